This is an optimization exercise on Yosys and OpenROAD, whose aim is small area and a short achievable clock period, not a production implementation.
The RTL was checked by simulation tests, not by an equivalence proof against the original design.
Order is by start time. A run may have started before the one above it ended, and the first run may already hold edits.
The series may have gaps, and a smaller design here may also do less where the tests do not look.
No activity file was given, so power comes from the tool's default toggle rates.

==> design.v <==
module aigc_seg #(
    parameter int UNIFORM_BITS  = 32,
    parameter int TABLE_ENTRIES = 16
) (
    input  logic [UNIFORM_BITS-1:0] i_uniform,
    output logic                    o_upper,
    output logic [31:0]             o_frac,
    output logic signed [19:0]      o_c0,
    output logic [30:0]             o_c1
);
    localparam int IDX_W   = 4;    
    localparam int STORED  = 16;
    localparam int FRAC_W  = 32;   
    localparam int C0_W    = 20;   
    localparam int C1_W    = 31;   
    localparam int LZ_MAX = (TABLE_ENTRIES - 1 < STORED - 1) ? TABLE_ENTRIES - 1 : STORED - 1;
    logic                    w_upper;
    logic [UNIFORM_BITS-1:0] w_neg;
    logic [UNIFORM_BITS-1:0] w_f;
    logic [FRAC_W-1:0]       w_frac;
    logic [IDX_W-1:0]        w_idx;
    assign w_upper = i_uniform[UNIFORM_BITS-1];
    assign w_neg   = '0 - i_uniform;
    always_comb begin
        w_f = w_upper ? w_neg : i_uniform;
        if (w_f == '0) begin
            w_f = {{(UNIFORM_BITS-1){1'b0}}, 1'b1};
        end
    end
    always_comb begin
        w_idx = IDX_W'(LZ_MAX);
        for (int i = LZ_MAX - 1; i >= 0; i--) begin
            if (w_f[UNIFORM_BITS-1-i]) begin
                w_idx = IDX_W'(i);
            end
        end
    end
    generate
        if (UNIFORM_BITS >= FRAC_W) begin : g_trunc
            assign w_frac = w_f[UNIFORM_BITS-1 -: FRAC_W];
        end else begin : g_pad
            assign w_frac = {w_f, {(FRAC_W-UNIFORM_BITS){1'b0}}};
        end
    endgenerate
    always_comb begin
        case (w_idx)
            4'd0:    begin o_c0 = 20'sd0;       o_c1 = 31'd0;          end
            4'd1:    begin o_c0 = -20'sd86970;  o_c1 = 31'd175181;     end
            4'd2:    begin o_c0 = -20'sd104996; o_c1 = 31'd247020;     end
            4'd3:    begin o_c0 = -20'sd124202; o_c1 = 31'd397946;     end
            4'd4:    begin o_c0 = -20'sd142232; o_c1 = 31'd680898;     end
            4'd5:    begin o_c0 = -20'sd158955; o_c1 = 31'd1205771;    end
            4'd6:    begin o_c0 = -20'sd174519; o_c1 = 31'd2183103;    end
            4'd7:    begin o_c0 = -20'sd189095; o_c1 = 31'd4014170;    end
            4'd8:    begin o_c0 = -20'sd202829; o_c1 = 31'd7465469;    end
            4'd9:    begin o_c0 = -20'sd215838; o_c1 = 31'd14005597;   end
            4'd10:   begin o_c0 = -20'sd228219; o_c1 = 31'd26456583;   end
            4'd11:   begin o_c0 = -20'sd240049; o_c1 = 31'd50255452;   end
            4'd12:   begin o_c0 = -20'sd251393; o_c1 = 31'd95901975;   end
            4'd13:   begin o_c0 = -20'sd262303; o_c1 = 31'd183715380;  end
            4'd14:   begin o_c0 = -20'sd272823; o_c1 = 31'd353091315;  end
            default: begin o_c0 = -20'sd299110; o_c1 = 31'd1417716448; end
        endcase
    end
    assign o_upper = w_upper;
    assign o_frac  = w_frac;
endmodule
module approx_inverse_gaussian_cdf #(
    parameter int TABLE_ENTRIES = 16,
    parameter int UNIFORM_BITS  = 32
) (
    input  logic                                  i_clk,
    input  logic                                  i_rst_n,
    input  logic                                  start,
    output logic                                  busy,
    input  logic [UNIFORM_BITS-1:0]               i_uniform,
    output logic                                  o_valid,
    output logic signed [30:0]                    o_gaussian
);
    localparam int FRAC_W  = 32;   
    localparam int C0_W    = 20;   
    localparam int C1_W    = 31;   
    localparam int PROD_W  = FRAC_W + C1_W;
    localparam int SUM_W   = 64;
    localparam int RND_SH  = 21;   
    localparam int RND_W   = SUM_W - RND_SH;
    localparam int OUT_W   = 31;
    localparam logic signed [OUT_W-1:0] OUT_LIMIT = 31'sd671088640;   
    localparam logic signed [RND_W-1:0] RND_LIMIT = 43'sd671088640;   
    logic [UNIFORM_BITS-1:0] r_u;
    logic                    w_seg_upper;
    logic [FRAC_W-1:0]       w_seg_frac;
    logic signed [C0_W-1:0]  w_seg_c0;
    logic [C1_W-1:0]         w_seg_c1;
    logic                    r_seg_upper;
    logic [FRAC_W-1:0]       r_seg_frac;
    logic signed [C0_W-1:0]  r_seg_c0;
    logic [C1_W-1:0]         r_seg_c1;
    logic [PROD_W-1:0]       r_prod;
    logic signed [C0_W-1:0]  r_c0;
    logic                    r_up_p;
    logic signed [SUM_W-1:0] w_sum;
    logic signed [RND_W-1:0] r_rnd;
    logic                    r_up_r;
    logic signed [OUT_W-1:0] w_sat;
    logic signed [OUT_W-1:0] n_gaussian;
    logic [3:0]              r_vld;
    assign busy = 1'b0;
    aigc_seg #(
        .UNIFORM_BITS  (UNIFORM_BITS),
        .TABLE_ENTRIES (TABLE_ENTRIES)
    ) u_seg (
        .i_uniform (r_u),
        .o_upper   (w_seg_upper),
        .o_frac    (w_seg_frac),
        .o_c0      (w_seg_c0),
        .o_c1      (w_seg_c1)
    );
    assign w_sum = $signed({{(SUM_W-C0_W-FRAC_W){r_c0[C0_W-1]}}, r_c0, {FRAC_W{1'b0}}})
                 + $signed({{(SUM_W-PROD_W){1'b0}}, r_prod})
                 + $signed(SUM_W'(64'd1 << (RND_SH - 1)));
    always_comb begin
        if (r_rnd > RND_LIMIT) begin
            w_sat = OUT_LIMIT;
        end else if (r_rnd < -RND_LIMIT) begin
            w_sat = -OUT_LIMIT;
        end else begin
            w_sat = r_rnd[OUT_W-1:0];
        end
        n_gaussian = r_up_r ? -w_sat : w_sat;
    end
    always_ff @(posedge i_clk) begin
        r_u         <= i_uniform;
        r_seg_upper <= w_seg_upper;
        r_seg_frac  <= w_seg_frac;
        r_seg_c0    <= w_seg_c0;
        r_seg_c1    <= w_seg_c1;
        r_prod     <= PROD_W'(r_seg_frac) * PROD_W'(r_seg_c1);
        r_c0       <= r_seg_c0;
        r_up_p     <= r_seg_upper;
        r_rnd      <= w_sum[SUM_W-1:RND_SH];
        r_up_r     <= r_up_p;
        o_gaussian <= n_gaussian;
    end
    always_ff @(posedge i_clk) begin
        if (!i_rst_n) begin
            r_vld   <= '0;
            o_valid <= 1'b0;
        end else begin
            r_vld   <= {r_vld[2:0], start & ~busy};
            o_valid <= r_vld[3];
        end
    end
endmodule
==> run.sh <==
#!/bin/bash
# synth_recipe.tcl (not shown) runs the flow's synth.tcl, then flattens the netlist and writes it again
# the make line also repeats each setting of config.mk as NAME=value (left out here)
make -C /OpenROAD-flow-scripts/flow DESIGN_CONFIG=/design/flow/config.mk WORK_HOME=/design/flow/orfs CLKGATE_MAP_FILE= SYNTH_SCRIPT=/design/flow/synth_recipe.tcl finish
==> config.mk <==
export PLATFORM = sky130hd
export DESIGN_NAME = approx_inverse_gaussian_cdf
export DESIGN_NICKNAME = approx_inverse_gaussian_cdf
export VERILOG_FILES = /design/flow/design.v
export SDC_FILE = /design/flow/constraint.sdc
export NUM_CORES = 4
export LEC_CHECK = 0
export CAP_MARGIN = 20
export CORE_MARGIN = 2
export CORE_UTILIZATION = 40
export SLEW_MARGIN = 20
==> constraint.sdc <==
create_clock -name core_clock -period 10.0 [get_ports {i_clk}]
set_input_delay 2.0000 -clock core_clock [delete_from_list [all_inputs] [get_ports {i_clk}]]
set_output_delay 2.0000 -clock core_clock [all_outputs]
set_load 0.01 [all_outputs]
==> results.yml, run 1 <==
setup_path:
  crit_fanout: 17
  r2r-end: "r_prod[52]$_DFF_P_"
  reg2reg_slack_ns: 0.88
  path_cells: "buf_4 -> nand2_1 -> fa_1 -> inv_1 -> fa_1 -> fa_1 -> inv_1 -> fa_1 -> inv_1 -> fa_1 -> ha_1 -> fa_1 -> fa_1 -> ha_1 -> a21oi_1 -> o211ai_1 -> a32oi_1 -> a31oi_1 -> a211oi_1 -> o21ai_0 -> a31o_2 -> a221o_1 -> a21oi_1 -> xnor2_1"
  slowest_stage: "dfxtp_1"
  crit_required_ns: 10.53
  crit_buf_inv: 4
  reg2reg_from: "r_seg_c1[7]$_DFF_P_"
  cp.arrival_ns: 9.65
  worst_path_largest_cell_delay_ns: 0.92
  critPathMostFrequentCell: "fa_1"
  critPathTopFamily: "adder cells"
  critical_path_class: "reg2reg"
  start_kind: "register"
  worst_setup_path_end_kind: "register"
  reg2reg_depth: 24
hold_path:
  hp-start: "r_seg_c0[17]$_DFF_P_"
  hold_path_end: "r_c0[17]$_DFF_P_"
  whs_path_depth: 0
  holdCritPathClass: "reg2reg"
yosys:
  syn-mean-instance-area_um2: 9.368
  synthTopCellsByCount: "fa_1, inv_1, and2_1, nand2_1, ha_1"
  synth-async-reset-ratio: 0
  ys.warnings.count: 2
  synth.cell_area_um2: 40460
  syn_inst: 4319
  synthFlopType: "dfxtp_1"
  synthXorXnorAreaFrac: 0.02728
  synthDistinctLibCells: 80
  synthAdderAreaFrac: 0.5125
  syn-num-nets: 5511
  muxShareOfSynthArea: 0.002103
  synth_comb_area_leader: "adder cells"
  synth_area_leaders: "fa_1, dfxtp_1, ha_1, and2_1, inv_1"
  synth_top_cell_by_area: "fa_1"
  yosysSeqAreaShare: 0.1282
  synth_compound_area_frac: 0.05792
  yosysMostFrequentCell: "fa_1"
  synth_top_area_frac: 0.4127
  synthSimpleGateAreaFrac: 0.1725
  synth_edf_count: 0
  ys_ff_latch: 259
job:
  drv_cap: 0
detailed_routing:
  routed_wl_um: 110800
  drtAntennaViolNets: 0
  vias_per_cell: 5.121
  first_pass_iters: 6
  dr_total_vias: 28740
  drt_iter0_markers: 1584
  drc_errors: 0
  wire_per_inst_um: 19.73
timing:
  hold_ws_ns: 0.3265
  max_freq_mhz: 109.6
  tightest_slew_ns: 1.152
  slew_headroom: 0.2307
  period_share: 0.9123
  min_period_ns: 9.123
  rsz0062_at_grt: "no"
  hold_viol: 0
  timing.setup.tns_ns: 0
  setup_violations: 0
  skew_ns: 0.02735
  slew_viol_final: 0
  setup_slack_ns: 0.8769
clock_tree:
  cts.path.max_buffers: 3
  insertion_delay_ns: 0.62
  htreeDepth: 1
  cts_resized: 0
  hold_buffers: 0
  cts_root_buf: "clkbuf_16"
  post_cts_buffers: 0
  path_clk_slew_ns: 0.06
  cts_made_buffers: 29
  cts_sinks: 259
  tritoncts: "done"
grt:
  grt_pass1_vias: 30260
  grt_max_degree: 47
  grt_use_total: 0.2203
  grt_pass1_wl_um: 175400
  antenna_found_initial: 7
  grt_overflow: 0
layout:
  layout-drive-gt1-share: 0.04591
  syn_to_final_growth_pct: 7.867
  utilization: 0.4358
  layout.nets: 5482
die:
  core_um2: 100100
  fp.dieArea_um2: 103700
  start_util: 0.4040
  ioPinCount: 68
  die_w_um: 322.0
  std_cell_rows: 116
  die_y_um: 322.0
placed_design:
  port_buffers: 66
  hpwlAfterDp_um: 91660
  dp_slack_ns: 1.158
  gp_routability_congestion: 0.9108
outcome:
  status: "complete, no violations"
-- through the flow --
stage                     std cells  cell area, um^2
after floorplan                4319            40460
after CTS                      5611            43640
after detailed placement       5557            42620
after global routing           5611            43640
after global placement         5557            42620
final                          5613            43640
-- final cells by class --
type | count | area (um^2)
Antenna cell | 2 | 5.005
Clock buffer | 33 | 760.7
Clock inverter | 21 | 260.3
Fill cell | 9757 | 56500
Inverter | 834 | 3131
Multi-Input combinational cell | 3000 | 31260
Sequential cell | 259 | 5191
Tap cell | 1298 | 1624
Timing Repair Buffer | 166 | 1411
-- cell families after synthesis --
| family | Yosys count |
|---|---|
| flops | 259 |
| simple gates | 1355 |
| compound gates | 354 |
| fa+ha+maj | 1157 |
| mux | 7 |
| other cells | 1 |
| xor+xnor | 126 |
| buf+inv | 1060 |
-- worst register-to-register path: cells and delay by family (launching register included) --
kind | cells | cell delay [ns]
fa+ha+maj | 9 | 3.77
buf+inv | 4 | 0.59
flops | 1 | 0.92
xor+xnor | 1 | 0.13
simple gates | 1 | 0.11
compound gates | 9 | 3.51
-- flip-flops by register name, summed over array words and instances (netlist names) --
name         cells
r_up_r           1
r_vld            4
o_gaussian      31
r_up_p           1
o_valid          1
r_rnd           43
r_prod          43
r_c0            20
r_seg_c1        30
r_seg_frac      32
r_u             32
r_seg_upper      1
r_seg_c0        20
-- placed cells by master, fill, tap and decap left out, types with 30 or more instances in the layout --
master           instances
o21ai_0                 68
nand3_1                 35
xor2_1                  40
inv_1                  833
ha_1                   323
xnor2_1                 86
a21oi_1                 88
a21o_1                  39
fa_1                   834
nor2_1                  98
buf_4                  100
clkdlybuf4s50_1         66
and2_1                 553
nor3_1                  30
nand2_1                512
dfxtp_1                254
-- worst max-delay path by stage --
stage / start / end / slack, ns / cells after the start
2_1_floorplan: r_seg_c1[7]$_DFF_P_ / r_prod[52]$_DFF_P_ / 2.55 / 24
3_3_place_gp: r_seg_frac[18]$_DFF_P_ / r_prod[52]$_DFF_P_ / 1.24 / 24
3_5_place_dp: r_seg_c1[7]$_DFF_P_ / r_prod[52]$_DFF_P_ / 1.16 / 24
4_1_cts: r_seg_c1[14]$_DFF_P_ / r_prod[62]$_DFF_P_ / 1.08 / 25
5_1_grt: r_seg_c1[14]$_DFF_P_ / r_prod[62]$_DFF_P_ / 0.59 / 25
6_report: r_seg_c1[7]$_DFF_P_ / r_prod[52]$_DFF_P_ / 0.88 / 24
-- per-layer routing --
layer / vias up / wire length [um] / global-route usage
met5: - / 13 / 0
li1: 12990 / - / -
met4: 2 / 4395 / 0.08162
met3: 178 / 6470 / 0.02584
met2: 822 / 53820 / 0.3725
met1: 14750 / 46050 / 0.2901
Power of run 1 is left out: the tool's default activity adds up to more than one toggle a clock period on the data nets, which glitch-free logic cannot reach.
--- run 2: outline of the changes from run 1 ---
design.v: 154 -> 1511 lines; modules unchanged: 0
  aigc_seg: edited, 67 -> 24 lines
  approx_inverse_gaussian_cdf: edited, 87 -> 1487 lines, shown in part
==> module aigc_seg as of run 2 <==
module aigc_seg (
    input  logic [31:0] i_u,
    output logic [29:0] o_r,
    output logic [15:1] o_oh,
    output logic        o_z
);
    logic [30:0] v;
    logic [30:17] any;    
    assign v = i_u[30:0] ^ {31{i_u[31]}};
    always_comb begin
        any[30] = v[30];
        for (int i = 29; i >= 17; i--) any[i] = any[i+1] | v[i];
    end
    always_comb begin
        o_r[16:0] = i_u[16:0];
        for (int i = 17; i <= 29; i++) o_r[i] = i_u[i] & any[i+1];
    end
    always_comb begin
        o_oh[1] = v[30];
        for (int s = 2; s <= 14; s++) o_oh[s] = v[31-s] & ~any[32-s];
        o_oh[15] = ~any[17];
    end
    assign o_z = ~|o_r;
endmodule
==> module approx_inverse_gaussian_cdf, changes in run 2, first 41 of 1557 lines <==
@@ -2,86 +2,1486 @@
     parameter int TABLE_ENTRIES = 16,
     parameter int UNIFORM_BITS  = 32
 ) (
-    input  logic                                  i_clk,
-    input  logic                                  i_rst_n,
-    input  logic                                  start,
-    output logic                                  busy,
-    input  logic [UNIFORM_BITS-1:0]               i_uniform,
-    output logic                                  o_valid,
-    output logic signed [30:0]                    o_gaussian
+    input  logic                    i_clk,
+    input  logic                    i_rst_n,
+    input  logic                    start,
+    output logic                    busy,
+    input  logic [UNIFORM_BITS-1:0] i_uniform,
+    output logic                    o_valid,
+    output logic signed [30:0]      o_gaussian
 );
-    localparam int FRAC_W  = 32;   
-    localparam int C0_W    = 20;   
-    localparam int C1_W    = 31;   
-    localparam int PROD_W  = FRAC_W + C1_W;
-    localparam int SUM_W   = 64;
-    localparam int RND_SH  = 21;   
-    localparam int RND_W   = SUM_W - RND_SH;
-    localparam int OUT_W   = 31;
-    localparam logic signed [OUT_W-1:0] OUT_LIMIT = 31'sd671088640;   
-    localparam logic signed [RND_W-1:0] RND_LIMIT = 43'sd671088640;   
-    logic [UNIFORM_BITS-1:0] r_u;
-    logic                    w_seg_upper;
-    logic [FRAC_W-1:0]       w_seg_frac;
-    logic signed [C0_W-1:0]  w_seg_c0;
-    logic [C1_W-1:0]         w_seg_c1;
-    logic                    r_seg_upper;
-    logic [FRAC_W-1:0]       r_seg_frac;
-    logic signed [C0_W-1:0]  r_seg_c0;
-    logic [C1_W-1:0]         r_seg_c1;
-    logic [PROD_W-1:0]       r_prod;
-    logic signed [C0_W-1:0]  r_c0;
-    logic                    r_up_p;
==> run 2 against run 1 <==
Against the previous run: still clean on timing, DRC and antenna; critical path depth fell by 14; design area fell by 26%; first-iteration DRC count rose by 140%; via count fell by 10%; synthesized area fell by 28%; die area fell by 28%; global-route usage rose by 7.8 points; fmax rose by 95%.
==> results.yml, run 2 <==
layout:
  top_register: "q_kk"
  layout_common_cells: "dfxtp_1, fa_1, nand2_1"
  layout.nets: 3429
  final.fill_count: 7023
  design_area_um2: 32210
  stdcell_count: 4029
  largest_reg_flops: 37
  layout-drive-gt1-share: 0.08347
  layout_commonest_cell: "dfxtp_1"
  utilization: 0.4437
  syn_to_final_growth_pct: 10.38
detailed_routing:
  vias_per_cell: 6.394
  first_pass_iters: 9
  drt_iter0_markers: 3809
  drc_errors: 0
  drtAntennaViolNets: 0
  dr_total_vias: 25760
  routed_wl_um: 113300
  wire_per_inst_um: 28.11
power:
  cellInternalPower_mw: 6.412
  power.share.clock: 0.144
  p_seq_frac: 0.194
  power_density_nw_per_um2: 376.6
  swShare: 0.4713
  vdd.ir_drop.worst_v: 0.0005691
  combPwrFrac: 0.662
  p_total_mw: 12.13
  p_leak_nw: 13.29
  p_sw_mw: 5.716
hold_path:
  holdCritPathClass: "reg2reg"
  whs_path_depth: 0
die:
  fp.dieArea_um2: 75120
  std_cell_rows: 99
  start_util: 0.4020
  die_y_um: 274.1
  core_um2: 72590
  ioPinCount: 68
  die_w_um: 274.1
yosys:
  synth_edf_count: 0
  yosysSeqAreaShare: 0.2607
  ys.warnings.count: 2
  ys_ff_latch: 380
  synth_top_area_frac: 0.2607
  syn_inst: 3143
  synth_area_leaders: "dfxtp_1, fa_1, a22o_1, a221oi_1, xnor2_1"
  synth-async-reset-ratio: 0
  syn-mean-instance-area_um2: 9.283
  synthDistinctLibCells: 84
  synthTopCellsByCount: "dfxtp_1, fa_1, clkbuf_1, nand2_1, inv_1"
  synth.cell_area_um2: 29180
  synth_top_cell_by_area: "dfxtp_1"
  yosysMostFrequentCell: "dfxtp_1"
  synthFlopType: "dfxtp_1"
  syn-num-nets: 3538
clock_tree:
  cts_resized: 0
  cts_sinks: 380
  cts_root_buf: "clkbuf_16"
  post_cts_buffers: 0
  cts.path.max_buffers: 3
  htreeDepth: 2
  tritoncts: "done"
  cts_made_buffers: 45
  hold_buffers: 0
  path_clk_slew_ns: 0.08
  insertion_delay_ns: 0.62
timing:
  tightest_slew_ns: 1.161
  setup_slack_ns: 5.319
  rsz0062_at_grt: "no"
  max_freq_mhz: 213.6
  skew_ns: 0.04009
  slew_headroom: 0.2258
  min_period_ns: 4.681
  slew_viol_final: 0
  hold_ws_ns: 0.3366
  hold_viol: 0
  setup_violations: 0
  period_share: 0.4681
  timing.setup.tns_ns: 0
placed_design:
  placedCellCount: 3946
  dp_slack_ns: 5.483
  hpwlAfterDp_um: 80340
  gp_routability_congestion: 0.9667
  placed_cell_area_um2: 30630
  port_buffers: 66
grt:
  grt_pass1_wl_um: 168100
  antenna_found_initial: 3
  grt_overflow: 0
  grt_use_total: 0.2978
  grt_max_degree: 78
  grt_pass1_vias: 25270
setup_path:
  critical_path_class: "reg2reg"
  worst_setup_path_end_kind: "register"
  reg2reg_depth: 10
  crit_fanout: 71
  crit_required_ns: 10.52
  cp.arrival_ns: 5.20
  start_kind: "register"
outcome:
  status: "complete, no violations"
job:
  drv_cap: 0
## run 2: cell types whose count changed after synthesis, sizes merged, moves of 108 or more
cell	previous run	this run
a221oi	4	196
a22o	0	213
and2	553	22
dfxtp	259	380
fa	834	271
ha	323	89
inv	834	251
nand2	515	251
xnor2	86	194
## run 2: per-layer routing
layer,vias to the layer above,track usage,share of wire
li1,10940,-,-
met1,12730,0.4014,0.41
met2,1734,0.4411,0.42
met3,359,0.08757,0.12
met4,2,0.1311,0.049
met5,-,0,0.00015
## run 2: path summary, 6_finish.rpt
check,startpoint,endpoint,slack [ns]
min,q_kk[51]$_DFF_P_,q_t191$_DFF_P_,0.34
min reg2reg,q_kk[51]$_DFF_P_,q_t191$_DFF_P_,0.34
max,q_u[31]$_DFF_P_,q_kk[30]$_DFF_P_,5.32
max reg2reg,q_u[31]$_DFF_P_,q_kk[30]$_DFF_P_,5.32
## run 2: power groups by stage
stage | combinational (mW) | sequential [mW] | clock [mW]
6_report | 8.03 | 2.35 | 1.74
5_1_grt | 8.95 | 2.40 | 1.84
4_1_cts | 8.02 | 2.36 | 1.77
3_5_place_dp | 7.96 | 2.39 | 0
3_3_place_gp | 7.78 | 2.37 | 0
2_1_floorplan | 5.61 | 2.29 | 0
## run 2: kinds of logic (layout without fill, tap and decap cells)
group / Yosys count / count (layout) / synth area share
AO/OA/AOI/OAI: 833 / 833 / 0.2224
XOR/XNOR: 313 / 313 / 0.09395
adder cells (fa/ha/maj): 361 / 361 / 0.2244
buffers and inverters: 561 / 485 / 0.07328
flip-flops: 380 / 380 / 0.2607
multiplexers: 53 / 53 / 0.02037
other: 1 / 4 / 0.0001285
AND/OR/NAND/NOR: 641 / 641 / 0.1047
## run 2: critical path, stage by stage, from the launching register on
cell and delay, ns:
dfxtp_2 0.31, buf_4 0.61, and4_1 0.44, and3_1 0.34
o211a_1 0.45, nand2b_1 0.34, inv_1 0.65, nand2_1 0.59
and3_1 0.35, a21oi_1 0.20, o21a_1 0.30
## run 2: layout make-up
class / count / area, um^2 / share of cell area
multi-input combinational: 2202 / 19550 / 0.6069
timing repair buffer: 153 / 1314 / 0.04079
tap: 959 / 1200 / 0.03726
clock buffer: 51 / 1159 / 0.03597
antenna: 3 / 7.507 / 0.0002331
clock inverter: 29 / 410.4 / 0.01274
inverter: 252 / 945.9 / 0.02937
sequential: 380 / 7625 / 0.2367
==> inputs of run 3 (changes only) <==
--- a/design.v
+++ b/design.v
@@ -1,8 +1,7 @@
 module aigc_seg (
     input  logic [31:0] i_u,
     output logic [29:0] o_r,
-    output logic [15:1] o_oh,
-    output logic        o_z
+    output logic [15:1] o_oh
 );
     logic [30:0] v;
     logic [30:17] any;    
@@ -20,7 +19,6 @@
         for (int s = 2; s <= 14; s++) o_oh[s] = v[31-s] & ~any[32-s];
         o_oh[15] = ~any[17];
     end
-    assign o_z = ~|o_r;
 endmodule
 module approx_inverse_gaussian_cdf #(
     parameter int TABLE_ENTRIES = 16,
@@ -36,107 +34,106 @@
 );
     localparam int LAT = 4;
     assign busy = 1'b0;
-    logic [31:0] q_u;
     logic [29:0] w_r, q_r;
-    logic [15:1] w_oh;
-    logic        w_z;
+    logic [15:1] w_oh, q_oh;
+    logic        q_up;
     aigc_seg u_seg (
-        .i_u  (q_u),
+        .i_u  (i_uniform),
         .o_r  (w_r),
-        .o_oh (w_oh),
-        .o_z  (w_z)
+        .o_oh (w_oh)
     );
-    logic [30:0] c1;
-    logic [32:0] c3;
-    logic [51:0] kk, kl, ku, kp;
-    logic [30:0] w_c1;
-    logic [32:0] w_c3;
-    logic [51:0] w_kk;
-    assign w_c1 = ({31{w_oh[1]}} & 31'h2ac4d)
-        | ({31{w_oh[2]}} & 31'h3c4ec)
-        | ({31{w_oh[3]}} & 31'h6127a)
-        | ({31{w_oh[4]}} & 31'ha63c2)
-        | ({31{w_oh[5]}} & 31'h12660b)
-        | ({31{w_oh[6]}} & 31'h214fbf)
-        | ({31{w_oh[7]}} & 31'h3d405a)
-        | ({31{w_oh[8]}} & 31'h71e9fd)
-        | ({31{w_oh[9]}} & 31'hd5b55d)
-        | ({31{w_oh[10]}} & 31'h193b207)
-        | ({31{w_oh[11]}} & 31'h2fed65c)
-        | ({31{w_oh[12]}} & 31'h5b75917)
-        | ({31{w_oh[13]}} & 31'haf34634)
-        | ({31{w_oh[14]}} & 31'h150bbef3)
-        | ({31{w_oh[15]}} & 31'h5480a2e0);
-    assign w_c3 = ({33{w_oh[1]}} & 33'h804e7)
-        | ({33{w_oh[2]}} & 33'hb4ec4)
-        | ({33{w_oh[3]}} & 33'h12376e)
-        | ({33{w_oh[4]}} & 33'h1f2b46)
-        | ({33{w_oh[5]}} & 33'h373221)
-        | ({33{w_oh[6]}} & 33'h63ef3d)
-        | ({33{w_oh[7]}} & 33'hb7c10e)
-        | ({33{w_oh[8]}} & 33'h155bdf7)
-        | ({33{w_oh[9]}} & 33'h2812017)
-        | ({33{w_oh[10]}} & 33'h4bb1615)
-        | ({33{w_oh[11]}} & 33'h8fc8314)
-        | ({33{w_oh[12]}} & 33'h11260b45)
-        | ({33{w_oh[13]}} & 33'h20d9d29c)
-        | ({33{w_oh[14]}} & 33'h3f233cd9)
-        | ({33{w_oh[15]}} & 33'hfd81e8a0);
-    assign kl = ({52{w_oh[1]}} & 52'hcb2c740100000)
-        | ({52{w_oh[2]}} & 52'hc39e780100000)
-        | ({52{w_oh[3]}} & 52'hbd76ba0100000)
-        | ({52{w_oh[4]}} & 52'hb82f410100000)
-        | ({52{w_oh[5]}} & 52'hb381b2c100000)
-        | ({52{w_oh[6]}} & 52'haf4567e100000)
-        | ({52{w_oh[7]}} & 52'hab6075a100000)
-        | ({52{w_oh[8]}} & 52'ha7c15fe900000)
-        | ({52{w_oh[9]}} & 52'ha45bd57500000)
-        | ({52{w_oh[10]}} & 52'ha126940f00000)
-        | ({52{w_oh[11]}} & 52'h9e1aa65d00000)
-        | ({52{w_oh[12]}} & 52'h9b327c8c80000)
-        | ({52{w_oh[13]}} & 52'h9869c18e00000)
-        | ({52{w_oh[14]}} & 52'h95bce7df60000)
-        | ({52{w_oh[15]}} & 52'h8cb0800100000);
-    assign ku = ({52{w_oh[1]}} & 52'hd5901800fffff)
-        | ({52{w_oh[2]}} & 52'he0457000fffff)
-        | ({52{w_oh[3]}} & 52'he7e48c00fffff)
-        | ({52{w_oh[4]}} & 52'hee0c9e00fffff)
-        | ({52{w_oh[5]}} & 52'hf3528a80fffff)
-        | ({52{w_oh[6]}} & 52'hf7fe6040fffff)
-        | ({52{w_oh[7]}} & 52'hfc3944c0fffff)
-        | ({52{w_oh[8]}} & 52'h1d1030fffff)
-        | ({52{w_oh[9]}} & 52'h3bb1518fffff)
-        | ({52{w_oh[10]}} & 52'h71fc7e4fffff)
-        | ({52{w_oh[11]}} & 52'ha544348fffff)
-        | ({52{w_oh[12]}} & 52'hd5f96e9fffff)
-        | ({52{w_oh[13]}} & 52'h10472ce6fffff)
-        | ({52{w_oh[14]}} & 52'h130f60443ffff)
-        | ({52{w_oh[15]}} & 52'h142d2ba4fffff);
-    assign kp = ({52{w_oh[1]}} & 52'hd5b6e000fffff)
-        | ({52{w_oh[2]}} & 52'he0414c00fffff)
-        | ({52{w_oh[3]}} & 52'he7cf4800fffff)
-        | ({52{w_oh[4]}} & 52'hedf70600fffff)
-        | ({52{w_oh[5]}} & 52'hf33e7f00fffff)
-        | ({52{w_oh[6]}} & 52'hf7ec0d40fffff)
-        | ({52{w_oh[7]}} & 52'hfc285820fffff)
-        | ({52{w_oh[8]}} & 52'hd4a60fffff)
-        | ({52{w_oh[9]}} & 52'h3ac6018fffff)
-        | ({52{w_oh[10]}} & 52'h711ea8cfffff)
-        | ({52{w_oh[11]}} & 52'ha472bf2fffff)
-        | ({52{w_oh[12]}} & 52'hd5319a4fffff)
-        | ({52{w_oh[13]}} & 52'h103b43757ffff)
-        | ({52{w_oh[14]}} & 52'h1303fe73fffff)
-        | ({52{w_oh[15]}} & 52'h15b0d8229ffff);
-    assign w_kk = q_u[31] ? (w_z ? kp : ku) : ((w_z & w_oh[15]) ? 52'h8cb085490a2e0 : kl);
+    logic zz;
+    assign zz = ~|q_r;   
+    logic [51:0] kl, ku, kp;
+    logic [30:0] w_c1, c1;
+    logic [32:0] w_c3, c3;
+    logic [51:0] w_kk, kk;
+    assign w_c1 = ({31{q_oh[1]}} & 31'h2ac4d)
+        | ({31{q_oh[2]}} & 31'h3c4ec)
+        | ({31{q_oh[3]}} & 31'h6127a)
+        | ({31{q_oh[4]}} & 31'ha63c2)
+        | ({31{q_oh[5]}} & 31'h12660b)
+        | ({31{q_oh[6]}} & 31'h214fbf)
+        | ({31{q_oh[7]}} & 31'h3d405a)
+        | ({31{q_oh[8]}} & 31'h71e9fd)
+        | ({31{q_oh[9]}} & 31'hd5b55d)
+        | ({31{q_oh[10]}} & 31'h193b207)
+        | ({31{q_oh[11]}} & 31'h2fed65c)
+        | ({31{q_oh[12]}} & 31'h5b75917)
+        | ({31{q_oh[13]}} & 31'haf34634)
+        | ({31{q_oh[14]}} & 31'h150bbef3)
+        | ({31{q_oh[15]}} & 31'h5480a2e0);
+    assign w_c3 = ({33{q_oh[1]}} & 33'h804e7)
+        | ({33{q_oh[2]}} & 33'hb4ec4)
+        | ({33{q_oh[3]}} & 33'h12376e)
+        | ({33{q_oh[4]}} & 33'h1f2b46)
+        | ({33{q_oh[5]}} & 33'h373221)
+        | ({33{q_oh[6]}} & 33'h63ef3d)
+        | ({33{q_oh[7]}} & 33'hb7c10e)
+        | ({33{q_oh[8]}} & 33'h155bdf7)
+        | ({33{q_oh[9]}} & 33'h2812017)
+        | ({33{q_oh[10]}} & 33'h4bb1615)
+        | ({33{q_oh[11]}} & 33'h8fc8314)
+        | ({33{q_oh[12]}} & 33'h11260b45)
+        | ({33{q_oh[13]}} & 33'h20d9d29c)
+        | ({33{q_oh[14]}} & 33'h3f233cd9)
+        | ({33{q_oh[15]}} & 33'hfd81e8a0);
+    assign kl = ({52{q_oh[1]}} & 52'hcb2c740100000)
+        | ({52{q_oh[2]}} & 52'hc39e780100000)
+        | ({52{q_oh[3]}} & 52'hbd76ba0100000)
+        | ({52{q_oh[4]}} & 52'hb82f410100000)
+        | ({52{q_oh[5]}} & 52'hb381b2c100000)
+        | ({52{q_oh[6]}} & 52'haf4567e100000)
+        | ({52{q_oh[7]}} & 52'hab6075a100000)
+        | ({52{q_oh[8]}} & 52'ha7c15fe900000)
+        | ({52{q_oh[9]}} & 52'ha45bd57500000)
+        | ({52{q_oh[10]}} & 52'ha126940f00000)
+        | ({52{q_oh[11]}} & 52'h9e1aa65d00000)
+        | ({52{q_oh[12]}} & 52'h9b327c8c80000)
+        | ({52{q_oh[13]}} & 52'h9869c18e00000)
+        | ({52{q_oh[14]}} & 52'h95bce7df60000)
+        | ({52{q_oh[15]}} & 52'h8cb0800100000);
+    assign ku = ({52{q_oh[1]}} & 52'hd5901800fffff)
+        | ({52{q_oh[2]}} & 52'he0457000fffff)
+        | ({52{q_oh[3]}} & 52'he7e48c00fffff)
+        | ({52{q_oh[4]}} & 52'hee0c9e00fffff)
+        | ({52{q_oh[5]}} & 52'hf3528a80fffff)
+        | ({52{q_oh[6]}} & 52'hf7fe6040fffff)
+        | ({52{q_oh[7]}} & 52'hfc3944c0fffff)
+        | ({52{q_oh[8]}} & 52'h1d1030fffff)
+        | ({52{q_oh[9]}} & 52'h3bb1518fffff)
+        | ({52{q_oh[10]}} & 52'h71fc7e4fffff)
+        | ({52{q_oh[11]}} & 52'ha544348fffff)
+        | ({52{q_oh[12]}} & 52'hd5f96e9fffff)
+        | ({52{q_oh[13]}} & 52'h10472ce6fffff)
+        | ({52{q_oh[14]}} & 52'h130f60443ffff)
+        | ({52{q_oh[15]}} & 52'h142d2ba4fffff);
+    assign kp = ({52{q_oh[1]}} & 52'hd5b6e000fffff)
+        | ({52{q_oh[2]}} & 52'he0414c00fffff)
+        | ({52{q_oh[3]}} & 52'he7cf4800fffff)
+        | ({52{q_oh[4]}} & 52'hedf70600fffff)
+        | ({52{q_oh[5]}} & 52'hf33e7f00fffff)
+        | ({52{q_oh[6]}} & 52'hf7ec0d40fffff)
+        | ({52{q_oh[7]}} & 52'hfc285820fffff)
+        | ({52{q_oh[8]}} & 52'hd4a60fffff)
+        | ({52{q_oh[9]}} & 52'h3ac6018fffff)
+        | ({52{q_oh[10]}} & 52'h711ea8cfffff)
+        | ({52{q_oh[11]}} & 52'ha472bf2fffff)
+        | ({52{q_oh[12]}} & 52'hd5319a4fffff)
+        | ({52{q_oh[13]}} & 52'h103b43757ffff)
+        | ({52{q_oh[14]}} & 52'h1303fe73fffff)
+        | ({52{q_oh[15]}} & 52'h15b0d8229ffff);
+    assign w_kk = q_up ? (zz ? kp : ku) : ((zz & q_oh[15]) ? 52'h8cb085490a2e0 : kl);
+    logic [32:0] rb;
+    assign rb = {3'b000, q_r};
     logic [30:0] q_c1;
     logic [32:0] q_c3;
     logic [51:0] q_kk;
     assign c1 = q_c1;
     assign c3 = q_c3;
     assign kk = q_kk;
-    logic [32:0] rb;
-    assign rb = {3'b000, q_r};
     logic neg0, o0, w0, t0, f0;
+    logic e_n0, e_o0, e_w0, e_t0, e_f0;
     logic [32:0] pp0;
     always_comb begin
         logic x2, x1, x0, xm;
@@ -144,12 +141,22 @@
         x1 = rb[1] ^ x2;
         x0 = rb[0] ^ x2;
         xm = 1'b0 ^ x2;
-        o0 = ~x1 & (x0 ^ xm);
-        w0 = (~x1 & x0 & xm) | (x1 & ~x0 & ~xm);
-        t0 = x1 & (x0 ^ xm);
-        f0 = x1 & x0 & xm;
-        neg0 = x2 & ~(rb[1] & rb[0] & 1'b0);
+        e_o0 = ~x1 & (x0 ^ xm);
+        e_w0 = (~x1 & x0 & xm) | (x1 & ~x0 & ~xm);
+        e_t0 = x1 & (x0 ^ xm);
+        e_f0 = x1 & x0 & xm;
+        e_n0 = x2 & ~(rb[1] & rb[0] & 1'b0);
     end
+    logic q_bn0;
+    assign neg0 = q_bn0;
+    logic q_bo0;
+    assign o0 = q_bo0;
+    logic q_bw0;
+    assign w0 = q_bw0;
+    logic q_bt0;
+    assign t0 = q_bt0;
+    logic q_bf0;
+    assign f0 = q_bf0;
     assign pp0[0] = ((o0 & c1[0]) | (t0 & c3[0])) ^ neg0;
     assign pp0[1] = ((o0 & c1[1]) | (w0 & c1[0]) | (t0 & c3[1])) ^ neg0;
     assign pp0[2] = ((o0 & c1[2]) | (w0 & c1[1]) | (t0 & c3[2]) | (f0 & c1[0])) ^ neg0;
@@ -184,6 +191,7 @@
     assign pp0[31] = ((w0 & c1[30]) | (t0 & c3[31]) | (f0 & c1[29])) ^ neg0;
     assign pp0[32] = ((t0 & c3[32]) | (f0 & c1[30])) ^ neg0;
     logic neg1, o1, w1, t1, f1;
+    logic e_n1, e_o1, e_w1, e_t1, e_f1;
     logic [32:0] pp1;
     always_comb begin
         logic x2, x1, x0, xm;
@@ -191,12 +199,22 @@
         x1 = rb[4] ^ x2;
         x0 = rb[3] ^ x2;
         xm = rb[2] ^ x2;
-        o1 = ~x1 & (x0 ^ xm);
-        w1 = (~x1 & x0 & xm) | (x1 & ~x0 & ~xm);
-        t1 = x1 & (x0 ^ xm);
-        f1 = x1 & x0 & xm;
-        neg1 = x2 & ~(rb[4] & rb[3] & rb[2]);
+        e_o1 = ~x1 & (x0 ^ xm);
+        e_w1 = (~x1 & x0 & xm) | (x1 & ~x0 & ~xm);
+        e_t1 = x1 & (x0 ^ xm);
+        e_f1 = x1 & x0 & xm;
+        e_n1 = x2 & ~(rb[4] & rb[3] & rb[2]);
     end
+    logic q_bn1;
+    assign neg1 = q_bn1;
+    logic q_bo1;
+    assign o1 = q_bo1;
+    logic q_bw1;
+    assign w1 = q_bw1;
+    logic q_bt1;
+    assign t1 = q_bt1;
+    logic q_bf1;
+    assign f1 = q_bf1;
     assign pp1[0] = ((o1 & c1[0]) | (t1 & c3[0])) ^ neg1;
     assign pp1[1] = ((o1 & c1[1]) | (w1 & c1[0]) | (t1 & c3[1])) ^ neg1;
     assign pp1[2] = ((o1 & c1[2]) | (w1 & c1[1]) | (t1 & c3[2]) | (f1 & c1[0])) ^ neg1;
@@ -231,6 +249,7 @@
     assign pp1[31] = ((w1 & c1[30]) | (t1 & c3[31]) | (f1 & c1[29])) ^ neg1;
     assign pp1[32] = ((t1 & c3[32]) | (f1 & c1[30])) ^ neg1;
     logic neg2, o2, w2, t2, f2;
+    logic e_n2, e_o2, e_w2, e_t2, e_f2;
     logic [32:0] pp2;
     always_comb begin
         logic x2, x1, x0, xm;
@@ -238,12 +257,22 @@
         x1 = rb[7] ^ x2;
         x0 = rb[6] ^ x2;
         xm = rb[5] ^ x2;
-        o2 = ~x1 & (x0 ^ xm);
-        w2 = (~x1 & x0 & xm) | (x1 & ~x0 & ~xm);
-        t2 = x1 & (x0 ^ xm);
-        f2 = x1 & x0 & xm;
-        neg2 = x2 & ~(rb[7] & rb[6] & rb[5]);
+        e_o2 = ~x1 & (x0 ^ xm);
+        e_w2 = (~x1 & x0 & xm) | (x1 & ~x0 & ~xm);
+        e_t2 = x1 & (x0 ^ xm);
+        e_f2 = x1 & x0 & xm;
+        e_n2 = x2 & ~(rb[7] & rb[6] & rb[5]);
     end
+    logic q_bn2;
+    assign neg2 = q_bn2;
+    logic q_bo2;
+    assign o2 = q_bo2;
+    logic q_bw2;
+    assign w2 = q_bw2;
+    logic q_bt2;
+    assign t2 = q_bt2;
+    logic q_bf2;
+    assign f2 = q_bf2;
     assign pp2[0] = ((o2 & c1[0]) | (t2 & c3[0])) ^ neg2;
     assign pp2[1] = ((o2 & c1[1]) | (w2 & c1[0]) | (t2 & c3[1])) ^ neg2;
     assign pp2[2] = ((o2 & c1[2]) | (w2 & c1[1]) | (t2 & c3[2]) | (f2 & c1[0])) ^ neg2;
@@ -278,6 +307,7 @@
     assign pp2[31] = ((w2 & c1[30]) | (t2 & c3[31]) | (f2 & c1[29])) ^ neg2;
     assign pp2[32] = ((t2 & c3[32]) | (f2 & c1[30])) ^ neg2;
     logic neg3, o3, w3, t3, f3;
+    logic e_n3, e_o3, e_w3, e_t3, e_f3;
     logic [32:0] pp3;
     always_comb begin
         logic x2, x1, x0, xm;
@@ -285,12 +315,22 @@
         x1 = rb[10] ^ x2;
         x0 = rb[9] ^ x2;
         xm = rb[8] ^ x2;
-        o3 = ~x1 & (x0 ^ xm);
-        w3 = (~x1 & x0 & xm) | (x1 & ~x0 & ~xm);
-        t3 = x1 & (x0 ^ xm);
-        f3 = x1 & x0 & xm;
-        neg3 = x2 & ~(rb[10] & rb[9] & rb[8]);
+        e_o3 = ~x1 & (x0 ^ xm);
+        e_w3 = (~x1 & x0 & xm) | (x1 & ~x0 & ~xm);
+        e_t3 = x1 & (x0 ^ xm);
+        e_f3 = x1 & x0 & xm;
+        e_n3 = x2 & ~(rb[10] & rb[9] & rb[8]);
     end
+    logic q_bn3;
+    assign neg3 = q_bn3;
+    logic q_bo3;
+    assign o3 = q_bo3;
+    logic q_bw3;
+    assign w3 = q_bw3;
+    logic q_bt3;
+    assign t3 = q_bt3;
+    logic q_bf3;
+    assign f3 = q_bf3;
     assign pp3[0] = ((o3 & c1[0]) | (t3 & c3[0])) ^ neg3;
     assign pp3[1] = ((o3 & c1[1]) | (w3 & c1[0]) | (t3 & c3[1])) ^ neg3;
     assign pp3[2] = ((o3 & c1[2]) | (w3 & c1[1]) | (t3 & c3[2]) | (f3 & c1[0])) ^ neg3;
@@ -325,6 +365,7 @@
     assign pp3[31] = ((w3 & c1[30]) | (t3 & c3[31]) | (f3 & c1[29])) ^ neg3;
     assign pp3[32] = ((t3 & c3[32]) | (f3 & c1[30])) ^ neg3;
     logic neg4, o4, w4, t4, f4;
+    logic e_n4, e_o4, e_w4, e_t4, e_f4;
     logic [32:0] pp4;
     always_comb begin
         logic x2, x1, x0, xm;
@@ -332,12 +373,22 @@
         x1 = rb[13] ^ x2;
         x0 = rb[12] ^ x2;
         xm = rb[11] ^ x2;
-        o4 = ~x1 & (x0 ^ xm);
-        w4 = (~x1 & x0 & xm) | (x1 & ~x0 & ~xm);
-        t4 = x1 & (x0 ^ xm);
-        f4 = x1 & x0 & xm;
-        neg4 = x2 & ~(rb[13] & rb[12] & rb[11]);
+        e_o4 = ~x1 & (x0 ^ xm);
+        e_w4 = (~x1 & x0 & xm) | (x1 & ~x0 & ~xm);
+        e_t4 = x1 & (x0 ^ xm);
+        e_f4 = x1 & x0 & xm;
+        e_n4 = x2 & ~(rb[13] & rb[12] & rb[11]);
     end
+    logic q_bn4;
+    assign neg4 = q_bn4;
+    logic q_bo4;
+    assign o4 = q_bo4;
+    logic q_bw4;
+    assign w4 = q_bw4;
+    logic q_bt4;
+    assign t4 = q_bt4;
+    logic q_bf4;
+    assign f4 = q_bf4;
     assign pp4[0] = ((o4 & c1[0]) | (t4 & c3[0])) ^ neg4;
     assign pp4[1] = ((o4 & c1[1]) | (w4 & c1[0]) | (t4 & c3[1])) ^ neg4;
     assign pp4[2] = ((o4 & c1[2]) | (w4 & c1[1]) | (t4 & c3[2]) | (f4 & c1[0])) ^ neg4;
@@ -372,6 +423,7 @@
     assign pp4[31] = ((w4 & c1[30]) | (t4 & c3[31]) | (f4 & c1[29])) ^ neg4;
     assign pp4[32] = ((t4 & c3[32]) | (f4 & c1[30])) ^ neg4;
     logic neg5, o5, w5, t5, f5;
+    logic e_n5, e_o5, e_w5, e_t5, e_f5;
     logic [32:0] pp5;
     always_comb begin
         logic x2, x1, x0, xm;
@@ -379,12 +431,22 @@
         x1 = rb[16] ^ x2;
         x0 = rb[15] ^ x2;
         xm = rb[14] ^ x2;
-        o5 = ~x1 & (x0 ^ xm);
-        w5 = (~x1 & x0 & xm) | (x1 & ~x0 & ~xm);
-        t5 = x1 & (x0 ^ xm);
-        f5 = x1 & x0 & xm;
-        neg5 = x2 & ~(rb[16] & rb[15] & rb[14]);
+        e_o5 = ~x1 & (x0 ^ xm);
+        e_w5 = (~x1 & x0 & xm) | (x1 & ~x0 & ~xm);
+        e_t5 = x1 & (x0 ^ xm);
+        e_f5 = x1 & x0 & xm;
+        e_n5 = x2 & ~(rb[16] & rb[15] & rb[14]);
     end
+    logic q_bn5;
+    assign neg5 = q_bn5;
+    logic q_bo5;
+    assign o5 = q_bo5;
+    logic q_bw5;
+    assign w5 = q_bw5;
+    logic q_bt5;
+    assign t5 = q_bt5;
+    logic q_bf5;
+    assign f5 = q_bf5;
     assign pp5[0] = ((o5 & c1[0]) | (t5 & c3[0])) ^ neg5;
     assign pp5[1] = ((o5 & c1[1]) | (w5 & c1[0]) | (t5 & c3[1])) ^ neg5;
     assign pp5[2] = ((o5 & c1[2]) | (w5 & c1[1]) | (t5 & c3[2]) | (f5 & c1[0])) ^ neg5;
@@ -419,6 +481,7 @@
     assign pp5[31] = ((w5 & c1[30]) | (t5 & c3[31]) | (f5 & c1[29])) ^ neg5;
     assign pp5[32] = ((t5 & c3[32]) | (f5 & c1[30])) ^ neg5;
     logic neg6, o6, w6, t6, f6;
+    logic e_n6, e_o6, e_w6, e_t6, e_f6;
     logic [27:0] pp6;
     always_comb begin
         logic x2, x1, x0, xm;
@@ -426,12 +489,22 @@
         x1 = rb[19] ^ x2;
         x0 = rb[18] ^ x2;
         xm = rb[17] ^ x2;
-        o6 = ~x1 & (x0 ^ xm);
-        w6 = (~x1 & x0 & xm) | (x1 & ~x0 & ~xm);
-        t6 = x1 & (x0 ^ xm);
-        f6 = x1 & x0 & xm;
-        neg6 = x2 & ~(rb[19] & rb[18] & rb[17]);
+        e_o6 = ~x1 & (x0 ^ xm);
+        e_w6 = (~x1 & x0 & xm) | (x1 & ~x0 & ~xm);
+        e_t6 = x1 & (x0 ^ xm);
+        e_f6 = x1 & x0 & xm;
+        e_n6 = x2 & ~(rb[19] & rb[18] & rb[17]);
     end
+    logic q_bn6;
+    assign neg6 = q_bn6;
+    logic q_bo6;
+    assign o6 = q_bo6;
+    logic q_bw6;
+    assign w6 = q_bw6;
+    logic q_bt6;
+    assign t6 = q_bt6;
+    logic q_bf6;
+    assign f6 = q_bf6;
     assign pp6[0] = ((o6 & c1[0]) | (t6 & c3[0])) ^ neg6;
     assign pp6[1] = ((o6 & c1[1]) | (w6 & c1[0]) | (t6 & c3[1])) ^ neg6;
     assign pp6[2] = ((o6 & c1[2]) | (w6 & c1[1]) | (t6 & c3[2]) | (f6 & c1[0])) ^ neg6;
@@ -461,6 +534,7 @@
     assign pp6[26] = ((o6 & c1[26]) | (w6 & c1[25]) | (t6 & c3[26]) | (f6 & c1[24])) ^ neg6;
     assign pp6[27] = ((o6 & c1[27]) | (w6 & c1[26]) | (t6 & c3[27]) | (f6 & c1[25])) ^ neg6;
     logic neg7, o7, w7, t7, f7;
+    logic e_n7, e_o7, e_w7, e_t7, e_f7;
     logic [24:0] pp7;
     always_comb begin
         logic x2, x1, x0, xm;
@@ -468,12 +542,22 @@
         x1 = rb[22] ^ x2;
         x0 = rb[21] ^ x2;
         xm = rb[20] ^ x2;
-        o7 = ~x1 & (x0 ^ xm);
-        w7 = (~x1 & x0 & xm) | (x1 & ~x0 & ~xm);
-        t7 = x1 & (x0 ^ xm);
-        f7 = x1 & x0 & xm;
-        neg7 = x2 & ~(rb[22] & rb[21] & rb[20]);
+        e_o7 = ~x1 & (x0 ^ xm);
+        e_w7 = (~x1 & x0 & xm) | (x1 & ~x0 & ~xm);
+        e_t7 = x1 & (x0 ^ xm);
+        e_f7 = x1 & x0 & xm;
+        e_n7 = x2 & ~(rb[22] & rb[21] & rb[20]);
     end
+    logic q_bn7;
+    assign neg7 = q_bn7;
+    logic q_bo7;
+    assign o7 = q_bo7;
+    logic q_bw7;
+    assign w7 = q_bw7;
+    logic q_bt7;
+    assign t7 = q_bt7;
+    logic q_bf7;
+    assign f7 = q_bf7;
     assign pp7[0] = ((o7 & c1[0]) | (t7 & c3[0])) ^ neg7;
     assign pp7[1] = ((o7 & c1[1]) | (w7 & c1[0]) | (t7 & c3[1])) ^ neg7;
     assign pp7[2] = ((o7 & c1[2]) | (w7 & c1[1]) | (t7 & c3[2]) | (f7 & c1[0])) ^ neg7;
@@ -500,6 +584,7 @@
     assign pp7[23] = ((o7 & c1[23]) | (w7 & c1[22]) | (t7 & c3[23]) | (f7 & c1[21])) ^ neg7;
     assign pp7[24] = ((o7 & c1[24]) | (w7 & c1[23]) | (t7 & c3[24]) | (f7 & c1[22])) ^ neg7;
     logic neg8, o8, w8, t8, f8;
+    logic e_n8, e_o8, e_w8, e_t8, e_f8;
     logic [22:0] pp8;
     always_comb begin
         logic x2, x1, x0, xm;
@@ -507,12 +592,22 @@
         x1 = rb[25] ^ x2;
         x0 = rb[24] ^ x2;
         xm = rb[23] ^ x2;
-        o8 = ~x1 & (x0 ^ xm);
-        w8 = (~x1 & x0 & xm) | (x1 & ~x0 & ~xm);
-        t8 = x1 & (x0 ^ xm);
-        f8 = x1 & x0 & xm;
-        neg8 = x2 & ~(rb[25] & rb[24] & rb[23]);
+        e_o8 = ~x1 & (x0 ^ xm);
+        e_w8 = (~x1 & x0 & xm) | (x1 & ~x0 & ~xm);
+        e_t8 = x1 & (x0 ^ xm);
+        e_f8 = x1 & x0 & xm;
+        e_n8 = x2 & ~(rb[25] & rb[24] & rb[23]);
     end
+    logic q_bn8;
+    assign neg8 = q_bn8;
+    logic q_bo8;
+    assign o8 = q_bo8;
+    logic q_bw8;
+    assign w8 = q_bw8;
+    logic q_bt8;
+    assign t8 = q_bt8;
+    logic q_bf8;
+    assign f8 = q_bf8;
     assign pp8[0] = ((o8 & c1[0]) | (t8 & c3[0])) ^ neg8;
     assign pp8[1] = ((o8 & c1[1]) | (w8 & c1[0]) | (t8 & c3[1])) ^ neg8;
     assign pp8[2] = ((o8 & c1[2]) | (w8 & c1[1]) | (t8 & c3[2]) | (f8 & c1[0])) ^ neg8;
@@ -537,6 +632,7 @@
     assign pp8[21] = ((o8 & c1[21]) | (w8 & c1[20]) | (t8 & c3[21]) | (f8 & c1[19])) ^ neg8;
     assign pp8[22] = ((o8 & c1[22]) | (w8 & c1[21]) | (t8 & c3[22]) | (f8 & c1[20])) ^ neg8;
     logic neg9, o9, w9, t9, f9;
+    logic e_n9, e_o9, e_w9, e_t9, e_f9;
     logic [19:0] pp9;
     always_comb begin
         logic x2, x1, x0, xm;
@@ -544,12 +640,22 @@
         x1 = rb[28] ^ x2;
         x0 = rb[27] ^ x2;
         xm = rb[26] ^ x2;
-        o9 = ~x1 & (x0 ^ xm);
-        w9 = (~x1 & x0 & xm) | (x1 & ~x0 & ~xm);
-        t9 = x1 & (x0 ^ xm);
-        f9 = x1 & x0 & xm;
-        neg9 = x2 & ~(rb[28] & rb[27] & rb[26]);
+        e_o9 = ~x1 & (x0 ^ xm);
+        e_w9 = (~x1 & x0 & xm) | (x1 & ~x0 & ~xm);
+        e_t9 = x1 & (x0 ^ xm);
+        e_f9 = x1 & x0 & xm;
+        e_n9 = x2 & ~(rb[28] & rb[27] & rb[26]);
     end
+    logic q_bn9;
+    assign neg9 = q_bn9;
+    logic q_bo9;
+    assign o9 = q_bo9;
+    logic q_bw9;
+    assign w9 = q_bw9;
+    logic q_bt9;
+    assign t9 = q_bt9;
+    logic q_bf9;
+    assign f9 = q_bf9;
     assign pp9[0] = ((o9 & c1[0]) | (t9 & c3[0])) ^ neg9;
     assign pp9[1] = ((o9 & c1[1]) | (w9 & c1[0]) | (t9 & c3[1])) ^ neg9;
     assign pp9[2] = ((o9 & c1[2]) | (w9 & c1[1]) | (t9 & c3[2]) | (f9 & c1[0])) ^ neg9;
@@ -571,7 +677,8 @@
     assign pp9[18] = ((o9 & c1[18]) | (w9 & c1[17]) | (t9 & c3[18]) | (f9 & c1[16])) ^ neg9;
     assign pp9[19] = ((o9 & c1[19]) | (w9 & c1[18]) | (t9 & c3[19]) | (f9 & c1[17])) ^ neg9;
     logic bm10;
-    assign bm10 = rb[29];   
+    logic q_bm10;
+    assign bm10 = q_bm10;   
     logic s1, c2, s3, c4, s5, c6, s7, c8;
     logic s9, c10, s11, c12, s13, c14, s15, c16;
     logic s17, c18, s19, c20, s21, c22, s23, c24;
@@ -668,12 +775,7 @@
     logic q_t120, q_t121, q_t122, q_t123, q_t124, q_t125, q_t126, q_t127;
     logic q_t128, q_t129, q_t130, q_t131, q_t132, q_t133, q_t134, q_t135;
     logic q_t136, q_t137, q_t138, q_t139, q_t140, q_t141, q_t142, q_t143;
-    logic q_t144, q_t145, q_t146, q_t147, q_t148, q_t149, q_t150, q_t151;
-    logic q_t152, q_t153, q_t154, q_t155, q_t156, q_t157, q_t158, q_t159;
-    logic q_t160, q_t161, q_t162, q_t163, q_t164, q_t165, q_t166, q_t167;
-    logic q_t168, q_t169, q_t170, q_t171, q_t172, q_t173, q_t174, q_t175;
-    logic q_t176, q_t177, q_t178, q_t179, q_t180, q_t181, q_t182, q_t183;
-    logic q_t184, q_t185, q_t186, q_t187, q_t188, q_t189, q_t190, q_t191;
+    logic q_t144, q_t145, q_t146, q_t147, q_t148;
     assign s1 = neg7 ^ kk[21];
     assign c2 = neg7 & kk[21];
     assign s3 = kk[22] ^ pp0[22];
@@ -1102,208 +1204,260 @@
     assign c426 = (bm10 & ~neg8) | (bm10 & ~neg9) | (~neg8 & ~neg9);
     assign s427 = kk[47] ^ pp5[32] ^ c266;
     assign c428 = (kk[47] & pp5[32]) | (kk[47] & c266) | (pp5[32] & c266);
-    assign s429 = q_t7 ^ q_t8;
-    assign c430 = q_t7 & q_t8;
-    assign s431 = q_t11 ^ q_t12;
-    assign c432 = q_t11 & q_t12;
-    assign s433 = q_t14 ^ q_t15;
-    assign c434 = q_t14 & q_t15;
-    assign s435 = q_t17 ^ q_t18 ^ q_t19;
-    assign c436 = (q_t17 & q_t18) | (q_t17 & q_t19) | (q_t18 & q_t19);
-    assign s437 = q_t21 ^ q_t22 ^ q_t23;
-    assign c438 = (q_t21 & q_t22) | (q_t21 & q_t23) | (q_t22 & q_t23);
-    assign s439 = q_t25 ^ q_t26 ^ q_t27;
-    assign c440 = (q_t25 & q_t26) | (q_t25 & q_t27) | (q_t26 & q_t27);
-    assign s441 = q_t29 ^ q_t30 ^ q_t31;
-    assign c442 = (q_t29 & q_t30) | (q_t29 & q_t31) | (q_t30 & q_t31);
-    assign s443 = q_t33 ^ q_t34 ^ q_t35;
-    assign c444 = (q_t33 & q_t34) | (q_t33 & q_t35) | (q_t34 & q_t35);
-    assign s445 = q_t37 ^ q_t38 ^ q_t39;
-    assign c446 = (q_t37 & q_t38) | (q_t37 & q_t39) | (q_t38 & q_t39);
-    assign s447 = q_t41 ^ q_t42 ^ q_t43;
-    assign c448 = (q_t41 & q_t42) | (q_t41 & q_t43) | (q_t42 & q_t43);
-    assign s449 = q_t45 ^ q_t46 ^ q_t47;
-    assign c450 = (q_t45 & q_t46) | (q_t45 & q_t47) | (q_t46 & q_t47);
-    assign s451 = q_t49 ^ q_t50 ^ q_t51;
-    assign c452 = (q_t49 & q_t50) | (q_t49 & q_t51) | (q_t50 & q_t51);
-    assign s453 = q_t53 ^ q_t54 ^ q_t55;
-    assign c454 = (q_t53 & q_t54) | (q_t53 & q_t55) | (q_t54 & q_t55);
-    assign s455 = q_t57 ^ q_t58 ^ q_t59;
-    assign c456 = (q_t57 & q_t58) | (q_t57 & q_t59) | (q_t58 & q_t59);
-    assign s457 = q_t61 ^ q_t62 ^ q_t63;
-    assign c458 = (q_t61 & q_t62) | (q_t61 & q_t63) | (q_t62 & q_t63);
-    assign s459 = q_t65 ^ q_t66 ^ q_t67;
-    assign c460 = (q_t65 & q_t66) | (q_t65 & q_t67) | (q_t66 & q_t67);
-    assign s461 = q_t69 ^ q_t70 ^ q_t71;
-    assign c462 = (q_t69 & q_t70) | (q_t69 & q_t71) | (q_t70 & q_t71);
-    assign s463 = q_t73 ^ q_t74 ^ q_t75;
-    assign c464 = (q_t73 & q_t74) | (q_t73 & q_t75) | (q_t74 & q_t75);
-    assign s465 = q_t77 ^ q_t78 ^ q_t79;
-    assign c466 = (q_t77 & q_t78) | (q_t77 & q_t79) | (q_t78 & q_t79);
-    assign s467 = q_t81 ^ q_t82 ^ q_t83;
-    assign c468 = (q_t81 & q_t82) | (q_t81 & q_t83) | (q_t82 & q_t83);
-    assign s469 = q_t85 ^ q_t86 ^ q_t87;
-    assign c470 = (q_t85 & q_t86) | (q_t85 & q_t87) | (q_t86 & q_t87);
-    assign s471 = q_t89 ^ q_t90 ^ q_t91;
-    assign c472 = (q_t89 & q_t90) | (q_t89 & q_t91) | (q_t90 & q_t91);
-    assign s473 = q_t93 ^ q_t94 ^ q_t95;
-    assign c474 = (q_t93 & q_t94) | (q_t93 & q_t95) | (q_t94 & q_t95);
-    assign s475 = q_t97 ^ q_t98 ^ q_t99;
-    assign c476 = (q_t97 & q_t98) | (q_t97 & q_t99) | (q_t98 & q_t99);
-    assign s477 = q_t101 ^ q_t102 ^ q_t103;
-    assign c478 = (q_t101 & q_t102) | (q_t101 & q_t103) | (q_t102 & q_t103);
-    assign s479 = q_t105 ^ q_t106 ^ q_t107;
-    assign c480 = (q_t105 & q_t106) | (q_t105 & q_t107) | (q_t106 & q_t107);
-    assign s481 = q_t109 ^ q_t110 ^ q_t111;
-    assign c482 = (q_t109 & q_t110) | (q_t109 & q_t111) | (q_t110 & q_t111);
-    assign s483 = q_t113 ^ q_t114 ^ q_t115;
-    assign c484 = (q_t113 & q_t114) | (q_t113 & q_t115) | (q_t114 & q_t115);
-    assign s485 = q_t117 ^ q_t118 ^ q_t119;
-    assign c486 = (q_t117 & q_t118) | (q_t117 & q_t119) | (q_t118 & q_t119);
-    assign s487 = q_t121 ^ q_t122 ^ q_t123;
-    assign c488 = (q_t121 & q_t122) | (q_t121 & q_t123) | (q_t122 & q_t123);
-    assign s489 = q_t125 ^ q_t126 ^ q_t127;
-    assign c490 = (q_t125 & q_t126) | (q_t125 & q_t127) | (q_t126 & q_t127);
-    assign s491 = q_t129 ^ q_t130 ^ q_t131;
-    assign c492 = (q_t129 & q_t130) | (q_t129 & q_t131) | (q_t130 & q_t131);
-    assign s493 = q_t133 ^ q_t134 ^ q_t135;
-    assign c494 = (q_t133 & q_t134) | (q_t133 & q_t135) | (q_t134 & q_t135);
-    assign s495 = q_t137 ^ q_t138 ^ q_t139;
-    assign c496 = (q_t137 & q_t138) | (q_t137 & q_t139) | (q_t138 & q_t139);
-    assign s497 = q_t141 ^ q_t142 ^ q_t143;
-    assign c498 = (q_t141 & q_t142) | (q_t141 & q_t143) | (q_t142 & q_t143);
-    assign s499 = q_t145 ^ q_t146 ^ q_t147;
-    assign c500 = (q_t145 & q_t146) | (q_t145 & q_t147) | (q_t146 & q_t147);
-    assign s501 = q_t149 ^ q_t150 ^ q_t151;
-    assign c502 = (q_t149 & q_t150) | (q_t149 & q_t151) | (q_t150 & q_t151);
-    assign s503 = q_t153 ^ q_t154 ^ q_t155;
-    assign c504 = (q_t153 & q_t154) | (q_t153 & q_t155) | (q_t154 & q_t155);
-    assign s505 = q_t157 ^ q_t158 ^ q_t159;
-    assign c506 = (q_t157 & q_t158) | (q_t157 & q_t159) | (q_t158 & q_t159);
-    assign s507 = q_t161 ^ q_t162 ^ q_t163;
-    assign c508 = (q_t161 & q_t162) | (q_t161 & q_t163) | (q_t162 & q_t163);
-    assign s509 = q_t165 ^ q_t166 ^ q_t167;
-    assign c510 = (q_t165 & q_t166) | (q_t165 & q_t167) | (q_t166 & q_t167);
-    assign s511 = q_t169 ^ q_t170 ^ q_t171;
-    assign c512 = (q_t169 & q_t170) | (q_t169 & q_t171) | (q_t170 & q_t171);
-    assign s513 = q_t173 ^ q_t174 ^ q_t175;
-    assign c514 = (q_t173 & q_t174) | (q_t173 & q_t175) | (q_t174 & q_t175);
-    assign s515 = q_t177 ^ q_t178 ^ q_t179;
-    assign c516 = (q_t177 & q_t178) | (q_t177 & q_t179) | (q_t178 & q_t179);
-    assign s517 = q_t181 ^ q_t182 ^ q_t183;
-    assign c518 = (q_t181 & q_t182) | (q_t181 & q_t183) | (q_t182 & q_t183);
-    assign s519 = q_t185 ^ q_t186 ^ q_t187;
-    assign c520 = (q_t185 & q_t186) | (q_t185 & q_t187) | (q_t186 & q_t187);
+    assign s429 = neg1 ^ kk[3];
+    assign c430 = neg1 & kk[3];
+    assign s431 = kk[4] ^ pp0[4];
+    assign c432 = kk[4] & pp0[4];
+    assign s433 = kk[5] ^ pp0[5];
+    assign c434 = kk[5] & pp0[5];
+    assign s435 = s267 ^ pp0[6] ^ pp1[3];
+    assign c436 = (s267 & pp0[6]) | (s267 & pp1[3]) | (pp0[6] & pp1[3]);
+    assign s437 = c268 ^ pp1[4] ^ pp2[1];
+    assign c438 = (c268 & pp1[4]) | (c268 & pp2[1]) | (pp1[4] & pp2[1]);
+    assign s439 = pp1[5] ^ pp2[2] ^ c270;
+    assign c440 = (pp1[5] & pp2[2]) | (pp1[5] & c270) | (pp2[2] & c270);
+    assign s441 = pp3[0] ^ c272 ^ s275;
+    assign c442 = (pp3[0] & c272) | (pp3[0] & s275) | (c272 & s275);
+    assign s443 = c276 ^ s279 ^ c274;
+    assign c444 = (c276 & s279) | (c276 & c274) | (s279 & c274);
+    assign s445 = c280 ^ s283 ^ c278;
+    assign c446 = (c280 & s283) | (c280 & c278) | (s283 & c278);
+    assign s447 = c284 ^ c282 ^ s285;
+    assign c448 = (c284 & c282) | (c284 & s285) | (c282 & s285);
+    assign s449 = c286 ^ c288 ^ s289;
+    assign c450 = (c286 & c288) | (c286 & s289) | (c288 & s289);
+    assign s451 = c290 ^ s293 ^ c292;
+    assign c452 = (c290 & s293) | (c290 & c292) | (s293 & c292);
+    assign s453 = c294 ^ s297 ^ c296;
+    assign c454 = (c294 & s297) | (c294 & c296) | (s297 & c296);
+    assign s455 = c298 ^ s301 ^ c300;
+    assign c456 = (c298 & s301) | (c298 & c300) | (s301 & c300);
+    assign s457 = c302 ^ s305 ^ c304;
+    assign c458 = (c302 & s305) | (c302 & c304) | (s305 & c304);
+    assign s459 = c306 ^ s309 ^ c308;
+    assign c460 = (c306 & s309) | (c306 & c308) | (s309 & c308);
+    assign s461 = c310 ^ c312 ^ s313;
+    assign c462 = (c310 & c312) | (c310 & s313) | (c312 & s313);
+    assign s463 = c314 ^ c316 ^ s317;
+    assign c464 = (c314 & c316) | (c314 & s317) | (c316 & s317);
+    assign s465 = c318 ^ c320 ^ s321;
+    assign c466 = (c318 & c320) | (c318 & s321) | (c320 & s321);
+    assign s467 = c322 ^ c324 ^ s325;
+    assign c468 = (c322 & c324) | (c322 & s325) | (c324 & s325);
+    assign s469 = c326 ^ s329 ^ c328;
+    assign c470 = (c326 & s329) | (c326 & c328) | (s329 & c328);
+    assign s471 = c330 ^ s333 ^ c332;
+    assign c472 = (c330 & s333) | (c330 & c332) | (s333 & c332);
+    assign s473 = c334 ^ s337 ^ c336;
+    assign c474 = (c334 & s337) | (c334 & c336) | (s337 & c336);
+    assign s475 = c338 ^ s341 ^ c340;
+    assign c476 = (c338 & s341) | (c338 & c340) | (s341 & c340);
+    assign s477 = c342 ^ s345 ^ c344;
+    assign c478 = (c342 & s345) | (c342 & c344) | (s345 & c344);
+    assign s479 = c346 ^ s349 ^ c348;
+    assign c480 = (c346 & s349) | (c346 & c348) | (s349 & c348);
+    assign s481 = c350 ^ c352 ^ s353;
+    assign c482 = (c350 & c352) | (c350 & s353) | (c352 & s353);
+    assign s483 = c354 ^ c356 ^ s357;
+    assign c484 = (c354 & c356) | (c354 & s357) | (c356 & s357);
+    assign s485 = c358 ^ c360 ^ s361;
+    assign c486 = (c358 & c360) | (c358 & s361) | (c360 & s361);
+    assign s487 = c362 ^ c364 ^ s365;
+    assign c488 = (c362 & c364) | (c362 & s365) | (c364 & s365);
+    assign s489 = c366 ^ c368 ^ s369;
+    assign c490 = (c366 & c368) | (c366 & s369) | (c368 & s369);
+    assign s491 = c370 ^ c372 ^ s373;
+    assign c492 = (c370 & c372) | (c370 & s373) | (c372 & s373);
+    assign s493 = s377 ^ c374 ^ c376;
+    assign c494 = (s377 & c374) | (s377 & c376) | (c374 & c376);
+    assign s495 = s381 ^ c378 ^ c380;
+    assign c496 = (s381 & c378) | (s381 & c380) | (c378 & c380);
+    assign s497 = s385 ^ c382 ^ c384;
+    assign c498 = (s385 & c382) | (s385 & c384) | (c382 & c384);
+    assign s499 = c386 ^ s389 ^ c388;
+    assign c500 = (c386 & s389) | (c386 & c388) | (s389 & c388);
+    assign s501 = c390 ^ s393 ^ c392;
+    assign c502 = (c390 & s393) | (c390 & c392) | (s393 & c392);
+    assign s503 = c394 ^ s397 ^ s399;
+    assign c504 = (c394 & s397) | (c394 & s399) | (s397 & s399);
+    assign s505 = c398 ^ s401 ^ s403;
+    assign c506 = (c398 & s401) | (c398 & s403) | (s401 & s403);
+    assign s507 = c402 ^ c404 ^ s405;
+    assign c508 = (c402 & c404) | (c402 & s405) | (c404 & s405);
+    assign s509 = c406 ^ c408 ^ s409;
+    assign c510 = (c406 & c408) | (c406 & s409) | (c408 & s409);
+    assign s511 = c410 ^ c412 ^ s413;
+    assign c512 = (c410 & c412) | (c410 & s413) | (c412 & s413);
+    assign s513 = s417 ^ c414 ^ c416;
+    assign c514 = (s417 & c414) | (s417 & c416) | (c414 & c416);
+    assign s515 = s421 ^ c418 ^ c420;
+    assign c516 = (s421 & c418) | (s421 & c420) | (c418 & c420);
+    assign s517 = s425 ^ c422 ^ s427;
+    assign c518 = (s425 & c422) | (s425 & s427) | (c422 & s427);
+    assign s519 = ~neg5 ^ kk[48] ^ c426;
+    assign c520 = (~neg5 & kk[48]) | (~neg5 & c426) | (kk[48] & c426);
     assign s521 = q_t0 ^ q_t1;
     assign c522 = q_t0 & q_t1;
     assign s523 = q_t3 ^ q_t4;
     assign c524 = q_t3 & q_t4;
     assign s525 = q_t5 ^ q_t6;
     assign c526 = q_t5 & q_t6;
-    assign s527 = q_t9 ^ q_t10 ^ s429;
-    assign c528 = (q_t9 & q_t10) | (q_t9 & s429) | (q_t10 & s429);
-    assign s529 = q_t13 ^ c430 ^ s431;
-    assign c530 = (q_t13 & c430) | (q_t13 & s431) | (c430 & s431);
-    assign s531 = q_t16 ^ c432 ^ s433;
-    assign c532 = (q_t16 & c432) | (q_t16 & s433) | (c432 & s433);
-    assign s533 = q_t20 ^ c434 ^ s435;
-    assign c534 = (q_t20 & c434) | (q_t20 & s435) | (c434 & s435);
-    assign s535 = q_t24 ^ c436 ^ s437;
-    assign c536 = (q_t24 & c436) | (q_t24 & s437) | (c436 & s437);
-    assign s537 = q_t28 ^ c438 ^ s439;
-    assign c538 = (q_t28 & c438) | (q_t28 & s439) | (c438 & s439);
-    assign s539 = q_t32 ^ c440 ^ s441;
-    assign c540 = (q_t32 & c440) | (q_t32 & s441) | (c440 & s441);
-    assign s541 = q_t36 ^ c442 ^ s443;
-    assign c542 = (q_t36 & c442) | (q_t36 & s443) | (c442 & s443);
-    assign s543 = q_t40 ^ c444 ^ s445;
-    assign c544 = (q_t40 & c444) | (q_t40 & s445) | (c444 & s445);
-    assign s545 = q_t44 ^ c446 ^ s447;
-    assign c546 = (q_t44 & c446) | (q_t44 & s447) | (c446 & s447);
-    assign s547 = q_t48 ^ c448 ^ s449;
-    assign c548 = (q_t48 & c448) | (q_t48 & s449) | (c448 & s449);
-    assign s549 = q_t52 ^ c450 ^ s451;
-    assign c550 = (q_t52 & c450) | (q_t52 & s451) | (c450 & s451);
-    assign s551 = q_t56 ^ c452 ^ s453;
-    assign c552 = (q_t56 & c452) | (q_t56 & s453) | (c452 & s453);
-    assign s553 = q_t60 ^ c454 ^ s455;
-    assign c554 = (q_t60 & c454) | (q_t60 & s455) | (c454 & s455);
-    assign s555 = q_t64 ^ c456 ^ s457;
-    assign c556 = (q_t64 & c456) | (q_t64 & s457) | (c456 & s457);
-    assign s557 = q_t68 ^ c458 ^ s459;
-    assign c558 = (q_t68 & c458) | (q_t68 & s459) | (c458 & s459);
-    assign s559 = q_t72 ^ c460 ^ s461;
-    assign c560 = (q_t72 & c460) | (q_t72 & s461) | (c460 & s461);
-    assign s561 = q_t76 ^ c462 ^ s463;
-    assign c562 = (q_t76 & c462) | (q_t76 & s463) | (c462 & s463);
-    assign s563 = q_t80 ^ c464 ^ s465;
-    assign c564 = (q_t80 & c464) | (q_t80 & s465) | (c464 & s465);
-    assign s565 = q_t84 ^ c466 ^ s467;
-    assign c566 = (q_t84 & c466) | (q_t84 & s467) | (c466 & s467);
-    assign s567 = q_t88 ^ c468 ^ s469;
-    assign c568 = (q_t88 & c468) | (q_t88 & s469) | (c468 & s469);
-    assign s569 = q_t92 ^ c470 ^ s471;
-    assign c570 = (q_t92 & c470) | (q_t92 & s471) | (c470 & s471);
-    assign s571 = q_t96 ^ c472 ^ s473;
-    assign c572 = (q_t96 & c472) | (q_t96 & s473) | (c472 & s473);
-    assign s573 = q_t100 ^ c474 ^ s475;
-    assign c574 = (q_t100 & c474) | (q_t100 & s475) | (c474 & s475);
-    assign s575 = q_t104 ^ c476 ^ s477;
-    assign c576 = (q_t104 & c476) | (q_t104 & s477) | (c476 & s477);
-    assign s577 = q_t108 ^ c478 ^ s479;
-    assign c578 = (q_t108 & c478) | (q_t108 & s479) | (c478 & s479);
-    assign s579 = q_t112 ^ c480 ^ s481;
-    assign c580 = (q_t112 & c480) | (q_t112 & s481) | (c480 & s481);
-    assign s581 = q_t116 ^ c482 ^ s483;
-    assign c582 = (q_t116 & c482) | (q_t116 & s483) | (c482 & s483);
-    assign s583 = q_t120 ^ c484 ^ s485;
-    assign c584 = (q_t120 & c484) | (q_t120 & s485) | (c484 & s485);
-    assign s585 = q_t124 ^ c486 ^ s487;
-    assign c586 = (q_t124 & c486) | (q_t124 & s487) | (c486 & s487);
-    assign s587 = q_t128 ^ c488 ^ s489;
-    assign c588 = (q_t128 & c488) | (q_t128 & s489) | (c488 & s489);
-    assign s589 = q_t132 ^ c490 ^ s491;
-    assign c590 = (q_t132 & c490) | (q_t132 & s491) | (c490 & s491);
-    assign s591 = q_t136 ^ c492 ^ s493;
-    assign c592 = (q_t136 & c492) | (q_t136 & s493) | (c492 & s493);
-    assign s593 = q_t140 ^ c494 ^ s495;
-    assign c594 = (q_t140 & c494) | (q_t140 & s495) | (c494 & s495);
-    assign s595 = q_t144 ^ c496 ^ s497;
-    assign c596 = (q_t144 & c496) | (q_t144 & s497) | (c496 & s497);
-    assign s597 = q_t148 ^ c498 ^ s499;
-    assign c598 = (q_t148 & c498) | (q_t148 & s499) | (c498 & s499);
-    assign s599 = q_t152 ^ c500 ^ s501;
-    assign c600 = (q_t152 & c500) | (q_t152 & s501) | (c500 & s501);
-    assign s601 = q_t156 ^ c502 ^ s503;
-    assign c602 = (q_t156 & c502) | (q_t156 & s503) | (c502 & s503);
-    assign s603 = q_t160 ^ c504 ^ s505;
-    assign c604 = (q_t160 & c504) | (q_t160 & s505) | (c504 & s505);
-    assign s605 = q_t164 ^ c506 ^ s507;
-    assign c606 = (q_t164 & c506) | (q_t164 & s507) | (c506 & s507);
-    assign s607 = q_t168 ^ c508 ^ s509;
-    assign c608 = (q_t168 & c508) | (q_t168 & s509) | (c508 & s509);
-    assign s609 = q_t172 ^ c510 ^ s511;
-    assign c610 = (q_t172 & c510) | (q_t172 & s511) | (c510 & s511);
-    assign s611 = q_t176 ^ c512 ^ s513;
-    assign c612 = (q_t176 & c512) | (q_t176 & s513) | (c512 & s513);
-    assign s613 = q_t180 ^ c514 ^ s515;
-    assign c614 = (q_t180 & c514) | (q_t180 & s515) | (c514 & s515);
-    assign s615 = q_t184 ^ c516 ^ s517;
-    assign c616 = (q_t184 & c516) | (q_t184 & s517) | (c516 & s517);
-    assign s617 = q_t188 ^ c518 ^ s519;
-    assign c618 = (q_t188 & c518) | (q_t188 & s519) | (c518 & s519);
-    assign s619 = q_t189 ^ c520;
-    assign c620 = q_t189 & c520;
+    assign s527 = q_t7 ^ q_t8 ^ q_t9;
+    assign c528 = (q_t7 & q_t8) | (q_t7 & q_t9) | (q_t8 & q_t9);
+    assign s529 = q_t10 ^ q_t11 ^ q_t12;
+    assign c530 = (q_t10 & q_t11) | (q_t10 & q_t12) | (q_t11 & q_t12);
+    assign s531 = q_t13 ^ q_t14 ^ q_t15;
+    assign c532 = (q_t13 & q_t14) | (q_t13 & q_t15) | (q_t14 & q_t15);
+    assign s533 = q_t16 ^ q_t17 ^ q_t18;
+    assign c534 = (q_t16 & q_t17) | (q_t16 & q_t18) | (q_t17 & q_t18);
+    assign s535 = q_t19 ^ q_t20 ^ q_t21;
+    assign c536 = (q_t19 & q_t20) | (q_t19 & q_t21) | (q_t20 & q_t21);
+    assign s537 = q_t22 ^ q_t23 ^ q_t24;
+    assign c538 = (q_t22 & q_t23) | (q_t22 & q_t24) | (q_t23 & q_t24);
+    assign s539 = q_t25 ^ q_t26 ^ q_t27;
+    assign c540 = (q_t25 & q_t26) | (q_t25 & q_t27) | (q_t26 & q_t27);
+    assign s541 = q_t28 ^ q_t29 ^ q_t30;
+    assign c542 = (q_t28 & q_t29) | (q_t28 & q_t30) | (q_t29 & q_t30);
+    assign s543 = q_t31 ^ q_t32 ^ q_t33;
+    assign c544 = (q_t31 & q_t32) | (q_t31 & q_t33) | (q_t32 & q_t33);
+    assign s545 = q_t34 ^ q_t35 ^ q_t36;
+    assign c546 = (q_t34 & q_t35) | (q_t34 & q_t36) | (q_t35 & q_t36);
+    assign s547 = q_t37 ^ q_t38 ^ q_t39;
+    assign c548 = (q_t37 & q_t38) | (q_t37 & q_t39) | (q_t38 & q_t39);
+    assign s549 = q_t40 ^ q_t41 ^ q_t42;
+    assign c550 = (q_t40 & q_t41) | (q_t40 & q_t42) | (q_t41 & q_t42);
+    assign s551 = q_t43 ^ q_t44 ^ q_t45;
+    assign c552 = (q_t43 & q_t44) | (q_t43 & q_t45) | (q_t44 & q_t45);
+    assign s553 = q_t46 ^ q_t47 ^ q_t48;
+    assign c554 = (q_t46 & q_t47) | (q_t46 & q_t48) | (q_t47 & q_t48);
+    assign s555 = q_t49 ^ q_t50 ^ q_t51;
+    assign c556 = (q_t49 & q_t50) | (q_t49 & q_t51) | (q_t50 & q_t51);
+    assign s557 = q_t52 ^ q_t53 ^ q_t54;
+    assign c558 = (q_t52 & q_t53) | (q_t52 & q_t54) | (q_t53 & q_t54);
+    assign s559 = q_t55 ^ q_t56 ^ q_t57;
+    assign c560 = (q_t55 & q_t56) | (q_t55 & q_t57) | (q_t56 & q_t57);
+    assign s561 = q_t58 ^ q_t59 ^ q_t60;
+    assign c562 = (q_t58 & q_t59) | (q_t58 & q_t60) | (q_t59 & q_t60);
+    assign s563 = q_t61 ^ q_t62 ^ q_t63;
+    assign c564 = (q_t61 & q_t62) | (q_t61 & q_t63) | (q_t62 & q_t63);
+    assign s565 = q_t64 ^ q_t65 ^ q_t66;
+    assign c566 = (q_t64 & q_t65) | (q_t64 & q_t66) | (q_t65 & q_t66);
+    assign s567 = q_t67 ^ q_t68 ^ q_t69;
+    assign c568 = (q_t67 & q_t68) | (q_t67 & q_t69) | (q_t68 & q_t69);
+    assign s569 = q_t70 ^ q_t71 ^ q_t72;
+    assign c570 = (q_t70 & q_t71) | (q_t70 & q_t72) | (q_t71 & q_t72);
+    assign s571 = q_t73 ^ q_t74 ^ q_t75;
+    assign c572 = (q_t73 & q_t74) | (q_t73 & q_t75) | (q_t74 & q_t75);
+    assign s573 = q_t76 ^ q_t77 ^ q_t78;
+    assign c574 = (q_t76 & q_t77) | (q_t76 & q_t78) | (q_t77 & q_t78);
+    assign s575 = q_t79 ^ q_t80 ^ q_t81;
+    assign c576 = (q_t79 & q_t80) | (q_t79 & q_t81) | (q_t80 & q_t81);
+    assign s577 = q_t82 ^ q_t83 ^ q_t84;
+    assign c578 = (q_t82 & q_t83) | (q_t82 & q_t84) | (q_t83 & q_t84);
+    assign s579 = q_t85 ^ q_t86 ^ q_t87;
+    assign c580 = (q_t85 & q_t86) | (q_t85 & q_t87) | (q_t86 & q_t87);
+    assign s581 = q_t88 ^ q_t89 ^ q_t90;
+    assign c582 = (q_t88 & q_t89) | (q_t88 & q_t90) | (q_t89 & q_t90);
+    assign s583 = q_t91 ^ q_t92 ^ q_t93;
+    assign c584 = (q_t91 & q_t92) | (q_t91 & q_t93) | (q_t92 & q_t93);
+    assign s585 = q_t94 ^ q_t95 ^ q_t96;
+    assign c586 = (q_t94 & q_t95) | (q_t94 & q_t96) | (q_t95 & q_t96);
+    assign s587 = q_t97 ^ q_t98 ^ q_t99;
+    assign c588 = (q_t97 & q_t98) | (q_t97 & q_t99) | (q_t98 & q_t99);
+    assign s589 = q_t100 ^ q_t101 ^ q_t102;
+    assign c590 = (q_t100 & q_t101) | (q_t100 & q_t102) | (q_t101 & q_t102);
+    assign s591 = q_t103 ^ q_t104 ^ q_t105;
+    assign c592 = (q_t103 & q_t104) | (q_t103 & q_t105) | (q_t104 & q_t105);
+    assign s593 = q_t106 ^ q_t107 ^ q_t108;
+    assign c594 = (q_t106 & q_t107) | (q_t106 & q_t108) | (q_t107 & q_t108);
+    assign s595 = q_t109 ^ q_t110 ^ q_t111;
+    assign c596 = (q_t109 & q_t110) | (q_t109 & q_t111) | (q_t110 & q_t111);
+    assign s597 = q_t112 ^ q_t113 ^ q_t114;
+    assign c598 = (q_t112 & q_t113) | (q_t112 & q_t114) | (q_t113 & q_t114);
+    assign s599 = q_t115 ^ q_t116 ^ q_t117;
+    assign c600 = (q_t115 & q_t116) | (q_t115 & q_t117) | (q_t116 & q_t117);
+    assign s601 = q_t118 ^ q_t119 ^ q_t120;
+    assign c602 = (q_t118 & q_t119) | (q_t118 & q_t120) | (q_t119 & q_t120);
+    assign s603 = q_t121 ^ q_t122 ^ q_t123;
+    assign c604 = (q_t121 & q_t122) | (q_t121 & q_t123) | (q_t122 & q_t123);
+    assign s605 = q_t124 ^ q_t125 ^ q_t126;
+    assign c606 = (q_t124 & q_t125) | (q_t124 & q_t126) | (q_t125 & q_t126);
+    assign s607 = q_t127 ^ q_t128 ^ q_t129;
+    assign c608 = (q_t127 & q_t128) | (q_t127 & q_t129) | (q_t128 & q_t129);
+    assign s609 = q_t130 ^ q_t131 ^ q_t132;
+    assign c610 = (q_t130 & q_t131) | (q_t130 & q_t132) | (q_t131 & q_t132);
+    assign s611 = q_t133 ^ q_t134 ^ q_t135;
+    assign c612 = (q_t133 & q_t134) | (q_t133 & q_t135) | (q_t134 & q_t135);
+    assign s613 = q_t136 ^ q_t137 ^ q_t138;
+    assign c614 = (q_t136 & q_t137) | (q_t136 & q_t138) | (q_t137 & q_t138);
+    assign s615 = q_t139 ^ q_t140 ^ q_t141;
+    assign c616 = (q_t139 & q_t140) | (q_t139 & q_t141) | (q_t140 & q_t141);
+    assign s617 = q_t142 ^ q_t143 ^ q_t144;
+    assign c618 = (q_t142 & q_t143) | (q_t142 & q_t144) | (q_t143 & q_t144);
+    assign s619 = q_t145 ^ q_t146;
+    assign c620 = q_t145 & q_t146;
     logic [51:0] fa_a, fa_b, fa_s;
-    assign fa_a = {q_t191, c620, c618, c616, c614, c612, c610, c608, c606, c604, c602, c600, c598, c596, c594, c592, c590, c588, c586, c584, c582, c580, c578, c576, c574, c572, c570, c568, c566, c564, c562, c560, c558, c556, c554, c552, c550, c548, c546, c544, c542, c540, c538, c536, c534, c532, c530, c528, c526, c524, c522, s521};
-    assign fa_b = {1'b0, q_t190, s619, s617, s615, s613, s611, s609, s607, s605, s603, s601, s599, s597, s595, s593, s591, s589, s587, s585, s583, s581, s579, s577, s575, s573, s571, s569, s567, s565, s563, s561, s559, s557, s555, s553, s551, s549, s547, s545, s543, s541, s539, s537, s535, s533, s531, s529, s527, s525, s523, q_t2};
+    assign fa_a = {q_t148, c620, c618, c616, c614, c612, c610, c608, c606, c604, c602, c600, c598, c596, c594, c592, c590, c588, c586, c584, c582, c580, c578, c576, c574, c572, c570, c568, c566, c564, c562, c560, c558, c556, c554, c552, c550, c548, c546, c544, c542, c540, c538, c536, c534, c532, c530, c528, c526, c524, c522, s521};
+    assign fa_b = {1'b0, q_t147, s619, s617, s615, s613, s611, s609, s607, s605, s603, s601, s599, s597, s595, s593, s591, s589, s587, s585, s583, s581, s579, s577, s575, s573, s571, s569, s567, s565, s563, s561, s559, s557, s555, s553, s551, s549, s547, s545, s543, s541, s539, s537, s535, s533, s531, s529, s527, s525, s523, q_t2};
     assign fa_s = fa_a + fa_b;
     always_ff @(posedge i_clk) begin
-        q_u  <= i_uniform;
         q_r  <= w_r;
+        q_oh <= w_oh;
+        q_up <= i_uniform[31];
         q_c1 <= w_c1;
         q_c3 <= w_c3;
         q_kk <= w_kk;
+        q_bn0 <= e_n0;
+        q_bo0 <= e_o0;
+        q_bw0 <= e_w0;
+        q_bt0 <= e_t0;
+        q_bf0 <= e_f0;
+        q_bn1 <= e_n1;
+        q_bo1 <= e_o1;
+        q_bw1 <= e_w1;
+        q_bt1 <= e_t1;
+        q_bf1 <= e_f1;
+        q_bn2 <= e_n2;
+        q_bo2 <= e_o2;
+        q_bw2 <= e_w2;
+        q_bt2 <= e_t2;
+        q_bf2 <= e_f2;
+        q_bn3 <= e_n3;
+        q_bo3 <= e_o3;
+        q_bw3 <= e_w3;
+        q_bt3 <= e_t3;
+        q_bf3 <= e_f3;
+        q_bn4 <= e_n4;
+        q_bo4 <= e_o4;
+        q_bw4 <= e_w4;
+        q_bt4 <= e_t4;
+        q_bf4 <= e_f4;
+        q_bn5 <= e_n5;
+        q_bo5 <= e_o5;
+        q_bw5 <= e_w5;
+        q_bt5 <= e_t5;
+        q_bf5 <= e_f5;
+        q_bn6 <= e_n6;
+        q_bo6 <= e_o6;
+        q_bw6 <= e_w6;
+        q_bt6 <= e_t6;
+        q_bf6 <= e_f6;
+        q_bn7 <= e_n7;
+        q_bo7 <= e_o7;
+        q_bw7 <= e_w7;
+        q_bt7 <= e_t7;
+        q_bf7 <= e_f7;
+        q_bn8 <= e_n8;
+        q_bo8 <= e_o8;
+        q_bw8 <= e_w8;
+        q_bt8 <= e_t8;
+        q_bf8 <= e_f8;
+        q_bn9 <= e_n9;
+        q_bo9 <= e_o9;
+        q_bw9 <= e_w9;
+        q_bt9 <= e_t9;
+        q_bf9 <= e_f9;
+        q_bm10 <= rb[29];
         q_t0 <= neg0;
         q_t1 <= kk[0];
         q_t2 <= pp0[0];
@@ -1311,191 +1465,148 @@
         q_t4 <= pp0[1];
         q_t5 <= kk[2];
         q_t6 <= pp0[2];
-        q_t7 <= neg1;
-        q_t8 <= kk[3];
-        q_t9 <= pp0[3];
-        q_t10 <= pp1[0];
-        q_t11 <= kk[4];
-        q_t12 <= pp0[4];
-        q_t13 <= pp1[1];
-        q_t14 <= kk[5];
-        q_t15 <= pp0[5];
-        q_t16 <= pp1[2];
-        q_t17 <= s267;
-        q_t18 <= pp0[6];
-        q_t19 <= pp1[3];
-        q_t20 <= pp2[0];
-        q_t21 <= c268;
-        q_t22 <= s269;
-        q_t23 <= pp1[4];
-        q_t24 <= pp2[1];
-        q_t25 <= c270;
-        q_t26 <= s271;
-        q_t27 <= pp1[5];
-        q_t28 <= pp2[2];
-        q_t29 <= c272;
-        q_t30 <= s273;
-        q_t31 <= s275;
-        q_t32 <= pp3[0];
-        q_t33 <= c274;
-        q_t34 <= c276;
-        q_t35 <= s277;
-        q_t36 <= s279;
-        q_t37 <= c278;
-        q_t38 <= c280;
-        q_t39 <= s281;
-        q_t40 <= s283;
-        q_t41 <= c282;
-        q_t42 <= c284;
-        q_t43 <= s285;
-        q_t44 <= s287;
-        q_t45 <= c286;
-        q_t46 <= c288;
-        q_t47 <= s289;
-        q_t48 <= s291;
-        q_t49 <= c290;
-        q_t50 <= c292;
-        q_t51 <= s293;
-        q_t52 <= s295;
-        q_t53 <= c294;
-        q_t54 <= c296;
-        q_t55 <= s297;
-        q_t56 <= s299;
-        q_t57 <= c298;
-        q_t58 <= c300;
-        q_t59 <= s301;
-        q_t60 <= s303;
-        q_t61 <= c302;
-        q_t62 <= c304;
-        q_t63 <= s305;
-        q_t64 <= s307;
-        q_t65 <= c306;
-        q_t66 <= c308;
-        q_t67 <= s309;
-        q_t68 <= s311;
-        q_t69 <= c310;
-        q_t70 <= c312;
-        q_t71 <= s313;
-        q_t72 <= s315;
-        q_t73 <= c314;
-        q_t74 <= c316;
-        q_t75 <= s317;
-        q_t76 <= s319;
-        q_t77 <= c318;
-        q_t78 <= c320;
-        q_t79 <= s321;
-        q_t80 <= s323;
-        q_t81 <= c322;
-        q_t82 <= c324;
-        q_t83 <= s325;
-        q_t84 <= s327;
-        q_t85 <= c326;
-        q_t86 <= c328;
-        q_t87 <= s329;
-        q_t88 <= s331;
-        q_t89 <= c330;
-        q_t90 <= c332;
-        q_t91 <= s333;
-        q_t92 <= s335;
-        q_t93 <= c334;
-        q_t94 <= c336;
-        q_t95 <= s337;
-        q_t96 <= s339;
-        q_t97 <= c338;
-        q_t98 <= c340;
-        q_t99 <= s341;
-        q_t100 <= s343;
-        q_t101 <= c342;
-        q_t102 <= c344;
-        q_t103 <= s345;
-        q_t104 <= s347;
-        q_t105 <= c346;
-        q_t106 <= c348;
-        q_t107 <= s349;
-        q_t108 <= s351;
-        q_t109 <= c350;
-        q_t110 <= c352;
-        q_t111 <= s353;
-        q_t112 <= s355;
-        q_t113 <= c354;
-        q_t114 <= c356;
-        q_t115 <= s357;
-        q_t116 <= s359;
-        q_t117 <= c358;
-        q_t118 <= c360;
-        q_t119 <= s361;
-        q_t120 <= s363;
-        q_t121 <= c362;
-        q_t122 <= c364;
-        q_t123 <= s365;
-        q_t124 <= s367;
-        q_t125 <= c366;
-        q_t126 <= c368;
-        q_t127 <= s369;
-        q_t128 <= s371;
-        q_t129 <= c370;
-        q_t130 <= c372;
-        q_t131 <= s373;
-        q_t132 <= s375;
-        q_t133 <= c374;
-        q_t134 <= c376;
-        q_t135 <= s377;
-        q_t136 <= s379;
-        q_t137 <= c378;
-        q_t138 <= c380;
-        q_t139 <= s381;
-        q_t140 <= s383;
-        q_t141 <= c382;
-        q_t142 <= c384;
-        q_t143 <= s385;
-        q_t144 <= s387;
-        q_t145 <= c386;
-        q_t146 <= c388;
-        q_t147 <= s389;
-        q_t148 <= s391;
-        q_t149 <= c390;
-        q_t150 <= c392;
-        q_t151 <= s393;
-        q_t152 <= s395;
-        q_t153 <= c394;
-        q_t154 <= c396;
-        q_t155 <= s397;
-        q_t156 <= s399;
-        q_t157 <= c398;
-        q_t158 <= c400;
-        q_t159 <= s401;
-        q_t160 <= s403;
-        q_t161 <= c402;
-        q_t162 <= c404;
-        q_t163 <= s405;
-        q_t164 <= s407;
-        q_t165 <= c406;
-        q_t166 <= c408;
-        q_t167 <= s409;
-        q_t168 <= s411;
-        q_t169 <= c410;
-        q_t170 <= c412;
-        q_t171 <= s413;
-        q_t172 <= s415;
-        q_t173 <= c414;
-        q_t174 <= c416;
-        q_t175 <= s417;
-        q_t176 <= s419;
-        q_t177 <= c418;
-        q_t178 <= c420;
-        q_t179 <= s421;
-        q_t180 <= s423;
-        q_t181 <= c422;
-        q_t182 <= c424;
-        q_t183 <= s425;
-        q_t184 <= s427;
-        q_t185 <= c426;
-        q_t186 <= c428;
-        q_t187 <= ~neg5;
-        q_t188 <= kk[48];
-        q_t189 <= kk[49];
-        q_t190 <= kk[50];
-        q_t191 <= kk[51];
+        q_t7 <= s429;
+        q_t8 <= pp0[3];
+        q_t9 <= pp1[0];
+        q_t10 <= c430;
+        q_t11 <= s431;
+        q_t12 <= pp1[1];
+        q_t13 <= c432;
+        q_t14 <= s433;
+        q_t15 <= pp1[2];
+        q_t16 <= c434;
+        q_t17 <= s435;
+        q_t18 <= pp2[0];
+        q_t19 <= c436;
+        q_t20 <= s437;
+        q_t21 <= s269;
+        q_t22 <= c438;
+        q_t23 <= s439;
+        q_t24 <= s271;
+        q_t25 <= c440;
+        q_t26 <= s441;
+        q_t27 <= s273;
+        q_t28 <= c442;
+        q_t29 <= s443;
+        q_t30 <= s277;
+        q_t31 <= c444;
+        q_t32 <= s445;
+        q_t33 <= s281;
+        q_t34 <= c446;
+        q_t35 <= s447;
+        q_t36 <= s287;
+        q_t37 <= c448;
+        q_t38 <= s449;
+        q_t39 <= s291;
+        q_t40 <= c450;
+        q_t41 <= s451;
+        q_t42 <= s295;
+        q_t43 <= c452;
+        q_t44 <= s453;
+        q_t45 <= s299;
+        q_t46 <= c454;
+        q_t47 <= s455;
+        q_t48 <= s303;
+        q_t49 <= c456;
+        q_t50 <= s457;
+        q_t51 <= s307;
+        q_t52 <= c458;
+        q_t53 <= s459;
+        q_t54 <= s311;
+        q_t55 <= c460;
+        q_t56 <= s461;
+        q_t57 <= s315;
+        q_t58 <= c462;
+        q_t59 <= s463;
+        q_t60 <= s319;
+        q_t61 <= c464;
+        q_t62 <= s465;
+        q_t63 <= s323;
+        q_t64 <= c466;
+        q_t65 <= s467;
+        q_t66 <= s327;
+        q_t67 <= c468;
+        q_t68 <= s469;
+        q_t69 <= s331;
+        q_t70 <= c470;
+        q_t71 <= s471;
+        q_t72 <= s335;
+        q_t73 <= c472;
+        q_t74 <= s473;
+        q_t75 <= s339;
+        q_t76 <= c474;
+        q_t77 <= s475;
+        q_t78 <= s343;
+        q_t79 <= c476;
+        q_t80 <= s477;
+        q_t81 <= s347;
+        q_t82 <= c478;
+        q_t83 <= s479;
+        q_t84 <= s351;
+        q_t85 <= c480;
+        q_t86 <= s481;
+        q_t87 <= s355;
+        q_t88 <= c482;
+        q_t89 <= s483;
+        q_t90 <= s359;
+        q_t91 <= c484;
+        q_t92 <= s485;
+        q_t93 <= s363;
+        q_t94 <= c486;
+        q_t95 <= s487;
+        q_t96 <= s367;
+        q_t97 <= c488;
+        q_t98 <= s489;
+        q_t99 <= s371;
+        q_t100 <= c490;
+        q_t101 <= s491;
+        q_t102 <= s375;
+        q_t103 <= c492;
+        q_t104 <= s493;
+        q_t105 <= s379;
+        q_t106 <= c494;
+        q_t107 <= s495;
+        q_t108 <= s383;
+        q_t109 <= c496;
+        q_t110 <= s497;
+        q_t111 <= s387;
+        q_t112 <= c498;
+        q_t113 <= s499;
+        q_t114 <= s391;
+        q_t115 <= c500;
+        q_t116 <= s501;
+        q_t117 <= s395;
+        q_t118 <= c502;
+        q_t119 <= s503;
+        q_t120 <= c396;
+        q_t121 <= c504;
+        q_t122 <= s505;
+        q_t123 <= c400;
+        q_t124 <= c506;
+        q_t125 <= s507;
+        q_t126 <= s407;
+        q_t127 <= c508;
+        q_t128 <= s509;
+        q_t129 <= s411;
+        q_t130 <= c510;
+        q_t131 <= s511;
+        q_t132 <= s415;
+        q_t133 <= c512;
+        q_t134 <= s513;
+        q_t135 <= s419;
+        q_t136 <= c514;
+        q_t137 <= s515;
+        q_t138 <= s423;
+        q_t139 <= c516;
+        q_t140 <= s517;
+        q_t141 <= c424;
+        q_t142 <= c518;
+        q_t143 <= s519;
+        q_t144 <= c428;
+        q_t145 <= c520;
+        q_t146 <= kk[49];
+        q_t147 <= kk[50];
+        q_t148 <= kk[51];
         o_gaussian <= fa_s[51:21];
     end
     logic [LAT-2:0] q_vld;
==> flow/run.sh (new file) <==
#!/bin/bash
set -euo pipefail
bash standard.sh SETUP_SLACK_MARGIN="${AIGC_SETUP_MARGIN:-7}" finish > flow_make.log 2>&1
==> standard.sh (new file) <==
#!/bin/bash
# synth_recipe.tcl (not shown) runs the flow's synth.tcl, then flattens the netlist and writes it again
# the make line also repeats each setting of config.mk as NAME=value (left out here)
make -C /OpenROAD-flow-scripts/flow DESIGN_CONFIG=/design/flow/config.mk WORK_HOME=/design/flow/orfs CLKGATE_MAP_FILE= SYNTH_SCRIPT=/design/flow/synth_recipe.tcl "${@:-finish}"
removed: run.sh
==> run 3 against run 2 <==
Against the previous run: still clean; routed wire length fell by 0.49%; synthesized area fell by 3.0%; design area rose by 7.6%; setup slack improved by 1.3 ns; die area fell by 3.0%; first-iteration DRC count fell by 1.9%; via count fell by 0.75%; synthesized cell count fell by 3.9%; largest cell class unchanged.
==> results.yml, run 3 <==
outcome:
  status: "complete, no violations"
clock_tree:
  tritoncts: "done"
  cts_root_buf: "clkbuf_16"
  htreeDepth: 2
  insertion_delay_ns: 0.62
  path_clk_slew_ns: 0.06
  cts.path.max_buffers: 3
  cts_sinks: 374
  cts_made_buffers: 43
yosys:
  yosysSeqAreaShare: 0.2646
  ys_ff_latch: 374
  synthDistinctLibCells: 70
  synth_top_area_frac: 0.2646
  synth.cell_area_um2: 28300
  synth_top_cell_by_area: "dfxtp_1"
  synth_edf_count: 0
  syn-mean-instance-area_um2: 9.373
  synth-async-reset-ratio: 0
  syn-num-nets: 3419
  ys.warnings.count: 2
  yosysMostFrequentCell: "dfxtp_1"
  synth_area_leaders: "dfxtp_1, fa_1, xnor2_1, a22o_1, a221oi_1"
  synthFlopType: "dfxtp_1"
  syn_inst: 3019
  synthTopCellsByCount: "dfxtp_1, inv_1, xnor2_1, clkbuf_1, fa_1"
layout:
  syn_to_final_growth_pct: 22.50
  layout.nets: 3426
  stdcell_count: 4000
  layout_common_cells: "dfxtp_1, xnor2_1, inv_1"
  top_register: "q_kk"
  layout_commonest_cell: "dfxtp_1"
  layout-drive-gt1-share: 0.2334
  design_area_um2: 34670
  final.fill_count: 6319
  largest_reg_flops: 37
die:
  die_y_um: 270.0
  std_cell_rows: 97
  die_w_um: 270.0
  start_util: 0.4041
  core_um2: 70030
  fp.dieArea_um2: 72890
  ioPinCount: 68
power:
  power_density_nw_per_um2: 338.8
  vdd.ir_drop.worst_v: 0.0002492
  p_leak_nw: 14.33
setup_path:
  critical_path_class: "reg2reg"
  cp.arrival_ns: 3.86
  crit_required_ns: 10.46
  crit_fanout: 3
  worst_setup_path_end_kind: "register"
  start_kind: "register"
placed_design:
  hpwlAfterDp_um: 71030
  placed_cell_area_um2: 29870
  gp_routability_congestion: 0.9446
  placedCellCount: 3786
  port_buffers: 66
detailed_routing:
  first_pass_iters: 9
  drc_errors: 0
  dr_total_vias: 25570
  routed_wl_um: 112700
  wire_per_inst_um: 28.18
  vias_per_cell: 6.392
  drt_iter0_markers: 3736
  drtAntennaViolNets: 0
timing:
  hold_viol: 0
  timing.setup.tns_ns: 0
  tightest_slew_ns: 1.169
  period_share: 0.3393
  setup_violations: 0
  max_freq_mhz: 294.8
  rsz0062_at_grt: "yes"
  min_period_ns: 3.393
  skew_ns: 0.04046
  slew_viol_final: 0
  slew_headroom: 0.2196
job:
  drv_cap: 0
grt:
  antenna_found_initial: 6
  use_met2: 0.4563
  grt.busiest_layer: "met2"
  grt_pass1_wl_um: 166800
  use_met1: 0.3848
  met3_usage: 0.1032
  grt_max_degree: 67
  grt_use_total: 0.3022
  grt_overflow: 0
  grt_pass1_vias: 25380
hold_path:
  holdCritPathClass: "reg2reg"
run 3: what timing repair did:
action / 4_1_cts / 5_1_grt
hold buffers: 0 / 0
resized for setup: 514 / 148
setup buffers: 79 / 37
gates cloned: 17 / 2
pin swaps: 110 / 96
endpoints found under the setup margin: 162 / 139
run 3: power by group:
part | internal (mW) | total (mW) | switching (mW)
registers | 2.01 | 2.33 | 0.317
clock network | 1.07 | 1.77 | 0.703
logic | 3.24 | 7.64 | 4.40
total | 6.32 | 11.7 | 5.42
run 3: stage by stage:
step | setup slack (ns) | power, mW | hold WS, ns | util
floorplan | 6.273 | 6.810 | 0.3096 | -
global placement | 5.236 | 8.713 | 0.3145 | 0.4264
CTS | 6.603 | 11.45 | 0.3286 | 0.4834
finish | 6.607 | 11.74 | 0.3262 | 0.4950
global route | 6.516 | 12.68 | 0.3394 | 0.4950
detailed placement | 5.192 | 8.844 | 0.3132 | 0.4265
run 3: area by class of cell:
type	count	area (um^2)	share of cell area
Inverter	316	1202	0.03469
Clock buffer	49	1139	0.03284
Sequential cell	374	7677	0.2215
Multi-Input combinational cell	2017	19830	0.5720
Timing Repair Buffer	274	3159	0.09114
Tap cell	940	1176	0.03393
Clock inverter	29	479.2	0.01382
Antenna cell	1	2.502	0.00007219
run 3: cell families (layout without fill, tap and decap cells):
kind of cell    Yosys count  count (layout)  synth area share
compound gates          806             806            0.2221
xor+xnor                346             346            0.1071
fa+ha+maj               365             365            0.2335
buf+inv                 628             668           0.08383
flops                   374             374            0.2646
mux                       8               8          0.002962
other cells               1               2         0.0001325
simple gates            491             491           0.08573
run 3: worst max-delay path, cell delays in order, from the launching register on:
cell,delay [ns]
dfxtp_2,0.32
inv_2,0.03
fa_1,0.55
inv_2,0.05
ha_4,0.22
a211o_4,0.35
buf_4,0.14
buf_6,0.10
o2111ai_2,0.17
nand3_2,0.16
a31o_4,0.32
a31o_4,0.28
a31oi_4,0.34
buf_6,0.15
xnor2_1,0.05
run 3: final timing paths:
kind / depth (start not counted) / startpoint / slack, ns / endpoint
setup reg to reg: 14 / q_t16$_DFF_P_ / 6.61 / o_gaussian[22]$_DFF_P_
setup / recovery: 14 / q_t16$_DFF_P_ / 6.61 / o_gaussian[22]$_DFF_P_
hold / removal: 0 / q_kk[49]$_DFF_P_ / 0.33 / q_t146$_DFF_P_
hold reg to reg: 0 / q_kk[49]$_DFF_P_ / 0.33 / q_t146$_DFF_P_
run 3: metal layers:
metal	wire, um	part of all wire	up-vias
met4	7257	0.064	4
met5	63	0.00056	-
met2	47550	0.42	1945
met1	43230	0.38	12490
met3	14610	0.13	527
li1	-	-	10600
==> inputs of run 4 (changes only) <==
--- a/design.v
+++ b/design.v
@@ -32,106 +32,112 @@
     output logic                    o_valid,
     output logic signed [30:0]      o_gaussian
 );
-    localparam int LAT = 4;
+    localparam int LAT = 3;
     assign busy = 1'b0;
-    logic [29:0] w_r, q_r;
-    logic [15:1] w_oh, q_oh;
-    logic        q_up;
+    logic [29:0] w_r, r;
+    logic [15:1] w_oh, oh;
+    logic        up;
     aigc_seg u_seg (
         .i_u  (i_uniform),
         .o_r  (w_r),
         .o_oh (w_oh)
     );
-    logic zz;
-    assign zz = ~|q_r;   
-    logic [51:0] kl, ku, kp;
-    logic [30:0] w_c1, c1;
-    logic [32:0] w_c3, c3;
-    logic [51:0] w_kk, kk;
-    assign w_c1 = ({31{q_oh[1]}} & 31'h2ac4d)
-        | ({31{q_oh[2]}} & 31'h3c4ec)
-        | ({31{q_oh[3]}} & 31'h6127a)
-        | ({31{q_oh[4]}} & 31'ha63c2)
-        | ({31{q_oh[5]}} & 31'h12660b)
-        | ({31{q_oh[6]}} & 31'h214fbf)
-        | ({31{q_oh[7]}} & 31'h3d405a)
-        | ({31{q_oh[8]}} & 31'h71e9fd)
-        | ({31{q_oh[9]}} & 31'hd5b55d)
-        | ({31{q_oh[10]}} & 31'h193b207)
-        | ({31{q_oh[11]}} & 31'h2fed65c)
-        | ({31{q_oh[12]}} & 31'h5b75917)
-        | ({31{q_oh[13]}} & 31'haf34634)
-        | ({31{q_oh[14]}} & 31'h150bbef3)
-        | ({31{q_oh[15]}} & 31'h5480a2e0);
-    assign w_c3 = ({33{q_oh[1]}} & 33'h804e7)
-        | ({33{q_oh[2]}} & 33'hb4ec4)
-        | ({33{q_oh[3]}} & 33'h12376e)
-        | ({33{q_oh[4]}} & 33'h1f2b46)
-        | ({33{q_oh[5]}} & 33'h373221)
-        | ({33{q_oh[6]}} & 33'h63ef3d)
-        | ({33{q_oh[7]}} & 33'hb7c10e)
-        | ({33{q_oh[8]}} & 33'h155bdf7)
-        | ({33{q_oh[9]}} & 33'h2812017)
-        | ({33{q_oh[10]}} & 33'h4bb1615)
-        | ({33{q_oh[11]}} & 33'h8fc8314)
-        | ({33{q_oh[12]}} & 33'h11260b45)
-        | ({33{q_oh[13]}} & 33'h20d9d29c)
-        | ({33{q_oh[14]}} & 33'h3f233cd9)
-        | ({33{q_oh[15]}} & 33'hfd81e8a0);
-    assign kl = ({52{q_oh[1]}} & 52'hcb2c740100000)
-        | ({52{q_oh[2]}} & 52'hc39e780100000)
-        | ({52{q_oh[3]}} & 52'hbd76ba0100000)
-        | ({52{q_oh[4]}} & 52'hb82f410100000)
-        | ({52{q_oh[5]}} & 52'hb381b2c100000)
-        | ({52{q_oh[6]}} & 52'haf4567e100000)
-        | ({52{q_oh[7]}} & 52'hab6075a100000)
-        | ({52{q_oh[8]}} & 52'ha7c15fe900000)
-        | ({52{q_oh[9]}} & 52'ha45bd57500000)
-        | ({52{q_oh[10]}} & 52'ha126940f00000)
-        | ({52{q_oh[11]}} & 52'h9e1aa65d00000)
-        | ({52{q_oh[12]}} & 52'h9b327c8c80000)
-        | ({52{q_oh[13]}} & 52'h9869c18e00000)
-        | ({52{q_oh[14]}} & 52'h95bce7df60000)
-        | ({52{q_oh[15]}} & 52'h8cb0800100000);
-    assign ku = ({52{q_oh[1]}} & 52'hd5901800fffff)
-        | ({52{q_oh[2]}} & 52'he0457000fffff)
-        | ({52{q_oh[3]}} & 52'he7e48c00fffff)
-        | ({52{q_oh[4]}} & 52'hee0c9e00fffff)
-        | ({52{q_oh[5]}} & 52'hf3528a80fffff)
-        | ({52{q_oh[6]}} & 52'hf7fe6040fffff)
-        | ({52{q_oh[7]}} & 52'hfc3944c0fffff)
-        | ({52{q_oh[8]}} & 52'h1d1030fffff)
-        | ({52{q_oh[9]}} & 52'h3bb1518fffff)
-        | ({52{q_oh[10]}} & 52'h71fc7e4fffff)
-        | ({52{q_oh[11]}} & 52'ha544348fffff)
-        | ({52{q_oh[12]}} & 52'hd5f96e9fffff)
-        | ({52{q_oh[13]}} & 52'h10472ce6fffff)
-        | ({52{q_oh[14]}} & 52'h130f60443ffff)
-        | ({52{q_oh[15]}} & 52'h142d2ba4fffff);
-    assign kp = ({52{q_oh[1]}} & 52'hd5b6e000fffff)
-        | ({52{q_oh[2]}} & 52'he0414c00fffff)
-        | ({52{q_oh[3]}} & 52'he7cf4800fffff)
-        | ({52{q_oh[4]}} & 52'hedf70600fffff)
-        | ({52{q_oh[5]}} & 52'hf33e7f00fffff)
-        | ({52{q_oh[6]}} & 52'hf7ec0d40fffff)
-        | ({52{q_oh[7]}} & 52'hfc285820fffff)
-        | ({52{q_oh[8]}} & 52'hd4a60fffff)
-        | ({52{q_oh[9]}} & 52'h3ac6018fffff)
-        | ({52{q_oh[10]}} & 52'h711ea8cfffff)
-        | ({52{q_oh[11]}} & 52'ha472bf2fffff)
-        | ({52{q_oh[12]}} & 52'hd5319a4fffff)
-        | ({52{q_oh[13]}} & 52'h103b43757ffff)
-        | ({52{q_oh[14]}} & 52'h1303fe73fffff)
-        | ({52{q_oh[15]}} & 52'h15b0d8229ffff);
-    assign w_kk = q_up ? (zz ? kp : ku) : ((zz & q_oh[15]) ? 52'h8cb085490a2e0 : kl);
-    logic [32:0] rb;
-    assign rb = {3'b000, q_r};
-    logic [30:0] q_c1;
-    logic [32:0] q_c3;
-    logic [51:0] q_kk;
+    assign r  = w_r;
+    assign oh = w_oh;
+    assign up = i_uniform[31];
+    logic [30:0] w_c1, c1, q_c1;
+    logic [32:0] w_c3, c3, q_c3;
+    assign w_c1 = ({31{oh[1]}} & 31'h2ac4d)
+        | ({31{oh[2]}} & 31'h3c4ec)
+        | ({31{oh[3]}} & 31'h6127a)
+        | ({31{oh[4]}} & 31'ha63c2)
+        | ({31{oh[5]}} & 31'h12660b)
+        | ({31{oh[6]}} & 31'h214fbf)
+        | ({31{oh[7]}} & 31'h3d405a)
+        | ({31{oh[8]}} & 31'h71e9fd)
+        | ({31{oh[9]}} & 31'hd5b55d)
+        | ({31{oh[10]}} & 31'h193b207)
+        | ({31{oh[11]}} & 31'h2fed65c)
+        | ({31{oh[12]}} & 31'h5b75917)
+        | ({31{oh[13]}} & 31'haf34634)
+        | ({31{oh[14]}} & 31'h150bbef3)
+        | ({31{oh[15]}} & 31'h5480a2e0);
+    assign w_c3 = ({33{oh[1]}} & 33'h804e7)
+        | ({33{oh[2]}} & 33'hb4ec4)
+        | ({33{oh[3]}} & 33'h12376e)
+        | ({33{oh[4]}} & 33'h1f2b46)
+        | ({33{oh[5]}} & 33'h373221)
+        | ({33{oh[6]}} & 33'h63ef3d)
+        | ({33{oh[7]}} & 33'hb7c10e)
+        | ({33{oh[8]}} & 33'h155bdf7)
+        | ({33{oh[9]}} & 33'h2812017)
+        | ({33{oh[10]}} & 33'h4bb1615)
+        | ({33{oh[11]}} & 33'h8fc8314)
+        | ({33{oh[12]}} & 33'h11260b45)
+        | ({33{oh[13]}} & 33'h20d9d29c)
+        | ({33{oh[14]}} & 33'h3f233cd9)
+        | ({33{oh[15]}} & 33'hfd81e8a0);
     assign c1 = q_c1;
     assign c3 = q_c3;
-    assign kk = q_kk;
+    logic [51:0] kk;
+    logic zz, w_zz;
+    logic [29:17] w_ord;
+    always_comb begin
+        for (int i = 17; i <= 29; i++) w_ord[i] = i_uniform[i+1] | ~i_uniform[i];
+    end
+    assign w_zz = i_uniform[31] ? ((i_uniform[16:0] == 17'd0) & (&w_ord)) : (i_uniform[30:0] == 31'd0);
+    assign zz = w_zz;
+    logic [15:1] q_koh;
+    logic        q_kup, q_kz;
+    logic [51:0] kl, ku, kp;
+    assign kl = ({52{q_koh[1]}} & 52'hcb2c740100000)
+        | ({52{q_koh[2]}} & 52'hc39e780100000)
+        | ({52{q_koh[3]}} & 52'hbd76ba0100000)
+        | ({52{q_koh[4]}} & 52'hb82f410100000)
+        | ({52{q_koh[5]}} & 52'hb381b2c100000)
+        | ({52{q_koh[6]}} & 52'haf4567e100000)
+        | ({52{q_koh[7]}} & 52'hab6075a100000)
+        | ({52{q_koh[8]}} & 52'ha7c15fe900000)
+        | ({52{q_koh[9]}} & 52'ha45bd57500000)
+        | ({52{q_koh[10]}} & 52'ha126940f00000)
+        | ({52{q_koh[11]}} & 52'h9e1aa65d00000)
+        | ({52{q_koh[12]}} & 52'h9b327c8c80000)
+        | ({52{q_koh[13]}} & 52'h9869c18e00000)
+        | ({52{q_koh[14]}} & 52'h95bce7df60000)
+        | ({52{q_koh[15]}} & 52'h8cb0800100000);
+    assign ku = ({52{q_koh[1]}} & 52'hd5901800fffff)
+        | ({52{q_koh[2]}} & 52'he0457000fffff)
+        | ({52{q_koh[3]}} & 52'he7e48c00fffff)
+        | ({52{q_koh[4]}} & 52'hee0c9e00fffff)
+        | ({52{q_koh[5]}} & 52'hf3528a80fffff)
+        | ({52{q_koh[6]}} & 52'hf7fe6040fffff)
+        | ({52{q_koh[7]}} & 52'hfc3944c0fffff)
+        | ({52{q_koh[8]}} & 52'h1d1030fffff)
+        | ({52{q_koh[9]}} & 52'h3bb1518fffff)
+        | ({52{q_koh[10]}} & 52'h71fc7e4fffff)
+        | ({52{q_koh[11]}} & 52'ha544348fffff)
+        | ({52{q_koh[12]}} & 52'hd5f96e9fffff)
+        | ({52{q_koh[13]}} & 52'h10472ce6fffff)
+        | ({52{q_koh[14]}} & 52'h130f60443ffff)
+        | ({52{q_koh[15]}} & 52'h142d2ba4fffff);
+    assign kp = ({52{q_koh[1]}} & 52'hd5b6e000fffff)
+        | ({52{q_koh[2]}} & 52'he0414c00fffff)
+        | ({52{q_koh[3]}} & 52'he7cf4800fffff)
+        | ({52{q_koh[4]}} & 52'hedf70600fffff)
+        | ({52{q_koh[5]}} & 52'hf33e7f00fffff)
+        | ({52{q_koh[6]}} & 52'hf7ec0d40fffff)
+        | ({52{q_koh[7]}} & 52'hfc285820fffff)
+        | ({52{q_koh[8]}} & 52'hd4a60fffff)
+        | ({52{q_koh[9]}} & 52'h3ac6018fffff)
+        | ({52{q_koh[10]}} & 52'h711ea8cfffff)
+        | ({52{q_koh[11]}} & 52'ha472bf2fffff)
+        | ({52{q_koh[12]}} & 52'hd5319a4fffff)
+        | ({52{q_koh[13]}} & 52'h103b43757ffff)
+        | ({52{q_koh[14]}} & 52'h1303fe73fffff)
+        | ({52{q_koh[15]}} & 52'h15b0d8229ffff);
+    assign kk = q_kup ? (q_kz ? kp : ku) : (q_kz ? 52'h8cb085490a2e0 : kl);
+    logic [32:0] rb;
+    assign rb = {3'b000, r};
     logic neg0, o0, w0, t0, f0;
     logic e_n0, e_o0, e_w0, e_t0, e_f0;
     logic [32:0] pp0;
@@ -676,8 +682,7 @@
     assign pp9[17] = ((o9 & c1[17]) | (w9 & c1[16]) | (t9 & c3[17]) | (f9 & c1[15])) ^ neg9;
     assign pp9[18] = ((o9 & c1[18]) | (w9 & c1[17]) | (t9 & c3[18]) | (f9 & c1[16])) ^ neg9;
     assign pp9[19] = ((o9 & c1[19]) | (w9 & c1[18]) | (t9 & c3[19]) | (f9 & c1[17])) ^ neg9;
-    logic bm10;
-    logic q_bm10;
+    logic bm10, q_bm10;
     assign bm10 = q_bm10;   
     logic s1, c2, s3, c4, s5, c6, s7, c8;
     logic s9, c10, s11, c12, s13, c14, s15, c16;
@@ -776,316 +781,316 @@
     logic q_t128, q_t129, q_t130, q_t131, q_t132, q_t133, q_t134, q_t135;
     logic q_t136, q_t137, q_t138, q_t139, q_t140, q_t141, q_t142, q_t143;
     logic q_t144, q_t145, q_t146, q_t147, q_t148;
-    assign s1 = neg7 ^ kk[21];
-    assign c2 = neg7 & kk[21];
-    assign s3 = kk[22] ^ pp0[22];
-    assign c4 = kk[22] & pp0[22];
-    assign s5 = kk[23] ^ pp0[23];
-    assign c6 = kk[23] & pp0[23];
-    assign s7 = neg8 ^ kk[24] ^ pp0[24];
-    assign c8 = (neg8 & kk[24]) | (neg8 & pp0[24]) | (kk[24] & pp0[24]);
-    assign s9 = pp1[21] ^ pp2[18];
-    assign c10 = pp1[21] & pp2[18];
-    assign s11 = kk[25] ^ pp0[25] ^ pp1[22];
-    assign c12 = (kk[25] & pp0[25]) | (kk[25] & pp1[22]) | (pp0[25] & pp1[22]);
-    assign s13 = pp2[19] ^ pp3[16];
-    assign c14 = pp2[19] & pp3[16];
-    assign s15 = kk[26] ^ pp0[26] ^ pp1[23];
-    assign c16 = (kk[26] & pp0[26]) | (kk[26] & pp1[23]) | (pp0[26] & pp1[23]);
-    assign s17 = pp2[20] ^ pp3[17];
-    assign c18 = pp2[20] & pp3[17];
-    assign s19 = neg9 ^ kk[27] ^ pp0[27];
-    assign c20 = (neg9 & kk[27]) | (neg9 & pp0[27]) | (kk[27] & pp0[27]);
-    assign s21 = pp1[24] ^ pp2[21] ^ pp3[18];
-    assign c22 = (pp1[24] & pp2[21]) | (pp1[24] & pp3[18]) | (pp2[21] & pp3[18]);
-    assign s23 = pp4[15] ^ pp5[12];
-    assign c24 = pp4[15] & pp5[12];
-    assign s25 = kk[28] ^ pp0[28] ^ pp1[25];
-    assign c26 = (kk[28] & pp0[28]) | (kk[28] & pp1[25]) | (pp0[28] & pp1[25]);
-    assign s27 = pp2[22] ^ pp3[19] ^ pp4[16];
-    assign c28 = (pp2[22] & pp3[19]) | (pp2[22] & pp4[16]) | (pp3[19] & pp4[16]);
-    assign s29 = pp5[13] ^ pp6[10];
-    assign c30 = pp5[13] & pp6[10];
-    assign s31 = kk[29] ^ pp0[29] ^ pp1[26];
-    assign c32 = (kk[29] & pp0[29]) | (kk[29] & pp1[26]) | (pp0[29] & pp1[26]);
-    assign s33 = pp2[23] ^ pp3[20] ^ pp4[17];
-    assign c34 = (pp2[23] & pp3[20]) | (pp2[23] & pp4[17]) | (pp3[20] & pp4[17]);
-    assign s35 = pp5[14] ^ pp6[11];
-    assign c36 = pp5[14] & pp6[11];
-    assign s37 = bm10 ^ kk[30] ^ pp0[30];
-    assign c38 = (bm10 & kk[30]) | (bm10 & pp0[30]) | (kk[30] & pp0[30]);
-    assign s39 = pp1[27] ^ pp2[24] ^ pp3[21];
-    assign c40 = (pp1[27] & pp2[24]) | (pp1[27] & pp3[21]) | (pp2[24] & pp3[21]);
-    assign s41 = pp4[18] ^ pp5[15] ^ pp6[12];
-    assign c42 = (pp4[18] & pp5[15]) | (pp4[18] & pp6[12]) | (pp5[15] & pp6[12]);
-    assign s43 = kk[31] ^ pp0[31] ^ pp1[28];
-    assign c44 = (kk[31] & pp0[31]) | (kk[31] & pp1[28]) | (pp0[31] & pp1[28]);
-    assign s45 = pp2[25] ^ pp3[22] ^ pp4[19];
-    assign c46 = (pp2[25] & pp3[22]) | (pp2[25] & pp4[19]) | (pp3[22] & pp4[19]);
-    assign s47 = pp5[16] ^ pp6[13];
-    assign c48 = pp5[16] & pp6[13];
-    assign s49 = bm10 ^ kk[32] ^ pp0[32];
-    assign c50 = (bm10 & kk[32]) | (bm10 & pp0[32]) | (kk[32] & pp0[32]);
-    assign s51 = pp1[29] ^ pp2[26] ^ pp3[23];
-    assign c52 = (pp1[29] & pp2[26]) | (pp1[29] & pp3[23]) | (pp2[26] & pp3[23]);
-    assign s53 = pp4[20] ^ pp5[17] ^ pp6[14];
-    assign c54 = (pp4[20] & pp5[17]) | (pp4[20] & pp6[14]) | (pp5[17] & pp6[14]);
-    assign s55 = bm10 ^ ~neg0 ^ kk[33];
-    assign c56 = (bm10 & ~neg0) | (bm10 & kk[33]) | (~neg0 & kk[33]);
-    assign s57 = pp1[30] ^ pp2[27] ^ pp3[24];
-    assign c58 = (pp1[30] & pp2[27]) | (pp1[30] & pp3[24]) | (pp2[27] & pp3[24]);
-    assign s59 = pp4[21] ^ pp5[18] ^ pp6[15];
-    assign c60 = (pp4[21] & pp5[18]) | (pp4[21] & pp6[15]) | (pp5[18] & pp6[15]);
-    assign s61 = kk[34] ^ pp1[31] ^ pp2[28];
-    assign c62 = (kk[34] & pp1[31]) | (kk[34] & pp2[28]) | (pp1[31] & pp2[28]);
-    assign s63 = pp3[25] ^ pp4[22] ^ pp5[19];
-    assign c64 = (pp3[25] & pp4[22]) | (pp3[25] & pp5[19]) | (pp4[22] & pp5[19]);
-    assign s65 = kk[35] ^ pp1[32] ^ pp2[29];
-    assign c66 = (kk[35] & pp1[32]) | (kk[35] & pp2[29]) | (pp1[32] & pp2[29]);
-    assign s67 = pp3[26] ^ pp4[23];
-    assign c68 = pp3[26] & pp4[23];
-    assign s69 = bm10 ^ ~neg1 ^ kk[36];
-    assign c70 = (bm10 & ~neg1) | (bm10 & kk[36]) | (~neg1 & kk[36]);
-    assign s71 = pp2[30] ^ pp3[27] ^ pp4[24];
-    assign c72 = (pp2[30] & pp3[27]) | (pp2[30] & pp4[24]) | (pp3[27] & pp4[24]);
-    assign s73 = kk[37] ^ pp2[31] ^ pp3[28];
-    assign c74 = (kk[37] & pp2[31]) | (kk[37] & pp3[28]) | (pp2[31] & pp3[28]);
-    assign s75 = kk[38] ^ pp2[32];
-    assign c76 = kk[38] & pp2[32];
-    assign s77 = ~neg2 ^ kk[39];
-    assign c78 = ~neg2 & kk[39];
-    assign s79 = bm10 ^ kk[40];
-    assign c80 = bm10 & kk[40];
-    assign s81 = bm10 ^ kk[41];
-    assign c82 = bm10 & kk[41];
-    assign s83 = neg4 ^ kk[12];
-    assign c84 = neg4 & kk[12];
-    assign s85 = kk[13] ^ pp0[13];
-    assign c86 = kk[13] & pp0[13];
-    assign s87 = kk[14] ^ pp0[14];
-    assign c88 = kk[14] & pp0[14];
-    assign s89 = neg5 ^ kk[15] ^ pp0[15];
-    assign c90 = (neg5 & kk[15]) | (neg5 & pp0[15]) | (kk[15] & pp0[15]);
-    assign s91 = pp1[12] ^ pp2[9];
-    assign c92 = pp1[12] & pp2[9];
-    assign s93 = kk[16] ^ pp0[16] ^ pp1[13];
-    assign c94 = (kk[16] & pp0[16]) | (kk[16] & pp1[13]) | (pp0[16] & pp1[13]);
-    assign s95 = pp2[10] ^ pp3[7];
-    assign c96 = pp2[10] & pp3[7];
-    assign s97 = kk[17] ^ pp0[17] ^ pp1[14];
-    assign c98 = (kk[17] & pp0[17]) | (kk[17] & pp1[14]) | (pp0[17] & pp1[14]);
-    assign s99 = pp2[11] ^ pp3[8];
-    assign c100 = pp2[11] & pp3[8];
-    assign s101 = neg6 ^ kk[18] ^ pp0[18];
-    assign c102 = (neg6 & kk[18]) | (neg6 & pp0[18]) | (kk[18] & pp0[18]);
-    assign s103 = pp1[15] ^ pp2[12] ^ pp3[9];
-    assign c104 = (pp1[15] & pp2[12]) | (pp1[15] & pp3[9]) | (pp2[12] & pp3[9]);
-    assign s105 = pp4[6] ^ pp5[3];
-    assign c106 = pp4[6] & pp5[3];
-    assign s107 = kk[19] ^ pp0[19] ^ pp1[16];
-    assign c108 = (kk[19] & pp0[19]) | (kk[19] & pp1[16]) | (pp0[19] & pp1[16]);
-    assign s109 = pp2[13] ^ pp3[10] ^ pp4[7];
-    assign c110 = (pp2[13] & pp3[10]) | (pp2[13] & pp4[7]) | (pp3[10] & pp4[7]);
-    assign s111 = pp5[4] ^ pp6[1];
-    assign c112 = pp5[4] & pp6[1];
-    assign s113 = kk[20] ^ pp0[20] ^ pp1[17];
-    assign c114 = (kk[20] & pp0[20]) | (kk[20] & pp1[17]) | (pp0[20] & pp1[17]);
-    assign s115 = pp2[14] ^ pp3[11] ^ pp4[8];
-    assign c116 = (pp2[14] & pp3[11]) | (pp2[14] & pp4[8]) | (pp3[11] & pp4[8]);
-    assign s117 = pp5[5] ^ pp6[2];
-    assign c118 = pp5[5] & pp6[2];
-    assign s119 = s1 ^ pp0[21] ^ pp1[18];
-    assign c120 = (s1 & pp0[21]) | (s1 & pp1[18]) | (pp0[21] & pp1[18]);
-    assign s121 = pp2[15] ^ pp3[12] ^ pp4[9];
-    assign c122 = (pp2[15] & pp3[12]) | (pp2[15] & pp4[9]) | (pp3[12] & pp4[9]);
-    assign s123 = pp5[6] ^ pp6[3] ^ pp7[0];
-    assign c124 = (pp5[6] & pp6[3]) | (pp5[6] & pp7[0]) | (pp6[3] & pp7[0]);
-    assign s125 = c2 ^ pp1[19] ^ pp2[16];
-    assign c126 = (c2 & pp1[19]) | (c2 & pp2[16]) | (pp1[19] & pp2[16]);
-    assign s127 = pp3[13] ^ pp4[10] ^ pp5[7];
-    assign c128 = (pp3[13] & pp4[10]) | (pp3[13] & pp5[7]) | (pp4[10] & pp5[7]);
-    assign s129 = pp6[4] ^ pp7[1] ^ s3;
-    assign c130 = (pp6[4] & pp7[1]) | (pp6[4] & s3) | (pp7[1] & s3);
-    assign s131 = pp1[20] ^ pp2[17] ^ pp3[14];
-    assign c132 = (pp1[20] & pp2[17]) | (pp1[20] & pp3[14]) | (pp2[17] & pp3[14]);
-    assign s133 = pp4[11] ^ pp5[8] ^ pp6[5];
-    assign c134 = (pp4[11] & pp5[8]) | (pp4[11] & pp6[5]) | (pp5[8] & pp6[5]);
-    assign s135 = pp7[2] ^ c4 ^ s5;
-    assign c136 = (pp7[2] & c4) | (pp7[2] & s5) | (c4 & s5);
-    assign s137 = pp3[15] ^ pp4[12] ^ pp5[9];
-    assign c138 = (pp3[15] & pp4[12]) | (pp3[15] & pp5[9]) | (pp4[12] & pp5[9]);
-    assign s139 = pp6[6] ^ pp7[3] ^ pp8[0];
-    assign c140 = (pp6[6] & pp7[3]) | (pp6[6] & pp8[0]) | (pp7[3] & pp8[0]);
+    assign s1 = neg7 ^ pp0[21];
+    assign c2 = neg7 & pp0[21];
+    assign s3 = pp0[22] ^ pp1[19];
+    assign c4 = pp0[22] & pp1[19];
+    assign s5 = pp0[23] ^ pp1[20];
+    assign c6 = pp0[23] & pp1[20];
+    assign s7 = neg8 ^ pp0[24] ^ pp1[21];
+    assign c8 = (neg8 & pp0[24]) | (neg8 & pp1[21]) | (pp0[24] & pp1[21]);
+    assign s9 = pp2[18] ^ pp3[15];
+    assign c10 = pp2[18] & pp3[15];
+    assign s11 = pp0[25] ^ pp1[22] ^ pp2[19];
+    assign c12 = (pp0[25] & pp1[22]) | (pp0[25] & pp2[19]) | (pp1[22] & pp2[19]);
+    assign s13 = pp3[16] ^ pp4[13];
+    assign c14 = pp3[16] & pp4[13];
+    assign s15 = pp0[26] ^ pp1[23] ^ pp2[20];
+    assign c16 = (pp0[26] & pp1[23]) | (pp0[26] & pp2[20]) | (pp1[23] & pp2[20]);
+    assign s17 = pp3[17] ^ pp4[14];
+    assign c18 = pp3[17] & pp4[14];
+    assign s19 = neg9 ^ pp0[27] ^ pp1[24];
+    assign c20 = (neg9 & pp0[27]) | (neg9 & pp1[24]) | (pp0[27] & pp1[24]);
+    assign s21 = pp2[21] ^ pp3[18] ^ pp4[15];
+    assign c22 = (pp2[21] & pp3[18]) | (pp2[21] & pp4[15]) | (pp3[18] & pp4[15]);
+    assign s23 = pp5[12] ^ pp6[9];
+    assign c24 = pp5[12] & pp6[9];
+    assign s25 = pp0[28] ^ pp1[25] ^ pp2[22];
+    assign c26 = (pp0[28] & pp1[25]) | (pp0[28] & pp2[22]) | (pp1[25] & pp2[22]);
+    assign s27 = pp3[19] ^ pp4[16] ^ pp5[13];
+    assign c28 = (pp3[19] & pp4[16]) | (pp3[19] & pp5[13]) | (pp4[16] & pp5[13]);
+    assign s29 = pp6[10] ^ pp7[7];
+    assign c30 = pp6[10] & pp7[7];
+    assign s31 = pp0[29] ^ pp1[26] ^ pp2[23];
+    assign c32 = (pp0[29] & pp1[26]) | (pp0[29] & pp2[23]) | (pp1[26] & pp2[23]);
+    assign s33 = pp3[20] ^ pp4[17] ^ pp5[14];
+    assign c34 = (pp3[20] & pp4[17]) | (pp3[20] & pp5[14]) | (pp4[17] & pp5[14]);
+    assign s35 = pp6[11] ^ pp7[8];
+    assign c36 = pp6[11] & pp7[8];
+    assign s37 = bm10 ^ pp0[30] ^ pp1[27];
+    assign c38 = (bm10 & pp0[30]) | (bm10 & pp1[27]) | (pp0[30] & pp1[27]);
+    assign s39 = pp2[24] ^ pp3[21] ^ pp4[18];
+    assign c40 = (pp2[24] & pp3[21]) | (pp2[24] & pp4[18]) | (pp3[21] & pp4[18]);
+    assign s41 = pp5[15] ^ pp6[12] ^ pp7[9];
+    assign c42 = (pp5[15] & pp6[12]) | (pp5[15] & pp7[9]) | (pp6[12] & pp7[9]);
+    assign s43 = pp0[31] ^ pp1[28] ^ pp2[25];
+    assign c44 = (pp0[31] & pp1[28]) | (pp0[31] & pp2[25]) | (pp1[28] & pp2[25]);
+    assign s45 = pp3[22] ^ pp4[19] ^ pp5[16];
+    assign c46 = (pp3[22] & pp4[19]) | (pp3[22] & pp5[16]) | (pp4[19] & pp5[16]);
+    assign s47 = pp6[13] ^ pp7[10];
+    assign c48 = pp6[13] & pp7[10];
+    assign s49 = bm10 ^ pp0[32] ^ pp1[29];
+    assign c50 = (bm10 & pp0[32]) | (bm10 & pp1[29]) | (pp0[32] & pp1[29]);
+    assign s51 = pp2[26] ^ pp3[23] ^ pp4[20];
+    assign c52 = (pp2[26] & pp3[23]) | (pp2[26] & pp4[20]) | (pp3[23] & pp4[20]);
+    assign s53 = pp5[17] ^ pp6[14] ^ pp7[11];
+    assign c54 = (pp5[17] & pp6[14]) | (pp5[17] & pp7[11]) | (pp6[14] & pp7[11]);
+    assign s55 = bm10 ^ ~neg0 ^ pp1[30];
+    assign c56 = (bm10 & ~neg0) | (bm10 & pp1[30]) | (~neg0 & pp1[30]);
+    assign s57 = pp2[27] ^ pp3[24] ^ pp4[21];
+    assign c58 = (pp2[27] & pp3[24]) | (pp2[27] & pp4[21]) | (pp3[24] & pp4[21]);
+    assign s59 = pp5[18] ^ pp6[15] ^ pp7[12];
+    assign c60 = (pp5[18] & pp6[15]) | (pp5[18] & pp7[12]) | (pp6[15] & pp7[12]);
+    assign s61 = pp1[31] ^ pp2[28] ^ pp3[25];
+    assign c62 = (pp1[31] & pp2[28]) | (pp1[31] & pp3[25]) | (pp2[28] & pp3[25]);
+    assign s63 = pp4[22] ^ pp5[19] ^ pp6[16];
+    assign c64 = (pp4[22] & pp5[19]) | (pp4[22] & pp6[16]) | (pp5[19] & pp6[16]);
+    assign s65 = pp1[32] ^ pp2[29] ^ pp3[26];
+    assign c66 = (pp1[32] & pp2[29]) | (pp1[32] & pp3[26]) | (pp2[29] & pp3[26]);
+    assign s67 = pp4[23] ^ pp5[20];
+    assign c68 = pp4[23] & pp5[20];
+    assign s69 = bm10 ^ ~neg1 ^ pp2[30];
+    assign c70 = (bm10 & ~neg1) | (bm10 & pp2[30]) | (~neg1 & pp2[30]);
+    assign s71 = pp3[27] ^ pp4[24] ^ pp5[21];
+    assign c72 = (pp3[27] & pp4[24]) | (pp3[27] & pp5[21]) | (pp4[24] & pp5[21]);
+    assign s73 = pp2[31] ^ pp3[28] ^ pp4[25];
+    assign c74 = (pp2[31] & pp3[28]) | (pp2[31] & pp4[25]) | (pp3[28] & pp4[25]);
+    assign s75 = pp2[32] ^ pp3[29];
+    assign c76 = pp2[32] & pp3[29];
+    assign s77 = ~neg2 ^ pp3[30];
+    assign c78 = ~neg2 & pp3[30];
+    assign s79 = bm10 ^ pp3[31];
+    assign c80 = bm10 & pp3[31];
+    assign s81 = bm10 ^ pp3[32];
+    assign c82 = bm10 & pp3[32];
+    assign s83 = neg4 ^ pp0[12];
+    assign c84 = neg4 & pp0[12];
+    assign s85 = pp0[13] ^ pp1[10];
+    assign c86 = pp0[13] & pp1[10];
+    assign s87 = pp0[14] ^ pp1[11];
+    assign c88 = pp0[14] & pp1[11];
+    assign s89 = neg5 ^ pp0[15] ^ pp1[12];
+    assign c90 = (neg5 & pp0[15]) | (neg5 & pp1[12]) | (pp0[15] & pp1[12]);
+    assign s91 = pp2[9] ^ pp3[6];
+    assign c92 = pp2[9] & pp3[6];
+    assign s93 = pp0[16] ^ pp1[13] ^ pp2[10];
+    assign c94 = (pp0[16] & pp1[13]) | (pp0[16] & pp2[10]) | (pp1[13] & pp2[10]);
+    assign s95 = pp3[7] ^ pp4[4];
+    assign c96 = pp3[7] & pp4[4];
+    assign s97 = pp0[17] ^ pp1[14] ^ pp2[11];
+    assign c98 = (pp0[17] & pp1[14]) | (pp0[17] & pp2[11]) | (pp1[14] & pp2[11]);
+    assign s99 = pp3[8] ^ pp4[5];
+    assign c100 = pp3[8] & pp4[5];
+    assign s101 = neg6 ^ pp0[18] ^ pp1[15];
+    assign c102 = (neg6 & pp0[18]) | (neg6 & pp1[15]) | (pp0[18] & pp1[15]);
+    assign s103 = pp2[12] ^ pp3[9] ^ pp4[6];
+    assign c104 = (pp2[12] & pp3[9]) | (pp2[12] & pp4[6]) | (pp3[9] & pp4[6]);
+    assign s105 = pp5[3] ^ pp6[0];
+    assign c106 = pp5[3] & pp6[0];
+    assign s107 = pp0[19] ^ pp1[16] ^ pp2[13];
+    assign c108 = (pp0[19] & pp1[16]) | (pp0[19] & pp2[13]) | (pp1[16] & pp2[13]);
+    assign s109 = pp3[10] ^ pp4[7] ^ pp5[4];
+    assign c110 = (pp3[10] & pp4[7]) | (pp3[10] & pp5[4]) | (pp4[7] & pp5[4]);
+    assign s111 = pp6[1] ^ kk[19];
+    assign c112 = pp6[1] & kk[19];
+    assign s113 = pp0[20] ^ pp1[17] ^ pp2[14];
+    assign c114 = (pp0[20] & pp1[17]) | (pp0[20] & pp2[14]) | (pp1[17] & pp2[14]);
+    assign s115 = pp3[11] ^ pp4[8] ^ pp5[5];
+    assign c116 = (pp3[11] & pp4[8]) | (pp3[11] & pp5[5]) | (pp4[8] & pp5[5]);
+    assign s117 = pp6[2] ^ kk[20];
+    assign c118 = pp6[2] & kk[20];
+    assign s119 = pp1[18] ^ pp2[15] ^ pp3[12];
+    assign c120 = (pp1[18] & pp2[15]) | (pp1[18] & pp3[12]) | (pp2[15] & pp3[12]);
+    assign s121 = pp4[9] ^ pp5[6] ^ pp6[3];
+    assign c122 = (pp4[9] & pp5[6]) | (pp4[9] & pp6[3]) | (pp5[6] & pp6[3]);
+    assign s123 = pp7[0] ^ kk[21] ^ s1;
+    assign c124 = (pp7[0] & kk[21]) | (pp7[0] & s1) | (kk[21] & s1);
+    assign s125 = pp2[16] ^ pp3[13] ^ pp4[10];
+    assign c126 = (pp2[16] & pp3[13]) | (pp2[16] & pp4[10]) | (pp3[13] & pp4[10]);
+    assign s127 = pp5[7] ^ pp6[4] ^ pp7[1];
+    assign c128 = (pp5[7] & pp6[4]) | (pp5[7] & pp7[1]) | (pp6[4] & pp7[1]);
+    assign s129 = kk[22] ^ c2 ^ s3;
+    assign c130 = (kk[22] & c2) | (kk[22] & s3) | (c2 & s3);
+    assign s131 = pp2[17] ^ pp3[14] ^ pp4[11];
+    assign c132 = (pp2[17] & pp3[14]) | (pp2[17] & pp4[11]) | (pp3[14] & pp4[11]);
+    assign s133 = pp5[8] ^ pp6[5] ^ pp7[2];
+    assign c134 = (pp5[8] & pp6[5]) | (pp5[8] & pp7[2]) | (pp6[5] & pp7[2]);
+    assign s135 = kk[23] ^ c4 ^ s5;
+    assign c136 = (kk[23] & c4) | (kk[23] & s5) | (c4 & s5);
+    assign s137 = pp4[12] ^ pp5[9] ^ pp6[6];
+    assign c138 = (pp4[12] & pp5[9]) | (pp4[12] & pp6[6]) | (pp5[9] & pp6[6]);
+    assign s139 = pp7[3] ^ pp8[0] ^ kk[24];
+    assign c140 = (pp7[3] & pp8[0]) | (pp7[3] & kk[24]) | (pp8[0] & kk[24]);
     assign s141 = c6 ^ s9 ^ s7;
     assign c142 = (c6 & s9) | (c6 & s7) | (s9 & s7);
-    assign s143 = pp4[13] ^ pp5[10] ^ pp6[7];
-    assign c144 = (pp4[13] & pp5[10]) | (pp4[13] & pp6[7]) | (pp5[10] & pp6[7]);
-    assign s145 = pp7[4] ^ pp8[1] ^ c10;
-    assign c146 = (pp7[4] & pp8[1]) | (pp7[4] & c10) | (pp8[1] & c10);
+    assign s143 = pp5[10] ^ pp6[7] ^ pp7[4];
+    assign c144 = (pp5[10] & pp6[7]) | (pp5[10] & pp7[4]) | (pp6[7] & pp7[4]);
+    assign s145 = pp8[1] ^ kk[25] ^ c10;
+    assign c146 = (pp8[1] & kk[25]) | (pp8[1] & c10) | (kk[25] & c10);
     assign s147 = s13 ^ c8 ^ s11;
     assign c148 = (s13 & c8) | (s13 & s11) | (c8 & s11);
-    assign s149 = pp4[14] ^ pp5[11] ^ pp6[8];
-    assign c150 = (pp4[14] & pp5[11]) | (pp4[14] & pp6[8]) | (pp5[11] & pp6[8]);
-    assign s151 = pp7[5] ^ pp8[2] ^ c14;
-    assign c152 = (pp7[5] & pp8[2]) | (pp7[5] & c14) | (pp8[2] & c14);
+    assign s149 = pp5[11] ^ pp6[8] ^ pp7[5];
+    assign c150 = (pp5[11] & pp6[8]) | (pp5[11] & pp7[5]) | (pp6[8] & pp7[5]);
+    assign s151 = pp8[2] ^ kk[26] ^ c14;
+    assign c152 = (pp8[2] & kk[26]) | (pp8[2] & c14) | (kk[26] & c14);
     assign s153 = s17 ^ c12 ^ s15;
     assign c154 = (s17 & c12) | (s17 & s15) | (c12 & s15);
-    assign s155 = pp6[9] ^ pp7[6] ^ pp8[3];
-    assign c156 = (pp6[9] & pp7[6]) | (pp6[9] & pp8[3]) | (pp7[6] & pp8[3]);
-    assign s157 = pp9[0] ^ c18 ^ s23;
-    assign c158 = (pp9[0] & c18) | (pp9[0] & s23) | (c18 & s23);
+    assign s155 = pp7[6] ^ pp8[3] ^ pp9[0];
+    assign c156 = (pp7[6] & pp8[3]) | (pp7[6] & pp9[0]) | (pp8[3] & pp9[0]);
+    assign s157 = kk[27] ^ c18 ^ s23;
+    assign c158 = (kk[27] & c18) | (kk[27] & s23) | (c18 & s23);
     assign s159 = c16 ^ s19 ^ s21;
     assign c160 = (c16 & s19) | (c16 & s21) | (s19 & s21);
-    assign s161 = pp7[7] ^ pp8[4] ^ pp9[1];
-    assign c162 = (pp7[7] & pp8[4]) | (pp7[7] & pp9[1]) | (pp8[4] & pp9[1]);
+    assign s161 = pp8[4] ^ pp9[1] ^ kk[28];
+    assign c162 = (pp8[4] & pp9[1]) | (pp8[4] & kk[28]) | (pp9[1] & kk[28]);
     assign s163 = c24 ^ s29 ^ c20;
     assign c164 = (c24 & s29) | (c24 & c20) | (s29 & c20);
     assign s165 = c22 ^ s25 ^ s27;
     assign c166 = (c22 & s25) | (c22 & s27) | (s25 & s27);
-    assign s167 = pp7[8] ^ pp8[5] ^ pp9[2];
-    assign c168 = (pp7[8] & pp8[5]) | (pp7[8] & pp9[2]) | (pp8[5] & pp9[2]);
+    assign s167 = pp8[5] ^ pp9[2] ^ kk[29];
+    assign c168 = (pp8[5] & pp9[2]) | (pp8[5] & kk[29]) | (pp9[2] & kk[29]);
     assign s169 = c30 ^ s35 ^ c26;
     assign c170 = (c30 & s35) | (c30 & c26) | (s35 & c26);
     assign s171 = c28 ^ s31 ^ s33;
     assign c172 = (c28 & s31) | (c28 & s33) | (s31 & s33);
-    assign s173 = pp7[9] ^ pp8[6] ^ pp9[3];
-    assign c174 = (pp7[9] & pp8[6]) | (pp7[9] & pp9[3]) | (pp8[6] & pp9[3]);
+    assign s173 = pp8[6] ^ pp9[3] ^ kk[30];
+    assign c174 = (pp8[6] & pp9[3]) | (pp8[6] & kk[30]) | (pp9[3] & kk[30]);
     assign s175 = c36 ^ c32 ^ c34;
     assign c176 = (c36 & c32) | (c36 & c34) | (c32 & c34);
     assign s177 = s37 ^ s39 ^ s41;
     assign c178 = (s37 & s39) | (s37 & s41) | (s39 & s41);
-    assign s179 = pp7[10] ^ pp8[7] ^ pp9[4];
-    assign c180 = (pp7[10] & pp8[7]) | (pp7[10] & pp9[4]) | (pp8[7] & pp9[4]);
+    assign s179 = pp8[7] ^ pp9[4] ^ kk[31];
+    assign c180 = (pp8[7] & pp9[4]) | (pp8[7] & kk[31]) | (pp9[4] & kk[31]);
     assign s181 = s47 ^ c38 ^ c40;
     assign c182 = (s47 & c38) | (s47 & c40) | (c38 & c40);
     assign s183 = c42 ^ s43 ^ s45;
     assign c184 = (c42 & s43) | (c42 & s45) | (s43 & s45);
-    assign s185 = pp7[11] ^ pp8[8] ^ pp9[5];
-    assign c186 = (pp7[11] & pp8[8]) | (pp7[11] & pp9[5]) | (pp8[8] & pp9[5]);
+    assign s185 = pp8[8] ^ pp9[5] ^ kk[32];
+    assign c186 = (pp8[8] & pp9[5]) | (pp8[8] & kk[32]) | (pp9[5] & kk[32]);
     assign s187 = c48 ^ c44 ^ c46;
     assign c188 = (c48 & c44) | (c48 & c46) | (c44 & c46);
     assign s189 = s49 ^ s51 ^ s53;
     assign c190 = (s49 & s51) | (s49 & s53) | (s51 & s53);
-    assign s191 = pp7[12] ^ pp8[9] ^ pp9[6];
-    assign c192 = (pp7[12] & pp8[9]) | (pp7[12] & pp9[6]) | (pp8[9] & pp9[6]);
-    assign s193 = s55 ^ c50 ^ c52;
-    assign c194 = (s55 & c50) | (s55 & c52) | (c50 & c52);
-    assign s195 = c54 ^ s57 ^ s59;
-    assign c196 = (c54 & s57) | (c54 & s59) | (s57 & s59);
-    assign s197 = pp6[16] ^ pp7[13] ^ pp8[10];
-    assign c198 = (pp6[16] & pp7[13]) | (pp6[16] & pp8[10]) | (pp7[13] & pp8[10]);
-    assign s199 = pp9[7] ^ c56 ^ c58;
-    assign c200 = (pp9[7] & c56) | (pp9[7] & c58) | (c56 & c58);
+    assign s191 = pp8[9] ^ pp9[6] ^ kk[33];
+    assign c192 = (pp8[9] & pp9[6]) | (pp8[9] & kk[33]) | (pp9[6] & kk[33]);
+    assign s193 = c50 ^ c52 ^ c54;
+    assign c194 = (c50 & c52) | (c50 & c54) | (c52 & c54);
+    assign s195 = s55 ^ s57 ^ s59;
+    assign c196 = (s55 & s57) | (s55 & s59) | (s57 & s59);
+    assign s197 = pp7[13] ^ pp8[10] ^ pp9[7];
+    assign c198 = (pp7[13] & pp8[10]) | (pp7[13] & pp9[7]) | (pp8[10] & pp9[7]);
+    assign s199 = kk[34] ^ c56 ^ c58;
+    assign c200 = (kk[34] & c56) | (kk[34] & c58) | (c56 & c58);
     assign s201 = c60 ^ s61 ^ s63;
     assign c202 = (c60 & s61) | (c60 & s63) | (s61 & s63);
-    assign s203 = pp5[20] ^ pp6[17] ^ pp7[14];
-    assign c204 = (pp5[20] & pp6[17]) | (pp5[20] & pp7[14]) | (pp6[17] & pp7[14]);
-    assign s205 = pp8[11] ^ pp9[8] ^ s67;
-    assign c206 = (pp8[11] & pp9[8]) | (pp8[11] & s67) | (pp9[8] & s67);
+    assign s203 = pp6[17] ^ pp7[14] ^ pp8[11];
+    assign c204 = (pp6[17] & pp7[14]) | (pp6[17] & pp8[11]) | (pp7[14] & pp8[11]);
+    assign s205 = pp9[8] ^ kk[35] ^ s67;
+    assign c206 = (pp9[8] & kk[35]) | (pp9[8] & s67) | (kk[35] & s67);
     assign s207 = c62 ^ c64 ^ s65;
     assign c208 = (c62 & c64) | (c62 & s65) | (c64 & s65);
-    assign s209 = pp5[21] ^ pp6[18] ^ pp7[15];
-    assign c210 = (pp5[21] & pp6[18]) | (pp5[21] & pp7[15]) | (pp6[18] & pp7[15]);
-    assign s211 = pp8[12] ^ pp9[9] ^ s69;
-    assign c212 = (pp8[12] & pp9[9]) | (pp8[12] & s69) | (pp9[9] & s69);
-    assign s213 = c68 ^ c66 ^ s71;
-    assign c214 = (c68 & c66) | (c68 & s71) | (c66 & s71);
-    assign s215 = pp4[25] ^ pp5[22] ^ pp6[19];
-    assign c216 = (pp4[25] & pp5[22]) | (pp4[25] & pp6[19]) | (pp5[22] & pp6[19]);
-    assign s217 = pp7[16] ^ pp8[13] ^ pp9[10];
-    assign c218 = (pp7[16] & pp8[13]) | (pp7[16] & pp9[10]) | (pp8[13] & pp9[10]);
+    assign s209 = pp6[18] ^ pp7[15] ^ pp8[12];
+    assign c210 = (pp6[18] & pp7[15]) | (pp6[18] & pp8[12]) | (pp7[15] & pp8[12]);
+    assign s211 = pp9[9] ^ kk[36] ^ c68;
+    assign c212 = (pp9[9] & kk[36]) | (pp9[9] & c68) | (kk[36] & c68);
+    assign s213 = c66 ^ s69 ^ s71;
+    assign c214 = (c66 & s69) | (c66 & s71) | (s69 & s71);
+    assign s215 = pp5[22] ^ pp6[19] ^ pp7[16];
+    assign c216 = (pp5[22] & pp6[19]) | (pp5[22] & pp7[16]) | (pp6[19] & pp7[16]);
+    assign s217 = pp8[13] ^ pp9[10] ^ kk[37];
+    assign c218 = (pp8[13] & pp9[10]) | (pp8[13] & kk[37]) | (pp9[10] & kk[37]);
     assign s219 = c70 ^ c72 ^ s73;
     assign c220 = (c70 & c72) | (c70 & s73) | (c72 & s73);
-    assign s221 = pp3[29] ^ pp4[26] ^ pp5[23];
-    assign c222 = (pp3[29] & pp4[26]) | (pp3[29] & pp5[23]) | (pp4[26] & pp5[23]);
-    assign s223 = pp6[20] ^ pp7[17] ^ pp8[14];
-    assign c224 = (pp6[20] & pp7[17]) | (pp6[20] & pp8[14]) | (pp7[17] & pp8[14]);
-    assign s225 = pp9[11] ^ s75 ^ c74;
-    assign c226 = (pp9[11] & s75) | (pp9[11] & c74) | (s75 & c74);
-    assign s227 = s77 ^ pp3[30] ^ pp4[27];
-    assign c228 = (s77 & pp3[30]) | (s77 & pp4[27]) | (pp3[30] & pp4[27]);
-    assign s229 = pp5[24] ^ pp6[21] ^ pp7[18];
-    assign c230 = (pp5[24] & pp6[21]) | (pp5[24] & pp7[18]) | (pp6[21] & pp7[18]);
-    assign s231 = pp8[15] ^ pp9[12] ^ c76;
-    assign c232 = (pp8[15] & pp9[12]) | (pp8[15] & c76) | (pp9[12] & c76);
-    assign s233 = c78 ^ s79 ^ pp3[31];
-    assign c234 = (c78 & s79) | (c78 & pp3[31]) | (s79 & pp3[31]);
-    assign s235 = pp4[28] ^ pp5[25] ^ pp6[22];
-    assign c236 = (pp4[28] & pp5[25]) | (pp4[28] & pp6[22]) | (pp5[25] & pp6[22]);
-    assign s237 = pp7[19] ^ pp8[16] ^ pp9[13];
-    assign c238 = (pp7[19] & pp8[16]) | (pp7[19] & pp9[13]) | (pp8[16] & pp9[13]);
-    assign s239 = c80 ^ s81 ^ pp3[32];
-    assign c240 = (c80 & s81) | (c80 & pp3[32]) | (s81 & pp3[32]);
-    assign s241 = pp4[29] ^ pp5[26] ^ pp6[23];
-    assign c242 = (pp4[29] & pp5[26]) | (pp4[29] & pp6[23]) | (pp5[26] & pp6[23]);
-    assign s243 = pp7[20] ^ pp8[17] ^ pp9[14];
-    assign c244 = (pp7[20] & pp8[17]) | (pp7[20] & pp9[14]) | (pp8[17] & pp9[14]);
-    assign s245 = ~neg3 ^ kk[42] ^ c82;
-    assign c246 = (~neg3 & kk[42]) | (~neg3 & c82) | (kk[42] & c82);
-    assign s247 = pp4[30] ^ pp5[27] ^ pp6[24];
-    assign c248 = (pp4[30] & pp5[27]) | (pp4[30] & pp6[24]) | (pp5[27] & pp6[24]);
-    assign s249 = pp7[21] ^ pp8[18] ^ pp9[15];
-    assign c250 = (pp7[21] & pp8[18]) | (pp7[21] & pp9[15]) | (pp8[18] & pp9[15]);
-    assign s251 = bm10 ^ kk[43] ^ pp4[31];
-    assign c252 = (bm10 & kk[43]) | (bm10 & pp4[31]) | (kk[43] & pp4[31]);
-    assign s253 = pp5[28] ^ pp6[25] ^ pp7[22];
-    assign c254 = (pp5[28] & pp6[25]) | (pp5[28] & pp7[22]) | (pp6[25] & pp7[22]);
-    assign s255 = pp8[19] ^ pp9[16];
-    assign c256 = pp8[19] & pp9[16];
-    assign s257 = kk[44] ^ pp4[32] ^ pp5[29];
-    assign c258 = (kk[44] & pp4[32]) | (kk[44] & pp5[29]) | (pp4[32] & pp5[29]);
-    assign s259 = pp6[26] ^ pp7[23] ^ pp8[20];
-    assign c260 = (pp6[26] & pp7[23]) | (pp6[26] & pp8[20]) | (pp7[23] & pp8[20]);
-    assign s261 = bm10 ^ ~neg4 ^ kk[45];
-    assign c262 = (bm10 & ~neg4) | (bm10 & kk[45]) | (~neg4 & kk[45]);
-    assign s263 = pp5[30] ^ pp6[27] ^ pp7[24];
-    assign c264 = (pp5[30] & pp6[27]) | (pp5[30] & pp7[24]) | (pp6[27] & pp7[24]);
-    assign s265 = ~neg6 ^ ~neg7 ^ kk[46];
-    assign c266 = (~neg6 & ~neg7) | (~neg6 & kk[46]) | (~neg7 & kk[46]);
-    assign s267 = neg2 ^ kk[6];
-    assign c268 = neg2 & kk[6];
-    assign s269 = kk[7] ^ pp0[7];
-    assign c270 = kk[7] & pp0[7];
-    assign s271 = kk[8] ^ pp0[8];
-    assign c272 = kk[8] & pp0[8];
-    assign s273 = neg3 ^ kk[9] ^ pp0[9];
-    assign c274 = (neg3 & kk[9]) | (neg3 & pp0[9]) | (kk[9] & pp0[9]);
-    assign s275 = pp1[6] ^ pp2[3];
-    assign c276 = pp1[6] & pp2[3];
-    assign s277 = kk[10] ^ pp0[10] ^ pp1[7];
-    assign c278 = (kk[10] & pp0[10]) | (kk[10] & pp1[7]) | (pp0[10] & pp1[7]);
-    assign s279 = pp2[4] ^ pp3[1];
-    assign c280 = pp2[4] & pp3[1];
-    assign s281 = kk[11] ^ pp0[11] ^ pp1[8];
-    assign c282 = (kk[11] & pp0[11]) | (kk[11] & pp1[8]) | (pp0[11] & pp1[8]);
-    assign s283 = pp2[5] ^ pp3[2];
-    assign c284 = pp2[5] & pp3[2];
-    assign s285 = s83 ^ pp0[12] ^ pp1[9];
-    assign c286 = (s83 & pp0[12]) | (s83 & pp1[9]) | (pp0[12] & pp1[9]);
-    assign s287 = pp2[6] ^ pp3[3] ^ pp4[0];
-    assign c288 = (pp2[6] & pp3[3]) | (pp2[6] & pp4[0]) | (pp3[3] & pp4[0]);
-    assign s289 = c84 ^ pp1[10] ^ pp2[7];
-    assign c290 = (c84 & pp1[10]) | (c84 & pp2[7]) | (pp1[10] & pp2[7]);
-    assign s291 = pp3[4] ^ pp4[1] ^ s85;
-    assign c292 = (pp3[4] & pp4[1]) | (pp3[4] & s85) | (pp4[1] & s85);
-    assign s293 = pp1[11] ^ pp2[8] ^ pp3[5];
-    assign c294 = (pp1[11] & pp2[8]) | (pp1[11] & pp3[5]) | (pp2[8] & pp3[5]);
-    assign s295 = pp4[2] ^ c86 ^ s87;
-    assign c296 = (pp4[2] & c86) | (pp4[2] & s87) | (c86 & s87);
-    assign s297 = pp3[6] ^ pp4[3] ^ pp5[0];
-    assign c298 = (pp3[6] & pp4[3]) | (pp3[6] & pp5[0]) | (pp4[3] & pp5[0]);
+    assign s221 = pp4[26] ^ pp5[23] ^ pp6[20];
+    assign c222 = (pp4[26] & pp5[23]) | (pp4[26] & pp6[20]) | (pp5[23] & pp6[20]);
+    assign s223 = pp7[17] ^ pp8[14] ^ pp9[11];
+    assign c224 = (pp7[17] & pp8[14]) | (pp7[17] & pp9[11]) | (pp8[14] & pp9[11]);
+    assign s225 = kk[38] ^ s75 ^ c74;
+    assign c226 = (kk[38] & s75) | (kk[38] & c74) | (s75 & c74);
+    assign s227 = pp4[27] ^ pp5[24] ^ pp6[21];
+    assign c228 = (pp4[27] & pp5[24]) | (pp4[27] & pp6[21]) | (pp5[24] & pp6[21]);
+    assign s229 = pp7[18] ^ pp8[15] ^ pp9[12];
+    assign c230 = (pp7[18] & pp8[15]) | (pp7[18] & pp9[12]) | (pp8[15] & pp9[12]);
+    assign s231 = kk[39] ^ c76 ^ s77;
+    assign c232 = (kk[39] & c76) | (kk[39] & s77) | (c76 & s77);
+    assign s233 = pp4[28] ^ pp5[25] ^ pp6[22];
+    assign c234 = (pp4[28] & pp5[25]) | (pp4[28] & pp6[22]) | (pp5[25] & pp6[22]);
+    assign s235 = pp7[19] ^ pp8[16] ^ pp9[13];
+    assign c236 = (pp7[19] & pp8[16]) | (pp7[19] & pp9[13]) | (pp8[16] & pp9[13]);
+    assign s237 = kk[40] ^ c78 ^ s79;
+    assign c238 = (kk[40] & c78) | (kk[40] & s79) | (c78 & s79);
+    assign s239 = pp4[29] ^ pp5[26] ^ pp6[23];
+    assign c240 = (pp4[29] & pp5[26]) | (pp4[29] & pp6[23]) | (pp5[26] & pp6[23]);
+    assign s241 = pp7[20] ^ pp8[17] ^ pp9[14];
+    assign c242 = (pp7[20] & pp8[17]) | (pp7[20] & pp9[14]) | (pp8[17] & pp9[14]);
+    assign s243 = kk[41] ^ c80 ^ s81;
+    assign c244 = (kk[41] & c80) | (kk[41] & s81) | (c80 & s81);
+    assign s245 = ~neg3 ^ pp4[30] ^ pp5[27];
+    assign c246 = (~neg3 & pp4[30]) | (~neg3 & pp5[27]) | (pp4[30] & pp5[27]);
+    assign s247 = pp6[24] ^ pp7[21] ^ pp8[18];
+    assign c248 = (pp6[24] & pp7[21]) | (pp6[24] & pp8[18]) | (pp7[21] & pp8[18]);
+    assign s249 = pp9[15] ^ kk[42] ^ c82;
+    assign c250 = (pp9[15] & kk[42]) | (pp9[15] & c82) | (kk[42] & c82);
+    assign s251 = bm10 ^ pp4[31] ^ pp5[28];
+    assign c252 = (bm10 & pp4[31]) | (bm10 & pp5[28]) | (pp4[31] & pp5[28]);
+    assign s253 = pp6[25] ^ pp7[22] ^ pp8[19];
+    assign c254 = (pp6[25] & pp7[22]) | (pp6[25] & pp8[19]) | (pp7[22] & pp8[19]);
+    assign s255 = pp9[16] ^ kk[43];
+    assign c256 = pp9[16] & kk[43];
+    assign s257 = pp4[32] ^ pp5[29] ^ pp6[26];
+    assign c258 = (pp4[32] & pp5[29]) | (pp4[32] & pp6[26]) | (pp5[29] & pp6[26]);
+    assign s259 = pp7[23] ^ pp8[20] ^ pp9[17];
+    assign c260 = (pp7[23] & pp8[20]) | (pp7[23] & pp9[17]) | (pp8[20] & pp9[17]);
+    assign s261 = bm10 ^ ~neg4 ^ pp5[30];
+    assign c262 = (bm10 & ~neg4) | (bm10 & pp5[30]) | (~neg4 & pp5[30]);
+    assign s263 = pp6[27] ^ pp7[24] ^ pp8[21];
+    assign c264 = (pp6[27] & pp7[24]) | (pp6[27] & pp8[21]) | (pp7[24] & pp8[21]);
+    assign s265 = ~neg6 ^ ~neg7 ^ pp5[31];
+    assign c266 = (~neg6 & ~neg7) | (~neg6 & pp5[31]) | (~neg7 & pp5[31]);
+    assign s267 = neg2 ^ pp0[6];
+    assign c268 = neg2 & pp0[6];
+    assign s269 = pp0[7] ^ pp1[4];
+    assign c270 = pp0[7] & pp1[4];
+    assign s271 = pp0[8] ^ pp1[5];
+    assign c272 = pp0[8] & pp1[5];
+    assign s273 = neg3 ^ pp0[9] ^ pp1[6];
+    assign c274 = (neg3 & pp0[9]) | (neg3 & pp1[6]) | (pp0[9] & pp1[6]);
+    assign s275 = pp2[3] ^ pp3[0];
+    assign c276 = pp2[3] & pp3[0];
+    assign s277 = pp0[10] ^ pp1[7] ^ pp2[4];
+    assign c278 = (pp0[10] & pp1[7]) | (pp0[10] & pp2[4]) | (pp1[7] & pp2[4]);
+    assign s279 = pp3[1] ^ kk[10];
+    assign c280 = pp3[1] & kk[10];
+    assign s281 = pp0[11] ^ pp1[8] ^ pp2[5];
+    assign c282 = (pp0[11] & pp1[8]) | (pp0[11] & pp2[5]) | (pp1[8] & pp2[5]);
+    assign s283 = pp3[2] ^ kk[11];
+    assign c284 = pp3[2] & kk[11];
+    assign s285 = pp1[9] ^ pp2[6] ^ pp3[3];
+    assign c286 = (pp1[9] & pp2[6]) | (pp1[9] & pp3[3]) | (pp2[6] & pp3[3]);
+    assign s287 = pp4[0] ^ kk[12] ^ s83;
+    assign c288 = (pp4[0] & kk[12]) | (pp4[0] & s83) | (kk[12] & s83);
+    assign s289 = pp2[7] ^ pp3[4] ^ pp4[1];
+    assign c290 = (pp2[7] & pp3[4]) | (pp2[7] & pp4[1]) | (pp3[4] & pp4[1]);
+    assign s291 = kk[13] ^ c84 ^ s85;
+    assign c292 = (kk[13] & c84) | (kk[13] & s85) | (c84 & s85);
+    assign s293 = pp2[8] ^ pp3[5] ^ pp4[2];
+    assign c294 = (pp2[8] & pp3[5]) | (pp2[8] & pp4[2]) | (pp3[5] & pp4[2]);
+    assign s295 = kk[14] ^ c86 ^ s87;
+    assign c296 = (kk[14] & c86) | (kk[14] & s87) | (c86 & s87);
+    assign s297 = pp4[3] ^ pp5[0] ^ kk[15];
+    assign c298 = (pp4[3] & pp5[0]) | (pp4[3] & kk[15]) | (pp5[0] & kk[15]);
     assign s299 = c88 ^ s91 ^ s89;
     assign c300 = (c88 & s91) | (c88 & s89) | (s91 & s89);
-    assign s301 = pp4[4] ^ pp5[1] ^ c92;
-    assign c302 = (pp4[4] & pp5[1]) | (pp4[4] & c92) | (pp5[1] & c92);
+    assign s301 = pp5[1] ^ kk[16] ^ c92;
+    assign c302 = (pp5[1] & kk[16]) | (pp5[1] & c92) | (kk[16] & c92);
     assign s303 = s95 ^ c90 ^ s93;
     assign c304 = (s95 & c90) | (s95 & s93) | (c90 & s93);
-    assign s305 = pp4[5] ^ pp5[2] ^ c96;
-    assign c306 = (pp4[5] & pp5[2]) | (pp4[5] & c96) | (pp5[2] & c96);
+    assign s305 = pp5[2] ^ kk[17] ^ c96;
+    assign c306 = (pp5[2] & kk[17]) | (pp5[2] & c96) | (kk[17] & c96);
     assign s307 = s99 ^ c94 ^ s97;
     assign c308 = (s99 & c94) | (s99 & s97) | (c94 & s97);
-    assign s309 = pp6[0] ^ c100 ^ s105;
-    assign c310 = (pp6[0] & c100) | (pp6[0] & s105) | (c100 & s105);
+    assign s309 = kk[18] ^ c100 ^ s105;
+    assign c310 = (kk[18] & c100) | (kk[18] & s105) | (c100 & s105);
     assign s311 = c98 ^ s101 ^ s103;
     assign c312 = (c98 & s101) | (c98 & s103) | (s101 & s103);
     assign s313 = c106 ^ s111 ^ c102;
@@ -1100,10 +1105,10 @@
     assign c322 = (c118 & c114) | (c118 & c116) | (c114 & c116);
     assign s323 = s119 ^ s121 ^ s123;
     assign c324 = (s119 & s121) | (s119 & s123) | (s121 & s123);
-    assign s325 = c120 ^ c122 ^ c124;
-    assign c326 = (c120 & c122) | (c120 & c124) | (c122 & c124);
-    assign s327 = s125 ^ s127 ^ s129;
-    assign c328 = (s125 & s127) | (s125 & s129) | (s127 & s129);
+    assign s325 = c120 ^ c122 ^ s125;
+    assign c326 = (c120 & c122) | (c120 & s125) | (c122 & s125);
+    assign s327 = s127 ^ c124 ^ s129;
+    assign c328 = (s127 & c124) | (s127 & s129) | (c124 & s129);
     assign s329 = c126 ^ c128 ^ s131;
     assign c330 = (c126 & c128) | (c126 & s131) | (c128 & s131);
     assign s331 = s133 ^ c130 ^ s135;
@@ -1156,10 +1161,10 @@
     assign c378 = (c198 & s203) | (c198 & s205) | (s203 & s205);
     assign s379 = c200 ^ c202 ^ s207;
     assign c380 = (c200 & c202) | (c200 & s207) | (c202 & s207);
-    assign s381 = c204 ^ s209 ^ s211;
-    assign c382 = (c204 & s209) | (c204 & s211) | (s209 & s211);
-    assign s383 = c206 ^ c208 ^ s213;
-    assign c384 = (c206 & c208) | (c206 & s213) | (c208 & s213);
+    assign s381 = c204 ^ s209 ^ c206;
+    assign c382 = (c204 & s209) | (c204 & c206) | (s209 & c206);
+    assign s383 = s211 ^ c208 ^ s213;
+    assign c384 = (s211 & c208) | (s211 & s213) | (c208 & s213);
     assign s385 = c210 ^ s215 ^ s217;
     assign c386 = (c210 & s215) | (c210 & s217) | (s215 & s217);
     assign s387 = c212 ^ c214 ^ s219;
@@ -1174,58 +1179,58 @@
     assign c396 = (s229 & s231) | (s229 & c226) | (s231 & c226);
     assign s397 = c228 ^ c230 ^ s233;
     assign c398 = (c228 & c230) | (c228 & s233) | (c230 & s233);
-    assign s399 = s235 ^ s237 ^ c232;
-    assign c400 = (s235 & s237) | (s235 & c232) | (s237 & c232);
-    assign s401 = c234 ^ c236 ^ c238;
-    assign c402 = (c234 & c236) | (c234 & c238) | (c236 & c238);
-    assign s403 = s239 ^ s241 ^ s243;
-    assign c404 = (s239 & s241) | (s239 & s243) | (s241 & s243);
-    assign s405 = c240 ^ c242 ^ c244;
-    assign c406 = (c240 & c242) | (c240 & c244) | (c242 & c244);
-    assign s407 = s245 ^ s247 ^ s249;
-    assign c408 = (s245 & s247) | (s245 & s249) | (s247 & s249);
+    assign s399 = s235 ^ c232 ^ s237;
+    assign c400 = (s235 & c232) | (s235 & s237) | (c232 & s237);
+    assign s401 = c234 ^ c236 ^ s239;
+    assign c402 = (c234 & c236) | (c234 & s239) | (c236 & s239);
+    assign s403 = s241 ^ c238 ^ s243;
+    assign c404 = (s241 & c238) | (s241 & s243) | (c238 & s243);
+    assign s405 = c240 ^ c242 ^ s245;
+    assign c406 = (c240 & c242) | (c240 & s245) | (c242 & s245);
+    assign s407 = s247 ^ c244 ^ s249;
+    assign c408 = (s247 & c244) | (s247 & s249) | (c244 & s249);
     assign s409 = s255 ^ c246 ^ c248;
     assign c410 = (s255 & c246) | (s255 & c248) | (c246 & c248);
-    assign s411 = c250 ^ s251 ^ s253;
-    assign c412 = (c250 & s251) | (c250 & s253) | (s251 & s253);
-    assign s413 = pp9[17] ^ c256 ^ c252;
-    assign c414 = (pp9[17] & c256) | (pp9[17] & c252) | (c256 & c252);
+    assign s411 = s251 ^ s253 ^ c250;
+    assign c412 = (s251 & s253) | (s251 & c250) | (s253 & c250);
+    assign s413 = kk[44] ^ c256 ^ c252;
+    assign c414 = (kk[44] & c256) | (kk[44] & c252) | (c256 & c252);
     assign s415 = c254 ^ s257 ^ s259;
     assign c416 = (c254 & s257) | (c254 & s259) | (s257 & s259);
-    assign s417 = pp8[21] ^ pp9[18] ^ s261;
-    assign c418 = (pp8[21] & pp9[18]) | (pp8[21] & s261) | (pp9[18] & s261);
-    assign s419 = c258 ^ c260 ^ s263;
-    assign c420 = (c258 & c260) | (c258 & s263) | (c260 & s263);
-    assign s421 = pp5[31] ^ pp8[22] ^ pp9[19];
-    assign c422 = (pp5[31] & pp8[22]) | (pp5[31] & pp9[19]) | (pp8[22] & pp9[19]);
-    assign s423 = c262 ^ s265 ^ c264;
-    assign c424 = (c262 & s265) | (c262 & c264) | (s265 & c264);
+    assign s417 = pp9[18] ^ kk[45] ^ c258;
+    assign c418 = (pp9[18] & kk[45]) | (pp9[18] & c258) | (kk[45] & c258);
+    assign s419 = c260 ^ s261 ^ s263;
+    assign c420 = (c260 & s261) | (c260 & s263) | (s261 & s263);
+    assign s421 = pp8[22] ^ pp9[19] ^ kk[46];
+    assign c422 = (pp8[22] & pp9[19]) | (pp8[22] & kk[46]) | (pp9[19] & kk[46]);
+    assign s423 = c262 ^ c264 ^ s265;
+    assign c424 = (c262 & c264) | (c262 & s265) | (c264 & s265);
     assign s425 = bm10 ^ ~neg8 ^ ~neg9;
     assign c426 = (bm10 & ~neg8) | (bm10 & ~neg9) | (~neg8 & ~neg9);
-    assign s427 = kk[47] ^ pp5[32] ^ c266;
-    assign c428 = (kk[47] & pp5[32]) | (kk[47] & c266) | (pp5[32] & c266);
-    assign s429 = neg1 ^ kk[3];
-    assign c430 = neg1 & kk[3];
-    assign s431 = kk[4] ^ pp0[4];
-    assign c432 = kk[4] & pp0[4];
-    assign s433 = kk[5] ^ pp0[5];
-    assign c434 = kk[5] & pp0[5];
-    assign s435 = s267 ^ pp0[6] ^ pp1[3];
-    assign c436 = (s267 & pp0[6]) | (s267 & pp1[3]) | (pp0[6] & pp1[3]);
-    assign s437 = c268 ^ pp1[4] ^ pp2[1];
-    assign c438 = (c268 & pp1[4]) | (c268 & pp2[1]) | (pp1[4] & pp2[1]);
-    assign s439 = pp1[5] ^ pp2[2] ^ c270;
-    assign c440 = (pp1[5] & pp2[2]) | (pp1[5] & c270) | (pp2[2] & c270);
-    assign s441 = pp3[0] ^ c272 ^ s275;
-    assign c442 = (pp3[0] & c272) | (pp3[0] & s275) | (c272 & s275);
+    assign s427 = pp5[32] ^ kk[47] ^ c266;
+    assign c428 = (pp5[32] & kk[47]) | (pp5[32] & c266) | (kk[47] & c266);
+    assign s429 = neg1 ^ pp0[3];
+    assign c430 = neg1 & pp0[3];
+    assign s431 = pp0[4] ^ pp1[1];
+    assign c432 = pp0[4] & pp1[1];
+    assign s433 = pp0[5] ^ pp1[2];
+    assign c434 = pp0[5] & pp1[2];
+    assign s435 = pp1[3] ^ pp2[0] ^ kk[6];
+    assign c436 = (pp1[3] & pp2[0]) | (pp1[3] & kk[6]) | (pp2[0] & kk[6]);
+    assign s437 = pp2[1] ^ kk[7] ^ c268;
+    assign c438 = (pp2[1] & kk[7]) | (pp2[1] & c268) | (kk[7] & c268);
+    assign s439 = pp2[2] ^ kk[8] ^ c270;
+    assign c440 = (pp2[2] & kk[8]) | (pp2[2] & c270) | (kk[8] & c270);
+    assign s441 = kk[9] ^ c272 ^ s275;
+    assign c442 = (kk[9] & c272) | (kk[9] & s275) | (c272 & s275);
     assign s443 = c276 ^ s279 ^ c274;
     assign c444 = (c276 & s279) | (c276 & c274) | (s279 & c274);
     assign s445 = c280 ^ s283 ^ c278;
     assign c446 = (c280 & s283) | (c280 & c278) | (s283 & c278);
     assign s447 = c284 ^ c282 ^ s285;
     assign c448 = (c284 & c282) | (c284 & s285) | (c282 & s285);
-    assign s449 = c286 ^ c288 ^ s289;
-    assign c450 = (c286 & c288) | (c286 & s289) | (c288 & s289);
+    assign s449 = c286 ^ s289 ^ c288;
+    assign c450 = (c286 & s289) | (c286 & c288) | (s289 & c288);
     assign s451 = c290 ^ s293 ^ c292;
     assign c452 = (c290 & s293) | (c290 & c292) | (s293 & c292);
     assign s453 = c294 ^ s297 ^ c296;
@@ -1242,8 +1247,8 @@
     assign c464 = (c314 & c316) | (c314 & s317) | (c316 & s317);
     assign s465 = c318 ^ c320 ^ s321;
     assign c466 = (c318 & c320) | (c318 & s321) | (c320 & s321);
-    assign s467 = c322 ^ c324 ^ s325;
-    assign c468 = (c322 & c324) | (c322 & s325) | (c324 & s325);
+    assign s467 = c322 ^ s325 ^ c324;
+    assign c468 = (c322 & s325) | (c322 & c324) | (s325 & c324);
     assign s469 = c326 ^ s329 ^ c328;
     assign c470 = (c326 & s329) | (c326 & c328) | (s329 & c328);
     assign s471 = c330 ^ s333 ^ c332;
@@ -1270,8 +1275,8 @@
     assign c492 = (c370 & c372) | (c370 & s373) | (c372 & s373);
     assign s493 = s377 ^ c374 ^ c376;
     assign c494 = (s377 & c374) | (s377 & c376) | (c374 & c376);
-    assign s495 = s381 ^ c378 ^ c380;
-    assign c496 = (s381 & c378) | (s381 & c380) | (c378 & c380);
+    assign s495 = c378 ^ s381 ^ c380;
+    assign c496 = (c378 & s381) | (c378 & c380) | (s381 & c380);
     assign s497 = s385 ^ c382 ^ c384;
     assign c498 = (s385 & c382) | (s385 & c384) | (c382 & c384);
     assign s499 = c386 ^ s389 ^ c388;
@@ -1280,20 +1285,20 @@
     assign c502 = (c390 & s393) | (c390 & c392) | (s393 & c392);
     assign s503 = c394 ^ s397 ^ s399;
     assign c504 = (c394 & s397) | (c394 & s399) | (s397 & s399);
-    assign s505 = c398 ^ s401 ^ s403;
-    assign c506 = (c398 & s401) | (c398 & s403) | (s401 & s403);
-    assign s507 = c402 ^ c404 ^ s405;
-    assign c508 = (c402 & c404) | (c402 & s405) | (c404 & s405);
-    assign s509 = c406 ^ c408 ^ s409;
-    assign c510 = (c406 & c408) | (c406 & s409) | (c408 & s409);
-    assign s511 = c410 ^ c412 ^ s413;
-    assign c512 = (c410 & c412) | (c410 & s413) | (c412 & s413);
-    assign s513 = s417 ^ c414 ^ c416;
-    assign c514 = (s417 & c414) | (s417 & c416) | (c414 & c416);
+    assign s505 = c398 ^ s401 ^ c400;
+    assign c506 = (c398 & s401) | (c398 & c400) | (s401 & c400);
+    assign s507 = c402 ^ s405 ^ c404;
+    assign c508 = (c402 & s405) | (c402 & c404) | (s405 & c404);
+    assign s509 = c406 ^ s409 ^ c408;
+    assign c510 = (c406 & s409) | (c406 & c408) | (s409 & c408);
+    assign s511 = c410 ^ s413 ^ s415;
+    assign c512 = (c410 & s413) | (c410 & s415) | (s413 & s415);
+    assign s513 = c414 ^ c416 ^ s417;
+    assign c514 = (c414 & c416) | (c414 & s417) | (c416 & s417);
     assign s515 = s421 ^ c418 ^ c420;
     assign c516 = (s421 & c418) | (s421 & c420) | (c418 & c420);
-    assign s517 = s425 ^ c422 ^ s427;
-    assign c518 = (s425 & c422) | (s425 & s427) | (c422 & s427);
+    assign s517 = s425 ^ c422 ^ c424;
+    assign c518 = (s425 & c422) | (s425 & c424) | (c422 & c424);
     assign s519 = ~neg5 ^ kk[48] ^ c426;
     assign c520 = (~neg5 & kk[48]) | (~neg5 & c426) | (kk[48] & c426);
     assign s521 = q_t0 ^ q_t1;
@@ -1401,12 +1406,11 @@
     assign fa_b = {1'b0, q_t147, s619, s617, s615, s613, s611, s609, s607, s605, s603, s601, s599, s597, s595, s593, s591, s589, s587, s585, s583, s581, s579, s577, s575, s573, s571, s569, s567, s565, s563, s561, s559, s557, s555, s553, s551, s549, s547, s545, s543, s541, s539, s537, s535, s533, s531, s529, s527, s525, s523, q_t2};
     assign fa_s = fa_a + fa_b;
     always_ff @(posedge i_clk) begin
-        q_r  <= w_r;
-        q_oh <= w_oh;
-        q_up <= i_uniform[31];
         q_c1 <= w_c1;
         q_c3 <= w_c3;
-        q_kk <= w_kk;
+        q_koh <= oh;
+        q_kup <= up;
+        q_kz <= zz;
         q_bn0 <= e_n0;
         q_bo0 <= e_o0;
         q_bw0 <= e_w0;
@@ -1459,24 +1463,24 @@
         q_bf9 <= e_f9;
         q_bm10 <= rb[29];
         q_t0 <= neg0;
-        q_t1 <= kk[0];
-        q_t2 <= pp0[0];
-        q_t3 <= kk[1];
-        q_t4 <= pp0[1];
-        q_t5 <= kk[2];
-        q_t6 <= pp0[2];
+        q_t1 <= pp0[0];
+        q_t2 <= kk[0];
+        q_t3 <= pp0[1];
+        q_t4 <= kk[1];
+        q_t5 <= pp0[2];
+        q_t6 <= kk[2];
         q_t7 <= s429;
-        q_t8 <= pp0[3];
-        q_t9 <= pp1[0];
+        q_t8 <= pp1[0];
+        q_t9 <= kk[3];
         q_t10 <= c430;
         q_t11 <= s431;
-        q_t12 <= pp1[1];
+        q_t12 <= kk[4];
         q_t13 <= c432;
         q_t14 <= s433;
-        q_t15 <= pp1[2];
+        q_t15 <= kk[5];
         q_t16 <= c434;
         q_t17 <= s435;
-        q_t18 <= pp2[0];
+        q_t18 <= s267;
         q_t19 <= c436;
         q_t20 <= s437;
         q_t21 <= s269;
@@ -1581,7 +1585,7 @@
         q_t120 <= c396;
         q_t121 <= c504;
         q_t122 <= s505;
-        q_t123 <= c400;
+        q_t123 <= s403;
         q_t124 <= c506;
         q_t125 <= s507;
         q_t126 <= s407;
@@ -1590,7 +1594,7 @@
         q_t129 <= s411;
         q_t130 <= c510;
         q_t131 <= s511;
-        q_t132 <= s415;
+        q_t132 <= c412;
         q_t133 <= c512;
         q_t134 <= s513;
         q_t135 <= s419;
@@ -1599,7 +1603,7 @@
         q_t138 <= s423;
         q_t139 <= c516;
         q_t140 <= s517;
-        q_t141 <= c424;
+        q_t141 <= s427;
         q_t142 <= c518;
         q_t143 <= s519;
         q_t144 <= c428;
==> flow/run.sh (replaced) <==
#!/bin/bash
set -euo pipefail
bash standard.sh SETUP_SLACK_MARGIN="${AIGC_SETUP_MARGIN:-6}" finish > flow_make.log 2>&1
==> run 4 against run 3 <==
Against the previous run: still clean; setup slack worse by 0.60 ns; combinational power is 12% lower; power shrank 14%; hold slack improved by 0.097 ns.
==> results.yml, run 4 <==
setup_path:
  cp.arrival_ns: 4.42
  worst_path_largest_cell_delay_ns: 0.93
  critPathTopFamily: "adder cells"
  path_cells: "a22o_1 -> a221oi_1 -> xor2_1 -> fa_1 -> inv_1 -> fa_1 -> inv_1 -> fa_1 -> inv_1 -> fa_1"
  start_kind: "register"
  slowest_stage: "dfxtp_1"
  crit_required_ns: 10.43
  crit_fanout: 10
  critPathMostFrequentCell: "fa_1"
  crit_buf_inv: 3
  worst_setup_path_end_kind: "register"
  critical_path_class: "reg2reg"
timing:
  hold_viol: 0
  skew_ns: 0.02198
  slew_headroom: 0.1319
  slew_viol_final: 0
  period_share: 0.3992
  tightest_slew_ns: 1.300
  setup_violations: 0
  min_period_ns: 3.992
  rsz0062_at_grt: "yes"
  timing.setup.tns_ns: 0
  max_freq_mhz: 250.5
grt:
  antenna_found_initial: 4
  grt_pass1_wl_um: 166600
  grt_max_degree: 46
  grt_overflow: 0
  grt_pass1_vias: 24460
  grt_use_total: 0.3183
placed_design:
  hpwlAfterDp_um: 74610
  port_buffers: 66
  gp_routability_congestion: 1.001
power:
  power_density_nw_per_um2: 337.4
  swShare: 0.4766
  p_seq_frac: 0.196
  power.share.clock: 0.139
  cellInternalPower_mw: 5.288
  combPwrFrac: 0.665
  vdd.ir_drop.worst_v: 0.0001861
  p_sw_mw: 4.815
  p_leak_nw: 12.27
detailed_routing:
  first_pass_iters: 7
  wire_per_inst_um: 30.38
  vias_per_cell: 6.588
  drt_iter0_markers: 3863
  drc_errors: 0
  routed_wl_um: 114100
  drtAntennaViolNets: 0
  dr_total_vias: 24740
clock_tree:
  path_clk_slew_ns: 0.05
  cts_root_buf: "clkbuf_16"
  cts_sinks: 303
  tritoncts: "done"
  htreeDepth: 2
  insertion_delay_ns: 0.57
  cts.path.max_buffers: 3
  cts_made_buffers: 37
yosys:
  synth_area_leaders: "dfxtp_1, fa_1, xnor2_1, a221oi_1, a22o_1"
  syn-num-nets: 3394
  syn_inst: 2998
  synth-async-reset-ratio: 0
  synthDistinctLibCells: 80
  syn-mean-instance-area_um2: 9.098
  synth_edf_count: 0
  yosysMostFrequentCell: "dfxtp_1"
  ys.warnings.count: 2
  synth.cell_area_um2: 27270
  ys_ff_latch: 303
  synthFlopType: "dfxtp_1"
  yosysSeqAreaShare: 0.2224
  synth_top_cell_by_area: "dfxtp_1"
  synth_top_area_frac: 0.2224
  synthTopCellsByCount: "dfxtp_1, clkbuf_1, fa_1, inv_1, xnor2_1"
layout:
  utilization: 0.4443
  layout_commonest_cell: "dfxtp_1"
  layout.nets: 3250
  layout-drive-gt1-share: 0.08119
  syn_to_final_growth_pct: 9.790
  layout_common_cells: "dfxtp_1, fa_1, inv_1, xnor2_1, a22o_1"
die:
  start_util: 0.4047
  die_y_um: 265.1
  die_w_um: 265.1
  ioPinCount: 68
  std_cell_rows: 95
  fp.dieArea_um2: 70290
  core_um2: 67400
outcome:
  status: "complete, no violations"
hold_path:
  holdCritPathClass: "reg2reg"
job:
  drv_cap: 0
## run 4: cell types whose count changed after synthesis, moves of 12 or more
| cell | change |
|---|---|
| dfxtp_1 | -71 |
| xor2_1 | +28 |
| xnor2_1 | -25 |
| o21ai_0 | +17 |
| inv_1 | -46 |
| nor2_1 | -13 |
| buf_1 | +12 |
| o22ai_1 | +13 |
## run 4: worst paths after layout
| check | cells past startpoint | startpoint | end | slack [ns] |
|---|---|---|---|---|
| setup reg to reg | 10 | c3[15]$_DFF_P_ | q_t92$_DFF_P_ | 6.01 |
| hold reg to reg | 1 | q_t148$_DFF_P_ | o_gaussian[30]$_DFF_P_ | 0.42 |
| setup / recovery | 10 | c3[15]$_DFF_P_ | q_t92$_DFF_P_ | 6.01 |
| hold / removal | 1 | q_t148$_DFF_P_ | o_gaussian[30]$_DFF_P_ | 0.42 |
## run 4: logic make-up after synthesis
kind of cell	after synthesis	synth area share
flip-flops	303	0.2224
adder cells (fa/ha/maj)	363	0.2404
AND/OR/NAND/NOR	508	0.09363
XOR/XNOR	349	0.1121
other	1	0.0001375
AO/OA/AOI/OAI	862	0.2446
multiplexers	8	0.002982
buffers and inverters	604	0.08377
## run 4: final cells by class
cell class | count | area (um^2)
inverters | 275 | 1044
diodes | 1 | 2.502
repair buffers | 146 | 1300
clock buffers | 54 | 1121
multi-input cells | 2091 | 19110
fillers | 6458 | 37450
flip-flops and latches | 303 | 6103
well taps | 873 | 1092
clock inverters | 13 | 168.9
## run 4: timing repair
action | in CTS | in global routing
setup endpoints to repair | 103 | 65
setup buffers | 3 | 4
pin swaps | 1 | 1
resized for setup | 33 | 31
cloned | 0 | 1
hold buffers | 0 | 0
## run 4: per-layer routing
metal,global-route usage,routed length [um],vias up
li1,-,-,10380
met2,0.4464,45250,1949
met5,0,31,-
met4,0.1576,6707,4
met3,0.1333,16540,466
met1,0.4184,45580,11950
## run 4: power by group through the flow
stage	logic, mW	registers, mW	clock network, mW
after global routing	7.44	2.01	1.48
final	6.72	1.98	1.41
after detailed placement	6.56	2.00	0
after floorplan	4.53	1.91	0
after global placement	6.49	1.99	0
after CTS	6.60	1.98	1.44
## run 4: worst reg2reg max path, stage by stage, from the launching register on
cell	delay (ns)
dfxtp_1	0.93
a22o_1	0.28
a221oi_1	0.06
xor2_1	0.20
fa_1	0.73
inv_1	0.14
fa_1	0.55
inv_1	0.06
fa_1	0.42
inv_1	0.09
fa_1	0.40
## run 4: stage by stage
| stage | hold WS (ns) | setup WS (ns) | total power [mW] | cells | instance area (um^2) |
|---|---|---|---|---|---|
| 2_1_floorplan | 0.3290 | 6.103 | 6.441 | 2998 | 27270 |
| 3_3_place_gp | 0.4113 | 4.797 | 8.474 | 3680 | 28350 |
| 3_5_place_dp | 0.4161 | 4.736 | 8.565 | 3680 | 28350 |
| 4_1_cts | 0.4250 | 5.869 | 10.01 | 3750 | 29770 |
| 5_1_grt | 0.4524 | 5.966 | 10.94 | 3755 | 29940 |
| 6_report | 0.4230 | 6.008 | 10.10 | 3756 | 29950 |
==> inputs of run 5 (changes only) <==
--- a/design.v
+++ b/design.v
@@ -32,7 +32,7 @@
     output logic                    o_valid,
     output logic signed [30:0]      o_gaussian
 );
-    localparam int LAT = 3;
+    localparam int LAT = 4;
     assign busy = 1'b0;
     logic [29:0] w_r, r;
     logic [15:1] w_oh, oh;
@@ -42,9 +42,12 @@
         .o_r  (w_r),
         .o_oh (w_oh)
     );
-    assign r  = w_r;
-    assign oh = w_oh;
-    assign up = i_uniform[31];
+    logic [29:0] q_r;
+    logic [15:1] q_oh;
+    logic        q_up;
+    assign r  = q_r;
+    assign oh = q_oh;
+    assign up = q_up;
     logic [30:0] w_c1, c1, q_c1;
     logic [32:0] w_c3, c3, q_c3;
     assign w_c1 = ({31{oh[1]}} & 31'h2ac4d)
@@ -86,7 +89,8 @@
         for (int i = 17; i <= 29; i++) w_ord[i] = i_uniform[i+1] | ~i_uniform[i];
     end
     assign w_zz = i_uniform[31] ? ((i_uniform[16:0] == 17'd0) & (&w_ord)) : (i_uniform[30:0] == 31'd0);
-    assign zz = w_zz;
+    logic q_zz;
+    assign zz = q_zz;
     logic [15:1] q_koh;
     logic        q_kup, q_kz;
     logic [51:0] kl, ku, kp;
@@ -1404,10 +1408,326 @@
     logic [51:0] fa_a, fa_b, fa_s;
     assign fa_a = {q_t148, c620, c618, c616, c614, c612, c610, c608, c606, c604, c602, c600, c598, c596, c594, c592, c590, c588, c586, c584, c582, c580, c578, c576, c574, c572, c570, c568, c566, c564, c562, c560, c558, c556, c554, c552, c550, c548, c546, c544, c542, c540, c538, c536, c534, c532, c530, c528, c526, c524, c522, s521};
     assign fa_b = {1'b0, q_t147, s619, s617, s615, s613, s611, s609, s607, s605, s603, s601, s599, s597, s595, s593, s591, s589, s587, s585, s583, s581, s579, s577, s575, s573, s571, s569, s567, s565, s563, s561, s559, s557, s555, s553, s551, s549, s547, s545, s543, s541, s539, s537, s535, s533, s531, s529, s527, s525, s523, q_t2};
-    assign fa_s = fa_a + fa_b;
+    logic [51:0] ag, ap;
+    assign ag = fa_a & fa_b;
+    assign ap = fa_a ^ fa_b;
+    logic bg_1_0;
+    assign bg_1_0 = ag[1] | (ap[1] & ag[0]);
+    logic bg_3_2;
+    assign bg_3_2 = ag[3] | (ap[3] & ag[2]);
+    logic bp_3_2;
+    assign bp_3_2 = ap[3] & ap[2];
+    logic bg_5_4;
+    assign bg_5_4 = ag[5] | (ap[5] & ag[4]);
+    logic bp_5_4;
+    assign bp_5_4 = ap[5] & ap[4];
+    logic bg_7_6;
+    assign bg_7_6 = ag[7] | (ap[7] & ag[6]);
+    logic bp_7_6;
+    assign bp_7_6 = ap[7] & ap[6];
+    logic bg_9_8;
+    assign bg_9_8 = ag[9] | (ap[9] & ag[8]);
+    logic bp_9_8;
+    assign bp_9_8 = ap[9] & ap[8];
+    logic bg_11_10;
+    assign bg_11_10 = ag[11] | (ap[11] & ag[10]);
+    logic bp_11_10;
+    assign bp_11_10 = ap[11] & ap[10];
+    logic bg_13_12;
+    assign bg_13_12 = ag[13] | (ap[13] & ag[12]);
+    logic bp_13_12;
+    assign bp_13_12 = ap[13] & ap[12];
+    logic bg_15_14;
+    assign bg_15_14 = ag[15] | (ap[15] & ag[14]);
+    logic bp_15_14;
+    assign bp_15_14 = ap[15] & ap[14];
+    logic bg_17_16;
+    assign bg_17_16 = ag[17] | (ap[17] & ag[16]);
+    logic bp_17_16;
+    assign bp_17_16 = ap[17] & ap[16];
+    logic bg_19_18;
+    assign bg_19_18 = ag[19] | (ap[19] & ag[18]);
+    logic bp_19_18;
+    assign bp_19_18 = ap[19] & ap[18];
+    logic bg_21_20;
+    assign bg_21_20 = ag[21] | (ap[21] & ag[20]);
+    logic bp_21_20;
+    assign bp_21_20 = ap[21] & ap[20];
+    logic bg_23_22;
+    assign bg_23_22 = ag[23] | (ap[23] & ag[22]);
+    logic bp_23_22;
+    assign bp_23_22 = ap[23] & ap[22];
+    logic bg_25_24;
+    assign bg_25_24 = ag[25] | (ap[25] & ag[24]);
+    logic bp_25_24;
+    assign bp_25_24 = ap[25] & ap[24];
+    logic bg_27_26;
+    assign bg_27_26 = ag[27] | (ap[27] & ag[26]);
+    logic bp_27_26;
+    assign bp_27_26 = ap[27] & ap[26];
+    logic bg_29_28;
+    assign bg_29_28 = ag[29] | (ap[29] & ag[28]);
+    logic bp_29_28;
+    assign bp_29_28 = ap[29] & ap[28];
+    logic bg_31_30;
+    assign bg_31_30 = ag[31] | (ap[31] & ag[30]);
+    logic bp_31_30;
+    assign bp_31_30 = ap[31] & ap[30];
+    logic bg_33_32;
+    assign bg_33_32 = ag[33] | (ap[33] & ag[32]);
+    logic bp_33_32;
+    assign bp_33_32 = ap[33] & ap[32];
+    logic bg_35_34;
+    assign bg_35_34 = ag[35] | (ap[35] & ag[34]);
+    logic bp_35_34;
+    assign bp_35_34 = ap[35] & ap[34];
+    logic bg_37_36;
+    assign bg_37_36 = ag[37] | (ap[37] & ag[36]);
+    logic bp_37_36;
+    assign bp_37_36 = ap[37] & ap[36];
+    logic bg_39_38;
+    assign bg_39_38 = ag[39] | (ap[39] & ag[38]);
+    logic bp_39_38;
+    assign bp_39_38 = ap[39] & ap[38];
+    logic bg_41_40;
+    assign bg_41_40 = ag[41] | (ap[41] & ag[40]);
+    logic bp_41_40;
+    assign bp_41_40 = ap[41] & ap[40];
+    logic bg_43_42;
+    assign bg_43_42 = ag[43] | (ap[43] & ag[42]);
+    logic bp_43_42;
+    assign bp_43_42 = ap[43] & ap[42];
+    logic bg_45_44;
+    assign bg_45_44 = ag[45] | (ap[45] & ag[44]);
+    logic bp_45_44;
+    assign bp_45_44 = ap[45] & ap[44];
+    logic bg_47_46;
+    assign bg_47_46 = ag[47] | (ap[47] & ag[46]);
+    logic bp_47_46;
+    assign bp_47_46 = ap[47] & ap[46];
+    logic bg_49_48;
+    assign bg_49_48 = ag[49] | (ap[49] & ag[48]);
+    logic bp_49_48;
+    assign bp_49_48 = ap[49] & ap[48];
+    logic bg_51_50;
+    assign bg_51_50 = ag[51] | (ap[51] & ag[50]);
+    logic bp_51_50;
+    assign bp_51_50 = ap[51] & ap[50];
+    logic bg_3_0;
+    assign bg_3_0 = bg_3_2 | (bp_3_2 & bg_1_0);
+    logic bg_7_4;
+    assign bg_7_4 = bg_7_6 | (bp_7_6 & bg_5_4);
+    logic bp_7_4;
+    assign bp_7_4 = bp_7_6 & bp_5_4;
+    logic bg_11_8;
+    assign bg_11_8 = bg_11_10 | (bp_11_10 & bg_9_8);
+    logic bp_11_8;
+    assign bp_11_8 = bp_11_10 & bp_9_8;
+    logic bg_15_12;
+    assign bg_15_12 = bg_15_14 | (bp_15_14 & bg_13_12);
+    logic bp_15_12;
+    assign bp_15_12 = bp_15_14 & bp_13_12;
+    logic bg_19_16;
+    assign bg_19_16 = bg_19_18 | (bp_19_18 & bg_17_16);
+    logic bp_19_16;
+    assign bp_19_16 = bp_19_18 & bp_17_16;
+    logic bg_23_20;
+    assign bg_23_20 = bg_23_22 | (bp_23_22 & bg_21_20);
+    logic bp_23_20;
+    assign bp_23_20 = bp_23_22 & bp_21_20;
+    logic bg_27_24;
+    assign bg_27_24 = bg_27_26 | (bp_27_26 & bg_25_24);
+    logic bp_27_24;
+    assign bp_27_24 = bp_27_26 & bp_25_24;
+    logic bg_31_28;
+    assign bg_31_28 = bg_31_30 | (bp_31_30 & bg_29_28);
+    logic bp_31_28;
+    assign bp_31_28 = bp_31_30 & bp_29_28;
+    logic bg_35_32;
+    assign bg_35_32 = bg_35_34 | (bp_35_34 & bg_33_32);
+    logic bp_35_32;
+    assign bp_35_32 = bp_35_34 & bp_33_32;
+    logic bg_39_36;
+    assign bg_39_36 = bg_39_38 | (bp_39_38 & bg_37_36);
+    logic bp_39_36;
+    assign bp_39_36 = bp_39_38 & bp_37_36;
+    logic bg_43_40;
+    assign bg_43_40 = bg_43_42 | (bp_43_42 & bg_41_40);
+    logic bp_43_40;
+    assign bp_43_40 = bp_43_42 & bp_41_40;
+    logic bg_47_44;
+    assign bg_47_44 = bg_47_46 | (bp_47_46 & bg_45_44);
+    logic bp_47_44;
+    assign bp_47_44 = bp_47_46 & bp_45_44;
+    logic bg_51_48;
+    assign bg_51_48 = bg_51_50 | (bp_51_50 & bg_49_48);
+    logic bp_51_48;
+    assign bp_51_48 = bp_51_50 & bp_49_48;
+    logic bg_7_0;
+    assign bg_7_0 = bg_7_4 | (bp_7_4 & bg_3_0);
+    logic bg_15_8;
+    assign bg_15_8 = bg_15_12 | (bp_15_12 & bg_11_8);
+    logic bp_15_8;
+    assign bp_15_8 = bp_15_12 & bp_11_8;
+    logic bg_23_16;
+    assign bg_23_16 = bg_23_20 | (bp_23_20 & bg_19_16);
+    logic bp_23_16;
+    assign bp_23_16 = bp_23_20 & bp_19_16;
+    logic bg_31_24;
+    assign bg_31_24 = bg_31_28 | (bp_31_28 & bg_27_24);
+    logic bp_31_24;
+    assign bp_31_24 = bp_31_28 & bp_27_24;
+    logic bg_39_32;
+    assign bg_39_32 = bg_39_36 | (bp_39_36 & bg_35_32);
+    logic bp_39_32;
+    assign bp_39_32 = bp_39_36 & bp_35_32;
+    logic bg_47_40;
+    assign bg_47_40 = bg_47_44 | (bp_47_44 & bg_43_40);
+    logic bp_47_40;
+    assign bp_47_40 = bp_47_44 & bp_43_40;
+    logic bg_15_0;
+    assign bg_15_0 = bg_15_8 | (bp_15_8 & bg_7_0);
+    logic bg_31_16;
+    assign bg_31_16 = bg_31_24 | (bp_31_24 & bg_23_16);
+    logic bp_31_16;
+    assign bp_31_16 = bp_31_24 & bp_23_16;
+    logic bg_47_32;
+    assign bg_47_32 = bg_47_40 | (bp_47_40 & bg_39_32);
+    logic bp_47_32;
+    assign bp_47_32 = bp_47_40 & bp_39_32;
+    logic bg_31_0;
+    assign bg_31_0 = bg_31_16 | (bp_31_16 & bg_15_0);
+    logic bg_47_0;
+    assign bg_47_0 = bg_47_32 | (bp_47_32 & bg_31_0);
+    logic bg_23_0;
+    assign bg_23_0 = bg_23_16 | (bp_23_16 & bg_15_0);
+    logic bg_39_0;
+    assign bg_39_0 = bg_39_32 | (bp_39_32 & bg_31_0);
+    logic bg_11_0;
+    assign bg_11_0 = bg_11_8 | (bp_11_8 & bg_7_0);
+    logic bg_19_0;
+    assign bg_19_0 = bg_19_16 | (bp_19_16 & bg_15_0);
+    logic bg_27_0;
+    assign bg_27_0 = bg_27_24 | (bp_27_24 & bg_23_0);
+    logic bg_35_0;
+    assign bg_35_0 = bg_35_32 | (bp_35_32 & bg_31_0);
+    logic bg_43_0;
+    assign bg_43_0 = bg_43_40 | (bp_43_40 & bg_39_0);
+    logic bg_51_0;
+    assign bg_51_0 = bg_51_48 | (bp_51_48 & bg_47_0);
+    logic bg_5_0;
+    assign bg_5_0 = bg_5_4 | (bp_5_4 & bg_3_0);
+    logic bg_9_0;
+    assign bg_9_0 = bg_9_8 | (bp_9_8 & bg_7_0);
+    logic bg_13_0;
+    assign bg_13_0 = bg_13_12 | (bp_13_12 & bg_11_0);
+    logic bg_17_0;
+    assign bg_17_0 = bg_17_16 | (bp_17_16 & bg_15_0);
+    logic bg_21_0;
+    assign bg_21_0 = bg_21_20 | (bp_21_20 & bg_19_0);
+    logic bg_25_0;
+    assign bg_25_0 = bg_25_24 | (bp_25_24 & bg_23_0);
+    logic bg_29_0;
+    assign bg_29_0 = bg_29_28 | (bp_29_28 & bg_27_0);
+    logic bg_33_0;
+    assign bg_33_0 = bg_33_32 | (bp_33_32 & bg_31_0);
+    logic bg_37_0;
+    assign bg_37_0 = bg_37_36 | (bp_37_36 & bg_35_0);
+    logic bg_41_0;
+    assign bg_41_0 = bg_41_40 | (bp_41_40 & bg_39_0);
+    logic bg_45_0;
+    assign bg_45_0 = bg_45_44 | (bp_45_44 & bg_43_0);
+    logic bg_49_0;
+    assign bg_49_0 = bg_49_48 | (bp_49_48 & bg_47_0);
+    logic bg_2_0;
+    assign bg_2_0 = ag[2] | (ap[2] & bg_1_0);
+    logic bg_4_0;
+    assign bg_4_0 = ag[4] | (ap[4] & bg_3_0);
+    logic bg_6_0;
+    assign bg_6_0 = ag[6] | (ap[6] & bg_5_0);
+    logic bg_8_0;
+    assign bg_8_0 = ag[8] | (ap[8] & bg_7_0);
+    logic bg_10_0;
+    assign bg_10_0 = ag[10] | (ap[10] & bg_9_0);
+    logic bg_12_0;
+    assign bg_12_0 = ag[12] | (ap[12] & bg_11_0);
+    logic bg_14_0;
+    assign bg_14_0 = ag[14] | (ap[14] & bg_13_0);
+    logic bg_16_0;
+    assign bg_16_0 = ag[16] | (ap[16] & bg_15_0);
+    logic bg_18_0;
+    assign bg_18_0 = ag[18] | (ap[18] & bg_17_0);
+    logic bg_20_0;
+    assign bg_20_0 = ag[20] | (ap[20] & bg_19_0);
+    logic bg_22_0;
+    assign bg_22_0 = ag[22] | (ap[22] & bg_21_0);
+    logic bg_24_0;
+    assign bg_24_0 = ag[24] | (ap[24] & bg_23_0);
+    logic bg_26_0;
+    assign bg_26_0 = ag[26] | (ap[26] & bg_25_0);
+    logic bg_28_0;
+    assign bg_28_0 = ag[28] | (ap[28] & bg_27_0);
+    logic bg_30_0;
+    assign bg_30_0 = ag[30] | (ap[30] & bg_29_0);
+    logic bg_32_0;
+    assign bg_32_0 = ag[32] | (ap[32] & bg_31_0);
+    logic bg_34_0;
+    assign bg_34_0 = ag[34] | (ap[34] & bg_33_0);
+    logic bg_36_0;
+    assign bg_36_0 = ag[36] | (ap[36] & bg_35_0);
+    logic bg_38_0;
+    assign bg_38_0 = ag[38] | (ap[38] & bg_37_0);
+    logic bg_40_0;
+    assign bg_40_0 = ag[40] | (ap[40] & bg_39_0);
+    logic bg_42_0;
+    assign bg_42_0 = ag[42] | (ap[42] & bg_41_0);
+    logic bg_44_0;
+    assign bg_44_0 = ag[44] | (ap[44] & bg_43_0);
+    logic bg_46_0;
+    assign bg_46_0 = ag[46] | (ap[46] & bg_45_0);
+    logic bg_48_0;
+    assign bg_48_0 = ag[48] | (ap[48] & bg_47_0);
+    logic bg_50_0;
+    assign bg_50_0 = ag[50] | (ap[50] & bg_49_0);
+    assign fa_s[21] = ap[21] ^ bg_20_0;
+    assign fa_s[22] = ap[22] ^ bg_21_0;
+    assign fa_s[23] = ap[23] ^ bg_22_0;
+    assign fa_s[24] = ap[24] ^ bg_23_0;
+    assign fa_s[25] = ap[25] ^ bg_24_0;
+    assign fa_s[26] = ap[26] ^ bg_25_0;
+    assign fa_s[27] = ap[27] ^ bg_26_0;
+    assign fa_s[28] = ap[28] ^ bg_27_0;
+    assign fa_s[29] = ap[29] ^ bg_28_0;
+    assign fa_s[30] = ap[30] ^ bg_29_0;
+    assign fa_s[31] = ap[31] ^ bg_30_0;
+    assign fa_s[32] = ap[32] ^ bg_31_0;
+    assign fa_s[33] = ap[33] ^ bg_32_0;
+    assign fa_s[34] = ap[34] ^ bg_33_0;
+    assign fa_s[35] = ap[35] ^ bg_34_0;
+    assign fa_s[36] = ap[36] ^ bg_35_0;
+    assign fa_s[37] = ap[37] ^ bg_36_0;
+    assign fa_s[38] = ap[38] ^ bg_37_0;
+    assign fa_s[39] = ap[39] ^ bg_38_0;
+    assign fa_s[40] = ap[40] ^ bg_39_0;
+    assign fa_s[41] = ap[41] ^ bg_40_0;
+    assign fa_s[42] = ap[42] ^ bg_41_0;
+    assign fa_s[43] = ap[43] ^ bg_42_0;
+    assign fa_s[44] = ap[44] ^ bg_43_0;
+    assign fa_s[45] = ap[45] ^ bg_44_0;
+    assign fa_s[46] = ap[46] ^ bg_45_0;
+    assign fa_s[47] = ap[47] ^ bg_46_0;
+    assign fa_s[48] = ap[48] ^ bg_47_0;
+    assign fa_s[49] = ap[49] ^ bg_48_0;
+    assign fa_s[50] = ap[50] ^ bg_49_0;
+    assign fa_s[51] = ap[51] ^ bg_50_0;
+    assign fa_s[20:0] = '0;
     always_ff @(posedge i_clk) begin
+        q_r <= w_r;
+        q_oh <= w_oh;
+        q_up <= i_uniform[31];
         q_c1 <= w_c1;
         q_c3 <= w_c3;
+        q_zz <= w_zz;
         q_koh <= oh;
         q_kup <= up;
         q_kz <= zz;
==> flow/run.sh (replaced) <==
#!/bin/bash
set -euo pipefail
bash standard.sh SETUP_SLACK_MARGIN="${AIGC_SETUP_MARGIN:-7}" finish > flow_make.log 2>&1
==> run 5 against run 4 <==
Against the previous run: clock skew increased by 0.013 ns; design area increased by 18%; utilization increased by 8.0 points; hold slack got worse by 0.099 ns; sequential cell count increased by 48; synthesized area decreased by 0.21%; count of clock-buffer cells in the layout increased by 6; largest power group unchanged; fmax increased by 16%; critical path depth increased by 5; synthesized cell count decreased by 4.3%.
==> results.yml, run 5 <==
yosys:
  synth_area_leaders: "dfxtp_1, fa_1, xnor2_1, a221oi_1, a22o_1"
  yosysMostFrequentCell: "dfxtp_1"
  ys_ff_latch: 351
  synthDistinctLibCells: 77
  synth_top_area_frac: 0.2582
  ys.warnings.count: 2
  synth-async-reset-ratio: 0
  syn-mean-instance-area_um2: 9.487
  synthTopCellsByCount: "dfxtp_1, inv_1, fa_1, clkbuf_1, xnor2_1"
  synthFlopType: "dfxtp_1"
  synth_top_cell_by_area: "dfxtp_1"
  yosysSeqAreaShare: 0.2582
  synth.cell_area_um2: 27220
  synth_edf_count: 0
  syn_inst: 2869
  syn-num-nets: 3276
layout:
  layout_commonest_cell: "inv_1"
  layout.nets: 3360
  top_register: "o_gaussian"
  design_area_um2: 35240
  syn_to_final_growth_pct: 29.49
  layout_common_cells: "inv_1, dfxtp_1, a22o_1"
  layout-drive-gt1-share: 0.3107
  stdcell_count: 3857
  n_antenna_cell: 0
  largest_reg_flops: 31
setup_path:
  critical_path_class: "reg2reg"
  reg2reg_slack_ns: 6.56
  reg2reg_from: "q_t49$_DFF_P_"
  worst_setup_path_end_kind: "register"
  crit_required_ns: 10.48
  cp.arrival_ns: 3.92
  slowest_stage: "fa_1"
  reg2reg_depth: 15
  critPathTopFamily: "adder cells"
  crit_fanout: 4
  start_kind: "register"
  path_cells: "inv_2 -> fa_1 -> inv_2 -> ha_4 -> nand4_1 -> buf_4 -> nor3_4 -> o21ai_2 -> buf_12 -> a311oi_4 -> nor2_4 -> nor3_4 -> o41ai_2 -> fa_1 -> xnor2_1"
  crit_buf_inv: 4
  r2r-end: "o_gaussian[30]$_DFF_P_"
  worst_path_largest_cell_delay_ns: 0.54
clock_tree:
  cts_made_buffers: 42
  insertion_delay_ns: 0.62
  cts_sinks: 351
  path_clk_slew_ns: 0.05
  cts_root_buf: "clkbuf_16"
  htreeDepth: 2
  cts.path.max_buffers: 3
  tritoncts: "done"
timing:
  slew_viol_final: 0
  skew_ns: 0.03527
  hold_viol: 0
  setup_violations: 0
  tightest_slew_ns: 0.8304
  timing.setup.tns_ns: 0
  period_share: 0.3437
  rsz0062_at_grt: "yes"
  max_freq_mhz: 290.9
  slew_headroom: 0.4457
  min_period_ns: 3.437
detailed_routing:
  wire_per_inst_um: 28.57
  dr_total_vias: 24800
  drtAntennaViolNets: 0
  first_pass_iters: 8
  drt_iter0_markers: 4015
  drc_errors: 0
  vias_per_cell: 6.430
  routed_wl_um: 110200
grt:
  grt_overflow: 0
  grt_pass1_wl_um: 159000
  grt_max_degree: 36
  grt_pass1_vias: 24330
  grt_use_total: 0.3023
  antenna_found_initial: 3
job:
  drv_cap: 0
die:
  fp.dieArea_um2: 70150
  die_y_um: 264.9
  std_cell_rows: 95
  die_w_um: 264.9
  ioPinCount: 68
  start_util: 0.4046
  core_um2: 67280
placed_design:
  gp_routability_congestion: 0.9301
  hpwlAfterDp_um: 66620
  port_buffers: 66
  placedCellCount: 3567
  placed_cell_area_um2: 28780
power:
  power_density_nw_per_um2: 275.4
  p_leak_nw: 14.48
  vdd.ir_drop.worst_v: 0.0001735
hold_path:
  holdCritPathClass: "reg2reg"
  hold_path_end: "q_kup$_DFF_P_"
  whs_path_depth: 0
  hp-start: "q_up$_DFF_P_"
outcome:
  status: "complete, no violations"
-- run 5: power breakdown --
| part | internal, mW | switching, mW |
|---|---|---|
| logic | 2.72 | 3.29 |
| registers | 1.90 | 0.301 |
| clock network | 0.880 | 0.624 |
-- run 5: timing repair --
action                     in CTS  in global routing
setup endpoints to repair     193                139
pin swaps                     159                156
hold endpoints to repair        0                  0
resized for setup             651                239
setup buffers                 117                 69
gates cloned                   26                  3
hold buffers                    0                  0
-- run 5: worst max-delay path by stage --
stage             startpoint  slack (ns)                endpoint  depth (start not counted)
2_1_floorplan  i_uniform[30]        6.74         q_r[17]$_DFF_P_                          6
3_3_place_gp   i_uniform[31]        5.42         q_r[17]$_DFF_P_                          8
3_5_place_dp   i_uniform[31]        5.39         q_r[17]$_DFF_P_                          8
4_1_cts        q_t49$_DFF_P_        6.48  o_gaussian[30]$_DFF_P_                         14
5_1_grt        q_t49$_DFF_P_        6.35  o_gaussian[30]$_DFF_P_                         15
6_report       q_t49$_DFF_P_        6.56  o_gaussian[30]$_DFF_P_                         15
-- run 5: cell type report --
type                       instances  area [um^2]
fill                            5855        32030
multi-input combinational       1882        20080
sequential                       351         7264
timing repair buffer             342         4158
inverter                         333         1289
clock buffer                      60         1139
tap                              873         1092
clock inverter                    15        211.5
timing repair inverter             1        7.507
-- run 5: cell families after synthesis --
family,share of synthesized area
AOI/OAI and AO/OA,0.2099
muxes,0.001103
adders and majority gates,0.2502
xor gates and xnor gates,0.1088
other,0.0001378
DFF,0.2582
buffers and inverters,0.08794
and+or+nand+nor,0.08380
-- run 5: worst register-to-register path, delay by kind of cell, from the launching register on --
family	cells	cell delay, ns
adder cells (fa/ha/maj)	3	1.22
AND/OR/NAND/NOR	4	0.65
AO/OA/AOI/OAI	3	0.57
buffers and inverters	4	0.45
flip-flops	1	0.32
XOR/XNOR	1	0.13
-- run 5: per-layer routing --
layer	track usage	wire length [um]	part of all wire
met5	0	36	0.00033
met4	0.1747	9183	0.083
met3	0.1263	16070	0.15
met2	0.4353	44230	0.40
met1	0.3787	40680	0.37
-- run 5: stage by stage --
stage / hold WS (ns) / total power [mW] / util / setup WS (ns)
6_report: 0.3239 / 9.707 / 0.5238 / 6.563
5_1_grt: 0.3290 / 10.58 / 0.5238 / 6.348
4_1_cts: 0.3242 / 9.224 / 0.5000 / 6.481
3_5_place_dp: 0.3128 / 7.188 / 0.4277 / 5.388
3_3_place_gp: 0.3165 / 7.019 / 0.4277 / 5.424
2_1_floorplan: 0.3096 / 5.550 / - / 6.742
==> inputs of run 6 (changes only) <==
--- a/design.v
+++ b/design.v
@@ -3,20 +3,26 @@
     output logic [29:0] o_r,
     output logic [15:1] o_oh
 );
-    logic [30:0] v;
-    logic [30:17] any;    
-    assign v = i_u[30:0] ^ {31{i_u[31]}};
+    logic        up;
+    logic [30:17] any0, any1, any;    
+    assign up = i_u[31];
     always_comb begin
-        any[30] = v[30];
-        for (int i = 29; i >= 17; i--) any[i] = any[i+1] | v[i];
+        any0[30] = i_u[30];
+        any1[30] = ~i_u[30];
+        for (int i = 29; i >= 17; i--) begin
+            any0[i] = any0[i+1] | i_u[i];
+            any1[i] = any1[i+1] | ~i_u[i];
+        end
+        any = up ? any1 : any0;
     end
     always_comb begin
         o_r[16:0] = i_u[16:0];
         for (int i = 17; i <= 29; i++) o_r[i] = i_u[i] & any[i+1];
     end
     always_comb begin
-        o_oh[1] = v[30];
-        for (int s = 2; s <= 14; s++) o_oh[s] = v[31-s] & ~any[32-s];
+        o_oh[1] = up ? ~i_u[30] : i_u[30];
+        for (int s = 2; s <= 14; s++)
+            o_oh[s] = up ? (~i_u[31-s] & ~any1[32-s]) : (i_u[31-s] & ~any0[32-s]);
         o_oh[15] = ~any[17];
     end
 endmodule
@@ -32,7 +38,7 @@
     output logic                    o_valid,
     output logic signed [30:0]      o_gaussian
 );
-    localparam int LAT = 4;
+    localparam int LAT = 3;
     assign busy = 1'b0;
     logic [29:0] w_r, r;
     logic [15:1] w_oh, oh;
@@ -42,12 +48,9 @@
         .o_r  (w_r),
         .o_oh (w_oh)
     );
-    logic [29:0] q_r;
-    logic [15:1] q_oh;
-    logic        q_up;
-    assign r  = q_r;
-    assign oh = q_oh;
-    assign up = q_up;
+    assign r  = w_r;
+    assign oh = w_oh;
+    assign up = i_uniform[31];
     logic [30:0] w_c1, c1, q_c1;
     logic [32:0] w_c3, c3, q_c3;
     assign w_c1 = ({31{oh[1]}} & 31'h2ac4d)
@@ -89,8 +92,7 @@
         for (int i = 17; i <= 29; i++) w_ord[i] = i_uniform[i+1] | ~i_uniform[i];
     end
     assign w_zz = i_uniform[31] ? ((i_uniform[16:0] == 17'd0) & (&w_ord)) : (i_uniform[30:0] == 31'd0);
-    logic q_zz;
-    assign zz = q_zz;
+    assign zz = w_zz;
     logic [15:1] q_koh;
     logic        q_kup, q_kz;
     logic [51:0] kl, ku, kp;
@@ -1408,326 +1410,10 @@
     logic [51:0] fa_a, fa_b, fa_s;
     assign fa_a = {q_t148, c620, c618, c616, c614, c612, c610, c608, c606, c604, c602, c600, c598, c596, c594, c592, c590, c588, c586, c584, c582, c580, c578, c576, c574, c572, c570, c568, c566, c564, c562, c560, c558, c556, c554, c552, c550, c548, c546, c544, c542, c540, c538, c536, c534, c532, c530, c528, c526, c524, c522, s521};
     assign fa_b = {1'b0, q_t147, s619, s617, s615, s613, s611, s609, s607, s605, s603, s601, s599, s597, s595, s593, s591, s589, s587, s585, s583, s581, s579, s577, s575, s573, s571, s569, s567, s565, s563, s561, s559, s557, s555, s553, s551, s549, s547, s545, s543, s541, s539, s537, s535, s533, s531, s529, s527, s525, s523, q_t2};
-    logic [51:0] ag, ap;
-    assign ag = fa_a & fa_b;
-    assign ap = fa_a ^ fa_b;
-    logic bg_1_0;
-    assign bg_1_0 = ag[1] | (ap[1] & ag[0]);
-    logic bg_3_2;
-    assign bg_3_2 = ag[3] | (ap[3] & ag[2]);
-    logic bp_3_2;
-    assign bp_3_2 = ap[3] & ap[2];
-    logic bg_5_4;
-    assign bg_5_4 = ag[5] | (ap[5] & ag[4]);
-    logic bp_5_4;
-    assign bp_5_4 = ap[5] & ap[4];
-    logic bg_7_6;
-    assign bg_7_6 = ag[7] | (ap[7] & ag[6]);
-    logic bp_7_6;
-    assign bp_7_6 = ap[7] & ap[6];
-    logic bg_9_8;
-    assign bg_9_8 = ag[9] | (ap[9] & ag[8]);
-    logic bp_9_8;
-    assign bp_9_8 = ap[9] & ap[8];
-    logic bg_11_10;
-    assign bg_11_10 = ag[11] | (ap[11] & ag[10]);
-    logic bp_11_10;
-    assign bp_11_10 = ap[11] & ap[10];
-    logic bg_13_12;
-    assign bg_13_12 = ag[13] | (ap[13] & ag[12]);
-    logic bp_13_12;
-    assign bp_13_12 = ap[13] & ap[12];
-    logic bg_15_14;
-    assign bg_15_14 = ag[15] | (ap[15] & ag[14]);
-    logic bp_15_14;
-    assign bp_15_14 = ap[15] & ap[14];
-    logic bg_17_16;
-    assign bg_17_16 = ag[17] | (ap[17] & ag[16]);
-    logic bp_17_16;
-    assign bp_17_16 = ap[17] & ap[16];
-    logic bg_19_18;
-    assign bg_19_18 = ag[19] | (ap[19] & ag[18]);
-    logic bp_19_18;
-    assign bp_19_18 = ap[19] & ap[18];
-    logic bg_21_20;
-    assign bg_21_20 = ag[21] | (ap[21] & ag[20]);
-    logic bp_21_20;
-    assign bp_21_20 = ap[21] & ap[20];
-    logic bg_23_22;
-    assign bg_23_22 = ag[23] | (ap[23] & ag[22]);
-    logic bp_23_22;
-    assign bp_23_22 = ap[23] & ap[22];
-    logic bg_25_24;
-    assign bg_25_24 = ag[25] | (ap[25] & ag[24]);
-    logic bp_25_24;
-    assign bp_25_24 = ap[25] & ap[24];
-    logic bg_27_26;
-    assign bg_27_26 = ag[27] | (ap[27] & ag[26]);
-    logic bp_27_26;
-    assign bp_27_26 = ap[27] & ap[26];
-    logic bg_29_28;
-    assign bg_29_28 = ag[29] | (ap[29] & ag[28]);
-    logic bp_29_28;
-    assign bp_29_28 = ap[29] & ap[28];
-    logic bg_31_30;
-    assign bg_31_30 = ag[31] | (ap[31] & ag[30]);
-    logic bp_31_30;
-    assign bp_31_30 = ap[31] & ap[30];
-    logic bg_33_32;
-    assign bg_33_32 = ag[33] | (ap[33] & ag[32]);
-    logic bp_33_32;
-    assign bp_33_32 = ap[33] & ap[32];
-    logic bg_35_34;
-    assign bg_35_34 = ag[35] | (ap[35] & ag[34]);
-    logic bp_35_34;
-    assign bp_35_34 = ap[35] & ap[34];
-    logic bg_37_36;
-    assign bg_37_36 = ag[37] | (ap[37] & ag[36]);
-    logic bp_37_36;
-    assign bp_37_36 = ap[37] & ap[36];
-    logic bg_39_38;
-    assign bg_39_38 = ag[39] | (ap[39] & ag[38]);
-    logic bp_39_38;
-    assign bp_39_38 = ap[39] & ap[38];
-    logic bg_41_40;
-    assign bg_41_40 = ag[41] | (ap[41] & ag[40]);
-    logic bp_41_40;
-    assign bp_41_40 = ap[41] & ap[40];
-    logic bg_43_42;
-    assign bg_43_42 = ag[43] | (ap[43] & ag[42]);
-    logic bp_43_42;
-    assign bp_43_42 = ap[43] & ap[42];
-    logic bg_45_44;
-    assign bg_45_44 = ag[45] | (ap[45] & ag[44]);
-    logic bp_45_44;
-    assign bp_45_44 = ap[45] & ap[44];
-    logic bg_47_46;
-    assign bg_47_46 = ag[47] | (ap[47] & ag[46]);
-    logic bp_47_46;
-    assign bp_47_46 = ap[47] & ap[46];
-    logic bg_49_48;
-    assign bg_49_48 = ag[49] | (ap[49] & ag[48]);
-    logic bp_49_48;
-    assign bp_49_48 = ap[49] & ap[48];
-    logic bg_51_50;
-    assign bg_51_50 = ag[51] | (ap[51] & ag[50]);
-    logic bp_51_50;
-    assign bp_51_50 = ap[51] & ap[50];
-    logic bg_3_0;
-    assign bg_3_0 = bg_3_2 | (bp_3_2 & bg_1_0);
-    logic bg_7_4;
-    assign bg_7_4 = bg_7_6 | (bp_7_6 & bg_5_4);
-    logic bp_7_4;
-    assign bp_7_4 = bp_7_6 & bp_5_4;
-    logic bg_11_8;
-    assign bg_11_8 = bg_11_10 | (bp_11_10 & bg_9_8);
-    logic bp_11_8;
-    assign bp_11_8 = bp_11_10 & bp_9_8;
-    logic bg_15_12;
-    assign bg_15_12 = bg_15_14 | (bp_15_14 & bg_13_12);
-    logic bp_15_12;
-    assign bp_15_12 = bp_15_14 & bp_13_12;
-    logic bg_19_16;
-    assign bg_19_16 = bg_19_18 | (bp_19_18 & bg_17_16);
-    logic bp_19_16;
-    assign bp_19_16 = bp_19_18 & bp_17_16;
-    logic bg_23_20;
-    assign bg_23_20 = bg_23_22 | (bp_23_22 & bg_21_20);
-    logic bp_23_20;
-    assign bp_23_20 = bp_23_22 & bp_21_20;
-    logic bg_27_24;
-    assign bg_27_24 = bg_27_26 | (bp_27_26 & bg_25_24);
-    logic bp_27_24;
-    assign bp_27_24 = bp_27_26 & bp_25_24;
-    logic bg_31_28;
-    assign bg_31_28 = bg_31_30 | (bp_31_30 & bg_29_28);
-    logic bp_31_28;
-    assign bp_31_28 = bp_31_30 & bp_29_28;
-    logic bg_35_32;
-    assign bg_35_32 = bg_35_34 | (bp_35_34 & bg_33_32);
-    logic bp_35_32;
-    assign bp_35_32 = bp_35_34 & bp_33_32;
-    logic bg_39_36;
-    assign bg_39_36 = bg_39_38 | (bp_39_38 & bg_37_36);
-    logic bp_39_36;
-    assign bp_39_36 = bp_39_38 & bp_37_36;
-    logic bg_43_40;
-    assign bg_43_40 = bg_43_42 | (bp_43_42 & bg_41_40);
-    logic bp_43_40;
-    assign bp_43_40 = bp_43_42 & bp_41_40;
-    logic bg_47_44;
-    assign bg_47_44 = bg_47_46 | (bp_47_46 & bg_45_44);
-    logic bp_47_44;
-    assign bp_47_44 = bp_47_46 & bp_45_44;
-    logic bg_51_48;
-    assign bg_51_48 = bg_51_50 | (bp_51_50 & bg_49_48);
-    logic bp_51_48;
-    assign bp_51_48 = bp_51_50 & bp_49_48;
-    logic bg_7_0;
-    assign bg_7_0 = bg_7_4 | (bp_7_4 & bg_3_0);
-    logic bg_15_8;
-    assign bg_15_8 = bg_15_12 | (bp_15_12 & bg_11_8);
-    logic bp_15_8;
-    assign bp_15_8 = bp_15_12 & bp_11_8;
-    logic bg_23_16;
-    assign bg_23_16 = bg_23_20 | (bp_23_20 & bg_19_16);
-    logic bp_23_16;
-    assign bp_23_16 = bp_23_20 & bp_19_16;
-    logic bg_31_24;
-    assign bg_31_24 = bg_31_28 | (bp_31_28 & bg_27_24);
-    logic bp_31_24;
-    assign bp_31_24 = bp_31_28 & bp_27_24;
-    logic bg_39_32;
-    assign bg_39_32 = bg_39_36 | (bp_39_36 & bg_35_32);
-    logic bp_39_32;
-    assign bp_39_32 = bp_39_36 & bp_35_32;
-    logic bg_47_40;
-    assign bg_47_40 = bg_47_44 | (bp_47_44 & bg_43_40);
-    logic bp_47_40;
-    assign bp_47_40 = bp_47_44 & bp_43_40;
-    logic bg_15_0;
-    assign bg_15_0 = bg_15_8 | (bp_15_8 & bg_7_0);
-    logic bg_31_16;
-    assign bg_31_16 = bg_31_24 | (bp_31_24 & bg_23_16);
-    logic bp_31_16;
-    assign bp_31_16 = bp_31_24 & bp_23_16;
-    logic bg_47_32;
-    assign bg_47_32 = bg_47_40 | (bp_47_40 & bg_39_32);
-    logic bp_47_32;
-    assign bp_47_32 = bp_47_40 & bp_39_32;
-    logic bg_31_0;
-    assign bg_31_0 = bg_31_16 | (bp_31_16 & bg_15_0);
-    logic bg_47_0;
-    assign bg_47_0 = bg_47_32 | (bp_47_32 & bg_31_0);
-    logic bg_23_0;
-    assign bg_23_0 = bg_23_16 | (bp_23_16 & bg_15_0);
-    logic bg_39_0;
-    assign bg_39_0 = bg_39_32 | (bp_39_32 & bg_31_0);
-    logic bg_11_0;
-    assign bg_11_0 = bg_11_8 | (bp_11_8 & bg_7_0);
-    logic bg_19_0;
-    assign bg_19_0 = bg_19_16 | (bp_19_16 & bg_15_0);
-    logic bg_27_0;
-    assign bg_27_0 = bg_27_24 | (bp_27_24 & bg_23_0);
-    logic bg_35_0;
-    assign bg_35_0 = bg_35_32 | (bp_35_32 & bg_31_0);
-    logic bg_43_0;
-    assign bg_43_0 = bg_43_40 | (bp_43_40 & bg_39_0);
-    logic bg_51_0;
-    assign bg_51_0 = bg_51_48 | (bp_51_48 & bg_47_0);
-    logic bg_5_0;
-    assign bg_5_0 = bg_5_4 | (bp_5_4 & bg_3_0);
-    logic bg_9_0;
-    assign bg_9_0 = bg_9_8 | (bp_9_8 & bg_7_0);
-    logic bg_13_0;
-    assign bg_13_0 = bg_13_12 | (bp_13_12 & bg_11_0);
-    logic bg_17_0;
-    assign bg_17_0 = bg_17_16 | (bp_17_16 & bg_15_0);
-    logic bg_21_0;
-    assign bg_21_0 = bg_21_20 | (bp_21_20 & bg_19_0);
-    logic bg_25_0;
-    assign bg_25_0 = bg_25_24 | (bp_25_24 & bg_23_0);
-    logic bg_29_0;
-    assign bg_29_0 = bg_29_28 | (bp_29_28 & bg_27_0);
-    logic bg_33_0;
-    assign bg_33_0 = bg_33_32 | (bp_33_32 & bg_31_0);
-    logic bg_37_0;
-    assign bg_37_0 = bg_37_36 | (bp_37_36 & bg_35_0);
-    logic bg_41_0;
-    assign bg_41_0 = bg_41_40 | (bp_41_40 & bg_39_0);
-    logic bg_45_0;
-    assign bg_45_0 = bg_45_44 | (bp_45_44 & bg_43_0);
-    logic bg_49_0;
-    assign bg_49_0 = bg_49_48 | (bp_49_48 & bg_47_0);
-    logic bg_2_0;
-    assign bg_2_0 = ag[2] | (ap[2] & bg_1_0);
-    logic bg_4_0;
-    assign bg_4_0 = ag[4] | (ap[4] & bg_3_0);
-    logic bg_6_0;
-    assign bg_6_0 = ag[6] | (ap[6] & bg_5_0);
-    logic bg_8_0;
-    assign bg_8_0 = ag[8] | (ap[8] & bg_7_0);
-    logic bg_10_0;
-    assign bg_10_0 = ag[10] | (ap[10] & bg_9_0);
-    logic bg_12_0;
-    assign bg_12_0 = ag[12] | (ap[12] & bg_11_0);
-    logic bg_14_0;
-    assign bg_14_0 = ag[14] | (ap[14] & bg_13_0);
-    logic bg_16_0;
-    assign bg_16_0 = ag[16] | (ap[16] & bg_15_0);
-    logic bg_18_0;
-    assign bg_18_0 = ag[18] | (ap[18] & bg_17_0);
-    logic bg_20_0;
-    assign bg_20_0 = ag[20] | (ap[20] & bg_19_0);
-    logic bg_22_0;
-    assign bg_22_0 = ag[22] | (ap[22] & bg_21_0);
-    logic bg_24_0;
-    assign bg_24_0 = ag[24] | (ap[24] & bg_23_0);
-    logic bg_26_0;
-    assign bg_26_0 = ag[26] | (ap[26] & bg_25_0);
-    logic bg_28_0;
-    assign bg_28_0 = ag[28] | (ap[28] & bg_27_0);
-    logic bg_30_0;
-    assign bg_30_0 = ag[30] | (ap[30] & bg_29_0);
-    logic bg_32_0;
-    assign bg_32_0 = ag[32] | (ap[32] & bg_31_0);
-    logic bg_34_0;
-    assign bg_34_0 = ag[34] | (ap[34] & bg_33_0);
-    logic bg_36_0;
-    assign bg_36_0 = ag[36] | (ap[36] & bg_35_0);
-    logic bg_38_0;
-    assign bg_38_0 = ag[38] | (ap[38] & bg_37_0);
-    logic bg_40_0;
-    assign bg_40_0 = ag[40] | (ap[40] & bg_39_0);
-    logic bg_42_0;
-    assign bg_42_0 = ag[42] | (ap[42] & bg_41_0);
-    logic bg_44_0;
-    assign bg_44_0 = ag[44] | (ap[44] & bg_43_0);
-    logic bg_46_0;
-    assign bg_46_0 = ag[46] | (ap[46] & bg_45_0);
-    logic bg_48_0;
-    assign bg_48_0 = ag[48] | (ap[48] & bg_47_0);
-    logic bg_50_0;
-    assign bg_50_0 = ag[50] | (ap[50] & bg_49_0);
-    assign fa_s[21] = ap[21] ^ bg_20_0;
-    assign fa_s[22] = ap[22] ^ bg_21_0;
-    assign fa_s[23] = ap[23] ^ bg_22_0;
-    assign fa_s[24] = ap[24] ^ bg_23_0;
-    assign fa_s[25] = ap[25] ^ bg_24_0;
-    assign fa_s[26] = ap[26] ^ bg_25_0;
-    assign fa_s[27] = ap[27] ^ bg_26_0;
-    assign fa_s[28] = ap[28] ^ bg_27_0;
-    assign fa_s[29] = ap[29] ^ bg_28_0;
-    assign fa_s[30] = ap[30] ^ bg_29_0;
-    assign fa_s[31] = ap[31] ^ bg_30_0;
-    assign fa_s[32] = ap[32] ^ bg_31_0;
-    assign fa_s[33] = ap[33] ^ bg_32_0;
-    assign fa_s[34] = ap[34] ^ bg_33_0;
-    assign fa_s[35] = ap[35] ^ bg_34_0;
-    assign fa_s[36] = ap[36] ^ bg_35_0;
-    assign fa_s[37] = ap[37] ^ bg_36_0;
-    assign fa_s[38] = ap[38] ^ bg_37_0;
-    assign fa_s[39] = ap[39] ^ bg_38_0;
-    assign fa_s[40] = ap[40] ^ bg_39_0;
-    assign fa_s[41] = ap[41] ^ bg_40_0;
-    assign fa_s[42] = ap[42] ^ bg_41_0;
-    assign fa_s[43] = ap[43] ^ bg_42_0;
-    assign fa_s[44] = ap[44] ^ bg_43_0;
-    assign fa_s[45] = ap[45] ^ bg_44_0;
-    assign fa_s[46] = ap[46] ^ bg_45_0;
-    assign fa_s[47] = ap[47] ^ bg_46_0;
-    assign fa_s[48] = ap[48] ^ bg_47_0;
-    assign fa_s[49] = ap[49] ^ bg_48_0;
-    assign fa_s[50] = ap[50] ^ bg_49_0;
-    assign fa_s[51] = ap[51] ^ bg_50_0;
-    assign fa_s[20:0] = '0;
+    assign fa_s = fa_a + fa_b;
     always_ff @(posedge i_clk) begin
-        q_r <= w_r;
-        q_oh <= w_oh;
-        q_up <= i_uniform[31];
         q_c1 <= w_c1;
         q_c3 <= w_c3;
-        q_zz <= w_zz;
         q_koh <= oh;
         q_kup <= up;
         q_kz <= zz;
==> flow/run.sh (replaced) <==
#!/bin/bash
set -euo pipefail
bash standard.sh SETUP_SLACK_MARGIN="${AIGC_SETUP_MARGIN:-6.5}" finish > flow_make.log 2>&1
==> run 6 against run 5 <==
Against the previous run: register-to-register slack worse by 0.096 ns; die area up 0.26%; via count up 0.34%; synthesized cell count up 3.7%; clock skew down 0.0091 ns; utilization down 6.8 points; sequential cell count down 48; non-clock buffer count down 167; power up 1.0%; synthesized area up 0.26%; hold slack better by 0.11 ns; critical path type unchanged; largest cell class unchanged; largest power group unchanged.
==> results.yml, run 6 <==
clock_tree:
  htreeDepth: 2
  cts_root_buf: "clkbuf_16"
  cts_sinks: 303
  cts_made_buffers: 36
  insertion_delay_ns: 0.57
  path_clk_slew_ns: 0.06
  cts.path.max_buffers: 3
  hold_buffers: 0
  tritoncts: "done"
die:
  fp.dieArea_um2: 70330
  start_util: 0.4049
  core_um2: 67400
  die_w_um: 265.2
  std_cell_rows: 95
  die_y_um: 265.2
  ioPinCount: 68
hold_path:
  holdCritPathClass: "reg2reg"
yosys:
  synth_top_cell_by_area: "dfxtp_1"
  synthFlopType: "dfxtp_1"
  syn-num-nets: 3370
  synth-async-reset-ratio: 0
  yosysSeqAreaShare: 0.2223
  synth.cell_area_um2: 27290
  ys.warnings.count: 2
  syn_inst: 2974
  synth_edf_count: 0
  syn-mean-instance-area_um2: 9.176
  synth_area_leaders: "dfxtp_1, fa_1, xnor2_1, a221oi_1, a22o_1"
  synthDistinctLibCells: 93
  ys_ff_latch: 303
  yosysMostFrequentCell: "dfxtp_1"
  synth_top_area_frac: 0.2223
  synthTopCellsByCount: "dfxtp_1, fa_1, inv_1, xnor2_1, clkbuf_1"
detailed_routing:
  dr_total_vias: 24890
  first_pass_iters: 7
  drtAntennaViolNets: 0
  drt_iter0_markers: 3961
  vias_per_cell: 6.603
  drc_errors: 0
  routed_wl_um: 111400
  wire_per_inst_um: 29.56
timing:
  period_share: 0.3533
  slew_viol_final: 0
  skew_ns: 0.02617
  tightest_slew_ns: 1.017
  hold_viol: 0
  slew_headroom: 0.3208
  timing.setup.tns_ns: 0
  rsz0062_at_grt: "yes"
  max_freq_mhz: 283.0
  setup_violations: 0
  min_period_ns: 3.533
layout:
  syn_to_final_growth_pct: 12.70
  n_antenna_cell: 0
  layout_commonest_cell: "fa_1"
  layout-drive-gt1-share: 0.1288
  stdcell_count: 3769
  final.fill_count: 6380
  seq_area_um2: 6158
  layout_common_cells: "fa_1, inv_1, xnor2_1"
  multiInputGateArea_um2: 19480
  layout.nets: 3266
placed_design:
  port_buffers: 66
  placedCellCount: 3668
  hpwlAfterDp_um: 73700
  gp_routability_congestion: 1.020
setup_path:
  worst_setup_path_end_kind: "register"
  slowest_stage: "fa_1"
  path_cells: "buf_6 -> a22o_1 -> a221oi_2 -> xor2_1 -> fa_1 -> inv_1 -> fa_1 -> inv_1 -> fa_1 -> inv_1 -> fa_1"
  crit_required_ns: 10.42
  worst_path_largest_cell_delay_ns: 0.56
  cp.arrival_ns: 3.96
  critPathMostFrequentCell: "fa_1"
  start_kind: "register"
  crit_buf_inv: 4
  critPathTopFamily: "adder cells"
  crit_fanout: 30
  critical_path_class: "reg2reg"
grt:
  grt_max_degree: 44
  antenna_found_initial: 5
  grt_pass1_wl_um: 160600
  grt_use_total: 0.3047
  grt_overflow: 0
  grt_pass1_vias: 24080
job:
  drv_cap: 0
power:
  power_density_nw_per_um2: 318.9
  vdd.ir_drop.worst_v: 0.0001832
  p_leak_nw: 12.51
outcome:
  status: "complete, no violations"
run 6: changes by cell type in the layout (fill, tap and decap cells not counted), sizes merged, moves of 17 or more:
cell / delta
buf: -179
inv: -60
dfxtp: -48
a21oi: +39
clkdlybuf4s50: +30
nand2: +25
nand3: +19
nor2: +17
o21ai: +17
run 6: power by group:
group	leakage [nW]	switching [mW]	internal [mW]
clock	0.593	0.530	0.815
combinational	9.36	3.85	2.66
sequential	2.55	0.267	1.69
total	12.5	4.64	5.16
run 6: layout make-up:
cell class,count,area share
Sequential cell,303,0.2002
Multi-Input combinational cell,2081,0.6334
Clock buffer,45,0.03238
Tap cell,873,0.03552
Timing Repair Buffer,175,0.05671
Inverter,273,0.03454
Clock inverter,19,0.007242
run 6: kinds of logic (layout without fill, tap and decap cells):
logic type | Yosys count | in the layout | share of synthesized area
AO/OA/AOI/OAI | 840 | 840 | 0.2421
XOR/XNOR | 340 | 340 | 0.1091
adder cells (fa/ha/maj) | 363 | 363 | 0.2403
buffers and inverters | 590 | 512 | 0.08290
flip-flops | 303 | 303 | 0.2223
multiplexers | 5 | 5 | 0.001880
other | 1 | 1 | 0.0001374
AND/OR/NAND/NOR | 532 | 532 | 0.1013
run 6: per-layer routing:
| metal | vias to the layer above | GRT usage | routed length (um) |
|---|---|---|---|
| met3 | 526 | 0.1205 | 15970 |
| met2 | 1998 | 0.4297 | 44340 |
| met1 | 11970 | 0.4027 | 43560 |
| met4 | 10 | 0.1504 | 7433 |
| met5 | - | 0.006237 | 114 |
| li1 | 10380 | - | - |
run 6: stage by stage:
stage	worst slack, ns	area [um^2]	power, mW	util	hold WS, ns
6_report	6.467	30750	9.806	0.4563	0.4317
5_1_grt	6.417	30750	10.59	0.4563	0.4524
4_1_cts	6.464	30050	9.655	0.4458	0.4378
3_5_place_dp	4.947	28410	8.258	0.4215	0.4245
3_3_place_gp	4.969	28410	8.137	0.4215	0.4121
2_1_floorplan	6.384	27330	6.279	-	0.3290
run 6: path summary, 6_finish.rpt:
path	from	slack, ns	cells after the start	end
setup / recovery	q_c1[12]$_DFF_P_	6.47	11	q_t89$_DFF_P_
hold / removal	q_vld[1]$_SDFF_PN0_	0.43	1	o_valid$_SDFF_PN0_
setup reg to reg	q_c1[12]$_DFF_P_	6.47	11	q_t89$_DFF_P_
hold reg to reg	q_vld[1]$_SDFF_PN0_	0.43	1	o_valid$_SDFF_PN0_
run 6: timing repair:
item / CTS / global route
setup buffers: 11 / 22
endpoints found under the setup margin: 158 / 90
pin swaps: 9 / 25
resized for setup: 162 / 117
gates cloned: 0 / 4
==> inputs of run 7 (changes only) <==
--- a/config.mk
+++ b/config.mk
@@ -8,4 +8,6 @@
 export CAP_MARGIN = 20
 export CORE_MARGIN = 2
 export CORE_UTILIZATION = 40
+export CTS_CLUSTER_DIAMETER = 120
+export CTS_CLUSTER_SIZE = 20
 export SLEW_MARGIN = 20
==> run 7 against run 6 <==
Against the previous run: hold slack worse by 0.0060 ns; clock skew down 0.013 ns; sequential share of layout area up 0.51 points; non-clock buffer count up 1; combinational power about the same; fmax up 0.75%; count of clock-buffer cells in the layout down 26.
==> results.yml, run 7 <==
outcome:
  status: "complete, no violations"
power:
  vdd.ir_drop.worst_v: 0.0001691
  p_leak_nw: 12.15
  power_density_nw_per_um2: 307.4
setup_path:
  worst_path_largest_cell_delay_ns: 0.57
  start_kind: "register"
  critical_path_class: "reg2reg"
  reg2reg_slack_ns: 6.49
  slowest_stage: "fa_1"
  crit_end: "q_t89$_DFF_P_"
  worst_setup_path_end_kind: "register"
  cp.depth: 11
  reg2reg_depth: 11
  crit_buf_inv: 4
  crit_fanout: 26
  critPathMostFrequentCell: "fa_1"
  cp.arrival_ns: 3.93
  r2r-end: "q_t89$_DFF_P_"
  crit_required_ns: 10.42
  path_cells: "buf_6 -> a22o_1 -> a221oi_1 -> xnor2_1 -> fa_1 -> inv_1 -> fa_1 -> inv_1 -> fa_1 -> inv_1 -> fa_1"
  cp-startpoint: "q_c1[21]$_DFF_P_"
  reg2reg_from: "q_c1[21]$_DFF_P_"
  critPathTopFamily: "adder cells"
yosys:
  synth-async-reset-ratio: 0
  ys.warnings.count: 2
  yosysSeqAreaShare: 0.2223
  syn-mean-instance-area_um2: 9.176
  synth_top_area_frac: 0.2223
  synthFlopType: "dfxtp_1"
  synth_top_cell_by_area: "dfxtp_1"
  syn_inst: 2974
  syn-num-nets: 3370
  yosysMostFrequentCell: "dfxtp_1"
  synth.cell_area_um2: 27290
  synth_area_leaders: "dfxtp_1, fa_1, xnor2_1, a221oi_1, a22o_1"
  ys_ff_latch: 303
  synth_edf_count: 0
  synthTopCellsByCount: "dfxtp_1, fa_1, inv_1, xnor2_1, clkbuf_1"
  synthDistinctLibCells: 93
die:
  std_cell_rows: 95
  die_w_um: 265.2
  start_util: 0.4049
  core_um2: 67400
  fp.dieArea_um2: 70330
  die_y_um: 265.2
  ioPinCount: 68
grt:
  grt_max_degree: 44
  grt_overflow: 0
  antenna_found_initial: 7
  grt_pass1_wl_um: 160000
  grt_pass1_vias: 23910
  grt_use_total: 0.3027
timing:
  timing.setup.tns_ns: 0
  slew_headroom: 0.2929
  rsz0062_at_grt: "yes"
  setup_violations: 0
  period_share: 0.3507
  tightest_slew_ns: 1.059
  slew_viol_final: 0
  skew_ns: 0.01342
  hold_viol: 0
  min_period_ns: 3.507
  max_freq_mhz: 285.1
placed_design:
  placedCellCount: 3668
  gp_routability_congestion: 1.020
  hpwlAfterDp_um: 73700
  port_buffers: 66
layout:
  syn_to_final_growth_pct: 9.977
  layout-drive-gt1-share: 0.1163
  layout_common_cells: "fa_1, inv_1, xnor2_1"
  stdcell_count: 3728
  layout_commonest_cell: "fa_1"
  layout.nets: 3250
clock_tree:
  cts_root_buf: "clkbuf_16"
  hold_buffers: 0
  cts_made_buffers: 19
  cts_sinks: 303
  tritoncts: "done"
  insertion_delay_ns: 0.54
  cts.path.max_buffers: 3
  htreeDepth: 1
  path_clk_slew_ns: 0.09
hold_path:
  hp-start: "q_vld[1]$_SDFF_PN0_"
  holdCritPathClass: "reg2reg"
detailed_routing:
  drc_errors: 0
  wire_per_inst_um: 29.80
  drt_iter0_markers: 3850
  first_pass_iters: 9
  vias_per_cell: 6.660
  dr_total_vias: 24830
  drtAntennaViolNets: 0
  routed_wl_um: 111100
job:
  drv_cap: 0
[run 7: cell types whose count changed in the layout (fill, tap and decap cells not counted), sizes merged]
cell / delta
buf: +3
bufinv: -4
clkbuf: -27
clkdlybuf4s15: -1
clkinv: -8
clkinvlp: -4
diode: +1
inv: -1
[run 7: worst reg2reg max path: stages, from the launching register on]
cell	delay, ns
dfxtp_1	0.32
buf_6	0.21
a22o_1	0.28
a221oi_1	0.24
xnor2_1	0.15
fa_1	0.57
inv_1	0.06
fa_1	0.50
inv_1	0.05
fa_1	0.47
inv_1	0.11
fa_1	0.42
[run 7: what timing repair did]
action,CTS,global route
setup endpoints to repair,158,92
pin swaps,8,22
gates resized for setup,158,119
gates cloned,0,3
setup buffers,12,23
[run 7: worst min-delay path by stage]
stage,slack [ns],to,cells past startpoint
2_1_floorplan,0.33,q_t0$_DFF_P_,0
3_3_place_gp,0.41,o_valid$_SDFF_PN0_,1
3_5_place_dp,0.42,o_valid$_SDFF_PN0_,1
4_1_cts,0.43,o_valid$_SDFF_PN0_,1
5_1_grt,0.45,o_valid$_SDFF_PN0_,1
6_report,0.43,o_valid$_SDFF_PN0_,1
[run 7: where the power goes]
| part | switching [mW] | internal [mW] |
|---|---|---|
| logic | 3.86 | 2.66 |
| registers | 0.265 | 1.69 |
| clock network | 0.413 | 0.344 |
| total | 4.53 | 4.69 |
[run 7: layout make-up]
| type | count | area, um^2 |
|---|---|---|
| fillers | 6459 | 37380 |
| multi-input cells | 2081 | 19460 |
| flip-flops and latches | 303 | 6162 |
| repair buffers | 176 | 1734 |
| well taps | 873 | 1092 |
| inverters | 273 | 1062 |
| clock buffers | 19 | 475.5 |
| clock inverters | 2 | 20.02 |
| diodes | 1 | 2.502 |
[run 7: per-stage QoR]
step / hold slack (ns) / total power [mW] / setup WS, ns / utilization / instance area (um^2)
CTS: 0.4318 / 9.056 / 6.470 / 0.4355 / 29350
detailed placement: 0.4245 / 8.258 / 4.947 / 0.4215 / 28410
floorplan: 0.3290 / 6.279 / 6.384 / - / 27330
finish: 0.4258 / 9.225 / 6.493 / 0.4453 / 30010
global route: 0.4522 / 9.981 / 6.395 / 0.4453 / 30010
global placement: 0.4121 / 8.137 / 4.969 / 0.4215 / 28410
[run 7: layer usage]
layer,GRT usage,up-vias,wire [um]
met5,0.001386,-,42
met4,0.1391,6,7049
met3,0.1149,475,16050
met2,0.4300,1996,44370
met1,0.4050,12020,43590
li1,-,10330,-
[run 7: kinds of logic (layout without fill, tap and decap cells)]
logic type	Yosys count	count (layout)	share of synthesized area
other	1	2	0.0001374
buffers and inverters	590	470	0.08290
AO/OA/AOI/OAI	840	840	0.2421
multiplexers	5	5	0.001880
AND/OR/NAND/NOR	532	532	0.1013
XOR/XNOR	340	340	0.1091
flip-flops	303	303	0.2223
adder cells (fa/ha/maj)	363	363	0.2403
==> inputs of run 8 (changes only) <==
==> flow/run.sh (replaced) <==
#!/bin/bash
set -euo pipefail
bash standard.sh SETUP_SLACK_MARGIN="${AIGC_SETUP_MARGIN:-6.8}" finish > flow_make.log 2>&1
==> run 8 against run 7 <==
Against the previous run: critical path type unchanged; clock power is 0.8% higher; setup slack better by 0.11 ns; via count is 6.0% higher; critical endpoint unchanged; sequential share of layout area is 2.1 points lower.
==> results.yml, run 8 <==
outcome:
  status: "complete, no violations"
yosys:
  syn-mean-instance-area_um2: 9.176
  ys_ff_latch: 303
  syn_inst: 2974
  syn-num-nets: 3370
  synthDistinctLibCells: 93
  synth-async-reset-ratio: 0
  synth.cell_area_um2: 27290
  ys.warnings.count: 2
  synth_top_area_frac: 0.2223
  synthTopCellsByCount: "dfxtp_1, fa_1, inv_1, xnor2_1, clkbuf_1"
  synth_area_leaders: "dfxtp_1, fa_1, xnor2_1, a221oi_1, a22o_1"
  synth_top_cell_by_area: "dfxtp_1"
  yosysSeqAreaShare: 0.2223
  synth_edf_count: 0
  synthFlopType: "dfxtp_1"
  yosysMostFrequentCell: "dfxtp_1"
setup_path:
  crit_required_ns: 10.43
  path_cells: "buf_4 -> a221oi_2 -> xnor2_1 -> fa_1 -> inv_2 -> fa_2 -> inv_2 -> fa_2 -> inv_2 -> fa_2"
  crit_fanout: 30
  worst_setup_path_end_kind: "register"
  worst_path_largest_cell_delay_ns: 0.62
  slowest_stage: "fa_2"
  start_kind: "register"
  critical_path_class: "reg2reg"
  cp.arrival_ns: 3.83
layout:
  syn_to_final_growth_pct: 24.83
  layout_commonest_cell: "xnor2_1"
  layout_common_cells: "xnor2_1, a22o_1, inv_1"
  final.fill_count: 6034
  layout-drive-gt1-share: 0.2644
  layout.nets: 3422
power:
  p_leak_nw: 13.92
  power_density_nw_per_um2: 291.5
  p_sw_mw: 4.876
  cellInternalPower_mw: 5.055
  vdd.ir_drop.worst_v: 0.0002602
  swShare: 0.4910
  p_seq_frac: 0.196
  power.share.clock: 0.077
  combPwrFrac: 0.727
detailed_routing:
  wire_per_inst_um: 31.31
  dr_total_vias: 26320
  drc_errors: 0
  routed_wl_um: 122100
  drt_iter0_markers: 4464
  vias_per_cell: 6.748
  drtAntennaViolNets: 0
  first_pass_iters: 11
clock_tree:
  cts_sinks: 303
  htreeDepth: 1
  insertion_delay_ns: 0.54
  cts.path.max_buffers: 3
  cts_made_buffers: 19
  path_clk_slew_ns: 0.08
  tritoncts: "done"
  cts_root_buf: "clkbuf_16"
placed_design:
  hpwlAfterDp_um: 74310
  dp_slack_ns: 4.988
  gp_routability_congestion: 1.005
  port_buffers: 66
grt:
  grt_overflow: 0
  grt_pass1_wl_um: 173200
  grt_max_degree: 41
  grt_pass1_vias: 25300
  antenna_found_initial: 3
  grt_use_total: 0.3314
timing:
  period_share: 0.3397
  setup_violations: 0
  hold_viol: 0
  slew_viol_final: 0
  rsz0062_at_grt: "yes"
  hold_ws_ns: 0.4354
  max_freq_mhz: 294.4
  setup_slack_ns: 6.603
  min_period_ns: 3.397
  slew_headroom: 0.3115
  skew_ns: 0.01714
  tightest_slew_ns: 1.031
  timing.setup.tns_ns: 0
die:
  start_util: 0.4049
  die_y_um: 265.2
  die_w_um: 265.2
  std_cell_rows: 95
  fp.dieArea_um2: 70330
  ioPinCount: 68
  core_um2: 67400
job:
  drv_cap: 0
hold_path:
  holdCritPathClass: "reg2reg"
run 8: cell counts after synthesis:
No cell type changed its count.
run 8: metal layers:
layer / vias up / global-route usage / routed length [um]
li1: 10700 / - / -
met1: 12770 / 0.4299 / 46970
met2: 2222 / 0.4603 / 47900
met3: 622 / 0.1433 / 18060
met4: 6 / 0.1816 / 9032
met5: - / 0 / 166
run 8: power by group through the flow:
stage               Combinational [mW]  Sequential [mW]  Clock [mW]
floorplan                         4.40             1.91           0
global placement                  6.23             1.97           0
finish                            7.22             1.95       0.763
global route                      7.86             1.99       0.825
CTS                               6.69             1.94       0.785
detailed placement                6.35             1.99           0
run 8: timing repair:
action,in CTS,in global routing
setup endpoints to repair,243,149
cloned,24,6
gates resized for setup,543,240
pin swaps,154,170
setup buffers,120,61
hold buffers,0,0
run 8: final timing paths:
path | from | end | slack [ns] | depth (start not counted)
min reg2reg | q_vld[1]$_SDFF_PN0_ | o_valid$_SDFF_PN0_ | 0.44 | 1
max reg2reg | q_bo2$_DFF_P_ | q_t89$_DFF_P_ | 6.60 | 10
min | q_vld[1]$_SDFF_PN0_ | o_valid$_SDFF_PN0_ | 0.44 | 1
max | q_bo2$_DFF_P_ | q_t89$_DFF_P_ | 6.60 | 10
run 8: stage by stage:
| step | cells | power (mW) | area (um^2) | util |
|---|---|---|---|---|
| floorplan | 2974 | 6.305 | 27790 | - |
| global placement | 3667 | 8.204 | 28630 | 0.4248 |
| detailed placement | 3667 | 8.335 | 28630 | 0.4248 |
| CTS | 3832 | 9.414 | 32480 | 0.4820 |
| global route | 3899 | 10.67 | 34060 | 0.5054 |
| finish | 3901 | 9.930 | 34060 | 0.5054 |
run 8: critical path, delay by kind of cell (launching register included):
family                     cells  cell delay, ns
adders and majority gates      4            1.97
DFF                            1            0.31
AOI/OAI and AO/OA              1            0.13
buffers and inverters          4            0.64
xor gates and xnor gates       1            0.18
run 8: cell type report:
type,instances,area (um^2),share of cell area
clock inverter,2,23.77,0.0006979
sequential,303,6274,0.1842
antenna,2,5.005,0.0001469
inverter,273,1077,0.03163
multi-input combinational,2081,20880,0.6128
timing repair buffer,348,4242,0.1245
tap,873,1092,0.03207
clock buffer,19,475.5,0.01396
run 8: logic make-up after synthesis:
group | count (synthesis) | synth area share
buf+inv | 590 | 0.08290
fa+ha+maj | 363 | 0.2403
compound gates | 840 | 0.2421
simple gates | 532 | 0.1013
flops | 303 | 0.2223
xor+xnor | 340 | 0.1091
mux | 5 | 0.001880
other cells | 1 | 0.0001374
==> inputs of run 9 (changes only) <==
==> flow/run.sh (replaced) <==
#!/bin/bash
set -euo pipefail
bash standard.sh SETUP_SLACK_MARGIN="${AIGC_SETUP_MARGIN:-6.5}" finish > flow_make.log 2>&1
--- a/config.mk
+++ b/config.mk
@@ -7,7 +7,7 @@
 export LEC_CHECK = 0
 export CAP_MARGIN = 20
 export CORE_MARGIN = 2
-export CORE_UTILIZATION = 40
+export CORE_UTILIZATION = 55
 export CTS_CLUSTER_DIAMETER = 120
 export CTS_CLUSTER_SIZE = 20
 export SLEW_MARGIN = 20
==> run 9 against run 8 <==
Against the previous run: count of clock-buffer cells in the layout stayed put; die area is 27% lower; critical path depth is 2 lower; non-clock buffer count is 182 lower; global-route usage is 5.8 points higher; fmax is 4.4% lower; cell count is 10% lower; sequential cell count stayed put; setup slack worse by 0.16 ns; register-to-register slack worse by 0.16 ns; design area is 12% lower; largest power group unchanged; highest routed layer is now met4.
==> results.yml, run 9 <==
outcome:
  status: "complete, no violations"
power:
  swShare: 0.4886
  p_sw_mw: 4.516
  combPwrFrac: 0.706
  vdd.ir_drop.worst_v: 0.0002028
  p_leak_nw: 12.15
  power.share.clock: 0.083
  power_density_nw_per_um2: 309.2
  cellInternalPower_mw: 4.726
  p_total_mw: 9.242
  p_seq_frac: 0.211
grt:
  grt_pass1_vias: 24070
  grt_pass1_wl_um: 150800
  grt_max_degree: 44
  antenna_found_initial: 0
  grt_use_total: 0.3899
  grt_overflow: 0
setup_path:
  crit_end: "q_t77$_DFF_P_"
  reg2reg_depth: 8
  crit_buf_inv: 2
  path_cells: "a22o_1 -> a221oi_1 -> xnor2_1 -> fa_1 -> inv_1 -> fa_1 -> inv_1 -> fa_1"
  cp-startpoint: "c3[5]$_DFF_P_"
  critical_path_class: "reg2reg"
  slowest_stage: "dfxtp_1"
  cp.arrival_ns: 3.97
  reg2reg_from: "c3[5]$_DFF_P_"
  start_kind: "register"
  crit_required_ns: 10.41
  reg2reg_slack_ns: 6.44
  critPathMostFrequentCell: "fa_1"
  crit_fanout: 10
  worst_path_largest_cell_delay_ns: 1.03
  cp.depth: 8
  worst_setup_path_end_kind: "register"
  r2r-end: "q_t77$_DFF_P_"
  critPathTopFamily: "adder cells"
timing:
  setup_violations: 0
  skew_ns: 0.01572
  slew_headroom: 0.2859
  rsz0062_at_grt: "yes"
  period_share: 0.3555
  tightest_slew_ns: 1.070
  max_freq_mhz: 281.3
  slew_viol_final: 0
  hold_viol: 0
  hold_ws_ns: 0.4380
  setup_slack_ns: 6.445
  min_period_ns: 3.555
  timing.setup.tns_ns: 0
clock_tree:
  path_clk_slew_ns: 0.08
  insertion_delay_ns: 0.54
  cts_made_buffers: 19
  htreeDepth: 1
  hold_buffers: 0
  cts.path.max_buffers: 3
  cts_sinks: 303
  cts_root_buf: "clkbuf_16"
  tritoncts: "done"
yosys:
  syn-mean-instance-area_um2: 9.176
  synthTopCellsByCount: "dfxtp_1, fa_1, inv_1, xnor2_1, clkbuf_1"
  syn-num-nets: 3370
  synth_top_cell_by_area: "dfxtp_1"
  synthSimpleGateAreaFrac: 0.1013
  ys.warnings.count: 2
  synth-async-reset-ratio: 0
  syn_inst: 2974
  synth.cell_area_um2: 27290
  synth_area_leaders: "dfxtp_1, fa_1, xnor2_1, a221oi_1, a22o_1"
  muxShareOfSynthArea: 0.001880
  synthFlopType: "dfxtp_1"
  synth_compound_area_frac: 0.2421
  synth_edf_count: 0
  synth_comb_area_leader: "compound AO/OA/AOI/OAI gates"
  synth_top_area_frac: 0.2223
  yosysMostFrequentCell: "dfxtp_1"
  synthAdderAreaFrac: 0.2403
  synthXorXnorAreaFrac: 0.1091
  yosysSeqAreaShare: 0.2223
  synthDistinctLibCells: 93
  ys_ff_latch: 303
layout:
  layout_common_cells: "inv_1, dfxtp_1, xnor2_1, fa_1, a22o_1"
  layout.nets: 3240
  final.fill_count: 4246
  syn_to_final_growth_pct: 9.528
  layout_commonest_cell: "inv_1"
  layout-drive-gt1-share: 0.1157
  n_antenna_cell: 0
detailed_routing:
  vias_per_cell: 7.039
  routed_wl_um: 102100
  met3_length_um: 14390
  maxUsedRoutingLayer: "met4"
  wl_met2_um: 41940
  drtAntennaViolNets: 0
  drc_errors: 0
  dr_total_vias: 24690
  wire_per_inst_um: 29.11
  first_pass_iters: 10
  drt_iter0_markers: 3699
  wl_met1_um: 38980
die:
  start_util: 0.5575
  die_y_um: 226.7
  ioPinCount: 68
  die_w_um: 226.7
  core_um2: 48950
  fp.dieArea_um2: 51410
  std_cell_rows: 81
job:
  drv_cap: 0
hold_path:
  holdCritPathClass: "reg2reg"
placed_design:
  hpwlAfterDp_um: 68660
  port_buffers: 66
  dp_slack_ns: 4.932
  gp_routability_congestion: 0.9444
==> run 9: cell counts after synthesis <==
Identical to the previous run, type by type.
==> run 9: worst min-delay path by stage <==
stage	start	to	slack (ns)	cells past startpoint
4_1_cts	q_vld[0]$_SDFF_PN0_	q_vld[1]$_SDFF_PN0_	0.44	1
6_report	q_vld[0]$_SDFF_PN0_	q_vld[1]$_SDFF_PN0_	0.44	1
5_1_grt	q_vld[0]$_SDFF_PN0_	q_vld[1]$_SDFF_PN0_	0.47	1
3_3_place_gp	q_vld[0]$_SDFF_PN0_	q_vld[1]$_SDFF_PN0_	0.42	1
2_1_floorplan	q_bn0$_DFF_P_	q_t0$_DFF_P_	0.33	0
3_5_place_dp	q_vld[0]$_SDFF_PN0_	q_vld[1]$_SDFF_PN0_	0.42	1
==> run 9: what timing repair did <==
item                                   CTS  global route
setup buffers                           14            16
gates resized for setup                154           163
gates cloned                             0             4
pin swaps                               12            42
setup endpoints to repair              160            90
endpoints found under the hold margin    0             0
==> run 9: cell type report <==
| class | instances | area (um^2) | share of cell area |
|---|---|---|---|
| tap | 664 | 830.8 | 0.02780 |
| multi-input combinational | 2081 | 19570 | 0.6548 |
| sequential | 303 | 6165 | 0.2063 |
| inverter | 273 | 1060 | 0.03546 |
| clock inverter | 2 | 25.02 | 0.0008372 |
| timing repair buffer | 166 | 1763 | 0.05898 |
| clock buffer | 19 | 475.5 | 0.01591 |
==> run 9: cells by family (layout without fill, tap and decap cells) <==
kind of cell | after synthesis | in the layout
xor+xnor | 340 | 340
compound gates | 840 | 840
other cells | 1 | 1
fa+ha+maj | 363 | 363
flops | 303 | 303
mux | 5 | 5
simple gates | 532 | 532
buf+inv | 590 | 460
==> run 9: worst reg2reg max path, delay by kind of cell (launching register included) <==
family	cells	cell delay (ns)
adder cells (fa/ha/maj)	3	1.71
buffers and inverters	2	0.16
flip-flops	1	1.03
XOR/XNOR	1	0.19
AO/OA/AOI/OAI	2	0.34
==> run 9: through the flow <==
step | util | instances | cell area [um^2]
after global routing | 0.6106 | 3508 | 29890
after CTS | 0.5933 | 3488 | 29040
final | 0.6106 | 3508 | 29890
after floorplan | - | 2974 | 27330
after global placement | 0.5740 | 3453 | 28100
after detailed placement | 0.5740 | 3453 | 28100
==> run 9: metal layers <==
layer / vias up / track usage
met5: - / 0
met4: 0 / 0.2027
met3: 517 / 0.1311
met2: 1949 / 0.5696
met1: 11910 / 0.5111
li1: 10320 / -
==> run 9: power by group through the flow <==
stage | clock (mW) | combinational [mW] | sequential, mW
CTS | 0.783 | 6.28 | 1.95
floorplan | 0 | 4.37 | 1.91
finish | 0.764 | 6.52 | 1.95
detailed placement | 0 | 6.23 | 1.98
global route | 0.823 | 7.18 | 1.99
global placement | 0 | 6.07 | 1.96
==> inputs of run 10 (changes only) <==
--- a/design.v
+++ b/design.v
@@ -786,7 +786,12 @@
     logic q_t120, q_t121, q_t122, q_t123, q_t124, q_t125, q_t126, q_t127;
     logic q_t128, q_t129, q_t130, q_t131, q_t132, q_t133, q_t134, q_t135;
     logic q_t136, q_t137, q_t138, q_t139, q_t140, q_t141, q_t142, q_t143;
-    logic q_t144, q_t145, q_t146, q_t147, q_t148;
+    logic q_t144, q_t145, q_t146, q_t147, q_t148, q_t149, q_t150, q_t151;
+    logic q_t152, q_t153, q_t154, q_t155, q_t156, q_t157, q_t158, q_t159;
+    logic q_t160, q_t161, q_t162, q_t163, q_t164, q_t165, q_t166, q_t167;
+    logic q_t168, q_t169, q_t170, q_t171, q_t172, q_t173, q_t174, q_t175;
+    logic q_t176, q_t177, q_t178, q_t179, q_t180, q_t181, q_t182, q_t183;
+    logic q_t184, q_t185, q_t186, q_t187, q_t188, q_t189, q_t190, q_t191;
     assign s1 = neg7 ^ pp0[21];
     assign c2 = neg7 & pp0[21];
     assign s3 = pp0[22] ^ pp1[19];
@@ -1215,201 +1220,201 @@
     assign c426 = (bm10 & ~neg8) | (bm10 & ~neg9) | (~neg8 & ~neg9);
     assign s427 = pp5[32] ^ kk[47] ^ c266;
     assign c428 = (pp5[32] & kk[47]) | (pp5[32] & c266) | (kk[47] & c266);
-    assign s429 = neg1 ^ pp0[3];
-    assign c430 = neg1 & pp0[3];
-    assign s431 = pp0[4] ^ pp1[1];
-    assign c432 = pp0[4] & pp1[1];
-    assign s433 = pp0[5] ^ pp1[2];
-    assign c434 = pp0[5] & pp1[2];
-    assign s435 = pp1[3] ^ pp2[0] ^ kk[6];
-    assign c436 = (pp1[3] & pp2[0]) | (pp1[3] & kk[6]) | (pp2[0] & kk[6]);
-    assign s437 = pp2[1] ^ kk[7] ^ c268;
-    assign c438 = (pp2[1] & kk[7]) | (pp2[1] & c268) | (kk[7] & c268);
-    assign s439 = pp2[2] ^ kk[8] ^ c270;
-    assign c440 = (pp2[2] & kk[8]) | (pp2[2] & c270) | (kk[8] & c270);
-    assign s441 = kk[9] ^ c272 ^ s275;
-    assign c442 = (kk[9] & c272) | (kk[9] & s275) | (c272 & s275);
-    assign s443 = c276 ^ s279 ^ c274;
-    assign c444 = (c276 & s279) | (c276 & c274) | (s279 & c274);
-    assign s445 = c280 ^ s283 ^ c278;
-    assign c446 = (c280 & s283) | (c280 & c278) | (s283 & c278);
-    assign s447 = c284 ^ c282 ^ s285;
-    assign c448 = (c284 & c282) | (c284 & s285) | (c282 & s285);
-    assign s449 = c286 ^ s289 ^ c288;
-    assign c450 = (c286 & s289) | (c286 & c288) | (s289 & c288);
-    assign s451 = c290 ^ s293 ^ c292;
-    assign c452 = (c290 & s293) | (c290 & c292) | (s293 & c292);
-    assign s453 = c294 ^ s297 ^ c296;
-    assign c454 = (c294 & s297) | (c294 & c296) | (s297 & c296);
-    assign s455 = c298 ^ s301 ^ c300;
-    assign c456 = (c298 & s301) | (c298 & c300) | (s301 & c300);
-    assign s457 = c302 ^ s305 ^ c304;
-    assign c458 = (c302 & s305) | (c302 & c304) | (s305 & c304);
-    assign s459 = c306 ^ s309 ^ c308;
-    assign c460 = (c306 & s309) | (c306 & c308) | (s309 & c308);
-    assign s461 = c310 ^ c312 ^ s313;
-    assign c462 = (c310 & c312) | (c310 & s313) | (c312 & s313);
-    assign s463 = c314 ^ c316 ^ s317;
-    assign c464 = (c314 & c316) | (c314 & s317) | (c316 & s317);
-    assign s465 = c318 ^ c320 ^ s321;
-    assign c466 = (c318 & c320) | (c318 & s321) | (c320 & s321);
-    assign s467 = c322 ^ s325 ^ c324;
-    assign c468 = (c322 & s325) | (c322 & c324) | (s325 & c324);
-    assign s469 = c326 ^ s329 ^ c328;
-    assign c470 = (c326 & s329) | (c326 & c328) | (s329 & c328);
-    assign s471 = c330 ^ s333 ^ c332;
-    assign c472 = (c330 & s333) | (c330 & c332) | (s333 & c332);
-    assign s473 = c334 ^ s337 ^ c336;
-    assign c474 = (c334 & s337) | (c334 & c336) | (s337 & c336);
-    assign s475 = c338 ^ s341 ^ c340;
-    assign c476 = (c338 & s341) | (c338 & c340) | (s341 & c340);
-    assign s477 = c342 ^ s345 ^ c344;
-    assign c478 = (c342 & s345) | (c342 & c344) | (s345 & c344);
-    assign s479 = c346 ^ s349 ^ c348;
-    assign c480 = (c346 & s349) | (c346 & c348) | (s349 & c348);
-    assign s481 = c350 ^ c352 ^ s353;
-    assign c482 = (c350 & c352) | (c350 & s353) | (c352 & s353);
-    assign s483 = c354 ^ c356 ^ s357;
-    assign c484 = (c354 & c356) | (c354 & s357) | (c356 & s357);
-    assign s485 = c358 ^ c360 ^ s361;
-    assign c486 = (c358 & c360) | (c358 & s361) | (c360 & s361);
-    assign s487 = c362 ^ c364 ^ s365;
-    assign c488 = (c362 & c364) | (c362 & s365) | (c364 & s365);
-    assign s489 = c366 ^ c368 ^ s369;
-    assign c490 = (c366 & c368) | (c366 & s369) | (c368 & s369);
-    assign s491 = c370 ^ c372 ^ s373;
-    assign c492 = (c370 & c372) | (c370 & s373) | (c372 & s373);
-    assign s493 = s377 ^ c374 ^ c376;
-    assign c494 = (s377 & c374) | (s377 & c376) | (c374 & c376);
-    assign s495 = c378 ^ s381 ^ c380;
-    assign c496 = (c378 & s381) | (c378 & c380) | (s381 & c380);
-    assign s497 = s385 ^ c382 ^ c384;
-    assign c498 = (s385 & c382) | (s385 & c384) | (c382 & c384);
-    assign s499 = c386 ^ s389 ^ c388;
-    assign c500 = (c386 & s389) | (c386 & c388) | (s389 & c388);
-    assign s501 = c390 ^ s393 ^ c392;
-    assign c502 = (c390 & s393) | (c390 & c392) | (s393 & c392);
-    assign s503 = c394 ^ s397 ^ s399;
-    assign c504 = (c394 & s397) | (c394 & s399) | (s397 & s399);
-    assign s505 = c398 ^ s401 ^ c400;
-    assign c506 = (c398 & s401) | (c398 & c400) | (s401 & c400);
-    assign s507 = c402 ^ s405 ^ c404;
-    assign c508 = (c402 & s405) | (c402 & c404) | (s405 & c404);
-    assign s509 = c406 ^ s409 ^ c408;
-    assign c510 = (c406 & s409) | (c406 & c408) | (s409 & c408);
-    assign s511 = c410 ^ s413 ^ s415;
-    assign c512 = (c410 & s413) | (c410 & s415) | (s413 & s415);
-    assign s513 = c414 ^ c416 ^ s417;
-    assign c514 = (c414 & c416) | (c414 & s417) | (c416 & s417);
-    assign s515 = s421 ^ c418 ^ c420;
-    assign c516 = (s421 & c418) | (s421 & c420) | (c418 & c420);
-    assign s517 = s425 ^ c422 ^ c424;
-    assign c518 = (s425 & c422) | (s425 & c424) | (c422 & c424);
-    assign s519 = ~neg5 ^ kk[48] ^ c426;
-    assign c520 = (~neg5 & kk[48]) | (~neg5 & c426) | (kk[48] & c426);
+    assign s429 = q_t7 ^ q_t8;
+    assign c430 = q_t7 & q_t8;
+    assign s431 = q_t11 ^ q_t12;
+    assign c432 = q_t11 & q_t12;
+    assign s433 = q_t14 ^ q_t15;
+    assign c434 = q_t14 & q_t15;
+    assign s435 = q_t17 ^ q_t18 ^ q_t19;
+    assign c436 = (q_t17 & q_t18) | (q_t17 & q_t19) | (q_t18 & q_t19);
+    assign s437 = q_t21 ^ q_t22 ^ q_t23;
+    assign c438 = (q_t21 & q_t22) | (q_t21 & q_t23) | (q_t22 & q_t23);
+    assign s439 = q_t25 ^ q_t26 ^ q_t27;
+    assign c440 = (q_t25 & q_t26) | (q_t25 & q_t27) | (q_t26 & q_t27);
+    assign s441 = q_t29 ^ q_t30 ^ q_t31;
+    assign c442 = (q_t29 & q_t30) | (q_t29 & q_t31) | (q_t30 & q_t31);
+    assign s443 = q_t33 ^ q_t34 ^ q_t35;
+    assign c444 = (q_t33 & q_t34) | (q_t33 & q_t35) | (q_t34 & q_t35);
+    assign s445 = q_t37 ^ q_t38 ^ q_t39;
+    assign c446 = (q_t37 & q_t38) | (q_t37 & q_t39) | (q_t38 & q_t39);
+    assign s447 = q_t41 ^ q_t42 ^ q_t43;
+    assign c448 = (q_t41 & q_t42) | (q_t41 & q_t43) | (q_t42 & q_t43);
+    assign s449 = q_t45 ^ q_t46 ^ q_t47;
+    assign c450 = (q_t45 & q_t46) | (q_t45 & q_t47) | (q_t46 & q_t47);
+    assign s451 = q_t49 ^ q_t50 ^ q_t51;
+    assign c452 = (q_t49 & q_t50) | (q_t49 & q_t51) | (q_t50 & q_t51);
+    assign s453 = q_t53 ^ q_t54 ^ q_t55;
+    assign c454 = (q_t53 & q_t54) | (q_t53 & q_t55) | (q_t54 & q_t55);
+    assign s455 = q_t57 ^ q_t58 ^ q_t59;
+    assign c456 = (q_t57 & q_t58) | (q_t57 & q_t59) | (q_t58 & q_t59);
+    assign s457 = q_t61 ^ q_t62 ^ q_t63;
+    assign c458 = (q_t61 & q_t62) | (q_t61 & q_t63) | (q_t62 & q_t63);
+    assign s459 = q_t65 ^ q_t66 ^ q_t67;
+    assign c460 = (q_t65 & q_t66) | (q_t65 & q_t67) | (q_t66 & q_t67);
+    assign s461 = q_t69 ^ q_t70 ^ q_t71;
+    assign c462 = (q_t69 & q_t70) | (q_t69 & q_t71) | (q_t70 & q_t71);
+    assign s463 = q_t73 ^ q_t74 ^ q_t75;
+    assign c464 = (q_t73 & q_t74) | (q_t73 & q_t75) | (q_t74 & q_t75);
+    assign s465 = q_t77 ^ q_t78 ^ q_t79;
+    assign c466 = (q_t77 & q_t78) | (q_t77 & q_t79) | (q_t78 & q_t79);
+    assign s467 = q_t81 ^ q_t82 ^ q_t83;
+    assign c468 = (q_t81 & q_t82) | (q_t81 & q_t83) | (q_t82 & q_t83);
+    assign s469 = q_t85 ^ q_t86 ^ q_t87;
+    assign c470 = (q_t85 & q_t86) | (q_t85 & q_t87) | (q_t86 & q_t87);
+    assign s471 = q_t89 ^ q_t90 ^ q_t91;
+    assign c472 = (q_t89 & q_t90) | (q_t89 & q_t91) | (q_t90 & q_t91);
+    assign s473 = q_t93 ^ q_t94 ^ q_t95;
+    assign c474 = (q_t93 & q_t94) | (q_t93 & q_t95) | (q_t94 & q_t95);
+    assign s475 = q_t97 ^ q_t98 ^ q_t99;
+    assign c476 = (q_t97 & q_t98) | (q_t97 & q_t99) | (q_t98 & q_t99);
+    assign s477 = q_t101 ^ q_t102 ^ q_t103;
+    assign c478 = (q_t101 & q_t102) | (q_t101 & q_t103) | (q_t102 & q_t103);
+    assign s479 = q_t105 ^ q_t106 ^ q_t107;
+    assign c480 = (q_t105 & q_t106) | (q_t105 & q_t107) | (q_t106 & q_t107);
+    assign s481 = q_t109 ^ q_t110 ^ q_t111;
+    assign c482 = (q_t109 & q_t110) | (q_t109 & q_t111) | (q_t110 & q_t111);
+    assign s483 = q_t113 ^ q_t114 ^ q_t115;
+    assign c484 = (q_t113 & q_t114) | (q_t113 & q_t115) | (q_t114 & q_t115);
+    assign s485 = q_t117 ^ q_t118 ^ q_t119;
+    assign c486 = (q_t117 & q_t118) | (q_t117 & q_t119) | (q_t118 & q_t119);
+    assign s487 = q_t121 ^ q_t122 ^ q_t123;
+    assign c488 = (q_t121 & q_t122) | (q_t121 & q_t123) | (q_t122 & q_t123);
+    assign s489 = q_t125 ^ q_t126 ^ q_t127;
+    assign c490 = (q_t125 & q_t126) | (q_t125 & q_t127) | (q_t126 & q_t127);
+    assign s491 = q_t129 ^ q_t130 ^ q_t131;
+    assign c492 = (q_t129 & q_t130) | (q_t129 & q_t131) | (q_t130 & q_t131);
+    assign s493 = q_t133 ^ q_t134 ^ q_t135;
+    assign c494 = (q_t133 & q_t134) | (q_t133 & q_t135) | (q_t134 & q_t135);
+    assign s495 = q_t137 ^ q_t138 ^ q_t139;
+    assign c496 = (q_t137 & q_t138) | (q_t137 & q_t139) | (q_t138 & q_t139);
+    assign s497 = q_t141 ^ q_t142 ^ q_t143;
+    assign c498 = (q_t141 & q_t142) | (q_t141 & q_t143) | (q_t142 & q_t143);
+    assign s499 = q_t145 ^ q_t146 ^ q_t147;
+    assign c500 = (q_t145 & q_t146) | (q_t145 & q_t147) | (q_t146 & q_t147);
+    assign s501 = q_t149 ^ q_t150 ^ q_t151;
+    assign c502 = (q_t149 & q_t150) | (q_t149 & q_t151) | (q_t150 & q_t151);
+    assign s503 = q_t153 ^ q_t154 ^ q_t155;
+    assign c504 = (q_t153 & q_t154) | (q_t153 & q_t155) | (q_t154 & q_t155);
+    assign s505 = q_t157 ^ q_t158 ^ q_t159;
+    assign c506 = (q_t157 & q_t158) | (q_t157 & q_t159) | (q_t158 & q_t159);
+    assign s507 = q_t161 ^ q_t162 ^ q_t163;
+    assign c508 = (q_t161 & q_t162) | (q_t161 & q_t163) | (q_t162 & q_t163);
+    assign s509 = q_t165 ^ q_t166 ^ q_t167;
+    assign c510 = (q_t165 & q_t166) | (q_t165 & q_t167) | (q_t166 & q_t167);
+    assign s511 = q_t169 ^ q_t170 ^ q_t171;
+    assign c512 = (q_t169 & q_t170) | (q_t169 & q_t171) | (q_t170 & q_t171);
+    assign s513 = q_t173 ^ q_t174 ^ q_t175;
+    assign c514 = (q_t173 & q_t174) | (q_t173 & q_t175) | (q_t174 & q_t175);
+    assign s515 = q_t177 ^ q_t178 ^ q_t179;
+    assign c516 = (q_t177 & q_t178) | (q_t177 & q_t179) | (q_t178 & q_t179);
+    assign s517 = q_t181 ^ q_t182 ^ q_t183;
+    assign c518 = (q_t181 & q_t182) | (q_t181 & q_t183) | (q_t182 & q_t183);
+    assign s519 = q_t185 ^ q_t186 ^ q_t187;
+    assign c520 = (q_t185 & q_t186) | (q_t185 & q_t187) | (q_t186 & q_t187);
     assign s521 = q_t0 ^ q_t1;
     assign c522 = q_t0 & q_t1;
     assign s523 = q_t3 ^ q_t4;
     assign c524 = q_t3 & q_t4;
     assign s525 = q_t5 ^ q_t6;
     assign c526 = q_t5 & q_t6;
-    assign s527 = q_t7 ^ q_t8 ^ q_t9;
-    assign c528 = (q_t7 & q_t8) | (q_t7 & q_t9) | (q_t8 & q_t9);
-    assign s529 = q_t10 ^ q_t11 ^ q_t12;
-    assign c530 = (q_t10 & q_t11) | (q_t10 & q_t12) | (q_t11 & q_t12);
-    assign s531 = q_t13 ^ q_t14 ^ q_t15;
-    assign c532 = (q_t13 & q_t14) | (q_t13 & q_t15) | (q_t14 & q_t15);
-    assign s533 = q_t16 ^ q_t17 ^ q_t18;
-    assign c534 = (q_t16 & q_t17) | (q_t16 & q_t18) | (q_t17 & q_t18);
-    assign s535 = q_t19 ^ q_t20 ^ q_t21;
-    assign c536 = (q_t19 & q_t20) | (q_t19 & q_t21) | (q_t20 & q_t21);
-    assign s537 = q_t22 ^ q_t23 ^ q_t24;
-    assign c538 = (q_t22 & q_t23) | (q_t22 & q_t24) | (q_t23 & q_t24);
-    assign s539 = q_t25 ^ q_t26 ^ q_t27;
-    assign c540 = (q_t25 & q_t26) | (q_t25 & q_t27) | (q_t26 & q_t27);
-    assign s541 = q_t28 ^ q_t29 ^ q_t30;
-    assign c542 = (q_t28 & q_t29) | (q_t28 & q_t30) | (q_t29 & q_t30);
-    assign s543 = q_t31 ^ q_t32 ^ q_t33;
-    assign c544 = (q_t31 & q_t32) | (q_t31 & q_t33) | (q_t32 & q_t33);
-    assign s545 = q_t34 ^ q_t35 ^ q_t36;
-    assign c546 = (q_t34 & q_t35) | (q_t34 & q_t36) | (q_t35 & q_t36);
-    assign s547 = q_t37 ^ q_t38 ^ q_t39;
-    assign c548 = (q_t37 & q_t38) | (q_t37 & q_t39) | (q_t38 & q_t39);
-    assign s549 = q_t40 ^ q_t41 ^ q_t42;
-    assign c550 = (q_t40 & q_t41) | (q_t40 & q_t42) | (q_t41 & q_t42);
-    assign s551 = q_t43 ^ q_t44 ^ q_t45;
-    assign c552 = (q_t43 & q_t44) | (q_t43 & q_t45) | (q_t44 & q_t45);
-    assign s553 = q_t46 ^ q_t47 ^ q_t48;
-    assign c554 = (q_t46 & q_t47) | (q_t46 & q_t48) | (q_t47 & q_t48);
-    assign s555 = q_t49 ^ q_t50 ^ q_t51;
-    assign c556 = (q_t49 & q_t50) | (q_t49 & q_t51) | (q_t50 & q_t51);
-    assign s557 = q_t52 ^ q_t53 ^ q_t54;
-    assign c558 = (q_t52 & q_t53) | (q_t52 & q_t54) | (q_t53 & q_t54);
-    assign s559 = q_t55 ^ q_t56 ^ q_t57;
-    assign c560 = (q_t55 & q_t56) | (q_t55 & q_t57) | (q_t56 & q_t57);
-    assign s561 = q_t58 ^ q_t59 ^ q_t60;
-    assign c562 = (q_t58 & q_t59) | (q_t58 & q_t60) | (q_t59 & q_t60);
-    assign s563 = q_t61 ^ q_t62 ^ q_t63;
-    assign c564 = (q_t61 & q_t62) | (q_t61 & q_t63) | (q_t62 & q_t63);
-    assign s565 = q_t64 ^ q_t65 ^ q_t66;
-    assign c566 = (q_t64 & q_t65) | (q_t64 & q_t66) | (q_t65 & q_t66);
-    assign s567 = q_t67 ^ q_t68 ^ q_t69;
-    assign c568 = (q_t67 & q_t68) | (q_t67 & q_t69) | (q_t68 & q_t69);
-    assign s569 = q_t70 ^ q_t71 ^ q_t72;
-    assign c570 = (q_t70 & q_t71) | (q_t70 & q_t72) | (q_t71 & q_t72);
-    assign s571 = q_t73 ^ q_t74 ^ q_t75;
-    assign c572 = (q_t73 & q_t74) | (q_t73 & q_t75) | (q_t74 & q_t75);
-    assign s573 = q_t76 ^ q_t77 ^ q_t78;
-    assign c574 = (q_t76 & q_t77) | (q_t76 & q_t78) | (q_t77 & q_t78);
-    assign s575 = q_t79 ^ q_t80 ^ q_t81;
-    assign c576 = (q_t79 & q_t80) | (q_t79 & q_t81) | (q_t80 & q_t81);
-    assign s577 = q_t82 ^ q_t83 ^ q_t84;
-    assign c578 = (q_t82 & q_t83) | (q_t82 & q_t84) | (q_t83 & q_t84);
-    assign s579 = q_t85 ^ q_t86 ^ q_t87;
-    assign c580 = (q_t85 & q_t86) | (q_t85 & q_t87) | (q_t86 & q_t87);
-    assign s581 = q_t88 ^ q_t89 ^ q_t90;
-    assign c582 = (q_t88 & q_t89) | (q_t88 & q_t90) | (q_t89 & q_t90);
-    assign s583 = q_t91 ^ q_t92 ^ q_t93;
-    assign c584 = (q_t91 & q_t92) | (q_t91 & q_t93) | (q_t92 & q_t93);
-    assign s585 = q_t94 ^ q_t95 ^ q_t96;
-    assign c586 = (q_t94 & q_t95) | (q_t94 & q_t96) | (q_t95 & q_t96);
-    assign s587 = q_t97 ^ q_t98 ^ q_t99;
-    assign c588 = (q_t97 & q_t98) | (q_t97 & q_t99) | (q_t98 & q_t99);
-    assign s589 = q_t100 ^ q_t101 ^ q_t102;
-    assign c590 = (q_t100 & q_t101) | (q_t100 & q_t102) | (q_t101 & q_t102);
-    assign s591 = q_t103 ^ q_t104 ^ q_t105;
-    assign c592 = (q_t103 & q_t104) | (q_t103 & q_t105) | (q_t104 & q_t105);
-    assign s593 = q_t106 ^ q_t107 ^ q_t108;
-    assign c594 = (q_t106 & q_t107) | (q_t106 & q_t108) | (q_t107 & q_t108);
-    assign s595 = q_t109 ^ q_t110 ^ q_t111;
-    assign c596 = (q_t109 & q_t110) | (q_t109 & q_t111) | (q_t110 & q_t111);
-    assign s597 = q_t112 ^ q_t113 ^ q_t114;
-    assign c598 = (q_t112 & q_t113) | (q_t112 & q_t114) | (q_t113 & q_t114);
-    assign s599 = q_t115 ^ q_t116 ^ q_t117;
-    assign c600 = (q_t115 & q_t116) | (q_t115 & q_t117) | (q_t116 & q_t117);
-    assign s601 = q_t118 ^ q_t119 ^ q_t120;
-    assign c602 = (q_t118 & q_t119) | (q_t118 & q_t120) | (q_t119 & q_t120);
-    assign s603 = q_t121 ^ q_t122 ^ q_t123;
-    assign c604 = (q_t121 & q_t122) | (q_t121 & q_t123) | (q_t122 & q_t123);
-    assign s605 = q_t124 ^ q_t125 ^ q_t126;
-    assign c606 = (q_t124 & q_t125) | (q_t124 & q_t126) | (q_t125 & q_t126);
-    assign s607 = q_t127 ^ q_t128 ^ q_t129;
-    assign c608 = (q_t127 & q_t128) | (q_t127 & q_t129) | (q_t128 & q_t129);
-    assign s609 = q_t130 ^ q_t131 ^ q_t132;
-    assign c610 = (q_t130 & q_t131) | (q_t130 & q_t132) | (q_t131 & q_t132);
-    assign s611 = q_t133 ^ q_t134 ^ q_t135;
-    assign c612 = (q_t133 & q_t134) | (q_t133 & q_t135) | (q_t134 & q_t135);
-    assign s613 = q_t136 ^ q_t137 ^ q_t138;
-    assign c614 = (q_t136 & q_t137) | (q_t136 & q_t138) | (q_t137 & q_t138);
-    assign s615 = q_t139 ^ q_t140 ^ q_t141;
-    assign c616 = (q_t139 & q_t140) | (q_t139 & q_t141) | (q_t140 & q_t141);
-    assign s617 = q_t142 ^ q_t143 ^ q_t144;
-    assign c618 = (q_t142 & q_t143) | (q_t142 & q_t144) | (q_t143 & q_t144);
-    assign s619 = q_t145 ^ q_t146;
-    assign c620 = q_t145 & q_t146;
+    assign s527 = q_t9 ^ q_t10 ^ s429;
+    assign c528 = (q_t9 & q_t10) | (q_t9 & s429) | (q_t10 & s429);
+    assign s529 = q_t13 ^ c430 ^ s431;
+    assign c530 = (q_t13 & c430) | (q_t13 & s431) | (c430 & s431);
+    assign s531 = q_t16 ^ c432 ^ s433;
+    assign c532 = (q_t16 & c432) | (q_t16 & s433) | (c432 & s433);
+    assign s533 = q_t20 ^ c434 ^ s435;
+    assign c534 = (q_t20 & c434) | (q_t20 & s435) | (c434 & s435);
+    assign s535 = q_t24 ^ c436 ^ s437;
+    assign c536 = (q_t24 & c436) | (q_t24 & s437) | (c436 & s437);
+    assign s537 = q_t28 ^ c438 ^ s439;
+    assign c538 = (q_t28 & c438) | (q_t28 & s439) | (c438 & s439);
+    assign s539 = q_t32 ^ c440 ^ s441;
+    assign c540 = (q_t32 & c440) | (q_t32 & s441) | (c440 & s441);
+    assign s541 = q_t36 ^ c442 ^ s443;
+    assign c542 = (q_t36 & c442) | (q_t36 & s443) | (c442 & s443);
+    assign s543 = q_t40 ^ c444 ^ s445;
+    assign c544 = (q_t40 & c444) | (q_t40 & s445) | (c444 & s445);
+    assign s545 = q_t44 ^ c446 ^ s447;
+    assign c546 = (q_t44 & c446) | (q_t44 & s447) | (c446 & s447);
+    assign s547 = q_t48 ^ c448 ^ s449;
+    assign c548 = (q_t48 & c448) | (q_t48 & s449) | (c448 & s449);
+    assign s549 = q_t52 ^ c450 ^ s451;
+    assign c550 = (q_t52 & c450) | (q_t52 & s451) | (c450 & s451);
+    assign s551 = q_t56 ^ c452 ^ s453;
+    assign c552 = (q_t56 & c452) | (q_t56 & s453) | (c452 & s453);
+    assign s553 = q_t60 ^ c454 ^ s455;
+    assign c554 = (q_t60 & c454) | (q_t60 & s455) | (c454 & s455);
+    assign s555 = q_t64 ^ c456 ^ s457;
+    assign c556 = (q_t64 & c456) | (q_t64 & s457) | (c456 & s457);
+    assign s557 = q_t68 ^ c458 ^ s459;
+    assign c558 = (q_t68 & c458) | (q_t68 & s459) | (c458 & s459);
+    assign s559 = q_t72 ^ c460 ^ s461;
+    assign c560 = (q_t72 & c460) | (q_t72 & s461) | (c460 & s461);
+    assign s561 = q_t76 ^ c462 ^ s463;
+    assign c562 = (q_t76 & c462) | (q_t76 & s463) | (c462 & s463);
+    assign s563 = q_t80 ^ c464 ^ s465;
+    assign c564 = (q_t80 & c464) | (q_t80 & s465) | (c464 & s465);
+    assign s565 = q_t84 ^ c466 ^ s467;
+    assign c566 = (q_t84 & c466) | (q_t84 & s467) | (c466 & s467);
+    assign s567 = q_t88 ^ c468 ^ s469;
+    assign c568 = (q_t88 & c468) | (q_t88 & s469) | (c468 & s469);
+    assign s569 = q_t92 ^ c470 ^ s471;
+    assign c570 = (q_t92 & c470) | (q_t92 & s471) | (c470 & s471);
+    assign s571 = q_t96 ^ c472 ^ s473;
+    assign c572 = (q_t96 & c472) | (q_t96 & s473) | (c472 & s473);
+    assign s573 = q_t100 ^ c474 ^ s475;
+    assign c574 = (q_t100 & c474) | (q_t100 & s475) | (c474 & s475);
+    assign s575 = q_t104 ^ c476 ^ s477;
+    assign c576 = (q_t104 & c476) | (q_t104 & s477) | (c476 & s477);
+    assign s577 = q_t108 ^ c478 ^ s479;
+    assign c578 = (q_t108 & c478) | (q_t108 & s479) | (c478 & s479);
+    assign s579 = q_t112 ^ c480 ^ s481;
+    assign c580 = (q_t112 & c480) | (q_t112 & s481) | (c480 & s481);
+    assign s581 = q_t116 ^ c482 ^ s483;
+    assign c582 = (q_t116 & c482) | (q_t116 & s483) | (c482 & s483);
+    assign s583 = q_t120 ^ c484 ^ s485;
+    assign c584 = (q_t120 & c484) | (q_t120 & s485) | (c484 & s485);
+    assign s585 = q_t124 ^ c486 ^ s487;
+    assign c586 = (q_t124 & c486) | (q_t124 & s487) | (c486 & s487);
+    assign s587 = q_t128 ^ c488 ^ s489;
+    assign c588 = (q_t128 & c488) | (q_t128 & s489) | (c488 & s489);
+    assign s589 = q_t132 ^ c490 ^ s491;
+    assign c590 = (q_t132 & c490) | (q_t132 & s491) | (c490 & s491);
+    assign s591 = q_t136 ^ c492 ^ s493;
+    assign c592 = (q_t136 & c492) | (q_t136 & s493) | (c492 & s493);
+    assign s593 = q_t140 ^ c494 ^ s495;
+    assign c594 = (q_t140 & c494) | (q_t140 & s495) | (c494 & s495);
+    assign s595 = q_t144 ^ c496 ^ s497;
+    assign c596 = (q_t144 & c496) | (q_t144 & s497) | (c496 & s497);
+    assign s597 = q_t148 ^ c498 ^ s499;
+    assign c598 = (q_t148 & c498) | (q_t148 & s499) | (c498 & s499);
+    assign s599 = q_t152 ^ c500 ^ s501;
+    assign c600 = (q_t152 & c500) | (q_t152 & s501) | (c500 & s501);
+    assign s601 = q_t156 ^ c502 ^ s503;
+    assign c602 = (q_t156 & c502) | (q_t156 & s503) | (c502 & s503);
+    assign s603 = q_t160 ^ c504 ^ s505;
+    assign c604 = (q_t160 & c504) | (q_t160 & s505) | (c504 & s505);
+    assign s605 = q_t164 ^ c506 ^ s507;
+    assign c606 = (q_t164 & c506) | (q_t164 & s507) | (c506 & s507);
+    assign s607 = q_t168 ^ c508 ^ s509;
+    assign c608 = (q_t168 & c508) | (q_t168 & s509) | (c508 & s509);
+    assign s609 = q_t172 ^ c510 ^ s511;
+    assign c610 = (q_t172 & c510) | (q_t172 & s511) | (c510 & s511);
+    assign s611 = q_t176 ^ c512 ^ s513;
+    assign c612 = (q_t176 & c512) | (q_t176 & s513) | (c512 & s513);
+    assign s613 = q_t180 ^ c514 ^ s515;
+    assign c614 = (q_t180 & c514) | (q_t180 & s515) | (c514 & s515);
+    assign s615 = q_t184 ^ c516 ^ s517;
+    assign c616 = (q_t184 & c516) | (q_t184 & s517) | (c516 & s517);
+    assign s617 = q_t188 ^ c518 ^ s519;
+    assign c618 = (q_t188 & c518) | (q_t188 & s519) | (c518 & s519);
+    assign s619 = q_t189 ^ c520;
+    assign c620 = q_t189 & c520;
     logic [51:0] fa_a, fa_b, fa_s;
-    assign fa_a = {q_t148, c620, c618, c616, c614, c612, c610, c608, c606, c604, c602, c600, c598, c596, c594, c592, c590, c588, c586, c584, c582, c580, c578, c576, c574, c572, c570, c568, c566, c564, c562, c560, c558, c556, c554, c552, c550, c548, c546, c544, c542, c540, c538, c536, c534, c532, c530, c528, c526, c524, c522, s521};
-    assign fa_b = {1'b0, q_t147, s619, s617, s615, s613, s611, s609, s607, s605, s603, s601, s599, s597, s595, s593, s591, s589, s587, s585, s583, s581, s579, s577, s575, s573, s571, s569, s567, s565, s563, s561, s559, s557, s555, s553, s551, s549, s547, s545, s543, s541, s539, s537, s535, s533, s531, s529, s527, s525, s523, q_t2};
+    assign fa_a = {q_t191, c620, c618, c616, c614, c612, c610, c608, c606, c604, c602, c600, c598, c596, c594, c592, c590, c588, c586, c584, c582, c580, c578, c576, c574, c572, c570, c568, c566, c564, c562, c560, c558, c556, c554, c552, c550, c548, c546, c544, c542, c540, c538, c536, c534, c532, c530, c528, c526, c524, c522, s521};
+    assign fa_b = {1'b0, q_t190, s619, s617, s615, s613, s611, s609, s607, s605, s603, s601, s599, s597, s595, s593, s591, s589, s587, s585, s583, s581, s579, s577, s575, s573, s571, s569, s567, s565, s563, s561, s559, s557, s555, s553, s551, s549, s547, s545, s543, s541, s539, s537, s535, s533, s531, s529, s527, s525, s523, q_t2};
     assign fa_s = fa_a + fa_b;
     always_ff @(posedge i_clk) begin
         q_c1 <= w_c1;
@@ -1475,148 +1480,191 @@
         q_t4 <= kk[1];
         q_t5 <= pp0[2];
         q_t6 <= kk[2];
-        q_t7 <= s429;
-        q_t8 <= pp1[0];
-        q_t9 <= kk[3];
-        q_t10 <= c430;
-        q_t11 <= s431;
-        q_t12 <= kk[4];
-        q_t13 <= c432;
-        q_t14 <= s433;
-        q_t15 <= kk[5];
-        q_t16 <= c434;
-        q_t17 <= s435;
-        q_t18 <= s267;
-        q_t19 <= c436;
-        q_t20 <= s437;
-        q_t21 <= s269;
-        q_t22 <= c438;
-        q_t23 <= s439;
-        q_t24 <= s271;
-        q_t25 <= c440;
-        q_t26 <= s441;
-        q_t27 <= s273;
-        q_t28 <= c442;
-        q_t29 <= s443;
-        q_t30 <= s277;
-        q_t31 <= c444;
-        q_t32 <= s445;
-        q_t33 <= s281;
-        q_t34 <= c446;
-        q_t35 <= s447;
-        q_t36 <= s287;
-        q_t37 <= c448;
-        q_t38 <= s449;
-        q_t39 <= s291;
-        q_t40 <= c450;
-        q_t41 <= s451;
-        q_t42 <= s295;
-        q_t43 <= c452;
-        q_t44 <= s453;
-        q_t45 <= s299;
-        q_t46 <= c454;
-        q_t47 <= s455;
-        q_t48 <= s303;
-        q_t49 <= c456;
-        q_t50 <= s457;
-        q_t51 <= s307;
-        q_t52 <= c458;
-        q_t53 <= s459;
-        q_t54 <= s311;
-        q_t55 <= c460;
-        q_t56 <= s461;
-        q_t57 <= s315;
-        q_t58 <= c462;
-        q_t59 <= s463;
-        q_t60 <= s319;
-        q_t61 <= c464;
-        q_t62 <= s465;
-        q_t63 <= s323;
-        q_t64 <= c466;
-        q_t65 <= s467;
-        q_t66 <= s327;
-        q_t67 <= c468;
-        q_t68 <= s469;
-        q_t69 <= s331;
-        q_t70 <= c470;
-        q_t71 <= s471;
-        q_t72 <= s335;
-        q_t73 <= c472;
-        q_t74 <= s473;
-        q_t75 <= s339;
-        q_t76 <= c474;
-        q_t77 <= s475;
-        q_t78 <= s343;
-        q_t79 <= c476;
-        q_t80 <= s477;
-        q_t81 <= s347;
-        q_t82 <= c478;
-        q_t83 <= s479;
-        q_t84 <= s351;
-        q_t85 <= c480;
-        q_t86 <= s481;
-        q_t87 <= s355;
-        q_t88 <= c482;
-        q_t89 <= s483;
-        q_t90 <= s359;
-        q_t91 <= c484;
-        q_t92 <= s485;
-        q_t93 <= s363;
-        q_t94 <= c486;
-        q_t95 <= s487;
-        q_t96 <= s367;
-        q_t97 <= c488;
-        q_t98 <= s489;
-        q_t99 <= s371;
-        q_t100 <= c490;
-        q_t101 <= s491;
-        q_t102 <= s375;
-        q_t103 <= c492;
-        q_t104 <= s493;
-        q_t105 <= s379;
-        q_t106 <= c494;
-        q_t107 <= s495;
-        q_t108 <= s383;
-        q_t109 <= c496;
-        q_t110 <= s497;
-        q_t111 <= s387;
-        q_t112 <= c498;
-        q_t113 <= s499;
-        q_t114 <= s391;
-        q_t115 <= c500;
-        q_t116 <= s501;
-        q_t117 <= s395;
-        q_t118 <= c502;
-        q_t119 <= s503;
-        q_t120 <= c396;
-        q_t121 <= c504;
-        q_t122 <= s505;
-        q_t123 <= s403;
-        q_t124 <= c506;
-        q_t125 <= s507;
-        q_t126 <= s407;
-        q_t127 <= c508;
-        q_t128 <= s509;
-        q_t129 <= s411;
-        q_t130 <= c510;
-        q_t131 <= s511;
-        q_t132 <= c412;
-        q_t133 <= c512;
-        q_t134 <= s513;
-        q_t135 <= s419;
-        q_t136 <= c514;
-        q_t137 <= s515;
-        q_t138 <= s423;
-        q_t139 <= c516;
-        q_t140 <= s517;
-        q_t141 <= s427;
-        q_t142 <= c518;
-        q_t143 <= s519;
-        q_t144 <= c428;
-        q_t145 <= c520;
-        q_t146 <= kk[49];
-        q_t147 <= kk[50];
-        q_t148 <= kk[51];
+        q_t7 <= neg1;
+        q_t8 <= pp0[3];
+        q_t9 <= pp1[0];
+        q_t10 <= kk[3];
+        q_t11 <= pp0[4];
+        q_t12 <= pp1[1];
+        q_t13 <= kk[4];
+        q_t14 <= pp0[5];
+        q_t15 <= pp1[2];
+        q_t16 <= kk[5];
+        q_t17 <= s267;
+        q_t18 <= pp1[3];
+        q_t19 <= pp2[0];
+        q_t20 <= kk[6];
+        q_t21 <= c268;
+        q_t22 <= s269;
+        q_t23 <= pp2[1];
+        q_t24 <= kk[7];
+        q_t25 <= c270;
+        q_t26 <= s271;
+        q_t27 <= pp2[2];
+        q_t28 <= kk[8];
+        q_t29 <= c272;
+        q_t30 <= s273;
+        q_t31 <= s275;
+        q_t32 <= kk[9];
+        q_t33 <= c274;
+        q_t34 <= c276;
+        q_t35 <= s277;
+        q_t36 <= s279;
+        q_t37 <= c278;
+        q_t38 <= c280;
+        q_t39 <= s281;
+        q_t40 <= s283;
+        q_t41 <= c282;
+        q_t42 <= c284;
+        q_t43 <= s285;
+        q_t44 <= s287;
+        q_t45 <= c286;
+        q_t46 <= c288;
+        q_t47 <= s289;
+        q_t48 <= s291;
+        q_t49 <= c290;
+        q_t50 <= c292;
+        q_t51 <= s293;
+        q_t52 <= s295;
+        q_t53 <= c294;
+        q_t54 <= c296;
+        q_t55 <= s297;
+        q_t56 <= s299;
+        q_t57 <= c298;
+        q_t58 <= c300;
+        q_t59 <= s301;
+        q_t60 <= s303;
+        q_t61 <= c302;
+        q_t62 <= c304;
+        q_t63 <= s305;
+        q_t64 <= s307;
+        q_t65 <= c306;
+        q_t66 <= c308;
+        q_t67 <= s309;
+        q_t68 <= s311;
+        q_t69 <= c310;
+        q_t70 <= c312;
+        q_t71 <= s313;
+        q_t72 <= s315;
+        q_t73 <= c314;
+        q_t74 <= c316;
+        q_t75 <= s317;
+        q_t76 <= s319;
+        q_t77 <= c318;
+        q_t78 <= c320;
+        q_t79 <= s321;
+        q_t80 <= s323;
+        q_t81 <= c322;
+        q_t82 <= c324;
+        q_t83 <= s325;
+        q_t84 <= s327;
+        q_t85 <= c326;
+        q_t86 <= c328;
+        q_t87 <= s329;
+        q_t88 <= s331;
+        q_t89 <= c330;
+        q_t90 <= c332;
+        q_t91 <= s333;
+        q_t92 <= s335;
+        q_t93 <= c334;
+        q_t94 <= c336;
+        q_t95 <= s337;
+        q_t96 <= s339;
+        q_t97 <= c338;
+        q_t98 <= c340;
+        q_t99 <= s341;
+        q_t100 <= s343;
+        q_t101 <= c342;
+        q_t102 <= c344;
+        q_t103 <= s345;
+        q_t104 <= s347;
+        q_t105 <= c346;
+        q_t106 <= c348;
+        q_t107 <= s349;
+        q_t108 <= s351;
+        q_t109 <= c350;
+        q_t110 <= c352;
+        q_t111 <= s353;
+        q_t112 <= s355;
+        q_t113 <= c354;
+        q_t114 <= c356;
+        q_t115 <= s357;
+        q_t116 <= s359;
+        q_t117 <= c358;
+        q_t118 <= c360;
+        q_t119 <= s361;
+        q_t120 <= s363;
+        q_t121 <= c362;
+        q_t122 <= c364;
+        q_t123 <= s365;
+        q_t124 <= s367;
+        q_t125 <= c366;
+        q_t126 <= c368;
+        q_t127 <= s369;
+        q_t128 <= s371;
+        q_t129 <= c370;
+        q_t130 <= c372;
+        q_t131 <= s373;
+        q_t132 <= s375;
+        q_t133 <= c374;
+        q_t134 <= c376;
+        q_t135 <= s377;
+        q_t136 <= s379;
+        q_t137 <= c378;
+        q_t138 <= c380;
+        q_t139 <= s381;
+        q_t140 <= s383;
+        q_t141 <= c382;
+        q_t142 <= c384;
+        q_t143 <= s385;
+        q_t144 <= s387;
+        q_t145 <= c386;
+        q_t146 <= c388;
+        q_t147 <= s389;
+        q_t148 <= s391;
+        q_t149 <= c390;
+        q_t150 <= c392;
+        q_t151 <= s393;
+        q_t152 <= s395;
+        q_t153 <= c394;
+        q_t154 <= c396;
+        q_t155 <= s397;
+        q_t156 <= s399;
+        q_t157 <= c398;
+        q_t158 <= c400;
+        q_t159 <= s401;
+        q_t160 <= s403;
+        q_t161 <= c402;
+        q_t162 <= c404;
+        q_t163 <= s405;
+        q_t164 <= s407;
+        q_t165 <= c406;
+        q_t166 <= c408;
+        q_t167 <= s409;
+        q_t168 <= s411;
+        q_t169 <= c410;
+        q_t170 <= c412;
+        q_t171 <= s413;
+        q_t172 <= s415;
+        q_t173 <= c414;
+        q_t174 <= c416;
+        q_t175 <= s417;
+        q_t176 <= s419;
+        q_t177 <= c418;
+        q_t178 <= c420;
+        q_t179 <= s421;
+        q_t180 <= s423;
+        q_t181 <= c422;
+        q_t182 <= c424;
+        q_t183 <= s425;
+        q_t184 <= s427;
+        q_t185 <= c426;
+        q_t186 <= c428;
+        q_t187 <= ~neg5;
+        q_t188 <= kk[48];
+        q_t189 <= kk[49];
+        q_t190 <= kk[50];
+        q_t191 <= kk[51];
         o_gaussian <= fa_s[51:21];
     end
     logic [LAT-2:0] q_vld;
==> flow/run.sh (replaced) <==
#!/bin/bash
set -euo pipefail
bash standard.sh SETUP_SLACK_MARGIN="${AIGC_SETUP_MARGIN:-6.6}" finish > flow_make.log 2>&1
--- a/config.mk
+++ b/config.mk
@@ -7,7 +7,7 @@
 export LEC_CHECK = 0
 export CAP_MARGIN = 20
 export CORE_MARGIN = 2
-export CORE_UTILIZATION = 55
+export CORE_UTILIZATION = 40
 export CTS_CLUSTER_DIAMETER = 120
 export CTS_CLUSTER_SIZE = 20
 export SLEW_MARGIN = 20
==> run 10 against run 9 <==
Against the previous run: first-iteration DRC count decreased by 16%; routed wire length is 0.35% higher; synthesized cell count up 1.4%; design area grew 5.2%; critical path type unchanged.
==> results.yml, run 10 <==
clock_tree:
  htreeDepth: 1
  cts_made_buffers: 21
  cts_sinks: 342
  path_clk_slew_ns: 0.08
  tritoncts: "done"
  cts_root_buf: "clkbuf_16"
  cts.path.max_buffers: 3
  insertion_delay_ns: 0.58
placed_design:
  port_buffers: 66
  placed_cell_area_um2: 29170
  hpwlAfterDp_um: 71650
  gp_routability_congestion: 0.9280
detailed_routing:
  drc_errors: 0
  wire_per_inst_um: 26.33
  first_pass_iters: 8
  routed_wl_um: 102500
  drt_iter0_markers: 3092
  dr_total_vias: 24150
  vias_per_cell: 6.206
  drtAntennaViolNets: 0
timing:
  max_freq_mhz: 252.6
  period_share: 0.3958
  min_period_ns: 3.958
  hold_viol: 0
  slew_headroom: 0.2353
  timing.setup.tns_ns: 0
  rsz0062_at_grt: "yes"
  tightest_slew_ns: 1.145
  slew_viol_final: 0
  skew_ns: 0.02607
  setup_violations: 0
die:
  fp.dieArea_um2: 71410
  die_w_um: 267.2
  ioPinCount: 68
  core_um2: 68590
  die_y_um: 267.2
  start_util: 0.4041
  std_cell_rows: 96
layout:
  multiInputGateArea_um2: 19390
  layout-drive-gt1-share: 0.1385
  final.fill_count: 6527
  layout.nets: 3356
  layout_common_cells: "inv_1, dfxtp_1, xnor2_1"
  n_antenna_cell: 0
  design_area_um2: 31450
  syn_to_final_growth_pct: 13.47
  seq_area_um2: 6878
  layout_commonest_cell: "inv_1"
outcome:
  status: "complete, no violations"
yosys:
  synthFlopType: "dfxtp_1"
  synthDistinctLibCells: 74
  syn-mean-instance-area_um2: 9.189
  synth_top_area_frac: 0.2470
  synthTopCellsByCount: "inv_1, dfxtp_1, xnor2_1, fa_1, clkbuf_1"
  ys_ff_latch: 342
  syn_inst: 3016
  syn-num-nets: 3412
  synth_edf_count: 0
  yosysSeqAreaShare: 0.2470
  synth_area_leaders: "dfxtp_1, fa_1, xnor2_1, a221oi_1, a22o_1"
  synth.cell_area_um2: 27720
  ys.warnings.count: 2
  yosysMostFrequentCell: "inv_1"
  synth-async-reset-ratio: 0
  synth_top_cell_by_area: "dfxtp_1"
grt:
  grt.busiest_layer: "met2"
  grt_pass1_vias: 24130
  grt_pass1_wl_um: 153400
  use_met1: 0.3733
  use_met2: 0.4372
  antenna_found_initial: 4
  grt_overflow: 0
  grt_max_degree: 47
  met3_usage: 0.07457
  grt_use_total: 0.2832
setup_path:
  crit_required_ns: 10.47
  slowest_stage: "fa_1"
  crit_fanout: 4
  start_kind: "register"
  worst_setup_path_end_kind: "register"
  critical_path_class: "reg2reg"
  cp.arrival_ns: 4.43
  critPathTopFamily: "adder cells"
  path_cells: "inv_2 -> fa_1 -> inv_1 -> fa_1 -> ha_4 -> and3_4 -> and3_4 -> nand3_4 -> a311oi_4 -> buf_12 -> o31ai_4 -> buf_6 -> o211ai_1 -> buf_4 -> nand2_4 -> o31a_1 -> o311ai_2"
  crit_buf_inv: 5
  worst_path_largest_cell_delay_ns: 0.53
hold_path:
  holdCritPathClass: "reg2reg"
job:
  drv_cap: 0
==> run 10: cell count changes after synthesis, moves of 7 or more <==
cell	previous run	this run
or2_2	5	15
xnor2_1	263	281
buf_1	43	34
nand4_1	29	16
dfxtp_1	303	342
a21oi_1	81	67
nor3_1	58	42
nand2_1	131	119
xor2_1	77	60
clkbuf_1	259	266
inv_1	265	368
==> run 10: final cells by class <==
cell class              count  area share
multi-input cells        1993      0.6165
flip-flops and latches    342      0.2187
repair buffers            226     0.06390
inverters                 375     0.04560
well taps                 931     0.03704
clock buffers              22     0.01715
clock inverters             2   0.0007957
repair inverters            1   0.0003581
==> run 10: worst paths after layout <==
check	from	end	slack (ns)	depth (start not counted)
min reg2reg	q_vld[1]$_SDFF_PN0_	o_valid$_SDFF_PN0_	0.43	1
min	q_vld[1]$_SDFF_PN0_	o_valid$_SDFF_PN0_	0.43	1
max reg2reg	q_t59$_DFF_P_	o_gaussian[29]$_DFF_P_	6.04	17
max	q_t59$_DFF_P_	o_gaussian[29]$_DFF_P_	6.04	17
==> run 10: per-layer routing <==
metal | wire, um | share of wire
met2 | 44340 | 0.43
met3 | 11730 | 0.11
met4 | 5097 | 0.050
met5 | 47 | 0.00046
met1 | 41240 | 0.40
==> run 10: through the flow <==
step | hold slack (ns) | worst slack [ns] | utilization | cells
floorplan | 0.3290 | 5.770 | - | 3016
global placement | 0.4118 | 4.467 | 0.4252 | 3782
detailed placement | 0.4121 | 4.402 | 0.4252 | 3782
CTS | 0.4321 | 6.021 | 0.4497 | 3868
global route | 0.4609 | 5.946 | 0.4585 | 3892
finish | 0.4305 | 6.042 | 0.4585 | 3892
==> run 10: worst register-to-register path: stages, from the launching register on <==
cell and delay (ns):
dfxtp_2 0.33, inv_2 0.03, fa_1 0.54, inv_1 0.05
fa_1 0.49, ha_4 0.30, and3_4 0.17, and3_4 0.21
nand3_4 0.10, a311oi_4 0.26, buf_12 0.17, o31ai_4 0.06
buf_6 0.15, o211ai_1 0.16, buf_4 0.18, nand2_4 0.08
o31a_1 0.29, o311ai_2 0.27
==> run 10: repair_timing <==
item,in CTS,in global routing
endpoints found under the setup margin,181,123
gates cloned,1,0
pin swaps,76,61
hold buffers,0,0
setup buffers,61,24
gates resized for setup,247,106
hold endpoints to repair,0,0
==> run 10: kinds of logic after synthesis <==
| family | synth area share |
|---|---|
| AOI/OAI and AO/OA | 0.2272 |
| other | 0.0001353 |
| xor gates and xnor gates | 0.1083 |
| DFF | 0.2470 |
| and+or+nand+nor | 0.08654 |
| muxes | 0.001490 |
| adders and majority gates | 0.2364 |
| buffers and inverters | 0.09291 |
Power of run 10 is not shown: the default activity estimate is doubtful for this run.
==> inputs of run 11 (changes only) <==
==> design.v: back to that of run 6 <==
==> flow/run.sh (replaced) <==
#!/bin/bash
set -euo pipefail
bash standard.sh SETUP_SLACK_MARGIN="${AIGC_SETUP_MARGIN:-6.4}" finish > flow_make.log 2>&1
==> run 11 against run 10 <==
Against the previous run: still clean; critical path depth decreased by 6; via count grew 1.5%; utilization shrank 1.8 points; sequential cell count fell by 39; routed wire length grew 7.2%; synthesized area down 1.5%; cell count shrank 4.4%; critical path type unchanged; largest cell class unchanged; highest routed layer unchanged.
==> results.yml, run 11 <==
setup_path:
  cp-startpoint: "q_c1[10]$_DFF_P_"
  crit_required_ns: 10.39
  reg2reg_from: "q_c1[10]$_DFF_P_"
  critical_path_class: "reg2reg"
  r2r-end: "q_t92$_DFF_P_"
  crit_end: "q_t92$_DFF_P_"
  reg2reg_slack_ns: 6.36
  worst_setup_path_end_kind: "register"
  crit_fanout: 21
  cp.arrival_ns: 4.03
  start_kind: "register"
  reg2reg_depth: 11
timing:
  tightest_slew_ns: 1.229
  slew_viol_final: 0
  timing.setup.tns_ns: 0
  setup_violations: 0
  max_freq_mhz: 274.7
  rsz0062_at_grt: "yes"
  period_share: 0.3641
  skew_ns: 0.04011
  hold_viol: 0
  slew_headroom: 0.1795
  min_period_ns: 3.641
yosys:
  synth.cell_area_um2: 27290
  syn-num-nets: 3370
  synthTopCellsByCount: "dfxtp_1, fa_1, inv_1, xnor2_1, clkbuf_1"
  synth_edf_count: 0
  syn-mean-instance-area_um2: 9.176
  syn_inst: 2974
  yosysSeqAreaShare: 0.2223
  ys_ff_latch: 303
  synth_top_area_frac: 0.2223
  ys.warnings.count: 2
  synth_area_leaders: "dfxtp_1, fa_1, xnor2_1, a221oi_1, a22o_1"
  synthFlopType: "dfxtp_1"
  yosysMostFrequentCell: "dfxtp_1"
  synth-async-reset-ratio: 0
  synth_top_cell_by_area: "dfxtp_1"
  synthDistinctLibCells: 93
grt:
  grt_max_degree: 44
  grt_pass1_wl_um: 160000
  use_met2: 0.4317
  grt_pass1_vias: 23730
  met3_usage: 0.1154
  antenna_found_initial: 6
  grt.busiest_layer: "met2"
  grt_use_total: 0.3023
  grt_overflow: 0
  use_met1: 0.4033
layout:
  layout_common_cells: "inv_1, xnor2_1, fa_1"
  final.fill_count: 6392
  syn_to_final_growth_pct: 8.913
  layout-drive-gt1-share: 0.1030
  layout.nets: 3242
  layout_commonest_cell: "inv_1"
die:
  fp.dieArea_um2: 70330
  std_cell_rows: 95
  core_um2: 67400
  ioPinCount: 68
  start_util: 0.4049
  die_w_um: 265.2
  die_y_um: 265.2
placed_design:
  hpwlAfterDp_um: 73750
  gp_routability_congestion: 0.9821
  port_buffers: 66
power:
  p_leak_nw: 12.01
  power_density_nw_per_um2: 309.5
  vdd.ir_drop.worst_v: 0.0001986
  p_total_mw: 9.199
clock_tree:
  cts.path.max_buffers: 3
  cts_sinks: 303
  insertion_delay_ns: 0.55
  cts_made_buffers: 19
  path_clk_slew_ns: 0.09
  tritoncts: "done"
  hold_buffers: 0
  htreeDepth: 1
  cts_root_buf: "clkbuf_16"
hold_path:
  holdCritPathClass: "reg2reg"
detailed_routing:
  drt_iter0_markers: 3562
  routed_wl_um: 109800
  drc_errors: 0
  wire_per_inst_um: 29.50
  dr_total_vias: 24510
  drtAntennaViolNets: 0
  vias_per_cell: 6.585
  first_pass_iters: 8
job:
  drv_cap: 0
outcome:
  status: "complete, no violations"
-- run 11: cell types whose count changed after synthesis, moves of 7 or more --
cell	delta
xor2_1	+17
nand4_1	+13
buf_1	+9
nor3_1	+16
or2_2	-10
a21oi_1	+14
dfxtp_1	-39
clkbuf_1	-7
nand2_1	+12
inv_1	-103
xnor2_1	-18
-- run 11: where the power goes --
group          switching (mW)  leakage (nW)  internal [mW]  total, mW
logic                    3.81          9.22           2.66       6.47
registers               0.284          2.55           1.69       1.97
clock network           0.409         0.245          0.344      0.753
total                    4.50          12.0           4.69       9.20
-- run 11: cells by family after synthesis --
| kind of cell | share of synthesized area |
|---|---|
| AO/OA/AOI/OAI | 0.2421 |
| buffers and inverters | 0.08290 |
| AND/OR/NAND/NOR | 0.1013 |
| adder cells (fa/ha/maj) | 0.2403 |
| XOR/XNOR | 0.1091 |
| flip-flops | 0.2223 |
| multiplexers | 0.001880 |
| other | 0.0001374 |
-- run 11: metal layers --
| layer | vias to the layer above | part of all wire |
|---|---|---|
| met4 | 10 | 0.059 |
| li1 | 10330 | - |
| met2 | 1928 | 0.40 |
| met1 | 11800 | 0.40 |
| met5 | - | 0.0014 |
| met3 | 433 | 0.14 |
-- run 11: timing repair --
action | 4_1_cts | 5_1_grt
setup endpoints to repair | 150 | 69
setup buffers | 10 | 21
resized for setup | 105 | 115
pin swaps | 7 | 22
gates cloned | 0 | 1
-- run 11: final cells by class --
type | instances | area (um^2) | area share
Clock inverter | 2 | 21.27 | 0.0007157
Sequential cell | 303 | 6146 | 0.2068
Clock buffer | 19 | 475.5 | 0.01600
Multi-Input combinational cell | 2082 | 19320 | 0.6501
Timing Repair Buffer | 167 | 1599 | 0.05380
Tap cell | 873 | 1092 | 0.03675
Inverter | 273 | 1057 | 0.03557
Antenna cell | 3 | 7.507 | 0.0002526
-- run 11: critical path, cell delays in order (launching register included) --
cell and delay [ns]:
dfxtp_4 0.41, buf_6 0.19, a22o_1 0.23, a221oi_2 0.19
xor2_1 0.13, fa_2 0.71, inv_1 0.10, fa_1 0.53
inv_1 0.06, fa_1 0.42, inv_1 0.09, fa_1 0.42
-- run 11: metrics by stage --
stage	cell area [um^2]	std cells	hold WS (ns)	worst slack, ns	utilization
finish	29720	3722	0.4233	6.359	0.4410
global route	29720	3720	0.4501	6.297	0.4409
CTS	29130	3697	0.4229	6.332	0.4322
detailed placement	28370	3666	0.4141	4.998	0.4209
global placement	28370	3666	0.4120	5.060	0.4209
floorplan	27300	2974	0.3290	6.384	-
-- run 11: worst min path at each step --
stage	start	to	slack, ns	cells past startpoint
CTS	q_vld[1]$_SDFF_PN0_	o_valid$_SDFF_PN0_	0.42	1
detailed placement	q_vld[1]$_SDFF_PN0_	o_valid$_SDFF_PN0_	0.41	1
floorplan	q_bn0$_DFF_P_	q_t0$_DFF_P_	0.33	0
finish	q_vld[1]$_SDFF_PN0_	o_valid$_SDFF_PN0_	0.42	1
global route	q_vld[1]$_SDFF_PN0_	o_valid$_SDFF_PN0_	0.45	1
global placement	q_vld[1]$_SDFF_PN0_	o_valid$_SDFF_PN0_	0.41	1
==> inputs of run 12 (changes only) <==
==> flow/run.sh (replaced) <==
#!/bin/bash
set -euo pipefail
bash standard.sh SETUP_SLACK_MARGIN="${AIGC_SETUP_MARGIN:-6.6}" finish > flow_make.log 2>&1
==> run 12 against run 11 <==
Against the previous run: utilization increased by 2.6 points; sequential power about the same; first-iteration DRC count increased by 18%; via count increased by 3.9%; combinational power increased by 2%; design area increased by 5.8%; register-to-register slack improved by 0.19 ns.
==> results.yml, run 12 <==
setup_path:
  critical_path_class: "reg2reg"
  crit_fanout: 30
  reg2reg_from: "q_bo5$_DFF_P_"
  cp.arrival_ns: 3.89
  start_kind: "register"
  worst_setup_path_end_kind: "register"
  cp-startpoint: "q_bo5$_DFF_P_"
  reg2reg_slack_ns: 6.55
  crit_required_ns: 10.44
timing:
  min_period_ns: 3.450
  skew_ns: 0.02944
  tightest_slew_ns: 1.027
  period_share: 0.3450
  timing.setup.tns_ns: 0
  hold_viol: 0
  setup_violations: 0
  slew_viol_final: 0
  rsz0062_at_grt: "yes"
  slew_headroom: 0.2979
  max_freq_mhz: 289.9
yosys:
  synth-async-reset-ratio: 0
  yosysMostFrequentCell: "dfxtp_1"
  synth_top_area_frac: 0.2223
  syn-mean-instance-area_um2: 9.176
  ys.warnings.count: 2
  synthTopCellsByCount: "dfxtp_1, fa_1, inv_1, xnor2_1, clkbuf_1"
  ys_ff_latch: 303
  synth_area_leaders: "dfxtp_1, fa_1, xnor2_1, a221oi_1, a22o_1"
  synth.cell_area_um2: 27290
  synth_top_cell_by_area: "dfxtp_1"
  synthDistinctLibCells: 93
  synth_edf_count: 0
  synthFlopType: "dfxtp_1"
  syn-num-nets: 3370
  syn_inst: 2974
  yosysSeqAreaShare: 0.2223
placed_design:
  hpwlAfterDp_um: 73130
  port_buffers: 66
  placedCellCount: 3668
  gp_routability_congestion: 0.9928
clock_tree:
  insertion_delay_ns: 0.58
  tritoncts: "done"
  cts_root_buf: "clkbuf_16"
  cts.path.max_buffers: 3
  cts_made_buffers: 19
  htreeDepth: 1
  cts_sinks: 303
  path_clk_slew_ns: 0.08
detailed_routing:
  vias_per_cell: 6.738
  wl_met2_um: 44890
  met3_length_um: 17930
  drt_iter0_markers: 4208
  routed_wl_um: 116000
  drtAntennaViolNets: 0
  wire_per_inst_um: 30.67
  maxUsedRoutingLayer: "met5"
  wl_met1_um: 44960
  first_pass_iters: 12
  drc_errors: 0
  dr_total_vias: 25480
layout:
  multiInputGateArea_um2: 19810
  seq_area_um2: 6227
  syn_to_final_growth_pct: 15.25
  layout_commonest_cell: "xnor2_1"
  layout.nets: 3301
  stdcell_count: 3781
  layout_common_cells: "xnor2_1, inv_1, fa_1"
  n_antenna_cell: 0
  layout-drive-gt1-share: 0.1599
  final.fill_count: 6330
die:
  die_y_um: 265.2
  ioPinCount: 68
  start_util: 0.4049
  die_w_um: 265.2
  core_um2: 67400
  fp.dieArea_um2: 70330
  std_cell_rows: 95
grt:
  grt_pass1_vias: 24470
  grt_pass1_wl_um: 165000
  antenna_found_initial: 9
  grt_use_total: 0.3137
  grt_overflow: 0
  grt_max_degree: 41
power:
  p_leak_nw: 12.81
  vdd.ir_drop.worst_v: 0.0001979
  power_density_nw_per_um2: 297.9
hold_path:
  holdCritPathClass: "reg2reg"
  hp-start: "q_t148$_DFF_P_"
outcome:
  status: "complete, no violations"
job:
  drv_cap: 0
-- run 12: cell counts after synthesis --
Identical to the previous run, type by type.
-- run 12: layout make-up --
| class | instances | area share |
|---|---|---|
| inverters | 273 | 0.03393 |
| repair buffers | 227 | 0.08649 |
| flip-flops and latches | 303 | 0.1980 |
| multi-input cells | 2081 | 0.6299 |
| clock buffers | 19 | 0.01512 |
| clock inverters | 5 | 0.001870 |
| well taps | 873 | 0.03473 |
-- run 12: critical path, stage by stage, from the launching register on --
cell and delay (ns):
dfxtp_4 0.80, a221oi_2 0.17, xor2_1 0.21, fa_2 0.69
inv_2 0.06, fa_1 0.53, inv_1 0.05, fa_2 0.33
inv_2 0.07, fa_1 0.40
-- run 12: cell families (layout without fill, tap and decap cells) --
family | Yosys count | in the layout | share of synthesized area
fa+ha+maj | 363 | 363 | 0.2403
compound gates | 840 | 840 | 0.2421
mux | 5 | 5 | 0.001880
buf+inv | 590 | 524 | 0.08290
other cells | 1 | 1 | 0.0001374
flops | 303 | 303 | 0.2223
xor+xnor | 340 | 340 | 0.1091
simple gates | 532 | 532 | 0.1013
-- run 12: what timing repair did --
| action | in CTS | in global routing |
|---|---|---|
| pin swaps | 19 | 59 |
| endpoints found under the setup margin | 201 | 88 |
| cloned | 8 | 8 |
| hold buffers | 0 | 0 |
| gates resized for setup | 314 | 160 |
| setup buffers | 31 | 42 |
-- run 12: layer usage --
layer,GRT usage,vias to the layer above
met3,0.1369,624
met2,0.4305,2160
li1,-,10450
met5,0.009702,-
met1,0.4126,12220
met4,0.1641,20
-- run 12: worst paths after layout --
check / end / cells past startpoint
setup / recovery: q_t92$_DFF_P_ / 9
hold / removal: o_gaussian[30]$_DFF_P_ / 1
setup reg to reg: q_t92$_DFF_P_ / 9
hold reg to reg: o_gaussian[30]$_DFF_P_ / 1
-- run 12: through the flow --
stage                     setup WS, ns  area, um^2  power (mW)    util  hold WS [ns]
after CTS                        6.574       30310       9.112  0.4497        0.4341
final                            6.550       31450       9.369  0.4667        0.4302
after floorplan                  6.384       27360       6.279       -        0.3290
after detailed placement         4.928       28420       8.233  0.4217        0.4267
after global placement           4.958       28420       8.130  0.4217        0.4121
after global routing             6.452       31450       10.10  0.4667        0.4456
-- run 12: power breakdown --
| part | leakage (nW) | internal, mW | switching (mW) |
|---|---|---|---|
| combinational | 9.99 | 2.71 | 3.90 |
| sequential | 2.56 | 1.69 | 0.269 |
| clock | 0.257 | 0.371 | 0.430 |
| total | 12.8 | 4.77 | 4.60 |

-- static timing again, ports no longer ideal --
How much do the figures lean on ideal ports? The routed layouts below were timed once more, with nothing changed but the port constraints. Step 1 assumes that a clkbuf_16 drives the clock port and a buf_2 every other input. Step 2 adds t to the input delays and takes it off the output delays; t is the mean of the earliest and latest rising clock arrival at the registers after step 1. Input paths then give back, and output paths get back, about the clock's delay inside the block. Three values: ideal, step 1, step 2; two values: the first two.
| run | t, ns | setup WS [ns] | clock arrival spread, ns | cell pins on the clock port's net |
|---|---|---|---|---|
| run 1 | 0.660 | 0.877 / 0.877 / 0.877 | 0.028 / 0.028 | 1 |
| run 2 | 0.661 | 5.319 / 5.319 / 5.319 | 0.042 / 0.042 | 1 |
| run 3 | 0.664 | 6.607 / 6.607 / 6.144 | 0.041 / 0.040 | 1 |
| run 4 | 0.612 | 6.008 / 6.008 / 5.523 | 0.024 / 0.024 | 1 |
| run 5 | 0.665 | 6.563 / 6.563 / 6.409 | 0.036 / 0.037 | 1 |
| run 6 | 0.621 | 6.467 / 6.467 / 5.969 | 0.026 / 0.026 | 1 |
| run 7 | 0.598 | 6.493 / 6.493 / 5.981 | 0.020 / 0.020 | 1 |
| run 8 | 0.603 | 6.603 / 6.603 / 6.010 | 0.023 / 0.023 | 1 |
| run 9 | 0.593 | 6.445 / 6.445 / 5.935 | 0.016 / 0.016 | 1 |
| run 10 | 0.633 | 6.042 / 6.042 / 5.822 | 0.027 / 0.026 | 1 |
| run 11 | 0.587 | 6.359 / 6.359 / 5.892 | 0.040 / 0.040 | 1 |
| run 12 | 0.628 | 6.550 / 6.550 / 5.957 | 0.029 / 0.030 | 1 |
After both steps setup and hold are still met in every run listed.
